From an optimization exercise on the open Yosys and OpenROAD flow, aimed at small area; shortcuts taken in it are not production practice. Where RTL was checked, it was by simulation tests only, not by an equivalence proof against the original. Order is by start time. A run may have started before the one above it ended, and the first run may already hold edits. Some runs may be left out. An edit can pass the tests and still lose a function that they never use. Only the layout flow was run in runs 27 and 28; the RTL was not checked for function there. The clock port is modelled as an ideal driver; clocking choices that lean on that would not hold on a real chip.

==> design/flow/design.v <==
package csa_pkg;
	localparam int PKT_BYTES = 188;
	localparam int CW_BYTES = 9;
	localparam int SCRAMBLE_HDR_IDX = 3;
	typedef logic [7:0] byte_t;
	typedef logic [1:0] scram_ctrl_t;
	typedef union packed
	{
		byte_t raw;
		struct packed
		{
			scram_ctrl_t sc;
			logic [1:0] afc;
			logic [3:0] cc;
		} f;
	} ts_hdr3_u;
endpackage
module cw_ctrl_reg
#(
	parameter int CW_BYTES = csa_pkg::CW_BYTES
)
(
	input logic clk,
	input logic rst,
	input logic cw_valid,
	input csa_pkg::byte_t cw_byte,
	output logic cw_first,
	output csa_pkg::scram_ctrl_t scram_ctrl
);
	localparam int CW_AW = $clog2(CW_BYTES);
	logic [CW_AW-1:0] cw_idx;
	assign cw_first = cw_valid && (cw_idx == '0);
	always_ff @(posedge clk)
	begin
		if (rst)
		begin
			cw_idx <= '0;
		end
		else if (cw_valid)
		begin
			if (cw_idx == CW_AW'(CW_BYTES - 1))
				cw_idx <= '0;
			else
				cw_idx <= cw_idx + 1'b1;
		end
	end
	always_ff @(posedge clk)
	begin
		if (rst)
			scram_ctrl <= '0;
		else if (cw_first)
			scram_ctrl <= {cw_byte[1], cw_byte[1] & cw_byte[0]};
	end
endmodule
module ts_pkt_buffer
#(
	parameter int PKT_BYTES = csa_pkg::PKT_BYTES
)
(
	input logic clk,
	input logic rst,
	input logic ts_valid,
	input csa_pkg::byte_t ts_byte,
	input logic busy,
	input logic rd_en,
	input logic [$clog2(PKT_BYTES)-1:0] rd_addr,
	output logic pkt_full,
	output csa_pkg::byte_t rd_data
);
	localparam int AW = $clog2(PKT_BYTES);
	csa_pkg::byte_t mem [PKT_BYTES];
	logic [AW-1:0] wr_idx;
	logic wr_last;
	assign wr_last = ts_valid && (wr_idx == AW'(PKT_BYTES - 1));
	always_ff @(posedge clk)
	begin
		if (rst)
		begin
			wr_idx <= '0;
			pkt_full <= 1'b0;
		end
		else
		begin
			if (ts_valid)
				wr_idx <= wr_last ? '0 : wr_idx + 1'b1;
			pkt_full <= wr_last && !busy;
		end
	end
	always_ff @(posedge clk)
	begin
		if (ts_valid && !busy)
			mem[wr_idx] <= ts_byte;
		if (rd_en)
			rd_data <= mem[rd_addr];
	end
endmodule
module ts_readout
#(
	parameter int PKT_BYTES = csa_pkg::PKT_BYTES
)
(
	input logic clk,
	input logic rst,
	input logic pkt_full,
	input csa_pkg::byte_t rd_data,
	input csa_pkg::scram_ctrl_t scram_ctrl,
	output logic rd_en,
	output logic [$clog2(PKT_BYTES)-1:0] rd_addr,
	output logic busy,
	output logic pkt_valid,
	output csa_pkg::byte_t pkt_byte,
	output logic finish_pkt
);
	localparam int AW = $clog2(PKT_BYTES);
	logic reading;
	logic rd_vld_d1;
	logic [AW-1:0] ret_idx;
	logic ret_last;
	logic [1:0] end_pipe;
	csa_pkg::ts_hdr3_u hdr;
	assign rd_en = reading;
	assign ret_last = rd_vld_d1 && (ret_idx == AW'(PKT_BYTES - 1));
	always_ff @(posedge clk)
	begin
		if (rst)
		begin
			reading <= 1'b0;
			rd_addr <= '0;
			busy <= 1'b0;
			rd_vld_d1 <= 1'b0;
			ret_idx <= '0;
			end_pipe <= '0;
			finish_pkt <= 1'b0;
		end
		else
		begin
			if (pkt_full && !busy)
			begin
				reading <= 1'b1;
				busy <= 1'b1;
				rd_addr <= '0;
				ret_idx <= '0;
			end
			else
			begin
				if (reading)
				begin
					rd_addr <= rd_addr + 1'b1;
					if (rd_addr == AW'(PKT_BYTES - 1))
						reading <= 1'b0;
				end
				if (rd_vld_d1)
					ret_idx <= ret_idx + 1'b1;
				if (end_pipe[1])
					busy <= 1'b0;
			end
			rd_vld_d1 <= rd_en;
			end_pipe <= {end_pipe[0], ret_last};
			finish_pkt <= end_pipe[1];
		end
	end
	always_comb
	begin
		hdr.raw = rd_data;
		if (ret_idx == AW'(csa_pkg::SCRAMBLE_HDR_IDX) && scram_ctrl[1])
			hdr.f.sc = scram_ctrl;
	end
	always_ff @(posedge clk)
	begin
		if (rst)
			pkt_valid <= 1'b0;
		else
			pkt_valid <= rd_vld_d1;
	end
	always_ff @(posedge clk)
	begin
		if (rd_vld_d1)
			pkt_byte <= hdr.raw;
	end
endmodule
module frame_out_mux
(
	input logic clk,
	input logic rst,
	input logic pkt_valid,
	input csa_pkg::byte_t pkt_byte,
	input logic cnt_valid,
	input csa_pkg::byte_t cnt_byte,
	input logic pid_valid,
	input csa_pkg::byte_t pid_byte,
	input logic gbe_valid,
	input csa_pkg::byte_t gbe_byte,
	input logic port_valid,
	input csa_pkg::byte_t port_byte,
	input logic cw_valid,
	input csa_pkg::byte_t cw_byte,
	input logic cw_first,
	output logic out_valid,
	output csa_pkg::byte_t out_byte
);
	logic any_valid;
	csa_pkg::byte_t sel_byte;
	csa_pkg::byte_t cw_out;
	assign cw_out = cw_first ? {7'b0, cw_byte[1]} : cw_byte;
	assign any_valid = pkt_valid | cnt_valid | pid_valid | gbe_valid | port_valid
		| cw_valid;
	always_comb
	begin
		if (pkt_valid)
			sel_byte = pkt_byte;
		else if (cnt_valid)
			sel_byte = cnt_byte;
		else if (pid_valid)
			sel_byte = pid_byte;
		else if (gbe_valid)
			sel_byte = gbe_byte;
		else if (port_valid)
			sel_byte = port_byte;
		else
			sel_byte = cw_out;
	end
	always_ff @(posedge clk)
	begin
		if (rst)
		begin
			out_valid <= 1'b0;
			out_byte <= '0;
		end
		else
		begin
			out_valid <= any_valid;
			if (any_valid)
				out_byte <= sel_byte;
		end
	end
endmodule
module csa_frame_top
#(
	parameter int PKT_BYTES = csa_pkg::PKT_BYTES,
	parameter int CW_BYTES = csa_pkg::CW_BYTES
)
(
	input logic clk,
	input logic rst,
	input logic ts_valid,
	input csa_pkg::byte_t ts_byte,
	input logic cw_valid,
	input csa_pkg::byte_t cw_byte,
	input logic cnt_valid,
	input csa_pkg::byte_t cnt_byte,
	input logic pid_valid,
	input csa_pkg::byte_t pid_byte,
	input logic gbe_valid,
	input csa_pkg::byte_t gbe_byte,
	input logic port_valid,
	input csa_pkg::byte_t port_byte,
	output logic out_valid,
	output csa_pkg::byte_t out_byte,
	output logic finish_pkt
);
	logic pkt_full;
	logic busy;
	logic rd_en;
	logic [$clog2(PKT_BYTES)-1:0] rd_addr;
	csa_pkg::byte_t rd_data;
	logic pkt_valid;
	csa_pkg::byte_t pkt_byte;
	logic cw_first;
	csa_pkg::scram_ctrl_t scram_ctrl;
	cw_ctrl_reg #(.CW_BYTES(CW_BYTES)) cw_ctrl_reg_inst
	(
		.clk(clk),
		.rst(rst),
		.cw_valid(cw_valid),
		.cw_byte(cw_byte),
		.cw_first(cw_first),
		.scram_ctrl(scram_ctrl)
	);
	ts_pkt_buffer #(.PKT_BYTES(PKT_BYTES)) ts_pkt_buffer_inst
	(
		.clk(clk),
		.rst(rst),
		.ts_valid(ts_valid),
		.ts_byte(ts_byte),
		.busy(busy),
		.rd_en(rd_en),
		.rd_addr(rd_addr),
		.pkt_full(pkt_full),
		.rd_data(rd_data)
	);
	ts_readout #(.PKT_BYTES(PKT_BYTES)) ts_readout_inst
	(
		.clk(clk),
		.rst(rst),
		.pkt_full(pkt_full),
		.rd_data(rd_data),
		.scram_ctrl(scram_ctrl),
		.rd_en(rd_en),
		.rd_addr(rd_addr),
		.busy(busy),
		.pkt_valid(pkt_valid),
		.pkt_byte(pkt_byte),
		.finish_pkt(finish_pkt)
	);
	frame_out_mux frame_out_mux_inst
	(
		.clk(clk),
		.rst(rst),
		.pkt_valid(pkt_valid),
		.pkt_byte(pkt_byte),
		.cnt_valid(cnt_valid),
		.cnt_byte(cnt_byte),
		.pid_valid(pid_valid),
		.pid_byte(pid_byte),
		.gbe_valid(gbe_valid),
		.gbe_byte(gbe_byte),
		.port_valid(port_valid),
		.port_byte(port_byte),
		.cw_valid(cw_valid),
		.cw_byte(cw_byte),
		.cw_first(cw_first),
		.out_valid(out_valid),
		.out_byte(out_byte)
	);
endmodule
==> design/flow/run.sh <==
#!/bin/bash
# synth_recipe.tcl (not shown) runs the flow's synth.tcl, then flattens the netlist and writes it again
# the make line also repeats each setting of config.mk as NAME=value (left out here)
make -C /OpenROAD-flow-scripts/flow DESIGN_CONFIG=/design/flow/config.mk WORK_HOME=/design/flow/orfs CLKGATE_MAP_FILE= SYNTH_SCRIPT=/design/flow/synth_recipe.tcl finish
==> design/flow/config.mk <==
export PLATFORM = sky130hd
export DESIGN_NAME = csa_frame_top
export DESIGN_NICKNAME = csa_frame_top
export VERILOG_FILES = /design/flow/design.v
export SDC_FILE = /design/flow/constraint.sdc
export NUM_CORES = 4
export LEC_CHECK = 0
export CAP_MARGIN = 20
export CORE_MARGIN = 2
export CORE_UTILIZATION = 40
export SLEW_MARGIN = 20
==> design/flow/constraint.sdc <==
create_clock -name core_clock -period 5.0 [get_ports {clk}]
set_input_delay 1.0000 -clock core_clock [delete_from_list [all_inputs] [get_ports {clk}]]
set_output_delay 1.0000 -clock core_clock [all_outputs]
set_load 0.01 [all_outputs]
==> load_flow_metrics.sql, run 1 <==
INSERT INTO impl_metrics (metric_group, metric, value, unit) VALUES
('status', 'run_status', 'no timing/DRC/antenna violations', ''),
('clock_tree', 'holdBufCountCts', '0', ''),
('sta', 'postLayoutSetupSlackWorst', '0.9777', 'ns'),
('sta', 'period_share', '80.45', '%'),
('worst_setup_path', 'path_buf_inv', '1', ''),
('worst_setup_path', 'cp.arrival', '4.53', 'ns'),
('clock_tree', 'cts_made_buffers', '157', ''),
('synth', 'seq_area_frac_synth', '75.88', '%'),
('clock_tree', 'clock-sinks', '1567', ''),
('worst_setup_path', 'critPathMaxStageDelay', '0.87', 'ns'),
('global_route', 'antenna_violations_before_repair', '2', ''),
('sta', 'setup_viol', '0', ''),
('detailed_routing', 'number_of_routed_nets_with_antenna_violations', '0', ''),
('die', 'fp.dieH', '395.8', 'µm'),
('sta', 'fmax', '248.6', 'MHz'),
('detailed_routing', 'detailedRoute.firstIterationViolations', '3417', ''),
('synth', 'post_synth_instance_area', '0.06139', 'mm²'),
('placement', 'port_buffers', '65', ''),
('global_route', 'global_route_wire_length_before_repair', '226100', 'µm'),
('global_route', 'number_of_global_route_vias_before_repair', '31190', ''),
('placement', 'routabilityCongestion', '0.8480', ''),
('worst_setup_path', 'crit_path_top_delay_cell', 'dfxtp_4', ''),
('synth', 'post_synth_main_area_contributors', 'edfxtp_1 74%, mux4_2 12%, mux2i_1 3.1%', ''),
('placement', 'dp_hpwl', '96400', 'µm'),
('global_route', 'global_route.usage.total', '20.01', '%'),
('worst_hold_path', 'worst_hold_path_type', 'flip-flop to flip-flop', ''),
('synth', 'postSynthRegisterBits', '1567', ''),
('worst_setup_path', 'timing.critical_path.max_delay_family', 'compound AO/OA/AOI/OAI gates', ''),
('global_route', 'grt_max_degree', '118', ''),
('detailed_routing', 'finalWirelength', '157400', 'µm'),
('clock_tree', 'clk_path_buf_depth', '3', ''),
('worst_setup_path', 'critPathMaxFanout', '42', ''),
('die', 'die_width', '395.8', 'µm'),
('worst_setup_path', 'timing.critical_path.from_type', 'flip-flop', ''),
('detailed_routing', 'vias_per_std_cell', '5.717', ''),
('worst_setup_path', 'worstSetupEndpointType', 'flip-flop', ''),
('die', 'initial_core_util', '40.37', '%'),
('final_layout', 'fin_util', '45.76', '%'),
('clock_tree', 'clock-root-buffer', 'clkbuf_16', ''),
('synth', 'synthesis.nets', '3149', ''),
('synth', 'synthDominantAreaCellType', 'edfxtp_1', ''),
('worst_setup_path', 'worst-setup-path-type', 'flip-flop to flip-flop', ''),
('die', 'design.die.area', '0.1566', 'mm²'),
('placement', 'post_placement_worst_setup_slack', '0.8285', 'ns'),
('synth', 'synth.yosys.warnings', '4', ''),
('sta', 'worst_slew_margin_relative_to_its_limit', '26.33', '%'),
('synth', 'netlist-cell-type-count', '67', ''),
('worst_setup_path', 'timing.critical_path.cells', 'or3b_1 > buf_4 > o22ai_1 > a211oi_1 > a221oi_1 > a211oi_1 > o22ai_1', ''),
('synth', 'synth_area_per_cell', '19.90', 'µm²'),
('sta', 'setup_tns', '0', 'ns'),
('clock_tree', 'clkTransAtPathRegs', '0.06', 'ns'),
('final_layout', 'syn_to_final_growth', '13.37', '%'),
('detailed_routing', 'routed-via-count', '30860', ''),
('die', 'std_cell_rows', '143', ''),
('final_layout', 'nNetsFinal', '3302', ''),
('clock_tree', 'number_of_setup_buffers_added_after_cts', '0', ''),
('die', 'design.portCount', '66', ''),
('synth', 'most_common_library_cells_after_synthesis', '1,520 x edfxtp_1, 322 x mux4_2, 256 x nor2_1', ''),
('sta', 'layout_min_cycle_time', '4.022', 'ns'),
('synth', 'synth_enable_flop_cells', '1520', ''),
('sta', 'hold_violations', '0', ''),
('detailed_routing', 'detailedRoute.firstPassIterationCount', '7', ''),
('sta', 'clock_skew', '0.02380', 'ns'),
('synth', 'ys_dominant_reg_cell', 'edfxtp_1', ''),
('clock_tree', 'worstSkewPairLatency', '0.80', 'ns'),
('synth', 'synth_top_cell_area_share', '74.35', '%'),
('clock_tree', 'clock_tree_from_tritoncts', 'done', ''),
('synth', 'synth.most_common_cell', 'edfxtp_1', ''),
('sta', 'rsz_0062_raised_after_global_routing', 'false', ''),
('clock_tree', 'htree_num_levels', '4', ''),
('synth', 'synthCells', '3085', ''),
('run', 'maximum_capacitance_violations', '0', ''),
('synth', 'postSynth.asyncResetShare', '0', '%'),
('worst_setup_path', 'critical_path_required', '5.51', 'ns'),
('clock_tree', 'postCtsResizedCells', '0', ''),
('detailed_routing', 'drc', '0', ''),
('final_layout', 'layout-drive-gt1-share', '20.34', '%'),
('global_route', 'residual_overflow_from_global_routing', '0', ''),
('detailed_routing', 'route.detailed.wl_per_inst', '29.16', 'µm'),
('die', 'core', '0.1521', 'mm²'),
('sta', 'tightest_slew', '1.101', 'ns'),
('sta', 'report.final.slew_viol_count', '0', '');
-- final cells by class --
class	count	area [µm²]
sequential	1567	46600
multi-input combinational	1318	13710
tap	2030	2540
timing repair buffer	177	1689
clock buffer	196	4138
inverter	17	63.81
fill	12740	82490
antenna	1	2.502
clock inverter	92	855.8
-- stage by stage --
stage | hold WS (ns) | cell area, µm² | instances
2_1_floorplan | 0.4003 | 61390 | 3085
3_3_place_gp | 0.4207 | 64590 | 5108
3_5_place_dp | 0.4327 | 64600 | 5109
4_1_cts | 0.4472 | 69590 | 5397
5_1_grt | 0.4637 | 69590 | 5397
6_report | 0.4446 | 69600 | 5398
-- flip-flops by register name, summed over array words and instances (netlist names) --
signal,cells
ts_readout_inst.rd_addr,8
ts_readout_inst.end_pipe,2
frame_out_mux_inst.out_byte,8
ts_readout_inst.pkt_byte,8
ts_pkt_buffer_inst.rd_data,8
cw_ctrl_reg_inst.scram_ctrl,2
ts_pkt_buffer_inst.wr_idx,8
ts_readout_inst.ret_idx,8
ts_pkt_buffer_inst.mem,1504
frame_out_mux_inst.out_valid,1
ts_readout_inst.reading,1
ts_pkt_buffer_inst.pkt_full,1
ts_readout_inst.busy,1
cw_ctrl_reg_inst.cw_idx,4
ts_readout_inst.finish_pkt,1
ts_readout_inst.pkt_valid,1
ts_readout_inst.rd_vld_d1,1
-- logic make-up (layout without fill, tap and decap cells) --
kind of cell | Yosys count | after routing | synth area share [%]
multiplexers | 518 | 518 | 15.02
other | 0 | 1 | 0
flip-flops | 1567 | 1567 | 75.88
adder cells (fa/ha/maj) | 8 | 8 | 0.1631
XOR/XNOR | 18 | 18 | 0.2568
AO/OA/AOI/OAI | 303 | 303 | 3.467
AND/OR/NAND/NOR | 471 | 471 | 3.373
buffers and inverters | 200 | 482 | 1.832
-- cell usage in the layout (no fill, tap or decap), drive strengths merged, types with 4 or more instances in the layout --
cell              n
a2111oi           6
a211oi           26
a21oi            45
a221oi           46
a22o              8
a22oi            25
a311oi            4
and2              5
and3              4
buf             120
bufinv           12
clkbuf          196
clkdlybuf4s50    57
clkinv           69
clkinvlp          4
dfxtp            47
edfxtp         1520
ha                8
inv              24
mux2              7
mux2i           189
mux4            322
nand2            83
nand2b           11
nand3            37
nand4             8
nor2            256
nor2b            34
nor3             11
nor4              6
o211ai            4
o21ai            50
o221ai           23
o22ai            35
o31a              7
o31ai             5
or3               4
xnor2             9
xor2              9
-- per-layer routing --
metal / global-route usage, % / vias to the layer above / share of wire [%] / wire length, µm
met3: 3.814 / 264 / 7.6 / 11930
li1: - / 12990 / - / -
met5: 0 / - / 0 / 0
met1: 27.53 / 16250 / 41 / 64760
met2: 32.02 / 1359 / 48 / 75490
met4: 6.973 / 0 / 3.3 / 5228
-- final timing paths --
| kind | start | endpoint | slack (ns) | cells after the start |
|---|---|---|---|---|
| max | ts_readout_inst.rd_addr[2] | ts_pkt_buffer_inst.rd_data[0] | 0.98 | 7 |
| min | ts_readout_inst.end_pipe[0] | ts_readout_inst.end_pipe[1] | 0.44 | 1 |
| max reg2reg | ts_readout_inst.rd_addr[2] | ts_pkt_buffer_inst.rd_data[0] | 0.98 | 7 |
| min reg2reg | ts_readout_inst.end_pipe[0] | ts_readout_inst.end_pipe[1] | 0.44 | 1 |
Power of run 1 is not shown: the default activity estimate is doubtful for this run.
==> run 2, diff against run 1 <==
==> design/flow/design.v (replaced) <==
package csa_pkg;
	localparam int PKT_BYTES = 188;
	localparam int CW_BYTES = 9;
	localparam int SCRAMBLE_HDR_IDX = 3;
	typedef logic [7:0] byte_t;
	typedef logic [1:0] scram_ctrl_t;
	typedef union packed
	{
		byte_t raw;
		struct packed
		{
			scram_ctrl_t sc;
			logic [1:0] afc;
			logic [3:0] cc;
		} f;
	} ts_hdr3_u;
endpackage
module cw_ctrl_reg
#(
	parameter int CW_BYTES = csa_pkg::CW_BYTES
)
(
	input logic clk,
	input logic rst,
	input logic cw_valid,
	input csa_pkg::byte_t cw_byte,
	output logic cw_first,
	output csa_pkg::scram_ctrl_t scram_ctrl
);
	localparam int CW_AW = $clog2(CW_BYTES);
	logic [CW_AW-1:0] cw_idx;
	assign cw_first = cw_valid && (cw_idx == '0);
	always_ff @(posedge clk)
	begin
		if (rst)
		begin
			cw_idx <= '0;
		end
		else if (cw_valid)
		begin
			if (cw_idx == CW_AW'(CW_BYTES - 1))
				cw_idx <= '0;
			else
				cw_idx <= cw_idx + 1'b1;
		end
	end
	always_ff @(posedge clk)
	begin
		if (rst)
			scram_ctrl <= '0;
		else if (cw_first)
			scram_ctrl <= {cw_byte[1], cw_byte[1] & cw_byte[0]};
	end
endmodule
module ts_pkt_buffer
#(
	parameter int PKT_BYTES = csa_pkg::PKT_BYTES
)
(
	input logic clk,
	input logic shift,
	input csa_pkg::byte_t ts_byte,
	input logic sc_load,
	input csa_pkg::scram_ctrl_t sc,
	output csa_pkg::byte_t head
);
	csa_pkg::byte_t sr [PKT_BYTES];
	always_ff @(posedge clk)
	begin
		if (shift)
		begin
			sr[0] <= ts_byte;
			for (int i = 1; i < PKT_BYTES - 1; i++)
				sr[i] <= sr[i-1];
			sr[PKT_BYTES-1][5:0] <= sr[PKT_BYTES-2][5:0];
			sr[PKT_BYTES-1][7:6] <= sc_load ? sc : sr[PKT_BYTES-2][7:6];
		end
	end
	assign head = sr[PKT_BYTES-1];
endmodule
module ts_readout
#(
	parameter int PKT_BYTES = csa_pkg::PKT_BYTES
)
(
	input logic clk,
	input logic rst,
	input logic ts_valid,
	input csa_pkg::scram_ctrl_t scram_ctrl,
	output logic shift,
	output logic sc_load,
	output logic pkt_valid,
	output logic finish_pkt
);
	logic busy;
	logic [7:0] cnt;
	assign pkt_valid = busy && (cnt >= 8'd3) && (cnt <= 8'(PKT_BYTES + 2));
	assign shift = busy ? (cnt >= 8'd3) : ts_valid;
	assign sc_load = busy && (cnt == 8'd5) && scram_ctrl[1];
	always_ff @(posedge clk)
	begin
		if (rst)
		begin
			busy <= 1'b0;
			cnt <= '0;
			finish_pkt <= 1'b0;
		end
		else
		begin
			finish_pkt <= busy && (cnt == 8'(PKT_BYTES + 3));
			if (busy)
			begin
				if (cnt == 8'(PKT_BYTES + 3))
				begin
					busy <= 1'b0;
					cnt <= '0;
				end
				else
					cnt <= cnt + 1'b1;
			end
			else if (ts_valid)
			begin
				if (cnt == 8'(PKT_BYTES - 1))
				begin
					busy <= 1'b1;
					cnt <= '0;
				end
				else
					cnt <= cnt + 1'b1;
			end
		end
	end
endmodule
module frame_out_mux
(
	input logic clk,
	input logic rst,
	input logic pkt_valid,
	input csa_pkg::byte_t pkt_byte,
	input logic cnt_valid,
	input csa_pkg::byte_t cnt_byte,
	input logic pid_valid,
	input csa_pkg::byte_t pid_byte,
	input logic gbe_valid,
	input csa_pkg::byte_t gbe_byte,
	input logic port_valid,
	input csa_pkg::byte_t port_byte,
	input logic cw_valid,
	input csa_pkg::byte_t cw_byte,
	input logic cw_first,
	output logic out_valid,
	output csa_pkg::byte_t out_byte
);
	logic any_valid;
	csa_pkg::byte_t sel_byte;
	csa_pkg::byte_t cw_out;
	assign cw_out = cw_first ? {7'b0, cw_byte[1]} : cw_byte;
	assign any_valid = pkt_valid | cnt_valid | pid_valid | gbe_valid | port_valid
		| cw_valid;
	always_comb
	begin
		if (pkt_valid)
			sel_byte = pkt_byte;
		else if (cnt_valid)
			sel_byte = cnt_byte;
		else if (pid_valid)
			sel_byte = pid_byte;
		else if (gbe_valid)
			sel_byte = gbe_byte;
		else if (port_valid)
			sel_byte = port_byte;
		else
			sel_byte = cw_out;
	end
	always_ff @(posedge clk)
	begin
		if (rst)
			out_valid <= 1'b0;
		else
			out_valid <= any_valid;
	end
	always_ff @(posedge clk)
		out_byte <= sel_byte;
endmodule
module csa_frame_top
#(
	parameter int PKT_BYTES = csa_pkg::PKT_BYTES,
	parameter int CW_BYTES = csa_pkg::CW_BYTES
)
(
	input logic clk,
	input logic rst,
	input logic ts_valid,
	input csa_pkg::byte_t ts_byte,
	input logic cw_valid,
	input csa_pkg::byte_t cw_byte,
	input logic cnt_valid,
	input csa_pkg::byte_t cnt_byte,
	input logic pid_valid,
	input csa_pkg::byte_t pid_byte,
	input logic gbe_valid,
	input csa_pkg::byte_t gbe_byte,
	input logic port_valid,
	input csa_pkg::byte_t port_byte,
	output logic out_valid,
	output csa_pkg::byte_t out_byte,
	output logic finish_pkt
);
	logic shift;
	logic sc_load;
	logic pkt_valid;
	csa_pkg::byte_t pkt_byte;
	logic cw_first;
	csa_pkg::scram_ctrl_t scram_ctrl;
	cw_ctrl_reg #(.CW_BYTES(CW_BYTES)) cw_ctrl_reg_inst
	(
		.clk(clk),
		.rst(rst),
		.cw_valid(cw_valid),
		.cw_byte(cw_byte),
		.cw_first(cw_first),
		.scram_ctrl(scram_ctrl)
	);
	ts_readout #(.PKT_BYTES(PKT_BYTES)) ts_readout_inst
	(
		.clk(clk),
		.rst(rst),
		.ts_valid(ts_valid),
		.scram_ctrl(scram_ctrl),
		.shift(shift),
		.sc_load(sc_load),
		.pkt_valid(pkt_valid),
		.finish_pkt(finish_pkt)
	);
	ts_pkt_buffer #(.PKT_BYTES(PKT_BYTES)) ts_pkt_buffer_inst
	(
		.clk(clk),
		.shift(shift),
		.ts_byte(ts_byte),
		.sc_load(sc_load),
		.sc(scram_ctrl),
		.head(pkt_byte)
	);
	frame_out_mux frame_out_mux_inst
	(
		.clk(clk),
		.rst(rst),
		.pkt_valid(pkt_valid),
		.pkt_byte(pkt_byte),
		.cnt_valid(cnt_valid),
		.cnt_byte(cnt_byte),
		.pid_valid(pid_valid),
		.pid_byte(pid_byte),
		.gbe_valid(gbe_valid),
		.gbe_byte(gbe_byte),
		.port_valid(port_valid),
		.port_byte(port_byte),
		.cw_valid(cw_valid),
		.cw_byte(cw_byte),
		.cw_first(cw_first),
		.out_valid(out_valid),
		.out_byte(out_byte)
	);
endmodule
==> run 2 against run 1 <==
Compared with the run above: critical endpoint is now out_byte[1]; setup slack better by 1.4 ns; wire length fell by 65%; design area is 21% lower; utilization grew 1.5 points; highest routed layer unchanged; clock skew rose by 0.016 ns; flip-flop and latch count shrank 38.
==> load_flow_metrics.sql, run 2 <==
INSERT INTO impl_metrics (metric_group, metric, value, unit) VALUES
('final_layout', 'antenna_cells_inserted', '0', ''),
('synth', 'synthDominantAreaCellType', 'edfxtp_1', ''),
('clock_tree', 'clock-root-buffer', 'clkbuf_16', ''),
('worst_setup_path', 'worstSetupEndpointType', 'output port', ''),
('synth', 'postSynthRegisterBits', '1529', ''),
('global_route', 'grt_max_degree', '96', ''),
('sta', 'report.final.slew_viol_count', '0', ''),
('global_route', 'residual_overflow_from_global_routing', '0', ''),
('global_route', 'global_route_wire_length_before_repair', '87530', 'µm'),
('placement', 'port_buffers', '65', ''),
('clock_tree', 'postCtsResizedCells', '0', ''),
('die', 'initial_core_util', '40.23', '%'),
('clock_tree', 'clock-sinks', '1529', ''),
('synth', 'synth.most_common_cell', 'edfxtp_1', ''),
('sta', 'clock_skew', '0.03996', 'ns'),
('sta', 'period_share', '52.36', '%'),
('final_layout', 'multiInputGateArea', '958.4', 'µm²'),
('final_layout', 'top_register', 'ts_pkt_buffer_inst.sr', ''),
('die', 'std_cell_rows', '125', ''),
('detailed_routing', 'detailedRoute.firstIterationViolations', '1452', ''),
('final_layout', 'nNetsFinal', '2015', ''),
('synth', 'synth_top_cell_area_share', '96.74', '%'),
('detailed_routing', 'finalWirelength', '55280', 'µm'),
('die', 'die_width', '345.6', 'µm'),
('worst_setup_path', 'path_buf_inv', '1', ''),
('final_layout', 'fin_util', '47.26', '%'),
('placement', 'postPlaceCellArea', '0.05012', 'mm²'),
('worst_setup_path', 'worst-setup-path-type', 'flip-flop to output port', ''),
('worst_setup_path', 'timing.critical_path.from_type', 'flip-flop', ''),
('synth', 'synth_enable_flop_cells', '1504', ''),
('synth', 'synthesis.nets', '1740', ''),
('sta', 'setup_tns', '0', 'ns'),
('worst_setup_path', 'critical_path_required', '4.00', 'ns'),
('final_layout', 'stdcell_count', '3595', ''),
('worst_setup_path', 'timing.rr.start', 'ts_readout_inst.cnt[3]', ''),
('synth', 'synth.yosys.warnings', '5', ''),
('global_route', 'number_of_global_route_vias_before_repair', '16020', ''),
('final_layout', 'layout-drive-gt1-share', '13.86', '%'),
('worst_setup_path', 'cp.arrival', '1.62', 'ns'),
('worst_setup_path', 'critPathMaxFanout', '1', ''),
('detailed_routing', 'number_of_routed_nets_with_antenna_violations', '0', ''),
('final_layout', 'final_cell_mix', '1,504 x edfxtp_1, 151 x clkbuf_16, 65 x clkdlybuf4s50_1, 35 x clkinv_1, 35 x buf_4', ''),
('final_layout', 'layout.cell_area.non_filler', '0.05484', 'mm²'),
('sta', 'layout_min_cycle_time', '2.618', 'ns'),
('run', 'maximum_capacitance_violations', '0', ''),
('synth', 'postSynth.asyncResetShare', '0', '%'),
('sta', 'tightest_slew', '0.7482', 'ns'),
('worst_setup_path', 'r2r_end', 'ts_pkt_buffer_inst.sr[30][3]', ''),
('detailed_routing', 'vias_per_std_cell', '4.489', ''),
('clock_tree', 'htree_num_levels', '4', ''),
('worst_setup_path', 'timing.critical_path.cells', 'clkdlybuf4s50_1', ''),
('clock_tree', 'holdBufCountCts', '0', ''),
('global_route', 'antenna_violations_before_repair', '0', ''),
('clock_tree', 'worstSkewPairLatency', '0.75', 'ns'),
('placement', 'dp_hpwl', '24670', 'µm'),
('synth', 'synthCells', '1679', ''),
('final_layout', 'regArea', '0.04567', 'mm²'),
('clock_tree', 'clk_path_buf_depth', '3', ''),
('global_route', 'global_route.usage.total', '9.039', '%'),
('placement', 'placed_cells_incl_taps', '3325', ''),
('worst_setup_path', 'critPathMaxStageDelay', '0.55', 'ns'),
('worst_setup_path', 'timing.critical_path.max_delay_family', 'buffers and inverters', ''),
('detailed_routing', 'drc', '0', ''),
('worst_hold_path', 'hp-start', 'ts_pkt_buffer_inst.sr[102][5]', ''),
('worst_hold_path', 'worst_hold_path_type', 'flip-flop to flip-flop', ''),
('synth', 'post_synth_instance_area', '0.04668', 'mm²'),
('final_layout', 'largestRegisters', 'ts_pkt_buffer_inst.sr x1504, frame_out_mux_inst.out_byte x8, ts_readout_inst.cnt x8', ''),
('sta', 'setup_viol', '0', ''),
('clock_tree', 'clkTransAtPathRegs', '0.06', 'ns'),
('worst_setup_path', 'crit_path_top_delay_cell', 'clkdlybuf4s50_1', ''),
('synth', 'post_synth_main_area_contributors', 'edfxtp_1 97%, dfxtp_1 1.1%, mux2_2 0.24%', ''),
('final_layout', 'syn_to_final_growth', '17.48', '%'),
('die', 'fp.dieH', '345.6', 'µm'),
('synth', 'netlist-cell-type-count', '41', ''),
('detailed_routing', 'routed-via-count', '16140', ''),
('synth', 'ys_dominant_reg_cell', 'edfxtp_1', ''),
('die', 'core', '0.1160', 'mm²'),
('synth', 'most_common_library_cells_after_synthesis', '1,504 x edfxtp_1, 25 x dfxtp_1, 17 x nand2_1', ''),
('worst_hold_path', 'whs_endpoint', 'ts_pkt_buffer_inst.sr[103][5]', ''),
('sta', 'rsz_0062_raised_after_global_routing', 'false', ''),
('sta', 'fmax', '382.0', 'MHz'),
('status', 'run_status', 'no timing/DRC/antenna violations', ''),
('final_layout', 'fill_cells', '9272', ''),
('detailed_routing', 'route.detailed.wl_per_inst', '15.38', 'µm'),
('worst_setup_path', 'ff2ff_path_depth', '6', ''),
('final_layout', 'layout_commonest_cell', 'edfxtp_1', ''),
('clock_tree', 'cts_made_buffers', '151', ''),
('detailed_routing', 'detailedRoute.firstPassIterationCount', '5', ''),
('die', 'design.portCount', '66', ''),
('die', 'design.die.area', '0.1195', 'mm²'),
('clock_tree', 'clock_tree_from_tritoncts', 'done', ''),
('synth', 'synth_area_per_cell', '27.80', 'µm²'),
('worst_setup_path', 'timing.reg2reg.setup_slack', '2.64', 'ns'),
('final_layout', 'number_of_flip_flops_in_the_largest_register', '1504', ''),
('sta', 'hold_violations', '0', ''),
('synth', 'seq_area_frac_synth', '97.82', '%'),
('clock_tree', 'number_of_setup_buffers_added_after_cts', '0', ''),
('placement', 'routabilityCongestion', '0.8189', ''),
('worst_hold_path', 'holdPathStages', '0', ''),
('sta', 'worst_slew_margin_relative_to_its_limit', '49.74', '%');
-- run 2: cell count changes after synthesis, sizes merged, moves of 44 or more --
cell	change
mux4	-322
nor2	-242
mux2i	-187
buf	-103
clkbuf	-70
nand2	-66
o21ai	-44
-- run 2: logic make-up after synthesis --
| group | Yosys count | synth area share [%] |
|---|---|---|
| flops | 1529 | 97.82 |
| simple gates | 61 | 0.7049 |
| compound gates | 48 | 0.8068 |
| buf+inv | 19 | 0.1608 |
| mux | 12 | 0.2841 |
| xor+xnor | 5 | 0.09382 |
| fa+ha+maj | 5 | 0.1340 |
-- run 2: worst max path at each step --
stage                     cells after the start                      endpoint                            from  slack, ns
after floorplan                               1   ts_pkt_buffer_inst.sr[0][0]            ts_readout_inst.busy     -21.08
after global placement                        5  ts_pkt_buffer_inst.sr[51][3]                        ts_valid       1.45
after detailed placement                      6  ts_pkt_buffer_inst.sr[56][3]                        ts_valid       1.75
after CTS                                     1                     out_valid    frame_out_mux_inst.out_valid       2.28
after global routing                          1                     out_valid    frame_out_mux_inst.out_valid       2.30
final                                         1                   out_byte[1]  frame_out_mux_inst.out_byte[1]       2.38
-- run 2: worst register-to-register path, delay by kind of cell, from the launching register on --
| kind | cells | cell delay (ns) |
|---|---|---|
| buf+inv | 3 | 0.64 |
| flops | 1 | 0.37 |
| simple gates | 2 | 0.88 |
| compound gates | 1 | 0.20 |
-- run 2: metal layers --
metal | share of wire (%) | global-route usage [%] | up-vias
li1 | - | - | 7402
met1 | 50 | 13.32 | 8279
met2 | 42 | 12.13 | 318
met3 | 5.1 | 2.700 | 140
met4 | 3.1 | 4.679 | 0
met5 | 0 | 0 | -
-- run 2: layout make-up --
| type | count | area share [%] |
|---|---|---|
| Timing Repair Buffer | 132 | 2.834 |
| Clock inverter | 86 | 1.499 |
| Tap cell | 1524 | 3.477 |
| Inverter | 9 | 0.06160 |
| Clock buffer | 184 | 7.116 |
| Multi-Input combinational cell | 131 | 1.748 |
| Sequential cell | 1529 | 83.27 |
-- run 2: through the flow --
step	worst slack, ns	hold slack [ns]
2_1_floorplan	-21.08	0.4003
3_3_place_gp	1.453	0.4005
3_5_place_dp	1.751	0.4045
4_1_cts	2.278	0.3898
5_1_grt	2.298	0.3952
6_report	2.382	0.3810
Power of run 2 is not shown: the default activity estimate is doubtful for this run.
==> run 3, diff against run 2 <==
--- a/design/flow/config.mk
+++ b/design/flow/config.mk
@@ -7,5 +7,8 @@
 export LEC_CHECK = 0
 export CAP_MARGIN = 20
 export CORE_MARGIN = 2
-export CORE_UTILIZATION = 40
+export CORE_UTILIZATION = 60
+export CTS_BUF_LIST = sky130_fd_sc_hd__clkbuf_8
+export CTS_CLUSTER_DIAMETER = 50
+export CTS_CLUSTER_SIZE = 20
 export SLEW_MARGIN = 20
==> run 3 against run 2 <==
Compared with the run above: maximum frequency decreased by 6.9%; clock skew fell by 0.0060 ns; register-to-register slack got worse by 0.25 ns; global-route usage up 4.0 points; die area shrank 33%; sequential share of layout area rose by 5.0 points; via count down 3.2%; final cell count decreased by 16%; synthesized cell count unchanged; design area fell by 5.6%.
==> load_flow_metrics.sql, run 3 <==
INSERT INTO impl_metrics (metric_group, metric, value, unit) VALUES
('status', 'run_status', 'no timing/DRC/antenna violations', ''),
('synth', 'synthCells', '1679', ''),
('die', 'die_width', '282.9', 'µm'),
('sta', 'setup_tns', '0', 'ns'),
('die', 'design.die.area', '0.08005', 'mm²'),
('sta', 'clock_skew', '0.03400', 'ns'),
('clock_tree', 'clock_tree_from_tritoncts', 'done', ''),
('worst_setup_path', 'worstSetupEndpointType', 'flip-flop', ''),
('final_layout', 'stdcell_count', '3023', ''),
('sta', 'rsz_0062_raised_after_global_routing', 'false', ''),
('placement', 'port_buffers', '65', ''),
('detailed_routing', 'vias_per_std_cell', '5.169', ''),
('worst_setup_path', 'critPathMaxFanout', '175', ''),
('worst_hold_path', 'hp-start', 'ts_pkt_buffer_inst.sr[169][0]', ''),
('final_layout', 'syn_to_final_growth', '10.87', '%'),
('synth', 'synthDominantAreaCellType', 'edfxtp_1', ''),
('clock_tree', 'clkTransAtPathRegs', '0.10', 'ns'),
('synth', 'netlist-cell-type-count', '41', ''),
('final_layout', 'largestRegisters', 'ts_pkt_buffer_inst.sr x1504, frame_out_mux_inst.out_byte x8, ts_readout_inst.cnt x8', ''),
('clock_tree', 'htree_num_levels', '3', ''),
('placement', 'placed_cells_incl_taps', '2804', ''),
('worst_setup_path', 'cp.arrival', '3.18', 'ns'),
('placement', 'routabilityCongestion', '0.8530', ''),
('clock_tree', 'holdBufCountCts', '0', ''),
('final_layout', 'layout.cell_area.non_filler', '0.05176', 'mm²'),
('clock_tree', 'clock-sinks', '1529', ''),
('clock_tree', 'clock-root-buffer', 'clkbuf_8', ''),
('synth', 'postSynthRegisterBits', '1529', ''),
('synth', 'synth_top_cell_area_share', '96.74', '%'),
('sta', 'report.final.slew_viol_count', '0', ''),
('clock_tree', 'postCtsResizedCells', '0', ''),
('detailed_routing', 'finalWirelength', '52220', 'µm'),
('sta', 'hold_violations', '0', ''),
('sta', 'tightest_slew', '0.8946', 'ns'),
('clock_tree', 'cts_made_buffers', '117', ''),
('clock_tree', 'clk_path_buf_depth', '3', ''),
('final_layout', 'nNetsFinal', '1944', ''),
('worst_setup_path', 'timing.critical_path.from_type', 'input port', ''),
('global_route', 'residual_overflow_from_global_routing', '0', ''),
('detailed_routing', 'number_of_routed_nets_with_antenna_violations', '0', ''),
('global_route', 'grt_max_degree', '176', ''),
('worst_hold_path', 'worst_hold_path_type', 'flip-flop to flip-flop', ''),
('synth', 'ys_dominant_reg_cell', 'edfxtp_1', ''),
('global_route', 'global_route_wire_length_before_repair', '83820', 'µm'),
('synth', 'post_synth_instance_area', '0.04668', 'mm²'),
('synth', 'seq_area_frac_synth', '97.82', '%'),
('global_route', 'number_of_global_route_vias_before_repair', '15380', ''),
('synth', 'synth_enable_flop_cells', '1504', ''),
('sta', 'fmax', '355.6', 'MHz'),
('final_layout', 'layout-drive-gt1-share', '12.92', '%'),
('sta', 'layout_min_cycle_time', '2.812', 'ns'),
('placement', 'postPlaceCellArea', '0.04895', 'mm²'),
('sta', 'setup_viol', '0', ''),
('sta', 'period_share', '56.25', '%'),
('detailed_routing', 'detailedRoute.firstIterationViolations', '1474', ''),
('worst_setup_path', 'worst-setup-path-type', 'input port to flip-flop', ''),
('die', 'design.portCount', '66', ''),
('synth', 'synth.most_common_cell', 'edfxtp_1', ''),
('final_layout', 'layout_commonest_cell', 'edfxtp_1', ''),
('worst_setup_path', 'startpoint', 'ts_valid', ''),
('clock_tree', 'number_of_setup_buffers_added_after_cts', '0', ''),
('detailed_routing', 'detailedRoute.firstPassIterationCount', '5', ''),
('final_layout', 'number_of_flip_flops_in_the_largest_register', '1504', ''),
('sta', 'worst_slew_margin_relative_to_its_limit', '40.36', '%'),
('synth', 'most_common_library_cells_after_synthesis', '1,504 x edfxtp_1, 25 x dfxtp_1, 17 x nand2_1', ''),
('die', 'initial_core_util', '60.46', '%'),
('worst_setup_path', 'critical_path_required', '5.37', 'ns'),
('die', 'fp.dieH', '282.9', 'µm'),
('worst_setup_path', 'timing.reg2reg.setup_slack', '2.39', 'ns'),
('synth', 'postSynth.asyncResetShare', '0', '%'),
('final_layout', 'fin_util', '67.04', '%'),
('detailed_routing', 'routed-via-count', '15630', ''),
('placement', 'dp_hpwl', '22790', 'µm'),
('final_layout', 'final_cell_mix', '1,504 x edfxtp_1, 118 x clkbuf_8, 65 x clkdlybuf4s50_1, 24 x dfxtp_1, 23 x inv_6', ''),
('die', 'core', '0.07721', 'mm²'),
('die', 'std_cell_rows', '102', ''),
('run', 'maximum_capacitance_violations', '0', ''),
('global_route', 'antenna_violations_before_repair', '1', ''),
('clock_tree', 'worstSkewPairLatency', '0.74', 'ns'),
('final_layout', 'top_register', 'ts_pkt_buffer_inst.sr', ''),
('worst_setup_path', 'timing.rr.start', 'ts_readout_inst.cnt[1]', ''),
('synth', 'post_synth_main_area_contributors', 'edfxtp_1 97%, dfxtp_1 1.1%, mux2_2 0.24%', ''),
('synth', 'synthesis.nets', '1740', ''),
('synth', 'synth.yosys.warnings', '5', ''),
('global_route', 'global_route.usage.total', '13.05', '%'),
('detailed_routing', 'route.detailed.wl_per_inst', '17.27', 'µm'),
('detailed_routing', 'drc', '0', ''),
('synth', 'synth_area_per_cell', '27.80', 'µm²');
-- run 3: final timing paths --
kind / end / depth (start not counted)
max: ts_pkt_buffer_inst.sr[19][3] / 5
min reg2reg: ts_pkt_buffer_inst.sr[170][0] / 0
min: ts_pkt_buffer_inst.sr[170][0] / 0
max reg2reg: ts_pkt_buffer_inst.sr[19][3] / 5
-- run 3: layout make-up --
| type | count | area (µm²) |
|---|---|---|
| Tap cell | 1040 | 1301 |
| Multi-Input combinational cell | 131 | 958.4 |
| Clock inverter | 99 | 1184 |
| Inverter | 9 | 33.78 |
| Clock buffer | 118 | 1624 |
| Timing Repair Buffer | 95 | 988.4 |
| Antenna cell | 2 | 5.005 |
| Sequential cell | 1529 | 45670 |
| Fill cell | 4794 | 25450 |
-- run 3: critical path, cell delays in order --
cell and delay [ns]:
clkdlybuf4s50_1 0.60, nor2_2 0.11, a21oi_4 0.47, buf_4 0.25, buf_12 0.56
-- run 3: cell families (layout without fill, tap and decap cells) --
| family | after synthesis | in the layout | share of synthesized area [%] |
|---|---|---|---|
| xor gates and xnor gates | 5 | 5 | 0.09382 |
| other | 0 | 2 | 0 |
| buffers and inverters | 19 | 321 | 0.1608 |
| adders and majority gates | 5 | 5 | 0.1340 |
| muxes | 12 | 12 | 0.2841 |
| AOI/OAI and AO/OA | 48 | 48 | 0.8068 |
| DFF | 1529 | 1529 | 97.82 |
| and+or+nand+nor | 61 | 61 | 0.7049 |
-- run 3: per-stage QoR --
stage               hold WS [ns]  setup slack [ns]
finish                    0.4062             2.188
global route              0.4101             2.072
CTS                       0.4081             2.290
detailed placement        0.4045             1.441
global placement          0.4007             1.525
floorplan                 0.4003            -21.08
-- run 3: metal layers --
layer	share of wire (%)	up-vias	GRT usage (%)
li1	-	7214	-
met1	53	8060	22.03
met2	40	253	16.75
met3	4.0	100	2.834
met4	2.7	0	5.160
met5	0	-	0
Power of run 3 is not shown: the default activity estimate is doubtful for this run.
==> run 4, diff against run 3 <==
--- a/design/flow/config.mk
+++ b/design/flow/config.mk
@@ -8,7 +8,7 @@
 export CAP_MARGIN = 20
 export CORE_MARGIN = 2
 export CORE_UTILIZATION = 60
-export CTS_BUF_LIST = sky130_fd_sc_hd__clkbuf_8
-export CTS_CLUSTER_DIAMETER = 50
-export CTS_CLUSTER_SIZE = 20
+export CTS_BUF_LIST = sky130_fd_sc_hd__clkbuf_16
+export CTS_CLUSTER_DIAMETER = 60
+export CTS_CLUSTER_SIZE = 32
 export SLEW_MARGIN = 20
==> run 4 against run 3 <==
Compared with the run above: die area unchanged; non-clock buffer count stayed put; count of clock-buffer cells in the layout down 33; global-route usage decreased by 0.13 points; sequential share of layout area down 0.53 points; flip-flop and latch count did not move; maximum frequency is 2.8% lower; area after synthesis unchanged; critical path type unchanged; critical endpoint is now ts_pkt_buffer_inst.sr[7][4]; largest cell class unchanged.
==> load_flow_metrics.sql, run 4 <==
INSERT INTO impl_metrics (metric_group, metric, value, unit) VALUES
('clock_tree', 'cts_made_buffers', '83', ''),
('worst_setup_path', 'critical_path_required', '5.29', 'ns'),
('synth', 'synth.yosys.warnings', '5', ''),
('global_route', 'global_route_wire_length_before_repair', '83090', 'µm'),
('sta', 'setup_tns', '0', 'ns'),
('placement', 'port_buffers', '65', ''),
('final_layout', 'antenna_cells_inserted', '0', ''),
('final_layout', 'nNetsFinal', '1910', ''),
('die', 'design.portCount', '66', ''),
('clock_tree', 'clk_path_buf_depth', '3', ''),
('clock_tree', 'htree_num_levels', '3', ''),
('placement', 'postPlaceCellArea', '0.04895', 'mm²'),
('global_route', 'antenna_violations_before_repair', '0', ''),
('synth', 'postSynth.asyncResetShare', '0', '%'),
('synth', 'synth-compound-area-share', '0.8067', '%'),
('sta', 'rsz_0062_raised_after_global_routing', 'false', ''),
('synth', 'ys_dominant_reg_cell', 'edfxtp_1', ''),
('synth', 'synthXorXnorAreaFrac', '0.09381', '%'),
('status', 'run_status', 'no timing/DRC/antenna violations', ''),
('detailed_routing', 'detailedRoute.firstPassIterationCount', '5', ''),
('synth', 'post_synth_instance_area', '0.04668', 'mm²'),
('final_layout', 'stdcell_count', '2957', ''),
('sta', 'report.final.slew_viol_count', '0', ''),
('die', 'fp.dieH', '282.9', 'µm'),
('synth', 'most_common_library_cells_after_synthesis', '1,504 x edfxtp_1, 25 x dfxtp_1, 17 x nand2_1', ''),
('sta', 'worst_slew_margin_relative_to_its_limit', '40.52', '%'),
('clock_tree', 'holdBufCountCts', '0', ''),
('synth', 'synth_area_per_cell', '27.80', 'µm²'),
('synth', 'largest_family_of_logic_cells_by_synthesized_area', 'compound AO/OA/AOI/OAI gates', ''),
('worst_setup_path', 'critPathMaxFanout', '175', ''),
('detailed_routing', 'vias_per_std_cell', '5.215', ''),
('clock_tree', 'postCtsResizedCells', '0', ''),
('die', 'std_cell_rows', '102', ''),
('sta', 'tightest_slew', '0.8922', 'ns'),
('detailed_routing', 'detailedRoute.firstIterationViolations', '1478', ''),
('final_layout', 'syn_to_final_growth', '11.54', '%'),
('synth', 'post_synth_main_area_contributors', 'edfxtp_1 97%, dfxtp_1 1.1%, mux2_2 0.24%', ''),
('global_route', 'grt_max_degree', '176', ''),
('detailed_routing', 'route.detailed.wl_per_inst', '17.51', 'µm'),
('placement', 'dp_hpwl', '22790', 'µm'),
('synth', 'synth.most_common_cell', 'edfxtp_1', ''),
('worst_setup_path', 'timing.critical_path.from_type', 'input port', ''),
('final_layout', 'fin_util', '67.44', '%'),
('sta', 'clock_skew', '0.04182', 'ns'),
('synth', 'postSynthRegisterBits', '1529', ''),
('worst_setup_path', 'cp.arrival', '3.18', 'ns'),
('die', 'die_width', '282.9', 'µm'),
('die', 'core', '0.07721', 'mm²'),
('global_route', 'global_route.usage.total', '12.92', '%'),
('synth', 'yosys-mux-area-fraction', '0.2841', '%'),
('clock_tree', 'clock_tree_from_tritoncts', 'done', ''),
('clock_tree', 'clkTransAtPathRegs', '0.10', 'ns'),
('synth', 'synthCells', '1679', ''),
('final_layout', 'layout-drive-gt1-share', '10.33', '%'),
('clock_tree', 'clock-sinks', '1529', ''),
('sta', 'fmax', '345.5', 'MHz'),
('sta', 'period_share', '57.89', '%'),
('final_layout', 'number_of_flip_flops_in_the_largest_register', '1504', ''),
('die', 'initial_core_util', '60.46', '%'),
('worst_hold_path', 'worst_hold_path_type', 'flip-flop to flip-flop', ''),
('global_route', 'residual_overflow_from_global_routing', '0', ''),
('synth', 'synthAdderAreaFrac', '0.1340', '%'),
('synth', 'synth_enable_flop_cells', '1504', ''),
('synth', 'synth_top_cell_area_share', '96.74', '%'),
('placement', 'placed_cells_incl_taps', '2804', ''),
('sta', 'setup_viol', '0', ''),
('final_layout', 'layout.cell_area.non_filler', '0.05207', 'mm²'),
('global_route', 'number_of_global_route_vias_before_repair', '15030', ''),
('final_layout', 'largestRegisters', 'ts_pkt_buffer_inst.sr x1504, frame_out_mux_inst.out_byte x8, ts_readout_inst.cnt x8', ''),
('synth', 'synthesis.nets', '1740', ''),
('synth', 'basic_gate_share_of_the_synthesized_area_counting_and_or_nand_and_nor_cells', '0.7049', '%'),
('worst_setup_path', 'worst-setup-path-type', 'input port to flip-flop', ''),
('final_layout', 'layout_commonest_cell', 'edfxtp_1', ''),
('final_layout', 'top_register', 'ts_pkt_buffer_inst.sr', ''),
('detailed_routing', 'number_of_routed_nets_with_antenna_violations', '0', ''),
('detailed_routing', 'drc', '0', ''),
('sta', 'layout_min_cycle_time', '2.895', 'ns'),
('final_layout', 'final_cell_mix', '1,504 x edfxtp_1, 85 x clkbuf_16, 65 x clkdlybuf4s50_1, 24 x dfxtp_1, 21 x buf_4', ''),
('synth', 'synthDominantAreaCellType', 'edfxtp_1', ''),
('synth', 'seq_area_frac_synth', '97.82', '%'),
('run', 'maximum_capacitance_violations', '0', ''),
('synth', 'netlist-cell-type-count', '41', ''),
('clock_tree', 'clock-root-buffer', 'clkbuf_16', ''),
('clock_tree', 'number_of_setup_buffers_added_after_cts', '0', ''),
('die', 'design.die.area', '0.08005', 'mm²'),
('sta', 'hold_violations', '0', ''),
('clock_tree', 'worstSkewPairLatency', '0.67', 'ns'),
('placement', 'routabilityCongestion', '0.8530', ''),
('worst_setup_path', 'worstSetupEndpointType', 'flip-flop', ''),
('detailed_routing', 'routed-via-count', '15420', ''),
('detailed_routing', 'finalWirelength', '51770', 'µm');
run 4: cell counts after synthesis:
Identical to the previous run, type by type.
run 4: cell families (layout without fill, tap and decap cells):
| family | count (synthesis) | in the layout |
|---|---|---|
| and+or+nand+nor | 61 | 61 |
| muxes | 12 | 12 |
| buffers and inverters | 19 | 257 |
| xor gates and xnor gates | 5 | 5 |
| AOI/OAI and AO/OA | 48 | 48 |
| adders and majority gates | 5 | 5 |
| DFF | 1529 | 1529 |
run 4: critical path, cell delays in order:
cell             delay [ns]
clkdlybuf4s50_1        0.60
nor2_2                 0.12
a21oi_4                0.47
buf_4                  0.25
buf_12                 0.58
run 4: per-stage QoR:
stage                     hold slack, ns  setup WS (ns)
after floorplan                   0.4003         -21.08
after global placement            0.4007          1.525
after detailed placement          0.4045          1.441
after CTS                         0.4039          2.169
after global routing              0.4016          1.971
final                             0.4033          2.105
run 4: area by class of cell:
class | count | area (µm²)
sequential | 1529 | 45670
fill | 4755 | 25140
clock buffer | 85 | 2127
tap | 1040 | 1301
clock inverter | 68 | 997.2
timing repair buffer | 95 | 988.4
multi-input combinational | 131 | 958.4
inverter | 9 | 33.78
run 4: path summary, 6_finish.rpt:
check | endpoint | from | cells after the start | slack [ns]
setup / recovery | ts_pkt_buffer_inst.sr[7][4] | ts_valid | 5 | 2.11
hold / removal | ts_pkt_buffer_inst.sr[157][0] | ts_pkt_buffer_inst.sr[156][0] | 0 | 0.40
setup reg to reg | ts_pkt_buffer_inst.sr[7][4] | ts_readout_inst.cnt[1] | 5 | 2.40
hold reg to reg | ts_pkt_buffer_inst.sr[157][0] | ts_pkt_buffer_inst.sr[156][0] | 0 | 0.40
run 4: layer usage:
layer  global-route usage [%]  wire [µm]
met1                    22.02      27690
met3                    2.955       1950
met5                        0          0
met4                    4.495       1432
met2                    16.54      20700
Power of run 4 is not shown: the default activity estimate is doubtful for this run.
==> run 5, diff against run 4 <==
==> design/flow/flow/run.sh (new file) <==
#!/bin/bash
# Standard ORFS layout with two changes: port buffers use the smallest
# buffer cell, and CTS builds fuller leaf clusters without dummy loads.
set -uo pipefail
export BUFFER_PORTS_ARGS="-buffer_cell sky130_fd_sc_hd__buf_1"
export CTS_ARGS="-sink_clustering_enable -repair_clock_nets -dont_use_dummy_load -buf_list sky130_fd_sc_hd__clkbuf_8 -sink_clustering_size 20 -sink_clustering_max_diameter 70"
bash standard.sh > standard.log 2>&1
==> design/flow/standard.sh (new file) <==
#!/bin/bash
# synth_recipe.tcl (not shown) runs the flow's synth.tcl, then flattens the netlist and writes it again
# the make line also repeats each setting of config.mk as NAME=value (left out here)
make -C /OpenROAD-flow-scripts/flow DESIGN_CONFIG=/design/flow/config.mk WORK_HOME=/design/flow/orfs CLKGATE_MAP_FILE= SYNTH_SCRIPT=/design/flow/synth_recipe.tcl "${@:-finish}"
--- a/design/flow/config.mk
+++ b/design/flow/config.mk
@@ -8,7 +8,4 @@
 export CAP_MARGIN = 20
 export CORE_MARGIN = 2
 export CORE_UTILIZATION = 60
-export CTS_BUF_LIST = sky130_fd_sc_hd__clkbuf_16
-export CTS_CLUSTER_DIAMETER = 60
-export CTS_CLUSTER_SIZE = 32
 export SLEW_MARGIN = 20
removed: design/flow/run.sh
==> run 5 against run 4 <==
Compared with the run above: register-to-register slack got worse by 0.09 ns; flip-flop and latch count did not move; critical endpoint is now ts_pkt_buffer_inst.sr[180][3]; still clean; clock skew rose by 0.012 ns; sequential share of layout area rose by 4.3 points; hold slack got worse by 0.0097 ns; maximum frequency rose by 7.8%; die area did not move; critical path depth did not move; count of clock-buffer cells in the layout rose by 1; utilization fell by 3.1 points; via count fell by 1.6%.
==> load_flow_metrics.sql, run 5 <==
INSERT INTO impl_metrics (metric_group, metric, value, unit) VALUES
('global_route', 'global_route_wire_length_before_repair', '78850', 'µm'),
('final_layout', 'fill_cells', '4971', ''),
('final_layout', 'syn_to_final_growth', '6.374', '%'),
('clock_tree', 'postCtsResizedCells', '0', ''),
('worst_setup_path', 'worstSetupEndpointType', 'flip-flop', ''),
('die', 'design.die.area', '0.08005', 'mm²'),
('worst_setup_path', 'timing.critical_path.cells', 'ha_1 > nor4_4 > a21oi_4 > buf_4 > buf_4', ''),
('final_layout', 'layout_commonest_cell', 'edfxtp_1', ''),
('die', 'fp.dieH', '282.9', 'µm'),
('worst_setup_path', 'timing.critical_path.max_delay_family', 'buffers and inverters', ''),
('final_layout', 'fin_util', '64.32', '%'),
('die', 'core', '0.07721', 'mm²'),
('clock_tree', 'clock-sinks', '1529', ''),
('synth', 'synth.yosys.warnings', '5', ''),
('sta', 'rsz_0062_raised_after_global_routing', 'false', ''),
('placement', 'routabilityCongestion', '0.9096', ''),
('final_layout', 'final_cell_mix', '1,504 x edfxtp_1, 86 x clkbuf_8, 65 x buf_1, 24 x dfxtp_1, 17 x nand2_1', ''),
('synth', 'seq_area_frac_synth', '97.82', '%'),
('sta', 'fmax', '372.3', 'MHz'),
('sta', 'postLayoutSetupSlackWorst', '2.314', 'ns'),
('worst_hold_path', 'worst_hold_path_type', 'flip-flop to flip-flop', ''),
('sta', 'setup_viol', '0', ''),
('final_layout', 'largestRegisters', 'ts_pkt_buffer_inst.sr x1504, frame_out_mux_inst.out_byte x8, ts_readout_inst.cnt x8', ''),
('sta', 'hold_violations', '0', ''),
('synth', 'synthCells', '1679', ''),
('die', 'initial_core_util', '60.46', '%'),
('synth', 'synth_area_per_cell', '27.80', 'µm²'),
('synth', 'synth_enable_flop_cells', '1504', ''),
('synth', 'synthDominantAreaCellType', 'edfxtp_1', ''),
('global_route', 'global_route.usage.total', '12.18', '%'),
('status', 'run_status', 'no timing/DRC/antenna violations', ''),
('worst_setup_path', 'worst-setup-path-type', 'flip-flop to flip-flop', ''),
('synth', 'postSynth.asyncResetShare', '0', '%'),
('sta', 'tightest_slew', '0.8862', 'ns'),
('detailed_routing', 'routed-via-count', '15170', ''),
('synth', 'ys_dominant_reg_cell', 'edfxtp_1', ''),
('synth', 'most_common_library_cells_after_synthesis', '1,504 x edfxtp_1, 25 x dfxtp_1, 17 x nand2_1', ''),
('die', 'die_width', '282.9', 'µm'),
('detailed_routing', 'number_of_routed_nets_with_antenna_violations', '0', ''),
('worst_setup_path', 'critPathMaxStageDelay', '0.55', 'ns'),
('detailed_routing', 'detailedRoute.firstIterationViolations', '1453', ''),
('sta', 'setup_tns', '0', 'ns'),
('placement', 'post_placement_worst_setup_slack', '1.718', 'ns'),
('sta', 'worst_hold_slack', '0.3937', 'ns'),
('clock_tree', 'number_of_setup_buffers_added_after_cts', '0', ''),
('die', 'std_cell_rows', '102', ''),
('final_layout', 'layout-drive-gt1-share', '6.688', '%'),
('sta', 'report.final.slew_viol_count', '0', ''),
('worst_setup_path', 'crit_path_top_delay_cell', 'buf_4', ''),
('clock_tree', 'htree_num_levels', '3', ''),
('global_route', 'antenna_violations_before_repair', '1', ''),
('detailed_routing', 'route.detailed.wl_per_inst', '17.19', 'µm'),
('worst_setup_path', 'critPathMaxFanout', '44', ''),
('synth', 'post_synth_main_area_contributors', 'edfxtp_1 97%, dfxtp_1 1.1%, mux2_2 0.24%', ''),
('global_route', 'grt_max_degree', '172', ''),
('placement', 'dp_hpwl', '20820', 'µm'),
('detailed_routing', 'detailedRoute.firstPassIterationCount', '5', ''),
('clock_tree', 'worstSkewPairLatency', '0.71', 'ns'),
('sta', 'period_share', '53.73', '%'),
('worst_setup_path', 'cp.arrival', '3.00', 'ns'),
('run', 'maximum_capacitance_violations', '0', ''),
('global_route', 'number_of_global_route_vias_before_repair', '14540', ''),
('clock_tree', 'clock-root-buffer', 'clkbuf_8', ''),
('clock_tree', 'clkTransAtPathRegs', '0.11', 'ns'),
('global_route', 'residual_overflow_from_global_routing', '0', ''),
('worst_setup_path', 'timing.critical_path.from_type', 'flip-flop', ''),
('sta', 'clock_skew', '0.05412', 'ns'),
('final_layout', 'nNetsFinal', '1902', ''),
('synth', 'synthesis.nets', '1740', ''),
('clock_tree', 'clk_path_buf_depth', '3', ''),
('sta', 'layout_min_cycle_time', '2.686', 'ns'),
('clock_tree', 'clock_tree_from_tritoncts', 'done', ''),
('clock_tree', 'cts_made_buffers', '86', ''),
('synth', 'postSynthRegisterBits', '1529', ''),
('die', 'design.portCount', '66', ''),
('sta', 'worst_slew_margin_relative_to_its_limit', '40.92', '%'),
('synth', 'synth_top_cell_area_share', '96.74', '%'),
('worst_setup_path', 'critical_path_required', '5.32', 'ns'),
('final_layout', 'number_of_flip_flops_in_the_largest_register', '1504', ''),
('worst_setup_path', 'cp_common_cell', 'buf_4', ''),
('placement', 'port_buffers', '65', ''),
('synth', 'post_synth_instance_area', '0.04668', 'mm²'),
('detailed_routing', 'vias_per_std_cell', '5.266', ''),
('detailed_routing', 'finalWirelength', '49530', 'µm'),
('worst_setup_path', 'path_buf_inv', '2', ''),
('synth', 'netlist-cell-type-count', '41', ''),
('detailed_routing', 'drc', '0', ''),
('synth', 'synth.most_common_cell', 'edfxtp_1', ''),
('final_layout', 'top_register', 'ts_pkt_buffer_inst.sr', ''),
('clock_tree', 'holdBufCountCts', '0', '');
run 5: path summary, 6_finish.rpt:
kind,end,depth (start not counted),start,slack (ns)
max,ts_pkt_buffer_inst.sr[180][3],5,ts_readout_inst.cnt[1],2.31
max reg2reg,ts_pkt_buffer_inst.sr[180][3],5,ts_readout_inst.cnt[1],2.31
min reg2reg,ts_pkt_buffer_inst.sr[1][4],0,ts_pkt_buffer_inst.sr[0][4],0.39
min,ts_pkt_buffer_inst.sr[1][4],0,ts_pkt_buffer_inst.sr[0][4],0.39
run 5: cells by family after synthesis:
logic type / share of synthesized area [%]
mux: 0.2841
buf+inv: 0.1608
simple gates: 0.7049
flops: 97.82
xor+xnor: 0.09382
fa+ha+maj: 0.1340
compound gates: 0.8068
run 5: worst reg2reg max path: stages, from the launching register on:
cell,delay (ns)
dfxtp_1,0.43
ha_1,0.29
nor4_4,0.09
a21oi_4,0.42
buf_4,0.55
buf_4,0.55
run 5: final cells by class:
type	count	area [µm²]	share of cell area (%)
Antenna cell	2	5.005	0.01008
Multi-Input combinational cell	131	958.4	1.930
Inverter	9	33.78	0.06803
Tap cell	1040	1301	2.620
Timing Repair Buffer	84	511.7	1.031
Clock buffer	86	1184	2.384
Sequential cell	1529	45670	91.96
run 5: through the flow:
step / cells / instance area, µm²
after CTS: 2879 / 49650
after global routing: 2881 / 49660
after global placement: 2793 / 48470
final: 2881 / 49660
after floorplan: 1679 / 46700
after detailed placement: 2793 / 48470
run 5: per-layer routing:
metal	vias to the layer above	track usage, %	wire, µm
li1	7016	-	-
met1	7813	21.11	26620
met2	241	15.33	19510
met3	101	2.705	1964
met4	0	4.122	1434
met5	-	0	0
Power of run 5 is not shown: the default activity estimate is doubtful for this run.
==> run 6, diff against run 5 <==
==> design/flow/flow/run.sh (replaced) <==
#!/bin/bash
# Standard ORFS layout with two changes: port buffers use the smallest
# buffer cell, and CTS builds fuller leaf clusters without dummy loads.
set -uo pipefail
export BUFFER_PORTS_ARGS="-buffer_cell sky130_fd_sc_hd__buf_1"
export CTS_ARGS="-sink_clustering_enable -repair_clock_nets -dont_use_dummy_load -buf_list sky130_fd_sc_hd__clkbuf_8 -sink_clustering_size 24 -sink_clustering_max_diameter 40"
bash standard.sh > standard.log 2>&1
--- a/design/flow/config.mk
+++ b/design/flow/config.mk
@@ -7,5 +7,6 @@
 export LEC_CHECK = 0
 export CAP_MARGIN = 20
 export CORE_MARGIN = 2
-export CORE_UTILIZATION = 60
+export CORE_UTILIZATION = 75
+export PLACE_DENSITY = 0.85
 export SLEW_MARGIN = 20
==> run 6 against run 5 <==
Compared with the run above: clock skew down 0.0061 ns; count of clock-buffer cells in the layout grew 48; still clean; setup slack better by 0.020 ns; critical path type unchanged; final cell count down 4.9%; flip-flop and latch count unchanged.
==> load_flow_metrics.sql, run 6 <==
INSERT INTO impl_metrics (metric_group, metric, value, unit) VALUES
('status', 'run_status', 'no timing/DRC/antenna violations', ''),
('die', 'design.portCount', '66', ''),
('global_route', 'grt_max_degree', '142', ''),
('synth', 'synthesis.nets', '1740', ''),
('sta', 'worst_slew_margin_relative_to_its_limit', '42.68', '%'),
('final_layout', 'stdcell_count', '2740', ''),
('clock_tree', 'clk_path_buf_depth', '3', ''),
('sta', 'clock_skew', '0.04806', 'ns'),
('synth', 'post_synth_main_area_contributors', 'edfxtp_1 97%, dfxtp_1 1.1%, mux2_2 0.24%', ''),
('final_layout', 'fin_util', '81.61', '%'),
('detailed_routing', 'vias_per_std_cell', '5.838', ''),
('sta', 'period_share', '53.33', '%'),
('sta', 'rsz_0062_raised_after_global_routing', 'false', ''),
('final_layout', 'fill_cells', '2414', ''),
('final_layout', 'layout-drive-gt1-share', '9.827', '%'),
('synth', 'postSynth.asyncResetShare', '0', '%'),
('synth', 'synth.yosys.warnings', '5', ''),
('synth', 'ys_dominant_reg_cell', 'edfxtp_1', ''),
('detailed_routing', 'number_of_routed_nets_with_antenna_violations', '0', ''),
('worst_setup_path', 'worst-setup-path-type', 'flip-flop to flip-flop', ''),
('worst_hold_path', 'worst_hold_path_type', 'flip-flop to flip-flop', ''),
('clock_tree', 'holdBufCountCts', '0', ''),
('sta', 'hold_violations', '0', ''),
('synth', 'netlist-cell-type-count', '41', ''),
('worst_setup_path', 'timing.critical_path.from_type', 'flip-flop', ''),
('synth', 'postSynthRegisterBits', '1529', ''),
('final_layout', 'largestRegisters', 'ts_pkt_buffer_inst.sr x1504, frame_out_mux_inst.out_byte x8, ts_readout_inst.cnt x8', ''),
('synth', 'post_synth_instance_area', '0.04668', 'mm²'),
('die', 'initial_core_util', '75.79', '%'),
('synth', 'synth_top_cell_area_share', '96.74', '%'),
('clock_tree', 'clock-sinks', '1529', ''),
('die', 'core', '0.06160', 'mm²'),
('synth', 'synthCells', '1679', ''),
('final_layout', 'antenna_cells_inserted', '0', ''),
('final_layout', 'top_register', 'ts_pkt_buffer_inst.sr', ''),
('placement', 'port_buffers', '65', ''),
('synth', 'synth_enable_flop_cells', '1504', ''),
('synth', 'synth.most_common_cell', 'edfxtp_1', ''),
('global_route', 'residual_overflow_from_global_routing', '0', ''),
('detailed_routing', 'detailedRoute.firstIterationViolations', '1695', ''),
('clock_tree', 'clock_tree_from_tritoncts', 'done', ''),
('global_route', 'global_route_wire_length_before_repair', '89970', 'µm'),
('final_layout', 'syn_to_final_growth', '7.679', '%'),
('placement', 'dp_hpwl', '33120', 'µm'),
('clock_tree', 'postCtsResizedCells', '0', ''),
('sta', 'tightest_slew', '0.8579', 'ns'),
('worst_setup_path', 'critical_path_required', '5.39', 'ns'),
('synth', 'most_common_library_cells_after_synthesis', '1,504 x edfxtp_1, 25 x dfxtp_1, 17 x nand2_1', ''),
('detailed_routing', 'drc', '0', ''),
('sta', 'fmax', '375.0', 'MHz'),
('final_layout', 'layout.cell_area.non_filler', '0.05027', 'mm²'),
('worst_setup_path', 'critPathMaxFanout', '90', ''),
('clock_tree', 'clkTransAtPathRegs', '0.10', 'ns'),
('placement', 'routabilityCongestion', '0.7020', ''),
('run', 'maximum_capacitance_violations', '0', ''),
('synth', 'seq_area_frac_synth', '97.82', '%'),
('clock_tree', 'number_of_setup_buffers_added_after_cts', '0', ''),
('synth', 'synthDominantAreaCellType', 'edfxtp_1', ''),
('placement', 'placed_cells_incl_taps', '2606', ''),
('worst_setup_path', 'cp.arrival', '3.05', 'ns'),
('global_route', 'global_route.usage.total', '19.48', '%'),
('detailed_routing', 'route.detailed.wl_per_inst', '22.39', 'µm'),
('final_layout', 'final_cell_mix', '1,504 x edfxtp_1, 134 x clkbuf_8, 65 x buf_1, 24 x dfxtp_1, 18 x buf_4', ''),
('sta', 'setup_viol', '0', ''),
('sta', 'report.final.slew_viol_count', '0', ''),
('global_route', 'antenna_violations_before_repair', '1', ''),
('synth', 'synth_area_per_cell', '27.80', 'µm²'),
('worst_setup_path', 'worstSetupEndpointType', 'flip-flop', ''),
('clock_tree', 'clock-root-buffer', 'clkbuf_8', ''),
('detailed_routing', 'finalWirelength', '61350', 'µm'),
('sta', 'setup_tns', '0', 'ns'),
('placement', 'postPlaceCellArea', '0.04842', 'mm²'),
('die', 'std_cell_rows', '91', ''),
('clock_tree', 'worstSkewPairLatency', '0.78', 'ns'),
('die', 'die_width', '253.5', 'µm'),
('final_layout', 'nNetsFinal', '1966', ''),
('final_layout', 'regArea', '0.04567', 'mm²'),
('detailed_routing', 'detailedRoute.firstPassIterationCount', '7', ''),
('final_layout', 'layout_commonest_cell', 'edfxtp_1', ''),
('final_layout', 'multiInputGateArea', '958.4', 'µm²'),
('final_layout', 'number_of_flip_flops_in_the_largest_register', '1504', ''),
('sta', 'layout_min_cycle_time', '2.667', 'ns'),
('clock_tree', 'cts_made_buffers', '134', ''),
('clock_tree', 'htree_num_levels', '4', ''),
('global_route', 'number_of_global_route_vias_before_repair', '15770', ''),
('die', 'fp.dieH', '253.5', 'µm'),
('detailed_routing', 'routed-via-count', '16000', ''),
('die', 'design.die.area', '0.06426', 'mm²');
[run 6: changes by cell type in the layout (fill, tap and decap cells not counted), sizes merged]
cell	previous run	this run
clkbuf	86	134
buf	84	100
diode	2	0
[run 6: worst paths after layout]
check,startpoint,endpoint,slack (ns),depth (start not counted)
setup / recovery,ts_readout_inst.cnt[0],ts_pkt_buffer_inst.sr[21][3],2.33,5
hold / removal,ts_pkt_buffer_inst.sr[160][1],ts_pkt_buffer_inst.sr[161][1],0.37,0
setup reg to reg,ts_readout_inst.cnt[0],ts_pkt_buffer_inst.sr[21][3],2.33,5
hold reg to reg,ts_pkt_buffer_inst.sr[160][1],ts_pkt_buffer_inst.sr[161][1],0.37,0
[run 6: worst max-delay path: stages, from the launching register on]
cell	delay, ns
dfxtp_1	0.40
ha_1	0.28
nor4_4	0.09
a21oi_4	0.71
buf_12	0.32
buf_12	0.40
[run 6: area by class of cell]
type | instances | share of cell area (%)
clock buffer | 134 | 3.669
inverter | 9 | 0.06720
multi-input combinational | 131 | 1.907
sequential | 1529 | 90.84
tap | 837 | 2.083
timing repair buffer | 100 | 1.431
[run 6: stage by stage]
step / setup slack (ns) / hold WS (ns)
6_report: 2.333 / 0.3715
5_1_grt: 2.184 / 0.3480
4_1_cts: 2.336 / 0.3271
3_5_place_dp: 1.786 / 0.4045
3_3_place_gp: 1.846 / 0.4007
2_1_floorplan: -21.08 / 0.4003
[run 6: cell families (layout without fill, tap and decap cells)]
kind of cell | count (synthesis) | count (layout) | share of synthesized area, %
DFF | 1529 | 1529 | 97.82
and+or+nand+nor | 61 | 61 | 0.7049
AOI/OAI and AO/OA | 48 | 48 | 0.8068
buffers and inverters | 19 | 243 | 0.1608
muxes | 12 | 12 | 0.2841
adders and majority gates | 5 | 5 | 0.1340
xor gates and xnor gates | 5 | 5 | 0.09382
[run 6: layer usage]
| layer | wire, µm | vias to the layer above | track usage, % |
|---|---|---|---|
| met2 | 29330 | 468 | 30.04 |
| met1 | 27580 | 8262 | 28.96 |
| met3 | 3137 | 116 | 4.077 |
| met5 | 0 | - | 0 |
| met4 | 1301 | 0 | 6.864 |
| li1 | - | 7149 | - |
Power of run 6 is not shown: the default activity estimate is doubtful for this run.
==> run 7, diff against run 6 <==
==> design/flow/flow/run.sh (replaced) <==
#!/bin/bash
# Standard ORFS layout with two changes: port buffers use the smallest
# buffer cell, and CTS builds fuller leaf clusters without dummy loads.
set -uo pipefail
export BUFFER_PORTS_ARGS="-buffer_cell sky130_fd_sc_hd__buf_1"
export CTS_ARGS="-sink_clustering_enable -repair_clock_nets -dont_use_dummy_load -buf_list sky130_fd_sc_hd__clkbuf_16 -sink_clustering_size 45 -sink_clustering_max_diameter 50"
bash standard.sh > standard.log 2>&1
==> run 7 against run 6 <==
Compared with the run above: utilization up 0.82 points; sequential share of layout area is 0.91 points lower; maximum frequency is 8.5% lower; critical path depth unchanged; critical path type unchanged; hold slack got worse by 0.0049 ns; setup slack got worse by 0.25 ns; count of clock-buffer cells in the layout fell by 40; flip-flop and latch count unchanged; synthesized cell count stayed put; wire length is 29% higher; area after synthesis did not move.
==> load_flow_metrics.sql, run 7 <==
INSERT INTO impl_metrics (metric_group, metric, value, unit) VALUES
('synth', 'synth_area_per_cell', '27.80', 'µm²'),
('placement', 'dp_hpwl', '33120', 'µm'),
('sta', 'hold_violations', '0', ''),
('sta', 'report.final.slew_viol_count', '0', ''),
('final_layout', 'layout_commonest_cell', 'edfxtp_1', ''),
('final_layout', 'nNetsFinal', '1926', ''),
('detailed_routing', 'detailedRoute.firstPassIterationCount', '6', ''),
('detailed_routing', 'detailedRoute.firstIterationViolations', '2359', ''),
('sta', 'fmax', '343.1', 'MHz'),
('status', 'run_status', 'no timing/DRC/antenna violations', ''),
('synth', 'netlist-cell-type-count', '41', ''),
('synth', 'most_common_library_cells_after_synthesis', '1,504 x edfxtp_1, 25 x dfxtp_1, 17 x nand2_1', ''),
('sta', 'rsz_0062_raised_after_global_routing', 'false', ''),
('synth', 'postSynthRegisterBits', '1529', ''),
('synth', 'synth.yosys.warnings', '5', ''),
('sta', 'clock_skew', '0.05733', 'ns'),
('worst_setup_path', 'critPathMaxFanout', '90', ''),
('worst_setup_path', 'cp.arrival', '3.17', 'ns'),
('synth', 'synth_enable_flop_cells', '1504', ''),
('final_layout', 'regArea', '0.04567', 'mm²'),
('synth', 'synthesis.nets', '1740', ''),
('placement', 'routabilityCongestion', '0.7020', ''),
('detailed_routing', 'route.detailed.wl_per_inst', '29.33', 'µm'),
('worst_hold_path', 'worst_hold_path_type', 'flip-flop to flip-flop', ''),
('die', 'core', '0.06160', 'mm²'),
('clock_tree', 'cts_made_buffers', '94', ''),
('clock_tree', 'holdBufCountCts', '0', ''),
('final_layout', 'largestRegisters', 'ts_pkt_buffer_inst.sr x1504, frame_out_mux_inst.out_byte x8, ts_readout_inst.cnt x8', ''),
('die', 'std_cell_rows', '91', ''),
('synth', 'post_synth_main_area_contributors', 'edfxtp_1 97%, dfxtp_1 1.1%, mux2_2 0.24%', ''),
('clock_tree', 'clock_tree_from_tritoncts', 'done', ''),
('final_layout', 'multiInputGateArea', '958.4', 'µm²'),
('clock_tree', 'worstSkewPairLatency', '0.67', 'ns'),
('placement', 'port_buffers', '65', ''),
('synth', 'synthCells', '1679', ''),
('sta', 'setup_tns', '0', 'ns'),
('final_layout', 'number_of_flip_flops_in_the_largest_register', '1504', ''),
('global_route', 'antenna_violations_before_repair', '0', ''),
('detailed_routing', 'number_of_routed_nets_with_antenna_violations', '0', ''),
('detailed_routing', 'finalWirelength', '79190', 'µm'),
('sta', 'layout_min_cycle_time', '2.915', 'ns'),
('worst_setup_path', 'worstSetupEndpointType', 'flip-flop', ''),
('final_layout', 'final_cell_mix', '1,504 x edfxtp_1, 94 x clkbuf_16, 65 x buf_1, 24 x dfxtp_1, 18 x buf_4', ''),
('detailed_routing', 'vias_per_std_cell', '6.266', ''),
('worst_setup_path', 'timing.critical_path.from_type', 'flip-flop', ''),
('synth', 'postSynth.asyncResetShare', '0', '%'),
('final_layout', 'fill_cells', '2434', ''),
('final_layout', 'layout-drive-gt1-share', '7.890', '%'),
('die', 'fp.dieH', '253.5', 'µm'),
('final_layout', 'syn_to_final_growth', '8.767', '%'),
('synth', 'seq_area_frac_synth', '97.82', '%'),
('global_route', 'residual_overflow_from_global_routing', '0', ''),
('worst_setup_path', 'critical_path_required', '5.25', 'ns'),
('synth', 'synth_top_cell_area_share', '96.74', '%'),
('clock_tree', 'htree_num_levels', '3', ''),
('die', 'die_width', '253.5', 'µm'),
('global_route', 'grt_max_degree', '142', ''),
('synth', 'synth.most_common_cell', 'edfxtp_1', ''),
('global_route', 'global_route_wire_length_before_repair', '113200', 'µm'),
('sta', 'tightest_slew', '0.9566', 'ns'),
('die', 'design.portCount', '66', ''),
('final_layout', 'fin_util', '82.43', '%'),
('detailed_routing', 'drc', '0', ''),
('detailed_routing', 'routed-via-count', '16920', ''),
('final_layout', 'top_register', 'ts_pkt_buffer_inst.sr', ''),
('synth', 'ys_dominant_reg_cell', 'edfxtp_1', ''),
('sta', 'setup_viol', '0', ''),
('clock_tree', 'postCtsResizedCells', '0', ''),
('die', 'design.die.area', '0.06426', 'mm²'),
('final_layout', 'antenna_cells_inserted', '0', ''),
('clock_tree', 'clock-root-buffer', 'clkbuf_16', ''),
('run', 'maximum_capacitance_violations', '0', ''),
('clock_tree', 'clock-sinks', '1529', ''),
('global_route', 'global_route.usage.total', '25.00', '%'),
('clock_tree', 'clk_path_buf_depth', '3', ''),
('sta', 'worst_slew_margin_relative_to_its_limit', '36.08', '%'),
('worst_setup_path', 'worst-setup-path-type', 'flip-flop to flip-flop', ''),
('clock_tree', 'clkTransAtPathRegs', '0.11', 'ns'),
('sta', 'period_share', '58.30', '%'),
('synth', 'post_synth_instance_area', '0.04668', 'mm²'),
('global_route', 'number_of_global_route_vias_before_repair', '16940', ''),
('clock_tree', 'number_of_setup_buffers_added_after_cts', '0', ''),
('die', 'initial_core_util', '75.79', '%'),
('synth', 'synthDominantAreaCellType', 'edfxtp_1', '');
## run 7: cell counts after synthesis
No cell type changed its count.
## run 7: worst max-delay path, stage by stage, from the launching register on
cell,delay (ns)
dfxtp_1,0.46
ha_1,0.33
nor4_4,0.10
a21oi_4,0.78
buf_12,0.34
buf_12,0.42
## run 7: layout make-up
class	instances	area share [%]
Clock buffer	94	4.633
Tap cell	837	2.062
Inverter	9	0.06653
Sequential cell	1529	89.93
Timing Repair Buffer	100	1.417
Multi-Input combinational cell	131	1.888
## run 7: per-stage QoR
stage,instances,worst slack [ns],cell area [µm²],hold WS [ns]
after floorplan,1679,-21.08,46700,0.4003
after global placement,2606,1.846,48420,0.4007
after detailed placement,2606,1.786,48420,0.4045
after CTS,2700,2.123,50780,0.3648
after global routing,2700,1.998,50780,0.3806
final,2700,2.085,50780,0.3666
## run 7: worst paths after layout
check / startpoint / end / slack [ns] / depth (start not counted)
min: ts_pkt_buffer_inst.sr[48][1] / ts_pkt_buffer_inst.sr[49][1] / 0.37 / 0
max: ts_readout_inst.cnt[1] / ts_pkt_buffer_inst.sr[17][3] / 2.09 / 5
min reg2reg: ts_pkt_buffer_inst.sr[48][1] / ts_pkt_buffer_inst.sr[49][1] / 0.37 / 0
max reg2reg: ts_readout_inst.cnt[1] / ts_pkt_buffer_inst.sr[17][3] / 2.09 / 5
## run 7: cells by family (layout without fill, tap and decap cells)
group / Yosys count / in the layout / synth area share, %
adder cells (fa/ha/maj): 5 / 5 / 0.1340
AND/OR/NAND/NOR: 61 / 61 / 0.7049
XOR/XNOR: 5 / 5 / 0.09382
buffers and inverters: 19 / 203 / 0.1608
multiplexers: 12 / 12 / 0.2841
flip-flops: 1529 / 1529 / 97.82
AO/OA/AOI/OAI: 48 / 48 / 0.8068
## run 7: routing by layer
| layer | track usage (%) | part of all wire, % |
|---|---|---|
| met5 | 0 | 0 |
| met4 | 5.883 | 2.0 |
| met3 | 3.575 | 5.8 |
| met2 | 41.89 | 51 |
| met1 | 36.32 | 41 |
Power of run 7 is not shown: the default activity estimate is doubtful for this run.
==> run 8, diff against run 7 <==
==> design/flow/flow/run.sh (replaced) <==
#!/bin/bash
# Standard ORFS layout with two changes: port buffers use the smallest
# buffer cell, and CTS builds fuller leaf clusters without dummy loads.
set -uo pipefail
export BUFFER_PORTS_ARGS="-buffer_cell sky130_fd_sc_hd__buf_1"
export CTS_ARGS="-sink_clustering_enable -repair_clock_nets -dont_use_dummy_load -buf_list sky130_fd_sc_hd__clkbuf_16 -sink_clustering_size 36 -sink_clustering_max_diameter 120"
bash standard.sh > standard.log 2>&1
--- a/design/flow/config.mk
+++ b/design/flow/config.mk
@@ -7,6 +7,5 @@
 export LEC_CHECK = 0
 export CAP_MARGIN = 20
 export CORE_MARGIN = 2
-export CORE_UTILIZATION = 75
-export PLACE_DENSITY = 0.85
+export CORE_UTILIZATION = 60
 export SLEW_MARGIN = 20
==> run 8 against run 7 <==
Compared with the run above: still clean; first-iteration DRC count is 35% lower; flip-flop and latch count stayed put; clock skew is 0.013 ns lower; count of clock-buffer cells in the layout is 46 lower; critical path depth stayed put; final cell count is 5.2% higher; utilization is 18 points lower; register-to-register slack better by 0.22 ns.
==> load_flow_metrics.sql, run 8 <==
INSERT INTO impl_metrics (metric_group, metric, value, unit) VALUES
('synth', 'most_common_library_cells_after_synthesis', '1,504 x edfxtp_1, 25 x dfxtp_1, 17 x nand2_1', ''),
('worst_hold_path', 'worst_hold_path_type', 'flip-flop to flip-flop', ''),
('final_layout', 'multiInputGateArea', '958.4', 'µm²'),
('worst_setup_path', 'timing.critical_path.cells', 'ha_1 > nor4_4 > a21oi_4 > buf_4 > buf_4', ''),
('worst_setup_path', 'timing.critical_path.from_type', 'flip-flop', ''),
('worst_setup_path', 'crit_path_top_delay_cell', 'buf_4', ''),
('worst_setup_path', 'cp_common_cell', 'buf_4', ''),
('sta', 'layout_min_cycle_time', '2.692', 'ns'),
('detailed_routing', 'route.detailed.wl_per_inst', '17.04', 'µm'),
('synth', 'post_synth_main_area_contributors', 'edfxtp_1 97%, dfxtp_1 1.1%, mux2_2 0.24%', ''),
('placement', 'port_buffers', '65', ''),
('sta', 'hold_violations', '0', ''),
('clock_tree', 'clock-root-buffer', 'clkbuf_16', ''),
('final_layout', 'layout_commonest_cell', 'edfxtp_1', ''),
('detailed_routing', 'wl_met2', '19240', 'µm'),
('detailed_routing', 'top_layer', 'met4', ''),
('sta', 'setup_tns', '0', 'ns'),
('detailed_routing', 'detailedRoute.firstPassIterationCount', '4', ''),
('sta', 'report.final.slew_viol_count', '0', ''),
('synth', 'seq_area_frac_synth', '97.82', '%'),
('sta', 'fmax', '371.5', 'MHz'),
('final_layout', 'number_of_flip_flops_in_the_largest_register', '1504', ''),
('clock_tree', 'postCtsResizedCells', '0', ''),
('synth', 'synth_enable_flop_cells', '1504', ''),
('global_route', 'residual_overflow_from_global_routing', '0', ''),
('sta', 'rsz_0062_raised_after_global_routing', 'false', ''),
('die', 'std_cell_rows', '102', ''),
('worst_setup_path', 'critical_path_required', '5.27', 'ns'),
('detailed_routing', 'drc', '0', ''),
('sta', 'clock_skew', '0.04465', 'ns'),
('synth', 'synthCells', '1679', ''),
('final_layout', 'nNetsFinal', '1864', ''),
('clock_tree', 'cts_made_buffers', '48', ''),
('final_layout', 'final_cell_mix', '1,504 x edfxtp_1, 65 x buf_1, 48 x clkbuf_16, 24 x dfxtp_1, 17 x nand2_1', ''),
('synth', 'post_synth_instance_area', '0.04668', 'mm²'),
('final_layout', 'layout-drive-gt1-share', '4.720', '%'),
('placement', 'routabilityCongestion', '0.9096', ''),
('placement', 'dp_hpwl', '20820', 'µm'),
('detailed_routing', 'met3RoutedLength', '1721', 'µm'),
('synth', 'synth.most_common_cell', 'edfxtp_1', ''),
('global_route', 'grt_max_degree', '172', ''),
('worst_setup_path', 'worstSetupEndpointType', 'flip-flop', ''),
('die', 'core', '0.07721', 'mm²'),
('clock_tree', 'clk_path_buf_depth', '3', ''),
('worst_setup_path', 'path_buf_inv', '2', ''),
('worst_setup_path', 'worst-setup-path-type', 'flip-flop to flip-flop', ''),
('worst_setup_path', 'cp.arrival', '2.96', 'ns'),
('synth', 'synth_top_cell_area_share', '96.74', '%'),
('sta', 'tightest_slew', '0.8906', 'ns'),
('synth', 'ys_dominant_reg_cell', 'edfxtp_1', ''),
('clock_tree', 'clkTransAtPathRegs', '0.12', 'ns'),
('sta', 'setup_viol', '0', ''),
('global_route', 'antenna_violations_before_repair', '0', ''),
('run', 'maximum_capacitance_violations', '0', ''),
('synth', 'postSynthRegisterBits', '1529', ''),
('global_route', 'global_route.usage.total', '11.79', '%'),
('die', 'initial_core_util', '60.46', '%'),
('synth', 'synthDominantAreaCellType', 'edfxtp_1', ''),
('die', 'design.portCount', '66', ''),
('worst_setup_path', 'critPathMaxFanout', '44', ''),
('detailed_routing', 'finalWirelength', '48410', 'µm'),
('die', 'design.die.area', '0.08005', 'mm²'),
('final_layout', 'antenna_cells_inserted', '0', ''),
('status', 'run_status', 'no timing/DRC/antenna violations', ''),
('global_route', 'global_route_wire_length_before_repair', '77120', 'µm'),
('synth', 'synth.yosys.warnings', '5', ''),
('synth', 'synthesis.nets', '1740', ''),
('global_route', 'number_of_global_route_vias_before_repair', '14070', ''),
('sta', 'worst_slew_margin_relative_to_its_limit', '40.63', '%'),
('detailed_routing', 'number_of_routed_nets_with_antenna_violations', '0', ''),
('detailed_routing', 'detailedRoute.firstIterationViolations', '1539', ''),
('clock_tree', 'worstSkewPairLatency', '0.63', 'ns'),
('detailed_routing', 'routed-via-count', '15020', ''),
('final_layout', 'syn_to_final_growth', '6.400', '%'),
('synth', 'postSynth.asyncResetShare', '0', '%'),
('synth', 'synth_area_per_cell', '27.80', 'µm²'),
('final_layout', 'top_register', 'ts_pkt_buffer_inst.sr', ''),
('clock_tree', 'number_of_setup_buffers_added_after_cts', '0', ''),
('worst_setup_path', 'timing.critical_path.max_delay_family', 'buffers and inverters', ''),
('worst_setup_path', 'critPathMaxStageDelay', '0.55', 'ns'),
('detailed_routing', 'vias_per_std_cell', '5.287', ''),
('clock_tree', 'clock_tree_from_tritoncts', 'done', ''),
('final_layout', 'largestRegisters', 'ts_pkt_buffer_inst.sr x1504, frame_out_mux_inst.out_byte x8, ts_readout_inst.cnt x8', ''),
('final_layout', 'fill_cells', '4964', ''),
('detailed_routing', 'wl_met1', '26450', 'µm'),
('sta', 'period_share', '53.83', '%'),
('clock_tree', 'clock-sinks', '1529', ''),
('die', 'fp.dieH', '282.9', 'µm'),
('final_layout', 'regArea', '0.04567', 'mm²'),
('clock_tree', 'htree_num_levels', '2', ''),
('synth', 'netlist-cell-type-count', '41', ''),
('die', 'die_width', '282.9', 'µm'),
('clock_tree', 'holdBufCountCts', '0', '');
[run 8: cells by family (layout without fill, tap and decap cells)]
family,Yosys count,after routing,share of synthesized area [%]
DFF,1529,1529,97.82
and+or+nand+nor,61,61,0.7049
AOI/OAI and AO/OA,48,48,0.8068
buffers and inverters,19,141,0.1608
muxes,12,12,0.2841
adders and majority gates,5,5,0.1340
xor gates and xnor gates,5,5,0.09382
[run 8: worst register-to-register path, cell delays in order (launching register included)]
cell     delay [ns]
dfxtp_1        0.44
ha_1           0.29
nor4_4         0.09
a21oi_4        0.41
buf_4          0.56
buf_4          0.55
[run 8: final cells by class]
cell class / instances / area share [%]
Timing Repair Buffer: 84 / 1.030
Multi-Input combinational cell: 131 / 1.930
Tap cell: 1040 / 2.620
Clock buffer: 48 / 2.418
Sequential cell: 1529 / 91.93
Inverter: 9 / 0.06801
[run 8: worst paths after layout]
kind,start,endpoint,slack (ns),depth (start not counted)
setup / recovery,ts_readout_inst.cnt[1],ts_pkt_buffer_inst.sr[182][3],2.31,5
setup reg to reg,ts_readout_inst.cnt[1],ts_pkt_buffer_inst.sr[182][3],2.31,5
hold / removal,ts_pkt_buffer_inst.sr[3][4],ts_pkt_buffer_inst.sr[4][4],0.38,0
hold reg to reg,ts_pkt_buffer_inst.sr[3][4],ts_pkt_buffer_inst.sr[4][4],0.38,0
[run 8: per-layer routing]
layer  vias to the layer above  GRT usage (%)
met5                         -              0
met4                         0          3.444
met3                        67          2.085
met2                       194          15.02
met1                      7811          20.92
li1                       6947              -
[run 8: stage by stage]
stage                     instances  utilization (%)  hold WS [ns]  area, µm²  setup slack, ns
after floorplan                1679                -        0.4003      46700           -21.08
after global placement         2793            62.78        0.4007      48470            1.831
after detailed placement       2793            62.78        0.4045      48470            1.718
after CTS                      2841            64.33        0.3803      49670            2.275
after global routing           2841            64.33        0.3898      49670            2.112
final                          2841            64.33        0.3788      49670            2.308
Power of run 8 is not shown: the default activity estimate is doubtful for this run.
==> run 9, diff against run 8 <==
==> design/flow/flow/run.sh (replaced) <==
#!/bin/bash
# Standard ORFS layout with two changes: port buffers use the smallest
# buffer cell, and CTS builds fuller leaf clusters without dummy loads.
set -uo pipefail
export BUFFER_PORTS_ARGS="-buffer_cell sky130_fd_sc_hd__buf_1"
export CTS_ARGS="-sink_clustering_enable -repair_clock_nets -dont_use_dummy_load -buf_list sky130_fd_sc_hd__clkbuf_8 -sink_clustering_size 22 -sink_clustering_max_diameter 100"
bash standard.sh > standard.log 2>&1
==> run 9 against run 8 <==
Compared with the run above: synthesized cell count is the same; clock skew is 0.0058 ns higher; maximum frequency about the same; via count increased by 0.75%.
==> load_flow_metrics.sql, run 9 <==
INSERT INTO impl_metrics (metric_group, metric, value, unit) VALUES
('detailed_routing', 'routed-via-count', '15130', ''),
('synth', 'synth.most_common_cell', 'edfxtp_1', ''),
('detailed_routing', 'route.detailed.wl_per_inst', '17.26', 'µm'),
('run', 'maximum_capacitance_violations', '0', ''),
('clock_tree', 'number_of_setup_buffers_added_after_cts', '0', ''),
('clock_tree', 'postCtsResizedCells', '0', ''),
('global_route', 'global_route_wire_length_before_repair', '78760', 'µm'),
('worst_setup_path', 'cp.arrival', '3.00', 'ns'),
('die', 'design.die.area', '0.08005', 'mm²'),
('detailed_routing', 'detailedRoute.firstPassIterationCount', '5', ''),
('final_layout', 'fill_cells', '4972', ''),
('clock_tree', 'clock-root-buffer', 'clkbuf_8', ''),
('synth', 'synth_area_per_cell', '27.80', 'µm²'),
('global_route', 'grt_max_degree', '172', ''),
('die', 'std_cell_rows', '102', ''),
('final_layout', 'layout-drive-gt1-share', '6.332', '%'),
('clock_tree', 'htree_num_levels', '3', ''),
('clock_tree', 'holdBufCountCts', '0', ''),
('detailed_routing', 'detailedRoute.firstIterationViolations', '1504', ''),
('sta', 'tightest_slew', '0.8769', 'ns'),
('synth', 'netlist-cell-type-count', '41', ''),
('synth', 'post_synth_main_area_contributors', 'edfxtp_1 97%, dfxtp_1 1.1%, mux2_2 0.24%', ''),
('die', 'die_width', '282.9', 'µm'),
('clock_tree', 'cts_made_buffers', '79', ''),
('synth', 'postSynthRegisterBits', '1529', ''),
('clock_tree', 'clk_path_buf_depth', '3', ''),
('synth', 'synth_top_cell_area_share', '96.74', '%'),
('global_route', 'antenna_violations_before_repair', '1', ''),
('sta', 'layout_min_cycle_time', '2.692', 'ns'),
('sta', 'rsz_0062_raised_after_global_routing', 'false', ''),
('sta', 'hold_violations', '0', ''),
('sta', 'setup_viol', '0', ''),
('clock_tree', 'clock_tree_from_tritoncts', 'done', ''),
('sta', 'period_share', '53.84', '%'),
('worst_hold_path', 'worst_hold_path_type', 'flip-flop to flip-flop', ''),
('synth', 'postSynth.asyncResetShare', '0', '%'),
('detailed_routing', 'drc', '0', ''),
('synth', 'synthDominantAreaCellType', 'edfxtp_1', ''),
('final_layout', 'multiInputGateArea', '958.4', 'µm²'),
('synth', 'synth.yosys.warnings', '5', ''),
('worst_setup_path', 'critical_path_required', '5.31', 'ns'),
('synth', 'synth_enable_flop_cells', '1504', ''),
('final_layout', 'regArea', '0.04567', 'mm²'),
('synth', 'synthCells', '1679', ''),
('final_layout', 'top_register', 'ts_pkt_buffer_inst.sr', ''),
('synth', 'post_synth_instance_area', '0.04668', 'mm²'),
('sta', 'fmax', '371.5', 'MHz'),
('detailed_routing', 'finalWirelength', '49600', 'µm'),
('global_route', 'residual_overflow_from_global_routing', '0', ''),
('final_layout', 'layout_commonest_cell', 'edfxtp_1', ''),
('final_layout', 'largestRegisters', 'ts_pkt_buffer_inst.sr x1504, frame_out_mux_inst.out_byte x8, ts_readout_inst.cnt x8', ''),
('detailed_routing', 'vias_per_std_cell', '5.267', ''),
('global_route', 'number_of_global_route_vias_before_repair', '14490', ''),
('status', 'run_status', 'no timing/DRC/antenna violations', ''),
('final_layout', 'syn_to_final_growth', '6.162', '%'),
('final_layout', 'final_cell_mix', '1,504 x edfxtp_1, 79 x clkbuf_8, 65 x buf_1, 24 x dfxtp_1, 17 x nand2_1', ''),
('sta', 'report.final.slew_viol_count', '0', ''),
('final_layout', 'number_of_flip_flops_in_the_largest_register', '1504', ''),
('final_layout', 'nNetsFinal', '1895', ''),
('global_route', 'global_route.usage.total', '12.17', '%'),
('synth', 'most_common_library_cells_after_synthesis', '1,504 x edfxtp_1, 25 x dfxtp_1, 17 x nand2_1', ''),
('die', 'design.portCount', '66', ''),
('synth', 'synthesis.nets', '1740', ''),
('die', 'fp.dieH', '282.9', 'µm'),
('clock_tree', 'clock-sinks', '1529', ''),
('placement', 'routabilityCongestion', '0.9096', ''),
('clock_tree', 'worstSkewPairLatency', '0.71', 'ns'),
('sta', 'worst_slew_margin_relative_to_its_limit', '41.54', '%'),
('synth', 'seq_area_frac_synth', '97.82', '%'),
('clock_tree', 'clkTransAtPathRegs', '0.12', 'ns'),
('sta', 'clock_skew', '0.05049', 'ns'),
('worst_setup_path', 'timing.critical_path.from_type', 'flip-flop', ''),
('synth', 'ys_dominant_reg_cell', 'edfxtp_1', ''),
('detailed_routing', 'number_of_routed_nets_with_antenna_violations', '0', ''),
('die', 'initial_core_util', '60.46', '%'),
('die', 'core', '0.07721', 'mm²'),
('worst_setup_path', 'critPathMaxFanout', '44', ''),
('placement', 'dp_hpwl', '20820', 'µm'),
('placement', 'port_buffers', '65', ''),
('sta', 'setup_tns', '0', 'ns'),
('worst_setup_path', 'worstSetupEndpointType', 'flip-flop', ''),
('worst_setup_path', 'worst-setup-path-type', 'flip-flop to flip-flop', '');
run 9: layout make-up:
type                    count  area share [%]
diodes                      1        0.005049
clock buffers              79           2.194
inverters                   9         0.06816
multi-input cells         131           1.934
flip-flops and latches   1529           92.14
well taps                1040           2.626
repair buffers             84           1.033
run 9: cell families (layout without fill, tap and decap cells):
logic type	Yosys count	count (layout)	share of synthesized area, %
AOI/OAI and AO/OA	48	48	0.8068
muxes	12	12	0.2841
and+or+nand+nor	61	61	0.7049
other	0	1	0
DFF	1529	1529	97.82
xor gates and xnor gates	5	5	0.09382
adders and majority gates	5	5	0.1340
buffers and inverters	19	172	0.1608
run 9: final timing paths:
check                                                    from                       endpoint  slack [ns]  cells after the start
worst max register to register         ts_readout_inst.cnt[1]  ts_pkt_buffer_inst.sr[182][3]        2.31                      5
worst min register to register  ts_pkt_buffer_inst.sr[103][5]  ts_pkt_buffer_inst.sr[104][5]        0.38                      0
worst min-delay path            ts_pkt_buffer_inst.sr[103][5]  ts_pkt_buffer_inst.sr[104][5]        0.38                      0
worst max-delay path                   ts_readout_inst.cnt[1]  ts_pkt_buffer_inst.sr[182][3]        2.31                      5
run 9: stage by stage:
| step | setup WS, ns | util [%] | area, µm² | instances | hold WS [ns] |
|---|---|---|---|---|---|
| floorplan | -21.08 | - | 46700 | 1679 | 0.4003 |
| global placement | 1.831 | 62.78 | 48470 | 2793 | 0.4007 |
| detailed placement | 1.718 | 62.78 | 48470 | 2793 | 0.4045 |
| CTS | 2.271 | 64.18 | 49560 | 2872 | 0.3576 |
| global route | 2.111 | 64.19 | 49560 | 2873 | 0.3649 |
| finish | 2.308 | 64.19 | 49560 | 2873 | 0.3759 |
run 9: metal layers:
layer  up-vias  global-route usage, %  part of all wire (%)
met1      7817                  21.22                    54
met4         0                  4.295                   2.7
met5         -                      0                     0
li1       6991                      -                     -
met3        90                  2.681                   4.0
met2       234                  15.14                    39
run 9: critical path, cell delays in order, from the launching register on:
cell and delay [ns]:
dfxtp_1 0.44, ha_1 0.29, nor4_4 0.09, a21oi_4 0.41
buf_4 0.55, buf_4 0.53
Power of run 9 is not shown: the default activity estimate is doubtful for this run.
==> run 10, diff against run 9 <==
--- a/design/flow/design.v
+++ b/design/flow/design.v
@@ -92,42 +92,28 @@
 	output logic pkt_valid,
 	output logic finish_pkt
 );
+	localparam logic [8:0] RX_BASE = 9'(512 - (PKT_BYTES + 192));	 
+	localparam logic [8:0] BUSY_BASE = RX_BASE + 9'(PKT_BYTES);		 
+	logic [8:0] cnt;
 	logic busy;
-	logic [7:0] cnt;
-	assign pkt_valid = busy && (cnt >= 8'd3) && (cnt <= 8'(PKT_BYTES + 2));
-	assign shift = busy ? (cnt >= 8'd3) : ts_valid;
-	assign sc_load = busy && (cnt == 8'd5) && scram_ctrl[1];
-	always_ff @(posedge clk)
-	begin
-		if (rst)
-		begin
-			busy <= 1'b0;
-			cnt <= '0;
+	logic wrap;
+	assign busy = cnt[8] && (cnt[7] || cnt[6]);
+	assign wrap = &cnt;
+	assign pkt_valid = busy && !wrap && (cnt[8:2] != BUSY_BASE[8:2] || (cnt[1] && cnt[0]));
+	assign shift = pkt_valid || ts_valid;
+	assign sc_load = (cnt == BUSY_BASE + 9'd5) && scram_ctrl[1];
+	always_ff @(posedge clk)
+	begin
+		if (rst)
+		begin
+			cnt <= RX_BASE;
 			finish_pkt <= 1'b0;
 		end
 		else
 		begin
-			finish_pkt <= busy && (cnt == 8'(PKT_BYTES + 3));
-			if (busy)
-			begin
-				if (cnt == 8'(PKT_BYTES + 3))
-				begin
-					busy <= 1'b0;
-					cnt <= '0;
-				end
-				else
-					cnt <= cnt + 1'b1;
-			end
-			else if (ts_valid)
-			begin
-				if (cnt == 8'(PKT_BYTES - 1))
-				begin
-					busy <= 1'b1;
-					cnt <= '0;
-				end
-				else
-					cnt <= cnt + 1'b1;
-			end
+			finish_pkt <= wrap;
+			if (ts_valid || busy)
+				cnt <= (cnt + 1'b1) | (wrap ? RX_BASE : 9'd0);
 		end
 	end
 endmodule
--- a/design/flow/config.mk
+++ b/design/flow/config.mk
@@ -7,5 +7,6 @@
 export LEC_CHECK = 0
 export CAP_MARGIN = 20
 export CORE_MARGIN = 2
-export CORE_UTILIZATION = 60
+export CORE_UTILIZATION = 75
+export PLACE_DENSITY = 0.85
 export SLEW_MARGIN = 20
==> run 10 against run 9 <==
Compared with the run above: sequential share of layout area is 0.33 points higher; register-to-register slack worse by 0.59 ns; synthesized cell count up 0.18%; via count up 0.52%; clock skew is 0.0054 ns lower; critical path depth up 2; first-iteration DRC count shrank 12%; design area fell by 0.35%; setup slack worse by 0.59 ns; utilization increased by 16 points.
==> load_flow_metrics.sql, run 10 <==
INSERT INTO impl_metrics (metric_group, metric, value, unit) VALUES
('sta', 'rsz_0062_raised_after_global_routing', 'false', ''),
('synth', 'synth.most_common_cell', 'edfxtp_1', ''),
('final_layout', 'top_register', 'ts_pkt_buffer_inst.sr', ''),
('worst_setup_path', 'critical_path_required', '5.32', 'ns'),
('synth', 'seq_area_frac_synth', '97.93', '%'),
('clock_tree', 'clock_tree_from_tritoncts', 'done', ''),
('synth', 'postSynth.asyncResetShare', '0', '%'),
('global_route', 'antenna_violations_before_repair', '1', ''),
('die', 'fp.dieH', '253.4', 'µm'),
('worst_setup_path', 'timing.critical_path.cells', 'ha_4 > and3_1 > and3_1 > ha_2 > a211o_1 > nand2b_4 > buf_12', ''),
('final_layout', 'antenna_cells_inserted', '0', ''),
('placement', 'routabilityCongestion', '0.7273', ''),
('clock_tree', 'htree_num_levels', '3', ''),
('synth', 'most_common_library_cells_after_synthesis', '1,504 x edfxtp_1, 25 x dfxtp_1, 21 x nor2_1', ''),
('sta', 'report.final.slew_viol_count', '0', ''),
('placement', 'postPlaceCellArea', '0.04830', 'mm²'),
('global_route', 'residual_overflow_from_global_routing', '0', ''),
('synth', 'synthXorXnorAreaFrac', '0.1127', '%'),
('clock_tree', 'worstSkewPairLatency', '0.71', 'ns'),
('final_layout', 'syn_to_final_growth', '5.908', '%'),
('synth', 'synth.yosys.warnings', '5', ''),
('sta', 'clock_skew', '0.04506', 'ns'),
('synth', 'postSynthRegisterBits', '1529', ''),
('die', 'die_width', '253.4', 'µm'),
('sta', 'setup_tns', '0', 'ns'),
('worst_setup_path', 'worst-setup-path-type', 'flip-flop to flip-flop', ''),
('clock_tree', 'clock-root-buffer', 'clkbuf_8', ''),
('global_route', 'grt_max_degree', '166', ''),
('sta', 'worst_slew_margin_relative_to_its_limit', '41.05', '%'),
('synth', 'post_synth_instance_area', '0.04663', 'mm²'),
('final_layout', 'layout-drive-gt1-share', '6.768', '%'),
('synth', 'synthDominantAreaCellType', 'edfxtp_1', ''),
('detailed_routing', 'number_of_routed_nets_with_antenna_violations', '0', ''),
('sta', 'tightest_slew', '0.8843', 'ns'),
('clock_tree', 'clk_path_buf_depth', '3', ''),
('final_layout', 'nNetsFinal', '1910', ''),
('die', 'design.portCount', '66', ''),
('detailed_routing', 'vias_per_std_cell', '5.667', ''),
('clock_tree', 'postCtsResizedCells', '0', ''),
('synth', 'synth-compound-area-share', '0.7513', '%'),
('sta', 'worst_hold_slack', '0.3792', 'ns'),
('final_layout', 'layout.cell_area.non_filler', '0.04939', 'mm²'),
('worst_setup_path', 'cp.arrival', '3.60', 'ns'),
('detailed_routing', 'routed-via-count', '15210', ''),
('synth', 'synthesis.nets', '1743', ''),
('sta', 'period_share', '65.59', '%'),
('synth', 'synth_area_per_cell', '27.72', 'µm²'),
('global_route', 'global_route_wire_length_before_repair', '82340', 'µm'),
('sta', 'layout_min_cycle_time', '3.280', 'ns'),
('synth', 'basic_gate_share_of_the_synthesized_area_counting_and_or_nand_and_nor_cells', '0.7620', '%'),
('final_layout', 'layout_commonest_cell', 'edfxtp_1', ''),
('worst_setup_path', 'critPathMaxFanout', '165', ''),
('worst_setup_path', 'timing.critical_path.from_type', 'flip-flop', ''),
('die', 'core', '0.06160', 'mm²'),
('clock_tree', 'number_of_setup_buffers_added_after_cts', '0', ''),
('clock_tree', 'clock-sinks', '1529', ''),
('final_layout', 'number_of_flip_flops_in_the_largest_register', '1504', ''),
('synth', 'largest_family_of_logic_cells_by_synthesized_area', 'simple AND/OR/NAND/NOR gates', ''),
('clock_tree', 'cts_made_buffers', '79', ''),
('run', 'maximum_capacitance_violations', '0', ''),
('die', 'initial_core_util', '75.70', '%'),
('global_route', 'number_of_global_route_vias_before_repair', '14780', ''),
('status', 'run_status', 'no timing/DRC/antenna violations', ''),
('sta', 'setup_viol', '0', ''),
('worst_setup_path', 'worstSetupEndpointType', 'flip-flop', ''),
('placement', 'port_buffers', '65', ''),
('synth', 'synthAdderAreaFrac', '0.1342', '%'),
('worst_setup_path', 'critPathMaxStageDelay', '0.58', 'ns'),
('synth', 'yosys-mux-area-fraction', '0.1127', '%'),
('detailed_routing', 'detailedRoute.firstPassIterationCount', '8', ''),
('detailed_routing', 'drc', '0', ''),
('final_layout', 'stdcell_count', '2684', ''),
('detailed_routing', 'finalWirelength', '55620', 'µm'),
('die', 'std_cell_rows', '91', ''),
('clock_tree', 'clkTransAtPathRegs', '0.12', 'ns'),
('global_route', 'global_route.usage.total', '17.25', '%'),
('final_layout', 'largestRegisters', 'ts_pkt_buffer_inst.sr x1504, ts_readout_inst.cnt x9, frame_out_mux_inst.out_byte x8', ''),
('synth', 'netlist-cell-type-count', '43', ''),
('placement', 'placed_cells_incl_taps', '2605', ''),
('placement', 'dp_hpwl', '28650', 'µm'),
('worst_setup_path', 'crit_path_top_delay_cell', 'buf_12', ''),
('sta', 'fmax', '304.9', 'MHz'),
('clock_tree', 'holdBufCountCts', '0', ''),
('synth', 'synth_top_cell_area_share', '96.85', '%'),
('die', 'design.die.area', '0.06419', 'mm²'),
('sta', 'hold_violations', '0', ''),
('detailed_routing', 'detailedRoute.firstIterationViolations', '1326', ''),
('synth', 'synthCells', '1682', ''),
('worst_setup_path', 'cp_common_cell', 'and3_1', ''),
('synth', 'ys_dominant_reg_cell', 'edfxtp_1', ''),
('worst_hold_path', 'worst_hold_path_type', 'flip-flop to flip-flop', ''),
('final_layout', 'final_cell_mix', '1,504 x edfxtp_1, 79 x clkbuf_8, 65 x buf_1, 23 x dfxtp_1, 21 x nor2_1', ''),
('synth', 'synth_enable_flop_cells', '1504', ''),
('synth', 'post_synth_main_area_contributors', 'edfxtp_1 97%, dfxtp_1 1.1%, nor2_1 0.17%', ''),
('detailed_routing', 'route.detailed.wl_per_inst', '20.72', 'µm');
[run 10: cell families after synthesis]
family / after synthesis
adders and majority gates: 5
and+or+nand+nor: 66
DFF: 1529
xor gates and xnor gates: 6
muxes: 5
AOI/OAI and AO/OA: 53
buffers and inverters: 18
[run 10: routing by layer]
metal	wire length [µm]	GRT usage, %	part of all wire [%]	vias to the layer above
met3	2498	2.889	4.5	69
met2	25890	26.67	47	314
met1	26270	26.56	47	7814
li1	-	-	-	7013
met4	966	5.106	1.7	0
met5	0	0	0	-
[run 10: per-stage QoR]
stage / worst slack [ns] / util, %
final: 1.721 / 80.18
after global routing: 1.520 / 80.18
after CTS: 1.713 / 80.18
after detailed placement: 1.709 / 78.41
after global placement: 1.779 / 78.41
after floorplan: -7.311 / -
[run 10: final timing paths]
path	from	endpoint	slack, ns	cells after the start
setup reg to reg	ts_readout_inst.cnt[0]	ts_pkt_buffer_inst.sr[9][1]	1.72	7
setup / recovery	ts_readout_inst.cnt[0]	ts_pkt_buffer_inst.sr[9][1]	1.72	7
hold reg to reg	ts_pkt_buffer_inst.sr[36][7]	ts_pkt_buffer_inst.sr[37][7]	0.38	0
hold / removal	ts_pkt_buffer_inst.sr[36][7]	ts_pkt_buffer_inst.sr[37][7]	0.38	0
[run 10: critical path: cells and delay by family (launching register included)]
family,cells,cell delay [ns]
buffers and inverters,1,0.58
and+or+nand+nor,3,0.88
adders and majority gates,2,0.38
DFF,1,0.37
AOI/OAI and AO/OA,1,0.48
[run 10: area by class of cell]
type / count / area [µm²]
flip-flops and latches: 1529 / 45670
fillers: 2632 / 12210
clock buffers: 79 / 1087
well taps: 837 / 1047
multi-input cells: 135 / 895.9
repair buffers: 98 / 666.9
inverters: 6 / 22.52
Power of run 10 is not shown: the default activity estimate is doubtful for this run.
==> run 11, diff against run 10 <==
--- a/design/flow/design.v
+++ b/design/flow/design.v
@@ -27,22 +27,14 @@
 	output logic cw_first,
 	output csa_pkg::scram_ctrl_t scram_ctrl
 );
-	localparam int CW_AW = $clog2(CW_BYTES);
-	logic [CW_AW-1:0] cw_idx;
+	logic [3:0] cw_idx;
 	assign cw_first = cw_valid && (cw_idx == '0);
 	always_ff @(posedge clk)
 	begin
 		if (rst)
-		begin
 			cw_idx <= '0;
-		end
 		else if (cw_valid)
-		begin
-			if (cw_idx == CW_AW'(CW_BYTES - 1))
-				cw_idx <= '0;
-			else
-				cw_idx <= cw_idx + 1'b1;
-		end
+			cw_idx <= {cw_idx[2:0], !cw_idx[1] && (cw_idx[0] == cw_idx[3])};
 	end
 	always_ff @(posedge clk)
 	begin
==> design/flow/flow/run.sh (replaced) <==
#!/bin/bash
# The standard ORFS layout (standard.sh) with three changes:
#  - synthesis maps the combinational logic with an area-oriented ABC
#    script (flow/abc_area.script); everything else in the synthesis,
#    including flip-flop mapping, flattening and renaming, is the standard flow's own
#  - port buffers use the smallest buffer cell
#  - CTS builds full leaf clusters of clkbuf_8 without dummy loads
# Each tool's output stays in orfs/logs; make's own output goes to
# standard.log.
set -uo pipefail
WORK=$PWD
FLOWDIR=$WORK/flow

# synth.tcl from ORFS, with the ABC call pointed at our script
sed 's|^\(\s*\)log_cmd abc {\*}$abc_args|\1lset abc_args 1 $::env(MY_ABC_SCRIPT)\n\1log_cmd abc {*}$abc_args|' \
	"$FLOW_HOME/scripts/synth.tcl" > "$WORK/my_synth.tcl"
grep -q 'MY_ABC_SCRIPT' "$WORK/my_synth.tcl" || { echo "could not patch synth.tcl"; exit 1; }
sed "s|source \$::env(SCRIPTS_DIR)/synth.tcl|source $WORK/my_synth.tcl|" \
	"$WORK/synth_recipe.tcl" > "$WORK/my_synth_recipe.tcl"
grep -q "my_synth.tcl" "$WORK/my_synth_recipe.tcl" || { echo "could not patch synth_recipe.tcl"; exit 1; }
sed "s|SYNTH_SCRIPT=[^ ]*|SYNTH_SCRIPT=$WORK/my_synth_recipe.tcl|" \
	"$WORK/standard.sh" > "$WORK/my_standard.sh"
grep -q "my_synth_recipe.tcl" "$WORK/my_standard.sh" || { echo "could not patch standard.sh"; exit 1; }

export MY_ABC_SCRIPT=$FLOWDIR/abc_area.script
export BUFFER_PORTS_ARGS="-buffer_cell sky130_fd_sc_hd__buf_1"
export CTS_ARGS="-sink_clustering_enable -repair_clock_nets -dont_use_dummy_load -buf_list sky130_fd_sc_hd__clkbuf_8 -sink_clustering_size 21 -sink_clustering_max_diameter 100"
bash "$WORK/my_standard.sh" > "$WORK/standard.log" 2>&1
==> design/flow/flow/abc_area.script (new file) <==
strash
dc2
dch
amap
strash
dc2
dch
amap
strash
dch
amap
topo
stime -c
--- a/design/flow/config.mk
+++ b/design/flow/config.mk
@@ -7,6 +7,5 @@
 export LEC_CHECK = 0
 export CAP_MARGIN = 20
 export CORE_MARGIN = 2
-export CORE_UTILIZATION = 75
-export PLACE_DENSITY = 0.85
+export CORE_UTILIZATION = 60
 export SLEW_MARGIN = 20
==> run 11 against run 10 <==
Compared with the run above: still clean on timing, DRC and antenna; area after synthesis is 0.47% lower; non-clock buffer count is 2 lower; design area increased by 0.34%; global-route usage decreased by 4.6 points; register-to-register slack better by 0.05 ns; first-iteration DRC count increased by 4.7%; flip-flop and latch count unchanged; final cell count grew 7.0%; critical endpoint is now ts_pkt_buffer_inst.sr[50][4].
==> load_flow_metrics.sql, run 11 <==
INSERT INTO impl_metrics (metric_group, metric, value, unit) VALUES
('synth', 'seq_area_frac_synth', '98.39', '%'),
('clock_tree', 'worstSkewPairLatency', '0.70', 'ns'),
('sta', 'rsz_0062_raised_after_global_routing', 'false', ''),
('status', 'run_status', 'no timing/DRC/antenna violations', ''),
('global_route', 'antenna_violations_before_repair', '1', ''),
('sta', 'setup_viol', '0', ''),
('clock_tree', 'holdBufCountCts', '0', ''),
('detailed_routing', 'drc', '0', ''),
('worst_setup_path', 'critical_path_required', '5.33', 'ns'),
('synth', 'postSynthRegisterBits', '1529', ''),
('detailed_routing', 'finalWirelength', '51300', 'µm'),
('clock_tree', 'clkTransAtPathRegs', '0.12', 'ns'),
('synth', 'post_synth_instance_area', '0.04641', 'mm²'),
('clock_tree', 'clock_tree_from_tritoncts', 'done', ''),
('synth', 'ys_dominant_reg_cell', 'edfxtp_1', ''),
('final_layout', 'multiInputGateArea', '720.7', 'µm²'),
('sta', 'period_share', '64.60', '%'),
('sta', 'clock_skew', '0.04051', 'ns'),
('synth', 'synthAdderAreaFrac', '0.08088', '%'),
('clock_tree', 'number_of_setup_buffers_added_after_cts', '0', ''),
('synth', 'synth_area_per_cell', '27.93', 'µm²'),
('global_route', 'global_route.usage.total', '12.60', '%'),
('synth', 'postSynth.asyncResetShare', '0', '%'),
('sta', 'tightest_slew', '1.016', 'ns'),
('clock_tree', 'cts_made_buffers', '82', ''),
('final_layout', 'nNetsFinal', '1901', ''),
('worst_hold_path', 'worst_hold_path_type', 'flip-flop to flip-flop', ''),
('global_route', 'grt_max_degree', '110', ''),
('final_layout', 'top_register', 'ts_pkt_buffer_inst.sr', ''),
('die', 'design.die.area', '0.07959', 'mm²'),
('worst_setup_path', 'critPathMaxFanout', '93', ''),
('die', 'fp.dieH', '282.1', 'µm'),
('clock_tree', 'clk_path_buf_depth', '3', ''),
('synth', 'synthesis.nets', '1721', ''),
('die', 'std_cell_rows', '101', ''),
('final_layout', 'fill_cells', '4859', ''),
('clock_tree', 'postCtsResizedCells', '0', ''),
('synth', 'synth_top_cell_area_share', '97.31', '%'),
('global_route', 'global_route_wire_length_before_repair', '78560', 'µm'),
('synth', 'synth_enable_flop_cells', '1504', ''),
('synth', 'netlist-cell-type-count', '24', ''),
('die', 'core', '0.07620', 'mm²'),
('final_layout', 'number_of_flip_flops_in_the_largest_register', '1504', ''),
('placement', 'port_buffers', '65', ''),
('die', 'initial_core_util', '60.91', '%'),
('detailed_routing', 'routed-via-count', '15280', ''),
('die', 'design.portCount', '66', ''),
('detailed_routing', 'route.detailed.wl_per_inst', '17.87', 'µm'),
('synth', 'post_synth_main_area_contributors', 'edfxtp_1 97%, dfxtp_1 1.1%, o32a_1 0.17%', ''),
('sta', 'hold_violations', '0', ''),
('final_layout', 'largestRegisters', 'ts_pkt_buffer_inst.sr x1504, ts_readout_inst.cnt x9, frame_out_mux_inst.out_byte x8', ''),
('worst_setup_path', 'worst-setup-path-type', 'flip-flop to flip-flop', ''),
('detailed_routing', 'detailedRoute.firstPassIterationCount', '4', ''),
('run', 'maximum_capacitance_violations', '0', ''),
('placement', 'dp_hpwl', '23180', 'µm'),
('sta', 'worst_slew_margin_relative_to_its_limit', '32.27', '%'),
('worst_setup_path', 'timing.critical_path.from_type', 'flip-flop', ''),
('final_layout', 'regArea', '0.04567', 'mm²'),
('detailed_routing', 'vias_per_std_cell', '5.320', ''),
('synth', 'synth.yosys.warnings', '5', ''),
('clock_tree', 'clock-root-buffer', 'clkbuf_8', ''),
('synth', 'most_common_library_cells_after_synthesis', '1,504 x edfxtp_1, 25 x dfxtp_1, 18 x clkinv_1', ''),
('synth', 'synth-compound-area-share', '0.7468', '%'),
('worst_setup_path', 'cp.arrival', '3.56', 'ns'),
('detailed_routing', 'detailedRoute.firstIterationViolations', '1388', ''),
('synth', 'yosys-mux-area-fraction', '0', '%'),
('synth', 'synthDominantAreaCellType', 'edfxtp_1', ''),
('detailed_routing', 'number_of_routed_nets_with_antenna_violations', '0', ''),
('placement', 'routabilityCongestion', '0.7470', ''),
('global_route', 'number_of_global_route_vias_before_repair', '14460', ''),
('final_layout', 'final_cell_mix', '1,504 x edfxtp_1, 82 x clkbuf_8, 65 x buf_1, 24 x dfxtp_1, 16 x buf_12', ''),
('sta', 'layout_min_cycle_time', '3.230', 'ns'),
('synth', 'synthCells', '1662', ''),
('sta', 'fmax', '309.6', 'MHz'),
('synth', 'synth.most_common_cell', 'edfxtp_1', ''),
('synth', 'synthXorXnorAreaFrac', '0', '%'),
('sta', 'report.final.slew_viol_count', '0', ''),
('final_layout', 'layout_commonest_cell', 'edfxtp_1', ''),
('global_route', 'residual_overflow_from_global_routing', '0', ''),
('sta', 'setup_tns', '0', 'ns'),
('synth', 'largest_family_of_logic_cells_by_synthesized_area', 'compound AO/OA/AOI/OAI gates', ''),
('die', 'die_width', '282.1', 'µm'),
('worst_setup_path', 'worstSetupEndpointType', 'flip-flop', ''),
('clock_tree', 'htree_num_levels', '3', ''),
('clock_tree', 'clock-sinks', '1529', ''),
('synth', 'basic_gate_share_of_the_synthesized_area_counting_and_or_nand_and_nor_cells', '0.6389', '%'),
('final_layout', 'layout-drive-gt1-share', '6.630', '%'),
('final_layout', 'syn_to_final_growth', '6.769', '%');
==> run 11: cell types whose count changed in the layout (fill, tap and decap cells not counted), moves of 6 or more <==
cell / change
nor2b_1: +9
inv_1: -6
nand3_1: +8
a211o_1: -8
a311oi_1: +8
clkinv_1: +15
nand3b_1: -7
o32a_1: +8
a31oi_1: -6
nor2_1: -6
==> run 11: metrics by stage <==
stage	hold slack [ns]	utilization [%]	area [µm²]	setup slack, ns	instances
CTS	0.3885	65.03	49550	1.747	2870
floorplan	0.4003	-	46460	-7.424	1662
detailed placement	0.4045	63.55	48420	1.749	2788
global route	0.4077	65.03	49550	1.563	2871
global placement	0.4006	63.55	48420	1.815	2788
finish	0.4112	65.03	49550	1.770	2871
==> run 11: final timing paths <==
check	slack (ns)	depth (start not counted)	from	to
max	1.77	10	ts_readout_inst.cnt[0]	ts_pkt_buffer_inst.sr[50][4]
min	0.41	0	ts_pkt_buffer_inst.sr[11][6]	ts_pkt_buffer_inst.sr[12][6]
min reg2reg	0.41	0	ts_pkt_buffer_inst.sr[11][6]	ts_pkt_buffer_inst.sr[12][6]
max reg2reg	1.77	10	ts_readout_inst.cnt[0]	ts_pkt_buffer_inst.sr[50][4]
==> run 11: worst max-delay path, cell delays in order (launching register included) <==
cell and delay (ns):
dfxtp_2 0.37, ha_4 0.17, clkinv_2 0.05, nor3_2 0.04, ha_2 0.17, clkinv_2 0.07
o311ai_4 0.17, clkinv_2 0.17, or2_4 0.81, buf_12 0.35, buf_12 0.41
==> run 11: cell type report <==
class,instances,share of cell area [%]
Clock buffer,82,2.277
Multi-Input combinational cell,115,1.454
Antenna cell,1,0.005050
Inverter,18,0.1439
Sequential cell,1529,92.15
Timing Repair Buffer,96,1.366
Tap cell,1030,2.601
==> run 11: logic make-up (layout without fill, tap and decap cells) <==
| logic type | after synthesis | in the layout |
|---|---|---|
| compound gates | 49 | 49 |
| simple gates | 63 | 63 |
| buf+inv | 18 | 196 |
| fa+ha+maj | 3 | 3 |
| other cells | 0 | 1 |
| flops | 1529 | 1529 |
==> run 11: routing by layer <==
metal  vias to the layer above  track usage (%)  wire (µm)
met5                         -                0          0
met4                         0            4.501       1480
met1                      7954            21.05      27290
met3                       100            2.635       1909
li1                       6978                -          -
met2                       243            16.70      20620
Power of run 11 is not shown: the default activity estimate is doubtful for this run.
==> run 12, diff against run 11 <==
--- a/design/flow/flow/run.sh
+++ b/design/flow/flow/run.sh
@@ -24,5 +24,5 @@
 
 export MY_ABC_SCRIPT=$FLOWDIR/abc_area.script
 export BUFFER_PORTS_ARGS="-buffer_cell sky130_fd_sc_hd__buf_1"
-export CTS_ARGS="-sink_clustering_enable -repair_clock_nets -dont_use_dummy_load -buf_list sky130_fd_sc_hd__clkbuf_8 -sink_clustering_size 21 -sink_clustering_max_diameter 100"
+export CTS_ARGS="-sink_clustering_enable -repair_clock_nets -dont_use_dummy_load -buf_list {sky130_fd_sc_hd__clkbuf_4 sky130_fd_sc_hd__clkbuf_8} -sink_clustering_buffer sky130_fd_sc_hd__clkbuf_8 -sink_clustering_size 21 -sink_clustering_max_diameter 100"
 bash "$WORK/my_standard.sh" > "$WORK/standard.log" 2>&1
==> run 12 against run 11 <==
Compared with the run above: still clean on timing, DRC and antenna; global-route usage unchanged; maximum frequency did not move; final cell count is the same; setup slack stayed put; clock skew is the same; critical path depth unchanged; hold slack unchanged; design area did not move; utilization unchanged; wire length is the same; non-clock buffer count did not move; critical endpoint unchanged.
==> load_flow_metrics.sql, run 12 <==
INSERT INTO impl_metrics (metric_group, metric, value, unit) VALUES
('status', 'run_status', 'no timing/DRC/antenna violations', ''),
('global_route', 'global_route_wire_length_before_repair', '78560', 'µm'),
('synth', 'synth_area_per_cell', '27.93', 'µm²'),
('sta', 'fmax', '309.6', 'MHz'),
('clock_tree', 'htree_num_levels', '3', ''),
('clock_tree', 'number_of_setup_buffers_added_after_cts', '0', ''),
('worst_setup_path', 'crit_path_top_delay_cell', 'or2_4', ''),
('worst_setup_path', 'timing.critical_path.max_delay_family', 'buffers and inverters', ''),
('worst_setup_path', 'path_buf_inv', '5', ''),
('sta', 'tightest_slew', '1.016', 'ns'),
('sta', 'worst_slew_margin_relative_to_its_limit', '32.27', '%'),
('synth', 'synthDominantAreaCellType', 'edfxtp_1', ''),
('synth', 'synth_top_cell_area_share', '97.31', '%'),
('detailed_routing', 'detailedRoute.firstPassIterationCount', '4', ''),
('synth', 'synthCells', '1662', ''),
('clock_tree', 'holdBufCountCts', '0', ''),
('synth', 'synthesis.nets', '1721', ''),
('die', 'fp.dieH', '282.1', 'µm'),
('synth', 'seq_area_frac_synth', '98.39', '%'),
('die', 'core', '0.07620', 'mm²'),
('sta', 'rsz_0062_raised_after_global_routing', 'false', ''),
('die', 'die_width', '282.1', 'µm'),
('final_layout', 'largestRegisters', 'ts_pkt_buffer_inst.sr x1504, ts_readout_inst.cnt x9, frame_out_mux_inst.out_byte x8', ''),
('die', 'std_cell_rows', '101', ''),
('sta', 'setup_tns', '0', 'ns'),
('worst_setup_path', 'cp.arrival', '3.56', 'ns'),
('worst_setup_path', 'timing.critical_path.cells', 'ha_4 > clkinv_2 > nor3_2 > ha_2 > clkinv_2 > o311ai_4 > clkinv_2 > or2_4 > buf_12 > buf_12', ''),
('placement', 'dp_hpwl', '23180', 'µm'),
('synth', 'postSynthRegisterBits', '1529', ''),
('final_layout', 'top_register', 'ts_pkt_buffer_inst.sr', ''),
('detailed_routing', 'drc', '0', ''),
('global_route', 'number_of_global_route_vias_before_repair', '14460', ''),
('die', 'design.portCount', '66', ''),
('synth', 'synth.most_common_cell', 'edfxtp_1', ''),
('die', 'initial_core_util', '60.91', '%'),
('final_layout', 'layout-drive-gt1-share', '6.630', '%'),
('worst_setup_path', 'cp_common_cell', 'clkinv_2', ''),
('final_layout', 'layout_commonest_cell', 'edfxtp_1', ''),
('detailed_routing', 'finalWirelength', '51300', 'µm'),
('final_layout', 'nNetsFinal', '1901', ''),
('global_route', 'antenna_violations_before_repair', '1', ''),
('detailed_routing', 'route.detailed.wl_per_inst', '17.87', 'µm'),
('worst_setup_path', 'critPathMaxStageDelay', '0.81', 'ns'),
('clock_tree', 'cts_made_buffers', '82', ''),
('worst_setup_path', 'critPathMaxFanout', '93', ''),
('synth', 'ys_dominant_reg_cell', 'edfxtp_1', ''),
('sta', 'period_share', '64.60', '%'),
('detailed_routing', 'detailedRoute.firstIterationViolations', '1388', ''),
('detailed_routing', 'vias_per_std_cell', '5.320', ''),
('synth', 'netlist-cell-type-count', '24', ''),
('sta', 'setup_viol', '0', ''),
('die', 'design.die.area', '0.07959', 'mm²'),
('clock_tree', 'clock-sinks', '1529', ''),
('global_route', 'grt_max_degree', '110', ''),
('synth', 'post_synth_main_area_contributors', 'edfxtp_1 97%, dfxtp_1 1.1%, o32a_1 0.17%', ''),
('final_layout', 'number_of_flip_flops_in_the_largest_register', '1504', ''),
('detailed_routing', 'routed-via-count', '15280', ''),
('placement', 'routabilityCongestion', '0.7470', ''),
('synth', 'synth.yosys.warnings', '5', ''),
('final_layout', 'final_cell_mix', '1,504 x edfxtp_1, 82 x clkbuf_8, 65 x buf_1, 24 x dfxtp_1, 16 x buf_12', ''),
('clock_tree', 'worstSkewPairLatency', '0.70', 'ns'),
('sta', 'report.final.slew_viol_count', '0', ''),
('sta', 'hold_violations', '0', ''),
('detailed_routing', 'number_of_routed_nets_with_antenna_violations', '0', ''),
('worst_setup_path', 'worst-setup-path-type', 'flip-flop to flip-flop', ''),
('global_route', 'global_route.usage.total', '12.60', '%'),
('sta', 'clock_skew', '0.04051', 'ns'),
('clock_tree', 'postCtsResizedCells', '0', ''),
('worst_setup_path', 'critical_path_required', '5.33', 'ns'),
('synth', 'postSynth.asyncResetShare', '0', '%'),
('clock_tree', 'clock_tree_from_tritoncts', 'done', ''),
('worst_hold_path', 'worst_hold_path_type', 'flip-flop to flip-flop', ''),
('final_layout', 'syn_to_final_growth', '6.769', '%'),
('worst_setup_path', 'worstSetupEndpointType', 'flip-flop', ''),
('clock_tree', 'clk_path_buf_depth', '3', ''),
('global_route', 'residual_overflow_from_global_routing', '0', ''),
('synth', 'most_common_library_cells_after_synthesis', '1,504 x edfxtp_1, 25 x dfxtp_1, 18 x clkinv_1', ''),
('clock_tree', 'clock-root-buffer', 'clkbuf_8', ''),
('sta', 'layout_min_cycle_time', '3.230', 'ns'),
('synth', 'synth_enable_flop_cells', '1504', ''),
('clock_tree', 'clkTransAtPathRegs', '0.12', 'ns'),
('worst_setup_path', 'timing.critical_path.from_type', 'flip-flop', ''),
('run', 'maximum_capacitance_violations', '0', ''),
('placement', 'port_buffers', '65', ''),
('synth', 'post_synth_instance_area', '0.04641', 'mm²');
## run 12: cell counts after synthesis
No cell type changed its count.
## run 12: cell type report
| type | count | area (µm²) |
|---|---|---|
| diodes | 1 | 2.502 |
| clock buffers | 82 | 1129 |
| repair buffers | 96 | 676.9 |
| fillers | 4859 | 26650 |
| multi-input cells | 115 | 720.7 |
| well taps | 1030 | 1289 |
| flip-flops and latches | 1529 | 45670 |
| inverters | 18 | 71.32 |
## run 12: cell families after synthesis
kind of cell,Yosys count,share of synthesized area (%)
AO/OA/AOI/OAI,49,0.7468
adder cells (fa/ha/maj),3,0.08088
buffers and inverters,18,0.1456
flip-flops,1529,98.39
AND/OR/NAND/NOR,63,0.6389
## run 12: final timing paths
kind / startpoint / endpoint / slack [ns] / cells after the start
min: ts_pkt_buffer_inst.sr[11][6] / ts_pkt_buffer_inst.sr[12][6] / 0.41 / 0
max: ts_readout_inst.cnt[0] / ts_pkt_buffer_inst.sr[50][4] / 1.77 / 10
min reg2reg: ts_pkt_buffer_inst.sr[11][6] / ts_pkt_buffer_inst.sr[12][6] / 0.41 / 0
max reg2reg: ts_readout_inst.cnt[0] / ts_pkt_buffer_inst.sr[50][4] / 1.77 / 10
## run 12: per-layer routing
metal / routed length, µm / global-route usage (%)
met1: 27290 / 21.05
met2: 20620 / 16.70
met3: 1909 / 2.635
met4: 1480 / 4.501
met5: 0 / 0
## run 12: metrics by stage
step                      instance area, µm²  util [%]  setup WS (ns)  hold slack, ns  cells
after floorplan                        46460         -         -7.424          0.4003   1662
after global placement                 48420     63.55          1.815          0.4006   2788
after detailed placement               48420     63.55          1.749          0.4045   2788
after CTS                              49550     65.03          1.747          0.3885   2870
after global routing                   49550     65.03          1.563          0.4077   2871
final                                  49550     65.03          1.770          0.4112   2871
## run 12: worst register-to-register path: cells and delay by family, from the launching register on
kind            cells  cell delay, ns
buf+inv             5            1.10
simple gates        2            0.85
flops               1            0.37
compound gates      1            0.17
fa+ha+maj           2            0.34
Power of run 12 is not shown: the default activity estimate is doubtful for this run.
==> run 13, diff against run 12 <==
--- a/design/flow/flow/run.sh
+++ b/design/flow/flow/run.sh
@@ -24,5 +24,5 @@
 
 export MY_ABC_SCRIPT=$FLOWDIR/abc_area.script
 export BUFFER_PORTS_ARGS="-buffer_cell sky130_fd_sc_hd__buf_1"
-export CTS_ARGS="-sink_clustering_enable -repair_clock_nets -dont_use_dummy_load -buf_list {sky130_fd_sc_hd__clkbuf_4 sky130_fd_sc_hd__clkbuf_8} -sink_clustering_buffer sky130_fd_sc_hd__clkbuf_8 -sink_clustering_size 21 -sink_clustering_max_diameter 100"
+export CTS_ARGS="-sink_clustering_enable -repair_clock_nets -dont_use_dummy_load -buf_list sky130_fd_sc_hd__clkbuf_8 -sink_clustering_size 21 -sink_clustering_max_diameter 100"
 bash "$WORK/my_standard.sh" > "$WORK/standard.log" 2>&1
--- a/design/flow/config.mk
+++ b/design/flow/config.mk
@@ -5,7 +5,7 @@
 export SDC_FILE = /design/flow/constraint.sdc
 export NUM_CORES = 4
 export LEC_CHECK = 0
-export CAP_MARGIN = 20
+export CAP_MARGIN = 5
 export CORE_MARGIN = 2
 export CORE_UTILIZATION = 60
-export SLEW_MARGIN = 20
+export SLEW_MARGIN = 5
==> run 13 against run 12 <==
Compared with the run above: still clean; hold slack is the same; first-iteration DRC count unchanged; critical path depth stayed put; highest routed layer unchanged.
==> load_flow_metrics.sql, run 13 <==
INSERT INTO impl_metrics (metric_group, metric, value, unit) VALUES
('status', 'run_status', 'no timing/DRC/antenna violations', ''),
('worst_setup_path', 'worstSetupEndpointType', 'flip-flop', ''),
('global_route', 'number_of_global_route_vias_before_repair', '14460', ''),
('synth', 'synth_enable_flop_cells', '1504', ''),
('placement', 'port_buffers', '65', ''),
('detailed_routing', 'finalWirelength', '51300', 'µm'),
('clock_tree', 'number_of_setup_buffers_added_after_cts', '0', ''),
('worst_setup_path', 'critPathMaxFanout', '93', ''),
('run', 'maximum_capacitance_violations', '0', ''),
('clock_tree', 'clock-sinks', '1529', ''),
('sta', 'worst_slew_margin_relative_to_its_limit', '32.27', '%'),
('synth', 'synth.most_common_cell', 'edfxtp_1', ''),
('synth', 'most_common_library_cells_after_synthesis', '1,504 x edfxtp_1, 25 x dfxtp_1, 18 x clkinv_1', ''),
('placement', 'routabilityCongestion', '0.7470', ''),
('worst_hold_path', 'worst_hold_path_type', 'flip-flop to flip-flop', ''),
('clock_tree', 'htree_num_levels', '3', ''),
('worst_setup_path', 'timing.critical_path.from_type', 'flip-flop', ''),
('clock_tree', 'clock_tree_from_tritoncts', 'done', ''),
('global_route', 'global_route.usage.total', '12.60', '%'),
('die', 'die_width', '282.1', 'µm'),
('sta', 'setup_viol', '0', ''),
('die', 'initial_core_util', '60.91', '%'),
('detailed_routing', 'vias_per_std_cell', '5.320', ''),
('clock_tree', 'holdBufCountCts', '0', ''),
('sta', 'hold_violations', '0', ''),
('sta', 'layout_min_cycle_time', '3.230', 'ns'),
('final_layout', 'top_register', 'ts_pkt_buffer_inst.sr', ''),
('detailed_routing', 'routed-via-count', '15280', ''),
('final_layout', 'layout-drive-gt1-share', '6.630', '%'),
('synth', 'synthesis.nets', '1721', ''),
('synth', 'post_synth_main_area_contributors', 'edfxtp_1 97%, dfxtp_1 1.1%, o32a_1 0.17%', ''),
('die', 'std_cell_rows', '101', ''),
('global_route', 'global_route_wire_length_before_repair', '78560', 'µm'),
('worst_setup_path', 'worst-setup-path-type', 'flip-flop to flip-flop', ''),
('synth', 'synth_area_per_cell', '27.93', 'µm²'),
('sta', 'clock_skew', '0.04051', 'ns'),
('synth', 'seq_area_frac_synth', '98.39', '%'),
('global_route', 'antenna_violations_before_repair', '1', ''),
('final_layout', 'number_of_flip_flops_in_the_largest_register', '1504', ''),
('clock_tree', 'cts_made_buffers', '82', ''),
('sta', 'fmax', '309.6', 'MHz'),
('die', 'design.die.area', '0.07959', 'mm²'),
('synth', 'ys_dominant_reg_cell', 'edfxtp_1', ''),
('clock_tree', 'clk_path_buf_depth', '3', ''),
('sta', 'report.final.slew_viol_count', '0', ''),
('placement', 'post_placement_worst_setup_slack', '1.749', 'ns'),
('placement', 'dp_hpwl', '23180', 'µm'),
('clock_tree', 'worstSkewPairLatency', '0.70', 'ns'),
('global_route', 'residual_overflow_from_global_routing', '0', ''),
('synth', 'synthDominantAreaCellType', 'edfxtp_1', ''),
('global_route', 'grt_max_degree', '110', ''),
('sta', 'setup_tns', '0', 'ns'),
('die', 'core', '0.07620', 'mm²'),
('synth', 'post_synth_instance_area', '0.04641', 'mm²'),
('sta', 'period_share', '64.60', '%'),
('detailed_routing', 'number_of_routed_nets_with_antenna_violations', '0', ''),
('synth', 'synth_top_cell_area_share', '97.31', '%'),
('synth', 'postSynth.asyncResetShare', '0', '%'),
('clock_tree', 'clock-root-buffer', 'clkbuf_8', ''),
('die', 'fp.dieH', '282.1', 'µm'),
('detailed_routing', 'drc', '0', ''),
('detailed_routing', 'detailedRoute.firstPassIterationCount', '4', ''),
('final_layout', 'layout_commonest_cell', 'edfxtp_1', ''),
('final_layout', 'final_cell_mix', '1,504 x edfxtp_1, 82 x clkbuf_8, 65 x buf_1, 24 x dfxtp_1, 16 x buf_12', ''),
('detailed_routing', 'detailedRoute.firstIterationViolations', '1388', ''),
('sta', 'postLayoutSetupSlackWorst', '1.770', 'ns'),
('detailed_routing', 'route.detailed.wl_per_inst', '17.87', 'µm'),
('sta', 'rsz_0062_raised_after_global_routing', 'false', ''),
('sta', 'tightest_slew', '1.016', 'ns'),
('final_layout', 'nNetsFinal', '1901', ''),
('final_layout', 'largestRegisters', 'ts_pkt_buffer_inst.sr x1504, ts_readout_inst.cnt x9, frame_out_mux_inst.out_byte x8', ''),
('synth', 'postSynthRegisterBits', '1529', ''),
('synth', 'synthCells', '1662', ''),
('die', 'design.portCount', '66', ''),
('synth', 'synth.yosys.warnings', '5', ''),
('synth', 'netlist-cell-type-count', '24', ''),
('worst_setup_path', 'critical_path_required', '5.33', 'ns'),
('clock_tree', 'postCtsResizedCells', '0', ''),
('final_layout', 'syn_to_final_growth', '6.769', '%'),
('clock_tree', 'clkTransAtPathRegs', '0.12', 'ns'),
('worst_setup_path', 'cp.arrival', '3.56', 'ns');
## run 13: cell type report
class,instances,area [µm²]
Fill cell,4859,26650
Antenna cell,1,2.502
Multi-Input combinational cell,115,720.7
Sequential cell,1529,45670
Tap cell,1030,1289
Inverter,18,71.32
Timing Repair Buffer,96,676.9
Clock buffer,82,1129
## run 13: cell families (layout without fill, tap and decap cells)
group,count (synthesis),in the layout,synth area share (%)
other,0,1,0
and+or+nand+nor,63,63,0.6389
DFF,1529,1529,98.39
adders and majority gates,3,3,0.08088
AOI/OAI and AO/OA,49,49,0.7468
buffers and inverters,18,196,0.1456
## run 13: path summary, 6_finish.rpt
kind         depth (start not counted)                          from                           end  slack, ns
min                                  0  ts_pkt_buffer_inst.sr[11][6]  ts_pkt_buffer_inst.sr[12][6]       0.41
max                                 10        ts_readout_inst.cnt[0]  ts_pkt_buffer_inst.sr[50][4]       1.77
min reg2reg                          0  ts_pkt_buffer_inst.sr[11][6]  ts_pkt_buffer_inst.sr[12][6]       0.41
max reg2reg                         10        ts_readout_inst.cnt[0]  ts_pkt_buffer_inst.sr[50][4]       1.77
## run 13: routing by layer
| layer | track usage (%) | up-vias | part of all wire (%) |
|---|---|---|---|
| met5 | 0 | - | 0 |
| met1 | 21.05 | 7954 | 53 |
| met2 | 16.70 | 243 | 40 |
| met3 | 2.635 | 100 | 3.7 |
| li1 | - | 6978 | - |
| met4 | 4.501 | 0 | 2.9 |
## run 13: critical path: stages (launching register included)
cell	delay, ns
dfxtp_2	0.37
ha_4	0.17
clkinv_2	0.05
nor3_2	0.04
ha_2	0.17
clkinv_2	0.07
o311ai_4	0.17
clkinv_2	0.17
or2_4	0.81
buf_12	0.35
buf_12	0.41
## run 13: metrics by stage
stage          area (µm²)  std cells  utilization [%]  hold WS [ns]
2_1_floorplan       46460       1662                -        0.4003
3_3_place_gp        48420       2788            63.55        0.4006
3_5_place_dp        48420       2788            63.55        0.4045
4_1_cts             49550       2870            65.03        0.3885
5_1_grt             49550       2871            65.03        0.4077
6_report            49550       2871            65.03        0.4112
Power of run 13 is not shown: the default activity estimate is doubtful for this run.
==> run 14, diff against run 13 <==
--- a/design/flow/config.mk
+++ b/design/flow/config.mk
@@ -5,7 +5,8 @@
 export SDC_FILE = /design/flow/constraint.sdc
 export NUM_CORES = 4
 export LEC_CHECK = 0
-export CAP_MARGIN = 5
+export CAP_MARGIN = 20
 export CORE_MARGIN = 2
 export CORE_UTILIZATION = 60
-export SLEW_MARGIN = 5
+export GPL_TIMING_DRIVEN = 0
+export SLEW_MARGIN = 20
==> run 14 against run 13 <==
Compared with the run above: synthesized cell count is the same; via count shrank 0.57%; setup slack lost 0.43 ns; count of clock-buffer cells in the layout is the same; critical path depth grew 3; critical endpoint is now ts_pkt_buffer_inst.sr[25][5].
==> load_flow_metrics.sql, run 14 <==
INSERT INTO impl_metrics (metric_group, metric, value, unit) VALUES
('clock_tree', 'number_of_setup_buffers_added_after_cts', '0', ''),
('synth', 'postSynth.asyncResetShare', '0', '%'),
('synth', 'most_common_library_cells_after_synthesis', '1,504 x edfxtp_1, 25 x dfxtp_1, 18 x clkinv_1', ''),
('die', 'initial_core_util', '60.91', '%'),
('final_layout', 'fin_util', '65.37', '%'),
('final_layout', 'layout-drive-gt1-share', '6.478', '%'),
('global_route', 'number_of_global_route_vias_before_repair', '14650', ''),
('synth', 'synthesis.nets', '1721', ''),
('run', 'maximum_capacitance_violations', '0', ''),
('worst_hold_path', 'holdPathStages', '0', ''),
('clock_tree', 'clock-root-buffer', 'clkbuf_8', ''),
('clock_tree', 'clk_path_buf_depth', '3', ''),
('worst_setup_path', 'timing.critical_path.from_type', 'flip-flop', ''),
('worst_setup_path', 'timing.reg2reg.setup_slack', '1.34', 'ns'),
('synth', 'netlist-cell-type-count', '24', ''),
('global_route', 'grt_max_degree', '65', ''),
('final_layout', 'largestRegisters', 'ts_pkt_buffer_inst.sr x1504, ts_readout_inst.cnt x9, frame_out_mux_inst.out_byte x8', ''),
('final_layout', 'fill_cells', '4796', ''),
('detailed_routing', 'detailedRoute.firstPassIterationCount', '5', ''),
('final_layout', 'number_of_flip_flops_in_the_largest_register', '1504', ''),
('sta', 'clock_skew', '0.03852', 'ns'),
('sta', 'rsz_0062_raised_after_global_routing', 'false', ''),
('worst_setup_path', 'worst-setup-path-type', 'flip-flop to flip-flop', ''),
('die', 'fp.dieH', '282.1', 'µm'),
('synth', 'synth_area_per_cell', '27.93', 'µm²'),
('die', 'design.die.area', '0.07959', 'mm²'),
('detailed_routing', 'route.detailed.wl_per_inst', '17.27', 'µm'),
('clock_tree', 'holdBufCountCts', '0', ''),
('final_layout', 'final_cell_mix', '1,504 x edfxtp_1, 82 x clkbuf_8, 65 x buf_1, 24 x dfxtp_1, 18 x buf_16', ''),
('worst_setup_path', 'cp.arrival', '4.06', 'ns'),
('final_layout', 'syn_to_final_growth', '7.335', '%'),
('synth', 'postSynthRegisterBits', '1529', ''),
('synth', 'synth.most_common_cell', 'edfxtp_1', ''),
('sta', 'tightest_slew', '0.6111', 'ns'),
('global_route', 'residual_overflow_from_global_routing', '0', ''),
('worst_setup_path', 'worstSetupEndpointType', 'flip-flop', ''),
('clock_tree', 'cts_made_buffers', '82', ''),
('worst_setup_path', 'critical_path_required', '5.40', 'ns'),
('worst_setup_path', 'critPathMaxFanout', '56', ''),
('clock_tree', 'clock_tree_from_tritoncts', 'done', ''),
('sta', 'hold_violations', '0', ''),
('global_route', 'global_route_wire_length_before_repair', '78360', 'µm'),
('synth', 'synth.yosys.warnings', '5', ''),
('synth', 'synth_enable_flop_cells', '1504', ''),
('die', 'design.portCount', '66', ''),
('detailed_routing', 'routed-via-count', '15190', ''),
('worst_setup_path', 'timing.rr.start', 'ts_readout_inst.cnt[1]', ''),
('detailed_routing', 'number_of_routed_nets_with_antenna_violations', '0', ''),
('sta', 'fmax', '273.0', 'MHz'),
('synth', 'synthCells', '1662', ''),
('die', 'core', '0.07620', 'mm²'),
('sta', 'layout_min_cycle_time', '3.664', 'ns'),
('placement', 'dp_hpwl', '22250', 'µm'),
('final_layout', 'layout_commonest_cell', 'edfxtp_1', ''),
('synth', 'synthDominantAreaCellType', 'edfxtp_1', ''),
('placement', 'port_buffers', '65', ''),
('sta', 'setup_tns', '0', 'ns'),
('clock_tree', 'postCtsResizedCells', '0', ''),
('die', 'die_width', '282.1', 'µm'),
('synth', 'post_synth_main_area_contributors', 'edfxtp_1 97%, dfxtp_1 1.1%, o32a_1 0.17%', ''),
('synth', 'ys_dominant_reg_cell', 'edfxtp_1', ''),
('sta', 'worst_hold_slack', '0.3980', 'ns'),
('worst_hold_path', 'whs_endpoint', 'ts_pkt_buffer_inst.sr[110][6]', ''),
('synth', 'seq_area_frac_synth', '98.39', '%'),
('detailed_routing', 'finalWirelength', '49520', 'µm'),
('detailed_routing', 'drc', '0', ''),
('detailed_routing', 'vias_per_std_cell', '5.296', ''),
('final_layout', 'top_register', 'ts_pkt_buffer_inst.sr', ''),
('clock_tree', 'clock-sinks', '1529', ''),
('clock_tree', 'worstSkewPairLatency', '0.70', 'ns'),
('worst_setup_path', 'r2r_end', 'ts_pkt_buffer_inst.sr[25][5]', ''),
('sta', 'period_share', '73.27', '%'),
('global_route', 'antenna_violations_before_repair', '1', ''),
('synth', 'post_synth_instance_area', '0.04641', 'mm²'),
('clock_tree', 'htree_num_levels', '3', ''),
('placement', 'routabilityCongestion', '0.6704', ''),
('sta', 'worst_slew_margin_relative_to_its_limit', '59.26', '%'),
('global_route', 'global_route.usage.total', '12.34', '%'),
('worst_hold_path', 'worst_hold_path_type', 'flip-flop to flip-flop', ''),
('detailed_routing', 'detailedRoute.firstIterationViolations', '1357', ''),
('clock_tree', 'clkTransAtPathRegs', '0.11', 'ns'),
('sta', 'report.final.slew_viol_count', '0', ''),
('die', 'std_cell_rows', '101', ''),
('worst_hold_path', 'hp-start', 'ts_pkt_buffer_inst.sr[109][6]', ''),
('status', 'run_status', 'no timing/DRC/antenna violations', ''),
('sta', 'setup_viol', '0', ''),
('final_layout', 'nNetsFinal', '1898', ''),
('synth', 'synth_top_cell_area_share', '97.31', '%'),
('worst_setup_path', 'ff2ff_path_depth', '13', '');
[run 14: cell counts after synthesis]
Identical to the previous run, type by type.
[run 14: worst max-delay path by stage]
| stage | from | end | slack (ns) | depth (start not counted) |
|---|---|---|---|---|
| 2_1_floorplan | ts_readout_inst.cnt[0] | ts_pkt_buffer_inst.sr[0][0] | -7.42 | 8 |
| 3_3_place_gp | ts_valid | ts_pkt_buffer_inst.sr[0][0] | -10.46 | 2 |
| 3_5_place_dp | ts_readout_inst.cnt[1] | ts_pkt_buffer_inst.sr[20][4] | 1.27 | 13 |
| 4_1_cts | ts_readout_inst.cnt[0] | ts_pkt_buffer_inst.sr[17][5] | 1.29 | 13 |
| 5_1_grt | ts_readout_inst.cnt[0] | ts_pkt_buffer_inst.sr[18][5] | 1.07 | 13 |
| 6_report | ts_readout_inst.cnt[1] | ts_pkt_buffer_inst.sr[25][5] | 1.34 | 13 |
[run 14: layout make-up]
type	count	area, µm²	area share, %
inverters	18	71.32	0.1432
repair buffers	93	939.7	1.886
flip-flops and latches	1529	45670	91.67
multi-input cells	115	720.7	1.447
well taps	1030	1289	2.587
clock buffers	82	1129	2.265
diodes	1	2.502	0.005023
[run 14: kinds of logic (layout without fill, tap and decap cells)]
group,Yosys count,in the layout,share of synthesized area (%)
flip-flops,1529,1529,98.39
adder cells (fa/ha/maj),3,3,0.08088
AO/OA/AOI/OAI,49,49,0.7468
buffers and inverters,18,193,0.1456
AND/OR/NAND/NOR,63,63,0.6389
other,0,1,0
[run 14: stage by stage]
step | instance area (µm²) | setup slack (ns) | std cells
floorplan | 46460 | -7.424 | 1662
global placement | 47990 | -10.46 | 2757
detailed placement | 48690 | 1.272 | 2785
CTS | 49810 | 1.287 | 2867
global route | 49820 | 1.067 | 2868
finish | 49820 | 1.336 | 2868
[run 14: critical path, stage by stage (launching register included)]
cell and delay [ns]:
dfxtp_1 0.36, ha_4 0.19, clkinv_2 0.06, nor3_2 0.04
ha_2 0.16, clkinv_2 0.07, o311ai_4 0.19, clkinv_2 0.19
or2_4 0.52, buf_12 0.29, buf_16 0.29, buf_16 0.29
buf_16 0.30, buf_12 0.29
[run 14: layer usage]
layer | up-vias | track usage (%) | part of all wire [%]
met5 | - | 0 | 0
met4 | 0 | 4.146 | 2.7
met3 | 107 | 2.792 | 4.1
met2 | 252 | 15.93 | 40
met1 | 7854 | 20.97 | 54
li1 | 6975 | - | -
Power of run 14 is not shown: the default activity estimate is doubtful for this run.
==> run 15, diff against run 14 <==
--- a/design/flow/design.v
+++ b/design/flow/design.v
@@ -27,14 +27,22 @@
 	output logic cw_first,
 	output csa_pkg::scram_ctrl_t scram_ctrl
 );
-	logic [3:0] cw_idx;
+	localparam int CW_AW = $clog2(CW_BYTES);
+	logic [CW_AW-1:0] cw_idx;
 	assign cw_first = cw_valid && (cw_idx == '0);
 	always_ff @(posedge clk)
 	begin
 		if (rst)
+		begin
 			cw_idx <= '0;
+		end
 		else if (cw_valid)
-			cw_idx <= {cw_idx[2:0], !cw_idx[1] && (cw_idx[0] == cw_idx[3])};
+		begin
+			if (cw_idx == CW_AW'(CW_BYTES - 1))
+				cw_idx <= '0;
+			else
+				cw_idx <= cw_idx + 1'b1;
+		end
 	end
 	always_ff @(posedge clk)
 	begin
==> design/flow/flow/abc_area.script (replaced) <==
strash
dch
amap
strash
dch
amap
topo
stime -c
--- a/design/flow/config.mk
+++ b/design/flow/config.mk
@@ -8,5 +8,4 @@
 export CAP_MARGIN = 20
 export CORE_MARGIN = 2
 export CORE_UTILIZATION = 60
-export GPL_TIMING_DRIVEN = 0
 export SLEW_MARGIN = 20
==> run 15 against run 14 <==
Compared with the run above: global-route usage about the same; first-iteration DRC count increased by 9.8%; utilization decreased by 1.2 points; wire length increased by 0.87%; synthesized cell count increased by 0.30%; still clean; setup slack improved by 0.16 ns; sequential share of layout area increased by 0.65 points; maximum frequency increased by 4.6%; critical path depth decreased by 2; non-clock buffer count decreased by 4; area after synthesis about the same; clock skew increased by 0.0076 ns.
==> load_flow_metrics.sql, run 15 <==
INSERT INTO impl_metrics (metric_group, metric, value, unit) VALUES
('detailed_routing', 'number_of_routed_nets_with_antenna_violations', '0', ''),
('final_layout', 'top_register', 'ts_pkt_buffer_inst.sr', ''),
('clock_tree', 'clock-root-buffer', 'clkbuf_8', ''),
('die', 'design.portCount', '66', ''),
('placement', 'dp_hpwl', '20940', 'µm'),
('worst_hold_path', 'hp-start', 'ts_pkt_buffer_inst.sr[104][0]', ''),
('global_route', 'antenna_violations_before_repair', '1', ''),
('worst_setup_path', 'worstSetupEndpointType', 'flip-flop', ''),
('synth', 'synthCells', '1667', ''),
('detailed_routing', 'route.detailed.wl_per_inst', '17.35', 'µm'),
('clock_tree', 'clock-sinks', '1529', ''),
('clock_tree', 'clk_path_buf_depth', '3', ''),
('synth', 'post_synth_instance_area', '0.04643', 'mm²'),
('global_route', 'number_of_global_route_vias_before_repair', '14210', ''),
('die', 'core', '0.07708', 'mm²'),
('synth', 'postSynth.asyncResetShare', '0', '%'),
('die', 'fp.dieH', '282.2', 'µm'),
('global_route', 'global_route_wire_length_before_repair', '77800', 'µm'),
('sta', 'clock_skew', '0.04611', 'ns'),
('detailed_routing', 'vias_per_std_cell', '5.236', ''),
('worst_hold_path', 'worst_hold_path_type', 'flip-flop to flip-flop', ''),
('placement', 'routabilityCongestion', '0.7010', ''),
('synth', 'synthDominantAreaCellType', 'edfxtp_1', ''),
('placement', 'port_buffers', '65', ''),
('synth', 'synth.most_common_cell', 'edfxtp_1', ''),
('sta', 'worst_slew_margin_relative_to_its_limit', '32.95', '%'),
('detailed_routing', 'drc', '0', ''),
('sta', 'hold_violations', '0', ''),
('synth', 'synth_area_per_cell', '27.85', 'µm²'),
('worst_setup_path', 'timing.reg2reg.setup_slack', '1.50', 'ns'),
('clock_tree', 'postCtsResizedCells', '0', ''),
('detailed_routing', 'detailedRoute.firstPassIterationCount', '4', ''),
('sta', 'report.final.slew_viol_count', '0', ''),
('detailed_routing', 'detailedRoute.firstIterationViolations', '1490', ''),
('synth', 'netlist-cell-type-count', '27', ''),
('clock_tree', 'cts_made_buffers', '82', ''),
('synth', 'post_synth_main_area_contributors', 'edfxtp_1 97%, dfxtp_1 1.1%, o22ai_1 0.18%', ''),
('sta', 'layout_min_cycle_time', '3.502', 'ns'),
('clock_tree', 'htree_num_levels', '3', ''),
('final_layout', 'nNetsFinal', '1901', ''),
('worst_setup_path', 'timing.critical_path.from_type', 'flip-flop', ''),
('detailed_routing', 'finalWirelength', '49950', 'µm'),
('die', 'design.die.area', '0.07963', 'mm²'),
('sta', 'worst_hold_slack', '0.3846', 'ns'),
('synth', 'most_common_library_cells_after_synthesis', '1,504 x edfxtp_1, 25 x dfxtp_1, 21 x clkinv_1, 21 x nor2_1, 14 x a21oi_1', ''),
('synth', 'postSynthRegisterBits', '1529', ''),
('final_layout', 'syn_to_final_growth', '6.535', '%'),
('global_route', 'residual_overflow_from_global_routing', '0', ''),
('global_route', 'global_route.usage.total', '12.38', '%'),
('worst_setup_path', 'timing.rr.start', 'ts_readout_inst.cnt[0]', ''),
('sta', 'rsz_0062_raised_after_global_routing', 'false', ''),
('die', 'initial_core_util', '60.23', '%'),
('clock_tree', 'worstSkewPairLatency', '0.70', 'ns'),
('sta', 'fmax', '285.6', 'MHz'),
('sta', 'setup_viol', '0', ''),
('sta', 'setup_tns', '0', 'ns'),
('final_layout', 'layout_commonest_cell', 'edfxtp_1', ''),
('sta', 'tightest_slew', '1.006', 'ns'),
('placement', 'post_placement_worst_setup_slack', '1.424', 'ns'),
('synth', 'synth.yosys.warnings', '5', ''),
('run', 'maximum_capacitance_violations', '0', ''),
('die', 'std_cell_rows', '102', ''),
('worst_setup_path', 'critical_path_required', '5.34', 'ns'),
('final_layout', 'largestRegisters', 'ts_pkt_buffer_inst.sr x1504, ts_readout_inst.cnt x9, frame_out_mux_inst.out_byte x8', ''),
('synth', 'ys_dominant_reg_cell', 'edfxtp_1', ''),
('clock_tree', 'holdBufCountCts', '0', ''),
('detailed_routing', 'routed-via-count', '15080', ''),
('final_layout', 'fill_cells', '5003', ''),
('sta', 'postLayoutSetupSlackWorst', '1.498', 'ns'),
('synth', 'synth_top_cell_area_share', '97.27', '%'),
('clock_tree', 'number_of_setup_buffers_added_after_cts', '0', ''),
('worst_setup_path', 'worst-setup-path-type', 'flip-flop to flip-flop', ''),
('synth', 'synth_enable_flop_cells', '1504', ''),
('final_layout', 'final_cell_mix', '1,504 x edfxtp_1, 82 x clkbuf_8, 65 x buf_1, 23 x dfxtp_1, 21 x nor2_1', ''),
('synth', 'synthesis.nets', '1728', ''),
('worst_setup_path', 'cp.arrival', '3.84', 'ns'),
('synth', 'seq_area_frac_synth', '98.35', '%'),
('final_layout', 'number_of_flip_flops_in_the_largest_register', '1504', ''),
('final_layout', 'layout-drive-gt1-share', '6.202', '%'),
('global_route', 'grt_max_degree', '203', ''),
('sta', 'period_share', '70.03', '%'),
('worst_setup_path', 'startpoint', 'ts_readout_inst.cnt[0]', ''),
('clock_tree', 'clkTransAtPathRegs', '0.12', 'ns'),
('die', 'die_width', '282.2', 'µm'),
('worst_setup_path', 'critPathMaxFanout', '49', ''),
('clock_tree', 'clock_tree_from_tritoncts', 'done', ''),
('status', 'run_status', 'no timing/DRC/antenna violations', '');
run 15: cells by family (layout without fill, tap and decap cells):
logic type	Yosys count	in the layout	share of synthesized area (%)
fa+ha+maj	5	5	0.1347
buf+inv	21	192	0.1698
flops	1529	1529	98.35
other cells	0	1	0
compound gates	63	63	0.8758
simple gates	49	49	0.4716
run 15: metrics by stage:
stage,util [%],cell area (µm²),cells
4_1_cts,64.17,49460,2878
3_5_place_dp,62.70,48330,2796
5_1_grt,64.17,49460,2879
2_1_floorplan,-,46460,1667
6_report,64.17,49460,2879
3_3_place_gp,62.70,48330,2796
run 15: worst paths after layout:
| check | to | cells past startpoint |
|---|---|---|
| worst max-delay path | ts_pkt_buffer_inst.sr[50][7] | 11 |
| worst min register to register | ts_pkt_buffer_inst.sr[105][0] | 0 |
| worst max register to register | ts_pkt_buffer_inst.sr[50][7] | 11 |
| worst min-delay path | ts_pkt_buffer_inst.sr[105][0] | 0 |
run 15: routing by layer:
metal | track usage, % | vias up | share of wire (%)
li1 | - | 6986 | -
met1 | 21.44 | 7795 | 54
met2 | 15.67 | 216 | 39
met3 | 2.527 | 78 | 4.0
met4 | 4.436 | 0 | 2.2
met5 | 0 | - | 0
run 15: layout make-up:
| class | count | area [µm²] | area share, % |
|---|---|---|---|
| flip-flops and latches | 1529 | 45670 | 92.32 |
| well taps | 1040 | 1301 | 2.631 |
| clock buffers | 82 | 1129 | 2.282 |
| multi-input cells | 117 | 710.7 | 1.437 |
| repair buffers | 89 | 574.3 | 1.161 |
| inverters | 21 | 81.33 | 0.1644 |
| diodes | 1 | 2.502 | 0.005059 |
run 15: critical path: stages (launching register included):
cell	delay (ns)
dfxtp_2	0.37
ha_4	0.18
nand3_2	0.06
nand3b_1	0.12
nor3_1	0.07
ha_2	0.18
clkinv_2	0.05
o211ai_1	0.14
clkinv_2	0.19
or2_4	0.76
buf_4	0.46
buf_4	0.51
Power of run 15 is not shown: the default activity estimate is doubtful for this run.
==> run 16, diff against run 15 <==
--- a/design/flow/flow/run.sh
+++ b/design/flow/flow/run.sh
@@ -24,5 +24,5 @@
 
 export MY_ABC_SCRIPT=$FLOWDIR/abc_area.script
 export BUFFER_PORTS_ARGS="-buffer_cell sky130_fd_sc_hd__buf_1"
-export CTS_ARGS="-sink_clustering_enable -repair_clock_nets -dont_use_dummy_load -buf_list sky130_fd_sc_hd__clkbuf_8 -sink_clustering_size 21 -sink_clustering_max_diameter 100"
+export CTS_ARGS="-sink_clustering_enable -repair_clock_nets -dont_use_dummy_load -buf_list sky130_fd_sc_hd__clkbuf_8 -sink_clustering_size 20 -sink_clustering_max_diameter 100"
 bash "$WORK/my_standard.sh" > "$WORK/standard.log" 2>&1
==> run 16 against run 15 <==
Compared with the run above: critical endpoint is now ts_pkt_buffer_inst.sr[58][6]; non-clock buffer count did not move; sequential share of layout area decreased by 0.10 points; critical path depth unchanged; hold slack got worse by 0.0017 ns; global-route usage is essentially flat; die area did not move; setup slack improved by 0.045 ns; critical path type unchanged; wire length shrank 0.49%; via count is 0.50% higher.
==> load_flow_metrics.sql, run 16 <==
INSERT INTO impl_metrics (metric_group, metric, value, unit) VALUES
('worst_hold_path', 'worst_hold_path_type', 'flip-flop to flip-flop', ''),
('worst_setup_path', 'critPathMaxFanout', '49', ''),
('worst_setup_path', 'worst-setup-path-type', 'flip-flop to flip-flop', ''),
('final_layout', 'syn_to_final_growth', '6.653', '%'),
('clock_tree', 'number_of_setup_buffers_added_after_cts', '0', ''),
('synth', 'synth_enable_flop_cells', '1504', ''),
('status', 'run_status', 'no timing/DRC/antenna violations', ''),
('global_route', 'global_route.usage.total', '12.38', '%'),
('final_layout', 'layout-drive-gt1-share', '6.406', '%'),
('synth', 'synth_top_cell_area_share', '97.27', '%'),
('clock_tree', 'worstSkewPairLatency', '0.71', 'ns'),
('sta', 'layout_min_cycle_time', '3.456', 'ns'),
('synth', 'synth.most_common_cell', 'edfxtp_1', ''),
('synth', 'synth_area_per_cell', '27.85', 'µm²'),
('detailed_routing', 'finalWirelength', '49710', 'µm'),
('synth', 'synthDominantAreaCellType', 'edfxtp_1', ''),
('global_route', 'residual_overflow_from_global_routing', '0', ''),
('die', 'fp.dieH', '282.2', 'µm'),
('clock_tree', 'cts_made_buffers', '86', ''),
('clock_tree', 'htree_num_levels', '3', ''),
('synth', 'postSynth.asyncResetShare', '0', '%'),
('worst_setup_path', 'worstSetupEndpointType', 'flip-flop', ''),
('final_layout', 'number_of_flip_flops_in_the_largest_register', '1504', ''),
('sta', 'postLayoutSetupSlackWorst', '1.544', 'ns'),
('global_route', 'global_route_wire_length_before_repair', '77840', 'µm'),
('sta', 'clock_skew', '0.05289', 'ns'),
('die', 'std_cell_rows', '102', ''),
('synth', 'synthesis.nets', '1728', ''),
('die', 'die_width', '282.2', 'µm'),
('detailed_routing', 'routed-via-count', '15150', ''),
('synth', 'synth-compound-area-share', '0.8758', '%'),
('worst_setup_path', 'cp.arrival', '3.80', 'ns'),
('synth', 'synthAdderAreaFrac', '0.1347', '%'),
('clock_tree', 'holdBufCountCts', '0', ''),
('synth', 'synthXorXnorAreaFrac', '0', '%'),
('sta', 'worst_hold_slack', '0.3829', 'ns'),
('synth', 'seq_area_frac_synth', '98.35', '%'),
('clock_tree', 'clk_path_buf_depth', '3', ''),
('die', 'initial_core_util', '60.23', '%'),
('sta', 'report.final.slew_viol_count', '0', ''),
('run', 'maximum_capacitance_violations', '0', ''),
('die', 'design.portCount', '66', ''),
('worst_setup_path', 'timing.critical_path.from_type', 'flip-flop', ''),
('die', 'core', '0.07708', 'mm²'),
('clock_tree', 'clock_tree_from_tritoncts', 'done', ''),
('synth', 'basic_gate_share_of_the_synthesized_area_counting_and_or_nand_and_nor_cells', '0.4716', '%'),
('final_layout', 'final_cell_mix', '1,504 x edfxtp_1, 86 x clkbuf_8, 65 x buf_1, 23 x dfxtp_1, 21 x nor2_1', ''),
('die', 'design.die.area', '0.07963', 'mm²'),
('synth', 'ys_dominant_reg_cell', 'edfxtp_1', ''),
('global_route', 'antenna_violations_before_repair', '1', ''),
('synth', 'post_synth_instance_area', '0.04643', 'mm²'),
('final_layout', 'layout_commonest_cell', 'edfxtp_1', ''),
('synth', 'yosys-mux-area-fraction', '0', '%'),
('sta', 'fmax', '289.3', 'MHz'),
('final_layout', 'largestRegisters', 'ts_pkt_buffer_inst.sr x1504, ts_readout_inst.cnt x9, frame_out_mux_inst.out_byte x8', ''),
('sta', 'setup_viol', '0', ''),
('sta', 'rsz_0062_raised_after_global_routing', 'false', ''),
('placement', 'port_buffers', '65', ''),
('detailed_routing', 'route.detailed.wl_per_inst', '17.24', 'µm'),
('final_layout', 'top_register', 'ts_pkt_buffer_inst.sr', ''),
('sta', 'tightest_slew', '0.9902', 'ns'),
('detailed_routing', 'drc', '0', ''),
('detailed_routing', 'detailedRoute.firstPassIterationCount', '5', ''),
('synth', 'post_synth_main_area_contributors', 'edfxtp_1 97%, dfxtp_1 1.1%, o22ai_1 0.18%', ''),
('placement', 'post_placement_worst_setup_slack', '1.424', 'ns'),
('synth', 'netlist-cell-type-count', '27', ''),
('detailed_routing', 'detailedRoute.firstIterationViolations', '1391', ''),
('placement', 'dp_hpwl', '20940', 'µm'),
('detailed_routing', 'number_of_routed_nets_with_antenna_violations', '0', ''),
('sta', 'setup_tns', '0', 'ns'),
('synth', 'most_common_library_cells_after_synthesis', '1,504 x edfxtp_1, 25 x dfxtp_1, 21 x clkinv_1, 21 x nor2_1, 14 x a21oi_1', ''),
('final_layout', 'nNetsFinal', '1905', ''),
('global_route', 'grt_max_degree', '203', ''),
('clock_tree', 'clkTransAtPathRegs', '0.11', 'ns'),
('sta', 'hold_violations', '0', ''),
('synth', 'synth.yosys.warnings', '5', ''),
('synth', 'largest_family_of_logic_cells_by_synthesized_area', 'compound AO/OA/AOI/OAI gates', ''),
('placement', 'routabilityCongestion', '0.7010', ''),
('synth', 'postSynthRegisterBits', '1529', ''),
('clock_tree', 'clock-sinks', '1529', ''),
('detailed_routing', 'vias_per_std_cell', '5.255', ''),
('sta', 'worst_slew_margin_relative_to_its_limit', '33.99', '%'),
('sta', 'period_share', '69.12', '%'),
('worst_setup_path', 'critical_path_required', '5.35', 'ns'),
('synth', 'synthCells', '1667', ''),
('clock_tree', 'clock-root-buffer', 'clkbuf_8', ''),
('clock_tree', 'postCtsResizedCells', '0', ''),
('global_route', 'number_of_global_route_vias_before_repair', '14210', '');
run 16: worst paths after layout:
| kind | endpoint | slack (ns) | startpoint | cells after the start |
|---|---|---|---|---|
| hold reg to reg | ts_pkt_buffer_inst.sr[6][7] | 0.38 | ts_pkt_buffer_inst.sr[5][7] | 0 |
| setup / recovery | ts_pkt_buffer_inst.sr[58][6] | 1.54 | ts_readout_inst.cnt[0] | 11 |
| hold / removal | ts_pkt_buffer_inst.sr[6][7] | 0.38 | ts_pkt_buffer_inst.sr[5][7] | 0 |
| setup reg to reg | ts_pkt_buffer_inst.sr[58][6] | 1.54 | ts_readout_inst.cnt[0] | 11 |
run 16: cell families (layout without fill, tap and decap cells):
family / Yosys count / in the layout
compound gates: 63 / 63
fa+ha+maj: 5 / 5
buf+inv: 21 / 196
flops: 1529 / 1529
other cells: 0 / 1
simple gates: 49 / 49
run 16: area by class of cell:
cell class                 instances  area [µm²]
inverter                          21       81.33
timing repair buffer              89       574.3
antenna                            1       2.502
multi-input combinational        117       710.7
sequential                      1529       45670
fill                            4973       27560
clock buffer                      86        1184
tap                             1040        1301
run 16: stage by stage:
| step | area [µm²] | utilization (%) | cells |
|---|---|---|---|
| after floorplan | 46460 | - | 1667 |
| after global placement | 48330 | 62.70 | 2796 |
| after detailed placement | 48330 | 62.70 | 2796 |
| after CTS | 49520 | 64.24 | 2882 |
| after global routing | 49520 | 64.24 | 2883 |
| final | 49520 | 64.24 | 2883 |
run 16: layer usage:
metal / global-route usage (%) / wire length, µm / share of wire (%) / vias to the layer above
met2: 15.66 / 19650 / 40 / 200
met4: 4.694 / 1261 / 2.5 / 0
met3: 2.428 / 1861 / 3.7 / 89
met5: 0 / 0 / 0 / -
li1: - / - / - / 6998
met1: 21.40 / 26940 / 54 / 7863
run 16: critical path: stages (launching register included):
cell and delay (ns):
dfxtp_2 0.36, ha_4 0.18, nand3_2 0.06, nand3b_1 0.12, nor3_1 0.07, ha_2 0.18, clkinv_2 0.05, o211ai_1 0.14
clkinv_2 0.19, or2_4 0.76, buf_4 0.46, buf_4 0.50
Power of run 16 is not shown: the default activity estimate is doubtful for this run.
==> run 17, diff against run 16 <==
--- a/design/flow/design.v
+++ b/design/flow/design.v
@@ -27,22 +27,14 @@
 	output logic cw_first,
 	output csa_pkg::scram_ctrl_t scram_ctrl
 );
-	localparam int CW_AW = $clog2(CW_BYTES);
-	logic [CW_AW-1:0] cw_idx;
+	logic [3:0] cw_idx;
 	assign cw_first = cw_valid && (cw_idx == '0);
 	always_ff @(posedge clk)
 	begin
 		if (rst)
-		begin
 			cw_idx <= '0;
-		end
 		else if (cw_valid)
-		begin
-			if (cw_idx == CW_AW'(CW_BYTES - 1))
-				cw_idx <= '0;
-			else
-				cw_idx <= cw_idx + 1'b1;
-		end
+			cw_idx <= {cw_idx[2:0], !cw_idx[1] && (cw_idx[0] == cw_idx[3])};
 	end
 	always_ff @(posedge clk)
 	begin
--- a/design/flow/flow/run.sh
+++ b/design/flow/flow/run.sh
@@ -24,5 +24,5 @@
 
 export MY_ABC_SCRIPT=$FLOWDIR/abc_area.script
 export BUFFER_PORTS_ARGS="-buffer_cell sky130_fd_sc_hd__buf_1"
-export CTS_ARGS="-sink_clustering_enable -repair_clock_nets -dont_use_dummy_load -buf_list sky130_fd_sc_hd__clkbuf_8 -sink_clustering_size 20 -sink_clustering_max_diameter 100"
+export CTS_ARGS="-sink_clustering_enable -repair_clock_nets -dont_use_dummy_load -buf_list sky130_fd_sc_hd__clkbuf_8 -sink_clustering_size 21 -sink_clustering_max_diameter 100"
 bash "$WORK/my_standard.sh" > "$WORK/standard.log" 2>&1
==> design/flow/flow/abc_area.script (replaced) <==
strash
dc2
dch
amap
strash
dc2
dch
amap
strash
dch
amap
topo
stime -c
--- a/design/flow/config.mk
+++ b/design/flow/config.mk
@@ -8,4 +8,5 @@
 export CAP_MARGIN = 20
 export CORE_MARGIN = 2
 export CORE_UTILIZATION = 60
+export PLACE_DENSITY = 0.7
 export SLEW_MARGIN = 20
==> run 17 against run 16 <==
Compared with the run above: area after synthesis is essentially flat; first-iteration DRC count grew 7.4%; flip-flop and latch count is the same; register-to-register slack gained 0.12 ns; global-route usage grew 0.089 points; maximum frequency grew 3.7%; non-clock buffer count shrank 1; final cell count shrank 0.69%; synthesized cell count shrank 0.30%; wire length grew 1.6%; die area is essentially flat.
==> load_flow_metrics.sql, run 17 <==
INSERT INTO impl_metrics (metric_group, metric, value, unit) VALUES
('status', 'run_status', 'no timing/DRC/antenna violations', ''),
('synth', 'synthDominantAreaCellType', 'edfxtp_1', ''),
('worst_setup_path', 'r2r_end', 'ts_pkt_buffer_inst.sr[47][7]', ''),
('final_layout', 'nNetsFinal', '1893', ''),
('detailed_routing', 'vias_per_std_cell', '5.277', ''),
('clock_tree', 'htree_num_levels', '3', ''),
('synth', 'netlist-cell-type-count', '24', ''),
('detailed_routing', 'drc', '0', ''),
('detailed_routing', 'detailedRoute.firstIterationViolations', '1494', ''),
('synth', 'post_synth_instance_area', '0.04641', 'mm²'),
('global_route', 'number_of_global_route_vias_before_repair', '14310', ''),
('final_layout', 'final_cell_mix', '1,504 x edfxtp_1, 82 x clkbuf_8, 65 x buf_1, 24 x dfxtp_1', ''),
('run', 'maximum_capacitance_violations', '0', ''),
('sta', 'period_share', '66.63', '%'),
('detailed_routing', 'finalWirelength', '50500', 'µm'),
('sta', 'rsz_0062_raised_after_global_routing', 'false', ''),
('clock_tree', 'postCtsResizedCells', '0', ''),
('die', 'std_cell_rows', '101', ''),
('sta', 'report.final.slew_viol_count', '0', ''),
('sta', 'setup_viol', '0', ''),
('worst_setup_path', 'ff2ff_path_depth', '10', ''),
('final_layout', 'largestRegisters', 'ts_pkt_buffer_inst.sr x1504, ts_readout_inst.cnt x9, frame_out_mux_inst.out_byte x8', ''),
('clock_tree', 'worstSkewPairLatency', '0.71', 'ns'),
('clock_tree', 'clock-root-buffer', 'clkbuf_8', ''),
('worst_hold_path', 'worst_hold_path_type', 'flip-flop to flip-flop', ''),
('synth', 'synth_area_per_cell', '27.93', 'µm²'),
('die', 'die_width', '282.1', 'µm'),
('worst_setup_path', 'timing.reg2reg.setup_slack', '1.67', 'ns'),
('die', 'fp.dieH', '282.1', 'µm'),
('worst_setup_path', 'cp.arrival', '3.68', 'ns'),
('placement', 'routabilityCongestion', '0.7543', ''),
('final_layout', 'top_register', 'ts_pkt_buffer_inst.sr', ''),
('synth', 'synth.yosys.warnings', '5', ''),
('final_layout', 'number_of_flip_flops_in_the_largest_register', '1504', ''),
('worst_setup_path', 'critPathMaxFanout', '54', ''),
('synth', 'ys_dominant_reg_cell', 'edfxtp_1', ''),
('sta', 'clock_skew', '0.04698', 'ns'),
('worst_setup_path', 'worstSetupEndpointType', 'flip-flop', ''),
('clock_tree', 'holdBufCountCts', '0', ''),
('synth', 'synth.most_common_cell', 'edfxtp_1', ''),
('clock_tree', 'clk_path_buf_depth', '3', ''),
('global_route', 'global_route.usage.total', '12.46', '%'),
('synth', 'postSynth.asyncResetShare', '0', '%'),
('sta', 'tightest_slew', '1.010', 'ns'),
('clock_tree', 'clkTransAtPathRegs', '0.11', 'ns'),
('synth', 'post_synth_main_area_contributors', 'edfxtp_1 97%, dfxtp_1 1.1%, o32a_1 0.17%', ''),
('detailed_routing', 'number_of_routed_nets_with_antenna_violations', '0', ''),
('clock_tree', 'clock-sinks', '1529', ''),
('final_layout', 'syn_to_final_growth', '6.505', '%'),
('placement', 'placed_cells_incl_taps', '2780', ''),
('die', 'initial_core_util', '60.91', '%'),
('sta', 'hold_violations', '0', ''),
('final_layout', 'layout_commonest_cell', 'edfxtp_1', ''),
('worst_setup_path', 'timing.critical_path.from_type', 'flip-flop', ''),
('global_route', 'residual_overflow_from_global_routing', '0', ''),
('die', 'core', '0.07620', 'mm²'),
('clock_tree', 'clock_tree_from_tritoncts', 'done', ''),
('global_route', 'antenna_violations_before_repair', '1', ''),
('clock_tree', 'cts_made_buffers', '82', ''),
('synth', 'synthCells', '1662', ''),
('final_layout', 'layout-drive-gt1-share', '6.223', '%'),
('worst_hold_path', 'holdPathStages', '0', ''),
('synth', 'most_common_library_cells_after_synthesis', '1,504 x edfxtp_1, 25 x dfxtp_1, 18 x clkinv_1', ''),
('synth', 'postSynthRegisterBits', '1529', ''),
('placement', 'dp_hpwl', '22010', 'µm'),
('detailed_routing', 'route.detailed.wl_per_inst', '17.64', 'µm'),
('worst_setup_path', 'timing.rr.start', 'ts_readout_inst.cnt[0]', ''),
('placement', 'port_buffers', '65', ''),
('synth', 'synth_top_cell_area_share', '97.31', '%'),
('final_layout', 'stdcell_count', '2863', ''),
('global_route', 'grt_max_degree', '153', ''),
('global_route', 'global_route_wire_length_before_repair', '77900', 'µm'),
('detailed_routing', 'detailedRoute.firstPassIterationCount', '7', ''),
('synth', 'seq_area_frac_synth', '98.39', '%'),
('sta', 'worst_slew_margin_relative_to_its_limit', '32.70', '%'),
('worst_setup_path', 'critical_path_required', '5.35', 'ns'),
('sta', 'fmax', '300.2', 'MHz'),
('worst_setup_path', 'worst-setup-path-type', 'flip-flop to flip-flop', ''),
('synth', 'synth_enable_flop_cells', '1504', ''),
('synth', 'synthesis.nets', '1721', ''),
('die', 'design.portCount', '66', ''),
('die', 'design.die.area', '0.07959', 'mm²'),
('worst_setup_path', 'worst_setup_path_endpoint', 'ts_pkt_buffer_inst.sr[47][7]', ''),
('clock_tree', 'number_of_setup_buffers_added_after_cts', '0', ''),
('sta', 'setup_tns', '0', 'ns'),
('worst_setup_path', 'startpoint', 'ts_readout_inst.cnt[0]', ''),
('detailed_routing', 'routed-via-count', '15110', ''),
('sta', 'layout_min_cycle_time', '3.331', 'ns');
## run 17: cell types whose count changed in the layout (fill, tap and decap cells not counted), moves of 5 or more
cell	previous run	this run
nor2b_1	0	10
o32a_1	0	8
a311oi_1	1	8
nand3_1	3	10
a32oi_1	6	0
nor2_1	21	15
a211oi_1	6	1
o21ai_0	12	7
## run 17: worst min-delay path by stage
| stage | startpoint | slack (ns) | endpoint |
|---|---|---|---|
| 3_3_place_gp | ts_pkt_buffer_inst.sr[19][5] | 0.40 | ts_pkt_buffer_inst.sr[20][5] |
| 5_1_grt | ts_pkt_buffer_inst.sr[83][7] | 0.41 | ts_pkt_buffer_inst.sr[84][7] |
| 4_1_cts | ts_byte[0] | 0.36 | ts_pkt_buffer_inst.sr[0][0] |
| 2_1_floorplan | ts_pkt_buffer_inst.sr[99][0] | 0.40 | ts_pkt_buffer_inst.sr[100][0] |
| 6_report | ts_pkt_buffer_inst.sr[35][0] | 0.40 | ts_pkt_buffer_inst.sr[36][0] |
| 3_5_place_dp | ts_pkt_buffer_inst.sr[101][5] | 0.40 | ts_pkt_buffer_inst.sr[102][5] |
## run 17: final cells by class
class	instances	area (µm²)
Antenna cell	1	2.502
Clock buffer	82	1129
Fill cell	4758	26770
Inverter	18	71.32
Multi-Input combinational cell	115	720.7
Sequential cell	1529	45670
Tap cell	1030	1289
Timing Repair Buffer	88	554.3
## run 17: cell families after synthesis
logic type / after synthesis / share of synthesized area, %
and+or+nand+nor: 63 / 0.6389
adders and majority gates: 3 / 0.08088
AOI/OAI and AO/OA: 49 / 0.7468
DFF: 1529 / 98.39
buffers and inverters: 18 / 0.1456
## run 17: layer usage
metal / wire length, µm / track usage (%) / up-vias / part of all wire (%)
met2: 20650 / 16.57 / 267 / 41
met5: 0 / 0 / - / 0
met1: 26430 / 20.82 / 7795 / 52
li1: - / - / 6953 / -
met3: 2245 / 2.552 / 92 / 4.4
met4: 1179 / 4.419 / 0 / 2.3
## run 17: metrics by stage
step | utilization, % | setup slack, ns | hold slack (ns) | area, µm²
after detailed placement | 63.38 | 1.601 | 0.4045 | 48300
final | 64.87 | 1.669 | 0.4025 | 49430
after global routing | 64.87 | 1.405 | 0.4063 | 49430
after CTS | 64.87 | 1.625 | 0.3638 | 49430
after floorplan | - | -7.424 | 0.4003 | 46460
after global placement | 63.38 | 1.688 | 0.4004 | 48300
## run 17: critical path, cell delays in order (launching register included)
cell and delay [ns]:
dfxtp_2 0.37, ha_4 0.18, clkinv_2 0.05, nor3_2 0.04, ha_2 0.17, clkinv_2 0.07, o311ai_4 0.17, clkinv_2 0.17
or2_4 0.78, buf_4 0.46, buf_4 0.47
Power of run 17 is not shown: the default activity estimate is doubtful for this run.
==> run 18, diff against run 17 <==
--- a/design/flow/config.mk
+++ b/design/flow/config.mk
@@ -7,6 +7,5 @@
 export LEC_CHECK = 0
 export CAP_MARGIN = 20
 export CORE_MARGIN = 2
-export CORE_UTILIZATION = 60
-export PLACE_DENSITY = 0.7
+export CORE_UTILIZATION = 80
 export SLEW_MARGIN = 20
==> run 18 against run 17 <==
Compared with the run above: the flow now stops in detailed placement (3_5_place_dp); synthesized cell count is the same; area after synthesis is the same.
==> load_flow_metrics.sql, run 18 <==
INSERT INTO impl_metrics (metric_group, metric, value, unit) VALUES
('synth', 'most_common_library_cells_after_synthesis', '1,504 x edfxtp_1, 25 x dfxtp_1, 18 x clkinv_1', ''),
('synth', 'post_synth_main_area_contributors', 'edfxtp_1 97%, dfxtp_1 1.1%, o32a_1 0.17%', ''),
('synth', 'synth.yosys.warnings', '5', ''),
('synth', 'synthCells', '1662', ''),
('synth', 'seq_area_frac_synth', '98.39', '%'),
('synth', 'synth.most_common_cell', 'edfxtp_1', ''),
('synth', 'synth_enable_flop_cells', '1504', ''),
('synth', 'largest_family_of_logic_cells_by_synthesized_area', 'compound AO/OA/AOI/OAI gates', ''),
('synth', 'basic_gate_share_of_the_synthesized_area_counting_and_or_nand_and_nor_cells', '0.6389', '%'),
('die', 'initial_core_util', '80.75', '%'),
('synth', 'synthAdderAreaFrac', '0.08088', '%'),
('synth', 'ys_dominant_reg_cell', 'edfxtp_1', ''),
('synth', 'post_synth_instance_area', '0.04641', 'mm²'),
('synth', 'synthDominantAreaCellType', 'edfxtp_1', ''),
('die', 'design.portCount', '66', ''),
('synth', 'synth-compound-area-share', '0.7468', '%'),
('synth', 'netlist-cell-type-count', '24', ''),
('synth', 'postSynth.asyncResetShare', '0', '%'),
('synth', 'synthesis.nets', '1721', ''),
('die', 'std_cell_rows', '88', ''),
('status', 'stop_error', 'Error: detail_place.tcl, 38 bad optional access', ''),
('placement', 'routabilityCongestion', '0.7995', ''),
('synth', 'postSynthRegisterBits', '1529', ''),
('synth', 'yosys-mux-area-fraction', '0', '%'),
('synth', 'synth_top_cell_area_share', '97.31', '%'),
('status', 'run_status', 'stopped before the end', ''),
('synth', 'synthXorXnorAreaFrac', '0', '%'),
('placement', 'port_buffers', '65', ''),
('synth', 'synth_area_per_cell', '27.93', 'µm²'),
('status', 'failing_step', 'detailed placement (3_5_place_dp)', ''),
('die', 'fp.dieH', '244.9', 'µm'),
('die', 'die_width', '244.9', 'µm');
## run 18: cell counts after synthesis
No cell type changed its count.
## run 18: cells by family after synthesis
kind of cell	Yosys count
compound gates	49
fa+ha+maj	3
simple gates	63
flops	1529
buf+inv	18
## run 18: through the flow
step              setup slack (ns)  cell area (µm²)  std cells  hold slack, ns
floorplan                   -7.424            46460       1662          0.4003
global placement             1.849            47990       2515          0.4005
## run 18: worst min-delay path by stage
| stage | startpoint | end | slack [ns] | cells past startpoint |
|---|---|---|---|---|
| floorplan | ts_pkt_buffer_inst.sr[99][0] | ts_pkt_buffer_inst.sr[100][0] | 0.40 | 0 |
| global placement | ts_pkt_buffer_inst.sr[84][2] | ts_pkt_buffer_inst.sr[85][2] | 0.40 | 0 |
==> run 19, diff against run 18 <==
--- a/design/flow/config.mk
+++ b/design/flow/config.mk
@@ -7,5 +7,5 @@
 export LEC_CHECK = 0
 export CAP_MARGIN = 20
 export CORE_MARGIN = 2
-export CORE_UTILIZATION = 80
+export CORE_UTILIZATION = 75
 export SLEW_MARGIN = 20
==> run 19 against run 18 <==
Compared with the run above: the run now finishes clean; synthesized cell count stayed put; area after synthesis stayed put.
==> load_flow_metrics.sql, run 19 <==
INSERT INTO impl_metrics (metric_group, metric, value, unit) VALUES
('sta', 'hold_violations', '0', ''),
('clock_tree', 'htree_num_levels', '3', ''),
('worst_setup_path', 'timing.critical_path.cells', 'ha_4 > clkinv_2 > nor3_2 > ha_2 > clkinv_2 > o311ai_4 > clkinv_2 > or2_4 > buf_12', ''),
('clock_tree', 'number_of_setup_buffers_added_after_cts', '0', ''),
('detailed_routing', 'finalWirelength', '49620', 'µm'),
('sta', 'setup_viol', '0', ''),
('detailed_routing', 'route.detailed.wl_per_inst', '18.92', 'µm'),
('synth', 'synth.most_common_cell', 'edfxtp_1', ''),
('worst_setup_path', 'critPathMaxFanout', '172', ''),
('clock_tree', 'clk_path_buf_depth', '3', ''),
('worst_setup_path', 'critPathMaxStageDelay', '0.71', 'ns'),
('die', 'fp.dieH', '252.8', 'µm'),
('worst_hold_path', 'whs_endpoint', 'ts_pkt_buffer_inst.sr[173][5]', ''),
('sta', 'tightest_slew', '0.8704', 'ns'),
('global_route', 'grt_max_degree', '173', ''),
('sta', 'layout_min_cycle_time', '3.141', 'ns'),
('clock_tree', 'clock-sinks', '1529', ''),
('placement', 'dp_hpwl', '22460', 'µm'),
('sta', 'setup_tns', '0', 'ns'),
('global_route', 'global_route.usage.total', '15.35', '%'),
('worst_setup_path', 'r2r_end', 'ts_pkt_buffer_inst.sr[27][4]', ''),
('placement', 'port_buffers', '65', ''),
('sta', 'rsz_0062_raised_after_global_routing', 'false', ''),
('synth', 'synth_area_per_cell', '27.93', 'µm²'),
('worst_setup_path', 'cp.arrival', '3.46', 'ns'),
('die', 'design.die.area', '0.06389', 'mm²'),
('final_layout', 'layout_commonest_cell', 'edfxtp_1', ''),
('worst_setup_path', 'path_buf_inv', '4', ''),
('status', 'run_status', 'no timing/DRC/antenna violations', ''),
('global_route', 'residual_overflow_from_global_routing', '0', ''),
('synth', 'most_common_library_cells_after_synthesis', '1,504 x edfxtp_1, 25 x dfxtp_1, 18 x clkinv_1', ''),
('global_route', 'antenna_violations_before_repair', '0', ''),
('sta', 'postLayoutSetupSlackWorst', '1.859', 'ns'),
('worst_setup_path', 'timing.reg2reg.setup_slack', '1.86', 'ns'),
('synth', 'synth_enable_flop_cells', '1504', ''),
('worst_setup_path', 'timing.critical_path.max_delay_family', 'buffers and inverters', ''),
('synth', 'synthesis.nets', '1721', ''),
('worst_setup_path', 'worstSetupEndpointType', 'flip-flop', ''),
('synth', 'seq_area_frac_synth', '98.39', '%'),
('detailed_routing', 'drc', '0', ''),
('final_layout', 'top_register', 'ts_pkt_buffer_inst.sr', ''),
('synth', 'netlist-cell-type-count', '24', ''),
('detailed_routing', 'vias_per_std_cell', '5.723', ''),
('final_layout', 'layout-drive-gt1-share', '6.223', '%'),
('worst_setup_path', 'worst-setup-path-type', 'flip-flop to flip-flop', ''),
('worst_setup_path', 'critical_path_required', '5.32', 'ns'),
('sta', 'clock_skew', '0.02662', 'ns'),
('detailed_routing', 'detailedRoute.firstIterationViolations', '1272', ''),
('sta', 'worst_slew_margin_relative_to_its_limit', '41.97', '%'),
('detailed_routing', 'detailedRoute.firstPassIterationCount', '5', ''),
('synth', 'postSynth.asyncResetShare', '0', '%'),
('final_layout', 'largestRegisters', 'ts_pkt_buffer_inst.sr x1504, ts_readout_inst.cnt x9, frame_out_mux_inst.out_byte x8', ''),
('clock_tree', 'clkTransAtPathRegs', '0.12', 'ns'),
('worst_hold_path', 'worst_hold_path_type', 'flip-flop to flip-flop', ''),
('synth', 'synth.yosys.warnings', '5', ''),
('placement', 'routabilityCongestion', '0.7290', ''),
('synth', 'synthDominantAreaCellType', 'edfxtp_1', ''),
('synth', 'ys_dominant_reg_cell', 'edfxtp_1', ''),
('synth', 'post_synth_main_area_contributors', 'edfxtp_1 97%, dfxtp_1 1.1%, o32a_1 0.17%', ''),
('die', 'die_width', '252.8', 'µm'),
('die', 'design.portCount', '66', ''),
('sta', 'period_share', '62.83', '%'),
('worst_setup_path', 'timing.critical_path.from_type', 'flip-flop', ''),
('worst_setup_path', 'ff2ff_path_depth', '9', ''),
('die', 'std_cell_rows', '91', ''),
('placement', 'post_placement_worst_setup_slack', '1.864', 'ns'),
('final_layout', 'syn_to_final_growth', '5.826', '%'),
('clock_tree', 'clock_tree_from_tritoncts', 'done', ''),
('worst_setup_path', 'crit_path_top_delay_cell', 'or2_4', ''),
('die', 'initial_core_util', '75.49', '%'),
('detailed_routing', 'routed-via-count', '15010', ''),
('sta', 'report.final.slew_viol_count', '0', ''),
('final_layout', 'nNetsFinal', '1893', ''),
('final_layout', 'final_cell_mix', '1,504 x edfxtp_1, 82 x clkbuf_8, 65 x buf_1, 24 x dfxtp_1', ''),
('clock_tree', 'worstSkewPairLatency', '0.69', 'ns'),
('synth', 'post_synth_instance_area', '0.04641', 'mm²'),
('final_layout', 'fill_cells', '2817', ''),
('worst_setup_path', 'timing.rr.start', 'ts_readout_inst.cnt[0]', ''),
('run', 'maximum_capacitance_violations', '0', ''),
('synth', 'synth_top_cell_area_share', '97.31', '%'),
('die', 'core', '0.06148', 'mm²'),
('worst_hold_path', 'hp-start', 'ts_pkt_buffer_inst.sr[172][5]', ''),
('worst_hold_path', 'holdPathStages', '0', ''),
('detailed_routing', 'number_of_routed_nets_with_antenna_violations', '0', ''),
('synth', 'synthCells', '1662', ''),
('clock_tree', 'holdBufCountCts', '0', ''),
('worst_setup_path', 'cp_common_cell', 'clkinv_2', ''),
('clock_tree', 'postCtsResizedCells', '0', ''),
('clock_tree', 'clock-root-buffer', 'clkbuf_8', ''),
('final_layout', 'antenna_cells_inserted', '0', ''),
('synth', 'postSynthRegisterBits', '1529', ''),
('clock_tree', 'cts_made_buffers', '82', ''),
('final_layout', 'number_of_flip_flops_in_the_largest_register', '1504', ''),
('global_route', 'global_route_wire_length_before_repair', '75180', 'µm'),
('sta', 'fmax', '318.3', 'MHz'),
('global_route', 'number_of_global_route_vias_before_repair', '14080', '');
==> run 19: worst max-delay path by stage <==
stage	cells after the start	start	slack, ns	end
4_1_cts	9	ts_readout_inst.cnt[0]	1.84	ts_pkt_buffer_inst.sr[1][3]
2_1_floorplan	8	ts_readout_inst.cnt[0]	-7.42	ts_pkt_buffer_inst.sr[0][0]
3_5_place_dp	9	ts_readout_inst.cnt[0]	1.86	ts_pkt_buffer_inst.sr[2][3]
3_3_place_gp	9	ts_readout_inst.cnt[0]	1.94	ts_pkt_buffer_inst.sr[4][4]
5_1_grt	9	ts_readout_inst.cnt[1]	1.64	ts_pkt_buffer_inst.sr[12][3]
6_report	9	ts_readout_inst.cnt[0]	1.86	ts_pkt_buffer_inst.sr[27][4]
==> run 19: through the flow <==
stage	cells	util [%]	cell area (µm²)	hold WS, ns
finish	2622	79.88	49120	0.4113
global route	2622	79.88	49120	0.4011
CTS	2622	79.88	49120	0.3969
detailed placement	2540	78.05	47990	0.4045
global placement	2540	78.05	47990	0.4006
floorplan	1662	-	46460	0.4003
==> run 19: area by class of cell <==
class / count / area, µm² / area share [%]
well taps: 790 / 988.4 / 2.012
inverters: 18 / 71.32 / 0.1452
flip-flops and latches: 1529 / 45670 / 92.97
repair buffers: 88 / 541.8 / 1.103
multi-input cells: 115 / 720.7 / 1.467
clock buffers: 82 / 1129 / 2.298
==> run 19: worst reg2reg max path, stage by stage (launching register included) <==
cell and delay, ns:
dfxtp_2 0.37, ha_4 0.17, clkinv_2 0.05, nor3_2 0.04
ha_2 0.17, clkinv_2 0.07, o311ai_4 0.18, clkinv_2 0.18
or2_4 0.71, buf_12 0.68
==> run 19: per-layer routing <==
layer | wire length, µm | vias to the layer above | global-route usage (%)
li1 | - | 6965 | -
met1 | 26010 | 7657 | 26.31
met3 | 2040 | 105 | 3.131
met5 | 0 | - | 0
met4 | 1231 | 0 | 4.751
met2 | 20340 | 280 | 20.69
==> run 19: logic make-up (layout without fill, tap and decap cells) <==
logic type,count (synthesis),count (layout),synth area share (%)
AND/OR/NAND/NOR,63,63,0.6389
buffers and inverters,18,188,0.1456
AO/OA/AOI/OAI,49,49,0.7468
adder cells (fa/ha/maj),3,3,0.08088
flip-flops,1529,1529,98.39
Power of run 19 is not shown: the default activity estimate is doubtful for this run.
==> run 20, diff against run 19 <==
--- a/design/flow/config.mk
+++ b/design/flow/config.mk
@@ -7,5 +7,6 @@
 export LEC_CHECK = 0
 export CAP_MARGIN = 20
 export CORE_MARGIN = 2
-export CORE_UTILIZATION = 75
+export CORE_UTILIZATION = 70
+export PLACE_DENSITY = 0.7
 export SLEW_MARGIN = 20
==> run 20 against run 19 <==
Compared with the run above: register-to-register slack worse by 0.09 ns; sequential share of layout area down 0.35 points; global-route usage down 1.3 points; via count up 0.81%; wire length down 1.4%; design area up 0.38%; die area up 7.0%; flip-flop and latch count unchanged; synthesized cell count unchanged; maximum frequency down 2.8%; count of clock-buffer cells in the layout unchanged; clock skew up 0.012 ns; critical path type unchanged; largest cell class unchanged.
==> load_flow_metrics.sql, run 20 <==
INSERT INTO impl_metrics (metric_group, metric, value, unit) VALUES
('clock_tree', 'clock-root-buffer', 'clkbuf_8', ''),
('global_route', 'grt_max_degree', '177', ''),
('die', 'design.portCount', '66', ''),
('synth', 'post_synth_instance_area', '0.04641', 'mm²'),
('sta', 'report.final.slew_viol_count', '0', ''),
('final_layout', 'number_of_flip_flops_in_the_largest_register', '1504', ''),
('die', 'std_cell_rows', '94', ''),
('sta', 'tightest_slew', '0.9143', 'ns'),
('sta', 'fmax', '309.4', 'MHz'),
('final_layout', 'largestRegisters', 'ts_pkt_buffer_inst.sr x1504, ts_readout_inst.cnt x9, frame_out_mux_inst.out_byte x8', ''),
('synth', 'ys_dominant_reg_cell', 'edfxtp_1', ''),
('sta', 'hold_violations', '0', ''),
('clock_tree', 'cts_made_buffers', '82', ''),
('sta', 'layout_min_cycle_time', '3.233', 'ns'),
('detailed_routing', 'number_of_routed_nets_with_antenna_violations', '0', ''),
('detailed_routing', 'drc', '0', ''),
('die', 'core', '0.06575', 'mm²'),
('synth', 'synth.yosys.warnings', '5', ''),
('final_layout', 'layout-drive-gt1-share', '6.325', '%'),
('synth', 'postSynthRegisterBits', '1529', ''),
('clock_tree', 'worstSkewPairLatency', '0.70', 'ns'),
('final_layout', 'syn_to_final_growth', '6.225', '%'),
('clock_tree', 'clk_path_buf_depth', '3', ''),
('placement', 'routabilityCongestion', '0.7754', ''),
('clock_tree', 'clock-sinks', '1529', ''),
('worst_setup_path', 'worstSetupEndpointType', 'flip-flop', ''),
('synth', 'synth_top_cell_area_share', '97.31', '%'),
('synth', 'synthesis.nets', '1721', ''),
('global_route', 'global_route_wire_length_before_repair', '74820', 'µm'),
('placement', 'port_buffers', '65', ''),
('die', 'fp.dieH', '261.5', 'µm'),
('synth', 'synth.most_common_cell', 'edfxtp_1', ''),
('worst_setup_path', 'crit_path_top_delay_cell', 'buf_4', ''),
('placement', 'postPlaceCellArea', '0.04817', 'mm²'),
('worst_hold_path', 'holdPathStages', '0', ''),
('final_layout', 'layout.cell_area.non_filler', '0.04930', 'mm²'),
('worst_setup_path', 'worst-setup-path-type', 'flip-flop to flip-flop', ''),
('sta', 'period_share', '64.65', '%'),
('final_layout', 'layout_commonest_cell', 'edfxtp_1', ''),
('clock_tree', 'clock_tree_from_tritoncts', 'done', ''),
('global_route', 'residual_overflow_from_global_routing', '0', ''),
('die', 'die_width', '261.5', 'µm'),
('worst_setup_path', 'critPathMaxStageDelay', '0.79', 'ns'),
('detailed_routing', 'route.detailed.wl_per_inst', '18.13', 'µm'),
('synth', 'synthDominantAreaCellType', 'edfxtp_1', ''),
('placement', 'dp_hpwl', '21850', 'µm'),
('worst_setup_path', 'cp.arrival', '3.55', 'ns'),
('worst_setup_path', 'critical_path_required', '5.31', 'ns'),
('synth', 'synth_area_per_cell', '27.93', 'µm²'),
('worst_setup_path', 'critPathMaxFanout', '72', ''),
('final_layout', 'final_cell_mix', '1,504 x edfxtp_1, 82 x clkbuf_8, 65 x buf_1, 24 x dfxtp_1, 16 x buf_12', ''),
('synth', 'netlist-cell-type-count', '24', ''),
('detailed_routing', 'vias_per_std_cell', '5.605', ''),
('detailed_routing', 'routed-via-count', '15130', ''),
('synth', 'postSynth.asyncResetShare', '0', '%'),
('sta', 'rsz_0062_raised_after_global_routing', 'false', ''),
('worst_hold_path', 'worst_hold_path_type', 'flip-flop to flip-flop', ''),
('worst_setup_path', 'timing.critical_path.cells', 'ha_4 > clkinv_2 > nor3_2 > ha_2 > clkinv_2 > o311ai_4 > clkinv_2 > or2_4 > buf_4', ''),
('worst_setup_path', 'startpoint', 'ts_readout_inst.cnt[1]', ''),
('worst_setup_path', 'r2r_end', 'ts_pkt_buffer_inst.sr[118][0]', ''),
('detailed_routing', 'detailedRoute.firstPassIterationCount', '5', ''),
('worst_setup_path', 'timing.rr.start', 'ts_readout_inst.cnt[1]', ''),
('detailed_routing', 'detailedRoute.firstIterationViolations', '1567', ''),
('global_route', 'number_of_global_route_vias_before_repair', '13960', ''),
('sta', 'worst_slew_margin_relative_to_its_limit', '39.05', '%'),
('worst_setup_path', 'cp_common_cell', 'clkinv_2', ''),
('global_route', 'global_route.usage.total', '14.09', '%'),
('worst_setup_path', 'cp.depth', '9', ''),
('global_route', 'antenna_violations_before_repair', '1', ''),
('worst_setup_path', 'worst_setup_path_endpoint', 'ts_pkt_buffer_inst.sr[118][0]', ''),
('synth', 'seq_area_frac_synth', '98.39', '%'),
('synth', 'post_synth_main_area_contributors', 'edfxtp_1 97%, dfxtp_1 1.1%, o32a_1 0.17%', ''),
('status', 'run_status', 'no timing/DRC/antenna violations', ''),
('clock_tree', 'htree_num_levels', '3', ''),
('worst_setup_path', 'timing.reg2reg.setup_slack', '1.77', 'ns'),
('worst_setup_path', 'path_buf_inv', '4', ''),
('clock_tree', 'number_of_setup_buffers_added_after_cts', '0', ''),
('sta', 'clock_skew', '0.03861', 'ns'),
('sta', 'setup_viol', '0', ''),
('worst_setup_path', 'timing.critical_path.from_type', 'flip-flop', ''),
('final_layout', 'nNetsFinal', '1895', ''),
('detailed_routing', 'finalWirelength', '48940', 'µm'),
('final_layout', 'fin_util', '74.99', '%'),
('clock_tree', 'postCtsResizedCells', '0', ''),
('synth', 'most_common_library_cells_after_synthesis', '1,504 x edfxtp_1, 25 x dfxtp_1, 18 x clkinv_1', ''),
('worst_setup_path', 'timing.critical_path.max_delay_family', 'buffers and inverters', ''),
('synth', 'synth_enable_flop_cells', '1504', ''),
('die', 'design.die.area', '0.06838', 'mm²'),
('worst_setup_path', 'ff2ff_path_depth', '9', ''),
('sta', 'setup_tns', '0', 'ns'),
('synth', 'synthCells', '1662', ''),
('clock_tree', 'clkTransAtPathRegs', '0.12', 'ns'),
('run', 'maximum_capacitance_violations', '0', ''),
('final_layout', 'top_register', 'ts_pkt_buffer_inst.sr', ''),
('clock_tree', 'holdBufCountCts', '0', ''),
('die', 'initial_core_util', '70.59', '%');
==> run 20: cell counts after synthesis <==
Identical to the previous run, type by type.
==> run 20: layout make-up <==
| type | instances | area [µm²] |
|---|---|---|
| Tap cell | 864 | 1081 |
| Clock buffer | 82 | 1129 |
| Timing Repair Buffer | 90 | 631.9 |
| Antenna cell | 1 | 2.502 |
| Fill cell | 3389 | 16440 |
| Multi-Input combinational cell | 115 | 720.7 |
| Sequential cell | 1529 | 45670 |
| Inverter | 18 | 71.32 |
==> run 20: kinds of logic after synthesis <==
family | Yosys count | share of synthesized area (%)
simple gates | 63 | 0.6389
compound gates | 49 | 0.7468
fa+ha+maj | 3 | 0.08088
buf+inv | 18 | 0.1456
flops | 1529 | 98.39
==> run 20: per-stage QoR <==
| step | setup slack (ns) | cells | hold WS, ns |
|---|---|---|---|
| finish | 1.767 | 2699 | 0.4086 |
| global route | 1.532 | 2699 | 0.4011 |
| CTS | 1.720 | 2698 | 0.3925 |
| detailed placement | 1.719 | 2616 | 0.4045 |
| global placement | 1.820 | 2616 | 0.4003 |
| floorplan | -7.424 | 1662 | 0.4003 |
==> run 20: worst min-delay path by stage <==
stage / startpoint / to / slack (ns)
2_1_floorplan: ts_pkt_buffer_inst.sr[99][0] / ts_pkt_buffer_inst.sr[100][0] / 0.40
3_3_place_gp: ts_pkt_buffer_inst.sr[43][5] / ts_pkt_buffer_inst.sr[44][5] / 0.40
3_5_place_dp: ts_pkt_buffer_inst.sr[106][1] / ts_pkt_buffer_inst.sr[107][1] / 0.40
4_1_cts: ts_byte[1] / ts_pkt_buffer_inst.sr[0][1] / 0.39
5_1_grt: ts_byte[6] / ts_pkt_buffer_inst.sr[0][6] / 0.40
6_report: ts_pkt_buffer_inst.sr[99][4] / ts_pkt_buffer_inst.sr[100][4] / 0.41
==> run 20: layer usage <==
| layer | track usage [%] | vias to the layer above | wire length [µm] |
|---|---|---|---|
| met1 | 24.83 | 7797 | 26080 |
| met5 | 0 | - | 0 |
| met4 | 4.498 | 0 | 1265 |
| met3 | 2.962 | 94 | 1905 |
| met2 | 18.07 | 275 | 19690 |
| li1 | - | 6962 | - |
Power of run 20 is not shown: the default activity estimate is doubtful for this run.
==> run 21, diff against run 20 <==
--- a/design/flow/config.mk
+++ b/design/flow/config.mk
@@ -8,5 +8,4 @@
 export CAP_MARGIN = 20
 export CORE_MARGIN = 2
 export CORE_UTILIZATION = 70
-export PLACE_DENSITY = 0.7
 export SLEW_MARGIN = 20
==> run 21 against run 20 <==
Compared with the run above: critical path type unchanged; register-to-register slack got worse by 0.08 ns; largest cell class unchanged; still clean on timing, DRC and antenna; global-route usage rose by 0.16 points; hold slack got worse by 0.022 ns.
==> load_flow_metrics.sql, run 21 <==
INSERT INTO impl_metrics (metric_group, metric, value, unit) VALUES
('clock_tree', 'clock-root-buffer', 'clkbuf_8', ''),
('die', 'die_width', '261.5', 'µm'),
('global_route', 'antenna_violations_before_repair', '1', ''),
('sta', 'tightest_slew', '0.9782', 'ns'),
('worst_setup_path', 'startpoint', 'ts_readout_inst.cnt[0]', ''),
('clock_tree', 'clkTransAtPathRegs', '0.11', 'ns'),
('worst_setup_path', 'r2r_end', 'ts_pkt_buffer_inst.sr[54][2]', ''),
('synth', 'postSynthRegisterBits', '1529', ''),
('sta', 'setup_tns', '0', 'ns'),
('synth', 'most_common_library_cells_after_synthesis', '1,504 x edfxtp_1, 25 x dfxtp_1, 18 x clkinv_1', ''),
('placement', 'port_buffers', '65', ''),
('sta', 'report.final.slew_viol_count', '0', ''),
('placement', 'dp_hpwl', '21290', 'µm'),
('clock_tree', 'clock_tree_from_tritoncts', 'done', ''),
('synth', 'synthDominantAreaCellType', 'edfxtp_1', ''),
('clock_tree', 'number_of_setup_buffers_added_after_cts', '0', ''),
('detailed_routing', 'finalWirelength', '49240', 'µm'),
('placement', 'routabilityCongestion', '0.7426', ''),
('final_layout', 'syn_to_final_growth', '5.885', '%'),
('worst_setup_path', 'timing.rr.start', 'ts_readout_inst.cnt[0]', ''),
('global_route', 'global_route_wire_length_before_repair', '75730', 'µm'),
('worst_setup_path', 'cp_common_cell', 'clkinv_2', ''),
('final_layout', 'final_cell_mix', '1,504 x edfxtp_1, 82 x clkbuf_8, 65 x buf_1, 24 x dfxtp_1', ''),
('synth', 'post_synth_main_area_contributors', 'edfxtp_1 97%, dfxtp_1 1.1%, o32a_1 0.17%', ''),
('sta', 'layout_min_cycle_time', '3.308', 'ns'),
('worst_setup_path', 'cp.arrival', '3.64', 'ns'),
('worst_setup_path', 'timing.critical_path.from_type', 'flip-flop', ''),
('die', 'core', '0.06575', 'mm²'),
('synth', 'synth.yosys.warnings', '5', ''),
('worst_setup_path', 'crit_path_top_delay_cell', 'or2_4', ''),
('sta', 'postLayoutSetupSlackWorst', '1.692', 'ns'),
('detailed_routing', 'routed-via-count', '15060', ''),
('detailed_routing', 'vias_per_std_cell', '5.601', ''),
('detailed_routing', 'detailedRoute.firstIterationViolations', '1409', ''),
('worst_setup_path', 'worstSetupEndpointType', 'flip-flop', ''),
('detailed_routing', 'drc', '0', ''),
('clock_tree', 'clk_path_buf_depth', '3', ''),
('synth', 'postSynth.asyncResetShare', '0', '%'),
('worst_setup_path', 'worst_setup_path_endpoint', 'ts_pkt_buffer_inst.sr[54][2]', ''),
('worst_setup_path', 'timing.critical_path.cells', 'ha_4 > clkinv_2 > nor3_2 > ha_2 > clkinv_2 > o311ai_4 > clkinv_2 > or2_4 > buf_12 > buf_4', ''),
('synth', 'synthCells', '1662', ''),
('synth', 'netlist-cell-type-count', '24', ''),
('status', 'run_status', 'no timing/DRC/antenna violations', ''),
('sta', 'rsz_0062_raised_after_global_routing', 'false', ''),
('worst_setup_path', 'worst-setup-path-type', 'flip-flop to flip-flop', ''),
('worst_hold_path', 'worst_hold_path_type', 'flip-flop to flip-flop', ''),
('worst_setup_path', 'ff2ff_path_depth', '10', ''),
('worst_hold_path', 'hp-start', 'ts_pkt_buffer_inst.sr[128][4]', ''),
('die', 'std_cell_rows', '94', ''),
('global_route', 'residual_overflow_from_global_routing', '0', ''),
('worst_setup_path', 'path_buf_inv', '5', ''),
('synth', 'synth_area_per_cell', '27.93', 'µm²'),
('synth', 'synth.most_common_cell', 'edfxtp_1', ''),
('die', 'initial_core_util', '70.59', '%'),
('synth', 'ys_dominant_reg_cell', 'edfxtp_1', ''),
('final_layout', 'nNetsFinal', '1884', ''),
('synth', 'synth_enable_flop_cells', '1504', ''),
('worst_setup_path', 'critPathMaxFanout', '76', ''),
('sta', 'clock_skew', '0.05718', 'ns'),
('clock_tree', 'htree_num_levels', '3', ''),
('final_layout', 'top_register', 'ts_pkt_buffer_inst.sr', ''),
('detailed_routing', 'number_of_routed_nets_with_antenna_violations', '0', ''),
('clock_tree', 'holdBufCountCts', '0', ''),
('final_layout', 'layout-drive-gt1-share', '5.760', '%'),
('worst_setup_path', 'critical_path_required', '5.33', 'ns'),
('synth', 'post_synth_instance_area', '0.04641', 'mm²'),
('die', 'fp.dieH', '261.5', 'µm'),
('die', 'design.die.area', '0.06838', 'mm²'),
('global_route', 'global_route.usage.total', '14.25', '%'),
('sta', 'fmax', '302.3', 'MHz'),
('sta', 'setup_viol', '0', ''),
('worst_setup_path', 'timing.critical_path.max_delay_family', 'buffers and inverters', ''),
('synth', 'seq_area_frac_synth', '98.39', '%'),
('final_layout', 'fin_util', '74.75', '%'),
('die', 'design.portCount', '66', ''),
('placement', 'post_placement_worst_setup_slack', '1.641', 'ns'),
('clock_tree', 'postCtsResizedCells', '0', ''),
('synth', 'synth_top_cell_area_share', '97.31', '%'),
('sta', 'period_share', '66.16', '%'),
('detailed_routing', 'detailedRoute.firstPassIterationCount', '5', ''),
('detailed_routing', 'route.detailed.wl_per_inst', '18.32', 'µm'),
('sta', 'hold_violations', '0', ''),
('final_layout', 'largestRegisters', 'ts_pkt_buffer_inst.sr x1504, ts_readout_inst.cnt x9, frame_out_mux_inst.out_byte x8', ''),
('clock_tree', 'worstSkewPairLatency', '0.71', 'ns'),
('synth', 'synthesis.nets', '1721', ''),
('final_layout', 'layout_commonest_cell', 'edfxtp_1', ''),
('worst_setup_path', 'critPathMaxStageDelay', '0.78', 'ns'),
('worst_setup_path', 'cp.depth', '10', ''),
('sta', 'worst_slew_margin_relative_to_its_limit', '34.79', '%'),
('global_route', 'grt_max_degree', '192', ''),
('run', 'maximum_capacitance_violations', '0', ''),
('worst_setup_path', 'timing.reg2reg.setup_slack', '1.69', 'ns'),
('global_route', 'number_of_global_route_vias_before_repair', '14120', ''),
('clock_tree', 'clock-sinks', '1529', ''),
('final_layout', 'number_of_flip_flops_in_the_largest_register', '1504', ''),
('clock_tree', 'cts_made_buffers', '82', '');
[run 21: changes by cell type in the layout (fill, tap and decap cells not counted), sizes merged]
cell  change
buf      -11
[run 21: cells by family after synthesis]
family / after synthesis / share of synthesized area [%]
AOI/OAI and AO/OA: 49 / 0.7468
adders and majority gates: 3 / 0.08088
and+or+nand+nor: 63 / 0.6389
DFF: 1529 / 98.39
buffers and inverters: 18 / 0.1456
[run 21: worst min path at each step]
stage	end	cells after the start
floorplan	ts_pkt_buffer_inst.sr[100][0]	0
global placement	ts_pkt_buffer_inst.sr[75][1]	0
detailed placement	ts_pkt_buffer_inst.sr[100][5]	0
CTS	ts_pkt_buffer_inst.sr[46][3]	0
global route	ts_pkt_buffer_inst.sr[129][4]	0
finish	ts_pkt_buffer_inst.sr[129][4]	0
[run 21: cell type report]
class,instances,area (µm²)
antenna,1,2.502
clock buffer,82,1129
tap,864,1081
timing repair buffer,79,474.2
fill,3454,16600
sequential,1529,45670
multi-input combinational,115,720.7
inverter,18,71.32
[run 21: metal layers]
| metal | part of all wire (%) | GRT usage (%) |
|---|---|---|
| met1 | 53 | 25.00 |
| met2 | 41 | 18.30 |
| met3 | 4.0 | 3.039 |
| met4 | 2.5 | 4.577 |
| met5 | 0 | 0 |
[run 21: stage by stage]
step	area, µm²	cells	hold WS, ns
6_report	49140	2688	0.3864
5_1_grt	49140	2688	0.3925
4_1_cts	49140	2687	0.3821
3_5_place_dp	48010	2605	0.4045
3_3_place_gp	48010	2605	0.4006
2_1_floorplan	46460	1662	0.4003
Power of run 21 is not shown: the default activity estimate is doubtful for this run.
==> run 22, diff against run 21 <==
--- a/design/flow/flow/run.sh
+++ b/design/flow/flow/run.sh
@@ -24,5 +24,5 @@
 
 export MY_ABC_SCRIPT=$FLOWDIR/abc_area.script
 export BUFFER_PORTS_ARGS="-buffer_cell sky130_fd_sc_hd__buf_1"
-export CTS_ARGS="-sink_clustering_enable -repair_clock_nets -dont_use_dummy_load -buf_list sky130_fd_sc_hd__clkbuf_8 -sink_clustering_size 21 -sink_clustering_max_diameter 100"
+export CTS_ARGS="-sink_clustering_enable -repair_clock_nets -dont_use_dummy_load -buf_list sky130_fd_sc_hd__clkbuf_8 -sink_clustering_size 21 -distance_between_buffers 1000 -branching_point_buffers_distance 1000 -sink_clustering_max_diameter 100"
 bash "$WORK/my_standard.sh" > "$WORK/standard.log" 2>&1
==> run 22 against run 21 <==
Compared with the run above: setup slack did not move; area after synthesis did not move; via count unchanged; design area is the same; final cell count unchanged; maximum frequency did not move; flip-flop and latch count stayed put; critical path type unchanged; largest cell class unchanged.
==> load_flow_metrics.sql, run 22 <==
INSERT INTO impl_metrics (metric_group, metric, value, unit) VALUES
('synth', 'synth-compound-area-share', '0.7468', '%'),
('clock_tree', 'cts_made_buffers', '82', ''),
('die', 'design.portCount', '66', ''),
('synth', 'largest_family_of_logic_cells_by_synthesized_area', 'compound AO/OA/AOI/OAI gates', ''),
('sta', 'hold_violations', '0', ''),
('clock_tree', 'clkTransAtPathRegs', '0.11', 'ns'),
('detailed_routing', 'finalWirelength', '49240', 'µm'),
('detailed_routing', 'vias_per_std_cell', '5.601', ''),
('run', 'maximum_capacitance_violations', '0', ''),
('clock_tree', 'worstSkewPairLatency', '0.71', 'ns'),
('synth', 'post_synth_instance_area', '0.04641', 'mm²'),
('detailed_routing', 'detailedRoute.firstIterationViolations', '1409', ''),
('final_layout', 'number_of_flip_flops_in_the_largest_register', '1504', ''),
('worst_setup_path', 'critical_path_required', '5.33', 'ns'),
('placement', 'dp_hpwl', '21290', 'µm'),
('sta', 'worst_slew_margin_relative_to_its_limit', '34.79', '%'),
('detailed_routing', 'route.detailed.wl_per_inst', '18.32', 'µm'),
('clock_tree', 'clock-root-buffer', 'clkbuf_8', ''),
('sta', 'fmax', '302.3', 'MHz'),
('detailed_routing', 'detailedRoute.firstPassIterationCount', '5', ''),
('global_route', 'number_of_global_route_vias_before_repair', '14120', ''),
('sta', 'clock_skew', '0.05718', 'ns'),
('final_layout', 'regArea', '0.04567', 'mm²'),
('clock_tree', 'holdBufCountCts', '0', ''),
('worst_setup_path', 'critPathMaxStageDelay', '0.78', 'ns'),
('synth', 'synthAdderAreaFrac', '0.08088', '%'),
('synth', 'synthCells', '1662', ''),
('die', 'design.die.area', '0.06838', 'mm²'),
('worst_setup_path', 'worst-setup-path-type', 'flip-flop to flip-flop', ''),
('worst_setup_path', 'critPathMaxFanout', '76', ''),
('final_layout', 'nNetsFinal', '1884', ''),
('clock_tree', 'postCtsResizedCells', '0', ''),
('final_layout', 'final_cell_mix', '1,504 x edfxtp_1, 82 x clkbuf_8, 65 x buf_1, 24 x dfxtp_1', ''),
('worst_setup_path', 'timing.critical_path.max_delay_family', 'buffers and inverters', ''),
('sta', 'setup_viol', '0', ''),
('global_route', 'global_route_wire_length_before_repair', '75730', 'µm'),
('die', 'std_cell_rows', '94', ''),
('die', 'core', '0.06575', 'mm²'),
('worst_setup_path', 'path_buf_inv', '5', ''),
('worst_setup_path', 'crit_path_top_delay_cell', 'or2_4', ''),
('placement', 'routabilityCongestion', '0.7426', ''),
('final_layout', 'largestRegisters', 'ts_pkt_buffer_inst.sr x1504, ts_readout_inst.cnt x9, frame_out_mux_inst.out_byte x8', ''),
('global_route', 'grt_max_degree', '192', ''),
('placement', 'port_buffers', '65', ''),
('worst_hold_path', 'worst_hold_path_type', 'flip-flop to flip-flop', ''),
('worst_setup_path', 'cp_common_cell', 'clkinv_2', ''),
('synth', 'ys_dominant_reg_cell', 'edfxtp_1', ''),
('final_layout', 'fill_cells', '3454', ''),
('synth', 'postSynthRegisterBits', '1529', ''),
('clock_tree', 'clock_tree_from_tritoncts', 'done', ''),
('synth', 'synth.most_common_cell', 'edfxtp_1', ''),
('synth', 'yosys-mux-area-fraction', '0', '%'),
('global_route', 'antenna_violations_before_repair', '1', ''),
('worst_setup_path', 'cp.arrival', '3.64', 'ns'),
('worst_setup_path', 'timing.critical_path.cells', 'ha_4 > clkinv_2 > nor3_2 > ha_2 > clkinv_2 > o311ai_4 > clkinv_2 > or2_4 > buf_12 > buf_4', ''),
('sta', 'setup_tns', '0', 'ns'),
('synth', 'synth_area_per_cell', '27.93', 'µm²'),
('final_layout', 'multiInputGateArea', '720.7', 'µm²'),
('synth', 'synth_enable_flop_cells', '1504', ''),
('final_layout', 'syn_to_final_growth', '5.885', '%'),
('worst_setup_path', 'timing.critical_path.from_type', 'flip-flop', ''),
('synth', 'synthesis.nets', '1721', ''),
('global_route', 'global_route.usage.total', '14.25', '%'),
('synth', 'most_common_library_cells_after_synthesis', '1,504 x edfxtp_1, 25 x dfxtp_1, 18 x clkinv_1', ''),
('die', 'die_width', '261.5', 'µm'),
('synth', 'synthDominantAreaCellType', 'edfxtp_1', ''),
('status', 'run_status', 'no timing/DRC/antenna violations', ''),
('global_route', 'residual_overflow_from_global_routing', '0', ''),
('synth', 'synth.yosys.warnings', '5', ''),
('sta', 'layout_min_cycle_time', '3.308', 'ns'),
('clock_tree', 'number_of_setup_buffers_added_after_cts', '0', ''),
('clock_tree', 'clock-sinks', '1529', ''),
('synth', 'netlist-cell-type-count', '24', ''),
('synth', 'postSynth.asyncResetShare', '0', '%'),
('worst_setup_path', 'worstSetupEndpointType', 'flip-flop', ''),
('sta', 'tightest_slew', '0.9782', 'ns'),
('final_layout', 'layout-drive-gt1-share', '5.760', '%'),
('die', 'initial_core_util', '70.59', '%'),
('die', 'fp.dieH', '261.5', 'µm'),
('synth', 'basic_gate_share_of_the_synthesized_area_counting_and_or_nand_and_nor_cells', '0.6389', '%'),
('synth', 'post_synth_main_area_contributors', 'edfxtp_1 97%, dfxtp_1 1.1%, o32a_1 0.17%', ''),
('detailed_routing', 'drc', '0', ''),
('clock_tree', 'htree_num_levels', '3', ''),
('sta', 'report.final.slew_viol_count', '0', ''),
('synth', 'synthXorXnorAreaFrac', '0', '%'),
('sta', 'rsz_0062_raised_after_global_routing', 'false', ''),
('final_layout', 'top_register', 'ts_pkt_buffer_inst.sr', ''),
('clock_tree', 'clk_path_buf_depth', '3', ''),
('synth', 'synth_top_cell_area_share', '97.31', '%'),
('final_layout', 'layout_commonest_cell', 'edfxtp_1', ''),
('detailed_routing', 'routed-via-count', '15060', ''),
('synth', 'seq_area_frac_synth', '98.39', '%'),
('sta', 'period_share', '66.16', '%'),
('detailed_routing', 'number_of_routed_nets_with_antenna_violations', '0', '');
-- run 22: per-layer routing --
| layer | track usage, % | vias to the layer above | share of wire [%] |
|---|---|---|---|
| met4 | 4.577 | 0 | 2.5 |
| met2 | 18.30 | 261 | 41 |
| met1 | 25.00 | 7770 | 53 |
| met5 | 0 | - | 0 |
| met3 | 3.039 | 80 | 4.0 |
| li1 | - | 6945 | - |
-- run 22: worst register-to-register path: stages (launching register included) --
cell and delay (ns):
dfxtp_2 0.37, ha_4 0.18, clkinv_2 0.06, nor3_2 0.04
ha_2 0.17, clkinv_2 0.07, o311ai_4 0.18, clkinv_2 0.17
or2_4 0.78, buf_12 0.43, buf_4 0.52
-- run 22: logic make-up (layout without fill, tap and decap cells) --
logic type | Yosys count | count (layout)
AOI/OAI and AO/OA | 49 | 49
adders and majority gates | 3 | 3
buffers and inverters | 18 | 179
DFF | 1529 | 1529
other | 0 | 1
and+or+nand+nor | 63 | 63
-- run 22: final timing paths --
kind,from,to,slack (ns),cells after the start
setup / recovery,ts_readout_inst.cnt[0],ts_pkt_buffer_inst.sr[54][2],1.69,10
hold / removal,ts_pkt_buffer_inst.sr[128][4],ts_pkt_buffer_inst.sr[129][4],0.39,0
setup reg to reg,ts_readout_inst.cnt[0],ts_pkt_buffer_inst.sr[54][2],1.69,10
hold reg to reg,ts_pkt_buffer_inst.sr[128][4],ts_pkt_buffer_inst.sr[129][4],0.39,0
-- run 22: per-stage QoR --
stage | utilization [%] | cells | worst slack (ns) | area [µm²] | hold slack (ns)
floorplan | - | 1662 | -7.424 | 46460 | 0.4003
global placement | 73.03 | 2605 | 1.727 | 48010 | 0.4006
detailed placement | 73.03 | 2605 | 1.641 | 48010 | 0.4045
CTS | 74.74 | 2687 | 1.649 | 49140 | 0.3821
global route | 74.75 | 2688 | 1.409 | 49140 | 0.3925
finish | 74.75 | 2688 | 1.692 | 49140 | 0.3864
-- run 22: layout make-up --
type,count,area share [%]
Antenna cell,1,0.005092
Clock buffer,82,2.297
Inverter,18,0.1451
Multi-Input combinational cell,115,1.467
Sequential cell,1529,92.92
Tap cell,864,2.200
Timing Repair Buffer,79,0.9649
Power of run 22 is not shown: the default activity estimate is doubtful for this run.
==> run 23, diff against run 22 <==
--- a/design/flow/design.v
+++ b/design/flow/design.v
@@ -50,25 +50,91 @@
 )
 (
 	input logic clk,
-	input logic shift,
+	input logic rst,
+	input logic ts_valid,
 	input csa_pkg::byte_t ts_byte,
-	input logic sc_load,
+	input logic rd_run,
+	input logic hdr3,
 	input csa_pkg::scram_ctrl_t sc,
 	output csa_pkg::byte_t head
 );
-	csa_pkg::byte_t sr [PKT_BYTES];
-	always_ff @(posedge clk)
-	begin
-		if (shift)
+	localparam int G = 4;
+	localparam int NG = PKT_BYTES / G;
+	localparam int LAST = PKT_BYTES - G;
+	csa_pkg::byte_t ring [PKT_BYTES];
+	csa_pkg::byte_t dly [1:3];
+	logic [3:1] pend;
+	logic [1:0] phi;
+	logic [1:0] phi_next;
+	logic [1:0] tap;
+	logic shift;
+	csa_pkg::byte_t ins;
+	csa_pkg::byte_t tap_byte;
+	csa_pkg::scram_ctrl_t sc_d;
+	always_comb
+	begin
+		if (pend[3])
+			ins = dly[3];
+		else if (pend[2])
+			ins = dly[2];
+		else if (pend[1])
+			ins = dly[1];
+		else
+			ins = ts_byte;
+	end
+	assign shift = (phi == 2'd0) && (ts_valid || (|pend) || rd_run);
+	assign phi_next = shift ? phi : phi + 2'd1;
+	always_ff @(posedge clk)
+	begin
+		ring[0] <= shift ? ins : ring[G-1];
+		for (int g = 1; g < NG; g++)
+			ring[G*g] <= shift ? ring[G*g-1] : ring[G*g+G-1];
+		for (int g = 0; g < NG; g++)
+			for (int j = 1; j < G; j++)
+				ring[G*g+j] <= ring[G*g+j-1];
+	end
+	always_ff @(posedge clk)
+	begin
+		dly[1] <= ts_byte;
+		dly[2] <= dly[1];
+		dly[3] <= dly[2];
+		sc_d <= sc;
+	end
+	always_ff @(posedge clk)
+	begin
+		if (rst)
 		begin
-			sr[0] <= ts_byte;
-			for (int i = 1; i < PKT_BYTES - 1; i++)
-				sr[i] <= sr[i-1];
-			sr[PKT_BYTES-1][5:0] <= sr[PKT_BYTES-2][5:0];
-			sr[PKT_BYTES-1][7:6] <= sc_load ? sc : sr[PKT_BYTES-2][7:6];
+			phi <= '0;
+			pend <= '0;
 		end
-	end
-	assign head = sr[PKT_BYTES-1];
+		else
+		begin
+			phi <= phi_next;
+			pend[1] <= ts_valid && !(shift && !(|pend));
+			pend[2] <= pend[1] && !(shift && !pend[3] && !pend[2]);
+			pend[3] <= pend[2] && !(shift && !pend[3]);
+		end
+	end
+	always_ff @(posedge clk)
+	begin
+		if (!rd_run)
+			tap <= phi_next + 2'd3;
+	end
+	always_comb
+	begin
+		case (tap)
+			2'd0: tap_byte = ring[LAST];
+			2'd1: tap_byte = ring[LAST+1];
+			2'd2: tap_byte = ring[LAST+2];
+			default: tap_byte = ring[LAST+3];
+		endcase
+	end
+	always_comb
+	begin
+		head = tap_byte;
+		if (hdr3 && sc_d[1])
+			head[7:6] = sc_d;
+	end
 endmodule
 module ts_readout
 #(
@@ -78,9 +144,7 @@
 	input logic clk,
 	input logic rst,
 	input logic ts_valid,
-	input csa_pkg::scram_ctrl_t scram_ctrl,
-	output logic shift,
-	output logic sc_load,
+	output logic hdr3,
 	output logic pkt_valid,
 	output logic finish_pkt
 );
@@ -92,8 +156,7 @@
 	assign busy = cnt[8] && (cnt[7] || cnt[6]);
 	assign wrap = &cnt;
 	assign pkt_valid = busy && !wrap && (cnt[8:2] != BUSY_BASE[8:2] || (cnt[1] && cnt[0]));
-	assign shift = pkt_valid || ts_valid;
-	assign sc_load = (cnt == BUSY_BASE + 9'd5) && scram_ctrl[1];
+	assign hdr3 = (cnt == BUSY_BASE + 9'd6);
 	always_ff @(posedge clk)
 	begin
 		if (rst)
@@ -184,8 +247,7 @@
 	output csa_pkg::byte_t out_byte,
 	output logic finish_pkt
 );
-	logic shift;
-	logic sc_load;
+	logic hdr3;
 	logic pkt_valid;
 	csa_pkg::byte_t pkt_byte;
 	logic cw_first;
@@ -204,18 +266,18 @@
 		.clk(clk),
 		.rst(rst),
 		.ts_valid(ts_valid),
-		.scram_ctrl(scram_ctrl),
-		.shift(shift),
-		.sc_load(sc_load),
+		.hdr3(hdr3),
 		.pkt_valid(pkt_valid),
 		.finish_pkt(finish_pkt)
 	);
 	ts_pkt_buffer #(.PKT_BYTES(PKT_BYTES)) ts_pkt_buffer_inst
 	(
 		.clk(clk),
-		.shift(shift),
+		.rst(rst),
+		.ts_valid(ts_valid),
 		.ts_byte(ts_byte),
-		.sc_load(sc_load),
+		.rd_run(pkt_valid),
+		.hdr3(hdr3),
 		.sc(scram_ctrl),
 		.head(pkt_byte)
 	);
--- a/design/flow/flow/run.sh
+++ b/design/flow/flow/run.sh
@@ -24,5 +24,5 @@
 
 export MY_ABC_SCRIPT=$FLOWDIR/abc_area.script
 export BUFFER_PORTS_ARGS="-buffer_cell sky130_fd_sc_hd__buf_1"
-export CTS_ARGS="-sink_clustering_enable -repair_clock_nets -dont_use_dummy_load -buf_list sky130_fd_sc_hd__clkbuf_8 -sink_clustering_size 21 -distance_between_buffers 1000 -branching_point_buffers_distance 1000 -sink_clustering_max_diameter 100"
+export CTS_ARGS="-sink_clustering_enable -repair_clock_nets -dont_use_dummy_load -buf_list sky130_fd_sc_hd__clkbuf_8 -sink_clustering_size 21 -sink_clustering_max_diameter 100"
 bash "$WORK/my_standard.sh" > "$WORK/standard.log" 2>&1
==> run 23 against run 22 <==
Compared with the run above: die area down 22%; highest routed layer is now met5; sequential share of layout area down 12 points; non-clock buffer count down 5; still clean; design area down 21%; critical path depth down 1; area after synthesis down 22%; global-route usage up 4.3 points; setup slack worse by 0.89 ns; maximum frequency down 21%.
==> load_flow_metrics.sql, run 23 <==
INSERT INTO impl_metrics (metric_group, metric, value, unit) VALUES
('status', 'run_status', 'no timing/DRC/antenna violations', ''),
('placement', 'placed_cells_incl_taps', '3271', ''),
('detailed_routing', 'drc', '0', ''),
('synth', 'synth_area_per_cell', '14.40', 'µm²'),
('worst_setup_path', 'critical_path_required', '5.54', 'ns'),
('die', 'die_width', '231.5', 'µm'),
('synth', 'synth.most_common_cell', 'dfxtp_1', ''),
('worst_setup_path', 'worstSetupEndpointType', 'flip-flop', ''),
('sta', 'tightest_slew', '0.9535', 'ns'),
('placement', 'routabilityCongestion', '0.7877', ''),
('worst_setup_path', 'worst_setup_path_endpoint', 'ts_pkt_buffer_inst.ring[68][6]', ''),
('sta', 'report.final.slew_viol_count', '0', ''),
('worst_setup_path', 'timing.rr.start', 'ts_readout_inst.cnt[6]', ''),
('worst_setup_path', 'critPathMaxFanout', '148', ''),
('clock_tree', 'clkTransAtPathRegs', '0.11', 'ns'),
('placement', 'postPlaceCellArea', '0.03751', 'mm²'),
('detailed_routing', 'routed-via-count', '16720', ''),
('sta', 'worst_slew_margin_relative_to_its_limit', '36.43', '%'),
('synth', 'synthCells', '2517', ''),
('die', 'fp.dieH', '231.5', 'µm'),
('placement', 'port_buffers', '65', ''),
('detailed_routing', 'number_of_routed_nets_with_antenna_violations', '0', ''),
('die', 'design.die.area', '0.05361', 'mm²'),
('worst_setup_path', 'ff2ff_path_depth', '9', ''),
('clock_tree', 'worstSkewPairLatency', '0.70', 'ns'),
('worst_setup_path', 'cp.arrival', '4.74', 'ns'),
('die', 'design.portCount', '66', ''),
('final_layout', 'stdcell_count', '3357', ''),
('synth', 'synthDominantAreaCellType', 'dfxtp_1', ''),
('clock_tree', 'clk_path_buf_depth', '3', ''),
('clock_tree', 'holdBufCountCts', '0', ''),
('sta', 'rsz_0062_raised_after_global_routing', 'false', ''),
('synth', 'synth.yosys.warnings', '6', ''),
('clock_tree', 'htree_num_levels', '3', ''),
('synth', 'postSynth.asyncResetShare', '0', '%'),
('final_layout', 'syn_to_final_growth', '6.704', '%'),
('detailed_routing', 'detailedRoute.firstIterationViolations', '875', ''),
('worst_setup_path', 'timing.critical_path.from_type', 'flip-flop', ''),
('synth', 'post_synth_main_area_contributors', 'dfxtp_1 86%, o22ai_1 6.4%, clkinv_1 4.2%', ''),
('final_layout', 'layout-drive-gt1-share', '3.776', '%'),
('clock_tree', 'postCtsResizedCells', '0', ''),
('sta', 'clock_skew', '0.04702', 'ns'),
('sta', 'fmax', '238.2', 'MHz'),
('final_layout', 'largestRegisters', 'ts_pkt_buffer_inst.ring x1504, ts_pkt_buffer_inst.dly x24, ts_readout_inst.cnt x9', ''),
('synth', 'synthesis.nets', '2577', ''),
('clock_tree', 'cts_made_buffers', '84', ''),
('detailed_routing', 'finalWirelength', '48230', 'µm'),
('detailed_routing', 'vias_per_std_cell', '4.980', ''),
('die', 'core', '0.05130', 'mm²'),
('sta', 'setup_viol', '0', ''),
('final_layout', 'number_of_flip_flops_in_the_largest_register', '1504', ''),
('sta', 'period_share', '83.98', '%'),
('final_layout', 'top_register', 'ts_pkt_buffer_inst.ring', ''),
('global_route', 'grt_max_degree', '149', ''),
('run', 'maximum_capacitance_violations', '0', ''),
('final_layout', 'multiInputGateArea', '0.003492', 'mm²'),
('sta', 'hold_violations', '0', ''),
('worst_setup_path', 'startpoint', 'ts_readout_inst.cnt[6]', ''),
('final_layout', 'regArea', '0.03129', 'mm²'),
('detailed_routing', 'route.detailed.wl_per_inst', '14.37', 'µm'),
('final_layout', 'layout_commonest_cell', 'dfxtp_1', ''),
('clock_tree', 'number_of_setup_buffers_added_after_cts', '0', ''),
('die', 'std_cell_rows', '83', ''),
('synth', 'postSynthRegisterBits', '1562', ''),
('clock_tree', 'clock_tree_from_tritoncts', 'done', ''),
('final_layout', 'layout.cell_area.non_filler', '0.03867', 'mm²'),
('global_route', 'antenna_violations_before_repair', '3', ''),
('global_route', 'residual_overflow_from_global_routing', '0', ''),
('synth', 'post_synth_instance_area', '0.03624', 'mm²'),
('worst_setup_path', 'worst-setup-path-type', 'flip-flop to flip-flop', ''),
('synth', 'synth_enable_flop_cells', '2', ''),
('detailed_routing', 'detailedRoute.firstPassIterationCount', '5', ''),
('sta', 'worst_hold_slack', '0.2790', 'ns'),
('synth', 'most_common_library_cells_after_synthesis', '1,560 x dfxtp_1, 401 x clkinv_1, 371 x o22ai_1', ''),
('synth', 'netlist-cell-type-count', '36', ''),
('final_layout', 'nNetsFinal', '2737', ''),
('final_layout', 'final_cell_mix', '1,559 x dfxtp_1, 398 x clkinv_1, 371 x o22ai_1, 84 x clkbuf_8, 65 x buf_1', ''),
('synth', 'ys_dominant_reg_cell', 'dfxtp_1', ''),
('worst_hold_path', 'worst_hold_path_type', 'flip-flop to flip-flop', ''),
('worst_setup_path', 'timing.reg2reg.setup_slack', '0.80', 'ns'),
('global_route', 'number_of_global_route_vias_before_repair', '17180', ''),
('synth', 'synth_top_cell_area_share', '86.17', '%'),
('die', 'initial_core_util', '70.65', '%'),
('placement', 'dp_hpwl', '26800', 'µm'),
('synth', 'seq_area_frac_synth', '86.34', '%'),
('worst_setup_path', 'r2r_end', 'ts_pkt_buffer_inst.ring[68][6]', ''),
('final_layout', 'fill_cells', '3275', ''),
('sta', 'layout_min_cycle_time', '4.199', 'ns'),
('clock_tree', 'clock-sinks', '1562', ''),
('clock_tree', 'clock-root-buffer', 'clkbuf_8', ''),
('global_route', 'global_route.usage.total', '18.51', '%'),
('global_route', 'global_route_wire_length_before_repair', '82320', 'µm');
[run 23: cell count changes in the layout (fill, tap and decap cells not counted), sizes merged, moves of 9 or more]
cell / delta
dfxtp: +1535
edfxtp: -1502
clkinv: +382
o22ai: +361
nand2: +15
nor2: +13
o221ai: +13
a22oi: +12
a31oi: +9
a32oi: +9
[run 23: layout make-up]
class | count | area share (%)
inverters | 401 | 3.918
multi-input cells | 554 | 9.030
repair buffers | 74 | 0.9350
diodes | 2 | 0.01294
flip-flops and latches | 1562 | 80.91
well taps | 680 | 2.200
clock buffers | 84 | 2.990
[run 23: cells by family after synthesis]
| logic type | Yosys count | synth area share, % |
|---|---|---|
| flops | 1562 | 86.34 |
| compound gates | 468 | 8.400 |
| buf+inv | 401 | 4.153 |
| simple gates | 82 | 0.9736 |
| fa+ha+maj | 4 | 0.1381 |
[run 23: worst min path at each step]
stage,cells past startpoint,slack [ns],endpoint,startpoint
2_1_floorplan,0,0.31,ts_pkt_buffer_inst.ring[101][0],ts_pkt_buffer_inst.ring[100][0]
3_3_place_gp,0,0.31,ts_pkt_buffer_inst.ring[63][0],ts_pkt_buffer_inst.ring[62][0]
3_5_place_dp,0,0.31,ts_pkt_buffer_inst.ring[25][1],ts_pkt_buffer_inst.ring[24][1]
4_1_cts,0,0.28,ts_pkt_buffer_inst.ring[15][6],ts_pkt_buffer_inst.ring[14][6]
5_1_grt,0,0.28,ts_pkt_buffer_inst.ring[15][6],ts_pkt_buffer_inst.ring[14][6]
6_report,0,0.28,ts_pkt_buffer_inst.ring[15][6],ts_pkt_buffer_inst.ring[14][6]
[run 23: through the flow]
step / TNS (ns) / util, % / setup slack (ns)
2_1_floorplan: -6360.80 / - / -17.18
3_3_place_gp: 0 / 73.12 / 0.8975
3_5_place_dp: 0 / 73.12 / 0.8546
4_1_cts: 0 / 75.37 / 0.8390
5_1_grt: 0 / 75.38 / 0.5546
6_report: 0 / 75.38 / 0.8011
[run 23: layer usage]
metal | routed length, µm | vias to the layer above | track usage [%]
li1 | - | 8522 | -
met1 | 24420 | 7912 | 26.48
met2 | 21130 | 180 | 28.61
met3 | 1369 | 103 | 3.654
met4 | 1298 | 2 | 6.210
met5 | 11 | - | 0
[run 23: critical path, cell delays in order, from the launching register on]
cell and delay, ns:
dfxtp_2 0.38, clkinv_2 0.08, or4_4 0.53, or3_4 0.35, o311ai_4 0.55, clkinv_2 0.29
o41ai_4 0.50, buf_4 0.48, buf_12 0.51, o22ai_1 0.17
Power of run 23 is not shown: the default activity estimate is doubtful for this run.
==> run 24, diff against run 23 <==
==> design/flow/flow/abc_area.script (replaced) <==
strash
dc2
dch
amap
strash
dc2
dch
amap
strash
dc2
dch
amap
strash
dch
amap
topo
stime -c
==> run 24 against run 23 <==
Compared with the run above: maximum frequency up 21%; flip-flop and latch count unchanged; area after synthesis is 1.4% lower; largest cell class unchanged; first-iteration DRC count is 2.6% lower; design area fell by 1.4%.
==> load_flow_metrics.sql, run 24 <==
INSERT INTO impl_metrics (metric_group, metric, value, unit) VALUES
('sta', 'clock_skew', '0.04716', 'ns'),
('global_route', 'global_route_wire_length_before_repair', '77810', 'µm'),
('sta', 'fmax', '288.3', 'MHz'),
('worst_setup_path', 'crit_path_top_delay_cell', 'buf_4', ''),
('sta', 'layout_min_cycle_time', '3.468', 'ns'),
('status', 'run_status', 'no timing/DRC/antenna violations', ''),
('worst_setup_path', 'timing.critical_path.from_type', 'flip-flop', ''),
('sta', 'rsz_0062_raised_after_global_routing', 'false', ''),
('clock_tree', 'clock_tree_from_tritoncts', 'done', ''),
('sta', 'setup_viol', '0', ''),
('detailed_routing', 'number_of_routed_nets_with_antenna_violations', '0', ''),
('worst_hold_path', 'worst_hold_path_type', 'flip-flop to flip-flop', ''),
('placement', 'port_buffers', '65', ''),
('clock_tree', 'number_of_setup_buffers_added_after_cts', '0', ''),
('placement', 'routabilityCongestion', '0.7657', ''),
('die', 'design.portCount', '66', ''),
('clock_tree', 'htree_num_levels', '3', ''),
('synth', 'synthCells', '2146', ''),
('synth', 'synthDominantAreaCellType', 'dfxtp_1', ''),
('worst_setup_path', 'cp.arrival', '4.08', 'ns'),
('synth', 'seq_area_frac_synth', '87.54', '%'),
('final_layout', 'largestRegisters', 'ts_pkt_buffer_inst.ring x1504, ts_pkt_buffer_inst.dly x24, ts_readout_inst.cnt x9', ''),
('detailed_routing', 'finalWirelength', '45360', 'µm'),
('sta', 'worst_slew_margin_relative_to_its_limit', '32.70', '%'),
('die', 'design.die.area', '0.05288', 'mm²'),
('clock_tree', 'cts_made_buffers', '84', ''),
('synth', 'post_synth_main_area_contributors', 'dfxtp_1 87%, o22a_1 9.2%, o21ai_0 0.45%', ''),
('worst_setup_path', 'worstSetupEndpointType', 'flip-flop', ''),
('final_layout', 'number_of_flip_flops_in_the_largest_register', '1504', ''),
('worst_setup_path', 'timing.critical_path.cells', 'nor3_1 > nand3_1 > o311ai_4 > clkinv_2 > o41ai_4 > buf_4 > buf_4 > o22a_1', ''),
('detailed_routing', 'vias_per_std_cell', '5.199', ''),
('final_layout', 'layout-drive-gt1-share', '4.386', '%'),
('synth', 'synth.yosys.warnings', '6', ''),
('final_layout', 'layout_commonest_cell', 'dfxtp_1', ''),
('worst_setup_path', 'cp_common_cell', 'buf_4', ''),
('die', 'die_width', '230.0', 'µm'),
('synth', 'post_synth_instance_area', '0.03574', 'mm²'),
('die', 'core', '0.05027', 'mm²'),
('sta', 'setup_tns', '0', 'ns'),
('sta', 'report.final.slew_viol_count', '0', ''),
('synth', 'synth_top_cell_area_share', '87.38', '%'),
('run', 'maximum_capacitance_violations', '0', ''),
('worst_setup_path', 'path_buf_inv', '3', ''),
('worst_setup_path', 'cp.depth', '8', ''),
('synth', 'synthesis.nets', '2206', ''),
('sta', 'period_share', '69.36', '%'),
('clock_tree', 'clk_path_buf_depth', '3', ''),
('worst_setup_path', 'worst-setup-path-type', 'flip-flop to flip-flop', ''),
('placement', 'dp_hpwl', '24130', 'µm'),
('synth', 'postSynthRegisterBits', '1562', ''),
('worst_setup_path', 'ff2ff_path_depth', '8', ''),
('placement', 'post_placement_worst_setup_slack', '1.537', 'ns'),
('synth', 'ys_dominant_reg_cell', 'dfxtp_1', ''),
('detailed_routing', 'route.detailed.wl_per_inst', '15.25', 'µm'),
('sta', 'tightest_slew', '1.010', 'ns'),
('worst_setup_path', 'critical_path_required', '5.62', 'ns'),
('global_route', 'global_route.usage.total', '17.58', '%'),
('global_route', 'antenna_violations_before_repair', '1', ''),
('final_layout', 'final_cell_mix', '1,558 x dfxtp_1, 376 x o22a_1, 84 x clkbuf_8, 65 x buf_1, 34 x nor2_1', ''),
('final_layout', 'nNetsFinal', '2365', ''),
('clock_tree', 'clkTransAtPathRegs', '0.11', 'ns'),
('die', 'initial_core_util', '71.10', '%'),
('synth', 'synth_enable_flop_cells', '2', ''),
('worst_setup_path', 'critPathMaxStageDelay', '0.75', 'ns'),
('detailed_routing', 'drc', '0', ''),
('detailed_routing', 'routed-via-count', '15470', ''),
('final_layout', 'antenna_cells_inserted', '0', ''),
('global_route', 'residual_overflow_from_global_routing', '0', ''),
('clock_tree', 'clock-root-buffer', 'clkbuf_8', ''),
('final_layout', 'syn_to_final_growth', '6.721', '%'),
('synth', 'synth_area_per_cell', '16.66', 'µm²'),
('clock_tree', 'worstSkewPairLatency', '0.67', 'ns'),
('die', 'std_cell_rows', '82', ''),
('synth', 'postSynth.asyncResetShare', '0', '%'),
('final_layout', 'top_register', 'ts_pkt_buffer_inst.ring', ''),
('clock_tree', 'clock-sinks', '1562', ''),
('synth', 'netlist-cell-type-count', '31', ''),
('detailed_routing', 'detailedRoute.firstIterationViolations', '852', ''),
('synth', 'synth.most_common_cell', 'dfxtp_1', ''),
('die', 'fp.dieH', '230.0', 'µm'),
('sta', 'hold_violations', '0', ''),
('clock_tree', 'holdBufCountCts', '0', ''),
('sta', 'postLayoutSetupSlackWorst', '1.532', 'ns'),
('detailed_routing', 'detailedRoute.firstPassIterationCount', '5', ''),
('global_route', 'number_of_global_route_vias_before_repair', '15840', ''),
('global_route', 'grt_max_degree', '183', ''),
('worst_hold_path', 'holdPathStages', '0', ''),
('worst_setup_path', 'critPathMaxFanout', '91', ''),
('clock_tree', 'postCtsResizedCells', '0', ''),
('synth', 'most_common_library_cells_after_synthesis', '1,560 x dfxtp_1, 376 x o22a_1, 34 x nor2_1', ''),
('worst_setup_path', 'timing.critical_path.max_delay_family', 'compound AO/OA/AOI/OAI gates', '');
[run 24: cell count changes after synthesis, sizes merged, moves of 7 or more]
| cell | before | now |
|---|---|---|
| a221oi | 1 | 8 |
| a21oi | 9 | 16 |
| o21ai | 14 | 32 |
| a31oi | 10 | 0 |
| o22ai | 371 | 6 |
| a22o | 8 | 1 |
| a32oi | 9 | 1 |
| o221ai | 13 | 1 |
| o22a | 0 | 376 |
| clkinv | 401 | 19 |
[run 24: area by class of cell]
class	count	area, µm²
tap	672	840.8
clock buffer	84	1156
inverter	19	81.33
timing repair buffer	73	341.6
sequential	1562	31290
fill	3072	12130
multi-input combinational	565	4432
[run 24: cells by family (layout without fill, tap and decap cells)]
kind of cell	after synthesis	in the layout	share of synthesized area, %
compound gates	480	480	11.15
buf+inv	19	176	0.1995
flops	1562	1562	87.54
simple gates	81	81	0.9662
fa+ha+maj	4	4	0.1400
[run 24: final timing paths]
check / start / endpoint / slack (ns)
hold reg to reg: ts_pkt_buffer_inst.ring[36][3] / ts_pkt_buffer_inst.ring[37][3] / 0.27
setup reg to reg: ts_readout_inst.cnt[3] / ts_pkt_buffer_inst.ring[160][3] / 1.53
setup / recovery: ts_readout_inst.cnt[3] / ts_pkt_buffer_inst.ring[160][3] / 1.53
hold / removal: ts_pkt_buffer_inst.ring[36][3] / ts_pkt_buffer_inst.ring[37][3] / 0.27
[run 24: routing by layer]
metal	vias up	wire, µm	global-route usage [%]
met5	-	0	0
met4	0	1030	5.464
met3	77	1508	3.435
met2	199	19420	26.55
met1	7456	23400	25.96
li1	7735	-	-
[run 24: stage by stage]
| step | utilization [%] | hold slack [ns] | cell area, µm² | std cells |
|---|---|---|---|---|
| final | 75.87 | 0.2714 | 38140 | 2975 |
| after global routing | 75.87 | 0.2885 | 38140 | 2975 |
| after CTS | 75.87 | 0.2756 | 38140 | 2975 |
| after detailed placement | 73.57 | 0.3121 | 36990 | 2891 |
| after global placement | 73.57 | 0.3101 | 36990 | 2891 |
| after floorplan | - | 0.3096 | 35800 | 2146 |
Power of run 24 is not shown: the default activity estimate is doubtful for this run.
==> run 25, diff against run 24 <==
--- a/design/flow/config.mk
+++ b/design/flow/config.mk
@@ -7,5 +7,5 @@
 export LEC_CHECK = 0
 export CAP_MARGIN = 20
 export CORE_MARGIN = 2
-export CORE_UTILIZATION = 70
+export CORE_UTILIZATION = 60
 export SLEW_MARGIN = 20
==> run 25 against run 24 <==
Compared with the run above: via count increased by 0.12%; setup slack got worse by 0.26 ns; critical path type unchanged; still clean; clock skew decreased by 0.0027 ns; highest routed layer unchanged.
==> load_flow_metrics.sql, run 25 <==
INSERT INTO impl_metrics (metric_group, metric, value, unit) VALUES
('placement', 'postPlaceCellArea', '0.03714', 'mm²'),
('clock_tree', 'cts_made_buffers', '84', ''),
('detailed_routing', 'drc', '0', ''),
('synth', 'largest_family_of_logic_cells_by_synthesized_area', 'compound AO/OA/AOI/OAI gates', ''),
('synth', 'post_synth_instance_area', '0.03574', 'mm²'),
('final_layout', 'layout-drive-gt1-share', '4.344', '%'),
('detailed_routing', 'detailedRoute.firstIterationViolations', '705', ''),
('global_route', 'grt_max_degree', '191', ''),
('clock_tree', 'htree_num_levels', '3', ''),
('final_layout', 'number_of_flip_flops_in_the_largest_register', '1504', ''),
('synth', 'synthesis.nets', '2206', ''),
('worst_setup_path', 'cp.arrival', '4.34', 'ns'),
('final_layout', 'top_register', 'ts_pkt_buffer_inst.ring', ''),
('sta', 'period_share', '74.58', '%'),
('sta', 'hold_violations', '0', ''),
('final_layout', 'largestRegisters', 'ts_pkt_buffer_inst.ring x1504, ts_pkt_buffer_inst.dly x24, ts_readout_inst.cnt x9', ''),
('placement', 'routabilityCongestion', '0.7320', ''),
('die', 'design.portCount', '66', ''),
('synth', 'synth_area_per_cell', '16.66', 'µm²'),
('sta', 'setup_viol', '0', ''),
('global_route', 'number_of_global_route_vias_before_repair', '15790', ''),
('clock_tree', 'clock-sinks', '1562', ''),
('global_route', 'global_route_wire_length_before_repair', '76470', 'µm'),
('worst_setup_path', 'critical_path_required', '5.61', 'ns'),
('synth', 'postSynth.asyncResetShare', '0', '%'),
('final_layout', 'stdcell_count', '3077', ''),
('clock_tree', 'postCtsResizedCells', '0', ''),
('final_layout', 'layout_commonest_cell', 'dfxtp_1', ''),
('detailed_routing', 'number_of_routed_nets_with_antenna_violations', '0', ''),
('global_route', 'global_route.usage.total', '15.00', '%'),
('die', 'core', '0.05891', 'mm²'),
('synth', 'synthAdderAreaFrac', '0.1400', '%'),
('synth', 'synth_top_cell_area_share', '87.38', '%'),
('sta', 'tightest_slew', '0.9626', 'ns'),
('sta', 'clock_skew', '0.04449', 'ns'),
('worst_setup_path', 'worst-setup-path-type', 'flip-flop to flip-flop', ''),
('worst_setup_path', 'worstSetupEndpointType', 'flip-flop', ''),
('placement', 'post_placement_worst_setup_slack', '1.300', 'ns'),
('synth', 'ys_dominant_reg_cell', 'dfxtp_1', ''),
('synth', 'synth.yosys.warnings', '6', ''),
('clock_tree', 'holdBufCountCts', '0', ''),
('sta', 'fmax', '268.2', 'MHz'),
('clock_tree', 'clkTransAtPathRegs', '0.12', 'ns'),
('synth', 'synth-compound-area-share', '11.15', '%'),
('status', 'run_status', 'no timing/DRC/antenna violations', ''),
('synth', 'basic_gate_share_of_the_synthesized_area_counting_and_or_nand_and_nor_cells', '0.9662', '%'),
('synth', 'most_common_library_cells_after_synthesis', '1,560 x dfxtp_1, 376 x o22a_1, 34 x nor2_1', ''),
('detailed_routing', 'vias_per_std_cell', '5.033', ''),
('sta', 'rsz_0062_raised_after_global_routing', 'false', ''),
('synth', 'synth.most_common_cell', 'dfxtp_1', ''),
('detailed_routing', 'routed-via-count', '15490', ''),
('synth', 'synthXorXnorAreaFrac', '0', '%'),
('sta', 'layout_min_cycle_time', '3.729', 'ns'),
('sta', 'worst_slew_margin_relative_to_its_limit', '35.83', '%'),
('placement', 'port_buffers', '65', ''),
('final_layout', 'nNetsFinal', '2364', ''),
('die', 'initial_core_util', '60.67', '%'),
('synth', 'synthCells', '2146', ''),
('global_route', 'residual_overflow_from_global_routing', '0', ''),
('final_layout', 'layout.cell_area.non_filler', '0.03830', 'mm²'),
('detailed_routing', 'route.detailed.wl_per_inst', '14.77', 'µm'),
('synth', 'post_synth_main_area_contributors', 'dfxtp_1 87%, o22a_1 9.2%, o21ai_0 0.45%', ''),
('clock_tree', 'clk_path_buf_depth', '3', ''),
('placement', 'placed_cells_incl_taps', '2991', ''),
('synth', 'seq_area_frac_synth', '87.54', '%'),
('clock_tree', 'number_of_setup_buffers_added_after_cts', '0', ''),
('clock_tree', 'worstSkewPairLatency', '0.68', 'ns'),
('placement', 'dp_hpwl', '23720', 'µm'),
('detailed_routing', 'detailedRoute.firstPassIterationCount', '4', ''),
('synth', 'synth_enable_flop_cells', '2', ''),
('run', 'maximum_capacitance_violations', '0', ''),
('final_layout', 'final_cell_mix', '1,558 x dfxtp_1, 376 x o22a_1, 84 x clkbuf_8, 65 x buf_1, 34 x nor2_1', ''),
('synth', 'netlist-cell-type-count', '31', ''),
('worst_setup_path', 'critPathMaxFanout', '130', ''),
('synth', 'yosys-mux-area-fraction', '0', '%'),
('die', 'die_width', '248.1', 'µm'),
('sta', 'postLayoutSetupSlackWorst', '1.271', 'ns'),
('synth', 'postSynthRegisterBits', '1562', ''),
('detailed_routing', 'finalWirelength', '45460', 'µm'),
('die', 'fp.dieH', '248.1', 'µm'),
('worst_setup_path', 'timing.critical_path.from_type', 'flip-flop', ''),
('global_route', 'antenna_violations_before_repair', '2', ''),
('clock_tree', 'clock-root-buffer', 'clkbuf_8', ''),
('die', 'design.die.area', '0.06154', 'mm²'),
('sta', 'report.final.slew_viol_count', '0', ''),
('clock_tree', 'clock_tree_from_tritoncts', 'done', ''),
('die', 'std_cell_rows', '89', ''),
('synth', 'synthDominantAreaCellType', 'dfxtp_1', ''),
('worst_hold_path', 'worst_hold_path_type', 'flip-flop to flip-flop', ''),
('worst_setup_path', 'timing.reg2reg.setup_slack', '1.27', 'ns'),
('final_layout', 'fill_cells', '4237', ''),
('final_layout', 'syn_to_final_growth', '7.152', '%');
-- run 25: cell counts after synthesis --
No cell type changed its count.
-- run 25: metal layers --
| metal | track usage [%] | vias to the layer above | wire length (µm) |
|---|---|---|---|
| met5 | 0 | - | 0 |
| met4 | 5.424 | 0 | 1024 |
| met3 | 3.135 | 93 | 2180 |
| met2 | 22.23 | 190 | 18570 |
| met1 | 21.90 | 7462 | 23680 |
| li1 | - | 7741 | - |
-- run 25: critical path, stage by stage, from the launching register on --
cell      delay (ns)
dfxtp_1         0.36
nor3_1          0.21
nand3_1         0.19
o311ai_4        0.63
clkinv_2        0.24
o41ai_4         0.63
buf_12          0.42
buf_12          0.52
o22a_1          0.25
-- run 25: per-stage QoR --
stage / utilization [%] / TNS [ns] / hold WS, ns
4_1_cts: 65.01 / 0 / 0.2863
3_5_place_dp: 63.04 / 0 / 0.3121
5_1_grt: 65.01 / 0 / 0.2909
2_1_floorplan: - / -6194.47 / 0.3096
3_3_place_gp: 63.03 / 0 / 0.3098
6_report: 65.01 / 0 / 0.2888
-- run 25: cells by family after synthesis --
logic type | Yosys count
DFF | 1562
AOI/OAI and AO/OA | 480
and+or+nand+nor | 81
buffers and inverters | 19
adders and majority gates | 4
-- run 25: cell type report --
cell class | instances | area [µm²] | share of cell area (%)
antenna | 2 | 5.005 | 0.01307
clock buffer | 84 | 1156 | 3.019
inverter | 19 | 86.33 | 0.2254
multi-input combinational | 565 | 4432 | 11.57
sequential | 1562 | 31290 | 81.71
tap | 773 | 967.2 | 2.525
timing repair buffer | 72 | 359.1 | 0.9376
-- run 25: worst paths after layout --
kind                                    end  depth (start not counted)                      startpoint
max           ts_pkt_buffer_inst.ring[0][5]                          8          ts_readout_inst.cnt[3]
min          ts_pkt_buffer_inst.ring[34][3]                          0  ts_pkt_buffer_inst.ring[33][3]
max reg2reg   ts_pkt_buffer_inst.ring[0][5]                          8          ts_readout_inst.cnt[3]
min reg2reg  ts_pkt_buffer_inst.ring[34][3]                          0  ts_pkt_buffer_inst.ring[33][3]
Power of run 25 is not shown: the default activity estimate is doubtful for this run.
==> run 26, diff against run 25 <==
--- a/design/flow/design.v
+++ b/design/flow/design.v
@@ -193,26 +193,21 @@
 	output csa_pkg::byte_t out_byte
 );
 	logic any_valid;
-	csa_pkg::byte_t sel_byte;
+	logic sel_pkt, sel_cnt, sel_pid, sel_gbe, sel_port, sel_cw;
 	csa_pkg::byte_t cw_out;
+	csa_pkg::byte_t sel_byte;
 	assign cw_out = cw_first ? {7'b0, cw_byte[1]} : cw_byte;
 	assign any_valid = pkt_valid | cnt_valid | pid_valid | gbe_valid | port_valid
 		| cw_valid;
-	always_comb
-	begin
-		if (pkt_valid)
-			sel_byte = pkt_byte;
-		else if (cnt_valid)
-			sel_byte = cnt_byte;
-		else if (pid_valid)
-			sel_byte = pid_byte;
-		else if (gbe_valid)
-			sel_byte = gbe_byte;
-		else if (port_valid)
-			sel_byte = port_byte;
-		else
-			sel_byte = cw_out;
-	end
+	assign sel_pkt = pkt_valid;
+	assign sel_cnt = !pkt_valid && cnt_valid;
+	assign sel_pid = !pkt_valid && !cnt_valid && pid_valid;
+	assign sel_gbe = !pkt_valid && !cnt_valid && !pid_valid && gbe_valid;
+	assign sel_port = !pkt_valid && !cnt_valid && !pid_valid && !gbe_valid && port_valid;
+	assign sel_cw = !pkt_valid && !cnt_valid && !pid_valid && !gbe_valid && !port_valid;
+	assign sel_byte = ({8{sel_pkt}} & pkt_byte) | ({8{sel_cnt}} & cnt_byte)
+		| ({8{sel_pid}} & pid_byte) | ({8{sel_gbe}} & gbe_byte)
+		| ({8{sel_port}} & port_byte) | ({8{sel_cw}} & cw_out);
 	always_ff @(posedge clk)
 	begin
 		if (rst)
--- a/design/flow/config.mk
+++ b/design/flow/config.mk
@@ -7,5 +7,5 @@
 export LEC_CHECK = 0
 export CAP_MARGIN = 20
 export CORE_MARGIN = 2
-export CORE_UTILIZATION = 60
+export CORE_UTILIZATION = 70
 export SLEW_MARGIN = 20
==> run 26 against run 25 <==
Compared with the run above: still clean on timing, DRC and antenna; critical path depth grew 3; utilization grew 11 points; via count grew 0.43%; first-iteration DRC count grew 22%; setup slack lost 0.14 ns; flip-flop and latch count is the same; count of clock-buffer cells in the layout is the same; area after synthesis is essentially flat; final cell count shrank 3.4%; synthesized cell count shrank 0.19%.
==> load_flow_metrics.sql, run 26 <==
INSERT INTO impl_metrics (metric_group, metric, value, unit) VALUES
('clock_tree', 'clock-sinks', '1562', ''),
('global_route', 'grt_max_degree', '174', ''),
('worst_setup_path', 'worst-setup-path-type', 'flip-flop to flip-flop', ''),
('synth', 'most_common_library_cells_after_synthesis', '1,560 x dfxtp_1, 374 x o22a_1, 33 x clkinv_1, 33 x nor2_1, 32 x o21ai_0', ''),
('synth', 'synth_area_per_cell', '16.67', 'µm²'),
('sta', 'hold_violations', '0', ''),
('sta', 'tightest_slew', '1.011', 'ns'),
('final_layout', 'regArea', '0.03129', 'mm²'),
('synth', 'postSynthRegisterBits', '1562', ''),
('sta', 'clock_skew', '0.05329', 'ns'),
('detailed_routing', 'routed-via-count', '15550', ''),
('global_route', 'number_of_global_route_vias_before_repair', '16150', ''),
('synth', 'synthCells', '2142', ''),
('clock_tree', 'clkTransAtPathRegs', '0.12', 'ns'),
('die', 'design.die.area', '0.05284', 'mm²'),
('final_layout', 'number_of_flip_flops_in_the_largest_register', '1504', ''),
('clock_tree', 'worstSkewPairLatency', '0.69', 'ns'),
('synth', 'synthDominantAreaCellType', 'dfxtp_1', ''),
('sta', 'worst_slew_margin_relative_to_its_limit', '32.57', '%'),
('final_layout', 'stdcell_count', '2972', ''),
('synth', 'synth_top_cell_area_share', '87.46', '%'),
('sta', 'setup_viol', '0', ''),
('clock_tree', 'clock-root-buffer', 'clkbuf_8', ''),
('final_layout', 'layout_commonest_cell', 'dfxtp_1', ''),
('sta', 'period_share', '77.44', '%'),
('final_layout', 'fill_cells', '3128', ''),
('synth', 'ys_dominant_reg_cell', 'dfxtp_1', ''),
('synth', 'synth.yosys.warnings', '6', ''),
('sta', 'report.final.slew_viol_count', '0', ''),
('die', 'initial_core_util', '71.03', '%'),
('die', 'design.portCount', '66', ''),
('placement', 'port_buffers', '65', ''),
('final_layout', 'antenna_cells_inserted', '0', ''),
('global_route', 'global_route.usage.total', '18.08', '%'),
('synth', 'synth.most_common_cell', 'dfxtp_1', ''),
('sta', 'layout_min_cycle_time', '3.872', 'ns'),
('worst_setup_path', 'timing.reg2reg.setup_slack', '1.13', 'ns'),
('clock_tree', 'htree_num_levels', '3', ''),
('die', 'fp.dieH', '229.9', 'µm'),
('final_layout', 'final_cell_mix', '1,558 x dfxtp_1, 374 x o22a_1, 84 x clkbuf_8, 65 x buf_1, 33 x nor2_1', ''),
('run', 'maximum_capacitance_violations', '0', ''),
('placement', 'placed_cells_incl_taps', '2888', ''),
('status', 'run_status', 'no timing/DRC/antenna violations', ''),
('synth', 'seq_area_frac_synth', '87.62', '%'),
('synth', 'netlist-cell-type-count', '33', ''),
('synth', 'synth_enable_flop_cells', '2', ''),
('worst_setup_path', 'critPathMaxFanout', '173', ''),
('worst_setup_path', 'worstSetupEndpointType', 'flip-flop', ''),
('detailed_routing', 'vias_per_std_cell', '5.233', ''),
('sta', 'fmax', '258.3', 'MHz'),
('placement', 'dp_hpwl', '25550', 'µm'),
('clock_tree', 'clk_path_buf_depth', '3', ''),
('detailed_routing', 'detailedRoute.firstIterationViolations', '860', ''),
('global_route', 'antenna_violations_before_repair', '0', ''),
('clock_tree', 'clock_tree_from_tritoncts', 'done', ''),
('clock_tree', 'postCtsResizedCells', '0', ''),
('clock_tree', 'holdBufCountCts', '0', ''),
('worst_setup_path', 'cp.arrival', '4.46', 'ns'),
('sta', 'rsz_0062_raised_after_global_routing', 'false', ''),
('final_layout', 'syn_to_final_growth', '6.703', '%'),
('detailed_routing', 'detailedRoute.firstPassIterationCount', '5', ''),
('clock_tree', 'cts_made_buffers', '84', ''),
('synth', 'post_synth_instance_area', '0.03571', 'mm²'),
('final_layout', 'top_register', 'ts_pkt_buffer_inst.ring', ''),
('worst_hold_path', 'worst_hold_path_type', 'flip-flop to flip-flop', ''),
('worst_setup_path', 'critical_path_required', '5.59', 'ns'),
('detailed_routing', 'drc', '0', ''),
('worst_setup_path', 'timing.critical_path.from_type', 'flip-flop', ''),
('synth', 'post_synth_main_area_contributors', 'dfxtp_1 87%, o22a_1 9.2%, o21ai_0 0.45%', ''),
('global_route', 'residual_overflow_from_global_routing', '0', ''),
('detailed_routing', 'route.detailed.wl_per_inst', '15.79', 'µm'),
('final_layout', 'multiInputGateArea', '0.004328', 'mm²'),
('detailed_routing', 'number_of_routed_nets_with_antenna_violations', '0', ''),
('die', 'std_cell_rows', '82', ''),
('synth', 'synthesis.nets', '2202', ''),
('die', 'die_width', '229.9', 'µm'),
('global_route', 'global_route_wire_length_before_repair', '79260', 'µm'),
('placement', 'routabilityCongestion', '0.8334', ''),
('detailed_routing', 'finalWirelength', '46930', 'µm'),
('synth', 'postSynth.asyncResetShare', '0', '%'),
('final_layout', 'largestRegisters', 'ts_pkt_buffer_inst.ring x1504, ts_pkt_buffer_inst.dly x24, ts_readout_inst.cnt x9', ''),
('clock_tree', 'number_of_setup_buffers_added_after_cts', '0', ''),
('die', 'core', '0.05027', 'mm²'),
('final_layout', 'nNetsFinal', '2362', ''),
('final_layout', 'layout-drive-gt1-share', '4.348', '%');
run 26: cells by family (layout without fill, tap and decap cells):
| family | after synthesis | after routing | share of synthesized area [%] |
|---|---|---|---|
| AND/OR/NAND/NOR | 73 | 73 | 0.9076 |
| AO/OA/AOI/OAI | 470 | 470 | 10.98 |
| flip-flops | 1562 | 1562 | 87.62 |
| buffers and inverters | 33 | 191 | 0.3469 |
| adder cells (fa/ha/maj) | 4 | 4 | 0.1402 |
run 26: stage by stage:
stage | utilization [%] | hold slack [ns] | worst slack (ns) | instance area [µm²] | TNS, ns
6_report | 75.79 | 0.2708 | 1.128 | 38100 | 0
5_1_grt | 75.79 | 0.2746 | 0.8785 | 38100 | 0
4_1_cts | 75.79 | 0.2672 | 1.225 | 38100 | 0
3_5_place_dp | 73.49 | 0.3121 | 1.280 | 36950 | 0
3_3_place_gp | 73.49 | 0.3097 | 1.396 | 36950 | 0
2_1_floorplan | - | 0.3096 | -13.39 | 35740 | -4952.12
run 26: layer usage:
metal  GRT usage, %  wire [µm]
met5              0          0
met4          5.927       1288
met3          3.547       1584
met2          27.84      20350
met1          26.09      23710
run 26: path summary, 6_finish.rpt:
check | startpoint | to | cells past startpoint
min | ts_pkt_buffer_inst.ring[56][0] | ts_pkt_buffer_inst.ring[57][0] | 0
min reg2reg | ts_pkt_buffer_inst.ring[56][0] | ts_pkt_buffer_inst.ring[57][0] | 0
max | ts_readout_inst.cnt[1] | ts_pkt_buffer_inst.ring[176][0] | 11
max reg2reg | ts_readout_inst.cnt[1] | ts_pkt_buffer_inst.ring[176][0] | 11
run 26: cell type report:
| type | instances | share of cell area (%) |
|---|---|---|
| Tap cell | 672 | 2.207 |
| Clock buffer | 84 | 3.034 |
| Multi-Input combinational cell | 547 | 11.36 |
| Sequential cell | 1562 | 82.13 |
| Timing Repair Buffer | 74 | 0.9162 |
| Inverter | 33 | 0.3579 |
run 26: worst max-delay path, cell delays in order (launching register included):
cell	delay, ns
dfxtp_1	0.40
ha_1	0.22
clkinv_1	0.12
nor4_1	0.29
ha_1	0.21
clkinv_1	0.13
nand3_4	0.14
clkinv_4	0.12
o31ai_4	0.45
buf_12	0.58
buf_4	0.72
o22a_1	0.21
Power of run 26 is not shown: the default activity estimate is doubtful for this run.
==> run 27, diff against run 26 <==
--- a/design/flow/design.v
+++ b/design/flow/design.v
@@ -67,6 +67,11 @@
 	logic [1:0] phi;
 	logic [1:0] phi_next;
 	logic [1:0] tap;
+	logic [2:0] cyc;
+	logic [2:0] nins;
+	logic [2:0] pol;
+	logic [2:0] pol_next;
+	logic flip;
 	logic shift;
 	csa_pkg::byte_t ins;
 	csa_pkg::byte_t tap_byte;
@@ -84,11 +89,12 @@
 	end
 	assign shift = (phi == 2'd0) && (ts_valid || (|pend) || rd_run);
 	assign phi_next = shift ? phi : phi + 2'd1;
+	assign pol = nins - cyc;
 	always_ff @(posedge clk)
 	begin
-		ring[0] <= shift ? ins : ring[G-1];
+		ring[0] <= ~(shift ? (ins ^ {8{pol[2]}}) : ring[G-1]);
 		for (int g = 1; g < NG; g++)
-			ring[G*g] <= shift ? ring[G*g-1] : ring[G*g+G-1];
+			ring[G*g] <= ~(shift ? ring[G*g-1] : ring[G*g+G-1]);
 		for (int g = 0; g < NG; g++)
 			for (int j = 1; j < G; j++)
 				ring[G*g+j] <= ring[G*g+j-1];
@@ -106,19 +112,29 @@
 		begin
 			phi <= '0;
 			pend <= '0;
+			cyc <= '0;
+			nins <= '0;
 		end
 		else
 		begin
 			phi <= phi_next;
+			cyc <= cyc + 3'd1;
+			if (shift)
+				nins <= nins + 3'd1;
 			pend[1] <= ts_valid && !(shift && !(|pend));
 			pend[2] <= pend[1] && !(shift && !pend[3] && !pend[2]);
 			pend[3] <= pend[2] && !(shift && !pend[3]);
 		end
 	end
+	assign pol_next = (shift ? nins + 3'd1 : nins) - (cyc + 3'd1) - 3'd3
+		+ {1'b0, phi_next + 2'd3};
 	always_ff @(posedge clk)
 	begin
 		if (!rd_run)
+		begin
 			tap <= phi_next + 2'd3;
+			flip <= !pol_next[2];
+		end
 	end
 	always_comb
 	begin
@@ -128,6 +144,7 @@
 			2'd2: tap_byte = ring[LAST+2];
 			default: tap_byte = ring[LAST+3];
 		endcase
+		tap_byte = tap_byte ^ {8{flip}};
 	end
 	always_comb
 	begin
==> design/flow/flow/abc_area.script (replaced) <==
strash
dch
amap
strash
dch
amap
topo
stime -c
==> run 27 against run 26 <==
Compared with the run above: non-clock buffer count is 2 lower; sequential share of layout area is 1.4 points higher; area after synthesis shrank 1.3%; final cell count increased by 1.9%; critical path depth up 6; first-iteration DRC count up 9.2%; clock skew rose by 0.0090 ns; hold slack improved by 0.019 ns; wire length down 0.70%; flip-flop and latch count increased by 7; maximum frequency is 11% lower; utilization shrank 0.46 points.
==> load_flow_metrics.sql, run 27 <==
INSERT INTO impl_metrics (metric_group, metric, value, unit) VALUES
('synth', 'netlist-cell-type-count', '34', ''),
('synth', 'postSynth.asyncResetShare', '0', '%'),
('clock_tree', 'number_of_setup_buffers_added_after_cts', '0', ''),
('sta', 'period_share', '87.25', '%'),
('detailed_routing', 'finalWirelength', '46600', 'µm'),
('sta', 'fmax', '229.2', 'MHz'),
('detailed_routing', 'routed-via-count', '15850', ''),
('global_route', 'number_of_global_route_vias_before_repair', '16380', ''),
('final_layout', 'nNetsFinal', '2424', ''),
('clock_tree', 'clock-sinks', '1569', ''),
('die', 'initial_core_util', '70.53', '%'),
('synth', 'most_common_library_cells_after_synthesis', '1,566 x dfxtp_1, 379 x o22ai_1, 49 x nor2_1', ''),
('synth', 'synth_enable_flop_cells', '3', ''),
('global_route', 'antenna_violations_before_repair', '0', ''),
('status', 'run_status', 'no timing/DRC/antenna violations', ''),
('synth', 'ys_dominant_reg_cell', 'dfxtp_1', ''),
('detailed_routing', 'vias_per_std_cell', '5.232', ''),
('synth', 'post_synth_main_area_contributors', 'dfxtp_1 89%, o22ai_1 6.7%, a222oi_1 0.60%', ''),
('sta', 'report.final.slew_viol_count', '0', ''),
('clock_tree', 'clkTransAtPathRegs', '0.12', 'ns'),
('synth', 'synth.most_common_cell', 'dfxtp_1', ''),
('clock_tree', 'postCtsResizedCells', '0', ''),
('die', 'std_cell_rows', '82', ''),
('worst_setup_path', 'critPathMaxFanout', '51', ''),
('final_layout', 'fin_util', '75.33', '%'),
('clock_tree', 'clock_tree_from_tritoncts', 'done', ''),
('global_route', 'grt_max_degree', '212', ''),
('placement', 'port_buffers', '65', ''),
('synth', 'seq_area_frac_synth', '89.21', '%'),
('final_layout', 'syn_to_final_growth', '6.806', '%'),
('worst_setup_path', 'cp.arrival', '4.81', 'ns'),
('clock_tree', 'htree_num_levels', '3', ''),
('die', 'core', '0.04997', 'mm²'),
('clock_tree', 'holdBufCountCts', '0', ''),
('clock_tree', 'cts_made_buffers', '84', ''),
('die', 'design.portCount', '66', ''),
('run', 'maximum_capacitance_violations', '0', ''),
('final_layout', 'layout-drive-gt1-share', '4.414', '%'),
('die', 'design.die.area', '0.05216', 'mm²'),
('synth', 'post_synth_instance_area', '0.03524', 'mm²'),
('synth', 'synthCells', '2200', ''),
('die', 'fp.dieH', '228.4', 'µm'),
('synth', 'synthDominantAreaCellType', 'dfxtp_1', ''),
('final_layout', 'top_register', 'ts_pkt_buffer_inst.ring', ''),
('sta', 'clock_skew', '0.06231', 'ns'),
('synth', 'synthesis.nets', '2266', ''),
('sta', 'layout_min_cycle_time', '4.362', 'ns'),
('final_layout', 'largestRegisters', 'ts_pkt_buffer_inst.ring x1504, ts_pkt_buffer_inst.dly x24, ts_readout_inst.cnt x9', ''),
('synth', 'synth_top_cell_area_share', '88.96', '%'),
('sta', 'hold_violations', '0', ''),
('global_route', 'residual_overflow_from_global_routing', '0', ''),
('synth', 'postSynthRegisterBits', '1569', ''),
('detailed_routing', 'route.detailed.wl_per_inst', '15.39', 'µm'),
('worst_setup_path', 'worstSetupEndpointType', 'flip-flop', ''),
('worst_hold_path', 'worst_hold_path_type', 'flip-flop to flip-flop', ''),
('synth', 'synth.yosys.warnings', '6', ''),
('sta', 'postLayoutSetupSlackWorst', '0.6375', 'ns'),
('sta', 'rsz_0062_raised_after_global_routing', 'false', ''),
('detailed_routing', 'detailedRoute.firstIterationViolations', '939', ''),
('sta', 'worst_hold_slack', '0.2903', 'ns'),
('global_route', 'global_route_wire_length_before_repair', '80550', 'µm'),
('placement', 'routabilityCongestion', '0.8435', ''),
('detailed_routing', 'number_of_routed_nets_with_antenna_violations', '0', ''),
('synth', 'synth_area_per_cell', '16.02', 'µm²'),
('worst_setup_path', 'timing.critical_path.from_type', 'flip-flop', ''),
('die', 'die_width', '228.4', 'µm'),
('final_layout', 'number_of_flip_flops_in_the_largest_register', '1504', ''),
('placement', 'dp_hpwl', '24820', 'µm'),
('clock_tree', 'clk_path_buf_depth', '3', ''),
('worst_setup_path', 'worst-setup-path-type', 'flip-flop to flip-flop', ''),
('final_layout', 'layout_commonest_cell', 'dfxtp_1', ''),
('worst_setup_path', 'critical_path_required', '5.45', 'ns'),
('final_layout', 'final_cell_mix', '1,564 x dfxtp_1, 379 x o22ai_1, 84 x clkbuf_8, 65 x buf_1, 49 x nor2_1', ''),
('detailed_routing', 'detailedRoute.firstPassIterationCount', '5', ''),
('sta', 'worst_slew_margin_relative_to_its_limit', '28.91', '%'),
('sta', 'setup_viol', '0', ''),
('clock_tree', 'worstSkewPairLatency', '0.69', 'ns'),
('placement', 'post_placement_worst_setup_slack', '0.6263', 'ns'),
('global_route', 'global_route.usage.total', '18.33', '%'),
('clock_tree', 'clock-root-buffer', 'clkbuf_8', ''),
('sta', 'tightest_slew', '1.066', 'ns'),
('detailed_routing', 'drc', '0', '');
-- run 27: worst max-delay path: stages, from the launching register on --
cell and delay (ns):
dfxtp_1 0.35, clkinv_1 0.14, nor3_2 0.20, nand3_1 0.12, nor3_2 0.13, ha_2 0.19
clkinv_2 0.06, o211ai_1 0.32, clkinv_2 0.35, o41ai_4 0.52, buf_4 0.58, o22ai_1 0.18
clkinv_1 0.07, ha_1 0.21, a21o_1 0.16, ha_1 0.28, a21oi_2 0.15, o21ai_0 0.10
-- run 27: routing by layer --
layer	share of wire (%)	vias up	wire (µm)	GRT usage [%]
met1	52	7636	24120	27.68
li1	-	7971	-	-
met2	43	169	20030	27.26
met3	3.3	73	1539	3.169
met5	0	-	0	0
met4	2.0	0	912	6.025
-- run 27: final cells by class --
class                      count  area, µm²
sequential                  1569      31440
clock buffer                  84       1156
tap                          672      840.8
fill                        3162      12320
inverter                      32      131.4
antenna                        1      2.502
multi-input combinational    599       3734
timing repair buffer          72      334.1
-- run 27: cell families (layout without fill, tap and decap cells) --
logic type | Yosys count | in the layout | share of synthesized area [%]
flops | 1569 | 1569 | 89.21
compound gates | 474 | 474 | 8.691
buf+inv | 32 | 188 | 0.3408
other cells | 0 | 1 | 0
simple gates | 114 | 114 | 1.378
xor+xnor | 1 | 1 | 0.02486
fa+ha+maj | 10 | 10 | 0.3550
-- run 27: final timing paths --
path | depth (start not counted) | startpoint | slack (ns) | endpoint
min | 0 | ts_pkt_buffer_inst.ring[156][7] | 0.29 | ts_pkt_buffer_inst.ring[157][7]
min reg2reg | 0 | ts_pkt_buffer_inst.ring[156][7] | 0.29 | ts_pkt_buffer_inst.ring[157][7]
max | 17 | ts_readout_inst.cnt[3] | 0.64 | ts_pkt_buffer_inst.flip
max reg2reg | 17 | ts_readout_inst.cnt[3] | 0.64 | ts_pkt_buffer_inst.flip
-- run 27: through the flow --
stage                     cells  area (µm²)  TNS [ns]
after detailed placement   2944       36480         0
after global placement     2944       36480         0
final                      3029       37640         0
after floorplan            2200       35300  -6302.93
after global routing       3028       37640         0
after CTS                  3028       37640         0
Power of run 27 is not shown: the default activity estimate is doubtful for this run.
==> run 28, diff against run 27 <==
==> design/flow/flow/abc_area.script (replaced) <==
strash
dc2
dch
amap
strash
dc2
dch
amap
strash
dc2
dch
amap
strash
dch
amap
topo
stime -c
==> run 28 against run 27 <==
Compared with the run above: utilization up 0.21 points; register-to-register slack better by 0.25 ns; via count increased by 1.2%; design area rose by 0.28%; maximum frequency is 6.0% higher; area after synthesis increased by 0.34%; wire length increased by 0.59%; final cell count rose by 0.79%; flip-flop and latch count unchanged; critical path type unchanged; critical endpoint unchanged; largest cell class unchanged; highest routed layer unchanged.
==> load_flow_metrics.sql, run 28 <==
INSERT INTO impl_metrics (metric_group, metric, value, unit) VALUES
('worst_setup_path', 'critical_path_required', '5.41', 'ns'),
('synth', 'netlist-cell-type-count', '36', ''),
('synth', 'seq_area_frac_synth', '88.91', '%'),
('die', 'fp.dieH', '228.8', 'µm'),
('synth', 'postSynth.asyncResetShare', '0', '%'),
('final_layout', 'layout-drive-gt1-share', '4.034', '%'),
('die', 'design.portCount', '66', ''),
('detailed_routing', 'detailedRoute.firstPassIterationCount', '5', ''),
('synth', 'synth-compound-area-share', '8.623', '%'),
('clock_tree', 'worstSkewPairLatency', '0.69', 'ns'),
('synth', 'post_synth_main_area_contributors', 'dfxtp_1 89%, o22ai_1 6.8%, nor2_1 0.52%', ''),
('synth', 'synthesis.nets', '2292', ''),
('synth', 'synth_enable_flop_cells', '3', ''),
('synth', 'post_synth_instance_area', '0.03536', 'mm²'),
('worst_setup_path', 'worstSetupEndpointType', 'flip-flop', ''),
('final_layout', 'regArea', '0.03144', 'mm²'),
('sta', 'report.final.slew_viol_count', '0', ''),
('detailed_routing', 'number_of_routed_nets_with_antenna_violations', '0', ''),
('clock_tree', 'postCtsResizedCells', '0', ''),
('final_layout', 'largestRegisters', 'ts_pkt_buffer_inst.ring x1504, ts_pkt_buffer_inst.dly x24, ts_readout_inst.cnt x9', ''),
('worst_setup_path', 'timing.reg2reg.setup_slack', '0.88', 'ns'),
('synth', 'basic_gate_share_of_the_synthesized_area_counting_and_or_nand_and_nor_cells', '1.635', '%'),
('clock_tree', 'htree_num_levels', '3', ''),
('die', 'initial_core_util', '70.77', '%'),
('worst_setup_path', 'critPathMaxFanout', '185', ''),
('sta', 'rsz_0062_raised_after_global_routing', 'false', ''),
('synth', 'most_common_library_cells_after_synthesis', '1,566 x dfxtp_1, 383 x o22ai_1, 49 x nor2_1', ''),
('die', 'core', '0.04997', 'mm²'),
('sta', 'postLayoutSetupSlackWorst', '0.8827', 'ns'),
('final_layout', 'syn_to_final_growth', '6.737', '%'),
('detailed_routing', 'route.detailed.wl_per_inst', '15.35', 'µm'),
('sta', 'worst_slew_margin_relative_to_its_limit', '27.92', '%'),
('detailed_routing', 'drc', '0', ''),
('sta', 'setup_viol', '0', ''),
('final_layout', 'number_of_flip_flops_in_the_largest_register', '1504', ''),
('clock_tree', 'holdBufCountCts', '0', ''),
('placement', 'post_placement_worst_setup_slack', '0.8754', 'ns'),
('worst_setup_path', 'worst-setup-path-type', 'flip-flop to flip-flop', ''),
('placement', 'routabilityCongestion', '0.8975', ''),
('sta', 'tightest_slew', '1.081', 'ns'),
('global_route', 'antenna_violations_before_repair', '1', ''),
('detailed_routing', 'detailedRoute.firstIterationViolations', '818', ''),
('synth', 'synthDominantAreaCellType', 'dfxtp_1', ''),
('synth', 'synth.yosys.warnings', '6', ''),
('synth', 'synthCells', '2226', ''),
('sta', 'clock_skew', '0.04769', 'ns'),
('worst_setup_path', 'cp.arrival', '4.52', 'ns'),
('final_layout', 'multiInputGateArea', '0.003816', 'mm²'),
('sta', 'setup_tns', '0', 'ns'),
('global_route', 'number_of_global_route_vias_before_repair', '16520', ''),
('clock_tree', 'clk_path_buf_depth', '3', ''),
('die', 'design.die.area', '0.05233', 'mm²'),
('worst_hold_path', 'worst_hold_path_type', 'flip-flop to flip-flop', ''),
('synth', 'synth_area_per_cell', '15.89', 'µm²'),
('global_route', 'global_route.usage.total', '18.41', '%'),
('clock_tree', 'clock-root-buffer', 'clkbuf_8', ''),
('placement', 'port_buffers', '65', ''),
('final_layout', 'layout_commonest_cell', 'dfxtp_1', ''),
('clock_tree', 'number_of_setup_buffers_added_after_cts', '0', ''),
('synth', 'yosys-mux-area-fraction', '0', '%'),
('final_layout', 'final_cell_mix', '1,565 x dfxtp_1, 383 x o22ai_1, 84 x clkbuf_8, 65 x buf_1, 49 x nor2_1', ''),
('final_layout', 'nNetsFinal', '2448', ''),
('synth', 'ys_dominant_reg_cell', 'dfxtp_1', ''),
('sta', 'period_share', '82.35', '%'),
('global_route', 'residual_overflow_from_global_routing', '0', ''),
('clock_tree', 'clock-sinks', '1569', ''),
('clock_tree', 'clkTransAtPathRegs', '0.12', 'ns'),
('detailed_routing', 'finalWirelength', '46880', 'µm'),
('die', 'std_cell_rows', '82', ''),
('worst_hold_path', 'holdPathStages', '0', ''),
('synth', 'postSynthRegisterBits', '1569', ''),
('final_layout', 'fin_util', '75.54', '%'),
('synth', 'largest_family_of_logic_cells_by_synthesized_area', 'compound AO/OA/AOI/OAI gates', ''),
('global_route', 'global_route_wire_length_before_repair', '80920', 'µm'),
('final_layout', 'fill_cells', '3172', ''),
('run', 'maximum_capacitance_violations', '0', ''),
('worst_setup_path', 'timing.critical_path.from_type', 'flip-flop', ''),
('sta', 'fmax', '242.9', 'MHz'),
('synth', 'synthXorXnorAreaFrac', '0.02477', '%'),
('final_layout', 'top_register', 'ts_pkt_buffer_inst.ring', ''),
('global_route', 'grt_max_degree', '217', ''),
('sta', 'layout_min_cycle_time', '4.117', 'ns'),
('die', 'die_width', '228.8', 'µm'),
('status', 'run_status', 'no timing/DRC/antenna violations', ''),
('synth', 'synthAdderAreaFrac', '0.3538', '%'),
('synth', 'synth_top_cell_area_share', '88.65', '%'),
('sta', 'hold_violations', '0', ''),
('detailed_routing', 'routed-via-count', '16040', ''),
('clock_tree', 'clock_tree_from_tritoncts', 'done', ''),
('detailed_routing', 'vias_per_std_cell', '5.255', ''),
('worst_setup_path', 'ff2ff_path_depth', '12', ''),
('synth', 'synth.most_common_cell', 'dfxtp_1', ''),
('placement', 'dp_hpwl', '24990', 'µm'),
('clock_tree', 'cts_made_buffers', '84', '');
[run 28: worst max-delay path, cell delays in order, from the launching register on]
cell      delay, ns
dfxtp_1        0.36
clkinv_1       0.12
or4_4          0.45
nor3_4         0.16
a311oi_4       0.25
o41ai_4        0.59
buf_12         0.65
o22ai_1        0.19
ha_1           0.33
a21o_1         0.16
ha_1           0.27
a21oi_1        0.15
o21ai_0        0.12
[run 28: path summary, 6_finish.rpt]
kind | startpoint | endpoint
worst max-delay path | ts_readout_inst.cnt[6] | ts_pkt_buffer_inst.flip
worst min-delay path | ts_pkt_buffer_inst.ring[29][2] | ts_pkt_buffer_inst.ring[30][2]
worst max register to register | ts_readout_inst.cnt[6] | ts_pkt_buffer_inst.flip
worst min register to register | ts_pkt_buffer_inst.ring[29][2] | ts_pkt_buffer_inst.ring[30][2]
[run 28: logic make-up after synthesis]
| kind of cell | Yosys count |
|---|---|
| simple gates | 127 |
| compound gates | 476 |
| fa+ha+maj | 10 |
| buf+inv | 43 |
| xor+xnor | 1 |
| flops | 1569 |
[run 28: metrics by stage]
step	std cells	area (µm²)	hold slack (ns)
detailed placement	2968	36590	0.3121
finish	3053	37750	0.3087
floorplan	2226	35420	0.3096
CTS	3052	37740	0.3071
global route	3053	37750	0.3066
global placement	2968	36590	0.3095
[run 28: routing by layer]
layer | track usage [%] | wire length [µm] | vias up
met5 | 0 | 0 | -
met4 | 5.637 | 1046 | 0
met3 | 3.468 | 1646 | 84
met2 | 27.57 | 19780 | 210
met1 | 27.55 | 24410 | 7738
li1 | - | - | 8011
[run 28: final cells by class]
type	instances	area share [%]
well taps	672	2.228
clock buffers	84	3.063
diodes	1	0.006630
flip-flops and latches	1569	83.30
repair buffers	70	0.8453
inverters	43	0.4475
multi-input cells	614	10.11
Power of run 28 is not shown: the default activity estimate is doubtful for this run.
==> run 29, diff against run 28 <==
--- a/design/flow/design.v
+++ b/design/flow/design.v
@@ -64,13 +64,9 @@
 	csa_pkg::byte_t ring [PKT_BYTES];
 	csa_pkg::byte_t dly [1:3];
 	logic [3:1] pend;
-	logic [1:0] phi;
-	logic [1:0] phi_next;
+	logic [2:0] phi;
+	logic [2:0] phi_next;
 	logic [1:0] tap;
-	logic [2:0] cyc;
-	logic [2:0] nins;
-	logic [2:0] pol;
-	logic [2:0] pol_next;
 	logic flip;
 	logic shift;
 	csa_pkg::byte_t ins;
@@ -87,12 +83,11 @@
 		else
 			ins = ts_byte;
 	end
-	assign shift = (phi == 2'd0) && (ts_valid || (|pend) || rd_run);
-	assign phi_next = shift ? phi : phi + 2'd1;
-	assign pol = nins - cyc;
+	assign shift = (phi[1:0] == 2'd0) && (ts_valid || (|pend) || rd_run);
+	assign phi_next = shift ? phi : phi + 3'd1;
 	always_ff @(posedge clk)
 	begin
-		ring[0] <= ~(shift ? (ins ^ {8{pol[2]}}) : ring[G-1]);
+		ring[0] <= ~(shift ? (ins ^ {8{phi[2]}}) : ring[G-1]);
 		for (int g = 1; g < NG; g++)
 			ring[G*g] <= ~(shift ? ring[G*g-1] : ring[G*g+G-1]);
 		for (int g = 0; g < NG; g++)
@@ -112,28 +107,21 @@
 		begin
 			phi <= '0;
 			pend <= '0;
-			cyc <= '0;
-			nins <= '0;
 		end
 		else
 		begin
 			phi <= phi_next;
-			cyc <= cyc + 3'd1;
-			if (shift)
-				nins <= nins + 3'd1;
 			pend[1] <= ts_valid && !(shift && !(|pend));
 			pend[2] <= pend[1] && !(shift && !pend[3] && !pend[2]);
 			pend[3] <= pend[2] && !(shift && !pend[3]);
 		end
 	end
-	assign pol_next = (shift ? nins + 3'd1 : nins) - (cyc + 3'd1) - 3'd3
-		+ {1'b0, phi_next + 2'd3};
 	always_ff @(posedge clk)
 	begin
 		if (!rd_run)
 		begin
-			tap <= phi_next + 2'd3;
-			flip <= !pol_next[2];
+			tap <= phi_next[1:0] + 2'd3;
+			flip <= phi_next[2] ^ (phi_next[1:0] == 2'd0);
 		end
 	end
 	always_comb
==> run 29 against run 28 <==
Compared with the run above: still clean on timing, DRC and antenna; first-iteration DRC count increased by 12%; register-to-register slack improved by 0.44 ns; global-route usage rose by 0.42 points; setup slack improved by 0.44 ns; critical endpoint is now ts_pkt_buffer_inst.ring[164][3].
==> load_flow_metrics.sql, run 29 <==
INSERT INTO impl_metrics (metric_group, metric, value, unit) VALUES
('status', 'run_status', 'no timing/DRC/antenna violations', ''),
('detailed_routing', 'finalWirelength', '48590', 'µm'),
('clock_tree', 'htree_num_levels', '3', ''),
('global_route', 'antenna_violations_before_repair', '0', ''),
('placement', 'routabilityCongestion', '0.7270', ''),
('synth', 'basic_gate_share_of_the_synthesized_area_counting_and_or_nand_and_nor_cells', '1.486', '%'),
('die', 'die_width', '227.7', 'µm'),
('worst_setup_path', 'timing.critical_path.cells', 'ha_2 > clkinv_1 > nor4_2 > ha_2 > nor4_4 > o41ai_4 > buf_12 > buf_4 > o22ai_1', ''),
('final_layout', 'antenna_cells_inserted', '0', ''),
('worst_setup_path', 'timing.critical_path.from_type', 'flip-flop', ''),
('synth', 'post_synth_instance_area', '0.03503', 'mm²'),
('clock_tree', 'clock-sinks', '1564', ''),
('sta', 'report.final.slew_viol_count', '0', ''),
('sta', 'postLayoutSetupSlackWorst', '1.327', 'ns'),
('synth', 'synth_enable_flop_cells', '3', ''),
('synth', 'synth.yosys.warnings', '6', ''),
('sta', 'setup_viol', '0', ''),
('worst_setup_path', 'critPathMaxFanout', '127', ''),
('synth', 'synthDominantAreaCellType', 'dfxtp_1', ''),
('final_layout', 'number_of_flip_flops_in_the_largest_register', '1504', ''),
('clock_tree', 'clock-root-buffer', 'clkbuf_8', ''),
('detailed_routing', 'route.detailed.wl_per_inst', '16.20', 'µm'),
('global_route', 'number_of_global_route_vias_before_repair', '16080', ''),
('worst_setup_path', 'path_buf_inv', '3', ''),
('synth', 'ys_dominant_reg_cell', 'dfxtp_1', ''),
('sta', 'layout_min_cycle_time', '3.673', 'ns'),
('synth', 'synthCells', '2180', ''),
('sta', 'rsz_0062_raised_after_global_routing', 'false', ''),
('final_layout', 'layout_commonest_cell', 'dfxtp_1', ''),
('synth', 'synthXorXnorAreaFrac', '0', '%'),
('sta', 'fmax', '272.2', 'MHz'),
('die', 'design.die.area', '0.05185', 'mm²'),
('worst_setup_path', 'cp.arrival', '4.19', 'ns'),
('synth', 'synth_area_per_cell', '16.07', 'µm²'),
('synth', 'synthesis.nets', '2242', ''),
('final_layout', 'syn_to_final_growth', '6.897', '%'),
('synth', 'postSynth.asyncResetShare', '0', '%'),
('clock_tree', 'clock_tree_from_tritoncts', 'done', ''),
('placement', 'port_buffers', '65', ''),
('clock_tree', 'clk_path_buf_depth', '3', ''),
('clock_tree', 'worstSkewPairLatency', '0.69', 'ns'),
('synth', 'synthAdderAreaFrac', '0.2143', '%'),
('global_route', 'grt_max_degree', '169', ''),
('sta', 'worst_slew_margin_relative_to_its_limit', '35.14', '%'),
('final_layout', 'layout-drive-gt1-share', '4.454', '%'),
('die', 'fp.dieH', '227.7', 'µm'),
('detailed_routing', 'number_of_routed_nets_with_antenna_violations', '0', ''),
('global_route', 'global_route_wire_length_before_repair', '81360', 'µm'),
('detailed_routing', 'drc', '0', ''),
('synth', 'postSynthRegisterBits', '1564', ''),
('sta', 'hold_violations', '0', ''),
('final_layout', 'top_register', 'ts_pkt_buffer_inst.ring', ''),
('final_layout', 'final_cell_mix', '1,559 x dfxtp_1, 382 x o22ai_1, 84 x clkbuf_8, 65 x buf_1, 39 x nor2_1', ''),
('die', 'design.portCount', '66', ''),
('synth', 'synth-compound-area-share', '8.511', '%'),
('synth', 'yosys-mux-area-fraction', '0', '%'),
('detailed_routing', 'routed-via-count', '15820', ''),
('synth', 'synth.most_common_cell', 'dfxtp_1', ''),
('synth', 'post_synth_main_area_contributors', 'dfxtp_1 89%, o22ai_1 6.8%, nor2_1 0.42%', ''),
('detailed_routing', 'vias_per_std_cell', '5.274', ''),
('clock_tree', 'clkTransAtPathRegs', '0.11', 'ns'),
('die', 'core', '0.04915', 'mm²'),
('clock_tree', 'holdBufCountCts', '0', ''),
('worst_setup_path', 'worst-setup-path-type', 'flip-flop to flip-flop', ''),
('worst_setup_path', 'crit_path_top_delay_cell', 'buf_4', ''),
('placement', 'dp_hpwl', '26320', 'µm'),
('worst_hold_path', 'worst_hold_path_type', 'flip-flop to flip-flop', ''),
('synth', 'seq_area_frac_synth', '89.46', '%'),
('worst_setup_path', 'worstSetupEndpointType', 'flip-flop', ''),
('worst_setup_path', 'critPathMaxStageDelay', '0.84', 'ns'),
('detailed_routing', 'detailedRoute.firstIterationViolations', '913', ''),
('detailed_routing', 'detailedRoute.firstPassIterationCount', '7', ''),
('die', 'std_cell_rows', '81', ''),
('sta', 'period_share', '73.46', '%'),
('run', 'maximum_capacitance_violations', '0', ''),
('clock_tree', 'number_of_setup_buffers_added_after_cts', '0', ''),
('worst_setup_path', 'timing.critical_path.max_delay_family', 'buffers and inverters', ''),
('worst_setup_path', 'cp_common_cell', 'ha_2', ''),
('synth', 'most_common_library_cells_after_synthesis', '1,561 x dfxtp_1, 382 x o22ai_1, 39 x nor2_1', ''),
('final_layout', 'nNetsFinal', '2399', ''),
('clock_tree', 'cts_made_buffers', '84', ''),
('synth', 'largest_family_of_logic_cells_by_synthesized_area', 'compound AO/OA/AOI/OAI gates', ''),
('worst_setup_path', 'critical_path_required', '5.52', 'ns'),
('synth', 'synth_top_cell_area_share', '89.20', '%'),
('final_layout', 'largestRegisters', 'ts_pkt_buffer_inst.ring x1504, ts_pkt_buffer_inst.dly x24, ts_readout_inst.cnt x9', ''),
('global_route', 'global_route.usage.total', '18.83', '%'),
('global_route', 'residual_overflow_from_global_routing', '0', ''),
('die', 'initial_core_util', '71.27', '%'),
('sta', 'clock_skew', '0.03969', 'ns'),
('clock_tree', 'postCtsResizedCells', '0', ''),
('sta', 'tightest_slew', '0.9729', 'ns'),
('placement', 'post_placement_worst_setup_slack', '1.345', 'ns'),
('synth', 'netlist-cell-type-count', '34', '');
## run 29: changes by cell type in the layout (fill, tap and decap cells not counted), sizes merged, moves of 5 or more
| cell | delta |
|---|---|
| and3 | +5 |
| a22oi | +9 |
| nor4 | +6 |
| o221ai | -6 |
| o211ai | -5 |
| clkinv | -12 |
| nor2 | -10 |
| dfxtp | -5 |
| nor2b | -10 |
## run 29: area by class of cell
cell class	count	area, µm²
timing repair buffer	71	339.1
multi-input combinational	585	3657
sequential	1564	31340
clock buffer	84	1156
inverter	31	123.9
fill	2994	11700
tap	664	830.8
## run 29: routing by layer
metal / part of all wire (%) / GRT usage (%)
met5: 0 / 0
met4: 2.1 / 5.489
met3: 3.0 / 3.571
met2: 45 / 29.25
met1: 50 / 27.33
## run 29: logic make-up (layout without fill, tap and decap cells)
group	count (synthesis)	count (layout)
flops	1564	1564
compound gates	465	465
simple gates	114	114
buf+inv	31	186
fa+ha+maj	6	6
## run 29: worst paths after layout
kind	startpoint	slack (ns)	end	cells past startpoint
min reg2reg	ts_pkt_buffer_inst.ring[58][3]	0.29	ts_pkt_buffer_inst.ring[59][3]	0
min	ts_pkt_buffer_inst.ring[58][3]	0.29	ts_pkt_buffer_inst.ring[59][3]	0
max	ts_readout_inst.cnt[0]	1.33	ts_pkt_buffer_inst.ring[164][3]	9
max reg2reg	ts_readout_inst.cnt[0]	1.33	ts_pkt_buffer_inst.ring[164][3]	9
## run 29: through the flow
step                      cell area (µm²)  cells  util (%)   TNS, ns  hold slack [ns]
final                               37450   2999     76.19         0           0.2857
after global routing                37450   2999     76.19         0           0.2950
after CTS                           37450   2999     76.19         0           0.2897
after detailed placement            36290   2915     73.84         0           0.3121
after global placement              36280   2915     73.82         0           0.3096
after floorplan                     35110   2180         -  -6053.02           0.3096
Power of run 29 is not shown: the default activity estimate is doubtful for this run.
==> run 30, diff against run 29 <==
--- a/design/flow/flow/run.sh
+++ b/design/flow/flow/run.sh
@@ -24,5 +24,5 @@
 
 export MY_ABC_SCRIPT=$FLOWDIR/abc_area.script
 export BUFFER_PORTS_ARGS="-buffer_cell sky130_fd_sc_hd__buf_1"
-export CTS_ARGS="-sink_clustering_enable -repair_clock_nets -dont_use_dummy_load -buf_list sky130_fd_sc_hd__clkbuf_8 -sink_clustering_size 21 -sink_clustering_max_diameter 100"
+export CTS_ARGS="-sink_clustering_enable -repair_clock_nets -dont_use_dummy_load -buf_list sky130_fd_sc_hd__clkbuf_8 -sink_clustering_size 20 -sink_clustering_max_diameter 100"
 bash "$WORK/my_standard.sh" > "$WORK/standard.log" 2>&1
==> design/flow/flow/abc_area.script (replaced) <==
strash
dch
amap
strash
dch
amap
topo
stime -c
==> run 30 against run 29 <==
Compared with the run above: maximum frequency decreased by 13%; setup slack got worse by 0.54 ns; die area decreased by 0.20%; critical endpoint is now ts_pkt_buffer_inst.ring[52][5]; via count decreased by 1.0%; sequential share of layout area increased by 0.15 points; design area decreased by 0.18%; wire length decreased by 4.0%.
==> load_flow_metrics.sql, run 30 <==
INSERT INTO impl_metrics (metric_group, metric, value, unit) VALUES
('status', 'run_status', 'no timing/DRC/antenna violations', ''),
('sta', 'period_share', '84.21', '%'),
('worst_setup_path', 'timing.rr.start', 'ts_readout_inst.cnt[8]', ''),
('worst_hold_path', 'holdPathStages', '0', ''),
('global_route', 'global_route_wire_length_before_repair', '77350', 'µm'),
('final_layout', 'largestRegisters', 'ts_pkt_buffer_inst.ring x1504, ts_pkt_buffer_inst.dly x24, ts_readout_inst.cnt x9', ''),
('worst_setup_path', 'r2r_end', 'ts_pkt_buffer_inst.ring[52][5]', ''),
('synth', 'synth.most_common_cell', 'dfxtp_1', ''),
('worst_setup_path', 'timing.critical_path.from_type', 'flip-flop', ''),
('clock_tree', 'clkTransAtPathRegs', '0.11', 'ns'),
('synth', 'seq_area_frac_synth', '89.64', '%'),
('synth', 'post_synth_main_area_contributors', 'dfxtp_1 89%, o22ai_1 6.8%, nor2_1 0.50%', ''),
('synth', 'ys_dominant_reg_cell', 'dfxtp_1', ''),
('placement', 'postPlaceCellArea', '0.03617', 'mm²'),
('final_layout', 'syn_to_final_growth', '6.918', '%'),
('sta', 'worst_slew_margin_relative_to_its_limit', '27.33', '%'),
('sta', 'rsz_0062_raised_after_global_routing', 'false', ''),
('sta', 'report.final.slew_viol_count', '0', ''),
('clock_tree', 'postCtsResizedCells', '0', ''),
('clock_tree', 'clock_tree_from_tritoncts', 'done', ''),
('detailed_routing', 'detailedRoute.firstPassIterationCount', '10', ''),
('clock_tree', 'htree_num_levels', '3', ''),
('synth', 'synth_top_cell_area_share', '89.38', '%'),
('worst_setup_path', 'critical_path_required', '5.59', 'ns'),
('final_layout', 'nNetsFinal', '2384', ''),
('detailed_routing', 'detailedRoute.firstIterationViolations', '895', ''),
('sta', 'tightest_slew', '1.088', 'ns'),
('synth', 'synthCells', '2161', ''),
('clock_tree', 'worstSkewPairLatency', '0.68', 'ns'),
('final_layout', 'layout_commonest_cell', 'dfxtp_1', ''),
('run', 'maximum_capacitance_violations', '0', ''),
('synth', 'most_common_library_cells_after_synthesis', '1,561 x dfxtp_1, 378 x o22ai_1, 47 x nor2_1', ''),
('synth', 'synth_enable_flop_cells', '3', ''),
('clock_tree', 'clk_path_buf_depth', '3', ''),
('global_route', 'global_route.usage.total', '18.31', '%'),
('die', 'design.die.area', '0.05175', 'mm²'),
('synth', 'synth_area_per_cell', '16.18', 'µm²'),
('sta', 'worst_hold_slack', '0.2585', 'ns'),
('worst_setup_path', 'cp.arrival', '4.80', 'ns'),
('global_route', 'residual_overflow_from_global_routing', '0', ''),
('final_layout', 'top_register', 'ts_pkt_buffer_inst.ring', ''),
('sta', 'layout_min_cycle_time', '4.211', 'ns'),
('sta', 'hold_violations', '0', ''),
('worst_setup_path', 'worstSetupEndpointType', 'flip-flop', ''),
('final_layout', 'fill_cells', '2981', ''),
('synth', 'post_synth_instance_area', '0.03496', 'mm²'),
('final_layout', 'layout-drive-gt1-share', '4.397', '%'),
('clock_tree', 'clock-root-buffer', 'clkbuf_8', ''),
('detailed_routing', 'vias_per_std_cell', '5.244', ''),
('die', 'fp.dieH', '227.5', 'µm'),
('final_layout', 'stdcell_count', '2985', ''),
('sta', 'setup_viol', '0', ''),
('die', 'design.portCount', '66', ''),
('synth', 'postSynth.asyncResetShare', '0', '%'),
('detailed_routing', 'routed-via-count', '15650', ''),
('clock_tree', 'number_of_setup_buffers_added_after_cts', '0', ''),
('placement', 'port_buffers', '65', ''),
('die', 'initial_core_util', '71.13', '%'),
('worst_hold_path', 'hp-start', 'ts_pkt_buffer_inst.ring[9][7]', ''),
('final_layout', 'layout.cell_area.non_filler', '0.03738', 'mm²'),
('die', 'core', '0.04915', 'mm²'),
('worst_hold_path', 'worst_hold_path_type', 'flip-flop to flip-flop', ''),
('global_route', 'antenna_violations_before_repair', '1', ''),
('worst_hold_path', 'whs_endpoint', 'ts_pkt_buffer_inst.ring[10][7]', ''),
('worst_setup_path', 'timing.reg2reg.setup_slack', '0.79', 'ns'),
('final_layout', 'final_cell_mix', '1,559 x dfxtp_1, 378 x o22ai_1, 88 x clkbuf_8, 65 x buf_1, 47 x nor2_1', ''),
('detailed_routing', 'drc', '0', ''),
('synth', 'synthDominantAreaCellType', 'dfxtp_1', ''),
('detailed_routing', 'number_of_routed_nets_with_antenna_violations', '0', ''),
('synth', 'synthesis.nets', '2223', ''),
('clock_tree', 'cts_made_buffers', '88', ''),
('detailed_routing', 'finalWirelength', '46640', 'µm'),
('placement', 'dp_hpwl', '24720', 'µm'),
('detailed_routing', 'route.detailed.wl_per_inst', '15.62', 'µm'),
('final_layout', 'number_of_flip_flops_in_the_largest_register', '1504', ''),
('clock_tree', 'holdBufCountCts', '0', ''),
('die', 'die_width', '227.5', 'µm'),
('placement', 'routabilityCongestion', '0.7213', ''),
('worst_setup_path', 'critPathMaxFanout', '201', ''),
('global_route', 'grt_max_degree', '202', ''),
('global_route', 'number_of_global_route_vias_before_repair', '15620', ''),
('placement', 'placed_cells_incl_taps', '2896', ''),
('sta', 'clock_skew', '0.06032', 'ns'),
('synth', 'netlist-cell-type-count', '35', ''),
('die', 'std_cell_rows', '81', ''),
('worst_setup_path', 'worst-setup-path-type', 'flip-flop to flip-flop', ''),
('worst_setup_path', 'ff2ff_path_depth', '8', ''),
('clock_tree', 'clock-sinks', '1564', ''),
('synth', 'synth.yosys.warnings', '6', ''),
('sta', 'fmax', '237.5', 'MHz'),
('synth', 'postSynthRegisterBits', '1564', '');
==> run 30: cells by family (layout without fill, tap and decap cells) <==
| kind of cell | count (synthesis) | after routing | share of synthesized area (%) |
|---|---|---|---|
| other | 0 | 1 | 0 |
| adder cells (fa/ha/maj) | 6 | 6 | 0.2147 |
| AND/OR/NAND/NOR | 86 | 86 | 1.052 |
| flip-flops | 1564 | 1564 | 89.64 |
| buffers and inverters | 26 | 185 | 0.2791 |
| AO/OA/AOI/OAI | 479 | 479 | 8.814 |
==> run 30: how the worst max path moves through the flow <==
stage	startpoint	end	slack, ns	cells past startpoint
floorplan	ts_readout_inst.cnt[1]	ts_pkt_buffer_inst.flip	-16.87	9
global placement	ts_readout_inst.cnt[8]	ts_pkt_buffer_inst.pend[2]	1.00	8
detailed placement	ts_readout_inst.cnt[8]	ts_pkt_buffer_inst.pend[2]	0.88	8
CTS	ts_readout_inst.cnt[8]	ts_pkt_buffer_inst.ring[4][7]	0.84	8
global route	ts_readout_inst.cnt[8]	ts_pkt_buffer_inst.ring[4][7]	0.48	8
finish	ts_readout_inst.cnt[8]	ts_pkt_buffer_inst.ring[52][5]	0.79	8
==> run 30: layout make-up <==
class | count | area [µm²] | share of cell area [%]
Tap cell | 664 | 830.8 | 2.223
Multi-Input combinational cell | 571 | 3560 | 9.523
Timing Repair Buffer | 71 | 326.6 | 0.8736
Inverter | 26 | 107.6 | 0.2879
Clock buffer | 88 | 1211 | 3.240
Antenna cell | 1 | 2.502 | 0.006694
Sequential cell | 1564 | 31340 | 83.85
==> run 30: metal layers <==
layer / global-route usage, % / share of wire (%) / vias to the layer above
met3: 3.756 / 3.5 / 90
li1: - / - / 7847
met1: 27.73 / 53 / 7482
met2: 26.75 / 42 / 235
met5: 0 / 0 / -
met4: 5.672 / 2.2 / 0
==> run 30: metrics by stage <==
step | TNS, ns | setup WS (ns) | utilization (%)
2_1_floorplan | -6272.56 | -16.87 | -
3_3_place_gp | 0 | 1.002 | 73.58
3_5_place_dp | 0 | 0.8827 | 73.58
4_1_cts | 0 | 0.8425 | 76.04
5_1_grt | 0 | 0.4761 | 76.05
6_report | 0 | 0.7893 | 76.05
==> run 30: worst max-delay path: stages, from the launching register on <==
cell      delay (ns)
dfxtp_1         0.39
clkinv_2        0.09
or4_1           0.49
o211ai_1        0.75
clkinv_2        0.29
o41ai_4         0.73
inv_8           0.39
buf_12          0.39
o22ai_1         0.36
Power of run 30 is not shown: the default activity estimate is doubtful for this run.
==> run 31, diff against run 30 <==
==> design/flow/flow/abc_area.script (replaced) <==
strash
dch
amap
topo
stime -c
==> run 31 against run 30 <==
Compared with the run above: hold slack better by 0.048 ns; synthesized cell count down 0.23%; flip-flop and latch count unchanged; die area about the same; first-iteration DRC count up 1.9%; count of clock-buffer cells in the layout unchanged; setup slack better by 0.72 ns; global-route usage up 0.24 points; area after synthesis about the same; non-clock buffer count unchanged; clock skew down 0.00061 ns; highest routed layer unchanged.
==> load_flow_metrics.sql, run 31 <==
INSERT INTO impl_metrics (metric_group, metric, value, unit) VALUES
('synth', 'synthDominantAreaCellType', 'dfxtp_1', ''),
('final_layout', 'largestRegisters', 'ts_pkt_buffer_inst.ring x1504, ts_pkt_buffer_inst.dly x24, ts_readout_inst.cnt x9', ''),
('detailed_routing', 'number_of_routed_nets_with_antenna_violations', '0', ''),
('synth', 'synth_enable_flop_cells', '3', ''),
('final_layout', 'layout-drive-gt1-share', '4.579', '%'),
('sta', 'period_share', '69.86', '%'),
('final_layout', 'number_of_flip_flops_in_the_largest_register', '1504', ''),
('detailed_routing', 'finalWirelength', '47640', 'µm'),
('final_layout', 'nNetsFinal', '2379', ''),
('sta', 'rsz_0062_raised_after_global_routing', 'false', ''),
('worst_setup_path', 'critical_path_required', '5.41', 'ns'),
('die', 'die_width', '227.5', 'µm'),
('sta', 'tightest_slew', '1.090', 'ns'),
('synth', 'synth_area_per_cell', '16.21', 'µm²'),
('clock_tree', 'clock-root-buffer', 'clkbuf_8', ''),
('clock_tree', 'number_of_setup_buffers_added_after_cts', '0', ''),
('placement', 'port_buffers', '65', ''),
('final_layout', 'stdcell_count', '2979', ''),
('synth', 'postSynthRegisterBits', '1564', ''),
('die', 'fp.dieH', '227.5', 'µm'),
('synth', 'synth.most_common_cell', 'dfxtp_1', ''),
('sta', 'clock_skew', '0.05971', 'ns'),
('placement', 'dp_hpwl', '25320', 'µm'),
('global_route', 'antenna_violations_before_repair', '0', ''),
('global_route', 'number_of_global_route_vias_before_repair', '15880', ''),
('detailed_routing', 'detailedRoute.firstPassIterationCount', '7', ''),
('final_layout', 'top_register', 'ts_pkt_buffer_inst.ring', ''),
('synth', 'seq_area_frac_synth', '89.66', '%'),
('worst_setup_path', 'worst-setup-path-type', 'flip-flop to flip-flop', ''),
('detailed_routing', 'route.detailed.wl_per_inst', '15.99', 'µm'),
('clock_tree', 'clk_path_buf_depth', '3', ''),
('worst_hold_path', 'worst_hold_path_type', 'flip-flop to flip-flop', ''),
('synth', 'synth.yosys.warnings', '6', ''),
('clock_tree', 'clock_tree_from_tritoncts', 'done', ''),
('clock_tree', 'clock-sinks', '1564', ''),
('worst_setup_path', 'timing.critical_path.cells', 'nor2_1 > clkinv_1 > o41ai_4 > inv_8 > o22ai_1 > ha_1 > o21ai_0', ''),
('worst_setup_path', 'critPathMaxStageDelay', '0.81', 'ns'),
('sta', 'worst_hold_slack', '0.3066', 'ns'),
('detailed_routing', 'detailedRoute.firstIterationViolations', '912', ''),
('clock_tree', 'postCtsResizedCells', '0', ''),
('final_layout', 'layout_commonest_cell', 'dfxtp_1', ''),
('sta', 'fmax', '286.3', 'MHz'),
('global_route', 'global_route_wire_length_before_repair', '78600', 'µm'),
('final_layout', 'syn_to_final_growth', '7.041', '%'),
('synth', 'most_common_library_cells_after_synthesis', '1,561 x dfxtp_1, 377 x o22ai_1, 40 x nor2_1', ''),
('global_route', 'global_route.usage.total', '18.55', '%'),
('final_layout', 'final_cell_mix', '1,558 x dfxtp_1, 377 x o22ai_1, 88 x clkbuf_8, 65 x buf_1, 40 x nor2_1', ''),
('run', 'maximum_capacitance_violations', '0', ''),
('worst_setup_path', 'timing.critical_path.from_type', 'flip-flop', ''),
('die', 'initial_core_util', '71.11', '%'),
('synth', 'postSynth.asyncResetShare', '0', '%'),
('sta', 'layout_min_cycle_time', '3.493', 'ns'),
('clock_tree', 'clkTransAtPathRegs', '0.11', 'ns'),
('sta', 'hold_violations', '0', ''),
('synth', 'ys_dominant_reg_cell', 'dfxtp_1', ''),
('detailed_routing', 'routed-via-count', '15650', ''),
('synth', 'synth_top_cell_area_share', '89.40', '%'),
('synth', 'netlist-cell-type-count', '32', ''),
('sta', 'setup_viol', '0', ''),
('die', 'design.portCount', '66', ''),
('synth', 'post_synth_main_area_contributors', 'dfxtp_1 89%, o22ai_1 6.7%, a222oi_1 0.74%', ''),
('status', 'run_status', 'no timing/DRC/antenna violations', ''),
('clock_tree', 'cts_made_buffers', '88', ''),
('global_route', 'residual_overflow_from_global_routing', '0', ''),
('worst_setup_path', 'cp.arrival', '3.91', 'ns'),
('synth', 'synthCells', '2156', ''),
('final_layout', 'antenna_cells_inserted', '0', ''),
('placement', 'placed_cells_incl_taps', '2891', ''),
('placement', 'routabilityCongestion', '0.8445', ''),
('worst_setup_path', 'worstSetupEndpointType', 'flip-flop', ''),
('synth', 'post_synth_instance_area', '0.03495', 'mm²'),
('die', 'core', '0.04915', 'mm²'),
('worst_setup_path', 'critPathMaxFanout', '122', ''),
('sta', 'report.final.slew_viol_count', '0', ''),
('worst_setup_path', 'crit_path_top_delay_cell', 'o41ai_4', ''),
('clock_tree', 'holdBufCountCts', '0', ''),
('detailed_routing', 'drc', '0', ''),
('global_route', 'grt_max_degree', '148', ''),
('sta', 'worst_slew_margin_relative_to_its_limit', '27.31', '%'),
('clock_tree', 'worstSkewPairLatency', '0.71', 'ns'),
('die', 'design.die.area', '0.05174', 'mm²'),
('die', 'std_cell_rows', '81', ''),
('detailed_routing', 'vias_per_std_cell', '5.252', ''),
('synth', 'synthesis.nets', '2218', ''),
('clock_tree', 'htree_num_levels', '3', '');
run 31: final cells by class:
type / instances / area [µm²]
Clock buffer: 88 / 1211
Timing Repair Buffer: 71 / 339.1
Sequential cell: 1564 / 31340
Fill cell: 2977 / 11740
Inverter: 29 / 117.6
Multi-Input combinational cell: 563 / 3573
Tap cell: 664 / 830.8
run 31: worst max-delay path: cells and delay by family (launching register included):
kind                     cells  cell delay [ns]
AO/OA/AOI/OAI                3             1.27
buffers and inverters        2             0.67
AND/OR/NAND/NOR              1             0.56
flip-flops                   1             0.43
adder cells (fa/ha/maj)      1             0.22
run 31: path summary, 6_finish.rpt:
kind | start | to | slack (ns) | cells past startpoint
setup / recovery | ts_pkt_buffer_inst.pend[3] | ts_pkt_buffer_inst.flip | 1.51 | 7
hold / removal | ts_pkt_buffer_inst.ring[46][2] | ts_pkt_buffer_inst.ring[47][2] | 0.31 | 0
setup reg to reg | ts_pkt_buffer_inst.pend[3] | ts_pkt_buffer_inst.flip | 1.51 | 7
hold reg to reg | ts_pkt_buffer_inst.ring[46][2] | ts_pkt_buffer_inst.ring[47][2] | 0.31 | 0
run 31: per-stage QoR:
stage | setup TNS, ns | area, µm² | setup slack [ns] | utilization (%)
floorplan | -6057.80 | 35030 | -16.31 | -
global placement | 0 | 36200 | 1.692 | 73.66
detailed placement | 0 | 36200 | 1.586 | 73.66
CTS | 0 | 37420 | 1.527 | 76.12
global route | 0 | 37420 | 1.324 | 76.12
finish | 0 | 37420 | 1.507 | 76.12
run 31: per-layer routing:
| layer | part of all wire [%] | global-route usage (%) | up-vias | wire [µm] |
|---|---|---|---|---|
| met1 | 51 | 27.50 | 7492 | 24300 |
| met5 | 0 | 0 | - | 0 |
| li1 | - | - | 7835 | - |
| met2 | 43 | 27.69 | 221 | 20690 |
| met4 | 2.2 | 5.735 | 0 | 1034 |
| met3 | 3.4 | 3.936 | 97 | 1613 |
run 31: cells by family after synthesis:
logic type      Yosys count  synth area share (%)
flops                  1564                 89.66
compound gates          468                 8.730
simple gates             89                 1.085
buf+inv                  29                0.3114
fa+ha+maj                 6                0.2148
Power of run 31 is not shown: the default activity estimate is doubtful for this run.

[static timing again, ports no longer ideal]
How much do the figures lean on ideal ports? The routed layouts below were timed once more, with nothing changed but the port constraints.
Step 1, drivers: a clkbuf_16 drives clk and a buf_2 each remaining input, both assumed.
Step 2 times the ports against the registers' clock, not the clock port: input delays grow and output delays shrink by t, the midpoint of the rising clock arrivals with the driver on.
Three values: ideal, step 1, step 2; two values: the first two.
run	t, ns	setup slack, ns	hold slack, ns	pins driven straight from the clock port
run 1	0.859	0.978 / 0.978 / 0.819	0.445 / 0.445 / 0.445	1
run 2	0.788	2.382 / 2.319 / 1.715	0.381 / 0.381 / 0.381	1
run 3	0.782	2.188 / 2.199 / 1.417	0.406 / 0.406 / 0.406	1
run 4	0.704	2.105 / 2.120 / 1.416	0.403 / 0.403 / 0.403	1
run 5	0.740	2.314 / 2.314 / 1.708	0.394 / 0.394 / 0.394	1
run 6	0.805	2.333 / 2.333 / 1.777	0.371 / 0.371 / 0.371	1
run 7	0.696	2.085 / 2.085 / 1.570	0.367 / 0.367 / 0.367	1
run 8	0.668	2.308 / 2.308 / 1.723	0.379 / 0.379 / 0.379	1
run 9	0.736	2.308 / 2.308 / 1.703	0.376 / 0.376 / 0.376	1
run 10	0.732	1.721 / 1.721 / 1.721	0.379 / 0.379 / 0.379	1
run 11	0.739	1.770 / 1.770 / 1.770	0.411 / 0.411 / 0.411	1
run 12	0.739	1.770 / 1.770 / 1.770	0.411 / 0.411 / 0.411	1
run 13	0.739	1.770 / 1.770 / 1.770	0.411 / 0.411 / 0.411	1
run 14	0.744	1.336 / 1.336 / 1.336	0.398 / 0.398 / 0.398	1
run 15	0.736	1.498 / 1.498 / 1.498	0.385 / 0.385 / 0.385	1
run 16	0.740	1.544 / 1.544 / 1.544	0.383 / 0.383 / 0.383	1
run 17	0.740	1.669 / 1.669 / 1.669	0.402 / 0.402 / 0.402	1
run 19	0.734	1.859 / 1.859 / 1.859	0.411 / 0.411 / 0.411	1
run 20	0.734	1.767 / 1.767 / 1.767	0.409 / 0.409 / 0.409	1
run 21	0.740	1.692 / 1.692 / 1.692	0.386 / 0.386 / 0.386	1
run 22	0.740	1.692 / 1.692 / 1.692	0.386 / 0.386 / 0.386	1
run 23	0.738	0.801 / 0.801 / 0.801	0.279 / 0.279 / 0.279	1
run 24	0.704	1.532 / 1.532 / 1.532	0.271 / 0.271 / 0.271	1
run 25	0.722	1.271 / 1.271 / 1.271	0.289 / 0.289 / 0.289	1
run 26	0.714	1.128 / 1.128 / 1.128	0.271 / 0.271 / 0.271	1
run 27	0.711	0.638 / 0.638 / 0.638	0.290 / 0.290 / 0.290	1
run 28	0.720	0.883 / 0.883 / 0.883	0.309 / 0.309 / 0.309	1
run 29	0.724	1.327 / 1.327 / 1.327	0.286 / 0.286 / 0.286	1
run 30	0.705	0.789 / 0.789 / 0.789	0.259 / 0.259 / 0.259	1
run 31	0.729	1.507 / 1.507 / 1.507	0.307 / 0.307 / 0.307	1
After both steps setup and hold are still met in every run listed. For run 3, which loses most, drivers alone change the setup slack by +0.011 ns; drivers and shift together by -0.771 ns.
